Background: an optimization exercise with open tools, aiming at small area. Do not read the settings as production practice.
Where RTL was checked, it was by simulation tests only, not by an equivalence proof against the original.
Order is by start time. A run may have started before the one above it ended, and the first run may already hold edits.
The series may have gaps, and a smaller design here may also do less where the tests do not look.
For runs 1 to 7, 11 and 12, only the layout was checked, not whether the RTL still works.
The clock port is modelled as an ideal driver, which makes a skipped or thinned clock tree look cheaper than it is; a real chip needs a root buffer or a tree.

### flow/design.v
`timescale 1ns/1ps
package sadPkg;
        localparam int ApbAddrWidth = 8;
        localparam int ApbDataWidth = 32;
        localparam int FrameIndexWidth = 8;
        localparam int NumElems = 16;
        typedef logic [ApbAddrWidth-1:0] apbAddrT;
        typedef logic [ApbDataWidth-1:0] apbDataT;
        typedef logic [FrameIndexWidth-1:0] frameIndexT;
        typedef enum logic [1:0] {
                kindNone         = 2'd0,
                kindFrameLoad    = 2'd1,
                kindFrameCompute = 2'd2,
                kindWindowLoad   = 2'd3
        } loadKindT;
        localparam apbAddrT AddrCmd = 8'h00;
        localparam apbAddrT AddrElem = 8'h04;
        localparam apbAddrT AddrCount = 8'h08;
        localparam apbAddrT AddrLast = 8'h0C;
        localparam apbAddrT AddrBest = 8'h10;
        localparam apbAddrT AddrBestIdx = 8'h14;
endpackage
`timescale 1ns/1ps
module sadApbControl #(
        parameter int ElemWidth = 8
) (
        input  logic Clk,
        input  logic rst,
        input  logic psel,
        input  logic penable,
        input  logic pwrite,
        input  sadPkg::apbAddrT paddr,
        input  sadPkg::apbDataT pwdata,
        output sadPkg::apbDataT prdata,
        input  logic [ElemWidth+3:0] lastSad,
        input  logic [ElemWidth+3:0] bestSad,
        input  sadPkg::frameIndexT bestIdx,
        input  sadPkg::frameIndexT resultCount,
        output logic [sadPkg::NumElems*ElemWidth-1:0] stageVec,
        output logic [1:0] loadKind,
        output logic clearBest
);
        localparam int PtrWidth = $clog2(sadPkg::NumElems);
        logic wrEn;
        logic cmdWrite;
        logic elemWrite;
        logic countWrite;
        logic [ElemWidth-1:0] stageMem [sadPkg::NumElems];
        logic [PtrWidth-1:0] stagePtr;
        assign wrEn = psel & penable & pwrite;
        assign cmdWrite = wrEn && (paddr == sadPkg::AddrCmd);
        assign elemWrite = wrEn && (paddr == sadPkg::AddrElem);
        assign countWrite = wrEn && (paddr == sadPkg::AddrCount);
        always_ff @(posedge Clk) begin
                if (elemWrite) begin
                        stageMem[stagePtr] <= pwdata[ElemWidth-1:0];
                end
        end
        always_ff @(posedge Clk) begin
                if (rst) begin
                        stagePtr <= '0;
                end else if (cmdWrite) begin
                        stagePtr <= '0;
                end else if (elemWrite) begin
                        stagePtr <= stagePtr + 1'b1;
                end
        end
        for (genvar i = 0; i < sadPkg::NumElems; i++) begin : genFlatten
                assign stageVec[i*ElemWidth +: ElemWidth] = stageMem[i];
        end
        always_ff @(posedge Clk) begin
                if (rst) begin
                        loadKind <= sadPkg::kindNone;
                        clearBest <= 1'b0;
                end else begin
                        if (cmdWrite) begin
                                loadKind <= pwdata[1:0];
                        end else begin
                                loadKind <= sadPkg::kindNone;
                        end
                        clearBest <= countWrite;
                end
        end
        always_comb begin
                case (paddr)
                        sadPkg::AddrCount: begin
                                prdata = sadPkg::ApbDataWidth'(resultCount);
                        end
                        sadPkg::AddrLast: begin
                                prdata = sadPkg::ApbDataWidth'(lastSad);
                        end
                        sadPkg::AddrBest: begin
                                prdata = sadPkg::ApbDataWidth'(bestSad);
                        end
                        sadPkg::AddrBestIdx: begin
                                prdata = sadPkg::ApbDataWidth'(bestIdx);
                        end
                        default: begin
                                prdata = '0;
                        end
                endcase
        end
endmodule
`timescale 1ns/1ps
module sadVectorCapture #(
        parameter int ElemWidth = 8
) (
        input  logic Clk,
        input  logic rst,
        input  logic [sadPkg::NumElems*ElemWidth-1:0] stageVec,
        input  logic [1:0] loadKind,
        output logic [sadPkg::NumElems*ElemWidth-1:0] windowVec,
        output logic [sadPkg::NumElems*ElemWidth-1:0] frameVec,
        output logic computeStrobe
);
        always_ff @(posedge Clk) begin
                if (rst) begin
                        windowVec <= '0;
                        frameVec <= '0;
                end else begin
                        case (loadKind)
                                sadPkg::kindWindowLoad: begin
                                        windowVec <= stageVec;
                                end
                                sadPkg::kindFrameLoad, sadPkg::kindFrameCompute: begin
                                        frameVec <= stageVec;
                                end
                                default: begin
                                        windowVec <= windowVec;
                                end
                        endcase
                end
        end
        always_ff @(posedge Clk) begin
                if (rst) begin
                        computeStrobe <= 1'b0;
                end else begin
                        computeStrobe <= (loadKind == sadPkg::kindFrameCompute);
                end
        end
endmodule
`timescale 1ns/1ps
module sadDiffTree #(
        parameter int ElemWidth = 8
) (
        input  logic Clk,
        input  logic rst,
        input  logic [sadPkg::NumElems*ElemWidth-1:0] windowVec,
        input  logic [sadPkg::NumElems*ElemWidth-1:0] frameVec,
        input  logic computeStrobe,
        output logic [ElemWidth+3:0] sadSum,
        output logic sumValid
);
        localparam int SumWidth = ElemWidth + 4;
        localparam int GroupSize = 4;
        localparam int NumGroups = sadPkg::NumElems / GroupSize;
        localparam int GroupWidth = ElemWidth + 2;
        logic [ElemWidth-1:0] absDiff [sadPkg::NumElems];
        logic [GroupWidth-1:0] partNext [NumGroups];
        logic [GroupWidth-1:0] partSum [NumGroups];
        logic [SumWidth-1:0] sumNext;
        logic diffValid;
        logic partValid;
        function automatic logic [ElemWidth-1:0] absDiffOf(
                input logic [ElemWidth-1:0] a,
                input logic [ElemWidth-1:0] b
        );
                absDiffOf = (a > b) ? (a - b) : (b - a);
        endfunction
        always_ff @(posedge Clk) begin
                for (int i = 0; i < sadPkg::NumElems; i++) begin
                        absDiff[i] <= absDiffOf(windowVec[i*ElemWidth +: ElemWidth],
                                                frameVec[i*ElemWidth +: ElemWidth]);
                end
        end
        always_comb begin
                for (int g = 0; g < NumGroups; g++) begin
                        partNext[g] = '0;
                        for (int k = 0; k < GroupSize; k++) begin
                                partNext[g] = partNext[g] + GroupWidth'(absDiff[g*GroupSize + k]);
                        end
                end
        end
        always_ff @(posedge Clk) begin
                for (int g = 0; g < NumGroups; g++) begin
                        partSum[g] <= partNext[g];
                end
        end
        always_comb begin
                sumNext = '0;
                for (int g = 0; g < NumGroups; g++) begin
                        sumNext = sumNext + SumWidth'(partSum[g]);
                end
        end
        always_ff @(posedge Clk) begin
                sadSum <= sumNext;
        end
        always_ff @(posedge Clk) begin
                if (rst) begin
                        diffValid <= 1'b0;
                        partValid <= 1'b0;
                        sumValid <= 1'b0;
                end else begin
                        diffValid <= computeStrobe;
                        partValid <= diffValid;
                        sumValid <= partValid;
                end
        end
endmodule
`timescale 1ns/1ps
module sadBestTracker #(
        parameter int ElemWidth = 8
) (
        input  logic Clk,
        input  logic rst,
        input  logic [ElemWidth+3:0] sadSum,
        input  logic sumValid,
        input  logic clearBest,
        output logic [ElemWidth+3:0] lastSad,
        output logic [ElemWidth+3:0] bestSad,
        output sadPkg::frameIndexT bestIdx,
        output sadPkg::frameIndexT resultCount
);
        sadPkg::frameIndexT nextCount;
        assign nextCount = resultCount + 1'b1;
        always_ff @(posedge Clk) begin
                if (rst) begin
                        lastSad <= '0;
                        bestSad <= '1;
                        bestIdx <= '0;
                        resultCount <= '0;
                end else begin
                        if (sumValid) begin
                                lastSad <= sadSum;
                        end
                        if (clearBest) begin
                                bestSad <= '1;
                                bestIdx <= '0;
                                resultCount <= '0;
                        end else if (sumValid) begin
                                resultCount <= nextCount;
                                if (sadSum < bestSad) begin
                                        bestSad <= sadSum;
                                        bestIdx <= resultCount;
                                end
                        end
                end
        end
endmodule
`timescale 1ns/1ps
module sadEngineTop #(
        parameter int ElemWidth = 8
) (
        input  logic Clk,
        input  logic rst,
        input  logic psel,
        input  logic penable,
        input  logic pwrite,
        input  sadPkg::apbAddrT paddr,
        input  sadPkg::apbDataT pwdata,
        output sadPkg::apbDataT prdata
);
        localparam int SumWidth = ElemWidth + 4;
        localparam int VecWidth = sadPkg::NumElems * ElemWidth;
        logic [VecWidth-1:0] stageVec;
        logic [VecWidth-1:0] windowVec;
        logic [VecWidth-1:0] frameVec;
        logic [1:0] loadKind;
        logic computeStrobe;
        logic [SumWidth-1:0] sadSum;
        logic sumValid;
        logic clearBest;
        logic [SumWidth-1:0] lastSad;
        logic [SumWidth-1:0] bestSad;
        sadPkg::frameIndexT bestIdx;
        sadPkg::frameIndexT resultCount;
        sadApbControl #(.ElemWidth(ElemWidth)) uControl (
                .Clk(Clk), .rst(rst),
                .psel(psel), .penable(penable), .pwrite(pwrite),
                .paddr(paddr), .pwdata(pwdata), .prdata(prdata),
                .lastSad(lastSad), .bestSad(bestSad),
                .bestIdx(bestIdx), .resultCount(resultCount),
                .stageVec(stageVec), .loadKind(loadKind), .clearBest(clearBest)
        );
        sadVectorCapture #(.ElemWidth(ElemWidth)) uCapture (
                .Clk(Clk), .rst(rst),
                .stageVec(stageVec), .loadKind(loadKind),
                .windowVec(windowVec), .frameVec(frameVec), .computeStrobe(computeStrobe)
        );
        sadDiffTree #(.ElemWidth(ElemWidth)) uDiffTree (
                .Clk(Clk), .rst(rst),
                .windowVec(windowVec), .frameVec(frameVec), .computeStrobe(computeStrobe),
                .sadSum(sadSum), .sumValid(sumValid)
        );
        sadBestTracker #(.ElemWidth(ElemWidth)) uTracker (
                .Clk(Clk), .rst(rst),
                .sadSum(sadSum), .sumValid(sumValid), .clearBest(clearBest),
                .lastSad(lastSad), .bestSad(bestSad),
                .bestIdx(bestIdx), .resultCount(resultCount)
        );
endmodule
### flow/run.sh
#!/bin/bash
# synth_recipe.tcl (not shown) runs the flow's synth.tcl, then flattens the netlist and writes it again
# the make line also repeats each setting of config.mk as NAME=value (left out here)
make -C /OpenROAD-flow-scripts/flow DESIGN_CONFIG=/design/flow/config.mk WORK_HOME=/design/flow/orfs CLKGATE_MAP_FILE= SYNTH_SCRIPT=/design/flow/synth_recipe.tcl finish
### flow/config.mk
export PLATFORM = sky130hd
export DESIGN_NAME = sadEngineTop
export DESIGN_NICKNAME = sadEngineTop
export VERILOG_FILES = /design/flow/design.v
export SDC_FILE = /design/flow/constraint.sdc
export NUM_CORES = 4
export LEC_CHECK = 0
export CAP_MARGIN = 20
export CORE_MARGIN = 2
export CORE_UTILIZATION = 40
export SLEW_MARGIN = 20
### flow/constraint.sdc
create_clock -name core_clock -period 5.0 [get_ports {Clk}]
set_input_delay 1.0000 -clock core_clock [delete_from_list [all_inputs] [get_ports {Clk}]]
set_output_delay 1.0000 -clock core_clock [all_outputs]
set_load 0.01 [all_outputs]
==> flow_summary.toml, run 1 <==
[outcome]
status = "no timing/DRC/antenna violations"

[synthesis]
syn_inst = 3437
yosysWarnings = 7
async_reset_ff_frac = 0
syn_avg_cell_area_sq_um = 9.94
synth-edff-count = 128
syn_area_sq_um = 34200
ys_types = 72
ys.flop_type = "dfxtp_1"
ys_ff_latch = 615
ys_seq_area_frac = 0.398

[global_routing]
overflow = 0
grt_usage = 0.165
antenna_found_initial = 4
grt_max_degree = 106
grt_pass1_wl_mm = 117
grt_pass1_vias = 22057

[route]
vias = 22861
drc = 0
ant_nets = 0
via_per_inst = 4.93
routed_wl_mm = 71.8
post_drt_wl_per_cell_um = 15.5
initialDrtViolationCount = 1123
drt_pass1_iterations = 6

[clock_tree]
clkSinkCount = 615
hold_buffers = 0
h-tree-depth = 3
clk_path_buf_depth = 3
cts_setup_buffers = 0
clk_latency_ps = 620
root_buffer = "clkbuf_16"
clkTransAtPathRegs_ps = 60
cts-buffers-inserted = 71
cts_tree = "done"
cts_resized = 0

[critical_path]
end_kind = "output port"
crit_required_ps = 4000
crit_type = "in -> out"
crit_fanout = 9
cp.arrival_ps = 3580
worstSetupStartpointType = "primary input"

[floorplan]
rows = 107
die_w_um = 296
die_y_um = 296
start_util = 0.403
ios = 77
dieArea_sq_um = 87800
coreArea_sq_um = 84900

[timing]
skew_ps = 20.6
finalSetupViolCount = 0
worst_slew_pin_slew_ps = 923
maxSlewViolCount = 0
fin_crit_sh = 0.916
fin_tns_setup_ps = 0
finalHoldViolations = 0
period_minus_slack_ps = 4580
slew-limit-headroom = 0.384
fmax_ghz = 0.218
rsz0062_at_grt = "no"

[cells_and_area]
register_area_sq_um = 13600
fin_nets = 3906
final_cell_mix = "487 x dfxtp_1, 474 x inv_1, 382 x nor2_1, 372 x mux2i_1, 340 x ha_1"
num-fill-cells = 8128
multi_input_area_sq_um = 18200
final_common_cell = "dfxtp_1"
drive_gt1_frac = 0.0587
area_delta_synth_final_pct = 11.3

[min_path]
hold_class = "reg -> reg"

[place]
gp_congestion = 0.823
io_buffers = 32
hpwl_mm = 49.8

[job]
maxCapViolCount = 0
-- cell usage after synthesis, types with 5 or more instances --
cell type,n,area [sq um]
a21o_1,96,721
xor2_1,82,718
o21bai_1,6,45.0
a211oi_1,24,180
nand4_1,22,138
ha_1,342,4280
or3_1,9,56.3
dfxtp_1,487,9750
nor2_1,383,1440
a31oi_1,49,307
buf_4,21,158
edfxtp_1,128,3840
xnor2_1,65,569
mux2i_1,372,3720
a41oi_2,12,195
o211ai_1,25,188
o21a_1,23,173
inv_1,474,1780
buf_1,18,67.6
o22ai_1,5,31.3
o2111ai_1,13,114
a41oi_1,8,70.1
nand3b_1,24,180
fa_1,84,1680
o311ai_0,8,70.1
a221oi_1,20,175
nand2b_1,24,150
or2_2,8,50.1
a21oi_1,109,546
clkbuf_1,101,379
nand2_1,95,357
a31o_2,13,114
a22oi_1,10,75.1
nand3_1,8,40.0
nor2b_1,28,175
nor3_1,9,45.0
buf_2,16,80.1
and4_1,21,184
o21ai_0,107,536
o2bb2ai_1,11,96.3
a21boi_0,9,67.6
-- worst paths after layout --
kind	startpoint	endpoint	slack, ps	cells past startpoint
max	paddr[1]	prdata[10]	420	7
min	uDiffTree.partValid$_SDFF_PP0_	uDiffTree.sumValid$_SDFF_PP0_	430	1
max reg2reg	uDiffTree.partSum[1][0]$_DFF_P_	uDiffTree.sadSum[10]$_DFF_P_	1240	15
min reg2reg	uDiffTree.partValid$_SDFF_PP0_	uDiffTree.sumValid$_SDFF_PP0_	430	1
-- registers in the layout, summed over array words and instances, names as in the netlist, 2 cells and up --
signal,count
uControl.stageMem,128
uControl.loadKind,2
uCapture.frameVec,128
uDiffTree.sadSum,12
uControl.stagePtr,4
uTracker.lastSad,12
uDiffTree.partSum,40
uDiffTree.absDiff,128
uTracker.bestIdx,8
uTracker.bestSad,12
uTracker.resultCount,8
uCapture.windowVec,128
-- kinds of logic after synthesis --
logic type | count (synthesis) | share of synthesized area
AND/OR/NAND/NOR | 657 | 0.0891
buffers and inverters | 632 | 0.0729
flip-flops | 615 | 0.398
AO/OA/AOI/OAI | 587 | 0.119
adder cells (fa/ha/maj) | 426 | 0.174
multiplexers | 372 | 0.109
XOR/XNOR | 147 | 0.0377
other | 1 | 0.000110
-- critical path, stage by stage --
cell             delay [ps]
clkdlybuf4s50_1         400
or4_4                   570
nor4b_4                 280
and2_1                  480
buf_4                   220
a22o_1                  120
clkdlybuf4s50_1         530
-- stage by stage --
stage | instances | cell area, sq um | util | worst slack [ps] | hold slack, ps
finish | 4639 | 38000 | 0.448 | 418 | 434
global route | 4637 | 38000 | 0.448 | 179 | 457
CTS | 4637 | 38000 | 0.448 | 346 | 439
detailed placement | 4506 | 35600 | 0.419 | 359 | 426
global placement | 4506 | 35600 | 0.419 | 390 | 420
floorplan | 3456 | 34200 | - | 1520 | 414
-- area by class of cell --
type / count / area share
repair buffers: 64 / 0.0156
clock inverters: 32 / 0.0106
inverters: 474 / 0.0468
clock buffers: 99 / 0.0537
flip-flops and latches: 615 / 0.357
well taps: 1144 / 0.0376
multi-input cells: 2209 / 0.478
diodes: 2 / 0.000132
-- per-layer routing --
layer / wire length (um) / global-route usage / up-vias
li1: - / - / 11634
met1: 34900 / 0.227 / 10793
met2: 33000 / 0.275 / 330
met3: 2340 / 0.0217 / 104
met4: 1540 / 0.0414 / 0
met5: 0 / 0 / -
Power of run 1 is not shown: the default activity estimate is doubtful for this run.
==> run 2: changes to the inputs <==
==> flow/design.v (replaced) <==
`timescale 1ns/1ps
package sadPkg;
        localparam int ApbAddrWidth = 8;
        localparam int ApbDataWidth = 32;
        localparam int FrameIndexWidth = 8;
        localparam int NumElems = 16;
        typedef logic [ApbAddrWidth-1:0] apbAddrT;
        typedef logic [ApbDataWidth-1:0] apbDataT;
        typedef logic [FrameIndexWidth-1:0] frameIndexT;
        typedef enum logic [1:0] {
                kindNone         = 2'd0,
                kindFrameLoad    = 2'd1,
                kindFrameCompute = 2'd2,
                kindWindowLoad   = 2'd3
        } loadKindT;
        localparam apbAddrT AddrCmd = 8'h00;
        localparam apbAddrT AddrElem = 8'h04;
        localparam apbAddrT AddrCount = 8'h08;
        localparam apbAddrT AddrLast = 8'h0C;
        localparam apbAddrT AddrBest = 8'h10;
        localparam apbAddrT AddrBestIdx = 8'h14;
endpackage
`timescale 1ns/1ps
module sadApbControl #(
        parameter int ElemWidth = 8
) (
        input  logic Clk,
        input  logic rst,
        input  logic psel,
        input  logic penable,
        input  logic pwrite,
        input  sadPkg::apbAddrT paddr,
        input  sadPkg::apbDataT pwdata,
        output sadPkg::apbDataT prdata,
        input  logic [ElemWidth+3:0] lastSad,
        input  logic [ElemWidth+3:0] bestSad,
        input  sadPkg::frameIndexT bestIdx,
        input  sadPkg::frameIndexT resultCount,
        input  logic [3:0] rdIdx,
        output logic [ElemWidth-1:0] stageElem,
        output logic [sadPkg::NumElems*ElemWidth-1:0] stageVec,
        output logic cmdWrite,
        output logic countWrite
);
        localparam int PtrWidth = $clog2(sadPkg::NumElems);
        logic wrEn;
        logic elemWrite;
        logic [ElemWidth-1:0] stageMem [sadPkg::NumElems];
        logic [PtrWidth-1:0] stagePtr;
        assign wrEn = psel & penable & pwrite;
        assign cmdWrite = wrEn && (paddr == sadPkg::AddrCmd);
        assign elemWrite = wrEn && (paddr == sadPkg::AddrElem);
        assign countWrite = wrEn && (paddr == sadPkg::AddrCount);
        always_ff @(posedge Clk) begin
                if (elemWrite) begin
                        stageMem[stagePtr] <= pwdata[ElemWidth-1:0];
                end
        end
        always_ff @(posedge Clk) begin
                if (rst) begin
                        stagePtr <= '0;
                end else if (cmdWrite) begin
                        stagePtr <= '0;
                end else if (elemWrite) begin
                        stagePtr <= stagePtr + 1'b1;
                end
        end
        assign stageElem = stageMem[rdIdx];
        for (genvar i = 0; i < sadPkg::NumElems; i++) begin : genFlatten
                assign stageVec[i*ElemWidth +: ElemWidth] = stageMem[i];
        end
        always_comb begin
                case (paddr)
                        sadPkg::AddrCount: prdata = sadPkg::ApbDataWidth'(resultCount);
                        sadPkg::AddrLast: prdata = sadPkg::ApbDataWidth'(lastSad);
                        sadPkg::AddrBest: prdata = sadPkg::ApbDataWidth'(bestSad);
                        sadPkg::AddrBestIdx: prdata = sadPkg::ApbDataWidth'(bestIdx);
                        default: prdata = '0;
                endcase
        end
endmodule
`timescale 1ns/1ps
module sadVectorCapture #(
        parameter int ElemWidth = 8
) (
        input  logic Clk,
        input  logic [sadPkg::NumElems*ElemWidth-1:0] stageVec,
        input  logic windowLoad,
        input  logic [3:0] rdIdx,
        output logic [ElemWidth-1:0] windowElem
);
        logic [ElemWidth-1:0] windowMem [sadPkg::NumElems];
        always_ff @(posedge Clk) begin
                if (windowLoad) begin
                        for (int i = 0; i < sadPkg::NumElems; i++) begin
                                windowMem[i] <= stageVec[i*ElemWidth +: ElemWidth];
                        end
                end
        end
        assign windowElem = windowMem[rdIdx];
endmodule
`timescale 1ns/1ps
module sadDiffTree #(
        parameter int ElemWidth = 8
) (
        input  logic [ElemWidth-1:0] windowElem,
        input  logic [ElemWidth-1:0] stageElem,
        input  logic [ElemWidth+3:0] sumIn,
        output logic [ElemWidth+3:0] sumOut
);
        logic [ElemWidth-1:0] d;
        logic gt;
        logic [ElemWidth-1:0] mag;
        assign {gt, d} = {1'b0, windowElem} + {1'b0, ~stageElem};
        assign mag = d ^ {ElemWidth{~gt}};
        assign sumOut = sumIn + {4'd0, mag} + {{(ElemWidth+3){1'b0}}, gt};
endmodule
`timescale 1ns/1ps
module sadBestTracker #(
        parameter int ElemWidth = 8
) (
        input  logic Clk,
        input  logic rst,
        input  logic startCompute,
        input  logic clearBest,
        input  logic [ElemWidth+3:0] sumNext,
        output logic [3:0] rdIdx,
        output logic [ElemWidth+3:0] lastSad,
        output logic [ElemWidth+3:0] bestSad,
        output sadPkg::frameIndexT bestIdx,
        output sadPkg::frameIndexT resultCount
);
        logic busy;
        logic finish;
        always_ff @(posedge Clk) begin
                if (rst) begin
                        busy <= 1'b0;
                        finish <= 1'b0;
                end else begin
                        finish <= busy && (rdIdx == 4'd15);
                        if (startCompute) begin
                                busy <= 1'b1;
                        end else if (rdIdx == 4'd15) begin
                                busy <= 1'b0;
                        end
                end
        end
        always_ff @(posedge Clk) begin
                if (startCompute) begin
                        rdIdx <= '0;
                end else if (busy) begin
                        rdIdx <= rdIdx + 1'b1;
                end
        end
        always_ff @(posedge Clk) begin
                if (rst) begin
                        lastSad <= '0;
                end else if (startCompute) begin
                        lastSad <= '0;
                end else if (busy) begin
                        lastSad <= sumNext;
                end
        end
        always_ff @(posedge Clk) begin
                if (rst) begin
                        bestSad <= '1;
                        bestIdx <= '0;
                        resultCount <= '0;
                end else if (clearBest) begin
                        bestSad <= '1;
                        bestIdx <= '0;
                        resultCount <= '0;
                end else if (finish) begin
                        resultCount <= resultCount + 1'b1;
                        if (lastSad < bestSad) begin
                                bestSad <= lastSad;
                                bestIdx <= resultCount;
                        end
                end
        end
endmodule
`timescale 1ns/1ps
module sadEngineTop #(
        parameter int ElemWidth = 8
) (
        input  logic Clk,
        input  logic rst,
        input  logic psel,
        input  logic penable,
        input  logic pwrite,
        input  sadPkg::apbAddrT paddr,
        input  sadPkg::apbDataT pwdata,
        output sadPkg::apbDataT prdata
);
        localparam int SumWidth = ElemWidth + 4;
        localparam int VecWidth = sadPkg::NumElems * ElemWidth;
        logic [VecWidth-1:0] stageVec;
        logic [ElemWidth-1:0] stageElem;
        logic [ElemWidth-1:0] windowElem;
        logic [3:0] rdIdx;
        logic cmdWrite;
        logic countWrite;
        logic [SumWidth-1:0] sumNext;
        logic [SumWidth-1:0] lastSad;
        logic [SumWidth-1:0] bestSad;
        sadPkg::frameIndexT bestIdx;
        sadPkg::frameIndexT resultCount;
        sadApbControl #(.ElemWidth(ElemWidth)) uControl (
                .Clk(Clk), .rst(rst),
                .psel(psel), .penable(penable), .pwrite(pwrite),
                .paddr(paddr), .pwdata(pwdata), .prdata(prdata),
                .lastSad(lastSad), .bestSad(bestSad),
                .bestIdx(bestIdx), .resultCount(resultCount),
                .rdIdx(rdIdx), .stageElem(stageElem), .stageVec(stageVec),
                .cmdWrite(cmdWrite), .countWrite(countWrite)
        );
        sadVectorCapture #(.ElemWidth(ElemWidth)) uCapture (
                .Clk(Clk),
                .stageVec(stageVec),
                .windowLoad(cmdWrite && (pwdata[1:0] == sadPkg::kindWindowLoad)),
                .rdIdx(rdIdx), .windowElem(windowElem)
        );
        sadDiffTree #(.ElemWidth(ElemWidth)) uDiffTree (
                .windowElem(windowElem), .stageElem(stageElem),
                .sumIn(lastSad), .sumOut(sumNext)
        );
        sadBestTracker #(.ElemWidth(ElemWidth)) uTracker (
                .Clk(Clk), .rst(rst),
                .startCompute(cmdWrite && (pwdata[1:0] == sadPkg::kindFrameCompute)),
                .clearBest(countWrite),
                .sumNext(sumNext),
                .rdIdx(rdIdx), .lastSad(lastSad), .bestSad(bestSad),
                .bestIdx(bestIdx), .resultCount(resultCount)
        );
endmodule
==> run 2 against run 1 <==
Cell area is 59% lower. Wire length is 57% lower. Count of clock-buffer cells in the layout is 58 lower. Cell count is 69% lower.
==> flow_summary.toml, run 2 <==
[cells_and_area]
stdcell_count = 1447
drive_gt1_frac = 0.185
num-fill-cells = 2814
final_cell_mix = "256 x edfxtp_1, 74 x nor2_1, 63 x buf_4, 51 x dfxtp_1, 42 x mux4_2"
area_delta_synth_final_pct = 17.5
reg.largest.list = "uCapture.windowMem x128, uControl.stageMem x128"
fin_nets = 1066
final_common_cell = "edfxtp_1"
antennaDiodeCount = 0
post-route-util = 0.478

[synthesis]
synth_top_area_share = 0.579
syn_inst = 899
synth_common_cells = "256 x edfxtp_1, 82 x nor2_1, 54 x dfxtp_1, 42 x mux4_2, 36 x nand2_1"
syn_avg_cell_area_sq_um = 14.8
synth_top_cell_by_area = "edfxtp_1"
ys_ff_latch = 310
syn_area_sq_um = 13300
ys.flop_type = "edfxtp_1"
ys_types = 59
yosysMostFrequentCell = "edfxtp_1"
ys_seq_area_frac = 0.660
synth-edff-count = 256
yosysWarnings = 4
async_reset_ff_frac = 0
synth.area.top_cells = "edfxtp_1 58%, dfxtp_1 8.1%, mux4_2 7.1%"

[critical_path]
cp.arrival_ps = 5070
crit_type = "reg -> reg"
crit_required_ps = 5370
ff2ff_path_depth = 22
worstSetupStartpointType = "register"
end_kind = "register"
crit_fanout = 8

[floorplan]
rows = 66
start_util = 0.407
coreArea_sq_um = 32600
ios = 77
die_w_um = 186
dieArea_sq_um = 34700
die_y_um = 186

[job]
maxCapViolCount = 0

[clock_tree]
cts_setup_buffers = 0
clk_latency_ps = 520
root_buffer = "clkbuf_16"
clkSinkCount = 310
hold_buffers = 0
h-tree-depth = 2
clkTransAtPathRegs_ps = 60
cts-buffers-inserted = 34
cts_tree = "done"
clk_path_buf_depth = 3

[place]
pre_cts_slack_ps = -12.4
hpwl_mm = 20.1
io_buffers = 32
dp.cells = 1390
gp_congestion = 0.805

[global_routing]
grt_usage = 0.182
grt_pass1_wl_mm = 45.9
grt_pass1_vias = 7585
overflow = 0
antenna_found_initial = 0
grt_max_degree = 53

[timing]
worst_slew_pin_slew_ps = 877
finalSetupViolCount = 0
slew-limit-headroom = 0.415
finalHoldViolations = 0
period_minus_slack_ps = 4700
fmax_ghz = 0.213
maxSlewViolCount = 0
fin_ws_ps = 297
fin_crit_sh = 0.941
skew_ps = 25.3

[route]
post_drt_wl_per_cell_um = 21.4
via_per_inst = 5.35
drc = 0
ant_nets = 0
drt_pass1_iterations = 5
vias = 7748
routed_wl_mm = 31.0
initialDrtViolationCount = 522

[outcome]
status = "no timing/DRC/antenna violations"

[min_path]
hold_depth = 0
hold_class = "reg -> reg"
-- run 2: changes by cell type in the layout (fill, tap and decap cells not counted), sizes merged, moves of 58 or more --
cell,change
a21o,-90
nor2,-302
mux2i,-337
fa,-82
inv,-443
dfxtp,-433
nand2,-59
edfxtp,+128
ha,-307
a21oi,-78
clkbuf,-58
o21ai,-92
xor2,-73
-- run 2: per-stage QoR --
step / hold slack [ps] / setup TNS [ps] / instance area, sq um
after floorplan: 421 / 0 / 13400
after global placement: 426 / 0 / 14500
after detailed placement: 427 / -22.6 / 14500
after CTS: 441 / 0 / 15500
after global routing: 446 / -2.05 / 15600
final: 438 / 0 / 15600
-- run 2: layout make-up --
cell class                 count  area (sq um)  share of cell area
clock inverter                16           153             0.00978
inverter                      33           124             0.00794
sequential                   310          8770               0.562
timing repair buffer          99           873              0.0560
multi-input combinational    506          4240               0.272
clock buffer                  41           887              0.0568
tap                          442           553              0.0354
-- run 2: critical path, stage by stage, from the launching register on --
cell and delay [ps]:
dfxtp_2 360, inv_1 160, ha_4 240, a222oi_1 120, mux4_2 490, a31oi_2 210
ha_1 190, inv_1 50, fa_1 390, nand2b_1 190, a21oi_2 210, nor3_4 80
o21ai_4 230, xor2_1 150, fa_1 430, a21o_1 190, a21oi_1 180, o21bai_1 100
o21ai_0 160, buf_4 150, a21oi_1 70, xnor2_1 140, nor2_1 60
-- run 2: kinds of logic after synthesis --
logic type,Yosys count,synth area share
flops,310,0.660
simple gates,185,0.0646
compound gates,155,0.0833
buf+inv,102,0.0363
mux,79,0.0993
fa+ha+maj,37,0.0360
xor+xnor,30,0.0198
other cells,1,0.000282
-- run 2: layer usage --
metal,wire length (um),vias up,global-route usage
li1,-,3615,-
met1,13400,3866,0.239
met2,15200,221,0.308
met3,1520,46,0.0308
met4,913,0,0.0595
met5,0,-,0
-- run 2: path summary, 6_finish.rpt --
check / to / from / slack, ps
min: uCapture.windowMem[2][0]$_DFFE_PP_ / uControl.stageMem[2][0]$_DFFE_PP_ / 440
min reg2reg: uCapture.windowMem[2][0]$_DFFE_PP_ / uControl.stageMem[2][0]$_DFFE_PP_ / 440
max reg2reg: uTracker.lastSad[10]$_SDFFE_PP0P_ / uTracker.rdIdx[0]$_SDFFE_PP0P_ / 300
max: uTracker.lastSad[10]$_SDFFE_PP0P_ / uTracker.rdIdx[0]$_SDFFE_PP0P_ / 300
-- run 2: timing repair --
| item | 4_1_cts | 5_1_grt |
|---|---|---|
| endpoints found under the setup margin | 5 | 8 |
| cloned | 0 | 0 |
| pin swaps | 0 | 3 |
| gates resized for setup | 2 | 20 |
Power of run 2 is not shown: the default activity estimate is doubtful for this run.
==> run 3: changes to the inputs <==
--- a/flow/config.mk
+++ b/flow/config.mk
@@ -8,4 +8,6 @@
 export CAP_MARGIN = 20
 export CORE_MARGIN = 2
 export CORE_UTILIZATION = 40
+export CTS_BUF_LIST = sky130_fd_sc_hd__clkbuf_4
+export GPL_TIMING_DRIVEN = 0
 export SLEW_MARGIN = 20
==> run 3 against run 2 <==
Synthesized area did not move. Cell count rose by 7.0%. Synthesized cell count did not move. Sequential cell count did not move. Non-clock buffer count rose by 25. Sequential share of layout area fell by 0.55 points. Clock skew rose by 57 ps. Hold slack got worse by 40 ps. Global-route usage rose by 1.7 points. Worst setup slack got worse by 130 ps. Critical path type unchanged. Largest cell class unchanged.
==> flow_summary.toml, run 3 <==
[synthesis]
ys_seq_area_frac = 0.660
yosysMostFrequentCell = "edfxtp_1"
async_reset_ff_frac = 0
yosysWarnings = 4
syn_area_sq_um = 13300
syn_avg_cell_area_sq_um = 14.8
ys_ff_latch = 310
synth_top_cell_by_area = "edfxtp_1"
synth-edff-count = 256
synth_common_cells = "256 x edfxtp_1, 82 x nor2_1, 54 x dfxtp_1, 42 x mux4_2, 36 x nand2_1"
synth_top_area_share = 0.579
synth.area.top_cells = "edfxtp_1 58%, dfxtp_1 8.1%, mux4_2 7.1%"
ys_types = 59
syn_inst = 899
ys.flop_type = "edfxtp_1"

[route]
drt_pass1_iterations = 5
vias = 8314
drc = 0
post_drt_wl_per_cell_um = 21.9
initialDrtViolationCount = 790
routed_wl_mm = 33.9
ant_nets = 0
via_per_inst = 5.37

[floorplan]
coreArea_sq_um = 32600
die_y_um = 186
ios = 77
die_w_um = 186
start_util = 0.407
rows = 66
dieArea_sq_um = 34700

[outcome]
status = "no timing/DRC/antenna violations"

[cells_and_area]
register_area_sq_um = 8780
drive_gt1_frac = 0.261
multi_input_area_sq_um = 4320
final_cell_mix = "256 x edfxtp_1, 117 x clkbuf_4, 69 x nor2_1, 51 x dfxtp_1, 46 x buf_4"
area_delta_synth_final_pct = 18.8
fin_area_sq_um = 15800
final_common_cell = "edfxtp_1"
num-fill-cells = 2875
reg.largest.list = "uCapture.windowMem x128, uControl.stageMem x128"
fin_nets = 1138

[clock_tree]
clkTransAtPathRegs_ps = 70
clk_path_buf_depth = 3
cts_tree = "done"
clkSinkCount = 310
cts-buffers-inserted = 81
h-tree-depth = 3
hold_buffers = 0
clk_latency_ps = 760
root_buffer = "clkbuf_4"

[critical_path]
cp.arrival_ps = 5460
end_kind = "register"
crit_fanout = 10
slowest_stage = "a2111o_1"
crit_type = "reg -> reg"
cp_top_family = "compound AO/OA/AOI/OAI gates"
crit_chain = "inv_1 > ha_4 > buf_4 > a222oi_1 > mux2i_1 > a221oi_2 > a21oi_2 > ha_1 > o211ai_1 > a21oi_4 > nor3_4 > o21ai_2 > buf_4 > xnor2_2 > ha_1 > a21oi_2 > nor2_1 > a211oi_2 > o21a_1 > a21oi_4 > a2111o_1 > nand2_1"
slowest_delay_ps = 420
crit_required_ps = 5630
crit_buf_inv = 3
worstSetupStartpointType = "register"

[global_routing]
antenna_found_initial = 1
overflow = 0
grt_pass1_wl_mm = 49.2
grt_max_degree = 58
grt_pass1_vias = 8081
grt_usage = 0.199

[place]
place_area_sq_um = 14400
hpwl_mm = 22.2
io_buffers = 30
gp_congestion = 0.818

[timing]
worst_slew_pin_slew_ps = 930
fmax_ghz = 0.207
period_minus_slack_ps = 4830
maxSlewViolCount = 0
skew_ps = 82.2
finalHoldViolations = 0
finalSetupViolCount = 0
slew-limit-headroom = 0.380
fin_crit_sh = 0.966

[min_path]
hold_class = "reg -> reg"

[job]
maxCapViolCount = 0
-- run 3: cell counts after synthesis --
No cell type changed its count.
-- run 3: area by class of cell --
cell class / count / area share
well taps: 442 / 0.0351
clock inverters: 18 / 0.00579
flip-flops and latches: 310 / 0.557
diodes: 2 / 0.000317
multi-input cells: 506 / 0.274
clock buffers: 113 / 0.0538
repair buffers: 59 / 0.0361
inverters: 33 / 0.00785
plain buffers: 65 / 0.0305
-- run 3: cells by family (layout without fill, tap and decap cells) --
group	count (synthesis)	after routing	share of synthesized area
adder cells (fa/ha/maj)	37	37	0.0360
multiplexers	79	79	0.0993
XOR/XNOR	30	30	0.0198
other	1	22	0.000282
AND/OR/NAND/NOR	185	185	0.0646
AO/OA/AOI/OAI	155	155	0.0833
buffers and inverters	102	288	0.0363
flip-flops	310	310	0.660
-- run 3: what timing repair did --
action	4_1_cts	5_1_grt
gates resized for setup	62	38
pin swaps	2	15
setup endpoints to repair	11	7
setup buffers	2	20
-- run 3: metrics by stage --
| step | util | setup TNS (ps) | hold slack (ps) | instances | setup slack (ps) |
|---|---|---|---|---|---|
| 6_report | 0.484 | 0 | 398 | 1548 | 172 |
| 5_1_grt | 0.484 | -311 | 419 | 1548 | -94.9 |
| 3_3_place_gp | 0.436 | -9030 | 427 | 1390 | -1160 |
| 4_1_cts | 0.475 | 0 | 406 | 1526 | 17.9 |
| 2_1_floorplan | - | 0 | 421 | 918 | 95.2 |
| 3_5_place_dp | 0.440 | -9070 | 428 | 1397 | -1160 |
-- run 3: worst paths after layout --
path / start / end / slack (ps) / cells after the start
worst max register to register: uTracker.rdIdx[1]$_SDFFE_PP0P_ / uTracker.lastSad[11]$_SDFFE_PP0P_ / 170 / 22
worst min register to register: uControl.stageMem[5][6]$_DFFE_PP_ / uCapture.windowMem[5][6]$_DFFE_PP_ / 400 / 0
worst min-delay path: uControl.stageMem[5][6]$_DFFE_PP_ / uCapture.windowMem[5][6]$_DFFE_PP_ / 400 / 0
worst max-delay path: uTracker.rdIdx[1]$_SDFFE_PP0P_ / uTracker.lastSad[11]$_SDFFE_PP0P_ / 170 / 22
-- run 3: routing by layer --
metal  track usage  wire, um  vias to the layer above
li1              -         -                     3806
met1         0.248     13400                     4055
met5             0         0                        -
met3        0.0508      2870                       76
met4        0.0794       905                        0
met2         0.334     16800                      377
Power of run 3 is not shown: the default activity estimate is doubtful for this run.
==> run 4: changes to the inputs <==
--- a/flow/config.mk
+++ b/flow/config.mk
@@ -8,6 +8,7 @@
 export CAP_MARGIN = 20
 export CORE_MARGIN = 2
 export CORE_UTILIZATION = 40
-export CTS_BUF_LIST = sky130_fd_sc_hd__clkbuf_4
-export GPL_TIMING_DRIVEN = 0
+export CTS_BUF_LIST = sky130_fd_sc_hd__clkbuf_16
+export CTS_CLUSTER_DIAMETER = 120
+export CTS_CLUSTER_SIZE = 30
 export SLEW_MARGIN = 20
==> run 4 against run 3 <==
Maximum frequency is 0.65% higher. Cell count shrank 8.6%. Wire length shrank 9.5%. Synthesized area stayed put. Sequential share of layout area up 2.9 points. Count of clock-buffer cells in the layout fell by 99. First-iteration DRC count is 35% lower. Via count down 8.2%. Global-route usage decreased by 2.2 points.
==> flow_summary.toml, run 4 <==
[outcome]
status = "no timing/DRC/antenna violations"

[clock_tree]
cts-buffers-inserted = 14
root_buffer = "clkbuf_16"
cts_tree = "done"
h-tree-depth = 1
clkTransAtPathRegs_ps = 110
clkSinkCount = 310
clk_path_buf_depth = 3
clk_latency_ps = 530

[synthesis]
yosysWarnings = 4
synth_common_cells = "256 x edfxtp_1, 82 x nor2_1, 54 x dfxtp_1, 42 x mux4_2, 36 x nand2_1"
yosysMostFrequentCell = "edfxtp_1"
ys.flop_type = "edfxtp_1"
synth_top_area_share = 0.579
synth-edff-count = 256
syn_inst = 899
async_reset_ff_frac = 0
ys_ff_latch = 310
ys_types = 59
synth.area.top_cells = "edfxtp_1 58%, dfxtp_1 8.1%, mux4_2 7.1%"
synth_top_cell_by_area = "edfxtp_1"
ys_seq_area_frac = 0.660
syn_area_sq_um = 13300
syn_avg_cell_area_sq_um = 14.8

[critical_path]
worst-r2r-setup-slack_ps = 200
ff2ff_path_depth = 18
crit_fanout = 24
r2r-end = "uTracker.lastSad[8]$_SDFFE_PP0P_"
end_kind = "register"
cp.arrival_ps = 5160
worstSetupStartpointType = "register"
crit_required_ps = 5360
crit_type = "reg -> reg"

[global_routing]
overflow = 0
grt_pass1_wl_mm = 45.0
grt_pass1_vias = 7384
grt_max_degree = 53
grt_usage = 0.177
antenna_found_initial = 0

[timing]
fin_tns_setup_ps = 0
finalSetupViolCount = 0
worst_slew_pin_slew_ps = 890
period_minus_slack_ps = 4800
slew-limit-headroom = 0.406
finalHoldViolations = 0
maxSlewViolCount = 0
skew_ps = 33.3
fmax_ghz = 0.208
fin_crit_sh = 0.959

[route]
via_per_inst = 5.40
initialDrtViolationCount = 516
drc = 0
routed_wl_mm = 30.7
ant_nets = 0
vias = 7636
post_drt_wl_per_cell_um = 21.7
drt_pass1_iterations = 6

[floorplan]
rows = 66
die_w_um = 186
dieArea_sq_um = 34700
ios = 77
coreArea_sq_um = 32600
start_util = 0.407
die_y_um = 186

[cells_and_area]
fin_nets = 1047
antennaDiodeCount = 0
reg.largest.list = "uCapture.windowMem x128, uControl.stageMem x128"
drive_gt1_frac = 0.163
final_common_cell = "edfxtp_1"
post-route-util = 0.460
area_delta_synth_final_pct = 12.9
final_cell_mix = "256 x edfxtp_1, 74 x nor2_1, 64 x buf_4, 51 x dfxtp_1, 42 x mux4_2"

[min_path]
min-delay-start = "uControl.stageMem[0][4]$_DFFE_PP_"
hold_depth = 0
hold_class = "reg -> reg"
holdPathEnd = "uCapture.windowMem[0][4]$_DFFE_PP_"

[job]
maxCapViolCount = 0

[place]
io_buffers = 32
hpwl_mm = 20.1
gp_congestion = 0.805
[run 4: cell types whose count changed in the layout (fill, tap and decap cells not counted), moves of 7 or more]
cell / delta
buf_6: -7
clkbuf_1: -16
inv_1: +7
clkbuf_16: +14
buf_4: +18
clkbuf_4: -117
clkinv_1: -11
[run 4: cells by family after synthesis]
family	Yosys count	synth area share
XOR/XNOR	30	0.0198
other	1	0.000282
AO/OA/AOI/OAI	155	0.0833
adder cells (fa/ha/maj)	37	0.0360
multiplexers	79	0.0993
AND/OR/NAND/NOR	185	0.0646
buffers and inverters	102	0.0363
flip-flops	310	0.660
[run 4: timing repair]
action                                  in CTS  in global routing
endpoints found under the setup margin       5                  8
gates resized for setup                      2                 20
setup buffers                                0                  1
hold buffers                                 0                  0
pin swaps                                    0                  4
[run 4: worst max-delay path, cell delays in order (launching register included)]
cell and delay (ps):
dfxtp_1 550, buf_4 450, mux4_2 390, mux4_2 480
inv_1 120, ha_1 300, and2_1 220, nand4bb_1 200
o21ai_0 360, nor2_1 130, fa_1 400, a21o_1 190
a21oi_1 180, o21bai_1 100, o21ai_0 160, buf_4 150
a21oi_1 70, xnor2_1 140, nor2_1 50
[run 4: metal layers]
metal | track usage | vias to the layer above | wire length, um | part of all wire
met5 | 0 | - | 0 | 0
met4 | 0.0532 | 0 | 909 | 0.030
met3 | 0.0238 | 41 | 1320 | 0.043
met2 | 0.304 | 196 | 15100 | 0.49
met1 | 0.237 | 3846 | 13400 | 0.44
li1 | - | 3553 | - | -
[run 4: per-stage QoR]
stage / std cells / hold WS, ps / area (sq um) / setup WS (ps)
after floorplan: 918 / 421 / 13400 / 95.2
after global placement: 1390 / 426 / 14500 / 35.3
after detailed placement: 1390 / 427 / 14500 / -12.4
after CTS: 1414 / 447 / 14900 / 3.91
after global routing: 1415 / 462 / 15000 / -7.75
final: 1415 / 436 / 15000 / 203
[run 4: worst max-delay path by stage]
stage                                               from                           endpoint  slack, ps  depth (start not counted)
after floorplan                                 register   uTracker.lastSad[7]$_SDFFE_PP0P_        100                         20
after global placement    uTracker.rdIdx[1]$_SDFFE_PP0P_   uTracker.lastSad[7]$_SDFFE_PP0P_         40                         19
after detailed placement  uTracker.rdIdx[1]$_SDFFE_PP0P_  uTracker.lastSad[10]$_SDFFE_PP0P_        -10                         23
after CTS                 uTracker.rdIdx[0]$_SDFFE_PP0P_   uTracker.lastSad[7]$_SDFFE_PP0P_          4                         21
after global routing      uTracker.rdIdx[0]$_SDFFE_PP0P_   uTracker.lastSad[9]$_SDFFE_PP0P_         -8                         21
final                                           register   uTracker.lastSad[8]$_SDFFE_PP0P_        200                         18
[run 4: cell type report]
class	instances	area [sq um]
Inverter	33	124
Multi-Input combinational cell	506	4240
Timing Repair Buffer	100	881
Clock buffer	14	350
Sequential cell	310	8770
Clock inverter	10	70.1
Tap cell	442	553
Fill cell	2875	17600
Power of run 4 is not shown: the default activity estimate is doubtful for this run.
==> run 5: changes to the inputs <==
--- a/flow/config.mk
+++ b/flow/config.mk
@@ -12,3 +12,4 @@
 export CTS_CLUSTER_DIAMETER = 120
 export CTS_CLUSTER_SIZE = 30
 export SLEW_MARGIN = 20
+export SYNTH_HIERARCHICAL = 1
==> run 5 against run 4 <==
Still clean. Count of clock-buffer cells in the layout stayed put. Wire length increased by 6.5%. First-iteration DRC count increased by 61%. Clock skew decreased by 8.2 ps. Sequential share of layout area shrank 3.5 points. Largest cell class unchanged. Critical endpoint is now uTracker.lastSad[11]$_SDFFE_PP0P_. Critical path depth up 4. Global-route usage is 0.17 points higher. Synthesized area increased by 3.0%. Synthesized cell count grew 9.0%.
==> flow_summary.toml, run 5 <==
[global_routing]
antenna_found_initial = 0
grt_pass1_wl_mm = 48.9
grt_pass1_vias = 8482
overflow = 0
grt_max_degree = 61
grt_usage = 0.179

[clock_tree]
h-tree-depth = 1
cts_tree = "done"
cts-buffers-inserted = 14
clk_latency_ps = 520
clk_path_buf_depth = 3
clkSinkCount = 306
root_buffer = "clkbuf_16"
clkTransAtPathRegs_ps = 110

[timing]
maxSlewViolCount = 0
fin_crit_sh = 0.954
slew-limit-headroom = 0.346
worst_slew_pin_slew_ps = 980
finalHoldViolations = 0
fin_hold_ws_ps = 437
skew_ps = 25.2
finalSetupViolCount = 0
period_minus_slack_ps = 4770
fin_tns_setup_ps = 0
fmax_ghz = 0.210

[cells_and_area]
final_cell_mix = "256 x edfxtp_1, 100 x buf_4, 49 x nor2_1, 46 x nand3_1, 46 x dfxtp_1"
multi_input_area_sq_um = 4610
fin_area_sq_um = 15800
fin_nets = 1170
post-route-util = 0.471
area_delta_synth_final_pct = 15.7
antennaDiodeCount = 0
drive_gt1_frac = 0.195
register_area_sq_um = 8700
final_common_cell = "edfxtp_1"
reg.largest.list = "uCapture.windowMem x128, uControl.stageMem x128"
num-fill-cells = 2951

[job]
maxCapViolCount = 0

[floorplan]
start_util = 0.407
ios = 77
die_y_um = 189
die_w_um = 189
coreArea_sq_um = 33600
rows = 67
dieArea_sq_um = 35700

[synthesis]
syn_inst = 980
synth-edff-count = 256
yosysWarnings = 10
syn_area_sq_um = 13700
ys_types = 74
synth_top_area_share = 0.562
ys_seq_area_frac = 0.635
synth_top_cell_by_area = "edfxtp_1"
ys_ff_latch = 306
ys.flop_type = "edfxtp_1"
synth_common_cells = "256 x edfxtp_1, 50 x dfxtp_1, 50 x nor2_1, 46 x nand3_1, 41 x a21oi_1"
yosysMostFrequentCell = "edfxtp_1"
synth.area.top_cells = "edfxtp_1 56%, dfxtp_1 7.3%, mux4_2 5.3%"
async_reset_ff_frac = 0
syn_avg_cell_area_sq_um = 14.0

[route]
vias = 8713
via_per_inst = 5.65
drt_pass1_iterations = 5
ant_nets = 0
post_drt_wl_per_cell_um = 21.2
drc = 0
routed_wl_mm = 32.7
initialDrtViolationCount = 829

[min_path]
min-delay-start = "uControl.stageMem[11][2]$_DFFE_PP_"
hold_depth = 0
holdPathEnd = "uCapture.windowMem[11][2]$_DFFE_PP_"
hold_class = "reg -> reg"

[critical_path]
ff2ff_path_depth = 22
end_kind = "register"
crit_required_ps = 5440
cp.arrival_ps = 5210
r2r-end = "uTracker.lastSad[11]$_SDFFE_PP0P_"
worstSetupStartpointType = "register"
crit_type = "reg -> reg"
crit_fanout = 10
worst-r2r-setup-slack_ps = 230
rr_startpoint = "uTracker.rdIdx[3]$_SDFFE_PP0P_"

[place]
gp_congestion = 0.825
hpwl_mm = 22.5
place_area_sq_um = 15100
io_buffers = 32

[outcome]
status = "no timing/DRC/antenna violations"
-- run 5: changes by cell type after synthesis, moves of 9 or more --
cell      before  now
clkbuf_1      35   20
a211o_1       13    2
o21ai_0       17   32
nor2_1        82   50
a21oi_1       31   41
o221ai_1       0   14
nand4_1        8   18
a22oi_1       18   28
a32oi_1        0    9
nor2b_1        5   17
nand3_1       20   46
buf_2          7   20
mux4_2        42   32
a222oi_1      13    0
-- run 5: metrics by stage --
stage | std cells | worst slack (ps)
after floorplan | 999 | 220
after global placement | 1513 | -162
after detailed placement | 1513 | -135
after CTS | 1532 | 8.71
after global routing | 1542 | -16.5
final | 1542 | 230
-- run 5: worst max path at each step --
stage                                        start                                end  slack [ps]
finish              uTracker.rdIdx[3]$_SDFFE_PP0P_  uTracker.lastSad[11]$_SDFFE_PP0P_         230
global route        uTracker.rdIdx[0]$_SDFFE_PP0P_  uTracker.lastSad[11]$_SDFFE_PP0P_         -20
CTS                 uTracker.rdIdx[3]$_SDFFE_PP0P_  uTracker.lastSad[11]$_SDFFE_PP0P_           9
detailed placement  uTracker.rdIdx[0]$_SDFFE_PP0P_  uTracker.lastSad[10]$_SDFFE_PP0P_        -130
global placement    uTracker.rdIdx[0]$_SDFFE_PP0P_  uTracker.lastSad[10]$_SDFFE_PP0P_        -160
floorplan           uTracker.rdIdx[0]$_SDFFE_PP0P_  uTracker.lastSad[11]$_SDFFE_PP0P_         220
-- run 5: timing repair --
item | CTS | global route
cloned | 0 | 3
hold buffers | 0 | 0
resized for setup | 9 | 34
pin swaps | 2 | 10
endpoints found under the setup margin | 3 | 4
setup buffers | 0 | 7
-- run 5: critical path, cell delays in order, from the launching register on --
cell and delay (ps):
dfxtp_4 400, buf_12 160, nor2b_2 200, a32o_1 270, a21oi_1 150, o221ai_2 130
o22a_1 240, ha_2 210, fa_2 350, a211oi_2 210, o21bai_1 110, o22a_1 210
buf_6 160, xnor2_1 130, ha_1 350, a21oi_1 100, o21ai_0 200, a21o_1 120
a21oi_1 60, or4b_2 600, o311ai_1 120, mux2i_1 120, nor2_1 120
-- run 5: layout make-up --
| cell class | count | share of cell area |
|---|---|---|
| clock inverters | 5 | 0.00308 |
| flip-flops and latches | 306 | 0.550 |
| well taps | 448 | 0.0354 |
| inverters | 41 | 0.00973 |
| clock buffers | 14 | 0.0221 |
| multi-input cells | 578 | 0.292 |
| repair buffers | 150 | 0.0880 |
-- run 5: cells by family after synthesis --
kind of cell	share of synthesized area
AOI/OAI and AO/OA	0.0995
muxes	0.0844
buffers and inverters	0.0432
xor gates and xnor gates	0.0192
adders and majority gates	0.0322
DFF	0.635
other	0.000274
and+or+nand+nor	0.0862
-- run 5: layer usage --
metal / up-vias / routed length (um) / GRT usage / part of all wire
met2: 317 / 15800 / 0.302 / 0.48
met5: - / 0 / 0 / 0
li1: 3993 / - / - / -
met4: 0 / 837 / 0.0490 / 0.026
met3: 48 / 2200 / 0.0211 / 0.067
met1: 4355 / 13900 / 0.246 / 0.43
Power of run 5 is not shown: the default activity estimate is doubtful for this run.
==> run 6: changes to the inputs <==
--- a/flow/config.mk
+++ b/flow/config.mk
@@ -11,5 +11,5 @@
 export CTS_BUF_LIST = sky130_fd_sc_hd__clkbuf_16
 export CTS_CLUSTER_DIAMETER = 120
 export CTS_CLUSTER_SIZE = 30
+export GPL_TIMING_DRIVEN = 0
 export SLEW_MARGIN = 20
-export SYNTH_HIERARCHICAL = 1
==> run 6 against run 5 <==
Still clean. Cell count is 7.1% lower. Worst setup slack lost 23 ps. Via count is 10% lower. Count of clock-buffer cells in the layout unchanged. Die area decreased by 2.9%. Global-route usage is 1.3 points higher. Non-clock buffer count is 28 lower. Sequential share of layout area is 2.7 points higher. Critical path depth fell by 1. First-iteration DRC count down 16%. Wire length is 0.85% higher. Hold slack improved by 10 ps.
==> flow_summary.toml, run 6 <==
[floorplan]
ios = 77
dieArea_sq_um = 34700
start_util = 0.407
die_w_um = 186
rows = 66
die_y_um = 186
coreArea_sq_um = 32600

[cells_and_area]
reg.largest.list = "uCapture.windowMem x128, uControl.stageMem x128"
final_cell_mix = "256 x edfxtp_1, 69 x nor2_1, 50 x dfxtp_1, 42 x mux4_2, 41 x buf_4"
antennaDiodeCount = 0
drive_gt1_frac = 0.183
fin_nets = 1069
register_area_sq_um = 8780
num-fill-cells = 2843
multi_input_area_sq_um = 4300
area_delta_synth_final_pct = 14.6
final_common_cell = "edfxtp_1"

[synthesis]
yosysMostFrequentCell = "edfxtp_1"
ys_ff_latch = 310
ys_seq_area_frac = 0.660
ys.flop_type = "edfxtp_1"
synth-edff-count = 256
syn_avg_cell_area_sq_um = 14.8
synth_top_cell_by_area = "edfxtp_1"
synth.area.top_cells = "edfxtp_1 58%, dfxtp_1 8.1%, mux4_2 7.1%"
syn_inst = 899
synth_top_area_share = 0.579
syn_area_sq_um = 13300
async_reset_ff_frac = 0
ys_types = 59
synth_common_cells = "256 x edfxtp_1, 82 x nor2_1, 54 x dfxtp_1, 42 x mux4_2, 36 x nand2_1"
yosysWarnings = 4

[critical_path]
crit_fanout = 10
end_kind = "register"
cp_top_family = "compound AO/OA/AOI/OAI gates"
rr_startpoint = "uTracker.rdIdx[1]$_SDFFE_PP0P_"
worst-r2r-setup-slack_ps = 210
worst-path-stages = 21
crit_buf_inv = 3
crit_start = "uTracker.rdIdx[1]$_SDFFE_PP0P_"
crit_type = "reg -> reg"
slowest_delay_ps = 410
crit_required_ps = 5420
ff2ff_path_depth = 21
r2r-end = "uTracker.lastSad[7]$_SDFFE_PP0P_"
cp.arrival_ps = 5220
crit_path_end = "uTracker.lastSad[7]$_SDFFE_PP0P_"
crit_chain = "inv_1 > ha_4 > clkbuf_8 > a222oi_1 > mux2i_1 > a221oi_1 > a21oi_1 > ha_1 > o211ai_1 > a21oi_2 > nor3_4 > o21ai_4 > buf_4 > xnor2_1 > ha_1 > nand2_1 > or3_1 > o21a_1 > a21oi_4 > xnor2_1 > a211oi_1"
slowest_stage = "dfxtp_4"
worstSetupStartpointType = "register"

[timing]
period_minus_slack_ps = 4790
finalHoldViolations = 0
finalSetupViolCount = 0
worst_slew_pin_slew_ps = 939
skew_ps = 28.2
fin_crit_sh = 0.959
fmax_ghz = 0.209
slew-limit-headroom = 0.373
fin_hold_ws_ps = 447
maxSlewViolCount = 0

[place]
gp_congestion = 0.818
hpwl_mm = 22.2
io_buffers = 30

[global_routing]
antenna_found_initial = 1
grt_usage = 0.193
grt_max_degree = 58
grt_pass1_vias = 7561
grt_pass1_wl_mm = 47.9
overflow = 0

[clock_tree]
root_buffer = "clkbuf_16"
clkSinkCount = 310
cts-buffers-inserted = 14
clkTransAtPathRegs_ps = 120
clk_path_buf_depth = 3
cts_tree = "done"
clk_latency_ps = 520
h-tree-depth = 1

[route]
drt_pass1_iterations = 7
ant_nets = 0
post_drt_wl_per_cell_um = 23.0
via_per_inst = 5.46
routed_wl_mm = 33.0
vias = 7813
drc = 0
initialDrtViolationCount = 698

[outcome]
status = "no timing/DRC/antenna violations"

[min_path]
hold_class = "reg -> reg"

[job]
maxCapViolCount = 0
==> run 6: cell count changes in the layout (fill, tap and decap cells not counted), moves of 13 or more <==
| cell | previous run | this run |
|---|---|---|
| o221ai_1 | 13 | 0 |
| nor3_1 | 16 | 3 |
| a222oi_1 | 0 | 13 |
| clkbuf_1 | 0 | 15 |
| nand3_1 | 46 | 20 |
| a21oi_1 | 40 | 27 |
| buf_4 | 100 | 41 |
| nor2_1 | 49 | 69 |
| o21ai_0 | 31 | 14 |
==> run 6: per-layer routing <==
layer	track usage	up-vias	wire length (um)
met5	0	-	11
met4	0.0529	2	899
li1	-	3592	-
met1	0.249	3877	13200
met3	0.0356	53	2550
met2	0.334	289	16300
==> run 6: worst reg2reg max path: stages (launching register included) <==
cell      delay (ps)
dfxtp_4          410
inv_1            110
ha_4             220
clkbuf_8         200
a222oi_1         420
mux2i_1          150
a221oi_1         280
a21oi_1          200
ha_1             380
o211ai_1         120
a21oi_2          190
nor3_4            70
o21ai_4          200
buf_4            140
xnor2_1           90
ha_1             370
nand2_1           80
or3_1            350
o21a_1           220
a21oi_4          210
xnor2_1           80
a211oi_1         230
==> run 6: repair_timing <==
item                                    CTS  global route
setup buffers                             6            15
resized for setup                        66            31
hold buffers                              0             0
endpoints found under the setup margin   11             7
pin swaps                                 2            12
==> run 6: cell families after synthesis <==
| kind of cell | count (synthesis) | synth area share |
|---|---|---|
| compound gates | 155 | 0.0833 |
| fa+ha+maj | 37 | 0.0360 |
| flops | 310 | 0.660 |
| mux | 79 | 0.0993 |
| buf+inv | 102 | 0.0363 |
| other cells | 1 | 0.000282 |
| simple gates | 185 | 0.0646 |
| xor+xnor | 30 | 0.0198 |
==> run 6: worst min path at each step <==
stage | from | endpoint | slack (ps) | cells after the start
6_report | uControl.stageMem[7][3]$_DFFE_PP_ | uCapture.windowMem[7][3]$_DFFE_PP_ | 450 | 0
5_1_grt | uControl.stageMem[7][3]$_DFFE_PP_ | uCapture.windowMem[7][3]$_DFFE_PP_ | 460 | 0
4_1_cts | uControl.stageMem[7][3]$_DFFE_PP_ | uCapture.windowMem[7][3]$_DFFE_PP_ | 450 | 0
3_5_place_dp | uControl.stageMem[6][1]$_DFFE_PP_ | uCapture.windowMem[6][1]$_DFFE_PP_ | 430 | 0
3_3_place_gp | uControl.stageMem[15][1]$_DFFE_PP_ | uCapture.windowMem[15][1]$_DFFE_PP_ | 430 | 0
2_1_floorplan | uControl.stageMem[10][0]$_DFFE_PP_ | uCapture.windowMem[10][0]$_DFFE_PP_ | 420 | 0
==> run 6: area by class of cell <==
cell class,count,area share
Sequential cell,310,0.577
Tap cell,442,0.0363
Buffer,64,0.0331
Multi-Input combinational cell,506,0.282
Inverter,33,0.00814
Clock buffer,14,0.0230
Clock inverter,5,0.00321
Timing Repair Buffer,58,0.0369
==> run 6: stage by stage <==
step                      instance area (sq um)  TNS, ps  setup WS (ps)  utilization  std cells
after floorplan                           13400        0           95.2            -        918
after global placement                    14200    -9030          -1160        0.436       1390
after detailed placement                  14400    -9070          -1160        0.440       1397
after CTS                                 15000        0           5.97        0.460       1418
after global routing                      15200     -104          -44.1        0.467       1432
final                                     15200        0            207        0.467       1432
Power of run 6 is not shown: the default activity estimate is doubtful for this run.
==> run 7: changes to the inputs <==
==> flow/design.v (replaced) <==
`timescale 1ns/1ps
package sadPkg;
        localparam int ApbAddrWidth = 8;
        localparam int ApbDataWidth = 32;
        localparam int FrameIndexWidth = 8;
        localparam int NumElems = 16;
        typedef logic [ApbAddrWidth-1:0] apbAddrT;
        typedef logic [ApbDataWidth-1:0] apbDataT;
        typedef logic [FrameIndexWidth-1:0] frameIndexT;
        typedef enum logic [1:0] {
                kindNone         = 2'd0,
                kindFrameLoad    = 2'd1,
                kindFrameCompute = 2'd2,
                kindWindowLoad   = 2'd3
        } loadKindT;
        localparam apbAddrT AddrCmd = 8'h00;
        localparam apbAddrT AddrElem = 8'h04;
        localparam apbAddrT AddrCount = 8'h08;
        localparam apbAddrT AddrLast = 8'h0C;
        localparam apbAddrT AddrBest = 8'h10;
        localparam apbAddrT AddrBestIdx = 8'h14;
endpackage
`timescale 1ns/1ps
module sadApbControl #(
        parameter int ElemWidth = 8
) (
        input  logic Clk,
        input  logic rst,
        input  logic psel,
        input  logic penable,
        input  logic pwrite,
        input  sadPkg::apbAddrT paddr,
        input  sadPkg::apbDataT pwdata,
        output sadPkg::apbDataT prdata,
        input  logic [ElemWidth+3:0] lastSad,
        input  logic [ElemWidth+3:0] bestSad,
        input  sadPkg::frameIndexT bestIdx,
        input  sadPkg::frameIndexT resultCount,
        output logic elemWrite,
        output logic windowLoad,
        output logic computeSetup,
        output logic countWrite,
        output logic [3:0] stagePtr
);
        logic wrEn;
        logic cmdWrite;
        logic cmdAddr;
        assign wrEn = psel & penable & pwrite;
        assign cmdAddr = (paddr == sadPkg::AddrCmd);
        assign cmdWrite = wrEn && cmdAddr;
        assign elemWrite = wrEn && (paddr == sadPkg::AddrElem);
        assign countWrite = wrEn && (paddr == sadPkg::AddrCount);
        assign windowLoad = cmdWrite && (pwdata[1:0] == sadPkg::kindWindowLoad);
        assign computeSetup = psel && !penable && pwrite && cmdAddr &&
                              (pwdata[1:0] == sadPkg::kindFrameCompute);
        always_ff @(posedge Clk) begin
                if (rst) begin
                        stagePtr <= '0;
                end else if (cmdWrite) begin
                        stagePtr <= '0;
                end else if (elemWrite) begin
                        stagePtr <= stagePtr + 1'b1;
                end
        end
        always_comb begin
                case (paddr)
                        sadPkg::AddrCount: prdata = sadPkg::ApbDataWidth'(resultCount);
                        sadPkg::AddrLast: prdata = sadPkg::ApbDataWidth'(lastSad);
                        sadPkg::AddrBest: prdata = sadPkg::ApbDataWidth'(bestSad);
                        sadPkg::AddrBestIdx: prdata = sadPkg::ApbDataWidth'(bestIdx);
                        default: prdata = '0;
                endcase
        end
endmodule
`timescale 1ns/1ps
module sadVectorCapture #(
        parameter int ElemWidth = 8
) (
        input  logic Clk,
        input  logic rst,
        input  logic elemWrite,
        input  logic [3:0] stagePtr,
        input  logic [ElemWidth-1:0] elemData,
        input  logic windowLoad,
        output logic [4*ElemWidth-1:0] stageHead,
        output logic [4*ElemWidth-1:0] windowHead
);
        logic [ElemWidth-1:0] stageMem [16];
        logic [ElemWidth-1:0] windowMem [16];
        logic [1:0] phase;
        logic [1:0] writeCol;
        always_ff @(posedge Clk) begin
                if (rst) begin
                        phase <= '0;
                end else begin
                        phase <= phase + 1'b1;
                end
        end
        assign writeCol = stagePtr[3:2] - phase - 1'b1;
        always_ff @(posedge Clk) begin
                for (int j = 0; j < 4; j++) begin
                        for (int r = 0; r < 4; r++) begin
                                stageMem[4*j + r] <= ~((elemWrite && (writeCol == j) && (stagePtr[1:0] == r)) ?
                                                       (elemData ^ {ElemWidth{(j % 2) == 0}}) :
                                                       stageMem[4*((j + 1) % 4) + r]);
                                windowMem[4*j + r] <= ~(windowLoad ? stageMem[4*((j + 1) % 4) + r] :
                                                        windowMem[4*((j + 1) % 4) + r]);
                        end
                end
        end
        for (genvar r = 0; r < 4; r++) begin : genHead
                assign stageHead[r*ElemWidth +: ElemWidth] = stageMem[r];
                assign windowHead[r*ElemWidth +: ElemWidth] = windowMem[r];
        end
endmodule
`timescale 1ns/1ps
module sadDiffTree #(
        parameter int ElemWidth = 8
) (
        input  logic [4*ElemWidth-1:0] windowHead,
        input  logic [4*ElemWidth-1:0] stageHead,
        input  logic laneHigh,
        input  logic [ElemWidth+3:0] sumIn,
        output logic [ElemWidth+3:0] sumOut
);
        logic [ElemWidth-1:0] d [2];
        logic [1:0] gt;
        logic [ElemWidth-1:0] mag [2];
        logic [ElemWidth-1:0] w [2];
        logic [ElemWidth-1:0] s [2];
        always_comb begin
                for (int r = 0; r < 2; r++) begin
                        w[r] = laneHigh ? windowHead[(r+2)*ElemWidth +: ElemWidth]
                                        : windowHead[r*ElemWidth +: ElemWidth];
                        s[r] = laneHigh ? stageHead[(r+2)*ElemWidth +: ElemWidth]
                                        : stageHead[r*ElemWidth +: ElemWidth];
                        {gt[r], d[r]} = {1'b0, w[r]} + {1'b0, ~s[r]};
                        mag[r] = d[r] ^ {ElemWidth{~gt[r]}};
                end
        end
        assign sumOut = sumIn + (ElemWidth+4)'(mag[0]) + (ElemWidth+4)'(mag[1]) +
                        (ElemWidth+4)'(gt[0]) + (ElemWidth+4)'(gt[1]);
endmodule
`timescale 1ns/1ps
module sadBestTracker #(
        parameter int ElemWidth = 8
) (
        input  logic Clk,
        input  logic rst,
        input  logic computeSetup,
        input  logic clearBest,
        input  logic [ElemWidth+3:0] sumNext,
        output logic laneHigh,
        output logic [ElemWidth+3:0] lastSad,
        output logic [ElemWidth+3:0] bestSad,
        output sadPkg::frameIndexT bestIdx,
        output sadPkg::frameIndexT resultCount
);
        logic busy;
        logic [2:0] step;
        logic finish;
        always_ff @(posedge Clk) begin
                if (rst) begin
                        busy <= 1'b0;
                        finish <= 1'b0;
                end else begin
                        finish <= busy && (step == 3'd6);
                        if (computeSetup) begin
                                busy <= 1'b1;
                        end else if (step == 3'd6) begin
                                busy <= 1'b0;
                        end
                end
        end
        always_ff @(posedge Clk) begin
                if (computeSetup) begin
                        step <= '0;
                end else if (busy) begin
                        step <= step + 1'b1;
                end
        end
        assign laneHigh = busy && (step >= 3'd3);
        always_ff @(posedge Clk) begin
                if (rst) begin
                        lastSad <= '0;
                end else if (computeSetup || busy) begin
                        lastSad <= sumNext;
                end
        end
        always_ff @(posedge Clk) begin
                if (rst) begin
                        bestSad <= '1;
                        bestIdx <= '0;
                        resultCount <= '0;
                end else if (clearBest) begin
                        bestSad <= '1;
                        bestIdx <= '0;
                        resultCount <= '0;
                end else if (finish) begin
                        resultCount <= resultCount + 1'b1;
                        if (lastSad < bestSad) begin
                                bestSad <= lastSad;
                                bestIdx <= resultCount;
                        end
                end
        end
endmodule
`timescale 1ns/1ps
module sadEngineTop #(
        parameter int ElemWidth = 8
) (
        input  logic Clk,
        input  logic rst,
        input  logic psel,
        input  logic penable,
        input  logic pwrite,
        input  sadPkg::apbAddrT paddr,
        input  sadPkg::apbDataT pwdata,
        output sadPkg::apbDataT prdata
);
        localparam int SumWidth = ElemWidth + 4;
        logic elemWrite;
        logic windowLoad;
        logic computeSetup;
        logic countWrite;
        logic [3:0] stagePtr;
        logic [4*ElemWidth-1:0] stageHead;
        logic [4*ElemWidth-1:0] windowHead;
        logic [SumWidth-1:0] sumNext;
        logic laneHigh;
        logic [SumWidth-1:0] lastSad;
        logic [SumWidth-1:0] bestSad;
        sadPkg::frameIndexT bestIdx;
        sadPkg::frameIndexT resultCount;
        sadApbControl #(.ElemWidth(ElemWidth)) uControl (
                .Clk(Clk), .rst(rst),
                .psel(psel), .penable(penable), .pwrite(pwrite),
                .paddr(paddr), .pwdata(pwdata), .prdata(prdata),
                .lastSad(lastSad), .bestSad(bestSad),
                .bestIdx(bestIdx), .resultCount(resultCount),
                .elemWrite(elemWrite), .windowLoad(windowLoad),
                .computeSetup(computeSetup), .countWrite(countWrite),
                .stagePtr(stagePtr)
        );
        sadVectorCapture #(.ElemWidth(ElemWidth)) uCapture (
                .Clk(Clk), .rst(rst),
                .elemWrite(elemWrite), .stagePtr(stagePtr),
                .elemData(pwdata[ElemWidth-1:0]), .windowLoad(windowLoad),
                .stageHead(stageHead), .windowHead(windowHead)
        );
        sadDiffTree #(.ElemWidth(ElemWidth)) uDiffTree (
                .windowHead(windowHead), .stageHead(stageHead), .laneHigh(laneHigh),
                .sumIn(computeSetup ? '0 : lastSad), .sumOut(sumNext)
        );
        sadBestTracker #(.ElemWidth(ElemWidth)) uTracker (
                .Clk(Clk), .rst(rst),
                .computeSetup(computeSetup), .clearBest(countWrite),
                .sumNext(sumNext), .laneHigh(laneHigh),
                .lastSad(lastSad), .bestSad(bestSad),
                .bestIdx(bestIdx), .resultCount(resultCount)
        );
endmodule
--- a/flow/config.mk
+++ b/flow/config.mk
@@ -11,5 +11,4 @@
 export CTS_BUF_LIST = sky130_fd_sc_hd__clkbuf_16
 export CTS_CLUSTER_DIAMETER = 120
 export CTS_CLUSTER_SIZE = 30
-export GPL_TIMING_DRIVEN = 0
 export SLEW_MARGIN = 20
==> run 7 against run 6 <==
Still clean on timing, DRC and antenna. Register-to-register slack got worse by 20 ps. Synthesized cell count rose by 34%. First-iteration DRC count fell by 52%. Cell count rose by 18%. Worst setup slack got worse by 24 ps. Die area fell by 4.7%. Maximum frequency fell by 0.49%. Critical endpoint is now uTracker.lastSad[11]$_SDFFE_PP0P_. Core utilization fell by 0.23 points. Sequential share of layout area fell by 15 points. Count of clock-buffer cells in the layout did not move.
==> flow_summary.toml, run 7 <==
[critical_path]
ff2ff_path_depth = 23
crit_type = "reg -> reg"
crit_chain = "ha_2 > ha_2 > a211o_1 > nand2_4 > buf_12 > mux2_4 > ha_4 > fa_2 > a211oi_2 > o211a_1 > nor2_4 > buf_4 > buf_4 > xnor2_1 > buf_4 > fa_1 > ha_4 > buf_4 > and4_1 > o21ai_1 > buf_4 > a21oi_2 > mux2i_1"
cp.arrival_ps = 5260
end_kind = "register"
cpMostUsedCell = "buf_4"
slowest_stage = "fa_1"
r2r-end = "uTracker.lastSad[11]$_SDFFE_PP0P_"
crit_fanout = 7
crit_required_ps = 5440
slowest_delay_ps = 470
rr_startpoint = "uTracker.step[0]$_SDFFE_PP0P_"
worst-r2r-setup-slack_ps = 180
worstSetupStartpointType = "register"

[cells_and_area]
final_common_cell = "dfxtp_1"
final_cell_mix = "306 x dfxtp_1, 243 x mux2i_1, 135 x nor2_1, 82 x a21oi_1, 81 x buf_4"
stdcell_count = 1685
fin_nets = 1382
post-route-util = 0.464
antennaDiodeCount = 0
area_delta_synth_final_pct = 14.9
drive_gt1_frac = 0.136
num-fill-cells = 2868
reg.largest.list = "uCapture.stageMem x128, uCapture.windowMem x128"

[place]
dp.cells = 1662
gp_congestion = 0.797
io_buffers = 32
hpwl_mm = 18.3
pre_cts_slack_ps = -186

[clock_tree]
cts_tree = "done"
clk_latency_ps = 510
clk_path_buf_depth = 3
cts-buffers-inserted = 14
h-tree-depth = 1
clkTransAtPathRegs_ps = 120
hold_buffers = 0
clkSinkCount = 307
root_buffer = "clkbuf_16"

[outcome]
status = "no timing/DRC/antenna violations"

[synthesis]
ys_types = 55
synth-edff-count = 0
ys.flop_type = "dfxtp_1"
synth_common_cells = "307 x dfxtp_1, 245 x mux2i_1, 137 x nor2_1, 90 x a21oi_1, 54 x nand2_1"
ys_ff_latch = 307
synth_top_area_share = 0.486
syn_area_sq_um = 12600
syn_avg_cell_area_sq_um = 10.5
ys_seq_area_frac = 0.486
async_reset_ff_frac = 0
yosysMostFrequentCell = "dfxtp_1"
yosysWarnings = 10
synth_top_cell_by_area = "dfxtp_1"
syn_inst = 1206
synth.area.top_cells = "dfxtp_1 49%, mux2i_1 19%, ha_1 4.4%"

[route]
vias = 8403
initialDrtViolationCount = 333
ant_nets = 0
post_drt_wl_per_cell_um = 16.0
routed_wl_mm = 26.9
wl_met3_um = 825
drt_pass1_iterations = 5
wl_met2_mm = 11.9
via_per_inst = 4.99
wirelength_met1_mm = 13.7
top_layer = "met4"
drc = 0

[timing]
period_minus_slack_ps = 4820
fin_crit_sh = 0.963
fmax_ghz = 0.208
finalSetupViolCount = 0
slew-limit-headroom = 0.352
worst_slew_pin_slew_ps = 972
maxSlewViolCount = 0
fin_ws_ps = 184
finalHoldViolations = 0
skew_ps = 15.7

[global_routing]
grt_pass1_wl_mm = 43.0
grt_max_degree = 53
antenna_found_initial = 0
grt_pass1_vias = 8288
overflow = 0
grt_usage = 0.161

[floorplan]
dieArea_sq_um = 33100
start_util = 0.404
ios = 77
rows = 65
die_w_um = 182
coreArea_sq_um = 31300
die_y_um = 182

[min_path]
holdPathEnd = "uCapture.windowMem[1][3]$_DFF_P_"
hold_depth = 1
min-delay-start = "uCapture.windowMem[5][3]$_DFF_P_"
hold_class = "reg -> reg"

[job]
maxCapViolCount = 0
[run 7: cell types whose count changed after synthesis, sizes merged, moves of 19 or more]
| cell | change |
|---|---|
| nand2 | +19 |
| edfxtp | -256 |
| a21oi | +59 |
| mux2i | +210 |
| mux4 | -42 |
| nor2 | +63 |
| dfxtp | +253 |
[run 7: cell families (layout without fill, tap and decap cells)]
logic type / count (synthesis) / after routing / share of synthesized area
AOI/OAI and AO/OA: 172 / 172 / 0.0812
xor gates and xnor gates: 39 / 39 / 0.0270
adders and majority gates: 55 / 55 / 0.0609
buffers and inverters: 109 / 167 / 0.0392
DFF: 307 / 307 / 0.486
muxes: 261 / 261 / 0.208
other: 1 / 20 / 0.000297
and+or+nand+nor: 262 / 262 / 0.0972
[run 7: metal layers]
metal,track usage,vias up
li1,-,4285
met1,0.229,3987
met2,0.265,101
met3,0.0193,30
met4,0.0341,0
met5,0,-
[run 7: timing repair]
item                       in CTS  in global routing
setup buffers                   0                  7
pin swaps                       4                 23
setup endpoints to repair       8                  9
gates resized for setup        13                 43
gates cloned                    0                  1
[run 7: worst max-delay path by stage]
stage | from | endpoint | slack (ps) | depth (start not counted)
after floorplan | uTracker.step[0]$_SDFFE_PP0P_ | uTracker.lastSad[7]$_SDFFE_PP0P_ | 50 | 20
after global placement | uTracker.step[0]$_SDFFE_PP0P_ | uTracker.lastSad[10]$_SDFFE_PP0P_ | -160 | 19
after detailed placement | uTracker.step[0]$_SDFFE_PP0P_ | uTracker.lastSad[10]$_SDFFE_PP0P_ | -190 | 19
after CTS | uTracker.step[0]$_SDFFE_PP0P_ | uTracker.lastSad[4]$_SDFFE_PP0P_ | 9 | 20
after global routing | uTracker.step[0]$_SDFFE_PP0P_ | uTracker.lastSad[4]$_SDFFE_PP0P_ | -9 | 22
final | uTracker.step[0]$_SDFFE_PP0P_ | uTracker.lastSad[11]$_SDFFE_PP0P_ | 180 | 23
[run 7: layout make-up]
class	instances	area, sq um	share of cell area
Clock inverter	3	48.8	0.00336
Sequential cell	307	6150	0.423
Tap cell	402	503	0.0346
Clock buffer	14	350	0.0241
Multi-Input combinational cell	809	6340	0.436
Inverter	32	120	0.00826
Timing Repair Buffer	118	1020	0.0705
[run 7: critical path, delay by kind of cell (launching register included)]
family | cells | cell delay, ps
xor gates and xnor gates | 1 | 110
adders and majority gates | 6 | 1640
DFF | 1 | 330
muxes | 2 | 510
buffers and inverters | 6 | 840
AOI/OAI and AO/OA | 5 | 980
and+or+nand+nor | 3 | 350
[run 7: metrics by stage]
stage | area [sq um] | setup TNS [ps] | hold WS (ps)
global placement | 13800 | -813 | 394
finish | 14500 | 0 | 404
global route | 14500 | -16.3 | 419
floorplan | 12700 | 0 | 391
CTS | 14200 | 0 | 409
detailed placement | 13800 | -1010 | 400
Power of run 7 is not shown: the default activity estimate is doubtful for this run.
==> run 8: changes to the inputs <==
--- a/flow/design.v
+++ b/flow/design.v
@@ -82,8 +82,9 @@
         input  logic [3:0] stagePtr,
         input  logic [ElemWidth-1:0] elemData,
         input  logic windowLoad,
-        output logic [4*ElemWidth-1:0] stageHead,
-        output logic [4*ElemWidth-1:0] windowHead
+        input  logic [1:0] lane,
+        output logic [ElemWidth-1:0] stageElem,
+        output logic [ElemWidth-1:0] windowElem
 );
         logic [ElemWidth-1:0] stageMem [16];
         logic [ElemWidth-1:0] windowMem [16];
@@ -96,50 +97,36 @@
                         phase <= phase + 1'b1;
                 end
         end
-        assign writeCol = stagePtr[3:2] - phase - 1'b1;
+        assign writeCol = stagePtr[1:0] - phase - 1'b1;
         always_ff @(posedge Clk) begin
                 for (int j = 0; j < 4; j++) begin
-                        for (int r = 0; r < 4; r++) begin
-                                stageMem[4*j + r] <= ~((elemWrite && (writeCol == j) && (stagePtr[1:0] == r)) ?
+                        for (int l = 0; l < 4; l++) begin
+                                stageMem[4*j + l] <= ~((elemWrite && (writeCol == j) && (stagePtr[3:2] == l)) ?
                                                        (elemData ^ {ElemWidth{(j % 2) == 0}}) :
-                                                       stageMem[4*((j + 1) % 4) + r]);
-                                windowMem[4*j + r] <= ~(windowLoad ? stageMem[4*((j + 1) % 4) + r] :
-                                                        windowMem[4*((j + 1) % 4) + r]);
-                        end
-                end
-        end
-        for (genvar r = 0; r < 4; r++) begin : genHead
-                assign stageHead[r*ElemWidth +: ElemWidth] = stageMem[r];
-                assign windowHead[r*ElemWidth +: ElemWidth] = windowMem[r];
-        end
+                                                       stageMem[4*((j + 1) % 4) + l]);
+                                windowMem[4*j + l] <= ~(windowLoad ? stageMem[4*((j + 1) % 4) + l] :
+                                                        windowMem[4*((j + 1) % 4) + l]);
+                        end
+                end
+        end
+        assign stageElem = stageMem[lane];
+        assign windowElem = windowMem[lane];
 endmodule
 `timescale 1ns/1ps
 module sadDiffTree #(
         parameter int ElemWidth = 8
 ) (
-        input  logic [4*ElemWidth-1:0] windowHead,
-        input  logic [4*ElemWidth-1:0] stageHead,
-        input  logic laneHigh,
+        input  logic [ElemWidth-1:0] windowElem,
+        input  logic [ElemWidth-1:0] stageElem,
         input  logic [ElemWidth+3:0] sumIn,
         output logic [ElemWidth+3:0] sumOut
 );
-        logic [ElemWidth-1:0] d [2];
-        logic [1:0] gt;
-        logic [ElemWidth-1:0] mag [2];
-        logic [ElemWidth-1:0] w [2];
-        logic [ElemWidth-1:0] s [2];
-        always_comb begin
-                for (int r = 0; r < 2; r++) begin
-                        w[r] = laneHigh ? windowHead[(r+2)*ElemWidth +: ElemWidth]
-                                        : windowHead[r*ElemWidth +: ElemWidth];
-                        s[r] = laneHigh ? stageHead[(r+2)*ElemWidth +: ElemWidth]
-                                        : stageHead[r*ElemWidth +: ElemWidth];
-                        {gt[r], d[r]} = {1'b0, w[r]} + {1'b0, ~s[r]};
-                        mag[r] = d[r] ^ {ElemWidth{~gt[r]}};
-                end
-        end
-        assign sumOut = sumIn + (ElemWidth+4)'(mag[0]) + (ElemWidth+4)'(mag[1]) +
-                        (ElemWidth+4)'(gt[0]) + (ElemWidth+4)'(gt[1]);
+        logic [ElemWidth-1:0] d;
+        logic gt;
+        logic [ElemWidth-1:0] mag;
+        assign {gt, d} = {1'b0, windowElem} + {1'b0, ~stageElem};
+        assign mag = d ^ {ElemWidth{~gt}};
+        assign sumOut = sumIn + {4'd0, mag} + {{(ElemWidth+3){1'b0}}, gt};
 endmodule
 `timescale 1ns/1ps
 module sadBestTracker #(
@@ -150,36 +137,33 @@
         input  logic computeSetup,
         input  logic clearBest,
         input  logic [ElemWidth+3:0] sumNext,
-        output logic laneHigh,
+        output logic [1:0] lane,
         output logic [ElemWidth+3:0] lastSad,
         output logic [ElemWidth+3:0] bestSad,
         output sadPkg::frameIndexT bestIdx,
         output sadPkg::frameIndexT resultCount
 );
         logic busy;
-        logic [2:0] step;
+        logic [3:0] step;
         logic finish;
         always_ff @(posedge Clk) begin
                 if (rst) begin
                         busy <= 1'b0;
                         finish <= 1'b0;
+                        step <= '0;
                 end else begin
-                        finish <= busy && (step == 3'd6);
+                        finish <= busy && (step == 4'd15);
                         if (computeSetup) begin
                                 busy <= 1'b1;
-                        end else if (step == 3'd6) begin
+                        end else if (step == 4'd15) begin
                                 busy <= 1'b0;
                         end
-                end
-        end
-        always_ff @(posedge Clk) begin
-                if (computeSetup) begin
-                        step <= '0;
-                end else if (busy) begin
-                        step <= step + 1'b1;
-                end
-        end
-        assign laneHigh = busy && (step >= 3'd3);
+                        if (computeSetup || busy) begin
+                                step <= step + 1'b1;
+                        end
+                end
+        end
+        assign lane = step[3:2];
         always_ff @(posedge Clk) begin
                 if (rst) begin
                         lastSad <= '0;
@@ -224,10 +208,10 @@
         logic computeSetup;
         logic countWrite;
         logic [3:0] stagePtr;
-        logic [4*ElemWidth-1:0] stageHead;
-        logic [4*ElemWidth-1:0] windowHead;
+        logic [1:0] lane;
+        logic [ElemWidth-1:0] stageElem;
+        logic [ElemWidth-1:0] windowElem;
         logic [SumWidth-1:0] sumNext;
-        logic laneHigh;
         logic [SumWidth-1:0] lastSad;
         logic [SumWidth-1:0] bestSad;
         sadPkg::frameIndexT bestIdx;
@@ -246,16 +230,16 @@
                 .Clk(Clk), .rst(rst),
                 .elemWrite(elemWrite), .stagePtr(stagePtr),
                 .elemData(pwdata[ElemWidth-1:0]), .windowLoad(windowLoad),
-                .stageHead(stageHead), .windowHead(windowHead)
+                .lane(lane), .stageElem(stageElem), .windowElem(windowElem)
         );
         sadDiffTree #(.ElemWidth(ElemWidth)) uDiffTree (
-                .windowHead(windowHead), .stageHead(stageHead), .laneHigh(laneHigh),
+                .windowElem(windowElem), .stageElem(stageElem),
                 .sumIn(computeSetup ? '0 : lastSad), .sumOut(sumNext)
         );
         sadBestTracker #(.ElemWidth(ElemWidth)) uTracker (
                 .Clk(Clk), .rst(rst),
                 .computeSetup(computeSetup), .clearBest(countWrite),
-                .sumNext(sumNext), .laneHigh(laneHigh),
+                .sumNext(sumNext), .lane(lane),
                 .lastSad(lastSad), .bestSad(bestSad),
                 .bestIdx(bestIdx), .resultCount(resultCount)
         );
==> run 8 against run 7 <==
Hold slack got worse by 4.0 ps. Cell area down 9.7%. First-iteration DRC count is 42% higher. Highest routed layer unchanged. Still clean on timing, DRC and antenna. Non-clock buffer count is 71 lower. Cell count fell by 10%. Die area shrank 3.8%. Sequential share of layout area grew 4.7 points. Critical path depth fell by 7.
==> flow_summary.toml, run 8 <==
[route]
initialDrtViolationCount = 472
routed_wl_mm = 25.3
drt_pass1_iterations = 8
vias = 7586
ant_nets = 0
post_drt_wl_per_cell_um = 16.8
via_per_inst = 5.03
drc = 0

[global_routing]
grt_pass1_wl_mm = 40.4
overflow = 0
grt_max_degree = 129
grt_usage = 0.163
antenna_found_initial = 0
grt_pass1_vias = 7319

[cells_and_area]
final_common_cell = "dfxtp_1"
area_delta_synth_final_pct = 7.90
fin_nets = 1195
reg.largest.list = "uCapture.stageMem x128, uCapture.windowMem x128"
post-route-util = 0.440
drive_gt1_frac = 0.0804
final_cell_mix = "308 x dfxtp_1, 215 x mux2i_1, 120 x nor2_1, 67 x a21oi_1, 55 x nand2_1"
antennaDiodeCount = 0

[synthesis]
ys.flop_type = "dfxtp_1"
ys_types = 55
syn_avg_cell_area_sq_um = 10.8
async_reset_ff_frac = 0
syn_inst = 1122
ys_ff_latch = 308
synth_top_area_share = 0.507
synth-edff-count = 0
yosysMostFrequentCell = "dfxtp_1"
synth_top_cell_by_area = "dfxtp_1"
synth.area.top_cells = "dfxtp_1 51%, mux2i_1 18%, nor2_1 3.7%"
synth_common_cells = "308 x dfxtp_1, 215 x mux2i_1, 120 x nor2_1, 67 x a21oi_1, 55 x nand2_1"
yosysWarnings = 5
ys_seq_area_frac = 0.507
syn_area_sq_um = 12200

[place]
hpwl_mm = 16.9
pre_cts_slack_ps = 468
gp_congestion = 0.781
io_buffers = 32

[timing]
worst_slew_pin_slew_ps = 1060
period_minus_slack_ps = 4550
maxSlewViolCount = 0
rsz0062_at_grt = "no"
fin_ws_ps = 447
slew-limit-headroom = 0.291
fin_tns_setup_ps = 0
fin_crit_sh = 0.911
skew_ps = 28.6
finalHoldViolations = 0
finalSetupViolCount = 0
fmax_ghz = 0.220
fin_hold_ws_ps = 400

[critical_path]
crit_type = "reg -> reg"
cp.arrival_ps = 4970
crit_buf_inv = 3
crit_required_ps = 5410
cp_top_family = "compound AO/OA/AOI/OAI gates"
worstSetupStartpointType = "register"
slowest_stage = "dfxtp_1"
crit_chain = "mux4_2 > inv_1 > ha_1 > inv_1 > fa_1 > nand2b_1 > a211oi_1 > nor2_2 > xor2_1 > inv_1 > ha_1 > and4b_1 > a221oi_4 > a21oi_1 > or3_1 > a31o_1"
crit_fanout = 8
slowest_delay_ps = 570
end_kind = "register"
cpMostUsedCell = "inv_1"

[clock_tree]
clk_path_buf_depth = 3
cts_setup_buffers = 0
root_buffer = "clkbuf_16"
cts_tree = "done"
clkTransAtPathRegs_ps = 110
h-tree-depth = 1
cts-buffers-inserted = 14
clkSinkCount = 308
cts_resized = 0
hold_buffers = 0
clk_latency_ps = 510

[job]
maxCapViolCount = 0

[floorplan]
dieArea_sq_um = 31800
rows = 63
start_util = 0.408
die_y_um = 178
die_w_um = 178
coreArea_sq_um = 29800
ios = 77

[min_path]
hold_class = "reg -> reg"

[outcome]
status = "no timing/DRC/antenna violations"
==> run 8: changes by cell type after synthesis, moves of 9 or more <==
cell | previous run | this run
a21oi_1 | 90 | 67
a21oi_2 | 0 | 16
buf_2 | 9 | 20
fa_1 | 11 | 2
ha_1 | 44 | 30
mux2_2 | 16 | 0
mux2i_1 | 245 | 215
mux4_2 | 0 | 16
nor2_1 | 137 | 120
nor2_2 | 0 | 12
o22ai_1 | 9 | 0
==> run 8: area by class of cell <==
cell class,instances,area [sq um]
multi-input combinational,715,5500
sequential,308,6170
clock inverter,2,27.5
clock buffer,15,375
timing repair buffer,47,445
fill,2778,16700
inverter,32,120
tap,390,488
==> run 8: logic make-up after synthesis <==
| family | after synthesis | synth area share |
|---|---|---|
| mux | 231 | 0.207 |
| buf+inv | 118 | 0.0481 |
| flops | 308 | 0.507 |
| fa+ha+maj | 32 | 0.0342 |
| simple gates | 257 | 0.103 |
| compound gates | 142 | 0.0769 |
| xor+xnor | 33 | 0.0238 |
| other cells | 1 | 0.000308 |
==> run 8: stage by stage <==
step,instances,instance area (sq um)
2_1_floorplan,1141,12200
3_3_place_gp,1492,12700
3_5_place_dp,1492,12700
4_1_cts,1509,13100
5_1_grt,1509,13100
6_report,1509,13100
==> run 8: path summary, 6_finish.rpt <==
path / end / slack, ps / from / depth (start not counted)
setup / recovery: uTracker.lastSad[7]$_SDFFE_PP0P_ / 450 / uTracker.step[2]$_SDFFE_PP0P_ / 16
hold / removal: uCapture.windowMem[10][2]$_DFF_P_ / 400 / uCapture.windowMem[14][2]$_DFF_P_ / 1
setup reg to reg: uTracker.lastSad[7]$_SDFFE_PP0P_ / 450 / uTracker.step[2]$_SDFFE_PP0P_ / 16
hold reg to reg: uCapture.windowMem[10][2]$_DFF_P_ / 400 / uCapture.windowMem[14][2]$_DFF_P_ / 1
==> run 8: worst register-to-register path: stages (launching register included) <==
cell	delay, ps
dfxtp_1	570
mux4_2	570
inv_1	120
ha_1	190
inv_1	60
fa_1	400
nand2b_1	180
a211oi_1	320
nor2_2	180
xor2_1	270
inv_1	80
ha_1	300
and4b_1	210
a221oi_4	330
a21oi_1	140
or3_1	360
a31o_1	210
==> run 8: routing by layer <==
metal,global-route usage,part of all wire,vias to the layer above
met1,0.223,0.48,3640
met2,0.279,0.48,112
met4,0.0318,0.014,0
met3,0.0198,0.030,24
met5,0,0,-
li1,-,-,3810
Power of run 8 is not shown: the default activity estimate is doubtful for this run.
==> run 9: changes to the inputs <==
--- a/flow/design.v
+++ b/flow/design.v
@@ -36,23 +36,22 @@
         input  logic [ElemWidth+3:0] bestSad,
         input  sadPkg::frameIndexT bestIdx,
         input  sadPkg::frameIndexT resultCount,
+        output logic elemTransfer,
         output logic elemWrite,
         output logic windowLoad,
-        output logic computeSetup,
+        output logic computeStart,
         output logic countWrite,
         output logic [3:0] stagePtr
 );
         logic wrEn;
         logic cmdWrite;
-        logic cmdAddr;
         assign wrEn = psel & penable & pwrite;
-        assign cmdAddr = (paddr == sadPkg::AddrCmd);
-        assign cmdWrite = wrEn && cmdAddr;
-        assign elemWrite = wrEn && (paddr == sadPkg::AddrElem);
+        assign elemTransfer = psel && pwrite && (paddr == sadPkg::AddrElem);
+        assign cmdWrite = wrEn && (paddr == sadPkg::AddrCmd);
+        assign elemWrite = elemTransfer && penable;
         assign countWrite = wrEn && (paddr == sadPkg::AddrCount);
         assign windowLoad = cmdWrite && (pwdata[1:0] == sadPkg::kindWindowLoad);
-        assign computeSetup = psel && !penable && pwrite && cmdAddr &&
-                              (pwdata[1:0] == sadPkg::kindFrameCompute);
+        assign computeStart = cmdWrite && (pwdata[1:0] == sadPkg::kindFrameCompute);
         always_ff @(posedge Clk) begin
                 if (rst) begin
                         stagePtr <= '0;
@@ -78,6 +77,7 @@
 ) (
         input  logic Clk,
         input  logic rst,
+        input  logic elemTransfer,
         input  logic elemWrite,
         input  logic [3:0] stagePtr,
         input  logic [ElemWidth-1:0] elemData,
@@ -89,7 +89,15 @@
         logic [ElemWidth-1:0] stageMem [16];
         logic [ElemWidth-1:0] windowMem [16];
         logic [1:0] phase;
-        logic [1:0] writeCol;
+        logic [ElemWidth-1:0] heldData;
+        logic [1:0] heldAge;
+        logic [3:0] heldPtr;
+        logic [3:0] copyAge;
+        logic copying;
+        logic busWrite;
+        logic heldWrite;
+        logic [1:0] insLane;
+        logic [ElemWidth-1:0] insData;
         always_ff @(posedge Clk) begin
                 if (rst) begin
                         phase <= '0;
@@ -97,20 +105,43 @@
                         phase <= phase + 1'b1;
                 end
         end
-        assign writeCol = stagePtr[1:0] - phase - 1'b1;
-        always_ff @(posedge Clk) begin
-                for (int j = 0; j < 4; j++) begin
+        always_ff @(posedge Clk) begin
+                if (elemWrite) begin
+                        heldData <= elemData;
+                end
+                heldAge <= {heldAge[0], elemWrite};
+        end
+        assign heldPtr = stagePtr - 1'b1;
+        assign busWrite = elemTransfer && (stagePtr[1:0] == phase);
+        assign heldWrite = (|heldAge) && (heldPtr[1:0] == phase);
+        assign insLane = busWrite ? stagePtr[3:2] : heldPtr[3:2];
+        assign insData = busWrite ? elemData : heldData;
+        always_ff @(posedge Clk) begin
+                copyAge <= {copyAge[2:0], windowLoad};
+        end
+        assign copying = |copyAge;
+        always_ff @(posedge Clk) begin
+                for (int j = 0; j < 3; j++) begin
                         for (int l = 0; l < 4; l++) begin
-                                stageMem[4*j + l] <= ~((elemWrite && (writeCol == j) && (stagePtr[3:2] == l)) ?
-                                                       (elemData ^ {ElemWidth{(j % 2) == 0}}) :
-                                                       stageMem[4*((j + 1) % 4) + l]);
-                                windowMem[4*j + l] <= ~(windowLoad ? stageMem[4*((j + 1) % 4) + l] :
-                                                        windowMem[4*((j + 1) % 4) + l]);
+                                stageMem[4*j + l] <= stageMem[4*(j + 1) + l];
+                                windowMem[4*j + l] <= windowMem[4*(j + 1) + l];
+                        end
+                end
+                for (int l = 0; l < 4; l++) begin
+                        if ((busWrite || heldWrite) && (insLane == l)) begin
+                                stageMem[12 + l] <= insData;
+                        end else begin
+                                stageMem[12 + l] <= stageMem[l];
+                        end
+                        if (copying) begin
+                                windowMem[12 + l] <= stageMem[l];
+                        end else begin
+                                windowMem[12 + l] <= windowMem[l];
                         end
                 end
         end
         assign stageElem = stageMem[lane];
-        assign windowElem = windowMem[lane];
+        assign windowElem = copying ? stageMem[lane] : windowMem[lane];
 endmodule
 `timescale 1ns/1ps
 module sadDiffTree #(
@@ -134,7 +165,7 @@
 ) (
         input  logic Clk,
         input  logic rst,
-        input  logic computeSetup,
+        input  logic computeStart,
         input  logic clearBest,
         input  logic [ElemWidth+3:0] sumNext,
         output logic [1:0] lane,
@@ -150,24 +181,29 @@
                 if (rst) begin
                         busy <= 1'b0;
                         finish <= 1'b0;
-                        step <= '0;
                 end else begin
                         finish <= busy && (step == 4'd15);
-                        if (computeSetup) begin
+                        if (computeStart) begin
                                 busy <= 1'b1;
                         end else if (step == 4'd15) begin
                                 busy <= 1'b0;
                         end
-                        if (computeSetup || busy) begin
-                                step <= step + 1'b1;
-                        end
+                end
+        end
+        always_ff @(posedge Clk) begin
+                if (computeStart) begin
+                        step <= '0;
+                end else if (busy) begin
+                        step <= step + 1'b1;
                 end
         end
         assign lane = step[3:2];
         always_ff @(posedge Clk) begin
                 if (rst) begin
                         lastSad <= '0;
-                end else if (computeSetup || busy) begin
+                end else if (computeStart) begin
+                        lastSad <= '0;
+                end else if (busy) begin
                         lastSad <= sumNext;
                 end
         end
@@ -203,9 +239,10 @@
         output sadPkg::apbDataT prdata
 );
         localparam int SumWidth = ElemWidth + 4;
+        logic elemTransfer;
         logic elemWrite;
         logic windowLoad;
-        logic computeSetup;
+        logic computeStart;
         logic countWrite;
         logic [3:0] stagePtr;
         logic [1:0] lane;
@@ -222,23 +259,24 @@
                 .paddr(paddr), .pwdata(pwdata), .prdata(prdata),
                 .lastSad(lastSad), .bestSad(bestSad),
                 .bestIdx(bestIdx), .resultCount(resultCount),
-                .elemWrite(elemWrite), .windowLoad(windowLoad),
-                .computeSetup(computeSetup), .countWrite(countWrite),
-                .stagePtr(stagePtr)
+                .elemTransfer(elemTransfer), .elemWrite(elemWrite),
+                .windowLoad(windowLoad), .computeStart(computeStart),
+                .countWrite(countWrite), .stagePtr(stagePtr)
         );
         sadVectorCapture #(.ElemWidth(ElemWidth)) uCapture (
                 .Clk(Clk), .rst(rst),
-                .elemWrite(elemWrite), .stagePtr(stagePtr),
-                .elemData(pwdata[ElemWidth-1:0]), .windowLoad(windowLoad),
+                .elemTransfer(elemTransfer), .elemWrite(elemWrite),
+                .stagePtr(stagePtr), .elemData(pwdata[ElemWidth-1:0]),
+                .windowLoad(windowLoad),
                 .lane(lane), .stageElem(stageElem), .windowElem(windowElem)
         );
         sadDiffTree #(.ElemWidth(ElemWidth)) uDiffTree (
                 .windowElem(windowElem), .stageElem(stageElem),
-                .sumIn(computeSetup ? '0 : lastSad), .sumOut(sumNext)
+                .sumIn(lastSad), .sumOut(sumNext)
         );
         sadBestTracker #(.ElemWidth(ElemWidth)) uTracker (
                 .Clk(Clk), .rst(rst),
-                .computeSetup(computeSetup), .clearBest(countWrite),
+                .computeStart(computeStart), .clearBest(countWrite),
                 .sumNext(sumNext), .lane(lane),
                 .lastSad(lastSad), .bestSad(bestSad),
                 .bestIdx(bestIdx), .resultCount(resultCount)
==> run 9 against run 8 <==
Core utilization increased by 0.62 points. First-iteration DRC count down 41%. Still clean. Highest routed layer unchanged. Cell count decreased by 20%. Global-route usage decreased by 2.9 points. Die area down 14%.
==> flow_summary.toml, run 9 <==
[floorplan]
coreArea_sq_um = 25800
start_util = 0.404
ios = 77
die_y_um = 166
die_w_um = 166
rows = 59
dieArea_sq_um = 27400

[critical_path]
cp.arrival_ps = 4980
crit_buf_inv = 2
worstSetupStartpointType = "register"
crit_fanout = 17
cpMostUsedCell = "ha_1"
crit_required_ps = 5440
slowest_delay_ps = 530
crit_type = "reg -> reg"
slowest_stage = "mux4_2"
r2r-end = "uTracker.lastSad[11]$_SDFFE_PP0P_"
ff2ff_path_depth = 16
worst-r2r-setup-slack_ps = 460
cp_top_family = "compound AO/OA/AOI/OAI gates"
crit_chain = "buf_12 > mux4_2 > inv_1 > o21ai_0 > ha_1 > a21o_1 > a31o_2 > nor2_2 > xnor2_1 > ha_1 > and4b_1 > a211oi_1 > o21a_1 > o211a_1 > or4_1 > a21oi_1"
end_kind = "register"
rr_startpoint = "uTracker.step[3]$_SDFFE_PP0P_"

[synthesis]
synth_top_cell_by_area = "dfxtp_1"
syn_avg_cell_area_sq_um = 12.4
synth_common_cells = "314 x dfxtp_1, 72 x mux2_2, 67 x nand2_1, 45 x nor2_1, 31 x ha_1"
syn_area_sq_um = 10400
ys_seq_area_frac = 0.625
ys.flop_type = "dfxtp_1"
ys_ff_latch = 322
synth-edff-count = 8
yosysMostFrequentCell = "dfxtp_1"
yosysWarnings = 5
synth_top_area_share = 0.602
ys_types = 63
syn_inst = 840
async_reset_ff_frac = 0
synth.area.top_cells = "dfxtp_1 60%, mux2_2 7.8%, ha_1 3.7%"

[timing]
period_minus_slack_ps = 4540
fin_hold_ws_ps = 331
skew_ps = 16.4
fmax_ghz = 0.220
finalSetupViolCount = 0
maxSlewViolCount = 0
fin_tns_setup_ps = 0
fin_crit_sh = 0.907
worst_slew_pin_slew_ps = 813
rsz0062_at_grt = "no"
finalHoldViolations = 0
slew-limit-headroom = 0.456

[route]
ant_nets = 0
post_drt_wl_per_cell_um = 14.6
drc = 0
routed_wl_mm = 17.7
initialDrtViolationCount = 278
via_per_inst = 4.78
drt_pass1_iterations = 7
vias = 5775

[min_path]
holdPathEnd = "uCapture.windowMem[3][6]$_DFF_P_"
hold_depth = 0
min-delay-start = "uCapture.windowMem[7][6]$_DFF_P_"
hold_class = "reg -> reg"

[clock_tree]
cts_resized = 0
cts_setup_buffers = 0
clkSinkCount = 322
h-tree-depth = 1
cts_tree = "done"
hold_buffers = 0
clkTransAtPathRegs_ps = 120
clk_latency_ps = 500
cts-buffers-inserted = 14
clk_path_buf_depth = 3
root_buffer = "clkbuf_16"

[place]
gp_congestion = 0.775
hpwl_mm = 11.8
io_buffers = 32

[cells_and_area]
num-fill-cells = 2399
register_area_sq_um = 6530
area_delta_synth_final_pct = 10.6
fin_nets = 946
final_common_cell = "dfxtp_1"
multi_input_area_sq_um = 3660
drive_gt1_frac = 0.149
final_cell_mix = "314 x dfxtp_1, 72 x mux2_2, 67 x nand2_1, 45 x nor2_1"
antennaDiodeCount = 0
reg.largest.list = "uCapture.stageMem x128, uCapture.windowMem x128"

[global_routing]
grt_pass1_wl_mm = 29.1
overflow = 0
antenna_found_initial = 0
grt_pass1_vias = 5636
grt_usage = 0.135
grt_max_degree = 49

[job]
maxCapViolCount = 0

[outcome]
status = "no timing/DRC/antenna violations"
## run 9: changes by cell type in the layout (fill, tap and decap cells not counted), moves of 8 or more
| cell | change |
|---|---|
| mux2i_1 | -209 |
| nor2_1 | -75 |
| mux2_2 | +72 |
| a21oi_1 | -54 |
| o21ai_0 | +13 |
| a21oi_2 | -12 |
| nand2_1 | +12 |
| buf_4 | -10 |
| nor2_2 | -10 |
| edfxtp_1 | +8 |
| nand3_1 | +8 |
| o211ai_1 | +8 |
## run 9: cells by family after synthesis
logic type,after synthesis,share of synthesized area
flops,322,0.625
simple gates,178,0.0825
compound gates,106,0.0706
mux,94,0.118
buf+inv,72,0.0336
xor+xnor,34,0.0285
fa+ha+maj,33,0.0410
other cells,1,0.000359
## run 9: per-stage QoR
step                      instances  instance area [sq um]   util  setup slack, ps
final                          1209                  11500  0.446              465
after global routing           1209                  11500  0.446              143
after CTS                      1209                  11500  0.446              456
after detailed placement       1187                  11100  0.429              502
after global placement         1187                  11100  0.429              503
after floorplan                 859                  10500      -              623
## run 9: worst max path at each step
stage	cells after the start	start	slack, ps	to
6_report	16	uTracker.step[3]$_SDFFE_PP0P_	460	uTracker.lastSad[11]$_SDFFE_PP0P_
3_3_place_gp	16	uTracker.step[3]$_SDFFE_PP0P_	500	uTracker.lastSad[11]$_SDFFE_PP0P_
2_1_floorplan	18	uTracker.step[3]$_SDFFE_PP0P_	620	uTracker.lastSad[11]$_SDFFE_PP0P_
5_1_grt	17	uTracker.step[3]$_SDFFE_PP0P_	140	uTracker.lastSad[11]$_SDFFE_PP0P_
3_5_place_dp	16	uTracker.step[3]$_SDFFE_PP0P_	500	uTracker.lastSad[11]$_SDFFE_PP0P_
4_1_cts	16	uTracker.step[3]$_SDFFE_PP0P_	460	uTracker.lastSad[11]$_SDFFE_PP0P_
## run 9: routing by layer
layer,part of all wire,global-route usage,vias to the layer above,routed length [um]
li1,-,-,2940,-
met2,0.46,0.226,62,8110
met1,0.50,0.185,2755,8760
met4,0.016,0.0298,0,276
met5,0,0,-,0
met3,0.029,0.0195,18,514
## run 9: area by class of cell
cell class | count | area share
timing repair buffer | 38 | 0.0338
sequential | 322 | 0.566
clock inverter | 7 | 0.00564
tap | 335 | 0.0363
inverter | 27 | 0.00879
multi-input combinational | 465 | 0.317
clock buffer | 15 | 0.0325
Power of run 9 is not shown: the default activity estimate is doubtful for this run.
==> run 10: changes to the inputs <==
--- a/flow/config.mk
+++ b/flow/config.mk
@@ -7,8 +7,9 @@
 export LEC_CHECK = 0
 export CAP_MARGIN = 20
 export CORE_MARGIN = 2
-export CORE_UTILIZATION = 40
+export CORE_UTILIZATION = 65
 export CTS_BUF_LIST = sky130_fd_sc_hd__clkbuf_16
 export CTS_CLUSTER_DIAMETER = 120
 export CTS_CLUSTER_SIZE = 30
+export PLACE_DENSITY = 0.75
 export SLEW_MARGIN = 20
==> run 10 against run 9 <==
Still clean. Sequential cell count unchanged. Core utilization up 27 points. Synthesized area unchanged. Sequential share of layout area up 0.80 points. Clock skew up 5.0 ps. Non-clock buffer count up 3. Count of clock-buffer cells in the layout unchanged. First-iteration DRC count up 37%. Global-route usage up 8.5 points. Worst setup slack better by 35 ps. Die area down 38%. Largest cell class unchanged.
==> flow_summary.toml, run 10 <==
[outcome]
status = "no timing/DRC/antenna violations"

[route]
post_drt_wl_per_cell_um = 16.7
vias = 6043
drc = 0
ant_nets = 0
initialDrtViolationCount = 382
drt_pass1_iterations = 5
via_per_inst = 5.53
routed_wl_mm = 18.3

[critical_path]
end_kind = "register"
crit_fanout = 10
cp.arrival_ps = 4920
cp_top_family = "compound AO/OA/AOI/OAI gates"
worst-r2r-setup-slack_ps = 500
slowest_stage = "dfxtp_1"
ff2ff_path_depth = 15
crit_chain = "buf_4 > mux4_2 > nand2_1 > o21ai_0 > ha_1 > a21o_1 > a21oi_1 > o21ai_0 > o41ai_1 > xnor2_1 > ha_1 > a21oi_1 > o211a_1 > or4_1 > a21oi_1"
worstSetupStartpointType = "register"
rr_startpoint = "uTracker.step[2]$_SDFFE_PP0P_"
crit_required_ps = 5420
r2r-end = "uTracker.lastSad[11]$_SDFFE_PP0P_"
cpMostUsedCell = "a21oi_1"
slowest_delay_ps = 760
crit_type = "reg -> reg"
crit_buf_inv = 1

[timing]
skew_ps = 21.4
fin_tns_setup_ps = 0
maxSlewViolCount = 0
fmax_ghz = 0.222
slew-limit-headroom = 0.460
worst_slew_pin_slew_ps = 810
fin_crit_sh = 0.900
period_minus_slack_ps = 4500
rsz0062_at_grt = "no"
finalHoldViolations = 0
finalSetupViolCount = 0

[floorplan]
die_w_um = 131
rows = 46
coreArea_sq_um = 15800
die_y_um = 131
ios = 77
start_util = 0.662
dieArea_sq_um = 17100

[clock_tree]
cts_tree = "done"
h-tree-depth = 1
clk_latency_ps = 490
cts_setup_buffers = 0
clkSinkCount = 322
cts-buffers-inserted = 14
clk_path_buf_depth = 3
cts_resized = 0
clkTransAtPathRegs_ps = 110
root_buffer = "clkbuf_16"
hold_buffers = 0

[global_routing]
grt_max_degree = 49
grt_usage = 0.220
antenna_found_initial = 0
grt_pass1_vias = 5873
grt_pass1_wl_mm = 29.7
overflow = 0

[place]
io_buffers = 32
gp_congestion = 0.834
hpwl_mm = 12.4

[cells_and_area]
drive_gt1_frac = 0.151
antennaDiodeCount = 0
reg.largest.list = "uCapture.stageMem x128, uCapture.windowMem x128"
fin_nets = 949
area_delta_synth_final_pct = 9.02
final_common_cell = "dfxtp_1"
final_cell_mix = "314 x dfxtp_1, 72 x mux2_2, 67 x nand2_1, 45 x nor2_1, 33 x inv_1"

[synthesis]
syn_area_sq_um = 10400
synth_common_cells = "314 x dfxtp_1, 72 x mux2_2, 67 x nand2_1, 45 x nor2_1, 31 x ha_1"
synth_top_cell_by_area = "dfxtp_1"
synth-edff-count = 8
synth_top_area_share = 0.602
ys.flop_type = "dfxtp_1"
synth.area.top_cells = "dfxtp_1 60%, mux2_2 7.8%, ha_1 3.7%"
async_reset_ff_frac = 0
yosysMostFrequentCell = "dfxtp_1"
ys_seq_area_frac = 0.625
syn_avg_cell_area_sq_um = 12.4
syn_inst = 840
yosysWarnings = 5
ys_ff_latch = 322
ys_types = 63

[min_path]
holdPathEnd = "uCapture.windowMem[0][5]$_DFF_P_"
min-delay-start = "uCapture.windowMem[4][5]$_DFF_P_"
hold_depth = 0
hold_class = "reg -> reg"

[job]
maxCapViolCount = 0
run 10: cell counts after synthesis:
No cell type changed its count.
run 10: worst max-delay path by stage:
stage,from,endpoint,slack (ps),depth (start not counted)
floorplan,uTracker.step[3]$_SDFFE_PP0P_,uTracker.lastSad[11]$_SDFFE_PP0P_,620,18
global placement,uTracker.step[2]$_SDFFE_PP0P_,uTracker.lastSad[11]$_SDFFE_PP0P_,730,16
detailed placement,uTracker.step[2]$_SDFFE_PP0P_,uTracker.lastSad[11]$_SDFFE_PP0P_,560,16
CTS,uTracker.step[2]$_SDFFE_PP0P_,uTracker.lastSad[11]$_SDFFE_PP0P_,490,15
global route,uTracker.step[2]$_SDFFE_PP0P_,uTracker.lastSad[9]$_SDFFE_PP0P_,260,16
finish,uTracker.step[2]$_SDFFE_PP0P_,uTracker.lastSad[11]$_SDFFE_PP0P_,500,15
run 10: final cells by class:
class,count,area [sq um]
clock inverter,7,31.3
fill,1122,4390
multi-input combinational,465,3660
tap,216,270
timing repair buffer,41,413
inverter,27,101
sequential,322,6530
clock buffer,15,375
run 10: cell families (layout without fill, tap and decap cells):
| kind of cell | count (synthesis) | after routing | synth area share |
|---|---|---|---|
| fa+ha+maj | 33 | 33 | 0.0410 |
| compound gates | 106 | 106 | 0.0706 |
| xor+xnor | 34 | 34 | 0.0285 |
| buf+inv | 72 | 90 | 0.0336 |
| other cells | 1 | 20 | 0.000359 |
| flops | 322 | 322 | 0.625 |
| mux | 94 | 94 | 0.118 |
| simple gates | 178 | 178 | 0.0825 |
run 10: stage by stage:
| step | hold WS, ps | setup slack, ps | util | cells | area (sq um) |
|---|---|---|---|---|---|
| after floorplan | 310 | 623 | - | 859 | 10500 |
| after global placement | 310 | 729 | 0.695 | 1071 | 11000 |
| after detailed placement | 312 | 555 | 0.695 | 1071 | 11000 |
| after CTS | 332 | 492 | 0.721 | 1093 | 11400 |
| after global routing | 336 | 258 | 0.721 | 1093 | 11400 |
| final | 328 | 500 | 0.721 | 1093 | 11400 |
run 10: per-layer routing:
layer  global-route usage  routed length [um]  vias to the layer above
li1                     -                   -                     2942
met1                0.297                8460                     2974
met2                0.381                8970                      105
met3               0.0318                 593                       22
met4               0.0476                 246                        0
met5                    0                   0                        -
run 10: worst register-to-register path: stages (launching register included):
cell	delay, ps
dfxtp_1	760
buf_4	280
mux4_2	300
nand2_1	100
o21ai_0	170
ha_1	320
a21o_1	160
a21oi_1	250
o21ai_0	180
o41ai_1	340
xnor2_1	180
ha_1	420
a21oi_1	120
o211a_1	190
or4_1	520
a21oi_1	160
Power of run 10 is not shown: the default activity estimate is doubtful for this run.
==> run 11: changes to the inputs <==
--- a/flow/design.v
+++ b/flow/design.v
@@ -152,12 +152,28 @@
         input  logic [ElemWidth+3:0] sumIn,
         output logic [ElemWidth+3:0] sumOut
 );
+        logic [ElemWidth:0] c;
         logic [ElemWidth-1:0] d;
-        logic gt;
         logic [ElemWidth-1:0] mag;
-        assign {gt, d} = {1'b0, windowElem} + {1'b0, ~stageElem};
-        assign mag = d ^ {ElemWidth{~gt}};
-        assign sumOut = sumIn + {4'd0, mag} + {{(ElemWidth+3){1'b0}}, gt};
+        logic [ElemWidth+4:0] k;
+        always_comb begin
+                c[0] = 1'b0;
+                for (int i = 0; i < ElemWidth; i++) begin
+                        d[i] = windowElem[i] ^ ~stageElem[i] ^ c[i];
+                        c[i+1] = (windowElem[i] & ~stageElem[i]) | (c[i] & (windowElem[i] ^ ~stageElem[i]));
+                end
+                mag = d ^ {ElemWidth{~c[ElemWidth]}};
+                k[0] = c[ElemWidth];
+                for (int i = 0; i < ElemWidth + 4; i++) begin
+                        if (i < ElemWidth) begin
+                                sumOut[i] = sumIn[i] ^ mag[i] ^ k[i];
+                                k[i+1] = (sumIn[i] & mag[i]) | (k[i] & (sumIn[i] ^ mag[i]));
+                        end else begin
+                                sumOut[i] = sumIn[i] ^ k[i];
+                                k[i+1] = sumIn[i] & k[i];
+                        end
+                end
+        end
 endmodule
 `timescale 1ns/1ps
 module sadBestTracker #(
--- a/flow/config.mk
+++ b/flow/config.mk
@@ -7,9 +7,8 @@
 export LEC_CHECK = 0
 export CAP_MARGIN = 20
 export CORE_MARGIN = 2
-export CORE_UTILIZATION = 65
+export CORE_UTILIZATION = 40
 export CTS_BUF_LIST = sky130_fd_sc_hd__clkbuf_16
 export CTS_CLUSTER_DIAMETER = 120
 export CTS_CLUSTER_SIZE = 30
-export PLACE_DENSITY = 0.75
 export SLEW_MARGIN = 20
==> run 11 against run 10 <==
Now fails the layout checks on negative setup slack. Via count down 11%. Sequential cell count unchanged. Wire length down 3.3%. Cell count up 8.5%. Critical path depth up 12. Die area up 57%. Clock skew up 4.9 ps. Maximum frequency down 35%. Worst setup slack worse by 2400 ps. Hold slack worse by 7.8 ps. Global-route usage down 8.4 points. Register-to-register slack worse by 2400 ps.
==> flow_summary.toml, run 11 <==
[outcome]
status = "failed layout checks"
checkFailReasons = "negative setup slack"

[synthesis]
ys_seq_area_frac = 0.640
syn_avg_cell_area_sq_um = 13.3
synth_top_area_share = 0.617
ys_ff_latch = 322
syn_inst = 765
async_reset_ff_frac = 0
yosysMostFrequentCell = "dfxtp_1"
ys.flop_type = "dfxtp_1"
yosysWarnings = 6
synth-edff-count = 8
synth_common_cells = "314 x dfxtp_1, 72 x mux2_2, 58 x nor2_1, 31 x nand2_1, 30 x inv_1"
syn_area_sq_um = 10200
synth.area.top_cells = "dfxtp_1 62%, mux2_2 8.0%, mux4_2 3.5%"
synth_top_cell_by_area = "dfxtp_1"
ys_types = 51

[timing]
skew_ps = 26.2
fin_ws_ps = -1930
maxSlewViolCount = 0
fmax_ghz = 0.144
slew-limit-headroom = 0.301
finalSetupViolCount = 9
period_minus_slack_ps = 6930
finalHoldViolations = 0
worst_slew_pin_slew_ps = 1050
rsz0062_at_grt = "yes"
fin_crit_sh = 1.39

[clock_tree]
clkSinkCount = 322
cts-buffers-inserted = 14
clkTransAtPathRegs_ps = 120
h-tree-depth = 1
clk_path_buf_depth = 3
root_buffer = "clkbuf_16"
cts_tree = "done"
clk_latency_ps = 500

[cells_and_area]
final_common_cell = "dfxtp_1"
reg.largest.list = "uCapture.stageMem x128, uCapture.windowMem x128"
fin_area_sq_um = 11800
drive_gt1_frac = 0.244
num-fill-cells = 2290
antennaDiodeCount = 0
area_delta_synth_final_pct = 15.3
fin_nets = 930
post-route-util = 0.468
final_cell_mix = "313 x dfxtp_1, 72 x mux2_2, 65 x buf_4, 58 x nor2_1, 32 x clkdlybuf4s50_1"

[route]
via_per_inst = 4.53
vias = 5371
routed_wl_mm = 17.7
initialDrtViolationCount = 269
drt_pass1_iterations = 4
drc = 0
ant_nets = 0
post_drt_wl_per_cell_um = 14.9

[critical_path]
crit_required_ps = 5400
slowest_delay_ps = 510
r2r-end = "uTracker.lastSad[11]$_SDFFE_PP0P_"
cpMostUsedCell = "fa_2"
end_kind = "register"
slowest_stage = "mux4_2"
crit_fanout = 6
crit_buf_inv = 2
worst-r2r-setup-slack_ps = -1930
worstSetupStartpointType = "register"
rr_startpoint = "uTracker.step[2]$_SDFFE_PP0P_"
crit_type = "reg -> reg"
cp.arrival_ps = 7340
cp_top_family = "adder cells"
ff2ff_path_depth = 27

[place]
pre_cts_slack_ps = -2030
gp_congestion = 0.777
io_buffers = 32
hpwl_mm = 12.2
place_area_sq_um = 11300

[global_routing]
grt_pass1_vias = 5389
grt_pass1_wl_mm = 28.6
grt_usage = 0.136
grt_max_degree = 33
antenna_found_initial = 0
overflow = 0

[min_path]
holdPathEnd = "uCapture.stageMem[0][7]$_DFF_P_"
hold_depth = 0
min-delay-start = "uCapture.stageMem[4][7]$_DFF_P_"
hold_class = "reg -> reg"

[floorplan]
rows = 58
coreArea_sq_um = 25100
ios = 77
die_y_um = 164
start_util = 0.406
dieArea_sq_um = 26800
die_w_um = 164

[job]
maxCapViolCount = 0
run 11: cell types whose count changed after synthesis, moves of 10 or more:
cell      before  now
mux2i_1        6   27
nand2_1       67   31
a21oi_1       14    4
ha_1          31   19
nor2_1        45   58
o211ai_1      11    0
a22oi_1        0   16
fa_1           2   14
nand3_1       16    3
run 11: kinds of logic after synthesis:
family,Yosys count,share of synthesized area
AOI/OAI and AO/OA,67,0.0486
xor gates and xnor gates,25,0.0215
adders and majority gates,33,0.0508
buffers and inverters,76,0.0362
DFF,322,0.640
muxes,115,0.141
other,1,0.000368
and+or+nand+nor,126,0.0605
run 11: layout make-up:
type,count,area (sq um),share of cell area
well taps,330,413,0.0351
clock inverters,5,23.8,0.00202
repair buffers,98,820,0.0697
flip-flops and latches,322,6530,0.556
multi-input cells,386,3480,0.296
clock buffers,15,375,0.0319
inverters,30,113,0.00958
run 11: metal layers:
| layer | track usage | wire length, um | up-vias |
|---|---|---|---|
| met3 | 0.0196 | 633 | 17 |
| met5 | 0 | 0 | - |
| met4 | 0.0275 | 204 | 0 |
| met2 | 0.226 | 8230 | 84 |
| li1 | - | - | 2722 |
| met1 | 0.189 | 8600 | 2548 |
run 11: worst register-to-register path, stage by stage (launching register included):
cell,delay (ps)
dfxtp_4,410
mux4_2,510
nand2_2,90
o21ai_2,50
ha_2,170
fa_2,340
fa_2,340
fa_2,350
fa_2,370
fa_2,350
fa_2,350
inv_2,60
fa_2,240
xnor2_4,80
fa_2,360
fa_2,350
fa_2,350
fa_2,350
fa_2,340
fa_2,340
fa_2,340
inv_2,70
ha_4,120
ha_4,130
ha_4,120
nand2_2,50
xor2_1,170
nor2_1,50
run 11: per-stage QoR:
| stage | cells | hold WS [ps] | setup TNS [ps] |
|---|---|---|---|
| after CTS | 1185 | 325 | -11510 |
| after floorplan | 784 | 310 | -12790 |
| after detailed placement | 1165 | 312 | -11970 |
| after global routing | 1186 | 332 | -13620 |
| final | 1186 | 321 | -11530 |
| after global placement | 1165 | 310 | -11720 |
run 11: what timing repair did:
action,4_1_cts,5_1_grt
hold buffers,0,0
pin swaps,1,1
resized for setup,10,2
setup endpoints to repair,9,10
setup buffers,0,1
run 11: worst max path at each step:
| stage | startpoint | end | slack, ps | depth (start not counted) |
|---|---|---|---|---|
| after global routing | uTracker.step[2]$_SDFFE_PP0P_ | uTracker.lastSad[11]$_SDFFE_PP0P_ | -2170 | 27 |
| after floorplan | uTracker.step[2]$_SDFFE_PP0P_ | uTracker.lastSad[10]$_SDFFE_PP0P_ | -2070 | 29 |
| after global placement | uTracker.step[2]$_SDFFE_PP0P_ | uTracker.lastSad[11]$_SDFFE_PP0P_ | -1980 | 27 |
| after CTS | uTracker.step[2]$_SDFFE_PP0P_ | uTracker.lastSad[11]$_SDFFE_PP0P_ | -1940 | 27 |
| final | uTracker.step[2]$_SDFFE_PP0P_ | uTracker.lastSad[11]$_SDFFE_PP0P_ | -1930 | 27 |
| after detailed placement | uTracker.step[2]$_SDFFE_PP0P_ | uTracker.lastSad[11]$_SDFFE_PP0P_ | -2030 | 27 |
Power of run 11 is not shown: the default activity estimate is doubtful for this run.
==> run 12: changes to the inputs <==
--- a/flow/design.v
+++ b/flow/design.v
@@ -83,12 +83,13 @@
         input  logic [ElemWidth-1:0] elemData,
         input  logic windowLoad,
         input  logic [1:0] lane,
+        input  logic idle,
+        output logic [1:0] phase,
         output logic [ElemWidth-1:0] stageElem,
         output logic [ElemWidth-1:0] windowElem
 );
         logic [ElemWidth-1:0] stageMem [16];
         logic [ElemWidth-1:0] windowMem [16];
-        logic [1:0] phase;
         logic [ElemWidth-1:0] heldData;
         logic [1:0] heldAge;
         logic [3:0] heldPtr;
@@ -141,7 +142,7 @@
                 end
         end
         assign stageElem = stageMem[lane];
-        assign windowElem = copying ? stageMem[lane] : windowMem[lane];
+        assign windowElem = (copying || idle) ? stageMem[lane] : windowMem[lane];
 endmodule
 `timescale 1ns/1ps
 module sadDiffTree #(
@@ -152,28 +153,12 @@
         input  logic [ElemWidth+3:0] sumIn,
         output logic [ElemWidth+3:0] sumOut
 );
-        logic [ElemWidth:0] c;
         logic [ElemWidth-1:0] d;
+        logic gt;
         logic [ElemWidth-1:0] mag;
-        logic [ElemWidth+4:0] k;
-        always_comb begin
-                c[0] = 1'b0;
-                for (int i = 0; i < ElemWidth; i++) begin
-                        d[i] = windowElem[i] ^ ~stageElem[i] ^ c[i];
-                        c[i+1] = (windowElem[i] & ~stageElem[i]) | (c[i] & (windowElem[i] ^ ~stageElem[i]));
-                end
-                mag = d ^ {ElemWidth{~c[ElemWidth]}};
-                k[0] = c[ElemWidth];
-                for (int i = 0; i < ElemWidth + 4; i++) begin
-                        if (i < ElemWidth) begin
-                                sumOut[i] = sumIn[i] ^ mag[i] ^ k[i];
-                                k[i+1] = (sumIn[i] & mag[i]) | (k[i] & (sumIn[i] ^ mag[i]));
-                        end else begin
-                                sumOut[i] = sumIn[i] ^ k[i];
-                                k[i+1] = sumIn[i] & k[i];
-                        end
-                end
-        end
+        assign {gt, d} = {1'b0, windowElem} + {1'b0, ~stageElem};
+        assign mag = d ^ {ElemWidth{~gt}};
+        assign sumOut = sumIn + {4'd0, mag} + {{(ElemWidth+3){1'b0}}, gt};
 endmodule
 `timescale 1ns/1ps
 module sadBestTracker #(
@@ -184,42 +169,39 @@
         input  logic computeStart,
         input  logic clearBest,
         input  logic [ElemWidth+3:0] sumNext,
+        input  logic [1:0] phase,
         output logic [1:0] lane,
+        output logic idle,
         output logic [ElemWidth+3:0] lastSad,
         output logic [ElemWidth+3:0] bestSad,
         output sadPkg::frameIndexT bestIdx,
         output sadPkg::frameIndexT resultCount
 );
+        logic armed;
         logic busy;
-        logic [3:0] step;
+        logic turnEnd;
+        logic go;
         logic finish;
-        always_ff @(posedge Clk) begin
-                if (rst) begin
+        assign turnEnd = (phase == 2'd3);
+        assign go = (computeStart || armed) && turnEnd;
+        assign idle = !busy;
+        always_ff @(posedge Clk) begin
+                if (rst) begin
+                        armed <= 1'b0;
                         busy <= 1'b0;
                         finish <= 1'b0;
-                end else begin
-                        finish <= busy && (step == 4'd15);
-                        if (computeStart) begin
-                                busy <= 1'b1;
-                        end else if (step == 4'd15) begin
-                                busy <= 1'b0;
-                        end
-                end
-        end
-        always_ff @(posedge Clk) begin
-                if (computeStart) begin
-                        step <= '0;
-                end else if (busy) begin
-                        step <= step + 1'b1;
-                end
-        end
-        assign lane = step[3:2];
-        always_ff @(posedge Clk) begin
-                if (rst) begin
+                        lane <= '0;
+                end else begin
+                        armed <= (computeStart || armed) && !turnEnd;
+                        busy <= go || (busy && !(turnEnd && (lane == 2'd3)));
+                        finish <= busy && turnEnd && (lane == 2'd3);
+                        lane <= lane + 2'(busy && turnEnd);
+                end
+        end
+        always_ff @(posedge Clk) begin
+                if (rst || computeStart) begin
                         lastSad <= '0;
-                end else if (computeStart) begin
-                        lastSad <= '0;
-                end else if (busy) begin
+                end else begin
                         lastSad <= sumNext;
                 end
         end
@@ -232,9 +214,9 @@
                         bestSad <= '1;
                         bestIdx <= '0;
                         resultCount <= '0;
-                end else if (finish) begin
-                        resultCount <= resultCount + 1'b1;
-                        if (lastSad < bestSad) begin
+                end else begin
+                        resultCount <= resultCount + 8'(finish);
+                        if (finish && (lastSad < bestSad)) begin
                                 bestSad <= lastSad;
                                 bestIdx <= resultCount;
                         end
@@ -262,6 +244,8 @@
         logic countWrite;
         logic [3:0] stagePtr;
         logic [1:0] lane;
+        logic [1:0] phase;
+        logic idle;
         logic [ElemWidth-1:0] stageElem;
         logic [ElemWidth-1:0] windowElem;
         logic [SumWidth-1:0] sumNext;
@@ -284,7 +268,8 @@
                 .elemTransfer(elemTransfer), .elemWrite(elemWrite),
                 .stagePtr(stagePtr), .elemData(pwdata[ElemWidth-1:0]),
                 .windowLoad(windowLoad),
-                .lane(lane), .stageElem(stageElem), .windowElem(windowElem)
+                .lane(lane), .idle(idle), .phase(phase),
+                .stageElem(stageElem), .windowElem(windowElem)
         );
         sadDiffTree #(.ElemWidth(ElemWidth)) uDiffTree (
                 .windowElem(windowElem), .stageElem(stageElem),
@@ -293,7 +278,7 @@
         sadBestTracker #(.ElemWidth(ElemWidth)) uTracker (
                 .Clk(Clk), .rst(rst),
                 .computeStart(computeStart), .clearBest(countWrite),
-                .sumNext(sumNext), .lane(lane),
+                .sumNext(sumNext), .phase(phase), .lane(lane), .idle(idle),
                 .lastSad(lastSad), .bestSad(bestSad),
                 .bestIdx(bestIdx), .resultCount(resultCount)
         );
==> run 12 against run 11 <==
The run now finishes clean. Hold slack improved by 6.8 ps. Critical path depth is 11 lower. Cell area shrank 1.4%.
==> flow_summary.toml, run 12 <==
[clock_tree]
clkSinkCount = 321
root_buffer = "clkbuf_16"
cts_setup_buffers = 0
cts_tree = "done"
clk_latency_ps = 510
clk_path_buf_depth = 3
cts-buffers-inserted = 14
clkTransAtPathRegs_ps = 120
h-tree-depth = 1

[place]
io_buffers = 32
gp_congestion = 0.808
hpwl_mm = 12.0
dp.cells = 1168
place_area_sq_um = 11200

[route]
initialDrtViolationCount = 269
ant_nets = 0
drc = 0
routed_wl_mm = 17.6
drt_pass1_iterations = 4
via_per_inst = 4.65
vias = 5527
post_drt_wl_per_cell_um = 14.8

[min_path]
hold_depth = 0
hold_class = "reg -> reg"

[critical_path]
crit_type = "reg -> reg"
slowest_stage = "mux4_2"
crit_buf_inv = 2
crit_chain = "buf_12 > mux4_2 > mux2_2 > fa_1 > a211oi_1 > o21ai_0 > a31oi_2 > buf_4 > xor2_1 > xnor2_1 > ha_1 > a21o_1 > or3_1 > a31oi_1 > nor2_1 > o311ai_0"
crit_fanout = 12
cp_top_family = "compound AO/OA/AOI/OAI gates"
end_kind = "register"
cp.arrival_ps = 5010
slowest_delay_ps = 520
ff2ff_path_depth = 16
crit_required_ps = 5400
worst-path-stages = 16
worstSetupStartpointType = "register"

[synthesis]
ys_types = 62
synth.area.top_cells = "dfxtp_1 60%, mux2_2 6.0%, ha_1 3.9%"
synth_common_cells = "313 x dfxtp_1, 60 x nor2_1, 56 x mux2_2, 33 x ha_1, 32 x nand2_1"
ys.flop_type = "dfxtp_1"
yosysMostFrequentCell = "dfxtp_1"
synth_top_cell_by_area = "dfxtp_1"
syn_avg_cell_area_sq_um = 12.9
synth_top_area_share = 0.596
ys_ff_latch = 321
yosysWarnings = 5
async_reset_ff_frac = 0
syn_inst = 813
syn_area_sq_um = 10500
synth-edff-count = 8
ys_seq_area_frac = 0.619

[global_routing]
grt_max_degree = 33
antenna_found_initial = 0
grt_pass1_wl_mm = 28.9
overflow = 0
grt_usage = 0.128
grt_pass1_vias = 5373

[cells_and_area]
final_common_cell = "dfxtp_1"
drive_gt1_frac = 0.169
reg.largest.list = "uCapture.stageMem x128, uCapture.windowMem x128"
final_cell_mix = "312 x dfxtp_1, 60 x nor2_1, 56 x mux2_2, 33 x ha_1"
register_area_sq_um = 6510
antennaDiodeCount = 0
multi_input_area_sq_um = 3740
num-fill-cells = 2361
fin_area_sq_um = 11600
stdcell_count = 1188
fin_nets = 929
area_delta_synth_final_pct = 10.2

[timing]
rsz0062_at_grt = "no"
fin_hold_ws_ps = 327
fmax_ghz = 0.217
finalHoldViolations = 0
period_minus_slack_ps = 4610
slew-limit-headroom = 0.423
maxSlewViolCount = 0
worst_slew_pin_slew_ps = 865
finalSetupViolCount = 0
fin_crit_sh = 0.923
fin_tns_setup_ps = 0
skew_ps = 22.2

[outcome]
status = "no timing/DRC/antenna violations"

[floorplan]
dieArea_sq_um = 27600
ios = 77
die_y_um = 166
coreArea_sq_um = 25900
start_util = 0.406
rows = 59
die_w_um = 166

[job]
maxCapViolCount = 0
-- run 12: worst paths after layout --
kind                                                        from                               to  slack (ps)
worst max-delay path                 uTracker.lane[1]$_SDFF_PP0_   uTracker.lastSad[9]$_SDFF_PP0_         390
worst min-delay path            uCapture.stageMem[12][0]$_DFF_P_  uCapture.stageMem[8][0]$_DFF_P_         330
worst max register to register       uTracker.lane[1]$_SDFF_PP0_   uTracker.lastSad[9]$_SDFF_PP0_         390
worst min register to register  uCapture.stageMem[12][0]$_DFF_P_  uCapture.stageMem[8][0]$_DFF_P_         330
-- run 12: through the flow --
step / utilization / setup WS [ps]
2_1_floorplan: - / 175
3_3_place_gp: 0.432 / 322
3_5_place_dp: 0.432 / 277
4_1_cts: 0.447 / 263
5_1_grt: 0.447 / 59.2
6_report: 0.447 / 387
-- run 12: area by class of cell --
type                       count  area share
tap                          335      0.0362
clock inverter                 6     0.00367
sequential                   321       0.561
timing repair buffer          45      0.0371
multi-input combinational    441       0.323
clock buffer                  14      0.0302
inverter                      26     0.00842
-- run 12: kinds of logic (layout without fill, tap and decap cells) --
family	Yosys count	after routing	synth area share
compound gates	88	88	0.0608
xor+xnor	33	33	0.0275
fa+ha+maj	35	35	0.0431
buf+inv	70	91	0.0351
flops	321	321	0.619
mux	117	117	0.147
other cells	1	20	0.000357
simple gates	148	148	0.0673
-- run 12: timing repair --
action / 4_1_cts / 5_1_grt
resized for setup: 0 / 1
hold buffers: 0 / 0
setup endpoints to repair: 0 / 1
-- run 12: per-layer routing --
layer	wire length, um	track usage
met2	7550	0.199
met3	448	0.0186
met5	0	0
met4	331	0.0284
met1	9270	0.191
Power of run 12 is not shown: the default activity estimate is doubtful for this run.
==> run 13: changes to the inputs <==
==> flow/design.v: back to that of run 9 <==
==> flow/flow/run.sh (new file) <==
#!/bin/bash
# Own layout flow: the standard flow, with the synthesis's ABC technology
# mapping run on flow/abc.script instead of ORFS's speed script. Everything
# else (registers, flattening, renaming, floorplan to finish) is the standard.
# Each step's full output goes to a log file of its own in the work folder.
set -euo pipefail
W=$PWD

# The standard synthesis script, with the abc command taking our mapping script
{
  cat <<EOT
proc abc {args} {
  set i [lsearch -exact \$args -script]
  if {\$i >= 0} { set args [lreplace \$args \$i [expr {\$i + 1}] -script $W/flow/abc.script] }
  yosys abc {*}\$args
}
EOT
  cat "$W/synth_recipe.tcl"
} > "$W/flow_synth.tcl"

make -C "$FLOW_HOME" DESIGN_CONFIG="$W/config.mk" WORK_HOME="$W/orfs" CLKGATE_MAP_FILE= \
  SYNTH_SCRIPT="$W/flow_synth.tcl" synth > "$W/synth.log" 2>&1

# Floorplan to finish as the standard flow does it; writes out/final.def
bash "$W/standard.sh" > "$W/layout.log" 2>&1
==> flow/flow/abc.script (new file) <==
strash
dch
map -a
topo
stime -c
==> flow/standard.sh (new file) <==
#!/bin/bash
# synth_recipe.tcl (not shown) runs the flow's synth.tcl, then flattens the netlist and writes it again
# the make line also repeats each setting of config.mk as NAME=value (left out here)
make -C /OpenROAD-flow-scripts/flow DESIGN_CONFIG=/design/flow/config.mk WORK_HOME=/design/flow/orfs CLKGATE_MAP_FILE= SYNTH_SCRIPT=/design/flow/synth_recipe.tcl "${@:-finish}"
removed: flow/run.sh
==> run 13 against run 12 <==
Cell count rose by 15%. Critical path depth is 8 higher. First-iteration DRC count is 33% higher. Hold slack better by 3.5 ps. Sequential cell count is 1 higher. Core utilization is 0.56 points higher. Non-clock buffer count up 2. Synthesized area shrank 4.3%. Sequential share of layout area is 1.6 points higher. Via count grew 16%. Global-route usage increased by 1.7 points. Synthesized cell count up 20%. Critical endpoint is now uTracker.lastSad[10]$_SDFFE_PP0P_. Largest cell class unchanged. Highest routed layer unchanged.
==> flow_summary.toml, run 13 <==
[global_routing]
overflow = 0
grt_usage = 0.145
antenna_found_initial = 0
grt_pass1_vias = 6063
grt_pass1_wl_mm = 30.7
grt_max_degree = 75

[clock_tree]
cts-buffers-inserted = 14
clkTransAtPathRegs_ps = 110
h-tree-depth = 1
clk_path_buf_depth = 3
root_buffer = "clkbuf_16"
cts_tree = "done"
clk_latency_ps = 500
hold_buffers = 0
clkSinkCount = 322

[place]
gp_congestion = 0.771
hpwl_mm = 12.9
io_buffers = 32
place_area_sq_um = 10900

[min_path]
hold_class = "reg -> reg"

[critical_path]
slowest_stage = "ha_1"
crit_type = "reg -> reg"
crit_chain = "nor4_4 > buf_12 > nand3_1 > a31oi_1 > a21oi_1 > ha_1 > nand3_2 > and2_4 > clkinv_2 > nand4_1 > nand3_4 > nor2_1 > a21oi_1 > clkinv_1 > fa_2 > o21ai_2 > nand3_1 > nand2_1 > a21oi_1 > o21ai_1 > nand3_1 > clkinv_2 > a21oi_1 > a211oi_1"
cp_top_family = "simple AND/OR/NAND/NOR gates"
slowest_delay_ps = 400
cpMostUsedCell = "a21oi_1"
crit_required_ps = 5420
cp.arrival_ps = 4760
worstSetupStartpointType = "register"
crit_buf_inv = 4
crit_fanout = 74
end_kind = "register"

[cells_and_area]
final_common_cell = "dfxtp_1"
final_cell_mix = "313 x dfxtp_1, 110 x o21ai_0, 109 x nand2_1, 106 x clkinv_1, 62 x a21oi_1"
area_delta_synth_final_pct = 12.3
antennaDiodeCount = 0
fin_area_sq_um = 11300
drive_gt1_frac = 0.0557
post-route-util = 0.453
reg.largest.list = "uCapture.stageMem x128, uCapture.windowMem x128"
fin_nets = 1114

[floorplan]
dieArea_sq_um = 26500
ios = 77
die_y_um = 163
coreArea_sq_um = 25000
start_util = 0.403
die_w_um = 163
rows = 58

[outcome]
status = "no timing/DRC/antenna violations"

[route]
drc = 0
via_per_inst = 4.66
vias = 6394
initialDrtViolationCount = 358
drt_pass1_iterations = 4
post_drt_wl_per_cell_um = 13.6
ant_nets = 0
routed_wl_mm = 18.7

[synthesis]
synth_top_area_share = 0.624
synth_top_cell_by_area = "dfxtp_1"
ys.flop_type = "dfxtp_1"
async_reset_ff_frac = 0
ys_types = 33
ys_seq_area_frac = 0.648
yosysMostFrequentCell = "dfxtp_1"
syn_area_sq_um = 10100
syn_avg_cell_area_sq_um = 10.3
ys_ff_latch = 322
synth_common_cells = "314 x dfxtp_1, 113 x o21ai_0, 110 x clkinv_1, 109 x nand2_1, 64 x a21oi_1"
synth.area.top_cells = "dfxtp_1 62%, o21ai_0 5.6%, clkinv_1 4.1%"
syn_inst = 974
synth-edff-count = 8
yosysWarnings = 5

[timing]
fin_crit_sh = 0.868
rsz0062_at_grt = "no"
skew_ps = 17.8
finalSetupViolCount = 0
fin_tns_setup_ps = 0
worst_slew_pin_slew_ps = 945
fmax_ghz = 0.230
finalHoldViolations = 0
maxSlewViolCount = 0
period_minus_slack_ps = 4340
fin_hold_ws_ps = 331
slew-limit-headroom = 0.364

[job]
maxCapViolCount = 0
[run 13: cell types whose count changed after synthesis, sizes merged, moves of 22 or more]
cell,change
clkinv,+110
o21ai,+99
nand2,+77
mux2,-73
a21oi,+51
inv,-26
mux2i,-22
[run 13: cell families after synthesis]
logic type               share of synthesized area
flip-flops                                   0.648
multiplexers                               0.00671
adder cells (fa/ha/maj)                     0.0425
AO/OA/AOI/OAI                                0.133
buffers and inverters                       0.0559
AND/OR/NAND/NOR                             0.0910
other                                     0.000372
XOR/XNOR                                    0.0226
[run 13: cell type report]
cell class              instances  area (sq um)
fillers                      2384         13700
repair buffers                 47           445
clock buffers                  14           350
inverters                     110           415
flip-flops and latches        322          6530
multi-input cells             541          3110
well taps                     330           413
clock inverters                 7          43.8
[run 13: path summary, 6_finish.rpt]
| check | startpoint | endpoint | slack [ps] | depth (start not counted) |
|---|---|---|---|---|
| worst min register to register | uCapture.windowMem[11][5]$_DFF_P_ | uCapture.windowMem[7][5]$_DFF_P_ | 330 | 0 |
| worst max-delay path | uCapture.copyAge[2]$_DFF_P_ | uTracker.lastSad[10]$_SDFFE_PP0P_ | 660 | 24 |
| worst min-delay path | uCapture.windowMem[11][5]$_DFF_P_ | uCapture.windowMem[7][5]$_DFF_P_ | 330 | 0 |
| worst max register to register | uCapture.copyAge[2]$_DFF_P_ | uTracker.lastSad[10]$_SDFFE_PP0P_ | 660 | 24 |
[run 13: per-layer routing]
metal	GRT usage	part of all wire	vias to the layer above
met1	0.203	0.51	2945
met5	0	0	-
li1	-	-	3358
met4	0.0394	0.022	0
met3	0.0214	0.027	27
met2	0.236	0.44	64
[run 13: repair_timing]
action                                  CTS  global route
gates resized for setup                   0             2
endpoints found under the setup margin    0             1
setup buffers                             0             0
[run 13: through the flow]
step | worst slack (ps) | instances
4_1_cts | 396 | 1371
2_1_floorplan | -339 | 993
3_5_place_dp | 457 | 1350
6_report | 659 | 1371
3_3_place_gp | 534 | 1350
5_1_grt | 251 | 1371
Power of run 13 is not shown: the default activity estimate is doubtful for this run.
==> run 14: changes to the inputs <==
==> flow/flow/abc.script (replaced) <==
strash
balance
rewrite
refactor
balance
rewrite
rewrite -z
balance
refactor -z
rewrite -z
balance
dch -f
amap
topo
stime -c
==> run 14 against run 13 <==
Wire length increased by 0.19%. Clock skew rose by 7.3 ps. Critical endpoint is now prdata[0]. Sequential cell count is the same. Register-to-register slack got worse by 250 ps. Critical path depth decreased by 17. Via count down 2.7%.
==> flow_summary.toml, run 14 <==
[timing]
slew-limit-headroom = 0.536
fin_ws_ps = 393
skew_ps = 25.1
fmax_ghz = 0.217
fin_crit_sh = 0.921
worst_slew_pin_slew_ps = 696
finalHoldViolations = 0
maxSlewViolCount = 0
period_minus_slack_ps = 4610
fin_hold_ws_ps = 318
finalSetupViolCount = 0

[route]
via_per_inst = 4.98
vias = 6223
initialDrtViolationCount = 436
post_drt_wl_per_cell_um = 15.0
routed_wl_mm = 18.7
drt_pass1_iterations = 5
drc = 0
ant_nets = 0

[min_path]
hold_class = "reg -> reg"
hold_depth = 0
min-delay-start = "uCapture.stageMem[4][4]$_DFF_P_"
holdPathEnd = "uCapture.stageMem[0][4]$_DFF_P_"

[cells_and_area]
reg.largest.list = "uCapture.stageMem x128, uCapture.windowMem x128"
post-route-util = 0.466
antennaDiodeCount = 0
fin_nets = 1001
area_delta_synth_final_pct = 15.2
final_common_cell = "dfxtp_1"
final_cell_mix = "313 x dfxtp_1, 74 x nor2_1, 64 x clkinv_1, 64 x o22a_1, 44 x a21oi_1"
drive_gt1_frac = 0.0875

[job]
maxCapViolCount = 0

[clock_tree]
clk_path_buf_depth = 3
root_buffer = "clkbuf_16"
cts-buffers-inserted = 14
clk_latency_ps = 510
cts_tree = "done"
clkSinkCount = 322
clkTransAtPathRegs_ps = 110
h-tree-depth = 1

[synthesis]
synth-edff-count = 8
synth_top_area_share = 0.642
async_reset_ff_frac = 0
ys_types = 37
synth_common_cells = "314 x dfxtp_1, 75 x nor2_1, 70 x clkinv_1, 64 x o22a_1, 52 x a21oi_1"
syn_area_sq_um = 9790
syn_inst = 836
yosysWarnings = 5
ys.flop_type = "dfxtp_1"
synth.area.top_cells = "dfxtp_1 64%, o22a_1 5.7%, ha_1 4.0%"
yosysMostFrequentCell = "dfxtp_1"
synth_top_cell_by_area = "dfxtp_1"
syn_avg_cell_area_sq_um = 11.7
ys_ff_latch = 322
ys_seq_area_frac = 0.667

[global_routing]
overflow = 0
grt_pass1_wl_mm = 30.1
grt_pass1_vias = 5927
grt_usage = 0.145
grt_max_degree = 32
antenna_found_initial = 0

[critical_path]
cp.arrival_ps = 3610
crit_type = "in -> out"
ff2ff_path_depth = 28
slowest_stage = "clkdlybuf4s50_1"
r2r-end = "uTracker.lastSad[10]$_SDFFE_PP0P_"
rr_startpoint = "uTracker.step[2]$_SDFFE_PP0P_"
crit_chain = "clkdlybuf4s50_1 > or3_1 > or2_0 > or3b_1 > or2_0 > o21ai_0 > clkdlybuf4s50_1"
slowest_delay_ps = 580
worst-r2r-setup-slack_ps = 410
worstSetupStartpointType = "primary input"
end_kind = "output port"
crit_required_ps = 4000
crit_fanout = 9

[floorplan]
ios = 77
coreArea_sq_um = 24200
die_y_um = 160
rows = 57
die_w_um = 160
dieArea_sq_um = 25700
start_util = 0.405

[place]
hpwl_mm = 12.9
io_buffers = 32
gp_congestion = 0.765
pre_cts_slack_ps = 153

[outcome]
status = "no timing/DRC/antenna violations"
run 14: cell types whose count changed in the layout (fill, tap and decap cells not counted), sizes merged, moves of 16 or more:
cell,previous run,this run
o21ai,113,37
buf,15,40
o22a,0,64
nor3,17,1
o22ai,5,22
nand3,27,6
nand2,109,29
xor2,19,0
clkinv,109,69
a222oi,0,24
nor2,56,75
run 14: worst max-delay path, delay by kind of cell:
family | cells | cell delay, ps
buffers and inverters | 2 | 970
and+or+nand+nor | 4 | 1360
AOI/OAI and AO/OA | 1 | 280
run 14: worst max path at each step:
stage	start	end	cells after the start	slack, ps
after floorplan	uCapture.copyAge[2]$_DFF_P_	uTracker.lastSad[10]$_SDFFE_PP0P_	25	-480
after global placement	uTracker.step[2]$_SDFFE_PP0P_	uTracker.lastSad[10]$_SDFFE_PP0P_	28	200
after detailed placement	uTracker.step[2]$_SDFFE_PP0P_	uTracker.lastSad[10]$_SDFFE_PP0P_	27	150
after CTS	uTracker.step[2]$_SDFFE_PP0P_	uTracker.lastSad[10]$_SDFFE_PP0P_	28	110
after global routing	uTracker.step[2]$_SDFFE_PP0P_	uTracker.lastSad[10]$_SDFFE_PP0P_	27	-20
final	paddr[5]	prdata[0]	7	390
run 14: area by class of cell:
type / instances / area [sq um]
fill: 2258 / 12900
multi-input combinational: 443 / 3040
sequential: 322 / 6530
tap: 324 / 405
clock inverter: 5 / 36.3
inverter: 70 / 268
timing repair buffer: 72 / 646
clock buffer: 14 / 350
run 14: logic make-up after synthesis:
kind of cell / Yosys count / share of synthesized area
other: 1 / 0.000383
AOI/OAI and AO/OA: 257 / 0.189
adders and majority gates: 33 / 0.0437
and+or+nand+nor: 133 / 0.0580
buffers and inverters: 90 / 0.0422
DFF: 322 / 0.667
run 14: through the flow:
stage / setup TNS (ps) / std cells / cell area [sq um]
after floorplan: -2450 / 855 / 9930
after global placement: 0 / 1229 / 10800
after detailed placement: 0 / 1229 / 10800
after CTS: 0 / 1248 / 11200
after global routing: -18.5 / 1250 / 11300
final: 0 / 1250 / 11300
run 14: repair_timing:
item,4_1_cts,5_1_grt
hold buffers,0,0
endpoints found under the hold margin,0,0
endpoints found under the setup margin,0,7
resized for setup,0,11
setup buffers,0,2
run 14: metal layers:
metal	up-vias	global-route usage	part of all wire
li1	3161	-	-
met3	25	0.0199	0.027
met2	82	0.236	0.44
met5	-	0	0
met4	0	0.0459	0.022
met1	2955	0.202	0.51
Power of run 14 is not shown: the default activity estimate is doubtful for this run.
==> run 15: changes to the inputs <==
==> flow/flow/abc.script (replaced) <==
strash
dch -f
amap
topo
stime -c
==> run 15 against run 14 <==
Cell area grew 0.47%. Sequential share of layout area fell by 0.22 points. Cell count shrank 0.32%. Die area is 0.34% higher. Via count down 0.51%. Sequential cell count is the same. Hold slack improved by 4.7 ps. Register-to-register slack got worse by 150 ps. Critical endpoint is now uTracker.lastSad[10]$_SDFFE_PP0P_. Count of clock-buffer cells in the layout stayed put.
==> flow_summary.toml, run 15 <==
[global_routing]
antenna_found_initial = 0
grt_max_degree = 32
grt_pass1_wl_mm = 31.1
grt_pass1_vias = 5944
overflow = 0
grt_usage = 0.150

[critical_path]
rr_startpoint = "uTracker.step[3]$_SDFFE_PP0P_"
crit_fanout = 4
end_kind = "register"
worstSetupStartpointType = "register"
r2r-end = "uTracker.lastSad[10]$_SDFFE_PP0P_"
worst-r2r-setup-slack_ps = 260
cp.arrival_ps = 5160
crit_type = "reg -> reg"
slowest_stage = "a222oi_1"
slowest_delay_ps = 470
crit_required_ps = 5420
ff2ff_path_depth = 25
cpMostUsedCell = "nor2_1"

[cells_and_area]
antennaDiodeCount = 0
drive_gt1_frac = 0.103
final_cell_mix = "311 x dfxtp_1, 70 x nor2_1, 67 x clkinv_1, 59 x o22a_1, 45 x buf_4"
final_common_cell = "dfxtp_1"
fin_area_sq_um = 11300
area_delta_synth_final_pct = 15.3
fin_nets = 998
reg.largest.list = "uCapture.stageMem x128, uCapture.windowMem x128"

[place]
hpwl_mm = 13.6
gp_congestion = 0.811
io_buffers = 32
place_area_sq_um = 10800

[synthesis]
ys_ff_latch = 322
syn_avg_cell_area_sq_um = 11.9
ys_seq_area_frac = 0.664
ys.flop_type = "dfxtp_1"
syn_inst = 828
ys_types = 42
syn_area_sq_um = 9820
synth_top_cell_by_area = "dfxtp_1"
synth_common_cells = "314 x dfxtp_1, 76 x clkinv_1, 75 x nor2_1, 59 x o22a_1, 42 x a21oi_1"
synth_top_area_share = 0.640
async_reset_ff_frac = 0
synth-edff-count = 8
yosysMostFrequentCell = "dfxtp_1"
synth.area.top_cells = "dfxtp_1 64%, o22a_1 5.3%, ha_1 3.9%"
yosysWarnings = 5

[route]
top_layer = "met4"
vias = 6191
wl_met3_um = 788
via_per_inst = 4.97
initialDrtViolationCount = 506
wirelength_met1_mm = 9.38
post_drt_wl_per_cell_um = 15.5
routed_wl_mm = 19.3
drt_pass1_iterations = 5
wl_met2_mm = 8.69
drc = 0
ant_nets = 0

[clock_tree]
cts_tree = "done"
clkTransAtPathRegs_ps = 110
cts-buffers-inserted = 14
clk_latency_ps = 500
clkSinkCount = 322
clk_path_buf_depth = 3
hold_buffers = 0
h-tree-depth = 1
root_buffer = "clkbuf_16"

[timing]
period_minus_slack_ps = 4740
finalHoldViolations = 0
maxSlewViolCount = 0
fin_crit_sh = 0.948
finalSetupViolCount = 0
fmax_ghz = 0.211
skew_ps = 17.6
slew-limit-headroom = 0.525
worst_slew_pin_slew_ps = 695

[floorplan]
rows = 57
dieArea_sq_um = 25800
start_util = 0.405
die_w_um = 161
ios = 77
die_y_um = 161
coreArea_sq_um = 24200

[min_path]
min-delay-start = "uCapture.windowMem[15][7]$_DFF_P_"
holdPathEnd = "uCapture.windowMem[11][7]$_DFF_P_"
hold_depth = 0
hold_class = "reg -> reg"

[outcome]
status = "no timing/DRC/antenna violations"

[job]
maxCapViolCount = 0
## run 15: cell types whose count changed after synthesis, sizes merged, moves of 5 or more
cell	change
clkinv	+6
o221a	+10
a222oi	-8
a31oi	-5
nor3	+8
o221ai	+9
o21ai	-20
a22oi	+11
a21boi	+8
a21oi	-10
o22a	-5
o22ai	-6
## run 15: how the worst max path moves through the flow
stage,from,end,slack [ps],cells past startpoint
global route,uTracker.step[2]$_SDFFE_PP0P_,uTracker.lastSad[10]$_SDFFE_PP0P_,-10,26
detailed placement,uTracker.step[2]$_SDFFE_PP0P_,uTracker.lastSad[10]$_SDFFE_PP0P_,50,26
CTS,uTracker.step[2]$_SDFFE_PP0P_,uTracker.lastSad[10]$_SDFFE_PP0P_,20,26
global placement,uTracker.step[2]$_SDFFE_PP0P_,uTracker.lastSad[10]$_SDFFE_PP0P_,110,26
finish,uTracker.step[3]$_SDFFE_PP0P_,uTracker.lastSad[10]$_SDFFE_PP0P_,260,25
floorplan,uCapture.copyAge[2]$_DFF_P_,uTracker.lastSad[10]$_SDFFE_PP0P_,-1340,24
## run 15: critical path: cells and delay by family (launching register included)
kind / cells / cell delay (ps)
fa+ha+maj: 3 / 1030
simple gates: 8 / 710
flops: 1 / 370
compound gates: 10 / 2230
buf+inv: 4 / 320
## run 15: metal layers
layer | GRT usage | up-vias
li1 | - | 3151
met1 | 0.212 | 2886
met2 | 0.242 | 121
met3 | 0.0196 | 33
met4 | 0.0426 | 0
met5 | 0 | -
## run 15: per-stage QoR
step / worst slack [ps] / util / std cells / TNS (ps) / hold WS [ps]
after floorplan: -1340 / - / 847 / -8330 / 310
after global placement: 112 / 0.447 / 1223 / 0 / 310
after detailed placement: 53.9 / 0.447 / 1223 / 0 / 312
after CTS: 15.2 / 0.463 / 1241 / 0 / 323
after global routing: -10.6 / 0.467 / 1246 / -10.6 / 331
final: 261 / 0.467 / 1246 / 0 / 323
## run 15: cells by family after synthesis
kind of cell	Yosys count	synth area share
buffers and inverters	96	0.0443
flip-flops	322	0.664
other	1	0.000382
AO/OA/AOI/OAI	242	0.189
AND/OR/NAND/NOR	134	0.0583
adder cells (fa/ha/maj)	33	0.0436
## run 15: timing repair
item,4_1_cts,5_1_grt
gates resized for setup,0,32
setup buffers,0,5
setup endpoints to repair,0,5
## run 15: area by class of cell
class                      count  area [sq um]
multi-input combinational    429          3050
sequential                   322          6530
fill                        2250         12900
inverter                      76           295
clock inverter                 4          32.5
clock buffer                  14           350
tap                          324           405
timing repair buffer          77           658
Power of run 15 is not shown: the default activity estimate is doubtful for this run.
==> run 16: changes to the inputs <==
--- a/flow/flow/run.sh
+++ b/flow/flow/run.sh
@@ -21,5 +21,7 @@
 make -C "$FLOW_HOME" DESIGN_CONFIG="$W/config.mk" WORK_HOME="$W/orfs" CLKGATE_MAP_FILE= \
   SYNTH_SCRIPT="$W/flow_synth.tcl" synth > "$W/synth.log" 2>&1
 
-# Floorplan to finish as the standard flow does it; writes out/final.def
+# Floorplan to finish as the standard flow does it; writes out/final.def.
+# Clock tree: the standard clustering, without dummy loads.
+export CTS_ARGS="-sink_clustering_enable -repair_clock_nets -sink_clustering_size 30 -sink_clustering_max_diameter 120 -buf_list sky130_fd_sc_hd__clkbuf_16 -dont_use_dummy_load"
 bash "$W/standard.sh" > "$W/layout.log" 2>&1
==> flow/flow/abc.script (replaced) <==
strash
balance
rewrite
refactor
balance
rewrite
rewrite -z
balance
refactor -z
rewrite -z
balance
dch -f
amap
topo
stime -c
==> run 16 against run 15 <==
Count of clock-buffer cells in the layout unchanged. Sequential share of layout area up 0.41 points. Core utilization down 0.23 points. Die area down 0.34%. Cell area down 0.78%. Highest routed layer unchanged. Largest cell class unchanged. Critical endpoint unchanged. Cell count about the same. Worst setup slack better by 120 ps.
==> flow_summary.toml, run 16 <==
[synthesis]
syn_avg_cell_area_sq_um = 11.7
ys_seq_area_frac = 0.667
async_reset_ff_frac = 0
ys_ff_latch = 322
yosysWarnings = 5
syn_area_sq_um = 9790
synth_top_cell_by_area = "dfxtp_1"
syn_inst = 836
synth.area.top_cells = "dfxtp_1 64%, o22a_1 5.7%, ha_1 4.0%"
ys.flop_type = "dfxtp_1"
synth_common_cells = "314 x dfxtp_1, 75 x nor2_1, 70 x clkinv_1, 64 x o22a_1, 52 x a21oi_1"
ys_types = 37
synth_top_area_share = 0.642
synth-edff-count = 8
yosysMostFrequentCell = "dfxtp_1"

[clock_tree]
clkTransAtPathRegs_ps = 120
clkSinkCount = 322
root_buffer = "clkbuf_16"
cts-buffers-inserted = 14
clk_path_buf_depth = 3
hold_buffers = 0
cts_tree = "done"
clk_latency_ps = 510
h-tree-depth = 1

[outcome]
status = "no timing/DRC/antenna violations"

[timing]
maxSlewViolCount = 0
finalHoldViolations = 0
skew_ps = 47.1
finalSetupViolCount = 0
fin_crit_sh = 0.923
slew-limit-headroom = 0.536
period_minus_slack_ps = 4620
worst_slew_pin_slew_ps = 696
fmax_ghz = 0.217

[floorplan]
ios = 77
dieArea_sq_um = 25700
coreArea_sq_um = 24200
start_util = 0.405
die_y_um = 160
die_w_um = 160
rows = 57

[cells_and_area]
final_cell_mix = "313 x dfxtp_1, 74 x nor2_1, 64 x clkinv_1, 64 x o22a_1, 44 x a21oi_1"
antennaDiodeCount = 0
drive_gt1_frac = 0.0858
reg.largest.list = "uCapture.stageMem x128, uCapture.windowMem x128"
post-route-util = 0.465
area_delta_synth_final_pct = 14.8
final_common_cell = "dfxtp_1"
stdcell_count = 1245
fin_nets = 1001

[critical_path]
rr_startpoint = "uTracker.step[2]$_SDFFE_PP0P_"
cpMostUsedCell = "nor2_1"
crit_type = "reg -> reg"
slowest_stage = "a222oi_1"
end_kind = "register"
crit_fanout = 11
crit_start = "uTracker.step[2]$_SDFFE_PP0P_"
worstSetupStartpointType = "register"
worst-r2r-setup-slack_ps = 380
cp.arrival_ps = 5020
crit_required_ps = 5410
crit_path_end = "uTracker.lastSad[10]$_SDFFE_PP0P_"
r2r-end = "uTracker.lastSad[10]$_SDFFE_PP0P_"
ff2ff_path_depth = 29
slowest_delay_ps = 440

[global_routing]
antenna_found_initial = 0
overflow = 0
grt_usage = 0.145
grt_pass1_wl_mm = 30.1
grt_max_degree = 31
grt_pass1_vias = 5933

[route]
vias = 6247
routed_wl_mm = 18.7
drt_pass1_iterations = 5
initialDrtViolationCount = 417
via_per_inst = 5.02
ant_nets = 0
drc = 0
post_drt_wl_per_cell_um = 15.0

[place]
hpwl_mm = 12.9
io_buffers = 32
gp_congestion = 0.765
dp.cells = 1229

[job]
maxCapViolCount = 0

[min_path]
hold_class = "reg -> reg"
## run 16: changes by cell type in the layout (fill, tap and decap cells not counted), sizes merged, moves of 5 or more
cell    change
inv         -7
a21boi      -8
o22ai       +6
a222oi      +8
o221a      -10
nor3        -8
o221ai      -9
a31oi       +5
a21oi      +10
o22a        +5
a22oi      -11
o21ai      +20
buf         -5
## run 16: cell type report
| cell class | count | area (sq um) |
|---|---|---|
| fill | 2263 | 12900 |
| sequential | 322 | 6530 |
| multi-input combinational | 443 | 3040 |
| timing repair buffer | 72 | 646 |
| tap | 324 | 405 |
| clock buffer | 14 | 350 |
| inverter | 70 | 268 |
## run 16: cell families after synthesis
group,synth area share
DFF,0.667
and+or+nand+nor,0.0580
buffers and inverters,0.0422
other,0.000383
adders and majority gates,0.0437
AOI/OAI and AO/OA,0.189
## run 16: worst min path at each step
stage | endpoint | startpoint | depth (start not counted)
after floorplan | uCapture.stageMem[0][0]$_DFF_P_ | uCapture.stageMem[4][0]$_DFF_P_ | 0
after global placement | uCapture.stageMem[10][4]$_DFF_P_ | uCapture.stageMem[14][4]$_DFF_P_ | 0
after detailed placement | uCapture.stageMem[0][4]$_DFF_P_ | uCapture.stageMem[4][4]$_DFF_P_ | 0
after CTS | uCapture.stageMem[0][4]$_DFF_P_ | uCapture.stageMem[4][4]$_DFF_P_ | 0
after global routing | uCapture.stageMem[0][4]$_DFF_P_ | uCapture.stageMem[4][4]$_DFF_P_ | 0
final | uCapture.stageMem[0][4]$_DFF_P_ | uCapture.stageMem[4][4]$_DFF_P_ | 0
## run 16: repair_timing
item	CTS	global route
endpoints found under the setup margin	0	7
gates resized for setup	0	11
endpoints found under the hold margin	0	0
setup buffers	0	2
## run 16: routing by layer
| metal | track usage | up-vias | part of all wire |
|---|---|---|---|
| met2 | 0.236 | 111 | 0.44 |
| met4 | 0.0467 | 0 | 0.027 |
| met5 | 0 | - | 0 |
| met3 | 0.0191 | 29 | 0.035 |
| met1 | 0.202 | 2947 | 0.50 |
| li1 | - | 3160 | - |
## run 16: critical path, delay by kind of cell (launching register included)
family          cells  cell delay, ps
fa+ha+maj           2             680
simple gates        9             780
buf+inv             7             850
flops               1             340
compound gates     11            1910
## run 16: per-stage QoR
stage | setup WS (ps) | area, sq um | TNS (ps) | hold slack, ps
finish | 383 | 11200 | 0 | 310
global route | -18.5 | 11200 | -18.5 | 304
CTS | 108 | 11200 | 0 | 307
detailed placement | 153 | 10800 | 0 | 312
global placement | 201 | 10800 | 0 | 310
floorplan | -480 | 9930 | -2450 | 310
Power of run 16 is not shown: the default activity estimate is doubtful for this run.
==> run 17: changes to the inputs <==
--- a/flow/design.v
+++ b/flow/design.v
@@ -83,16 +83,17 @@
         input  logic [ElemWidth-1:0] elemData,
         input  logic windowLoad,
         input  logic [1:0] lane,
+        input  logic idle,
+        output logic [1:0] phase,
         output logic [ElemWidth-1:0] stageElem,
         output logic [ElemWidth-1:0] windowElem
 );
         logic [ElemWidth-1:0] stageMem [16];
         logic [ElemWidth-1:0] windowMem [16];
-        logic [1:0] phase;
         logic [ElemWidth-1:0] heldData;
         logic [1:0] heldAge;
         logic [3:0] heldPtr;
-        logic [3:0] copyAge;
+        logic copyWait;
         logic copying;
         logic busWrite;
         logic heldWrite;
@@ -117,9 +118,16 @@
         assign insLane = busWrite ? stagePtr[3:2] : heldPtr[3:2];
         assign insData = busWrite ? elemData : heldData;
         always_ff @(posedge Clk) begin
-                copyAge <= {copyAge[2:0], windowLoad};
-        end
-        assign copying = |copyAge;
+                if (rst) begin
+                        copyWait <= 1'b0;
+                        copying <= 1'b0;
+                end else begin
+                        copyWait <= (windowLoad || copyWait) && (phase != 2'd3);
+                        if (phase == 2'd3) begin
+                                copying <= windowLoad || copyWait;
+                        end
+                end
+        end
         always_ff @(posedge Clk) begin
                 for (int j = 0; j < 3; j++) begin
                         for (int l = 0; l < 4; l++) begin
@@ -141,7 +149,7 @@
                 end
         end
         assign stageElem = stageMem[lane];
-        assign windowElem = copying ? stageMem[lane] : windowMem[lane];
+        assign windowElem = (copying || idle) ? stageMem[lane] : windowMem[lane];
 endmodule
 `timescale 1ns/1ps
 module sadDiffTree #(
@@ -168,42 +176,39 @@
         input  logic computeStart,
         input  logic clearBest,
         input  logic [ElemWidth+3:0] sumNext,
+        input  logic [1:0] phase,
         output logic [1:0] lane,
+        output logic idle,
         output logic [ElemWidth+3:0] lastSad,
         output logic [ElemWidth+3:0] bestSad,
         output sadPkg::frameIndexT bestIdx,
         output sadPkg::frameIndexT resultCount
 );
+        logic armed;
         logic busy;
-        logic [3:0] step;
+        logic turnEnd;
+        logic go;
         logic finish;
-        always_ff @(posedge Clk) begin
-                if (rst) begin
+        assign turnEnd = (phase == 2'd3);
+        assign go = (computeStart || armed) && turnEnd;
+        assign idle = !busy;
+        always_ff @(posedge Clk) begin
+                if (rst) begin
+                        armed <= 1'b0;
                         busy <= 1'b0;
                         finish <= 1'b0;
-                end else begin
-                        finish <= busy && (step == 4'd15);
-                        if (computeStart) begin
-                                busy <= 1'b1;
-                        end else if (step == 4'd15) begin
-                                busy <= 1'b0;
-                        end
-                end
-        end
-        always_ff @(posedge Clk) begin
-                if (computeStart) begin
-                        step <= '0;
-                end else if (busy) begin
-                        step <= step + 1'b1;
-                end
-        end
-        assign lane = step[3:2];
-        always_ff @(posedge Clk) begin
-                if (rst) begin
+                        lane <= '0;
+                end else begin
+                        armed <= (computeStart || armed) && !turnEnd;
+                        busy <= go || (busy && !(turnEnd && (lane == 2'd3)));
+                        finish <= busy && turnEnd && (lane == 2'd3);
+                        lane <= lane + 2'(busy && turnEnd);
+                end
+        end
+        always_ff @(posedge Clk) begin
+                if (rst || computeStart) begin
                         lastSad <= '0;
-                end else if (computeStart) begin
-                        lastSad <= '0;
-                end else if (busy) begin
+                end else begin
                         lastSad <= sumNext;
                 end
         end
@@ -216,9 +221,9 @@
                         bestSad <= '1;
                         bestIdx <= '0;
                         resultCount <= '0;
-                end else if (finish) begin
-                        resultCount <= resultCount + 1'b1;
-                        if (lastSad < bestSad) begin
+                end else begin
+                        resultCount <= resultCount + 8'(finish);
+                        if (finish && (lastSad < bestSad)) begin
                                 bestSad <= lastSad;
                                 bestIdx <= resultCount;
                         end
@@ -246,6 +251,8 @@
         logic countWrite;
         logic [3:0] stagePtr;
         logic [1:0] lane;
+        logic [1:0] phase;
+        logic idle;
         logic [ElemWidth-1:0] stageElem;
         logic [ElemWidth-1:0] windowElem;
         logic [SumWidth-1:0] sumNext;
@@ -268,7 +275,8 @@
                 .elemTransfer(elemTransfer), .elemWrite(elemWrite),
                 .stagePtr(stagePtr), .elemData(pwdata[ElemWidth-1:0]),
                 .windowLoad(windowLoad),
-                .lane(lane), .stageElem(stageElem), .windowElem(windowElem)
+                .lane(lane), .idle(idle), .phase(phase),
+                .stageElem(stageElem), .windowElem(windowElem)
         );
         sadDiffTree #(.ElemWidth(ElemWidth)) uDiffTree (
                 .windowElem(windowElem), .stageElem(stageElem),
@@ -277,7 +285,7 @@
         sadBestTracker #(.ElemWidth(ElemWidth)) uTracker (
                 .Clk(Clk), .rst(rst),
                 .computeStart(computeStart), .clearBest(countWrite),
-                .sumNext(sumNext), .lane(lane),
+                .sumNext(sumNext), .phase(phase), .lane(lane), .idle(idle),
                 .lastSad(lastSad), .bestSad(bestSad),
                 .bestIdx(bestIdx), .resultCount(resultCount)
         );
==> run 17 against run 16 <==
Still clean. Via count shrank 3.8%. Cell count shrank 2.9%. Core utilization is essentially flat. Synthesized area shrank 1.0%. Critical path depth shrank 21. Global-route usage is essentially flat. Die area shrank 1.0%. Critical endpoint is now prdata[1].
==> flow_summary.toml, run 17 <==
[cells_and_area]
register_area_sq_um = 6470
fin_nets = 972
multi_input_area_sq_um = 2870
final_cell_mix = "311 x dfxtp_1, 81 x clkinv_1, 62 x nor2_1, 33 x a21oi_1, 33 x ha_1"
final_common_cell = "dfxtp_1"
num-fill-cells = 2173
drive_gt1_frac = 0.0562
reg.largest.list = "uCapture.stageMem x128, uCapture.windowMem x128"
area_delta_synth_final_pct = 13.2
antennaDiodeCount = 0

[place]
gp_congestion = 0.805
io_buffers = 32
pre_cts_slack_ps = -1.19
hpwl_mm = 12.7

[global_routing]
grt_usage = 0.146
overflow = 0
grt_max_degree = 34
grt_pass1_vias = 5768
antenna_found_initial = 0
grt_pass1_wl_mm = 29.9

[critical_path]
crit_required_ps = 4000
worstSetupStartpointType = "primary input"
worst-r2r-setup-slack_ps = 390
r2r-end = "uTracker.lastSad[8]$_SDFF_PP0_"
slowest_delay_ps = 580
rr_startpoint = "uTracker.lane[0]$_SDFF_PP0_"
slowest_stage = "clkdlybuf4s50_1"
cp.arrival_ps = 3700
ff2ff_path_depth = 24
crit_path_end = "prdata[1]"
cpMostUsedCell = "clkdlybuf4s50_1"
crit_type = "in -> out"
crit_start = "paddr[5]"
crit_chain = "clkdlybuf4s50_1 > or3_1 > or2_0 > or3b_1 > nor2_1 > clkinv_1 > o21ai_0 > clkdlybuf4s50_1"
end_kind = "output port"
crit_fanout = 11

[synthesis]
synth_comb_area_leader = "compound AO/OA/AOI/OAI gates"
ys_types = 39
synthAdderAreaFrac = 0.0468
synth-edff-count = 8
synthSimpleGateAreaFrac = 0.0542
syn_area_sq_um = 9690
ys_ff_latch = 319
syn_avg_cell_area_sq_um = 11.9
yosysMostFrequentCell = "dfxtp_1"
synth_common_cells = "311 x dfxtp_1, 82 x clkinv_1, 63 x nor2_1, 33 x a21oi_1, 33 x ha_1"
ys_seq_area_frac = 0.667
yosysWarnings = 5
syn_inst = 815
async_reset_ff_frac = 0
ys.flop_type = "dfxtp_1"
synth_top_area_share = 0.643
synth-xor-area-share = 0
muxShareOfSynthArea = 0
synth.area.top_cells = "dfxtp_1 64%, ha_1 4.3%, clkinv_1 3.2%"
synth_top_cell_by_area = "dfxtp_1"
synth-compound-area-share = 0.184

[clock_tree]
clk_path_buf_depth = 3
root_buffer = "clkbuf_16"
h-tree-depth = 1
cts_tree = "done"
clkTransAtPathRegs_ps = 100
clkSinkCount = 319
clk_latency_ps = 490
cts-buffers-inserted = 14

[floorplan]
rows = 56
ios = 77
die_y_um = 160
start_util = 0.410
die_w_um = 160
dieArea_sq_um = 25500
coreArea_sq_um = 23600

[route]
initialDrtViolationCount = 404
drt_pass1_iterations = 5
drc = 0
routed_wl_mm = 18.6
via_per_inst = 4.97
post_drt_wl_per_cell_um = 15.4
ant_nets = 0
vias = 6011

[min_path]
hold_class = "reg -> reg"

[timing]
maxSlewViolCount = 0
fin_crit_sh = 0.940
worst_slew_pin_slew_ps = 677
skew_ps = 22.4
slew-limit-headroom = 0.548
fmax_ghz = 0.213
finalSetupViolCount = 0
rsz0062_at_grt = "yes"
fin_ws_ps = 301
period_minus_slack_ps = 4700
finalHoldViolations = 0

[outcome]
status = "no timing/DRC/antenna violations"

[job]
maxCapViolCount = 0
## run 17: changes by cell type after synthesis, moves of 6 or more
cell,previous run,this run
o22a_1,64,24
clkinv_1,70,82
o21ai_0,37,25
nand2_1,29,23
a22o_1,6,32
nor2_1,75,63
nor2b_1,0,7
o21a_1,5,21
a21oi_1,52,33
## run 17: kinds of logic (layout without fill, tap and decap cells)
| kind of cell | count (synthesis) | in the layout |
|---|---|---|
| AND/OR/NAND/NOR | 120 | 120 |
| buffers and inverters | 102 | 158 |
| other | 1 | 20 |
| flip-flops | 319 | 319 |
| AO/OA/AOI/OAI | 238 | 238 |
| adder cells (fa/ha/maj) | 35 | 35 |
## run 17: cell type report
type                            instances  area share
Timing Repair Buffer                   62      0.0524
Clock buffer                           14      0.0319
Sequential cell                       319       0.590
Inverter                               82      0.0281
Multi-Input combinational cell        413       0.262
Tap cell                              319      0.0364
## run 17: metal layers
layer,track usage,vias up,share of wire
met5,0,-,0
met4,0.0384,0,0.018
met3,0.0205,26,0.044
met2,0.229,118,0.43
met1,0.211,2823,0.51
li1,-,3044,-
## run 17: worst max-delay path, delay by kind of cell
family | cells | cell delay [ps]
buf+inv | 3 | 1270
simple gates | 4 | 1140
compound gates | 1 | 300
## run 17: worst min-delay path by stage
stage                                                 start                           endpoint  cells past startpoint
final                       uCapture.stageMem[9][6]$_DFF_P_    uCapture.stageMem[5][6]$_DFF_P_                      0
after global placement    uCapture.windowMem[13][3]$_DFF_P_   uCapture.windowMem[9][3]$_DFF_P_                      0
after CTS                   uCapture.stageMem[9][6]$_DFF_P_    uCapture.stageMem[5][6]$_DFF_P_                      0
after floorplan             uCapture.stageMem[4][0]$_DFF_P_    uCapture.stageMem[0][0]$_DFF_P_                      0
after global routing      uCapture.windowMem[14][6]$_DFF_P_  uCapture.windowMem[10][6]$_DFF_P_                      0
after detailed placement    uCapture.stageMem[4][7]$_DFF_P_    uCapture.stageMem[0][7]$_DFF_P_                      0
## run 17: through the flow
| stage | hold WS (ps) | cells | utilization | instance area (sq um) | TNS, ps |
|---|---|---|---|---|---|
| after floorplan | 310 | 834 | - | 9760 | 0 |
| after global placement | 310 | 1194 | 0.448 | 10600 | 0 |
| after detailed placement | 312 | 1194 | 0.448 | 10600 | -1.19 |
| after CTS | 315 | 1208 | 0.463 | 10900 | 0 |
| after global routing | 316 | 1209 | 0.464 | 11000 | -50.5 |
| final | 314 | 1209 | 0.464 | 11000 | 0 |
## run 17: timing repair
action                                 CTS  global route
hold buffers                             0             0
pin swaps                                0             1
setup buffers                            0             1
setup endpoints to repair                1             5
gates resized for setup                  1             6
endpoints found under the hold margin    0             0
Power of run 17 is not shown: the default activity estimate is doubtful for this run.
==> run 18: changes to the inputs <==
--- a/flow/flow/run.sh
+++ b/flow/flow/run.sh
@@ -24,4 +24,6 @@
 # Floorplan to finish as the standard flow does it; writes out/final.def.
 # Clock tree: the standard clustering, without dummy loads.
 export CTS_ARGS="-sink_clustering_enable -repair_clock_nets -sink_clustering_size 30 -sink_clustering_max_diameter 120 -buf_list sky130_fd_sc_hd__clkbuf_16 -dont_use_dummy_load"
+# Port buffers: the smallest buffer cell, one per port as the standard flow
+export BUFFER_PORTS_ARGS="-buffer_cell sky130_fd_sc_hd__buf_1"
 bash "$W/standard.sh" > "$W/layout.log" 2>&1
==> run 18 against run 17 <==
Synthesized area is the same. Clock skew rose by 3.5 ps. Via count increased by 0.38%. Maximum frequency increased by 0.77%. Sequential cell count unchanged. Count of clock-buffer cells in the layout stayed put. Synthesized cell count did not move. Register-to-register slack got worse by 50 ps.
==> flow_summary.toml, run 18 <==
[global_routing]
overflow = 0
antenna_found_initial = 0
grt_pass1_vias = 5784
grt_usage = 0.148
grt_max_degree = 34
grt_pass1_wl_mm = 30.6

[job]
maxCapViolCount = 0

[place]
io_buffers = 32
gp_congestion = 0.770
dp.cells = 1197
pre_cts_slack_ps = -193
hpwl_mm = 12.8
place_area_sq_um = 10400

[timing]
worst_slew_pin_slew_ps = 873
fmax_ghz = 0.214
finalSetupViolCount = 0
fin_ws_ps = 337
period_minus_slack_ps = 4660
fin_crit_sh = 0.933
fin_hold_ws_ps = 313
skew_ps = 25.9
maxSlewViolCount = 0
rsz0062_at_grt = "no"
finalHoldViolations = 0
slew-limit-headroom = 0.418

[cells_and_area]
fin_nets = 977
area_delta_synth_final_pct = 11.8
final_common_cell = "dfxtp_1"
num-fill-cells = 2226
register_area_sq_um = 6470
final_cell_mix = "310 x dfxtp_1, 81 x clkinv_1, 59 x nor2_1, 33 x a21oi_1, 33 x buf_4"
antennaDiodeCount = 0
multi_input_area_sq_um = 2910
drive_gt1_frac = 0.0693
stdcell_count = 1214
fin_area_sq_um = 10800
reg.largest.list = "uCapture.stageMem x128, uCapture.windowMem x128"

[critical_path]
slowest_stage = "a222oi_1"
cpMostUsedCell = "buf_4"
worstSetupStartpointType = "register"
r2r-end = "uTracker.lastSad[10]$_SDFF_PP0_"
slowest_delay_ps = 390
crit_fanout = 12
end_kind = "register"
ff2ff_path_depth = 26
rr_startpoint = "uTracker.lane[0]$_SDFF_PP0_"
crit_required_ps = 5400
cp.arrival_ps = 5070
crit_type = "reg -> reg"
worst-r2r-setup-slack_ps = 340

[floorplan]
die_y_um = 160
rows = 56
dieArea_sq_um = 25500
die_w_um = 160
coreArea_sq_um = 23600
start_util = 0.410
ios = 77

[route]
vias = 6034
post_drt_wl_per_cell_um = 15.5
ant_nets = 0
drc = 0
routed_wl_mm = 18.9
drt_pass1_iterations = 6
initialDrtViolationCount = 501
via_per_inst = 4.97

[synthesis]
synth_top_cell_by_area = "dfxtp_1"
syn_avg_cell_area_sq_um = 11.9
synth.area.top_cells = "dfxtp_1 64%, ha_1 4.3%, clkinv_1 3.2%"
ys.flop_type = "dfxtp_1"
ys_seq_area_frac = 0.667
async_reset_ff_frac = 0
synth_top_area_share = 0.643
synth-edff-count = 8
ys_types = 39
yosysMostFrequentCell = "dfxtp_1"
ys_ff_latch = 319
syn_area_sq_um = 9690
synth_common_cells = "311 x dfxtp_1, 82 x clkinv_1, 63 x nor2_1, 33 x a21oi_1, 33 x ha_1"
syn_inst = 815
yosysWarnings = 5

[clock_tree]
clk_path_buf_depth = 3
cts_tree = "done"
hold_buffers = 0
cts-buffers-inserted = 14
h-tree-depth = 1
clkSinkCount = 319
clkTransAtPathRegs_ps = 110
clk_latency_ps = 490
root_buffer = "clkbuf_16"

[min_path]
holdPathEnd = "uCapture.stageMem[4][2]$_DFF_P_"
hold_class = "reg -> reg"
min-delay-start = "uCapture.stageMem[8][2]$_DFF_P_"
hold_depth = 0

[outcome]
status = "no timing/DRC/antenna violations"
-- run 18: cell counts after synthesis --
No cell type changed its count.
-- run 18: layout make-up --
type	count	share of cell area
Multi-Input combinational cell	413	0.268
Clock buffer	14	0.0323
Inverter	82	0.0284
Tap cell	319	0.0369
Timing Repair Buffer	67	0.0369
Sequential cell	319	0.597
-- run 18: cells by family (layout without fill, tap and decap cells) --
logic type,Yosys count,in the layout,share of synthesized area
flip-flops,319,319,0.667
AO/OA/AOI/OAI,238,238,0.184
AND/OR/NAND/NOR,120,120,0.0542
buffers and inverters,102,163,0.0473
adder cells (fa/ha/maj),35,35,0.0468
other,1,20,0.000387
-- run 18: worst max path at each step --
stage	from	end	slack [ps]	cells past startpoint
6_report	uTracker.lane[0]$_SDFF_PP0_	uTracker.lastSad[10]$_SDFF_PP0_	340	26
5_1_grt	uTracker.lane[0]$_SDFF_PP0_	uTracker.lastSad[10]$_SDFF_PP0_	40	27
4_1_cts	uTracker.lane[0]$_SDFF_PP0_	uTracker.lastSad[8]$_SDFF_PP0_	40	24
3_5_place_dp	uTracker.lane[1]$_SDFF_PP0_	uTracker.lastSad[8]$_SDFF_PP0_	-190	22
3_3_place_gp	uTracker.lane[1]$_SDFF_PP0_	uTracker.lastSad[8]$_SDFF_PP0_	-250	22
2_1_floorplan	uCapture.copying$_SDFFE_PP0N_	uTracker.lastSad[10]$_SDFF_PP0_	100	21
-- run 18: metrics by stage --
stage               TNS [ps]  utilization
floorplan                  0            -
global placement        -594        0.440
detailed placement      -500        0.440
CTS                        0        0.455
global route               0        0.459
finish                     0        0.459
-- run 18: critical path: cells and delay by family, from the launching register on --
family / cells / cell delay (ps)
AND/OR/NAND/NOR: 7 / 630
AO/OA/AOI/OAI: 10 / 2020
buffers and inverters: 7 / 930
adder cells (fa/ha/maj): 2 / 640
flip-flops: 1 / 360
-- run 18: what timing repair did --
item	4_1_cts	5_1_grt
resized for setup	2	14
pin swaps	0	4
endpoints found under the setup margin	4	6
setup buffers	0	3
-- run 18: routing by layer --
layer	GRT usage	up-vias	share of wire
met5	0	-	0
met4	0.0273	0	0.012
met3	0.0273	15	0.049
met2	0.229	124	0.44
met1	0.217	2840	0.50
li1	-	3055	-
Power of run 18 is not shown: the default activity estimate is doubtful for this run.
==> run 19: changes to the inputs <==
--- a/flow/config.mk
+++ b/flow/config.mk
@@ -5,10 +5,10 @@
 export SDC_FILE = /design/flow/constraint.sdc
 export NUM_CORES = 4
 export LEC_CHECK = 0
-export CAP_MARGIN = 20
+export CAP_MARGIN = 0
 export CORE_MARGIN = 2
 export CORE_UTILIZATION = 40
 export CTS_BUF_LIST = sky130_fd_sc_hd__clkbuf_16
 export CTS_CLUSTER_DIAMETER = 120
 export CTS_CLUSTER_SIZE = 30
-export SLEW_MARGIN = 20
+export SLEW_MARGIN = 0
==> run 19 against run 18 <==
Synthesized area did not move. Via count rose by 0.96%. Core utilization barely moved. First-iteration DRC count fell by 6.8%. Critical path type unchanged. Largest cell class unchanged.
==> flow_summary.toml, run 19 <==
[timing]
finalSetupViolCount = 0
worst_slew_pin_slew_ps = 1190
skew_ps = 26.1
fin_hold_ws_ps = 317
rsz0062_at_grt = "no"
period_minus_slack_ps = 4680
fin_tns_setup_ps = 0
slew-limit-headroom = 0.201
fmax_ghz = 0.214
finalHoldViolations = 0
fin_crit_sh = 0.936
maxSlewViolCount = 0

[cells_and_area]
final_common_cell = "dfxtp_1"
final_cell_mix = "310 x dfxtp_1, 80 x clkinv_1, 60 x nor2_1"
reg.largest.list = "uCapture.stageMem x128, uCapture.windowMem x128"
fin_nets = 973
antennaDiodeCount = 0
area_delta_synth_final_pct = 11.7
drive_gt1_frac = 0.0718
stdcell_count = 1210

[global_routing]
grt_pass1_vias = 5807
antenna_found_initial = 0
grt_max_degree = 34
grt_usage = 0.148
overflow = 0
grt_pass1_wl_mm = 30.7

[synthesis]
yosysMostFrequentCell = "dfxtp_1"
synth_top_cell_by_area = "dfxtp_1"
syn_avg_cell_area_sq_um = 11.9
syn_area_sq_um = 9690
synth-edff-count = 8
ys.flop_type = "dfxtp_1"
synth_top_area_share = 0.643
syn_inst = 815
ys_ff_latch = 319
synth.area.top_cells = "dfxtp_1 64%, ha_1 4.3%, clkinv_1 3.2%"
async_reset_ff_frac = 0
yosysWarnings = 5
synth_common_cells = "311 x dfxtp_1, 82 x clkinv_1, 63 x nor2_1, 33 x a21oi_1, 33 x ha_1"
ys_seq_area_frac = 0.667
ys_types = 39

[clock_tree]
clk_path_buf_depth = 3
clk_latency_ps = 490
root_buffer = "clkbuf_16"
h-tree-depth = 1
clkSinkCount = 319
cts_tree = "done"
clkTransAtPathRegs_ps = 110
cts-buffers-inserted = 14

[place]
hpwl_mm = 12.8
gp_congestion = 0.770
io_buffers = 32
dp.cells = 1196

[route]
post_drt_wl_per_cell_um = 15.6
via_per_inst = 5.03
routed_wl_mm = 18.9
initialDrtViolationCount = 467
vias = 6092
drc = 0
ant_nets = 0
drt_pass1_iterations = 5

[critical_path]
rr_startpoint = "uTracker.lane[0]$_SDFF_PP0_"
cp.arrival_ps = 5090
crit_fanout = 12
crit_start = "uTracker.lane[0]$_SDFF_PP0_"
crit_required_ps = 5410
end_kind = "register"
crit_type = "reg -> reg"
worstSetupStartpointType = "register"

[floorplan]
die_w_um = 160
ios = 77
die_y_um = 160
coreArea_sq_um = 23600
start_util = 0.410
rows = 56
dieArea_sq_um = 25500

[job]
maxCapViolCount = 0

[outcome]
status = "no timing/DRC/antenna violations"

[min_path]
hold_class = "reg -> reg"
min-delay-start = "uCapture.windowMem[15][1]$_DFF_P_"
## run 19: cell counts after synthesis
No cell type changed its count.
## run 19: logic make-up after synthesis
family	synth area share
flops	0.667
simple gates	0.0542
compound gates	0.184
fa+ha+maj	0.0468
other cells	0.000387
buf+inv	0.0473
## run 19: repair_timing
| action | CTS | global route |
|---|---|---|
| setup endpoints to repair | 4 | 6 |
| setup buffers | 0 | 0 |
| pin swaps | 0 | 6 |
| hold buffers | 0 | 0 |
| gates resized for setup | 2 | 20 |
| endpoints found under the hold margin | 0 | 0 |
## run 19: cell type report
| type | count | area [sq um] |
|---|---|---|
| Timing Repair Buffer | 63 | 365 |
| Fill cell | 2247 | 12800 |
| Clock buffer | 14 | 350 |
| Multi-Input combinational cell | 413 | 2930 |
| Inverter | 82 | 308 |
| Tap cell | 319 | 399 |
| Sequential cell | 319 | 6470 |
## run 19: worst max-delay path: stages (launching register included)
cell	delay [ps]
dfxtp_2	360
clkinv_1	80
buf_4	120
nor2_2	50
buf_12	150
buf_4	160
a222oi_1	360
o21a_1	190
o22ai_1	80
ha_1	320
clkinv_1	70
nor2_1	70
a221o_1	340
a41oi_4	260
buf_4	180
a21oi_2	60
ha_1	320
a21o_1	180
a31oi_1	180
nor2_1	80
nor2_1	90
o21bai_1	80
nor2b_2	170
o32ai_2	250
buf_4	170
nor3_1	40
nor3_1	170
## run 19: per-stage QoR
step	setup slack [ps]	utilization	area [sq um]
2_1_floorplan	99.4	-	9760
3_3_place_gp	-248	0.440	10400
3_5_place_dp	-210	0.440	10400
4_1_cts	58.1	0.455	10700
5_1_grt	54.6	0.458	10800
6_report	321	0.458	10800
## run 19: layer usage
metal,global-route usage,share of wire,vias up,routed length (um)
met1,0.220,0.50,2874,9370
met4,0.0273,0.014,0,265
met2,0.232,0.43,150,8100
met3,0.0221,0.062,21,1180
li1,-,-,3047,-
met5,0,0,-,0
## run 19: worst paths after layout
kind,endpoint,slack (ps),cells after the start
max reg2reg,uTracker.lastSad[10]$_SDFF_PP0_,320,26
min,uCapture.windowMem[11][1]$_DFF_P_,320,0
max,uTracker.lastSad[10]$_SDFF_PP0_,320,26
min reg2reg,uCapture.windowMem[11][1]$_DFF_P_,320,0
Power of run 19 is not shown: the default activity estimate is doubtful for this run.
==> run 20: changes to the inputs <==
--- a/flow/flow/abc.script
+++ b/flow/flow/abc.script
@@ -13,3 +13,6 @@
 amap
 topo
 stime -c
+buffer -p
+upsize
+dnsize
--- a/flow/config.mk
+++ b/flow/config.mk
@@ -5,10 +5,10 @@
 export SDC_FILE = /design/flow/constraint.sdc
 export NUM_CORES = 4
 export LEC_CHECK = 0
-export CAP_MARGIN = 0
+export CAP_MARGIN = 20
 export CORE_MARGIN = 2
 export CORE_UTILIZATION = 40
 export CTS_BUF_LIST = sky130_fd_sc_hd__clkbuf_16
 export CTS_CLUSTER_DIAMETER = 120
 export CTS_CLUSTER_SIZE = 30
-export SLEW_MARGIN = 0
+export SLEW_MARGIN = 20
==> run 20 against run 19 <==
Hold slack worse by 9.9 ps. Critical path depth stayed put. Clock skew is 4.2 ps higher. Synthesized area is 2.0% higher. Critical path type unchanged. Via count is 3.3% lower. Sequential share of layout area is 0.062 points lower. First-iteration DRC count is 24% lower.
==> flow_summary.toml, run 20 <==
[critical_path]
end_kind = "register"
crit_fanout = 16
worstSetupStartpointType = "register"
cp.arrival_ps = 5060
crit_type = "reg -> reg"
crit_buf_inv = 8
rr_startpoint = "uTracker.lane[1]$_SDFF_PP0_"
slowest_stage = "a222oi_1"
worst-r2r-setup-slack_ps = 320
slowest_delay_ps = 430
r2r-end = "uTracker.lastSad[8]$_SDFF_PP0_"
cpMostUsedCell = "buf_4"
crit_required_ps = 5380
cp_top_family = "compound AO/OA/AOI/OAI gates"
ff2ff_path_depth = 26

[synthesis]
synth_common_cells = "311 x dfxtp_1, 77 x inv_1, 59 x nor2_1, 33 x ha_1, 32 x a21oi_1"
syn_inst = 835
async_reset_ff_frac = 0
synth.area.top_cells = "dfxtp_1 63%, ha_1 4.2%, inv_1 2.9%"
synth_top_area_share = 0.630
ys_seq_area_frac = 0.655
yosysMostFrequentCell = "dfxtp_1"
syn_area_sq_um = 9880
synth_top_cell_by_area = "dfxtp_1"
ys_types = 55
ys_ff_latch = 319
yosysWarnings = 5
ys.flop_type = "dfxtp_1"
syn_avg_cell_area_sq_um = 11.8
synth-edff-count = 8

[floorplan]
ios = 77
start_util = 0.407
dieArea_sq_um = 26000
die_w_um = 161
rows = 57
die_y_um = 161
coreArea_sq_um = 24200

[route]
drc = 0
initialDrtViolationCount = 356
post_drt_wl_per_cell_um = 15.0
via_per_inst = 4.88
vias = 5892
drt_pass1_iterations = 8
routed_wl_mm = 18.2
ant_nets = 0

[place]
gp_congestion = 0.776
io_buffers = 32
hpwl_mm = 12.4

[timing]
finalHoldViolations = 0
fmax_ghz = 0.214
finalSetupViolCount = 0
skew_ps = 30.3
fin_crit_sh = 0.936
period_minus_slack_ps = 4680
worst_slew_pin_slew_ps = 750
maxSlewViolCount = 0
slew-limit-headroom = 0.498
fin_hold_ws_ps = 307

[clock_tree]
clkTransAtPathRegs_ps = 110
cts-buffers-inserted = 14
cts_tree = "done"
root_buffer = "clkbuf_16"
clk_latency_ps = 490
clk_path_buf_depth = 3
clkSinkCount = 319
h-tree-depth = 1

[global_routing]
grt_pass1_vias = 5647
grt_pass1_wl_mm = 29.6
grt_usage = 0.141
antenna_found_initial = 0
grt_max_degree = 34
overflow = 0

[min_path]
min-delay-start = "uCapture.windowMem[13][6]$_DFF_P_"
hold_depth = 0
holdPathEnd = "uCapture.windowMem[9][6]$_DFF_P_"
hold_class = "reg -> reg"

[cells_and_area]
final_common_cell = "dfxtp_1"
antennaDiodeCount = 0
area_delta_synth_final_pct = 9.64
reg.largest.list = "uCapture.stageMem x128, uCapture.windowMem x128"
drive_gt1_frac = 0.0916
fin_nets = 966
final_cell_mix = "310 x dfxtp_1, 76 x inv_1, 56 x nor2_1, 33 x ha_1, 32 x buf_1"

[outcome]
status = "no timing/DRC/antenna violations"

[job]
maxCapViolCount = 0
## run 20: cells by family after synthesis
group	after synthesis	synth area share
flip-flops	319	0.655
AO/OA/AOI/OAI	238	0.184
buffers and inverters	122	0.0573
AND/OR/NAND/NOR	120	0.0575
adder cells (fa/ha/maj)	35	0.0459
other	1	0.000380
## run 20: layout make-up
type                       count  area, sq um
timing repair buffer          56          300
multi-input combinational    413         2990
tap                          324          405
fill                        2294        13400
inverter                      82          313
clock buffer                  14          350
sequential                   319         6470
## run 20: worst max-delay path by stage
| stage | startpoint | endpoint | depth (start not counted) |
|---|---|---|---|
| after global routing | uTracker.lane[0]$_SDFF_PP0_ | uTracker.lastSad[8]$_SDFF_PP0_ | 25 |
| after floorplan | uTracker.lane[1]$_SDFF_PP0_ | uTracker.lastSad[8]$_SDFF_PP0_ | 22 |
| after CTS | uTracker.lane[1]$_SDFF_PP0_ | uTracker.lastSad[8]$_SDFF_PP0_ | 25 |
| after detailed placement | uTracker.lane[0]$_SDFF_PP0_ | uTracker.lastSad[8]$_SDFF_PP0_ | 23 |
| after global placement | uTracker.lane[0]$_SDFF_PP0_ | uTracker.lastSad[8]$_SDFF_PP0_ | 24 |
| final | uTracker.lane[1]$_SDFF_PP0_ | uTracker.lastSad[8]$_SDFF_PP0_ | 26 |
## run 20: what timing repair did
item | 4_1_cts | 5_1_grt
resized for setup | 2 | 16
setup buffers | 0 | 3
setup endpoints to repair | 2 | 5
hold buffers | 0 | 0
pin swaps | 0 | 4
## run 20: metal layers
| layer | GRT usage | routed length [um] |
|---|---|---|
| met5 | 0 | 0 |
| met4 | 0.0341 | 301 |
| met3 | 0.0190 | 606 |
| met2 | 0.222 | 7840 |
| met1 | 0.205 | 9420 |
## run 20: per-stage QoR
step                      std cells  setup slack [ps]  utilization  area, sq um  TNS, ps
after floorplan                 854               427            -         9950        0
after global placement         1191              45.6        0.428        10400        0
after detailed placement       1191             -78.0        0.428        10400     -124
after CTS                      1205              27.8        0.443        10700        0
after global routing           1208             -4.55        0.447        10800    -4.80
final                          1208               319        0.447        10800        0
Power of run 20 is not shown: the default activity estimate is doubtful for this run.
==> run 21: changes to the inputs <==
==> flow/flow/abc.script (replaced) <==
strash
&get -n
&st
&dch -f
&nf -R 1000 -p -a -F 8 -A 4
&put
topo
stime -c
==> run 21 against run 20 <==
Still clean. Synthesized area down 1.1%. Non-clock buffer count decreased by 4. Critical path depth down 5. First-iteration DRC count rose by 5.9%. Core utilization shrank 0.18 points. Sequential cell count unchanged. Worst setup slack better by 160 ps. Count of clock-buffer cells in the layout stayed put. Maximum frequency grew 3.6%. Wire length is 7.2% lower. Critical endpoint is now uTracker.lastSad[10]$_SDFF_PP0_. Largest cell class unchanged.
==> flow_summary.toml, run 21 <==
[synthesis]
synth_common_cells = "311 x dfxtp_1, 98 x nand2_1, 55 x nor2_1, 49 x a21oi_1, 41 x o21ai_0"
synth_top_area_share = 0.637
syn_avg_cell_area_sq_um = 11.9
syn_inst = 824
synth.area.top_cells = "dfxtp_1 64%, ha_1 4.2%, nand2_1 3.8%"
yosysWarnings = 5
ys_types = 40
async_reset_ff_frac = 0
synth-edff-count = 8
yosysMostFrequentCell = "dfxtp_1"
ys_seq_area_frac = 0.662
ys_ff_latch = 319
synth_top_cell_by_area = "dfxtp_1"
ys.flop_type = "dfxtp_1"
syn_area_sq_um = 9770

[cells_and_area]
fin_nets = 971
area_delta_synth_final_pct = 10.0
final_cell_mix = "311 x dfxtp_1, 97 x nand2_1, 55 x nor2_1, 49 x a21oi_1, 41 x o21ai_0"
reg.largest.list = "uCapture.stageMem x128, uCapture.windowMem x128"
antennaDiodeCount = 0
num-fill-cells = 2263
stdcell_count = 1213
drive_gt1_frac = 0.0472
final_common_cell = "dfxtp_1"

[floorplan]
coreArea_sq_um = 24200
ios = 77
die_w_um = 160
rows = 57
start_util = 0.404
die_y_um = 160
dieArea_sq_um = 25700

[global_routing]
antenna_found_initial = 0
grt_pass1_vias = 5363
grt_max_degree = 34
grt_pass1_wl_mm = 27.6
grt_usage = 0.131
overflow = 0

[timing]
skew_ps = 51.2
slew-limit-headroom = 0.445
fin_tns_setup_ps = 0
maxSlewViolCount = 0
period_minus_slack_ps = 4520
finalSetupViolCount = 0
fmax_ghz = 0.221
fin_crit_sh = 0.904
worst_slew_pin_slew_ps = 831
finalHoldViolations = 0
rsz0062_at_grt = "no"

[outcome]
status = "no timing/DRC/antenna violations"

[critical_path]
slowest_stage = "a221oi_1"
worst-r2r-setup-slack_ps = 480
cp.arrival_ps = 4880
crit_type = "reg -> reg"
end_kind = "register"
cp_top_family = "compound AO/OA/AOI/OAI gates"
crit_fanout = 5
slowest_delay_ps = 420
crit_buf_inv = 1
worstSetupStartpointType = "register"
crit_required_ps = 5360
crit_chain = "and2_0 > a22o_1 > a221oi_1 > o21ai_0 > ha_1 > fa_1 > nand3_1 > nand2_1 > a21oi_1 > nand2_1 > o21ai_0 > clkinv_1 > fa_1 > nand3_1 > nand2_1 > a21o_1 > a21oi_1 > o21ai_0 > nand3_1 > xor2_1 > nor2_1"

[clock_tree]
root_buffer = "clkbuf_16"
cts-buffers-inserted = 14
clk_latency_ps = 500
h-tree-depth = 1
clk_path_buf_depth = 3
cts_setup_buffers = 0
clkTransAtPathRegs_ps = 110
clkSinkCount = 319
cts_tree = "done"

[route]
drt_pass1_iterations = 5
via_per_inst = 4.64
routed_wl_mm = 16.9
initialDrtViolationCount = 377
drc = 0
post_drt_wl_per_cell_um = 13.9
vias = 5629
ant_nets = 0

[place]
hpwl_mm = 11.3
gp_congestion = 0.766
io_buffers = 32
dp.cells = 1199

[min_path]
hold_class = "reg -> reg"

[job]
maxCapViolCount = 0
## run 21: changes by cell type after synthesis, moves of 21 or more
cell and delta:
clkinv_1 +21, inv_1 -77, mux2_1 +32, mux2i_1 +21, nand2_1 +75, o21a_1 -21, o22a_1 -24, o22ai_1 -24
xnor2_1 +23
## run 21: area by class of cell
type | instances | area, sq um | share of cell area
clock buffer | 14 | 350 | 0.0326
inverter | 22 | 82.6 | 0.00768
multi-input combinational | 482 | 3180 | 0.296
sequential | 319 | 6470 | 0.601
tap | 324 | 405 | 0.0377
timing repair buffer | 52 | 270 | 0.0251
## run 21: path summary, 6_finish.rpt
path                                                         from                          endpoint  cells after the start
worst max-delay path                  uTracker.lane[0]$_SDFF_PP0_   uTracker.lastSad[10]$_SDFF_PP0_                     21
worst min-delay path            uCapture.windowMem[10][0]$_DFF_P_  uCapture.windowMem[6][0]$_DFF_P_                      0
worst max register to register        uTracker.lane[0]$_SDFF_PP0_   uTracker.lastSad[10]$_SDFF_PP0_                     21
worst min register to register  uCapture.windowMem[10][0]$_DFF_P_  uCapture.windowMem[6][0]$_DFF_P_                      0
## run 21: through the flow
stage / hold slack, ps / instance area, sq um / worst slack (ps) / util
final: 295 / 10800 / 480 / 0.445
after global placement: 310 / 10400 / 437 / 0.430
after floorplan: 310 / 9840 / 171 / -
after detailed placement: 312 / 10400 / 400 / 0.430
after global routing: 293 / 10800 / 17.3 / 0.445
after CTS: 296 / 10700 / 359 / 0.444
## run 21: routing by layer
layer / track usage / share of wire
met3: 0.0209 / 0.034
met2: 0.209 / 0.43
met4: 0.0307 / 0.016
met5: 0 / 0
met1: 0.188 / 0.52
## run 21: cell families after synthesis
family,after synthesis,synth area share
buf+inv,42,0.0238
other cells,1,0.000384
fa+ha+maj,35,0.0463
flops,319,0.662
simple gates,196,0.0846
xor+xnor,36,0.0323
mux,53,0.0584
compound gates,142,0.0926
## run 21: worst reg2reg max path, delay by kind of cell, from the launching register on
| kind | cells | cell delay [ps] |
|---|---|---|
| xor+xnor | 1 | 150 |
| buf+inv | 1 | 140 |
| flops | 1 | 360 |
| simple gates | 8 | 920 |
| compound gates | 8 | 1760 |
| fa+ha+maj | 3 | 1070 |
## run 21: repair_timing
item,4_1_cts,5_1_grt
endpoints found under the setup margin,0,2
gates resized for setup,0,4
hold buffers,0,0
hold endpoints to repair,0,0
Power of run 21 is not shown: the default activity estimate is doubtful for this run.
==> run 22: changes to the inputs <==
==> flow/flow/abc.script (replaced) <==
strash
balance
rewrite
refactor
balance
rewrite
rewrite -z
balance
refactor -z
rewrite -z
balance
&get -n
&st
&dch -f
&nf -R 1000 -p -a
&put
topo
stime -c
==> run 22 against run 21 <==
Still clean. Sequential share of layout area grew 0.11 points. Worst setup slack gained 120 ps. Cell count grew 0.16%. Count of clock-buffer cells in the layout is the same. Non-clock buffer count shrank 5. Synthesized cell count grew 0.85%. Global-route usage grew 0.29 points. Maximum frequency grew 2.7%. Hold slack gained 4.7 ps. Largest cell class unchanged.
==> flow_summary.toml, run 22 <==
[synthesis]
ys_seq_area_frac = 0.659
ys_types = 41
synth_top_area_share = 0.634
syn_area_sq_um = 9810
synth_common_cells = "311 x dfxtp_1, 114 x nand2_1, 52 x nor2_1, 41 x a21oi_1, 33 x ha_1"
async_reset_ff_frac = 0
syn_avg_cell_area_sq_um = 11.8
yosysWarnings = 5
ys_ff_latch = 319
synth_top_cell_by_area = "dfxtp_1"
synth-edff-count = 8
syn_inst = 831
synth.area.top_cells = "dfxtp_1 63%, nand2_1 4.4%, ha_1 4.2%"
ys.flop_type = "dfxtp_1"
yosysMostFrequentCell = "dfxtp_1"

[timing]
finalHoldViolations = 0
fin_crit_sh = 0.880
finalSetupViolCount = 0
period_minus_slack_ps = 4400
rsz0062_at_grt = "no"
maxSlewViolCount = 0
skew_ps = 34.8
worst_slew_pin_slew_ps = 805
fin_tns_setup_ps = 0
slew-limit-headroom = 0.464
fmax_ghz = 0.227

[global_routing]
antenna_found_initial = 0
grt_pass1_vias = 5346
overflow = 0
grt_max_degree = 34
grt_usage = 0.134
grt_pass1_wl_mm = 27.9

[floorplan]
die_y_um = 161
rows = 57
dieArea_sq_um = 25800
die_w_um = 161
ios = 77
coreArea_sq_um = 24200
start_util = 0.406

[cells_and_area]
drive_gt1_frac = 0.0325
final_cell_mix = "311 x dfxtp_1, 114 x nand2_1, 52 x nor2_1, 41 x a21oi_1, 33 x ha_1"
fin_nets = 973
area_delta_synth_final_pct = 9.40
num-fill-cells = 2290
final_common_cell = "dfxtp_1"
antennaDiodeCount = 0
reg.largest.list = "uCapture.stageMem x128, uCapture.windowMem x128"

[route]
wl_met3_um = 480
ant_nets = 0
vias = 5653
drt_pass1_iterations = 5
top_layer = "met4"
routed_wl_mm = 17.1
initialDrtViolationCount = 283
drc = 0
wl_met2_mm = 7.70
via_per_inst = 4.65
wirelength_met1_mm = 8.69
post_drt_wl_per_cell_um = 14.1

[critical_path]
crit_required_ps = 5440
slowest_stage = "a222oi_1"
end_kind = "register"
cpMostUsedCell = "nand2_1"
crit_type = "reg -> reg"
worstSetupStartpointType = "register"
crit_fanout = 5
slowest_delay_ps = 420
crit_chain = "and2_0 > a222oi_1 > nand2_1 > nand2_1 > o21ai_0 > ha_1 > fa_1 > nand3_1 > nand2_1 > a21oi_1 > nand2_1 > o21ai_0 > clkinv_1 > fa_1 > nand3_1 > nand2_1 > and2_0 > o21ai_0 > nand2b_1 > nand3_1 > nand2_1 > a41o_1 > nor2_1"
cp.arrival_ps = 4840

[place]
hpwl_mm = 11.3
gp_congestion = 0.767
io_buffers = 32

[min_path]
hold_class = "reg -> reg"

[clock_tree]
cts_resized = 0
cts-buffers-inserted = 14
cts_setup_buffers = 0
clkSinkCount = 319
clkTransAtPathRegs_ps = 110
clk_path_buf_depth = 3
h-tree-depth = 1
cts_tree = "done"
root_buffer = "clkbuf_16"
clk_latency_ps = 490
hold_buffers = 0

[job]
maxCapViolCount = 0

[outcome]
status = "no timing/DRC/antenna violations"
run 22: cell types whose count changed in the layout (fill, tap and decap cells not counted), sizes merged, moves of 4 or more:
cell / previous run / this run
buf: 52 / 47
and3: 2 / 15
a22oi: 2 / 8
o21ai: 41 / 32
a22o: 13 / 4
o21a: 0 / 4
a21oi: 49 / 41
nand2: 98 / 114
xor2: 13 / 9
mux2i: 21 / 29
xnor2: 23 / 19
a221oi: 8 / 0
clkinv: 22 / 16
run 22: metal layers:
metal	vias up	track usage
met5	-	0
met4	0	0.0278
met3	18	0.0189
met2	51	0.220
met1	2649	0.190
li1	2935	-
run 22: area by class of cell:
type	instances	area [sq um]	share of cell area
repair buffers	47	245	0.0228
flip-flops and latches	319	6470	0.602
well taps	324	405	0.0378
clock buffers	14	350	0.0326
inverters	16	60.1	0.00559
multi-input cells	495	3210	0.299
run 22: metrics by stage:
step	cell area [sq um]	setup slack (ps)	cells	utilization	hold WS, ps
floorplan	9880	229	850	-	310
global placement	10400	638	1201	0.430	310
detailed placement	10400	638	1201	0.430	312
CTS	10700	577	1215	0.444	302
global route	10700	92.6	1215	0.444	302
finish	10700	598	1215	0.444	300
run 22: worst paths after layout:
| path | startpoint | to | slack [ps] | cells past startpoint |
|---|---|---|---|---|
| worst max-delay path | uTracker.lane[1]$_SDFF_PP0_ | uTracker.lastSad[10]$_SDFF_PP0_ | 600 | 23 |
| worst min-delay path | uCapture.stageMem[9][1]$_DFF_P_ | uCapture.stageMem[5][1]$_DFF_P_ | 300 | 0 |
| worst max register to register | uTracker.lane[1]$_SDFF_PP0_ | uTracker.lastSad[10]$_SDFF_PP0_ | 600 | 23 |
| worst min register to register | uCapture.stageMem[9][1]$_DFF_P_ | uCapture.stageMem[5][1]$_DFF_P_ | 300 | 0 |
run 22: kinds of logic (layout without fill, tap and decap cells):
logic type,Yosys count,in the layout,synth area share
other cells,1,20,0.000382
xor+xnor,28,28,0.0250
compound gates,125,125,0.0816
buf+inv,36,77,0.0214
fa+ha+maj,35,35,0.0462
simple gates,226,226,0.100
mux,61,61,0.0663
flops,319,319,0.659
run 22: critical path: cells and delay by family, from the launching register on:
family / cells / cell delay, ps
buffers and inverters: 1 / 140
AND/OR/NAND/NOR: 13 / 1510
AO/OA/AOI/OAI: 6 / 1260
flip-flops: 1 / 370
adder cells (fa/ha/maj): 3 / 1050
Power of run 22 is not shown: the default activity estimate is doubtful for this run.
==> run 23: changes to the inputs <==
==> flow/flow/abc.script (replaced) <==
strash
&get -n
&st
&dch -f
&nf -R 1000 -p -a
&put
topo
stime -c
==> run 23 against run 22 <==
Still clean on timing, DRC and antenna. Via count rose by 0.37%. Maximum frequency is 5.6% lower. Critical path depth fell by 2. Cell count increased by 0.33%. Non-clock buffer count up 4. Critical endpoint unchanged. Largest cell class unchanged.
==> flow_summary.toml, run 23 <==
[global_routing]
grt_usage = 0.135
grtUsageMet2 = 0.217
grt_pass1_wl_mm = 28.1
overflow = 0
antenna_found_initial = 0
met1_usage = 0.191
grt_max_degree = 40
grt_pass1_vias = 5455
busiest_layer = "met2"
use_met3 = 0.0208

[timing]
worst_slew_pin_slew_ps = 847
fmax_ghz = 0.214
fin_hold_ws_ps = 293
skew_ps = 49.2
period_minus_slack_ps = 4660
maxSlewViolCount = 0
slew-limit-headroom = 0.434
fin_crit_sh = 0.933
finalHoldViolations = 0
finalSetupViolCount = 0

[floorplan]
die_w_um = 160
coreArea_sq_um = 24200
ios = 77
dieArea_sq_um = 25700
start_util = 0.404
die_y_um = 160
rows = 57

[synthesis]
yosysMostFrequentCell = "dfxtp_1"
yosysWarnings = 5
syn_area_sq_um = 9770
synth-edff-count = 8
synth_common_cells = "311 x dfxtp_1, 105 x nand2_1, 52 x nor2_1, 52 x o21ai_0, 47 x a21oi_1"
synth_top_area_share = 0.637
synth.area.top_cells = "dfxtp_1 64%, ha_1 4.2%, nand2_1 4.0%"
ys_types = 42
syn_inst = 831
ys_ff_latch = 319
ys_seq_area_frac = 0.662
syn_avg_cell_area_sq_um = 11.8
async_reset_ff_frac = 0
ys.flop_type = "dfxtp_1"
synth_top_cell_by_area = "dfxtp_1"

[cells_and_area]
area_delta_synth_final_pct = 9.85
stdcell_count = 1219
final_common_cell = "dfxtp_1"
fin_nets = 977
reg.largest.list = "uCapture.stageMem x128, uCapture.windowMem x128"
final_cell_mix = "311 x dfxtp_1, 104 x nand2_1, 52 x nor2_1, 52 x o21ai_0, 47 x a21oi_1"
antennaDiodeCount = 0
drive_gt1_frac = 0.0436

[route]
ant_nets = 0
initialDrtViolationCount = 294
post_drt_wl_per_cell_um = 13.8
drc = 0
drt_pass1_iterations = 6
routed_wl_mm = 16.9
via_per_inst = 4.65
vias = 5674

[place]
dp.cells = 1205
hpwl_mm = 11.4
gp_congestion = 0.769
io_buffers = 32

[critical_path]
crit_fanout = 10
crit_required_ps = 5370
slowest_delay_ps = 470
crit_buf_inv = 1
cp.arrival_ps = 5030
crit_chain = "nor2b_2 > a22o_1 > a221oi_1 > o21ai_0 > ha_1 > fa_1 > nand3_1 > nand2_1 > a41oi_1 > nand2_1 > o21ai_0 > clkinv_1 > fa_1 > nand3_1 > nand2_1 > a21o_1 > a21oi_1 > o21ai_0 > nand3_1 > xor2_1 > nor2_1"
end_kind = "register"
cp_top_family = "compound AO/OA/AOI/OAI gates"
crit_type = "reg -> reg"
worstSetupStartpointType = "register"
slowest_stage = "a221oi_1"

[clock_tree]
cts_tree = "done"
h-tree-depth = 1
hold_buffers = 0
clkSinkCount = 319
clk_latency_ps = 500
clkTransAtPathRegs_ps = 110
cts-buffers-inserted = 14
clk_path_buf_depth = 3
cts_setup_buffers = 0
root_buffer = "clkbuf_16"
cts_resized = 0

[min_path]
hold_class = "reg -> reg"

[outcome]
status = "no timing/DRC/antenna violations"

[job]
maxCapViolCount = 0
-- run 23: cell count changes in the layout (fill, tap and decap cells not counted), moves of 4 or more --
cell      change
a21oi_1       +6
a221oi_1      +8
a22o_1        +9
a22oi_1       -6
and3_1       -13
buf_4         +5
clkinv_1      +6
mux2i_1      -19
nand2_1      -10
nor3_1        -5
o21a_1        -4
o21ai_0      +20
xor2_1        +6
-- run 23: worst paths after layout --
path	cells after the start	slack [ps]	end	startpoint
setup / recovery	21	340	uTracker.lastSad[10]$_SDFF_PP0_	uTracker.lane[1]$_SDFF_PP0_
hold / removal	0	290	uCapture.stageMem[8][1]$_DFF_P_	uCapture.stageMem[12][1]$_DFF_P_
setup reg to reg	21	340	uTracker.lastSad[10]$_SDFF_PP0_	uTracker.lane[1]$_SDFF_PP0_
hold reg to reg	0	290	uCapture.stageMem[8][1]$_DFF_P_	uCapture.stageMem[12][1]$_DFF_P_
-- run 23: worst reg2reg max path, cell delays in order (launching register included) --
cell and delay (ps):
dfxtp_1 370, nor2b_2 260, a22o_1 260, a221oi_1 470
o21ai_0 160, ha_1 240, fa_1 410, nand3_1 100
nand2_1 90, a41oi_1 290, nand2_1 80, o21ai_0 150
clkinv_1 140, fa_1 430, nand3_1 100, nand2_1 90
a21o_1 190, a21oi_1 210, o21ai_0 190, nand3_1 130
xor2_1 150, nor2_1 50
-- run 23: final cells by class --
type	count	area, sq um
fillers	2277	13400
flip-flops and latches	319	6470
multi-input cells	489	3160
well taps	324	405
clock buffers	14	350
repair buffers	51	263
inverters	22	82.6
-- run 23: logic make-up after synthesis --
| kind of cell | count (synthesis) | share of synthesized area |
|---|---|---|
| AO/OA/AOI/OAI | 155 | 0.100 |
| XOR/XNOR | 36 | 0.0323 |
| adder cells (fa/ha/maj) | 35 | 0.0464 |
| buffers and inverters | 42 | 0.0238 |
| flip-flops | 319 | 0.662 |
| multiplexers | 42 | 0.0471 |
| other | 1 | 0.000384 |
| AND/OR/NAND/NOR | 201 | 0.0876 |
-- run 23: through the flow --
step / area [sq um] / utilization / setup TNS, ps / setup slack (ps)
3_3_place_gp: 10400 / 0.429 / 0 / 275
4_1_cts: 10700 / 0.443 / 0 / 197
3_5_place_dp: 10400 / 0.429 / 0 / 206
6_report: 10700 / 0.444 / 0 / 337
5_1_grt: 10700 / 0.444 / -2.03 / -2.03
2_1_floorplan: 9840 / - / 0 / 52.0
-- run 23: layer usage --
| metal | vias up | share of wire |
|---|---|---|
| met2 | 60 | 0.44 |
| li1 | 2949 | - |
| met1 | 2646 | 0.52 |
| met3 | 19 | 0.030 |
| met4 | 0 | 0.015 |
| met5 | - | 0 |
Power of run 23 is not shown: the default activity estimate is doubtful for this run.
==> run 24: changes to the inputs <==
--- a/flow/flow/run.sh
+++ b/flow/flow/run.sh
@@ -23,7 +23,7 @@
 
 # Floorplan to finish as the standard flow does it; writes out/final.def.
 # Clock tree: the standard clustering, without dummy loads.
-export CTS_ARGS="-sink_clustering_enable -repair_clock_nets -sink_clustering_size 30 -sink_clustering_max_diameter 120 -buf_list sky130_fd_sc_hd__clkbuf_16 -dont_use_dummy_load"
+export CTS_ARGS="-sink_clustering_enable -repair_clock_nets -sink_clustering_size 32 -sink_clustering_max_diameter 100 -distance_between_buffers 400 -branching_point_buffers_distance 400 -buf_list sky130_fd_sc_hd__clkbuf_16 -dont_use_dummy_load"
 # Port buffers: the smallest buffer cell, one per port as the standard flow
 export BUFFER_PORTS_ARGS="-buffer_cell sky130_fd_sc_hd__buf_1"
 bash "$W/standard.sh" > "$W/layout.log" 2>&1
==> run 24 against run 23 <==
Still clean. Die area stayed put. Hold slack gained 21 ps. Core utilization decreased by 0.10 points. Sequential share of layout area rose by 0.14 points. Wire length increased by 0.11%. Sequential cell count is the same. Synthesized cell count stayed put. Maximum frequency barely moved. Cell area is 0.23% lower. Global-route usage is essentially flat. Via count is 0.58% lower. Critical path type unchanged. Critical endpoint unchanged. Highest routed layer unchanged.
==> flow_summary.toml, run 24 <==
[critical_path]
ff2ff_path_depth = 21
crit_required_ps = 5380
crit_buf_inv = 1
crit_path_end = "uTracker.lastSad[10]$_SDFF_PP0_"
cp_top_family = "compound AO/OA/AOI/OAI gates"
rr_startpoint = "uTracker.lane[1]$_SDFF_PP0_"
worst-r2r-setup-slack_ps = 330
slowest_delay_ps = 470
crit_start = "uTracker.lane[1]$_SDFF_PP0_"
r2r-end = "uTracker.lastSad[10]$_SDFF_PP0_"
worstSetupStartpointType = "register"
crit_chain = "nor2b_2 > a22o_1 > a221oi_1 > o21ai_0 > ha_1 > fa_1 > nand3_1 > nand2_1 > a41oi_1 > nand2_1 > o21ai_0 > clkinv_1 > fa_1 > nand3_1 > nand2_1 > a21o_1 > a21oi_1 > o21ai_0 > nand3_1 > xor2_1 > nor2_1"
end_kind = "register"
crit_fanout = 10
crit_type = "reg -> reg"
cp.arrival_ps = 5040
slowest_stage = "a221oi_1"
worst-path-stages = 21

[synthesis]
muxShareOfSynthArea = 0.0471
synthAdderAreaFrac = 0.0464
synth_top_cell_by_area = "dfxtp_1"
synth-xor-area-share = 0.0323
yosysWarnings = 5
syn_area_sq_um = 9770
synth-compound-area-share = 0.100
synthSimpleGateAreaFrac = 0.0876
synth_common_cells = "311 x dfxtp_1, 105 x nand2_1, 52 x nor2_1, 52 x o21ai_0, 47 x a21oi_1"
ys.flop_type = "dfxtp_1"
synth-edff-count = 8
syn_inst = 831
ys_seq_area_frac = 0.662
ys_types = 42
async_reset_ff_frac = 0
synth_top_area_share = 0.637
yosysMostFrequentCell = "dfxtp_1"
ys_ff_latch = 319
syn_avg_cell_area_sq_um = 11.8
synth.area.top_cells = "dfxtp_1 64%, ha_1 4.2%, nand2_1 4.0%"
synth_comb_area_leader = "compound AO/OA/AOI/OAI gates"

[cells_and_area]
final_cell_mix = "311 x dfxtp_1, 104 x nand2_1, 52 x nor2_1, 52 x o21ai_0, 47 x a21oi_1"
reg.largest.list = "uCapture.stageMem x128, uCapture.windowMem x128"
antennaDiodeCount = 0
num-fill-cells = 2278
final_common_cell = "dfxtp_1"
drive_gt1_frac = 0.0425
fin_area_sq_um = 10700
fin_nets = 976
area_delta_synth_final_pct = 9.60

[route]
initialDrtViolationCount = 291
via_per_inst = 4.63
post_drt_wl_per_cell_um = 13.9
drt_pass1_iterations = 5
drc = 0
routed_wl_mm = 16.9
ant_nets = 0
vias = 5641

[clock_tree]
clkSinkCount = 319
cts-buffers-inserted = 13
cts_setup_buffers = 0
clk_latency_ps = 500
root_buffer = "clkbuf_16"
h-tree-depth = 1
clk_path_buf_depth = 3
cts_tree = "done"
clkTransAtPathRegs_ps = 120

[timing]
period_minus_slack_ps = 4670
finalSetupViolCount = 0
worst_slew_pin_slew_ps = 856
fin_crit_sh = 0.933
maxSlewViolCount = 0
finalHoldViolations = 0
skew_ps = 31.7
slew-limit-headroom = 0.428
fmax_ghz = 0.214

[floorplan]
die_y_um = 160
ios = 77
die_w_um = 160
coreArea_sq_um = 24200
start_util = 0.404
rows = 57
dieArea_sq_um = 25700

[global_routing]
grt_max_degree = 40
overflow = 0
grt_pass1_vias = 5432
grt_usage = 0.135
grt_pass1_wl_mm = 28.1
antenna_found_initial = 0

[place]
hpwl_mm = 11.4
place_area_sq_um = 10400
io_buffers = 32
gp_congestion = 0.769

[outcome]
status = "no timing/DRC/antenna violations"

[job]
maxCapViolCount = 0

[min_path]
hold_class = "reg -> reg"
## run 24: cell counts after synthesis
Identical to the previous run, type by type.
## run 24: kinds of logic (layout without fill, tap and decap cells)
logic type / after synthesis / in the layout
flip-flops: 319 / 319
multiplexers: 42 / 42
other: 1 / 20
buffers and inverters: 42 / 86
XOR/XNOR: 36 / 36
adder cells (fa/ha/maj): 35 / 35
AND/OR/NAND/NOR: 201 / 201
AO/OA/AOI/OAI: 155 / 155
## run 24: through the flow
step                utilization  hold WS, ps  setup WS [ps]  setup TNS (ps)  cells
finish                    0.443          314            334               0   1218
global route              0.443          329          -5.92           -5.92   1218
CTS                       0.442          320            185               0   1218
detailed placement        0.429          312            206               0   1205
global placement          0.429          310            275               0   1205
floorplan                     -          310           52.0               0    850
## run 24: routing by layer
metal | vias up | GRT usage | share of wire
met1 | 2618 | 0.193 | 0.52
met3 | 19 | 0.0200 | 0.029
met2 | 58 | 0.217 | 0.43
met5 | - | 0 | 0
met4 | 0 | 0.0315 | 0.018
li1 | 2946 | - | -
## run 24: worst min-delay path by stage
stage / startpoint / end / slack (ps) / cells after the start
after floorplan: uCapture.stageMem[4][0]$_DFF_P_ / uCapture.stageMem[0][0]$_DFF_P_ / 310 / 0
after global placement: uCapture.stageMem[11][4]$_DFF_P_ / uCapture.stageMem[7][4]$_DFF_P_ / 310 / 0
after detailed placement: uCapture.stageMem[14][5]$_DFF_P_ / uCapture.stageMem[10][5]$_DFF_P_ / 310 / 0
after CTS: uCapture.stageMem[12][1]$_DFF_P_ / uCapture.stageMem[8][1]$_DFF_P_ / 320 / 0
after global routing: uCapture.windowMem[5][0]$_DFF_P_ / uCapture.windowMem[1][0]$_DFF_P_ / 330 / 0
final: uCapture.stageMem[12][1]$_DFF_P_ / uCapture.stageMem[8][1]$_DFF_P_ / 310 / 0
## run 24: worst register-to-register path: cells and delay by family (launching register included)
kind	cells	cell delay, ps
buf+inv	1	140
xor+xnor	1	150
flops	1	370
compound gates	8	1920
simple gates	8	900
fa+ha+maj	3	1080
## run 24: cell type report
type | instances | area, sq um | area share
sequential | 319 | 6470 | 0.604
multi-input combinational | 489 | 3160 | 0.295
tap | 324 | 405 | 0.0379
clock buffer | 13 | 325 | 0.0304
timing repair buffer | 51 | 263 | 0.0245
inverter | 22 | 82.6 | 0.00771
## run 24: what timing repair did
item,in CTS,in global routing
endpoints found under the setup margin,0,3
endpoints found under the hold margin,0,0
hold buffers,0,0
resized for setup,0,2
Power of run 24 is not shown: the default activity estimate is doubtful for this run.
==> run 25: changes to the inputs <==
--- a/flow/flow/run.sh
+++ b/flow/flow/run.sh
@@ -24,6 +24,8 @@
 # Floorplan to finish as the standard flow does it; writes out/final.def.
 # Clock tree: the standard clustering, without dummy loads.
 export CTS_ARGS="-sink_clustering_enable -repair_clock_nets -sink_clustering_size 32 -sink_clustering_max_diameter 100 -distance_between_buffers 400 -branching_point_buffers_distance 400 -buf_list sky130_fd_sc_hd__clkbuf_16 -dont_use_dummy_load"
+# Constant outputs: keep synthesis's single tie cell rather than one per port
+export SKIP_REPAIR_TIE_FANOUT=1
 # Port buffers: the smallest buffer cell, one per port as the standard flow
 export BUFFER_PORTS_ARGS="-buffer_cell sky130_fd_sc_hd__buf_1"
 bash "$W/standard.sh" > "$W/layout.log" 2>&1
==> run 25 against run 24 <==
Still clean on timing, DRC and antenna. Core utilization decreased by 0.16 points. First-iteration DRC count rose by 14%. Wire length is 0.26% higher. Critical path depth increased by 3. Sequential cell count unchanged. Synthesized area unchanged. Worst setup slack better by 120 ps. Maximum frequency rose by 2.7%. Via count rose by 0.32%. Critical endpoint unchanged.
==> flow_summary.toml, run 25 <==
[synthesis]
synth.area.top_cells = "dfxtp_1 64%, ha_1 4.2%, nand2_1 4.0%"
ys_ff_latch = 319
synth_top_cell_by_area = "dfxtp_1"
synth-edff-count = 8
ys_types = 42
ys.flop_type = "dfxtp_1"
yosysMostFrequentCell = "dfxtp_1"
syn_avg_cell_area_sq_um = 11.8
async_reset_ff_frac = 0
syn_inst = 831
yosysWarnings = 5
synth_top_area_share = 0.637
ys_seq_area_frac = 0.662
syn_area_sq_um = 9770
synth_common_cells = "311 x dfxtp_1, 105 x nand2_1, 52 x nor2_1, 52 x o21ai_0, 47 x a21oi_1"

[cells_and_area]
fin_area_sq_um = 10700
drive_gt1_frac = 0.0491
fin_nets = 958
reg.largest.list = "uCapture.stageMem x128, uCapture.windowMem x128"
final_common_cell = "dfxtp_1"
num-fill-cells = 2284
register_area_sq_um = 6470
antennaDiodeCount = 0
final_cell_mix = "311 x dfxtp_1, 104 x nand2_1, 51 x nor2_1, 51 x o21ai_0, 47 x a21oi_1"
multi_input_area_sq_um = 3120
area_delta_synth_final_pct = 9.21

[route]
drt_pass1_iterations = 6
initialDrtViolationCount = 333
routed_wl_mm = 16.9
ant_nets = 0
vias = 5659
post_drt_wl_per_cell_um = 14.1
drc = 0
via_per_inst = 4.72

[floorplan]
coreArea_sq_um = 24200
start_util = 0.404
die_y_um = 160
ios = 77
dieArea_sq_um = 25700
rows = 57
die_w_um = 160

[global_routing]
overflow = 0
grt_pass1_wl_mm = 27.5
antenna_found_initial = 0
grt_pass1_vias = 5355
grt_max_degree = 40
grt_usage = 0.131

[critical_path]
cp.arrival_ps = 4920
crit_required_ps = 5370
crit_type = "reg -> reg"
crit_chain = "and2_1 > buf_4 > a222oi_1 > nand2_1 > nand2_1 > o21ai_0 > ha_1 > fa_1 > nand3_1 > nand2_1 > a41oi_1 > buf_4 > nand2_1 > o21ai_0 > clkinv_1 > fa_1 > nand3_1 > nand2_1 > a21o_1 > a21oi_1 > o21ai_1 > nand3_1 > xor2_1 > nor2_1"
slowest_delay_ps = 430
cp_top_family = "compound AO/OA/AOI/OAI gates"
crit_buf_inv = 3
end_kind = "register"
worstSetupStartpointType = "register"
slowest_stage = "fa_1"
crit_fanout = 7
cpMostUsedCell = "nand2_1"

[timing]
worst_slew_pin_slew_ps = 883
rsz0062_at_grt = "no"
finalHoldViolations = 0
period_minus_slack_ps = 4540
fin_crit_sh = 0.909
fin_ws_ps = 456
slew-limit-headroom = 0.410
maxSlewViolCount = 0
finalSetupViolCount = 0
skew_ps = 41.3
fmax_ghz = 0.220
fin_hold_ws_ps = 313
fin_tns_setup_ps = 0

[min_path]
hold_class = "reg -> reg"

[place]
gp_congestion = 0.753
hpwl_mm = 11.4
pre_cts_slack_ps = 108
io_buffers = 32
place_area_sq_um = 10300

[clock_tree]
cts-buffers-inserted = 13
clk_path_buf_depth = 3
clkSinkCount = 319
cts_tree = "done"
clkTransAtPathRegs_ps = 110
root_buffer = "clkbuf_16"
clk_latency_ps = 500
h-tree-depth = 1

[job]
maxCapViolCount = 0

[outcome]
status = "no timing/DRC/antenna violations"
-- run 25: cell counts after synthesis --
Identical to the previous run, type by type.
-- run 25: kinds of logic after synthesis --
| logic type | after synthesis | synth area share |
|---|---|---|
| AND/OR/NAND/NOR | 201 | 0.0876 |
| flip-flops | 319 | 0.662 |
| buffers and inverters | 42 | 0.0238 |
| multiplexers | 42 | 0.0471 |
| adder cells (fa/ha/maj) | 35 | 0.0464 |
| AO/OA/AOI/OAI | 155 | 0.100 |
| other | 1 | 0.000384 |
| XOR/XNOR | 36 | 0.0323 |
-- run 25: timing repair --
action,4_1_cts,5_1_grt
endpoints found under the setup margin,0,3
gates resized for setup,0,9
hold buffers,0,0
hold endpoints to repair,0,0
setup buffers,0,2
-- run 25: worst paths after layout --
check / from / to / slack [ps] / cells after the start
hold reg to reg: uCapture.windowMem[9][2]$_DFF_P_ / uCapture.windowMem[5][2]$_DFF_P_ / 310 / 0
setup reg to reg: uTracker.lane[0]$_SDFF_PP0_ / uTracker.lastSad[10]$_SDFF_PP0_ / 460 / 24
setup / recovery: uTracker.lane[0]$_SDFF_PP0_ / uTracker.lastSad[10]$_SDFF_PP0_ / 460 / 24
hold / removal: uCapture.windowMem[9][2]$_DFF_P_ / uCapture.windowMem[5][2]$_DFF_P_ / 310 / 0
-- run 25: per-layer routing --
metal,GRT usage,up-vias,part of all wire
met2,0.211,58,0.45
met1,0.186,2655,0.50
met5,0,-,0
li1,-,2928,-
met4,0.0319,0,0.017
met3,0.0208,18,0.032
-- run 25: stage by stage --
stage,std cells,util
2_1_floorplan,831,-
3_3_place_gp,1185,0.426
3_5_place_dp,1185,0.426
4_1_cts,1198,0.439
5_1_grt,1200,0.441
6_report,1200,0.441
-- run 25: area by class of cell --
type | instances | share of cell area
repair buffers | 52 | 0.0253
flip-flops and latches | 319 | 0.606
inverters | 22 | 0.00774
multi-input cells | 470 | 0.292
clock buffers | 13 | 0.0305
well taps | 324 | 0.0380
Power of run 25 is not shown: the default activity estimate is doubtful for this run.
==> run 26: changes to the inputs <==
--- a/flow/flow/run.sh
+++ b/flow/flow/run.sh
@@ -28,4 +28,12 @@
 export SKIP_REPAIR_TIE_FANOUT=1
 # Port buffers: the smallest buffer cell, one per port as the standard flow
 export BUFFER_PORTS_ARGS="-buffer_cell sky130_fd_sc_hd__buf_1"
+bash "$W/standard.sh" cts > "$W/layout_cts.log" 2>&1
+
+# Clock tree: drop the middle level, so the root buffer drives the leaf
+# buffers directly (the port still drives only the root)
+CLKTRIM_DB="$W/orfs/results/sky130hd/sadEngineTop/base/4_cts.odb" \
+  openroad -no_init -exit "$W/flow/clock_trim.tcl" > "$W/clock_trim.log" 2>&1
+
+# Routing to finish
 bash "$W/standard.sh" > "$W/layout.log" 2>&1
==> flow/flow/clock_trim.tcl (new file) <==
# Remove the clock tree's middle level: the root buffer then drives the leaf
# buffers directly. Reads and rewrites the odb named by env CLKTRIM_DB.
read_db $::env(CLKTRIM_DB)
set block [ord::get_db_block]
set port_net [$block findNet Clk]
# Root buffer: the one clock buffer the port drives
set root ""
foreach it [$port_net getITerms] {
  if {[$it isInputSignal] || [[$it getMTerm] getIoType] eq "INPUT"} {
    set inst [$it getInst]
    if {[string match "*clkbuf*" [[$inst getMaster] getName]]} { set root $inst }
  }
}
if {$root eq ""} { puts "clock_trim: no root buffer"; exit 0 }
set root_out [[$root findITerm X] getNet]
puts "clock_trim: root [$root getName] drives [$root_out getName]"
set removed 0
foreach it [$root_out getITerms] {
  set inst [$it getInst]
  if {$inst eq $root} { continue }
  if {![string match "*clkbuf*" [[$inst getMaster] getName]]} { continue }
  set mid_out [[$inst findITerm X] getNet]
  # only a middle buffer: all its loads are clock buffers
  set ok 1
  foreach l [$mid_out getITerms] {
    set li [$l getInst]
    if {$li eq $inst} { continue }
    if {![string match "*clkbuf*" [[$li getMaster] getName]]} { set ok 0 }
  }
  if {!$ok} { continue }
  set loads {}
  foreach l [$mid_out getITerms] {
    if {[$l getInst] ne $inst} { lappend loads $l }
  }
  foreach l $loads {
    $l disconnect
    $l connect $root_out
  }
  $it disconnect
  [$inst findITerm X] disconnect
  puts "clock_trim: removed [$inst getName], moved [llength $loads] loads"
  odb::dbInst_destroy $inst
  odb::dbNet_destroy $mid_out
  incr removed
}
puts "clock_trim: removed $removed buffers"
write_db $::env(CLKTRIM_DB)
==> run 26 against run 25 <==
Still clean on timing, DRC and antenna. Clock skew shrank 23 ps. Die area stayed put. Global-route usage grew 0.55 points. Sequential share of layout area up 0.29 points. Critical path type unchanged.
==> flow_summary.toml, run 26 <==
[synthesis]
syn_area_sq_um = 9770
muxShareOfSynthArea = 0.0471
synthSimpleGateAreaFrac = 0.0876
synth-compound-area-share = 0.100
syn_avg_cell_area_sq_um = 11.8
synth_top_area_share = 0.637
synth_top_cell_by_area = "dfxtp_1"
synth-xor-area-share = 0.0323
async_reset_ff_frac = 0
yosysWarnings = 5
syn_inst = 831
ys.flop_type = "dfxtp_1"
synth.area.top_cells = "dfxtp_1 64%, ha_1 4.2%, nand2_1 4.0%"
synth-edff-count = 8
synth_common_cells = "311 x dfxtp_1, 105 x nand2_1, 52 x nor2_1, 52 x o21ai_0, 47 x a21oi_1"
synth_comb_area_leader = "compound AO/OA/AOI/OAI gates"
ys_types = 42
synthAdderAreaFrac = 0.0464
ys_seq_area_frac = 0.662
yosysMostFrequentCell = "dfxtp_1"
ys_ff_latch = 319

[place]
pre_cts_slack_ps = 108
hpwl_mm = 11.4
gp_congestion = 0.753
io_buffers = 32

[timing]
slew-limit-headroom = 0.399
fin_tns_setup_ps = 0
fin_ws_ps = 442
fmax_ghz = 0.219
fin_hold_ws_ps = 327
finalSetupViolCount = 0
maxSlewViolCount = 0
skew_ps = 18.6
finalHoldViolations = 0
worst_slew_pin_slew_ps = 900
period_minus_slack_ps = 4560
fin_crit_sh = 0.912

[floorplan]
die_w_um = 160
die_y_um = 160
rows = 57
dieArea_sq_um = 25700
ios = 77
coreArea_sq_um = 24200
start_util = 0.404

[global_routing]
grt_pass1_vias = 5329
grt_usage = 0.137
grt_max_degree = 40
antenna_found_initial = 0
overflow = 0
grt_pass1_wl_mm = 27.4

[cells_and_area]
fin_nets = 956
area_delta_synth_final_pct = 8.70
antennaDiodeCount = 0
num-fill-cells = 2290
drive_gt1_frac = 0.0469
post-route-util = 0.439
final_cell_mix = "311 x dfxtp_1, 104 x nand2_1, 51 x nor2_1, 51 x o21ai_0, 47 x a21oi_1"
final_common_cell = "dfxtp_1"
reg.largest.list = "uCapture.stageMem x128, uCapture.windowMem x128"

[critical_path]
r2r-end = "uTracker.lastSad[10]$_SDFF_PP0_"
worst-r2r-setup-slack_ps = 440
crit_required_ps = 5300
cp.arrival_ps = 4860
end_kind = "register"
ff2ff_path_depth = 24
rr_startpoint = "uTracker.lane[0]$_SDFF_PP0_"
crit_type = "reg -> reg"
worstSetupStartpointType = "register"
crit_fanout = 7

[route]
drc = 0
routed_wl_mm = 16.9
ant_nets = 0
initialDrtViolationCount = 356
vias = 5651
drt_pass1_iterations = 7
post_drt_wl_per_cell_um = 14.1
via_per_inst = 4.72

[job]
maxCapViolCount = 0

[min_path]
min-delay-start = "uCapture.stageMem[7][2]$_DFF_P_"
hold_class = "reg -> reg"
hold_depth = 0
holdPathEnd = "uCapture.stageMem[3][2]$_DFF_P_"

[outcome]
status = "no timing/DRC/antenna violations"

[clock_tree]
clk_latency_ps = 430
hold_buffers = 0
clkTransAtPathRegs_ps = 110
clkSinkCount = 319
==> run 26: cell types whose count changed in the layout (fill, tap and decap cells not counted) <==
cell	change
clkbuf_16	-2
==> run 26: worst max-delay path: stages, from the launching register on <==
cell	delay [ps]
dfxtp_1	380
and2_1	240
buf_4	180
a222oi_1	270
nand2_1	130
nand2_1	90
o21ai_0	80
ha_1	230
fa_1	410
nand3_1	100
nand2_1	100
a41oi_1	210
buf_4	180
nand2_1	50
o21ai_0	140
clkinv_1	140
fa_1	430
nand3_1	100
nand2_1	90
a21o_1	190
a21oi_1	220
o21ai_1	140
nand3_1	110
xor2_1	150
nor2_1	50
==> run 26: final cells by class <==
type / instances / area (sq um) / area share
Multi-Input combinational cell: 470 / 3120 / 0.294
Sequential cell: 319 / 6470 / 0.609
Clock buffer: 11 / 275 / 0.0259
Inverter: 22 / 82.6 / 0.00778
Timing Repair Buffer: 52 / 270 / 0.0255
Tap cell: 324 / 405 / 0.0382
==> run 26: cells by family after synthesis <==
logic type / after synthesis
AO/OA/AOI/OAI: 155
AND/OR/NAND/NOR: 201
flip-flops: 319
multiplexers: 42
other: 1
buffers and inverters: 42
adder cells (fa/ha/maj): 35
XOR/XNOR: 36
==> run 26: timing repair <==
action	4_1_cts	5_1_grt
setup buffers	0	2
gates resized for setup	0	9
endpoints found under the setup margin	0	3
==> run 26: worst max path at each step <==
stage	startpoint	endpoint	slack (ps)
finish	uTracker.lane[0]$_SDFF_PP0_	uTracker.lastSad[10]$_SDFF_PP0_	440
global route	uTracker.lane[0]$_SDFF_PP0_	uTracker.lastSad[10]$_SDFF_PP0_	-10
CTS	uTracker.lane[1]$_SDFF_PP0_	uTracker.lastSad[10]$_SDFF_PP0_	100
detailed placement	uTracker.lane[1]$_SDFF_PP0_	uTracker.lastSad[10]$_SDFF_PP0_	110
global placement	uTracker.lane[1]$_SDFF_PP0_	uTracker.lastSad[10]$_SDFF_PP0_	140
floorplan	uCapture.copying$_SDFFE_PP0N_	uTracker.lastSad[10]$_SDFF_PP0_	50
==> run 26: metrics by stage <==
stage	cells	cell area, sq um
after global routing	1198	10600
after floorplan	831	9770
final	1198	10600
after CTS	1198	10600
after detailed placement	1185	10300
after global placement	1185	10300
==> run 26: routing by layer <==
layer | wire, um | part of all wire | track usage
met1 | 8480 | 0.50 | 0.185
met2 | 7510 | 0.44 | 0.210
met3 | 566 | 0.034 | 0.0343
met4 | 332 | 0.020 | 0.0532
met5 | 0 | 0 | 0
Power of run 26 is not shown: the default activity estimate is doubtful for this run.
==> run 27: changes to the inputs <==
--- a/flow/config.mk
+++ b/flow/config.mk
@@ -7,7 +7,7 @@
 export LEC_CHECK = 0
 export CAP_MARGIN = 20
 export CORE_MARGIN = 2
-export CORE_UTILIZATION = 40
+export CORE_UTILIZATION = 55
 export CTS_BUF_LIST = sky130_fd_sc_hd__clkbuf_16
 export CTS_CLUSTER_DIAMETER = 120
 export CTS_CLUSTER_SIZE = 30
==> run 27 against run 26 <==
Still clean. Hold slack worse by 46 ps. Worst setup slack worse by 7.0 ps. Cell count down 8.6%. Synthesized cell count unchanged. Critical path type unchanged. Largest cell class unchanged. Highest routed layer unchanged.
==> flow_summary.toml, run 27 <==
[outcome]
status = "no timing/DRC/antenna violations"

[cells_and_area]
drive_gt1_frac = 0.0448
final_common_cell = "dfxtp_1"
fin_nets = 952
reg.largest.list = "uCapture.stageMem x128, uCapture.windowMem x128"
stdcell_count = 1095
num-fill-cells = 1444
final_cell_mix = "311 x dfxtp_1, 104 x nand2_1, 52 x nor2_1, 52 x o21ai_0, 47 x a21oi_1"
antennaDiodeCount = 0
area_delta_synth_final_pct = 7.43

[timing]
worst_slew_pin_slew_ps = 953
fin_tns_setup_ps = 0
period_minus_slack_ps = 4570
finalHoldViolations = 0
skew_ps = 52.9
fin_crit_sh = 0.913
slew-limit-headroom = 0.362
finalSetupViolCount = 0
maxSlewViolCount = 0
fmax_ghz = 0.219
rsz0062_at_grt = "no"

[floorplan]
coreArea_sq_um = 17400
die_y_um = 137
dieArea_sq_um = 18800
ios = 77
rows = 48
die_w_um = 137
start_util = 0.563

[synthesis]
ys_types = 42
synth_comb_area_leader = "compound AO/OA/AOI/OAI gates"
syn_avg_cell_area_sq_um = 11.8
synth_top_cell_by_area = "dfxtp_1"
ys_ff_latch = 319
synthAdderAreaFrac = 0.0464
synth-compound-area-share = 0.100
yosysWarnings = 5
synth-edff-count = 8
ys.flop_type = "dfxtp_1"
yosysMostFrequentCell = "dfxtp_1"
synth-xor-area-share = 0.0323
muxShareOfSynthArea = 0.0471
ys_seq_area_frac = 0.662
synth_common_cells = "311 x dfxtp_1, 105 x nand2_1, 52 x nor2_1, 52 x o21ai_0, 47 x a21oi_1"
syn_area_sq_um = 9770
synthSimpleGateAreaFrac = 0.0876
synth.area.top_cells = "dfxtp_1 64%, ha_1 4.2%, nand2_1 4.0%"
synth_top_area_share = 0.637
syn_inst = 831
async_reset_ff_frac = 0

[global_routing]
grt_usage = 0.194
antenna_found_initial = 0
grt_max_degree = 40
grt_pass1_wl_mm = 27.6
overflow = 0
grt_pass1_vias = 5413

[critical_path]
slowest_delay_ps = 440
crit_type = "reg -> reg"
worstSetupStartpointType = "register"
slowest_stage = "fa_1"
crit_fanout = 7
end_kind = "register"
crit_required_ps = 5280
cp.arrival_ps = 4840
crit_chain = "and2_1 > buf_4 > buf_4 > a22o_1 > a221oi_2 > o21ai_0 > ha_1 > a21oi_1 > o21ai_0 > a41oi_2 > nand2_1 > o21ai_0 > clkinv_1 > fa_1 > nand3_1 > nand2_1 > a21o_1 > a21oi_1 > o21ai_0 > nand3_1 > xor2_1 > nor2_1"
cpMostUsedCell = "o21ai_0"

[clock_tree]
clkSinkCount = 319
hold_buffers = 0
clk_latency_ps = 450
clkTransAtPathRegs_ps = 120

[route]
post_drt_wl_per_cell_um = 15.8
via_per_inst = 5.18
initialDrtViolationCount = 336
routed_wl_mm = 17.3
drt_pass1_iterations = 6
wl_met3_um = 367
ant_nets = 0
vias = 5671
wl_met2_mm = 7.94
drc = 0
wirelength_met1_mm = 8.69
top_layer = "met4"

[place]
hpwl_mm = 11.7
io_buffers = 32
gp_congestion = 0.815
dp.cells = 1083

[job]
maxCapViolCount = 0

[min_path]
hold_class = "reg -> reg"
run 27: cell types whose count changed in the layout (fill, tap and decap cells not counted), sizes merged:
cell / delta
clkbuf: +1
buf: -5
run 27: layer usage:
metal,vias up,track usage
met5,-,0
met4,0,0.0796
met3,14,0.0379
met2,58,0.306
met1,2688,0.261
li1,2911,-
run 27: stage by stage:
stage	setup slack (ps)	hold slack, ps	cell area (sq um)	utilization
floorplan	52.0	310	9770	-
global placement	408	309	10100	0.585
detailed placement	223	312	10100	0.585
CTS	152	284	10500	0.605
global route	27.6	282	10500	0.605
finish	435	282	10500	0.605
run 27: cell families (layout without fill, tap and decap cells):
family	Yosys count	count (layout)
XOR/XNOR	36	36
adder cells (fa/ha/maj)	35	35
buffers and inverters	42	81
AND/OR/NAND/NOR	201	201
AO/OA/AOI/OAI	155	155
other	1	1
flip-flops	319	319
multiplexers	42	42
run 27: critical path, delay by kind of cell (launching register included):
| kind | cells | cell delay, ps |
|---|---|---|
| flip-flops | 1 | 370 |
| buffers and inverters | 3 | 540 |
| XOR/XNOR | 1 | 150 |
| AO/OA/AOI/OAI | 10 | 1830 |
| adder cells (fa/ha/maj) | 2 | 780 |
| AND/OR/NAND/NOR | 6 | 720 |
run 27: worst paths after layout:
kind,slack (ps),startpoint,to,depth (start not counted)
min reg2reg,280,uCapture.stageMem[5][0]$_DFF_P_,uCapture.stageMem[1][0]$_DFF_P_,0
max reg2reg,430,uTracker.lane[0]$_SDFF_PP0_,uTracker.lastSad[10]$_SDFF_PP0_,22
min,280,uCapture.stageMem[5][0]$_DFF_P_,uCapture.stageMem[1][0]$_DFF_P_,0
max,430,uTracker.lane[0]$_SDFF_PP0_,uTracker.lastSad[10]$_SDFF_PP0_,22
run 27: repair_timing:
| item | CTS | global route |
|---|---|---|
| setup buffers | 0 | 0 |
| gates resized for setup | 0 | 9 |
| setup endpoints to repair | 0 | 3 |
run 27: area by class of cell:
cell class / instances / area [sq um] / share of cell area
Clock buffer: 12 / 300 / 0.0286
Timing Repair Buffer: 47 / 233 / 0.0222
Tap cell: 225 / 282 / 0.0268
Multi-Input combinational cell: 470 / 3130 / 0.298
Inverter: 22 / 82.6 / 0.00787
Sequential cell: 319 / 6470 / 0.616
Power of run 27 is not shown: the default activity estimate is doubtful for this run.
==> run 28: changes to the inputs <==
--- a/flow/flow/run.sh
+++ b/flow/flow/run.sh
@@ -23,7 +23,7 @@
 
 # Floorplan to finish as the standard flow does it; writes out/final.def.
 # Clock tree: the standard clustering, without dummy loads.
-export CTS_ARGS="-sink_clustering_enable -repair_clock_nets -sink_clustering_size 32 -sink_clustering_max_diameter 100 -distance_between_buffers 400 -branching_point_buffers_distance 400 -buf_list sky130_fd_sc_hd__clkbuf_16 -dont_use_dummy_load"
+export CTS_ARGS="-sink_clustering_enable -repair_clock_nets -sink_clustering_size 32 -sink_clustering_max_diameter 80 -distance_between_buffers 400 -branching_point_buffers_distance 400 -buf_list sky130_fd_sc_hd__clkbuf_16 -dont_use_dummy_load"
 # Constant outputs: keep synthesis's single tie cell rather than one per port
 export SKIP_REPAIR_TIE_FANOUT=1
 # Port buffers: the smallest buffer cell, one per port as the standard flow
--- a/flow/config.mk
+++ b/flow/config.mk
@@ -7,7 +7,7 @@
 export LEC_CHECK = 0
 export CAP_MARGIN = 20
 export CORE_MARGIN = 2
-export CORE_UTILIZATION = 55
+export CORE_UTILIZATION = 40
 export CTS_BUF_LIST = sky130_fd_sc_hd__clkbuf_16
 export CTS_CLUSTER_DIAMETER = 120
 export CTS_CLUSTER_SIZE = 30
==> run 28 against run 27 <==
Non-clock buffer count grew 5. First-iteration DRC count grew 14%. Cell count grew 9.6%. Maximum frequency shrank 0.25%. Count of clock-buffer cells in the layout grew 1. Cell area grew 1.8%. Still clean. Via count shrank 0.30%. Wire length shrank 1.2%. Critical endpoint unchanged. Hold slack gained 8.6 ps. Largest cell class unchanged.
==> flow_summary.toml, run 28 <==
[outcome]
status = "no timing/DRC/antenna violations"

[timing]
finalHoldViolations = 0
finalSetupViolCount = 0
worst_slew_pin_slew_ps = 879
fin_crit_sh = 0.915
maxSlewViolCount = 0
slew-limit-headroom = 0.413
skew_ps = 40.9
rsz0062_at_grt = "no"
fin_tns_setup_ps = 0
period_minus_slack_ps = 4580
fmax_ghz = 0.218

[cells_and_area]
post-route-util = 0.442
area_delta_synth_final_pct = 9.31
antennaDiodeCount = 0
stdcell_count = 1200
final_common_cell = "dfxtp_1"
final_cell_mix = "310 x dfxtp_1, 104 x nand2_1, 51 x nor2_1, 51 x o21ai_0, 46 x a21oi_1"
reg.largest.list = "uCapture.stageMem x128, uCapture.windowMem x128"
drive_gt1_frac = 0.0514
fin_nets = 958

[place]
dp.cells = 1185
io_buffers = 32
gp_congestion = 0.753
hpwl_mm = 11.4

[floorplan]
die_w_um = 160
coreArea_sq_um = 24200
die_y_um = 160
rows = 57
start_util = 0.404
ios = 77
dieArea_sq_um = 25700

[critical_path]
crit_path_end = "uTracker.lastSad[10]$_SDFF_PP0_"
worst-r2r-setup-slack_ps = 420
crit_chain = "and2_1 > buf_4 > a222oi_1 > nand2_1 > nand2_1 > o21ai_0 > ha_1 > fa_1 > nand3_1 > nand2_1 > a41oi_1 > buf_4 > nand2_1 > o21ai_0 > clkinv_1 > fa_1 > nand3_1 > nand2_1 > a21o_1 > a21oi_2 > o21ai_1 > nand3_1 > xor2_1 > nor2_1"
ff2ff_path_depth = 24
slowest_stage = "fa_1"
cp.arrival_ps = 4860
end_kind = "register"
worst-path-stages = 24
crit_required_ps = 5280
rr_startpoint = "uTracker.lane[1]$_SDFF_PP0_"
worstSetupStartpointType = "register"
cpMostUsedCell = "nand2_1"
r2r-end = "uTracker.lastSad[10]$_SDFF_PP0_"
crit_start = "uTracker.lane[1]$_SDFF_PP0_"
crit_buf_inv = 3
cp_top_family = "compound AO/OA/AOI/OAI gates"
crit_fanout = 7
crit_type = "reg -> reg"
slowest_delay_ps = 430

[route]
drt_pass1_iterations = 5
ant_nets = 0
initialDrtViolationCount = 383
routed_wl_mm = 17.1
via_per_inst = 4.71
post_drt_wl_per_cell_um = 14.2
drc = 0
vias = 5654

[synthesis]
synth_common_cells = "311 x dfxtp_1, 105 x nand2_1, 52 x nor2_1, 52 x o21ai_0, 47 x a21oi_1"
ys_types = 42
async_reset_ff_frac = 0
yosysMostFrequentCell = "dfxtp_1"
ys.flop_type = "dfxtp_1"
syn_area_sq_um = 9770
synth_top_cell_by_area = "dfxtp_1"
yosysWarnings = 5
synth.area.top_cells = "dfxtp_1 64%, ha_1 4.2%, nand2_1 4.0%"
syn_inst = 831
syn_avg_cell_area_sq_um = 11.8
synth_top_area_share = 0.637
ys_seq_area_frac = 0.662
synth-edff-count = 8
ys_ff_latch = 319

[clock_tree]
clkTransAtPathRegs_ps = 110
clkSinkCount = 319
clk_latency_ps = 450

[global_routing]
grt_pass1_vias = 5344
antenna_found_initial = 0
overflow = 0
grt_pass1_wl_mm = 27.7
grt_usage = 0.139
grt_max_degree = 40

[min_path]
hold_depth = 0
hold_class = "reg -> reg"

[job]
maxCapViolCount = 0
[run 28: worst reg2reg max path: cells and delay by family, from the launching register on]
kind | cells | cell delay, ps
simple gates | 10 | 1070
compound gates | 7 | 1230
flops | 1 | 400
xor+xnor | 1 | 150
buf+inv | 3 | 510
fa+ha+maj | 3 | 1070
[run 28: kinds of logic (layout without fill, tap and decap cells)]
logic type | count (synthesis) | in the layout | synth area share
DFF | 319 | 319 | 0.662
and+or+nand+nor | 201 | 201 | 0.0876
AOI/OAI and AO/OA | 155 | 155 | 0.100
muxes | 42 | 42 | 0.0471
buffers and inverters | 42 | 87 | 0.0238
xor gates and xnor gates | 36 | 36 | 0.0323
adders and majority gates | 35 | 35 | 0.0464
other | 1 | 1 | 0.000384
[run 28: layout make-up]
cell class	instances	area (sq um)
Multi-Input combinational cell	470	3130
Clock buffer	13	325
Inverter	22	82.6
Fill cell	2284	13500
Sequential cell	319	6470
Tap cell	324	405
Timing Repair Buffer	52	270
[run 28: what timing repair did]
item                       in CTS  in global routing
gates resized for setup         1                 11
setup buffers                   0                  2
hold buffers                    0                  0
setup endpoints to repair       1                  3
[run 28: worst min-delay path by stage]
stage                                               start  slack (ps)                         endpoint
final                     uCapture.stageMem[4][0]$_DFF_P_         290  uCapture.stageMem[0][0]$_DFF_P_
after global routing      uCapture.stageMem[4][0]$_DFF_P_         290  uCapture.stageMem[0][0]$_DFF_P_
after CTS                 uCapture.stageMem[4][0]$_DFF_P_         280  uCapture.stageMem[0][0]$_DFF_P_
after detailed placement  uCapture.stageMem[7][4]$_DFF_P_         310  uCapture.stageMem[3][4]$_DFF_P_
after global placement    uCapture.stageMem[9][2]$_DFF_P_         310  uCapture.stageMem[5][2]$_DFF_P_
after floorplan           uCapture.stageMem[4][0]$_DFF_P_         310  uCapture.stageMem[0][0]$_DFF_P_
[run 28: through the flow]
step	hold slack (ps)	worst slack [ps]	cell area, sq um
6_report	290	423	10700
4_1_cts	285	25.9	10700
3_3_place_gp	310	137	10300
5_1_grt	288	16.5	10700
3_5_place_dp	312	108	10300
2_1_floorplan	310	52.0	9770
[run 28: layer usage]
| layer | up-vias | routed length (um) | GRT usage | part of all wire |
|---|---|---|---|---|
| met5 | - | 0 | 0 | 0 |
| met4 | 0 | 289 | 0.0545 | 0.017 |
| met3 | 17 | 502 | 0.0345 | 0.029 |
| met2 | 56 | 7600 | 0.214 | 0.44 |
| met1 | 2648 | 8690 | 0.188 | 0.51 |
| li1 | 2933 | - | - | - |
Power of run 28 is not shown: the default activity estimate is doubtful for this run.
==> run 29: changes to the inputs <==
--- a/flow/flow/run.sh
+++ b/flow/flow/run.sh
@@ -23,7 +23,7 @@
 
 # Floorplan to finish as the standard flow does it; writes out/final.def.
 # Clock tree: the standard clustering, without dummy loads.
-export CTS_ARGS="-sink_clustering_enable -repair_clock_nets -sink_clustering_size 32 -sink_clustering_max_diameter 80 -distance_between_buffers 400 -branching_point_buffers_distance 400 -buf_list sky130_fd_sc_hd__clkbuf_16 -dont_use_dummy_load"
+export CTS_ARGS="-sink_clustering_enable -repair_clock_nets -sink_clustering_size 32 -sink_clustering_max_diameter 90 -distance_between_buffers 400 -branching_point_buffers_distance 400 -buf_list sky130_fd_sc_hd__clkbuf_16 -dont_use_dummy_load"
 # Constant outputs: keep synthesis's single tie cell rather than one per port
 export SKIP_REPAIR_TIE_FANOUT=1
 # Port buffers: the smallest buffer cell, one per port as the standard flow
==> run 29 against run 28 <==
Still clean on timing, DRC and antenna. First-iteration DRC count decreased by 9.7%. Die area unchanged. Cell count barely moved. Hold slack gained 9.2 ps. Worst setup slack better by 22 ps. Critical path type unchanged.
==> flow_summary.toml, run 29 <==
[critical_path]
ff2ff_path_depth = 24
crit_chain = "and2_1 > buf_4 > a222oi_1 > nand2_1 > nand2_1 > o21ai_0 > ha_1 > fa_1 > nand3_1 > nand2_1 > a41oi_1 > buf_4 > nand2_1 > o21ai_0 > clkinv_1 > fa_1 > nand3_1 > nand2_1 > a21o_1 > a21oi_1 > o21ai_1 > nand3_1 > xor2_1 > nor2_1"
cp.arrival_ps = 4860
slowest_stage = "fa_1"
crit_required_ps = 5310
crit_fanout = 7
worstSetupStartpointType = "register"
end_kind = "register"
cpMostUsedCell = "nand2_1"
slowest_delay_ps = 430
crit_type = "reg -> reg"

[global_routing]
grt_pass1_vias = 5364
antenna_found_initial = 0
overflow = 0
grt_max_degree = 40
grt_usage = 0.136
grt_pass1_wl_mm = 27.5

[timing]
fin_crit_sh = 0.911
period_minus_slack_ps = 4550
fin_tns_setup_ps = 0
maxSlewViolCount = 0
finalHoldViolations = 0
worst_slew_pin_slew_ps = 876
fmax_ghz = 0.220
fin_hold_ws_ps = 299
finalSetupViolCount = 0
skew_ps = 29.0
rsz0062_at_grt = "no"
slew-limit-headroom = 0.414

[route]
via_per_inst = 4.70
initialDrtViolationCount = 346
drt_pass1_iterations = 6
drc = 0
routed_wl_mm = 16.9
vias = 5631
post_drt_wl_per_cell_um = 14.1
ant_nets = 0

[floorplan]
start_util = 0.404
rows = 57
die_y_um = 160
coreArea_sq_um = 24200
ios = 77
dieArea_sq_um = 25700
die_w_um = 160

[job]
maxCapViolCount = 0

[synthesis]
ys_seq_area_frac = 0.662
ys_types = 42
synth.area.top_cells = "dfxtp_1 64%, ha_1 4.2%, nand2_1 4.0%"
synth_top_area_share = 0.637
synth_top_cell_by_area = "dfxtp_1"
yosysMostFrequentCell = "dfxtp_1"
syn_inst = 831
synth_common_cells = "311 x dfxtp_1, 105 x nand2_1, 52 x nor2_1, 52 x o21ai_0, 47 x a21oi_1"
async_reset_ff_frac = 0
syn_avg_cell_area_sq_um = 11.8
ys.flop_type = "dfxtp_1"
syn_area_sq_um = 9770
yosysWarnings = 5
synth-edff-count = 8
ys_ff_latch = 319

[cells_and_area]
drive_gt1_frac = 0.0480
fin_nets = 957
reg.largest.list = "uCapture.stageMem x128, uCapture.windowMem x128"
final_cell_mix = "311 x dfxtp_1, 104 x nand2_1, 51 x nor2_1, 51 x o21ai_0, 47 x a21oi_1"
area_delta_synth_final_pct = 8.96
multi_input_area_sq_um = 3120
antennaDiodeCount = 0
final_common_cell = "dfxtp_1"
num-fill-cells = 2290
register_area_sq_um = 6470

[place]
io_buffers = 32
gp_congestion = 0.753
hpwl_mm = 11.4

[clock_tree]
hold_buffers = 0
clk_latency_ps = 430
clkTransAtPathRegs_ps = 110
clkSinkCount = 319

[min_path]
hold_class = "reg -> reg"
hold_depth = 0

[outcome]
status = "no timing/DRC/antenna violations"
[run 29: cell counts after synthesis]
No cell type changed its count.
[run 29: per-layer routing]
metal | vias up | GRT usage | wire [um]
li1 | 2934 | - | -
met1 | 2623 | 0.186 | 8540
met2 | 56 | 0.212 | 7550
met3 | 18 | 0.0340 | 487
met4 | 0 | 0.0467 | 308
met5 | - | 0 | 0
[run 29: kinds of logic after synthesis]
family                   synth area share
flip-flops                          0.662
other                            0.000384
AND/OR/NAND/NOR                    0.0876
multiplexers                       0.0471
buffers and inverters              0.0238
AO/OA/AOI/OAI                       0.100
XOR/XNOR                           0.0323
adder cells (fa/ha/maj)            0.0464
[run 29: stage by stage]
step / util / std cells / instance area (sq um) / worst slack [ps]
floorplan: - / 831 / 9770 / 52.0
global placement: 0.426 / 1185 / 10300 / 137
detailed placement: 0.426 / 1185 / 10300 / 108
CTS: 0.440 / 1199 / 10600 / 90.1
global route: 0.440 / 1199 / 10600 / 1.75
finish: 0.440 / 1199 / 10600 / 445
[run 29: worst max-delay path: cells and delay by family, from the launching register on]
| family | cells | cell delay, ps |
|---|---|---|
| AND/OR/NAND/NOR | 10 | 1080 |
| adder cells (fa/ha/maj) | 3 | 1060 |
| AO/OA/AOI/OAI | 7 | 1240 |
| buffers and inverters | 3 | 510 |
| XOR/XNOR | 1 | 150 |
| flip-flops | 1 | 380 |
[run 29: cell type report]
cell class,instances,area share
inverters,22,0.00776
clock buffers,12,0.0282
flip-flops and latches,319,0.608
well taps,324,0.0381
repair buffers,52,0.0254
multi-input cells,470,0.293
[run 29: timing repair]
item                                    4_1_cts  5_1_grt
resized for setup                             0        9
setup buffers                                 0        2
endpoints found under the setup margin        0        3
hold endpoints to repair                      0        0
[run 29: final timing paths]
check | startpoint | end | slack (ps)
max reg2reg | uTracker.lane[0]$_SDFF_PP0_ | uTracker.lastSad[10]$_SDFF_PP0_ | 450
min | uCapture.windowMem[14][0]$_DFF_P_ | uCapture.windowMem[10][0]$_DFF_P_ | 300
min reg2reg | uCapture.windowMem[14][0]$_DFF_P_ | uCapture.windowMem[10][0]$_DFF_P_ | 300
max | uTracker.lane[0]$_SDFF_PP0_ | uTracker.lastSad[10]$_SDFF_PP0_ | 450
Power of run 29 is not shown: the default activity estimate is doubtful for this run.
==> run 30: changes to the inputs <==
--- a/flow/flow/run.sh
+++ b/flow/flow/run.sh
@@ -23,7 +23,7 @@
 
 # Floorplan to finish as the standard flow does it; writes out/final.def.
 # Clock tree: the standard clustering, without dummy loads.
-export CTS_ARGS="-sink_clustering_enable -repair_clock_nets -sink_clustering_size 32 -sink_clustering_max_diameter 90 -distance_between_buffers 400 -branching_point_buffers_distance 400 -buf_list sky130_fd_sc_hd__clkbuf_16 -dont_use_dummy_load"
+export CTS_ARGS="-sink_clustering_enable -repair_clock_nets -sink_clustering_size 32 -sink_clustering_max_diameter 100 -distance_between_buffers 400 -branching_point_buffers_distance 400 -buf_list sky130_fd_sc_hd__clkbuf_16 -dont_use_dummy_load"
 # Constant outputs: keep synthesis's single tie cell rather than one per port
 export SKIP_REPAIR_TIE_FANOUT=1
 # Port buffers: the smallest buffer cell, one per port as the standard flow
--- a/flow/config.mk
+++ b/flow/config.mk
@@ -11,4 +11,5 @@
 export CTS_BUF_LIST = sky130_fd_sc_hd__clkbuf_16
 export CTS_CLUSTER_DIAMETER = 120
 export CTS_CLUSTER_SIZE = 30
+export GPL_ROUTABILITY_DRIVEN = 0
 export SLEW_MARGIN = 20
==> run 30 against run 29 <==
Critical path type unchanged. Clock skew down 10 ps. Worst setup slack worse by 3.6 ps. Register-to-register slack about the same. Still clean on timing, DRC and antenna. Sequential share of layout area up 0.14 points. Non-clock buffer count unchanged. Core utilization down 0.10 points. Synthesized cell count unchanged. Global-route usage about the same. Critical endpoint unchanged.
==> flow_summary.toml, run 30 <==
[cells_and_area]
final_cell_mix = "311 x dfxtp_1, 104 x nand2_1, 51 x nor2_1, 51 x o21ai_0, 47 x a21oi_1"
antennaDiodeCount = 0
post-route-util = 0.439
area_delta_synth_final_pct = 8.70
stdcell_count = 1198
reg.largest.list = "uCapture.stageMem x128, uCapture.windowMem x128"
num-fill-cells = 2290
drive_gt1_frac = 0.0469
fin_nets = 956
final_common_cell = "dfxtp_1"

[floorplan]
dieArea_sq_um = 25700
rows = 57
ios = 77
coreArea_sq_um = 24200
die_y_um = 160
die_w_um = 160
start_util = 0.404

[critical_path]
cpMostUsedCell = "nand2_1"
crit_required_ps = 5300
slowest_stage = "fa_1"
worst-r2r-setup-slack_ps = 440
worstSetupStartpointType = "register"
end_kind = "register"
crit_fanout = 7
cp.arrival_ps = 4860
crit_type = "reg -> reg"
slowest_delay_ps = 430
crit_chain = "and2_1 > buf_4 > a222oi_1 > nand2_1 > nand2_1 > o21ai_0 > ha_1 > fa_1 > nand3_1 > nand2_1 > a41oi_1 > buf_4 > nand2_1 > o21ai_0 > clkinv_1 > fa_1 > nand3_1 > nand2_1 > a21o_1 > a21oi_1 > o21ai_1 > nand3_1 > xor2_1 > nor2_1"

[job]
maxCapViolCount = 0

[timing]
worst_slew_pin_slew_ps = 900
fin_hold_ws_ps = 327
period_minus_slack_ps = 4560
finalHoldViolations = 0
slew-limit-headroom = 0.399
fin_ws_ps = 442
skew_ps = 18.6
fin_crit_sh = 0.912
fmax_ghz = 0.219
finalSetupViolCount = 0
maxSlewViolCount = 0

[synthesis]
yosysMostFrequentCell = "dfxtp_1"
syn_area_sq_um = 9770
yosysWarnings = 5
syn_inst = 831
synth-edff-count = 8
synth_top_cell_by_area = "dfxtp_1"
synth.area.top_cells = "dfxtp_1 64%, ha_1 4.2%, nand2_1 4.0%"
synth_common_cells = "311 x dfxtp_1, 105 x nand2_1, 52 x nor2_1, 52 x o21ai_0, 47 x a21oi_1"
synth_top_area_share = 0.637
ys_ff_latch = 319
ys_seq_area_frac = 0.662
syn_avg_cell_area_sq_um = 11.8
ys.flop_type = "dfxtp_1"
async_reset_ff_frac = 0
ys_types = 42

[route]
routed_wl_mm = 16.9
via_per_inst = 4.72
drc = 0
drt_pass1_iterations = 7
ant_nets = 0
vias = 5651
initialDrtViolationCount = 356
post_drt_wl_per_cell_um = 14.1

[outcome]
status = "no timing/DRC/antenna violations"

[global_routing]
grt_pass1_vias = 5329
antenna_found_initial = 0
grt_max_degree = 40
overflow = 0
grt_pass1_wl_mm = 27.4
grt_usage = 0.137

[place]
pre_cts_slack_ps = 108
hpwl_mm = 11.4
io_buffers = 32
dp.cells = 1185

[min_path]
hold_class = "reg -> reg"

[clock_tree]
hold_buffers = 0
clkTransAtPathRegs_ps = 110
clkSinkCount = 319
clk_latency_ps = 430
run 30: path summary, 6_finish.rpt:
check	start	endpoint	cells after the start
setup / recovery	uTracker.lane[0]$_SDFF_PP0_	uTracker.lastSad[10]$_SDFF_PP0_	24
hold / removal	uCapture.stageMem[7][2]$_DFF_P_	uCapture.stageMem[3][2]$_DFF_P_	0
setup reg to reg	uTracker.lane[0]$_SDFF_PP0_	uTracker.lastSad[10]$_SDFF_PP0_	24
hold reg to reg	uCapture.stageMem[7][2]$_DFF_P_	uCapture.stageMem[3][2]$_DFF_P_	0
run 30: worst max-delay path: cells and delay by family, from the launching register on:
kind            cells  cell delay, ps
xor+xnor            1             150
flops               1             380
compound gates      7            1250
fa+ha+maj           3            1070
simple gates       10            1060
buf+inv             3             500
run 30: routing by layer:
metal / vias up / GRT usage / wire, um / part of all wire
met1: 2652 / 0.185 / 8480 / 0.50
met5: - / 0 / 0 / 0
met4: 0 / 0.0532 / 332 / 0.020
li1: 2925 / - / - / -
met3: 16 / 0.0343 / 566 / 0.034
met2: 58 / 0.210 / 7510 / 0.44
run 30: final cells by class:
class / instances / area [sq um] / area share
Tap cell: 324 / 405 / 0.0382
Inverter: 22 / 82.6 / 0.00778
Sequential cell: 319 / 6470 / 0.609
Clock buffer: 11 / 275 / 0.0259
Timing Repair Buffer: 52 / 270 / 0.0255
Multi-Input combinational cell: 470 / 3120 / 0.294
run 30: repair_timing:
action                                  4_1_cts  5_1_grt
endpoints found under the setup margin        0        3
gates resized for setup                       0        9
setup buffers                                 0        2
run 30: kinds of logic after synthesis:
group           count (synthesis)  synth area share
flops                         319             0.662
simple gates                  201            0.0876
compound gates                155             0.100
mux                            42            0.0471
buf+inv                        42            0.0238
xor+xnor                       36            0.0323
fa+ha+maj                      35            0.0464
other cells                     1          0.000384
run 30: per-stage QoR:
stage	TNS, ps	cell area, sq um
6_report	0	10600
3_3_place_gp	0	10300
5_1_grt	-10.5	10600
2_1_floorplan	0	9770
4_1_cts	0	10600
3_5_place_dp	0	10300
Power of run 30 is not shown: the default activity estimate is doubtful for this run.
==> run 31: changes to the inputs <==
--- a/flow/config.mk
+++ b/flow/config.mk
@@ -11,5 +11,5 @@
 export CTS_BUF_LIST = sky130_fd_sc_hd__clkbuf_16
 export CTS_CLUSTER_DIAMETER = 120
 export CTS_CLUSTER_SIZE = 30
-export GPL_ROUTABILITY_DRIVEN = 0
+export GPL_TIMING_DRIVEN = 0
 export SLEW_MARGIN = 20
==> run 31 against run 30 <==
Still clean. Synthesized area unchanged. Wire length shrank 0.12%. Hold slack worse by 56 ps. Clock skew increased by 35 ps. Non-clock buffer count increased by 13. Cell area grew 2.0%. Sequential share of layout area fell by 1.1 points. First-iteration DRC count fell by 7.0%. Die area stayed put. Via count down 0.58%. Highest routed layer unchanged.
==> flow_summary.toml, run 31 <==
[min_path]
hold_class = "reg -> reg"
min-delay-start = "uCapture.windowMem[15][0]$_DFF_P_"

[cells_and_area]
final_cell_mix = "309 x dfxtp_1, 104 x nand2_1, 51 x nor2_1, 51 x o21ai_0, 46 x a21oi_1"
reg.largest.list = "uCapture.stageMem x128, uCapture.windowMem x128"
antennaDiodeCount = 0
stdcell_count = 1212
drive_gt1_frac = 0.0709
final_common_cell = "dfxtp_1"
multi_input_area_sq_um = 3170
register_area_sq_um = 6470
num-fill-cells = 2260
fin_nets = 970
area_delta_synth_final_pct = 10.8

[timing]
rsz0062_at_grt = "no"
skew_ps = 53.5
fin_crit_sh = 0.926
finalSetupViolCount = 0
finalHoldViolations = 0
fin_tns_setup_ps = 0
period_minus_slack_ps = 4630
worst_slew_pin_slew_ps = 1020
fin_ws_ps = 369
maxSlewViolCount = 0
fin_hold_ws_ps = 272
fmax_ghz = 0.216
slew-limit-headroom = 0.316

[route]
via_per_inst = 4.64
vias = 5618
wl_met2_mm = 7.46
drt_pass1_iterations = 4
top_layer = "met4"
ant_nets = 0
initialDrtViolationCount = 331
wl_met3_um = 484
routed_wl_mm = 16.9
drc = 0
post_drt_wl_per_cell_um = 13.9
wirelength_met1_mm = 8.72

[clock_tree]
clkTransAtPathRegs_ps = 120
clk_latency_ps = 440
clkSinkCount = 319

[global_routing]
grt_pass1_vias = 5237
grt_usage = 0.138
overflow = 0
grt_pass1_wl_mm = 27.6
grt_max_degree = 40
antenna_found_initial = 0

[critical_path]
crit_type = "reg -> reg"
crit_required_ps = 5290
worstSetupStartpointType = "register"
slowest_stage = "fa_1"
crit_fanout = 18
cp.arrival_ps = 4920
worst-r2r-setup-slack_ps = 370
rr_startpoint = "uTracker.lane[0]$_SDFF_PP0_"
crit_chain = "and2_4 > a22o_1 > a221oi_2 > o21ai_0 > ha_1 > fa_1 > nand3_1 > nand2_1 > a41oi_4 > nand2_1 > o21ai_0 > clkinv_1 > fa_1 > nand3_1 > nand2_1 > a21o_1 > a21oi_1 > o21ai_0 > nand3_1 > xor2_1 > nor2_1"
crit_start = "uTracker.lane[0]$_SDFF_PP0_"
slowest_delay_ps = 430
end_kind = "register"

[synthesis]
synth.area.top_cells = "dfxtp_1 64%, ha_1 4.2%, nand2_1 4.0%"
ys_seq_area_frac = 0.662
yosysMostFrequentCell = "dfxtp_1"
muxShareOfSynthArea = 0.0471
syn_inst = 831
ys_types = 42
synth-xor-area-share = 0.0323
synth_common_cells = "311 x dfxtp_1, 105 x nand2_1, 52 x nor2_1, 52 x o21ai_0, 47 x a21oi_1"
ys_ff_latch = 319
syn_avg_cell_area_sq_um = 11.8
synth_top_area_share = 0.637
synth_top_cell_by_area = "dfxtp_1"
yosysWarnings = 5
async_reset_ff_frac = 0
ys.flop_type = "dfxtp_1"
synth_comb_area_leader = "compound AO/OA/AOI/OAI gates"
synth-edff-count = 8
synthSimpleGateAreaFrac = 0.0876
syn_area_sq_um = 9770
synth-compound-area-share = 0.100
synthAdderAreaFrac = 0.0464

[place]
dp.cells = 1196
pre_cts_slack_ps = -570
io_buffers = 32
hpwl_mm = 11.6
gp_congestion = 0.768

[floorplan]
die_w_um = 160
rows = 57
coreArea_sq_um = 24200
ios = 77
start_util = 0.404
dieArea_sq_um = 25700
die_y_um = 160

[job]
maxCapViolCount = 0

[outcome]
status = "no timing/DRC/antenna violations"
==> run 31: routing by layer <==
| metal | vias to the layer above | global-route usage |
|---|---|---|
| met3 | 12 | 0.0309 |
| met1 | 2585 | 0.190 |
| met2 | 62 | 0.214 |
| met4 | 0 | 0.0479 |
| met5 | - | 0 |
| li1 | 2959 | - |
==> run 31: through the flow <==
stage	instance area, sq um	utilization
after floorplan	9770	-
after global placement	10300	0.426
after detailed placement	10400	0.431
after CTS	10800	0.447
after global routing	10800	0.448
final	10800	0.448
==> run 31: cells by family (layout without fill, tap and decap cells) <==
kind of cell | count (synthesis) | after routing
AOI/OAI and AO/OA | 155 | 155
muxes | 42 | 42
and+or+nand+nor | 201 | 201
DFF | 319 | 319
buffers and inverters | 42 | 99
xor gates and xnor gates | 36 | 36
adders and majority gates | 35 | 35
other | 1 | 1
==> run 31: layout make-up <==
class                           count  area share
Tap cell                          324      0.0375
Inverter                           22     0.00763
Timing Repair Buffer               45      0.0230
Sequential cell                   319       0.598
Multi-Input combinational cell    470       0.293
Clock buffer                       12      0.0277
Buffer                             20      0.0139
==> run 31: worst max-delay path: cells and delay by family, from the launching register on <==
| family | cells | cell delay [ps] |
|---|---|---|
| AO/OA/AOI/OAI | 8 | 1760 |
| adder cells (fa/ha/maj) | 3 | 1080 |
| AND/OR/NAND/NOR | 8 | 970 |
| flip-flops | 1 | 380 |
| buffers and inverters | 1 | 150 |
| XOR/XNOR | 1 | 150 |
==> run 31: final timing paths <==
path	to	depth (start not counted)
worst max-delay path	uTracker.lastSad[10]$_SDFF_PP0_	21
worst min-delay path	uCapture.windowMem[11][0]$_DFF_P_	0
worst max register to register	uTracker.lastSad[10]$_SDFF_PP0_	21
worst min register to register	uCapture.windowMem[11][0]$_DFF_P_	0
==> run 31: repair_timing <==
action	CTS	global route
gates cloned	0	0
setup buffers	0	4
hold buffers	0	0
resized for setup	5	8
hold endpoints to repair	0	0
pin swaps	0	1
endpoints found under the setup margin	7	4
Power of run 31 is not shown: the default activity estimate is doubtful for this run.
==> run 32: changes to the inputs <==
--- a/flow/config.mk
+++ b/flow/config.mk
@@ -11,5 +11,5 @@
 export CTS_BUF_LIST = sky130_fd_sc_hd__clkbuf_16
 export CTS_CLUSTER_DIAMETER = 120
 export CTS_CLUSTER_SIZE = 30
-export GPL_TIMING_DRIVEN = 0
+export PLACE_DENSITY = 0.5
 export SLEW_MARGIN = 20
==> run 32 against run 31 <==
Global-route usage grew 0.87 points. Non-clock buffer count decreased by 17. Clock skew down 25 ps. Cell area is 1.9% lower. Hold slack gained 32 ps. Highest routed layer unchanged.
==> flow_summary.toml, run 32 <==
[global_routing]
grt_usage = 0.147
antenna_found_initial = 0
busiest_layer = "met2"
grtUsageMet2 = 0.231
grt_pass1_vias = 5661
overflow = 0
use_met3 = 0.0442
met1_usage = 0.197
grt_max_degree = 40
grt_pass1_wl_mm = 29.3

[synthesis]
synth-xor-area-share = 0.0323
synth_top_cell_by_area = "dfxtp_1"
synthSimpleGateAreaFrac = 0.0876
async_reset_ff_frac = 0
syn_area_sq_um = 9770
synth_top_area_share = 0.637
synth_common_cells = "311 x dfxtp_1, 105 x nand2_1, 52 x nor2_1, 52 x o21ai_0, 47 x a21oi_1"
syn_inst = 831
syn_avg_cell_area_sq_um = 11.8
synth-edff-count = 8
ys_types = 42
ys_seq_area_frac = 0.662
ys_ff_latch = 319
ys.flop_type = "dfxtp_1"
muxShareOfSynthArea = 0.0471
synth_comb_area_leader = "compound AO/OA/AOI/OAI gates"
synth.area.top_cells = "dfxtp_1 64%, ha_1 4.2%, nand2_1 4.0%"
yosysWarnings = 5
synthAdderAreaFrac = 0.0464
synth-compound-area-share = 0.100
yosysMostFrequentCell = "dfxtp_1"

[route]
post_drt_wl_per_cell_um = 14.9
initialDrtViolationCount = 339
routed_wl_mm = 17.8
via_per_inst = 4.77
drc = 0
vias = 5706
drt_pass1_iterations = 5
ant_nets = 0

[clock_tree]
clk_latency_ps = 440
cts_setup_buffers = 0
clkTransAtPathRegs_ps = 110
clkSinkCount = 319

[critical_path]
crit_fanout = 7
worstSetupStartpointType = "register"
crit_type = "reg -> reg"
ff2ff_path_depth = 23
worst-r2r-setup-slack_ps = 420
rr_startpoint = "uTracker.lane[0]$_SDFF_PP0_"
slowest_delay_ps = 420
end_kind = "register"
r2r-end = "uTracker.lastSad[10]$_SDFF_PP0_"
crit_required_ps = 5280
cp.arrival_ps = 4860
crit_chain = "and2_1 > buf_4 > a222oi_1 > nand2_1 > nand2_1 > o21ai_0 > ha_1 > fa_1 > nand3_1 > nand2_1 > a41oi_2 > nand2_1 > o21ai_0 > clkinv_1 > fa_1 > nand3_1 > nand2_1 > a21o_1 > a21oi_1 > o21ai_0 > nand3_1 > xor2_1 > nor2_1"
cpMostUsedCell = "nand2_1"
slowest_stage = "fa_1"

[cells_and_area]
drive_gt1_frac = 0.0436
fin_nets = 953
reg.largest.list = "uCapture.stageMem x128, uCapture.windowMem x128"
post-route-util = 0.439
antennaDiodeCount = 0
final_cell_mix = "311 x dfxtp_1, 104 x nand2_1, 52 x nor2_1, 52 x o21ai_0, 47 x a21oi_1"
final_common_cell = "dfxtp_1"
area_delta_synth_final_pct = 8.70

[timing]
fin_hold_ws_ps = 304
slew-limit-headroom = 0.356
fin_crit_sh = 0.916
worst_slew_pin_slew_ps = 962
finalSetupViolCount = 0
skew_ps = 28.5
fmax_ghz = 0.218
finalHoldViolations = 0
period_minus_slack_ps = 4580
maxSlewViolCount = 0

[place]
gp_congestion = 0.811
io_buffers = 32
hpwl_mm = 12.0

[floorplan]
die_w_um = 160
start_util = 0.404
ios = 77
coreArea_sq_um = 24200
die_y_um = 160
dieArea_sq_um = 25700
rows = 57

[min_path]
hold_depth = 0
min-delay-start = "uCapture.stageMem[13][4]$_DFF_P_"
holdPathEnd = "uCapture.stageMem[9][4]$_DFF_P_"
hold_class = "reg -> reg"

[outcome]
status = "no timing/DRC/antenna violations"

[job]
maxCapViolCount = 0
run 32: changes by cell type in the layout (fill, tap and decap cells not counted), sizes merged:
cell / delta
buf: -17
run 32: layout make-up:
cell class	instances	area, sq um
Timing Repair Buffer	48	240
Inverter	22	82.6
Clock buffer	12	300
Sequential cell	319	6470
Multi-Input combinational cell	470	3120
Tap cell	324	405
Fill cell	2251	13600
run 32: worst max-delay path: cells and delay by family, from the launching register on:
kind,cells,cell delay (ps)
AOI/OAI and AO/OA,7,1340
and+or+nand+nor,10,1160
adders and majority gates,3,1060
DFF,1,370
buffers and inverters,2,360
xor gates and xnor gates,1,150
run 32: metal layers:
metal  routed length (um)  vias up  part of all wire
met3                  703       15             0.040
met2                 8080       86              0.46
met5                    0        -                 0
met4                  178        0             0.010
li1                     -     2920                 -
met1                 8790     2685              0.49
run 32: cell families after synthesis:
kind of cell	count (synthesis)
AO/OA/AOI/OAI	155
XOR/XNOR	36
adder cells (fa/ha/maj)	35
buffers and inverters	42
flip-flops	319
multiplexers	42
other	1
AND/OR/NAND/NOR	201
run 32: worst max-delay path by stage:
stage,depth (start not counted),slack (ps),from,end
2_1_floorplan,20,50,uCapture.copying$_SDFFE_PP0N_,uTracker.lastSad[10]$_SDFF_PP0_
3_3_place_gp,19,160,uTracker.lane[1]$_SDFF_PP0_,uTracker.lastSad[10]$_SDFF_PP0_
3_5_place_dp,19,100,uTracker.lane[1]$_SDFF_PP0_,uTracker.lastSad[10]$_SDFF_PP0_
4_1_cts,19,60,uTracker.lane[1]$_SDFF_PP0_,uTracker.lastSad[10]$_SDFF_PP0_
5_1_grt,20,-20,uTracker.lane[0]$_SDFF_PP0_,uTracker.lastSad[10]$_SDFF_PP0_
6_report,23,420,uTracker.lane[0]$_SDFF_PP0_,uTracker.lastSad[10]$_SDFF_PP0_
run 32: stage by stage:
stage	instances	TNS [ps]	area, sq um	setup slack [ps]
6_report	1195	0	10600	422
5_1_grt	1195	-20.1	10600	-20.1
4_1_cts	1197	0	10600	60.6
3_5_place_dp	1183	0	10300	95.2
3_3_place_gp	1183	0	10300	162
2_1_floorplan	831	0	9770	52.0
run 32: timing repair:
action                     in CTS  in global routing
setup endpoints to repair       0                  6
hold buffers                    0                  0
gates resized for setup         0                  8
Power of run 32 is not shown: the default activity estimate is doubtful for this run.
==> run 33: changes to the inputs <==
--- a/flow/config.mk
+++ b/flow/config.mk
@@ -11,5 +11,5 @@
 export CTS_BUF_LIST = sky130_fd_sc_hd__clkbuf_16
 export CTS_CLUSTER_DIAMETER = 120
 export CTS_CLUSTER_SIZE = 30
-export PLACE_DENSITY = 0.5
+export PLACE_DENSITY = 0.7
 export SLEW_MARGIN = 20
==> run 33 against run 32 <==
Cell count about the same. Sequential share of layout area up 0.17 points. Synthesized cell count did not move. Critical path depth down 2. Wire length is 4.8% lower. Sequential cell count is the same. Worst setup slack better by 84 ps. Hold slack gained 24 ps. Core utilization down 0.12 points.
==> flow_summary.toml, run 33 <==
[global_routing]
antenna_found_initial = 0
met1_usage = 0.186
overflow = 0
use_met3 = 0.0322
grt_pass1_wl_mm = 27.8
grtUsageMet2 = 0.214
grt_usage = 0.136
grt_max_degree = 40
grt_pass1_vias = 5435
busiest_layer = "met2"

[critical_path]
crit_type = "reg -> reg"
crit_fanout = 10
cp.arrival_ps = 4800
crit_chain = "nor2b_2 > a22o_1 > a221oi_2 > o21ai_0 > ha_1 > fa_1 > nand3_1 > nand2_1 > a41oi_1 > nand2_1 > o21ai_0 > clkinv_1 > fa_1 > nand3_1 > nand2_1 > a21o_1 > a21oi_1 > o21ai_0 > nand3_1 > xor2_1 > nor2_1"
slowest_delay_ps = 420
crit_required_ps = 5310
cp_top_family = "compound AO/OA/AOI/OAI gates"
slowest_stage = "fa_1"
end_kind = "register"
crit_buf_inv = 1
worstSetupStartpointType = "register"

[cells_and_area]
fin_nets = 954
final_cell_mix = "311 x dfxtp_1, 104 x nand2_1, 52 x nor2_1, 52 x o21ai_0, 47 x a21oi_1"
reg.largest.list = "uCapture.stageMem x128, uCapture.windowMem x128"
multi_input_area_sq_um = 3100
drive_gt1_frac = 0.0424
area_delta_synth_final_pct = 8.40
final_common_cell = "dfxtp_1"
antennaDiodeCount = 0
register_area_sq_um = 6470
num-fill-cells = 2242

[synthesis]
syn_avg_cell_area_sq_um = 11.8
synth_top_area_share = 0.637
synth-edff-count = 8
syn_area_sq_um = 9770
syn_inst = 831
ys_types = 42
ys_ff_latch = 319
synth_top_cell_by_area = "dfxtp_1"
synth_common_cells = "311 x dfxtp_1, 105 x nand2_1, 52 x nor2_1, 52 x o21ai_0, 47 x a21oi_1"
ys_seq_area_frac = 0.662
ys.flop_type = "dfxtp_1"
async_reset_ff_frac = 0
yosysWarnings = 5
synth.area.top_cells = "dfxtp_1 64%, ha_1 4.2%, nand2_1 4.0%"
yosysMostFrequentCell = "dfxtp_1"

[place]
gp_congestion = 0.821
io_buffers = 32
hpwl_mm = 11.3

[route]
drt_pass1_iterations = 5
ant_nets = 0
post_drt_wl_per_cell_um = 14.1
routed_wl_mm = 16.9
vias = 5724
via_per_inst = 4.79
drc = 0
initialDrtViolationCount = 389

[clock_tree]
cts_resized = 0
clkSinkCount = 319
clk_latency_ps = 430
clkTransAtPathRegs_ps = 120
cts_setup_buffers = 0
hold_buffers = 0

[job]
maxCapViolCount = 0

[timing]
fin_tns_setup_ps = 0
maxSlewViolCount = 0
period_minus_slack_ps = 4490
worst_slew_pin_slew_ps = 837
skew_ps = 18.6
fmax_ghz = 0.222
finalHoldViolations = 0
slew-limit-headroom = 0.441
finalSetupViolCount = 0
rsz0062_at_grt = "no"
fin_crit_sh = 0.899

[floorplan]
coreArea_sq_um = 24200
rows = 57
die_y_um = 160
die_w_um = 160
start_util = 0.404
dieArea_sq_um = 25700
ios = 77

[min_path]
hold_class = "reg -> reg"

[outcome]
status = "no timing/DRC/antenna violations"
## run 33: cell counts after synthesis
No cell type changed its count.
## run 33: worst paths after layout
path | start | to | slack (ps) | cells after the start
hold / removal | uCapture.stageMem[6][1]$_DFF_P_ | uCapture.stageMem[2][1]$_DFF_P_ | 330 | 0
setup / recovery | uTracker.lane[1]$_SDFF_PP0_ | uTracker.lastSad[10]$_SDFF_PP0_ | 510 | 21
hold reg to reg | uCapture.stageMem[6][1]$_DFF_P_ | uCapture.stageMem[2][1]$_DFF_P_ | 330 | 0
setup reg to reg | uTracker.lane[1]$_SDFF_PP0_ | uTracker.lastSad[10]$_SDFF_PP0_ | 510 | 21
## run 33: metrics by stage
step	instance area [sq um]	hold WS, ps	util	cells	setup WS [ps]
3_5_place_dp	10300	312	0.426	1185	218
2_1_floorplan	9770	310	-	831	52.0
6_report	10600	328	0.438	1196	506
3_3_place_gp	10300	310	0.426	1185	298
4_1_cts	10600	315	0.439	1198	177
5_1_grt	10600	339	0.438	1196	63.4
## run 33: layout make-up
cell class,instances,share of cell area
Multi-Input combinational cell,470,0.293
Timing Repair Buffer,50,0.0241
Sequential cell,319,0.611
Tap cell,324,0.0383
Inverter,22,0.00780
Clock buffer,11,0.0260
## run 33: metal layers
layer	share of wire	vias to the layer above
met5	0	-
met4	0.021	0
met3	0.038	22
met2	0.44	93
met1	0.50	2693
li1	-	2916
## run 33: cells by family after synthesis
group,Yosys count,share of synthesized area
adders and majority gates,35,0.0464
AOI/OAI and AO/OA,155,0.100
buffers and inverters,42,0.0238
other,1,0.000384
xor gates and xnor gates,36,0.0323
DFF,319,0.662
muxes,42,0.0471
and+or+nand+nor,201,0.0876
Power of run 33 is not shown: the default activity estimate is doubtful for this run.
==> run 34: changes to the inputs <==
==> flow/flow/run.sh (replaced) <==
#!/bin/bash
# Own layout flow: the standard flow (standard.sh, ORFS) with these changes:
# * synthesis is the standard script, but ABC maps the logic with
#   flow/abc.script (area-oriented) instead of ORFS's speed script; the
#   registers, flattening and renaming are untouched;
# * clock tree: clusters of up to 32 flip-flops within 100 um, clkbuf_16
#   only, no dummy loads, and the tree's middle level removed afterwards;
# * the constant outputs share synthesis's single tie cell;
# * port buffers use the smallest buffer cell (one per port, as standard).
# Each step's full output goes to a log file of its own in the work folder.
set -euo pipefail
W=$PWD

# The standard synthesis script, with the abc command taking our mapping script
{
  cat <<EOT
proc abc {args} {
  set i [lsearch -exact \$args -script]
  if {\$i >= 0} { set args [lreplace \$args \$i [expr {\$i + 1}] -script $W/flow/abc.script] }
  yosys abc {*}\$args
}
EOT
  cat "$W/synth_recipe.tcl"
} > "$W/flow_synth.tcl"

make -C "$FLOW_HOME" DESIGN_CONFIG="$W/config.mk" WORK_HOME="$W/orfs" CLKGATE_MAP_FILE= \
  SYNTH_SCRIPT="$W/flow_synth.tcl" synth > "$W/synth.log" 2>&1

# Floorplan, placement and clock tree as the standard flow does them, with
# the settings above
export CTS_ARGS="-sink_clustering_enable -repair_clock_nets -sink_clustering_size 32 -sink_clustering_max_diameter 100 -distance_between_buffers 400 -branching_point_buffers_distance 400 -buf_list sky130_fd_sc_hd__clkbuf_16 -dont_use_dummy_load"
export SKIP_REPAIR_TIE_FANOUT=1
export BUFFER_PORTS_ARGS="-buffer_cell sky130_fd_sc_hd__buf_1"
bash "$W/standard.sh" cts > "$W/layout_cts.log" 2>&1

# Clock tree: drop the middle level, so the root buffer drives the leaf
# buffers directly (the port still drives only the root)
CLKTRIM_DB="$W/orfs/results/sky130hd/sadEngineTop/base/4_cts.odb" \
  openroad -no_init -exit "$W/flow/clock_trim.tcl" > "$W/clock_trim.log" 2>&1

# Routing to finish; standard.sh writes out/final.def
bash "$W/standard.sh" > "$W/layout.log" 2>&1
==> run 34 against run 33 <==
Die area stayed put. Non-clock buffer count did not move. Cell count unchanged. Highest routed layer unchanged. Register-to-register slack hardly changed. Critical path depth is the same. Still clean. Count of clock-buffer cells in the layout unchanged. Wire length is the same.
==> flow_summary.toml, run 34 <==
[cells_and_area]
multi_input_area_sq_um = 3100
final_cell_mix = "311 x dfxtp_1, 104 x nand2_1, 52 x nor2_1, 52 x o21ai_0, 47 x a21oi_1"
reg.largest.list = "uCapture.stageMem x128, uCapture.windowMem x128"
drive_gt1_frac = 0.0424
area_delta_synth_final_pct = 8.40
final_common_cell = "dfxtp_1"
fin_area_sq_um = 10600
fin_nets = 954
num-fill-cells = 2242
antennaDiodeCount = 0
register_area_sq_um = 6470

[outcome]
status = "no timing/DRC/antenna violations"

[timing]
maxSlewViolCount = 0
finalSetupViolCount = 0
rsz0062_at_grt = "no"
fin_tns_setup_ps = 0
slew-limit-headroom = 0.441
fmax_ghz = 0.222
skew_ps = 18.6
period_minus_slack_ps = 4490
finalHoldViolations = 0
worst_slew_pin_slew_ps = 837
fin_crit_sh = 0.899

[critical_path]
cp.arrival_ps = 4800
end_kind = "register"
crit_type = "reg -> reg"
r2r-end = "uTracker.lastSad[10]$_SDFF_PP0_"
crit_fanout = 10
ff2ff_path_depth = 21
rr_startpoint = "uTracker.lane[1]$_SDFF_PP0_"
worst-r2r-setup-slack_ps = 510
worstSetupStartpointType = "register"
crit_required_ps = 5310

[synthesis]
yosysMostFrequentCell = "dfxtp_1"
synth.area.top_cells = "dfxtp_1 64%, ha_1 4.2%, nand2_1 4.0%"
ys_types = 42
synth_top_area_share = 0.637
syn_area_sq_um = 9770
synth_common_cells = "311 x dfxtp_1, 105 x nand2_1, 52 x nor2_1, 52 x o21ai_0, 47 x a21oi_1"
synth_top_cell_by_area = "dfxtp_1"
syn_avg_cell_area_sq_um = 11.8
ys_seq_area_frac = 0.662
yosysWarnings = 5
async_reset_ff_frac = 0
ys_ff_latch = 319
synth-edff-count = 8
syn_inst = 831
ys.flop_type = "dfxtp_1"

[route]
drc = 0
initialDrtViolationCount = 389
drt_pass1_iterations = 5
vias = 5724
top_layer = "met4"
ant_nets = 0
wl_met2_mm = 7.48
routed_wl_mm = 16.9
post_drt_wl_per_cell_um = 14.1
wirelength_met1_mm = 8.42
wl_met3_um = 644
via_per_inst = 4.79

[job]
maxCapViolCount = 0

[floorplan]
coreArea_sq_um = 24200
rows = 57
dieArea_sq_um = 25700
start_util = 0.404
die_y_um = 160
die_w_um = 160
ios = 77

[global_routing]
grt_pass1_wl_mm = 27.8
grt_max_degree = 40
antenna_found_initial = 0
overflow = 0
grt_pass1_vias = 5435
grt_usage = 0.136

[place]
hpwl_mm = 11.3
io_buffers = 32
place_area_sq_um = 10300
gp_congestion = 0.821

[clock_tree]
cts_setup_buffers = 0
clkSinkCount = 319
clkTransAtPathRegs_ps = 120
clk_latency_ps = 430

[min_path]
holdPathEnd = "uCapture.stageMem[2][1]$_DFF_P_"
min-delay-start = "uCapture.stageMem[6][1]$_DFF_P_"
hold_class = "reg -> reg"
hold_depth = 0
-- run 34: cell counts after synthesis --
Identical to the previous run, type by type.
-- run 34: metal layers --
metal | vias to the layer above | GRT usage
met3 | 22 | 0.0322
met5 | - | 0
met4 | 0 | 0.0446
li1 | 2916 | -
met1 | 2693 | 0.186
met2 | 93 | 0.214
-- run 34: kinds of logic after synthesis --
logic type / Yosys count / share of synthesized area
AOI/OAI and AO/OA: 155 / 0.100
xor gates and xnor gates: 36 / 0.0323
adders and majority gates: 35 / 0.0464
buffers and inverters: 42 / 0.0238
DFF: 319 / 0.662
muxes: 42 / 0.0471
other: 1 / 0.000384
and+or+nand+nor: 201 / 0.0876
-- run 34: per-stage QoR --
step	std cells	setup WS [ps]	hold slack, ps	util
after floorplan	831	52.0	310	-
after global placement	1185	298	310	0.426
after detailed placement	1185	218	312	0.426
after CTS	1198	177	315	0.439
after global routing	1196	63.4	339	0.438
final	1196	506	328	0.438
-- run 34: worst max-delay path by stage --
stage | start | end | slack [ps] | cells after the start
2_1_floorplan | uCapture.copying$_SDFFE_PP0N_ | uTracker.lastSad[10]$_SDFF_PP0_ | 50 | 20
3_3_place_gp | uTracker.lane[1]$_SDFF_PP0_ | uTracker.lastSad[10]$_SDFF_PP0_ | 300 | 20
3_5_place_dp | uTracker.lane[1]$_SDFF_PP0_ | uTracker.lastSad[10]$_SDFF_PP0_ | 220 | 20
4_1_cts | uTracker.lane[1]$_SDFF_PP0_ | uTracker.lastSad[10]$_SDFF_PP0_ | 180 | 20
5_1_grt | uTracker.lane[0]$_SDFF_PP0_ | uTracker.lastSad[10]$_SDFF_PP0_ | 60 | 23
6_report | uTracker.lane[1]$_SDFF_PP0_ | uTracker.lastSad[10]$_SDFF_PP0_ | 510 | 21
-- run 34: critical path, cell delays in order (launching register included) --
cell      delay [ps]
dfxtp_1          370
nor2b_2          260
a22o_1           270
a221oi_2         300
o21ai_0          140
ha_1             230
fa_1             410
nand3_1          100
nand2_1          100
a41oi_1          280
nand2_1           80
o21ai_0          150
clkinv_1         140
fa_1             420
nand3_1          100
nand2_1           90
a21o_1           200
a21oi_1          210
o21ai_0          190
nand3_1          130
xor2_1           150
nor2_1            50
-- run 34: what timing repair did --
item                                    CTS  global route
hold buffers                              0             0
resized for setup                         0             4
endpoints found under the setup margin    0             3
-- run 34: cell type report --
class,instances,area share
tap,324,0.0383
inverter,22,0.00780
multi-input combinational,470,0.293
timing repair buffer,50,0.0241
sequential,319,0.611
clock buffer,11,0.0260
Power of run 34 is not shown: the default activity estimate is doubtful for this run.
==> run 35: changes to the inputs <==
==> flow/flow/abc.script (replaced) <==
strash
&get -n
&st
&dch -f
&nf -R 1000 -p -a -F 8 -A 4
&put
topo
stime -c
==> run 35 against run 34 <==
Sequential share of layout area is 0.058 points higher. Largest cell class unchanged. Count of clock-buffer cells in the layout did not move. Clock skew grew 3.1 ps. Register-to-register slack worse by 100 ps. Critical path depth down 2. Synthesized cell count down 0.84%. Critical endpoint unchanged. Still clean. Synthesized area hardly changed. Die area about the same. Cell count is 0.67% lower. Maximum frequency down 2.2%.
==> flow_summary.toml, run 35 <==
[floorplan]
coreArea_sq_um = 24200
die_y_um = 160
ios = 77
dieArea_sq_um = 25700
die_w_um = 160
start_util = 0.404
rows = 57

[critical_path]
cp.arrival_ps = 4900
end_kind = "register"
ff2ff_path_depth = 19
crit_type = "reg -> reg"
crit_required_ps = 5300
crit_chain = "nor2_1 > buf_4 > a221oi_1 > o21ai_0 > ha_1 > a21oi_1 > o21ai_0 > a21oi_1 > buf_4 > xor2_1 > fa_1 > nand3_1 > nand2_1 > a21o_1 > a21oi_1 > o21ai_0 > nand3_1 > xor2_1 > nor2_1"
slowest_stage = "nor2_1"
worstSetupStartpointType = "register"
crit_fanout = 11
slowest_delay_ps = 700

[timing]
fin_crit_sh = 0.919
slew-limit-headroom = 0.372
fin_hold_ws_ps = 330
period_minus_slack_ps = 4600
skew_ps = 21.7
fin_ws_ps = 404
worst_slew_pin_slew_ps = 939
maxSlewViolCount = 0
fin_tns_setup_ps = 0
finalSetupViolCount = 0
rsz0062_at_grt = "no"
fmax_ghz = 0.218
finalHoldViolations = 0

[place]
hpwl_mm = 11.4
io_buffers = 32
gp_congestion = 0.761
pre_cts_slack_ps = 211

[synthesis]
synth_common_cells = "311 x dfxtp_1, 98 x nand2_1, 55 x nor2_1, 49 x a21oi_1, 41 x o21ai_0"
yosysWarnings = 5
synthSimpleGateAreaFrac = 0.0846
synth_top_cell_by_area = "dfxtp_1"
synth_top_area_share = 0.637
ys_types = 40
synthAdderAreaFrac = 0.0463
syn_avg_cell_area_sq_um = 11.9
synth_comb_area_leader = "compound AO/OA/AOI/OAI gates"
async_reset_ff_frac = 0
ys_ff_latch = 319
synth.area.top_cells = "dfxtp_1 64%, ha_1 4.2%, nand2_1 3.8%"
ys.flop_type = "dfxtp_1"
synth-compound-area-share = 0.0926
muxShareOfSynthArea = 0.0584
synth-edff-count = 8
syn_inst = 824
yosysMostFrequentCell = "dfxtp_1"
synth-xor-area-share = 0.0323
ys_seq_area_frac = 0.662
syn_area_sq_um = 9770

[route]
initialDrtViolationCount = 368
post_drt_wl_per_cell_um = 14.2
drc = 0
vias = 5591
via_per_inst = 4.71
drt_pass1_iterations = 5
routed_wl_mm = 16.9
ant_nets = 0

[cells_and_area]
post-route-util = 0.438
antennaDiodeCount = 0
reg.largest.list = "uCapture.stageMem x128, uCapture.windowMem x128"
final_common_cell = "dfxtp_1"
fin_nets = 946
area_delta_synth_final_pct = 8.23
drive_gt1_frac = 0.0394
final_cell_mix = "311 x dfxtp_1, 97 x nand2_1, 55 x nor2_1, 49 x a21oi_1, 41 x o21ai_0"

[min_path]
hold_class = "reg -> reg"
hold_depth = 0

[global_routing]
overflow = 0
grt_usage = 0.137
grt_pass1_wl_mm = 27.8
antenna_found_initial = 0
grt_pass1_vias = 5557
grt_max_degree = 34

[clock_tree]
cts_setup_buffers = 0
clkSinkCount = 319
clkTransAtPathRegs_ps = 120
clk_latency_ps = 430

[job]
maxCapViolCount = 0

[outcome]
status = "no timing/DRC/antenna violations"
==> run 35: changes by cell type in the layout (fill, tap and decap cells not counted), sizes merged, moves of 2 or more <==
cell   previous run  this run
a21oi            47        49
mux2i            10        21
nand2           105        98
nand3            10        12
nor2             52        55
o21ai            52        41
xnor2            21        23
xor2             15        13
==> run 35: path summary, 6_finish.rpt <==
kind	end	startpoint	slack, ps
min	uCapture.stageMem[8][1]$_DFF_P_	uCapture.stageMem[12][1]$_DFF_P_	330
max reg2reg	uTracker.lastSad[10]$_SDFF_PP0_	uTracker.lane[1]$_SDFF_PP0_	400
min reg2reg	uCapture.stageMem[8][1]$_DFF_P_	uCapture.stageMem[12][1]$_DFF_P_	330
max	uTracker.lastSad[10]$_SDFF_PP0_	uTracker.lane[1]$_SDFF_PP0_	400
==> run 35: layer usage <==
metal | global-route usage | vias to the layer above | wire [um]
li1 | - | 2890 | -
met1 | 0.183 | 2619 | 8250
met2 | 0.224 | 64 | 7850
met3 | 0.0323 | 18 | 611
met4 | 0.0373 | 0 | 215
met5 | 0 | - | 0
==> run 35: critical path: cells and delay by family (launching register included) <==
family | cells | cell delay, ps
AO/OA/AOI/OAI | 8 | 1490
XOR/XNOR | 2 | 280
adder cells (fa/ha/maj) | 2 | 780
buffers and inverters | 2 | 490
flip-flops | 1 | 370
AND/OR/NAND/NOR | 5 | 1080
==> run 35: layout make-up <==
type	count	area [sq um]
flip-flops and latches	319	6470
repair buffers	49	248
well taps	324	405
multi-input cells	463	3100
fillers	2225	13600
inverters	22	82.6
clock buffers	11	275
==> run 35: repair_timing <==
item / CTS / global route
resized for setup: 0 / 1
setup endpoints to repair: 0 / 1
hold buffers: 0 / 0
==> run 35: cell families (layout without fill, tap and decap cells) <==
kind of cell	Yosys count	count (layout)
flops	319	319
simple gates	196	196
compound gates	142	142
mux	53	53
buf+inv	42	82
xor+xnor	36	36
fa+ha+maj	35	35
other cells	1	1
==> run 35: metrics by stage <==
stage	cells	cell area (sq um)
2_1_floorplan	824	9770
3_3_place_gp	1177	10300
3_5_place_dp	1177	10300
4_1_cts	1190	10600
5_1_grt	1188	10600
6_report	1188	10600
Power of run 35 is not shown: the default activity estimate is doubtful for this run.
==> run 36: changes to the inputs <==
==> flow/flow/abc.script (replaced) <==
strash
balance
rewrite
refactor
balance
rewrite
rewrite -z
balance
refactor -z
rewrite -z
balance
&get -n
&st
&dch -f
&nf -R 1000 -p -a
&put
topo
stime -c
==> run 36 against run 35 <==
Register-to-register slack better by 300 ps. Worst setup slack better by 300 ps. Core utilization about the same. Synthesized area up 0.41%. Maximum frequency up 6.9%. Critical path type unchanged. Critical endpoint unchanged. Largest cell class unchanged.
==> flow_summary.toml, run 36 <==
[outcome]
status = "no timing/DRC/antenna violations"

[clock_tree]
cts_resized = 0
clk_latency_ps = 430
clkSinkCount = 319
cts_setup_buffers = 0
clkTransAtPathRegs_ps = 120
hold_buffers = 0

[critical_path]
cp.arrival_ps = 4670
crit_buf_inv = 2
slowest_stage = "fa_1"
worst-path-stages = 24
cpMostUsedCell = "nand2_1"
worstSetupStartpointType = "register"
crit_fanout = 9
crit_required_ps = 5370
crit_chain = "and2_0 > buf_4 > a222oi_1 > nand2_1 > nand2_1 > o21ai_0 > ha_1 > fa_1 > nand3_1 > nand2_1 > a21oi_1 > nand2_1 > o21ai_0 > clkinv_1 > fa_1 > nand3_1 > nand2_1 > and2_0 > o21ai_0 > nand2b_1 > nand3_1 > nand2_1 > a41o_1 > nor2_1"
end_kind = "register"
slowest_delay_ps = 430
cp_top_family = "simple AND/OR/NAND/NOR gates"
crit_start = "uTracker.lane[0]$_SDFF_PP0_"
ff2ff_path_depth = 24
rr_startpoint = "uTracker.lane[0]$_SDFF_PP0_"
crit_type = "reg -> reg"

[cells_and_area]
fin_nets = 950
post-route-util = 0.437
drive_gt1_frac = 0.0300
area_delta_synth_final_pct = 7.74
final_common_cell = "dfxtp_1"
antennaDiodeCount = 0
final_cell_mix = "311 x dfxtp_1, 114 x nand2_1, 52 x nor2_1, 40 x a21oi_1, 33 x ha_1"
reg.largest.list = "uCapture.stageMem x128, uCapture.windowMem x128"

[timing]
slew-limit-headroom = 0.478
fmax_ghz = 0.233
fin_crit_sh = 0.860
period_minus_slack_ps = 4300
finalSetupViolCount = 0
fin_tns_setup_ps = 0
skew_ps = 22.8
rsz0062_at_grt = "no"
maxSlewViolCount = 0
finalHoldViolations = 0
worst_slew_pin_slew_ps = 779

[synthesis]
ys.flop_type = "dfxtp_1"
synth.area.top_cells = "dfxtp_1 63%, nand2_1 4.4%, ha_1 4.2%"
async_reset_ff_frac = 0
syn_inst = 831
yosysMostFrequentCell = "dfxtp_1"
synth-edff-count = 8
synth_top_cell_by_area = "dfxtp_1"
yosysWarnings = 5
ys_types = 41
ys_seq_area_frac = 0.659
ys_ff_latch = 319
synth_common_cells = "311 x dfxtp_1, 114 x nand2_1, 52 x nor2_1, 41 x a21oi_1, 33 x ha_1"
syn_area_sq_um = 9810
syn_avg_cell_area_sq_um = 11.8
synth_top_area_share = 0.634

[floorplan]
rows = 57
ios = 77
dieArea_sq_um = 25800
coreArea_sq_um = 24200
die_w_um = 161
die_y_um = 161
start_util = 0.406

[global_routing]
busiest_layer = "met2"
grt_max_degree = 34
grtUsageMet2 = 0.218
met1_usage = 0.175
grt_pass1_wl_mm = 27.2
grt_usage = 0.134
use_met3 = 0.0333
grt_pass1_vias = 5431
antenna_found_initial = 0
overflow = 0

[min_path]
min-delay-start = "uCapture.stageMem[4][1]$_DFF_P_"
hold_depth = 0
hold_class = "reg -> reg"

[place]
hpwl_mm = 11.1
io_buffers = 32
gp_congestion = 0.766

[route]
post_drt_wl_per_cell_um = 14.0
via_per_inst = 4.75
drc = 0
ant_nets = 0
routed_wl_mm = 16.7
initialDrtViolationCount = 379
vias = 5660
drt_pass1_iterations = 5

[job]
maxCapViolCount = 0
[run 36: cell type report]
type | instances | area, sq um
clock buffer | 11 | 275
fill | 2281 | 13600
inverter | 16 | 60.1
timing repair buffer | 46 | 225
sequential | 319 | 6470
multi-input combinational | 476 | 3140
tap | 324 | 405
[run 36: worst paths after layout]
| check | slack, ps | to |
|---|---|---|
| hold / removal | 330 | uCapture.stageMem[0][1]$_DFF_P_ |
| hold reg to reg | 330 | uCapture.stageMem[0][1]$_DFF_P_ |
| setup reg to reg | 700 | uTracker.lastSad[10]$_SDFF_PP0_ |
| setup / recovery | 700 | uTracker.lastSad[10]$_SDFF_PP0_ |
[run 36: per-layer routing]
metal  wire length (um)  vias up
met5                  0        -
met4                260        0
met3                564       15
met2               7650       64
met1               8200     2672
li1                   -     2909
[run 36: per-stage QoR]
| stage | hold WS [ps] | area, sq um | setup WS, ps | cells |
|---|---|---|---|---|
| final | 330 | 10600 | 700 | 1192 |
| after global routing | 339 | 10600 | 301 | 1192 |
| after CTS | 314 | 10600 | 688 | 1194 |
| after detailed placement | 312 | 10300 | 710 | 1181 |
| after global placement | 310 | 10300 | 798 | 1181 |
| after floorplan | 310 | 9810 | 229 | 831 |
[run 36: kinds of logic after synthesis]
kind of cell,after synthesis,share of synthesized area
adders and majority gates,35,0.0462
other,1,0.000382
xor gates and xnor gates,28,0.0250
and+or+nand+nor,226,0.100
buffers and inverters,36,0.0214
AOI/OAI and AO/OA,125,0.0816
muxes,61,0.0663
DFF,319,0.659
[run 36: worst register-to-register path: cells and delay by family (launching register included)]
kind | cells | cell delay, ps
flip-flops | 1 | 360
AO/OA/AOI/OAI | 6 | 1190
adder cells (fa/ha/maj) | 3 | 1060
buffers and inverters | 2 | 340
AND/OR/NAND/NOR | 13 | 1300
Power of run 36 is not shown: the default activity estimate is doubtful for this run.

[separate check: timing with driven ports]
How much do the figures lean on ideal ports? The routed layouts below were timed once more, with nothing changed but the port constraints.
Step 1: set_driving_cell puts a clkbuf_16 on Clk and a buf_2 on each other input, an assumption about the parent block.
Step 2 adds t to the input delays and takes it off the output delays; t is the mean of the earliest and latest rising clock arrival at the registers after step 1. Input paths then give back, and output paths get back, about the clock's delay inside the block.
a / b / c = ideal / step 1 / step 2; a / b = the first two.
run	shift t [ns]	setup WS [ns]	slew at the worst register clock pin (ns)
run 1	0.670	0.418 / 0.398 / 0.398	0.06 / 0.06
run 2	0.555	0.297 / 0.297 / 0.297	0.06 / 0.06
run 3	0.759	0.172 / 0.172 / 0.172	0.07 / 0.07
run 4	0.561	0.203 / 0.203 / 0.203	0.12 / 0.12
run 5	0.561	0.230 / 0.230 / 0.230	0.12 / 0.12
run 6	0.552	0.207 / 0.207 / 0.207	0.12 / 0.12
run 7	0.550	0.184 / 0.184 / 0.184	0.12 / 0.12
run 8	0.540	0.447 / 0.447 / 0.447	0.12 / 0.12
run 9	0.540	0.465 / 0.465 / 0.465	0.12 / 0.12
run 10	0.524	0.500 / 0.500 / 0.500	0.12 / 0.12
run 11	0.528	-1.932 / -1.932 / -1.932	0.12 / 0.12
run 12	0.541	0.387 / 0.387 / 0.387	0.12 / 0.12
run 13	0.542	0.659 / 0.659 / 0.659	0.11 / 0.11
run 14	0.542	0.393 / 0.368 / 0.368	0.12 / 0.12
run 15	0.536	0.261 / 0.261 / 0.261	0.11 / 0.11
run 16	0.529	0.383 / 0.368 / 0.368	0.12 / 0.12
run 17	0.522	0.301 / 0.280 / 0.280	0.11 / 0.11
run 18	0.524	0.337 / 0.337 / 0.337	0.11 / 0.11
run 19	0.527	0.321 / 0.321 / 0.321	0.11 / 0.11
run 20	0.524	0.319 / 0.319 / 0.319	0.11 / 0.11
run 21	0.518	0.480 / 0.480 / 0.480	0.11 / 0.11
run 22	0.518	0.598 / 0.598 / 0.598	0.11 / 0.11
run 23	0.519	0.337 / 0.337 / 0.337	0.11 / 0.11
run 24	0.526	0.334 / 0.334 / 0.334	0.12 / 0.12
run 25	0.520	0.456 / 0.456 / 0.456	0.12 / 0.12
run 26	0.468	0.442 / 0.442 / 0.442	0.12 / 0.12
run 27	0.462	0.435 / 0.435 / 0.435	0.12 / 0.12
run 28	0.479	0.423 / 0.423 / 0.423	0.11 / 0.11
run 29	0.460	0.445 / 0.445 / 0.445	0.11 / 0.11
run 30	0.468	0.442 / 0.442 / 0.442	0.12 / 0.12
run 31	0.453	0.369 / 0.369 / 0.369	0.12 / 0.12
run 32	0.472	0.422 / 0.422 / 0.422	0.11 / 0.11
run 33	0.461	0.506 / 0.506 / 0.506	0.12 / 0.12
run 34	0.461	0.506 / 0.506 / 0.506	0.12 / 0.12
run 35	0.456	0.404 / 0.404 / 0.404	0.12 / 0.12
run 36	0.458	0.700 / 0.700 / 0.700	0.12 / 0.12
For run 14, which loses most, drivers alone change the setup slack by -0.025 ns; drivers and shift together by -0.025 ns.
